This design comes from an exercise in tuning for small area, a short achievable clock period and few clock cycles on the open sky130 flow, not from production work.
Where RTL was checked, it was by simulation tests only, not by an equivalence proof against the original.
Runs are listed by start time; runs that overlapped did not see each other's results, and the first one shown may already differ from the original design.
Not every run is shown, and edits may drop behaviour that the tests do not exercise.
No functional check of the RTL was part of runs 3 to 13, 17, 19, 25, 32 and 33.
No activity file was given, so power comes from the tool's default toggle rates.

==> config.mk <==
export PLATFORM = sky130hd
export DESIGN_NAME = octree_searcher
export DESIGN_NICKNAME = octree_searcher
export VERILOG_FILES = /design/flow/design.v
export SDC_FILE = /design/flow/constraint.sdc
export NUM_CORES = 4
export LEC_CHECK = 0
export CAP_MARGIN = 20
export CORE_MARGIN = 2
export CORE_UTILIZATION = 40
export SLEW_MARGIN = 20
==> constraint.sdc <==
create_clock -name core_clock -period 6.0 [get_ports {clk}]
set_input_delay 1.2000 -clock core_clock [delete_from_list [all_inputs] [get_ports {clk}]]
set_output_delay 1.2000 -clock core_clock [all_outputs]
set_load 0.01 [all_outputs]
==> design.v <==
`default_nettype none
package octree_pkg;
  typedef logic [16-1:0]   addr_t;
  typedef logic [64-1:0]   word_t;
  typedef logic [3-1:0]  level_t;
  typedef logic [12-1:0]    pos_t;
  typedef logic [12-1:0]   slot_t;
  typedef logic [4-1:0] lod_mask_t;
  typedef enum logic [1:0] {WALK_IDLE, WALK_POP, WALK_READ, WALK_SCAN} walk_state_e;
  typedef enum logic [1:0] {FETCH_IDLE, FETCH_READ, FETCH_WAIT, FETCH_HOLD} fetch_state_e;
endpackage
`default_nettype wire
`timescale 1ns/1ps
`default_nettype none
module sync_fifo #(
  parameter int WIDTH = 8,
  parameter int DEPTH = 16
) (
  input  logic                  clk,
  input  logic                  rst_n,
  input  logic                  push_i,
  input  logic      [WIDTH-1:0] data_i,
  input  logic                  pop_i,
  output logic      [WIDTH-1:0] data_o,
  output logic                  empty_o,
  output logic                  full_o
);
  localparam int PTR_W = (DEPTH > 1) ? $clog2(DEPTH) : 1;
  localparam int CNT_W = $clog2(DEPTH + 1);
  logic [WIDTH-1:0] mem [DEPTH];
  logic [PTR_W-1:0] wr_ptr;
  logic [PTR_W-1:0] rd_ptr;
  logic [CNT_W-1:0] count;
  logic             do_push;
  logic             do_pop;
  assign do_push = push_i && !full_o;
  assign do_pop  = pop_i && !empty_o;
  assign empty_o = (count == '0);
  assign full_o  = (count == CNT_W'(DEPTH));
  assign data_o  = mem[rd_ptr];
  always_ff @(posedge clk) begin
    if (do_push) begin
      mem[wr_ptr] <= data_i;
    end
  end
  always_ff @(posedge clk or negedge rst_n) begin
    if (!rst_n) begin
      wr_ptr <= '0;
      rd_ptr <= '0;
      count  <= '0;
    end else begin
      if (do_push) begin
        wr_ptr <= (wr_ptr == PTR_W'(DEPTH - 1)) ? '0 : wr_ptr + PTR_W'(1);
      end
      if (do_pop) begin
        rd_ptr <= (rd_ptr == PTR_W'(DEPTH - 1)) ? '0 : rd_ptr + PTR_W'(1);
      end
      if (do_push && !do_pop) begin
        count <= count + CNT_W'(1);
      end else if (do_pop && !do_push) begin
        count <= count - CNT_W'(1);
      end
    end
  end
endmodule
`default_nettype wire
`timescale 1ns/1ps
`default_nettype none
import octree_pkg::*;
module tree_walker
(
  input  logic           clk,
  input  logic           rst_n,
  input  logic           start_i,
  input  octree_pkg::lod_mask_t      lod_mask_i,
  output logic           req_o,
  output octree_pkg::addr_t          addr_o,
  input  logic           gnt_i,
  input  logic           rvalid_i,
  input  octree_pkg::word_t          rdata_i,
  output logic           anchor_push_o,
  output octree_pkg::level_t         anchor_level_o,
  output octree_pkg::pos_t           anchor_pos_o,
  input  logic           anchor_full_i,
  output logic           walk_done_o
);
  function automatic octree_pkg::slot_t level_base(input octree_pkg::level_t lvl);
    octree_pkg::slot_t base;
    base = '0;
    for (int k = 0; k < 4; k++) begin
      if (k < $unsigned(lvl)) begin
        base = base + (octree_pkg::slot_t'(1) << (3 * k));
      end
    end
    level_base = base;
  endfunction
  localparam int ENTRY_BITS = 3 + 12;
  octree_pkg::walk_state_e state;
  octree_pkg::level_t      cur_level;
  octree_pkg::pos_t        cur_pos;
  logic [7:0]  child_bits;
  logic [7:0]  self_bits;
  logic [2:0]  oct;
  logic        rd_pending;
  octree_pkg::slot_t       node_slot;
  octree_pkg::level_t      child_level;
  octree_pkg::pos_t        child_pos;
  logic [15:0] lane_bits;
  logic        stall;
  logic        root_push;
  logic        child_push;
  logic                  sq_push;
  logic [ENTRY_BITS-1:0] sq_din;
  logic                  sq_pop;
  logic [ENTRY_BITS-1:0] sq_dout;
  logic                  sq_empty;
  logic                  sq_full;
  assign node_slot   = level_base(cur_level) + octree_pkg::slot_t'(cur_pos);
  assign child_level = cur_level + octree_pkg::level_t'(1);
  assign child_pos   = {cur_pos[12-4:0], oct};
  assign lane_bits   = rdata_i[{node_slot[1:0], 4'b0000} +: 16];
  assign stall      = anchor_full_i || sq_full;
  assign root_push  = (state == WALK_IDLE) && start_i;
  assign child_push = (state == WALK_SCAN) && !stall && child_bits[oct] &&
                      (child_level < octree_pkg::level_t'(4));
  assign anchor_push_o  = (state == WALK_SCAN) && !stall && self_bits[oct] &&
                          lod_mask_i[cur_level[1:0]];
  assign anchor_level_o = child_level;
  assign anchor_pos_o   = child_pos;
  assign sq_push = root_push || child_push;
  assign sq_din  = root_push ? '0 : {child_level, child_pos};
  assign sq_pop  = (state == WALK_POP) && !sq_empty;
  assign req_o       = (state == WALK_READ) && !rd_pending;
  assign addr_o      = octree_pkg::addr_t'(0) + octree_pkg::addr_t'(node_slot[12-1:2]);
  assign walk_done_o = (state == WALK_POP) && sq_empty;
  always_ff @(posedge clk or negedge rst_n) begin
    if (!rst_n) begin
      state      <= WALK_IDLE;
      oct        <= '0;
      rd_pending <= 1'b0;
    end else begin
      case (state)
        WALK_IDLE: begin
          if (start_i) begin
            state <= WALK_POP;
          end
        end
        WALK_POP: begin
          state <= sq_empty ? WALK_IDLE : WALK_READ;
        end
        WALK_READ: begin
          if (gnt_i) begin
            rd_pending <= 1'b1;
          end
          if (rvalid_i) begin
            rd_pending <= 1'b0;
            oct        <= '0;
            state      <= WALK_SCAN;
          end
        end
        WALK_SCAN: begin
          if (!stall) begin
            oct <= oct + 3'd1;
            if (oct == 3'd7) begin
              state <= WALK_POP;
            end
          end
        end
        default: state <= WALK_IDLE;
      endcase
    end
  end
  always_ff @(posedge clk) begin
    if (sq_pop) begin
      {cur_level, cur_pos} <= sq_dout;
    end
    if ((state == WALK_READ) && rvalid_i) begin
      for (int i = 0; i < 8; i++) begin
        child_bits[i] <= lane_bits[2*i];
        self_bits[i]  <= lane_bits[2*i+1];
      end
    end
  end
  sync_fifo #(
    .WIDTH (ENTRY_BITS),
    .DEPTH (64)
  ) u_search_q (
    .clk     (clk),
    .rst_n   (rst_n),
    .push_i  (sq_push),
    .data_i  (sq_din),
    .pop_i   (sq_pop),
    .data_o  (sq_dout),
    .empty_o (sq_empty),
    .full_o  (sq_full)
  );
endmodule
`default_nettype wire
`timescale 1ns/1ps
`default_nettype none
import octree_pkg::*;
module feature_fetcher
(
  input  logic        clk,
  input  logic        rst_n,
  input  logic        start_i,
  input  logic        anchor_push_i,
  input  octree_pkg::level_t      anchor_level_i,
  input  octree_pkg::pos_t        anchor_pos_i,
  output logic        anchor_full_o,
  input  logic        walk_done_i,
  output logic        req_o,
  output octree_pkg::addr_t       addr_o,
  input  logic        gnt_i,
  input  logic        rvalid_i,
  input  octree_pkg::word_t       rdata_i,
  output octree_pkg::word_t       feature_o,
  output logic        feature_valid_o,
  input  logic        feature_ready_i,
  output logic        busy_o,
  output logic        done_o
);
  function automatic octree_pkg::slot_t level_base(input octree_pkg::level_t lvl);
    octree_pkg::slot_t base;
    base = '0;
    for (int k = 0; k < 4; k++) begin
      if (k < $unsigned(lvl)) begin
        base = base + (octree_pkg::slot_t'(1) << (3 * k));
      end
    end
    level_base = base;
  endfunction
  localparam int ENTRY_BITS = 3 + 12;
  localparam int WCNT_BITS  = (4 > 1) ? $clog2(4) : 1;
  octree_pkg::fetch_state_e                  state;
  logic [8-1:0] fslot;
  logic [WCNT_BITS-1:0]          word_cnt;
  octree_pkg::word_t                         feature_q;
  logic                          busy_q;
  logic                          walk_seen;
  logic [ENTRY_BITS-1:0] aq_din;
  logic [ENTRY_BITS-1:0] aq_dout;
  logic                  aq_pop;
  logic                  aq_empty;
  octree_pkg::level_t                head_level;
  octree_pkg::pos_t                  head_pos;
  octree_pkg::slot_t                 head_slot;
  logic                  last_word;
  assign aq_din                 = {anchor_level_i, anchor_pos_i};
  assign {head_level, head_pos} = aq_dout;
  assign head_slot              = level_base(head_level) + octree_pkg::slot_t'(head_pos);
  assign aq_pop                 = (state == FETCH_IDLE) && !aq_empty;
  assign last_word              = (word_cnt == WCNT_BITS'(4 - 1));
  assign req_o  = (state == FETCH_READ);
  assign addr_o = octree_pkg::addr_t'(1024) + octree_pkg::addr_t'(fslot) * octree_pkg::addr_t'(4) +
                  octree_pkg::addr_t'(word_cnt);
  assign feature_valid_o = (state == FETCH_HOLD);
  assign feature_o       = feature_q;
  assign done_o = busy_q && walk_seen && aq_empty && (state == FETCH_IDLE);
  assign busy_o = busy_q;
  always_ff @(posedge clk or negedge rst_n) begin
    if (!rst_n) begin
      state     <= FETCH_IDLE;
      word_cnt  <= '0;
      busy_q    <= 1'b0;
      walk_seen <= 1'b0;
    end else begin
      case (state)
        FETCH_IDLE: begin
          if (!aq_empty) begin
            word_cnt <= '0;
            state    <= FETCH_READ;
          end
        end
        FETCH_READ: begin
          if (gnt_i) begin
            state <= FETCH_WAIT;
          end
        end
        FETCH_WAIT: begin
          if (rvalid_i) begin
            state <= FETCH_HOLD;
          end
        end
        FETCH_HOLD: begin
          if (feature_ready_i) begin
            word_cnt <= word_cnt + WCNT_BITS'(1);
            state    <= last_word ? FETCH_IDLE : FETCH_READ;
          end
        end
        default: state <= FETCH_IDLE;
      endcase
      if (start_i && !busy_q) begin
        busy_q    <= 1'b1;
        walk_seen <= 1'b0;
      end else if (done_o) begin
        busy_q <= 1'b0;
      end
      if (walk_done_i) begin
        walk_seen <= 1'b1;
      end
    end
  end
  always_ff @(posedge clk) begin
    if (aq_pop) begin
      fslot <= head_slot[8-1:0];
    end
    if ((state == FETCH_WAIT) && rvalid_i) begin
      feature_q <= rdata_i;
    end
  end
  sync_fifo #(
    .WIDTH (ENTRY_BITS),
    .DEPTH (16)
  ) u_anchor_q (
    .clk     (clk),
    .rst_n   (rst_n),
    .push_i  (anchor_push_i),
    .data_i  (aq_din),
    .pop_i   (aq_pop),
    .data_o  (aq_dout),
    .empty_o (aq_empty),
    .full_o  (anchor_full_o)
  );
endmodule
`default_nettype wire
`timescale 1ns/1ps
`default_nettype none
import octree_pkg::*;
module sram_arbiter
(
  input  logic       clk,
  input  logic       rst_n,
  input  logic       walk_req_i,
  input  octree_pkg::addr_t      walk_addr_i,
  output logic       walk_gnt_o,
  output logic       walk_rvalid_o,
  output octree_pkg::word_t      walk_rdata_o,
  input  logic       fetch_req_i,
  input  octree_pkg::addr_t      fetch_addr_i,
  output logic       fetch_gnt_o,
  output logic       fetch_rvalid_o,
  output octree_pkg::word_t      fetch_rdata_o,
  output logic       sram_cen_o,
  output octree_pkg::addr_t      sram_addr_o,
  input  octree_pkg::word_t      sram_q_i
);
  logic walk_pend;
  logic fetch_pend;
  assign walk_gnt_o  = walk_req_i;
  assign fetch_gnt_o = fetch_req_i && !walk_req_i;
  assign sram_cen_o  = !(walk_req_i || fetch_req_i);
  assign sram_addr_o = walk_req_i ? walk_addr_i : fetch_addr_i;
  always_ff @(posedge clk or negedge rst_n) begin
    if (!rst_n) begin
      walk_pend  <= 1'b0;
      fetch_pend <= 1'b0;
    end else begin
      walk_pend  <= walk_gnt_o;
      fetch_pend <= fetch_gnt_o;
    end
  end
  assign walk_rvalid_o  = walk_pend;
  assign fetch_rvalid_o = fetch_pend;
  assign walk_rdata_o   = sram_q_i;
  assign fetch_rdata_o  = sram_q_i;
endmodule
`default_nettype wire
`timescale 1ns/1ps
`default_nettype none
import octree_pkg::*;
module octree_searcher
(
  input  logic           clk,
  input  logic           rst_n,
  input  logic           start_i,
  input  octree_pkg::lod_mask_t      lod_mask_i,
  output logic           busy_o,
  output logic           done_o,
  output logic           sram_cen_o,
  output octree_pkg::addr_t          sram_addr_o,
  input  octree_pkg::word_t          sram_q_i,
  output octree_pkg::word_t          feature_o,
  output logic           feature_valid_o,
  input  logic           feature_ready_i
);
  logic   start_go;
  logic   walk_req;
  octree_pkg::addr_t  walk_addr;
  logic   walk_gnt;
  logic   walk_rvalid;
  octree_pkg::word_t  walk_rdata;
  logic   fetch_req;
  octree_pkg::addr_t  fetch_addr;
  logic   fetch_gnt;
  logic   fetch_rvalid;
  octree_pkg::word_t  fetch_rdata;
  logic   anchor_push;
  octree_pkg::level_t anchor_level;
  octree_pkg::pos_t   anchor_pos;
  logic   anchor_full;
  logic   walk_done;
  assign start_go = start_i && !busy_o;
  tree_walker u_walker (
    .clk            (clk),
    .rst_n          (rst_n),
    .start_i        (start_go),
    .lod_mask_i     (lod_mask_i),
    .req_o          (walk_req),
    .addr_o         (walk_addr),
    .gnt_i          (walk_gnt),
    .rvalid_i       (walk_rvalid),
    .rdata_i        (walk_rdata),
    .anchor_push_o  (anchor_push),
    .anchor_level_o (anchor_level),
    .anchor_pos_o   (anchor_pos),
    .anchor_full_i  (anchor_full),
    .walk_done_o    (walk_done)
  );
  feature_fetcher u_fetcher (
    .clk             (clk),
    .rst_n           (rst_n),
    .start_i         (start_go),
    .anchor_push_i   (anchor_push),
    .anchor_level_i  (anchor_level),
    .anchor_pos_i    (anchor_pos),
    .anchor_full_o   (anchor_full),
    .walk_done_i     (walk_done),
    .req_o           (fetch_req),
    .addr_o          (fetch_addr),
    .gnt_i           (fetch_gnt),
    .rvalid_i        (fetch_rvalid),
    .rdata_i         (fetch_rdata),
    .feature_o       (feature_o),
    .feature_valid_o (feature_valid_o),
    .feature_ready_i (feature_ready_i),
    .busy_o          (busy_o),
    .done_o          (done_o)
  );
  sram_arbiter u_arbiter (
    .clk            (clk),
    .rst_n          (rst_n),
    .walk_req_i     (walk_req),
    .walk_addr_i    (walk_addr),
    .walk_gnt_o     (walk_gnt),
    .walk_rvalid_o  (walk_rvalid),
    .walk_rdata_o   (walk_rdata),
    .fetch_req_i    (fetch_req),
    .fetch_addr_i   (fetch_addr),
    .fetch_gnt_o    (fetch_gnt),
    .fetch_rvalid_o (fetch_rvalid),
    .fetch_rdata_o  (fetch_rdata),
    .sram_cen_o     (sram_cen_o),
    .sram_addr_o    (sram_addr_o),
    .sram_q_i       (sram_q_i)
  );
endmodule
`default_nettype wire
==> run.sh <==
#!/bin/bash
# synth_recipe.tcl (not shown) runs the flow's synth.tcl, then flattens the netlist and writes it again
# the make line also repeats each setting of config.mk as NAME=value (left out here)
make -C /OpenROAD-flow-scripts/flow DESIGN_CONFIG=/design/flow/config.mk WORK_HOME=/design/flow/orfs CLKGATE_MAP_FILE= SYNTH_SCRIPT=/design/flow/synth_recipe.tcl finish
==> results of run 1 <==
==> Yosys cell counts, types with 20 or more instances <==
master	instances	share of area
edfxtp_1	1239	0.74
mux4_2	379	0.17
nor2_1	102	0.0076
clkbuf_1	53	0.0039
nand2_1	51	0.0038
dfrtp_1	46	0.023
ha_1	40	0.0099
buf_2	39	0.0039
o21ai_0	33	0.0033
buf_1	23	0.0017
xnor2_1	22	0.0038
inv_1	21	0.0016
mux2i_1	20	0.0040
==> power by group through the flow <==
| stage | Sequential (mW) | Combinational, mW | Clock, mW |
|---|---|---|---|
| after floorplan | 12.1 | 6.00 | 0 |
| after global placement | 12.6 | 8.96 | 0 |
| after detailed placement | 12.6 | 9.16 | 0 |
| after CTS | 12.4 | 9.18 | 8.09 |
| after global routing | 12.5 | 9.61 | 8.46 |
| final | 12.4 | 9.01 | 7.91 |
==> per-stage QoR <==
step                cell area, um^2  hold WS, ns
global placement              54500        0.473
detailed placement            54600        0.489
finish                        58800        0.498
CTS                           58800        0.502
floorplan                     50500        0.452
global route                  58800        0.519
==> worst register-to-register path, cell delays in order, from the launching register on <==
cell	delay (ns)
dfrtp_1	0.43
or4_1	0.56
or4b_1	0.60
o21a_1	0.18
nand2_1	0.26
inv_1	0.09
ha_1	0.22
inv_1	0.22
ha_1	0.32
a21o_1	0.20
a21oi_1	0.23
o21bai_1	0.11
a21oi_1	0.20
mux2i_1	0.25
xnor2_1	0.13
==> final timing paths <==
path                                              start                       endpoint  slack (ns)  cells past startpoint
hold / removal                      u_fetcher.walk_seen            u_fetcher.walk_seen        0.50                      1
max in group asynchronous                         rst_n  u_walker.u_search_q.rd_ptr[0]        4.89                      2
setup / recovery                    u_walker.cur_pos[3]                 sram_addr_o[9]        1.17                      8
setup reg to reg           u_walker.u_search_q.count[0]   u_walker.u_search_q.count[6]        1.94                     14
hold reg to reg                     u_fetcher.walk_seen            u_fetcher.walk_seen        0.50                      1
min in group asynchronous                         rst_n          u_fetcher.word_cnt[0]        0.59                      2
==> per-layer routing <==
metal	vias up	GRT usage	wire length, um
met5	-	0	0
met4	0	0.0511	2620
met3	155	0.0355	7910
met2	801	0.294	57400
met1	12800	0.248	48600
li1	10000	-	-
==> layout make-up <==
class | instances | area, um^2
clock buffers | 162 | 3500
clock inverters | 84 | 718
fillers | 10200 | 66600
inverters | 22 | 82.6
multi-input cells | 832 | 11600
flip-flops and latches | 1285 | 38400
well taps | 1650 | 2060
repair buffers | 269 | 2480
==> flip-flops by register name (all words and copies together), names as in the netlist, 3 cells and up <==
signal and cells:
u_walker.cur_pos 12, u_walker.u_search_q.rd_ptr 6, u_walker.u_search_q.wr_ptr 6, u_fetcher.u_anchor_q.rd_ptr 4, u_fetcher.u_anchor_q.mem 176, u_walker.self_bits 8
u_walker.child_bits 8, u_walker.cur_level 3, u_fetcher.feature_q 64, u_walker.oct 3, u_fetcher.u_anchor_q.count 5, u_fetcher.u_anchor_q.wr_ptr 4
u_walker.u_search_q.mem 960, u_walker.u_search_q.count 7, u_fetcher.fslot 8
==> cells by family (layout without fill, tap and decap cells) <==
family | Yosys count | in the layout | synth area share
xor gates and xnor gates | 33 | 33 | 0.00572
muxes | 413 | 413 | 0.176
other | 1 | 5 | 0.0000743
buffers and inverters | 147 | 537 | 0.0129
DFF | 1285 | 1285 | 0.760
adders and majority gates | 42 | 42 | 0.0107
and+or+nand+nor | 241 | 241 | 0.0224
AOI/OAI and AO/OA | 98 | 98 | 0.0125
==> cells in the final DEF (no fill, tap or decap), types with 22 or more instances in the layout <==
cell type and instances:
buf_4 112, clkbuf_1 25, clkbuf_16 135, clkdlybuf4s50_1 149, clkinv_1 34, clkinv_2 22, dfrtp_1 40, edfxtp_1 1239
ha_1 40, mux4_2 379, nand2_1 51, nor2_1 99, o21ai_0 33, xnor2_1 22
==> impl_results.md, run 1 <==
- Status: complete, no violations
- Crit path time final: 4.83 ns
- Final Hold Fails: 0
- CTS Buf Count: 134
- CTS tree: done
- Final Max Tran Viols: 0
- Total Power: ~30 mW
- Flop pwr share: 0.423
- Unrepaired setup endpoints after global routing: no
- Antenna Cells: 0
- Setup TNS: 0 ns
- Clock sinks: between 1,000 and 1,500
- Placed cells: between 4,000 and 5,000
- CTS Hold Buffers Added: 0
- Cts repair resizes: 0
- Max Cap Violations: 0
- CP Max Fanout: 18
- Antenna viol nets, final: 0
- Final setup viols: 0
- Pre-CTS setup slack: about 1.2 ns
- Comb pwr share: 0.307
- Max Clock Freq: 207 MHz
- Gpl congestion: 0.831
- Critical path's most frequent cell: o21ai_0
- Worst Setup Start Kind: flop
- CP max stage delay: 0.80 ns
- Delay-heaviest family, CP: compound AO/OA/AOI/OAI gates
- Seq/Total Area, Yosys: 0.760
- Num rows: 130
- Root Driver: clkbuf_16
- Worst-path clk slew: about 0.060 ns
- Worst hold-check path type: reg -> reg
- Synthesized area: about 0.050 mm^2
- Count of cell types in the netlist: 55
- Mapped Cells: 2,260
- Post-CTS Setup Bufs: 0
- Leak: between 15 and 20 nW
- Period utilization: 0.805
- Slowest CP cell: edfxtp_1
- 1st-pass router iterations: 7
- Layout cell share with drive strength beyond 1: 0.280
- Maximum clock insertion buffer count: 3
- Cell Chain, Critical Path: ha_1, a41o_1, a41oi_1, nor2_1, o21ai_0, xor2_1, o21ai_0, clkdlybuf4s50_1
- Grt total ovfl: 0
- Slew HR: 0.255
- Sw frac: 0.320
- Switching pwr: 9.38 mW
- Starting Density: 0.403
- Core box area: ~0.13 mm^2
- Routed WL per cell: 27.1 um
- DR vias/cell: 5.52
- Yosys reg bits: 1,285
- Clock Latency Late Sink: 0.74 ns
- Layout Skew: approximately 0.028 ns
- DIE AREA: 0.129 mm^2
- EDFF count, synth: 1,239
- CP arrival: 3.63 ns
- PwrDens: 499 mW/mm^2
- First-pass GRT wire length: approximately 170,000 um
- Worst vdd ir: between 0.0004 and 0.0005 V
- Global Route Usage Sum: 0.181
- Largest net degree at the start of global routing: 65
- Kind of critical path: reg -> out
- Synth Flop Type: edfxtp_1
- Dpl hpwl: 72,800 um
- Antenna violations before repair: 5
- PortBufs: 150
- Critical Path RT: 4.80 ns
- Worst setup margin: 1.17 ns
- Crit end category: primary output
- Die width: 359 um
- P_int: 20.0 mW
- WL final: 117,000 um
- CP Buf/Inv Count: 1
- Drc violations: 0
- Slew @ Worst Pin: 1.12 ns
- Clk pwr share: 0.269
- Syn Area/Cell: approximately 22 um^2
- Vias in the first global route: 24,300
- Starting DRT DRC Count: roughly 2,700
- Ports: 156
- Die height: ~360 um
- Nets: 2,658
- Final cell count without fillers: 4,304
- Post-layout util: 0.469
- Synthesis-to-finish area growth: 16.4%
- Via count: 23,700
- Asr flop ratio synth: 0.0358
- H-tree levels: 4
- Ys Warns: 5
Testbench counts, summed over its fixed seeds: cycles 163,936.
==> run 2, diff against run 1 <==
==> design.v (replaced) <==
`default_nettype none
package octree_pkg;
  typedef logic [16-1:0]   addr_t;
  typedef logic [64-1:0]   word_t;
  typedef logic [3-1:0]  level_t;
  typedef logic [12-1:0]    pos_t;
  typedef logic [12-1:0]   slot_t;
  typedef logic [4-1:0] lod_mask_t;
  typedef enum logic [1:0] {WALK_IDLE, WALK_POP, WALK_READ, WALK_SCAN} walk_state_e;
  typedef enum logic [1:0] {FETCH_IDLE, FETCH_READ, FETCH_WAIT, FETCH_HOLD} fetch_state_e;
endpackage
`default_nettype wire
`timescale 1ns/1ps
`default_nettype none
import octree_pkg::*;
module octree_searcher
(
  input  logic           clk,
  input  logic           rst_n,
  input  logic           start_i,
  input  octree_pkg::lod_mask_t      lod_mask_i,
  output logic           busy_o,
  output logic           done_o,
  output logic           sram_cen_o,
  output octree_pkg::addr_t          sram_addr_o,
  input  octree_pkg::word_t          sram_q_i,
  output octree_pkg::word_t          feature_o,
  output logic           feature_valid_o,
  input  logic           feature_ready_i
);
  function automatic logic [2:0] ffs8(input logic [7:0] m);
    ffs8 = m[0] ? 3'd0 : m[1] ? 3'd1 : m[2] ? 3'd2 : m[3] ? 3'd3 :
           m[4] ? 3'd4 : m[5] ? 3'd5 : m[6] ? 3'd6 : 3'd7;
  endfunction
  typedef enum logic [2:0] {W_IDLE, W_ISSUE, W_DATA, W_HOLD, W_NEXT, W_DONE} wst_e;
  wst_e        wst;
  logic        busy_q;
  logic        qfeat_q;    
  logic [1:0]  lvl_q;      
  logic [1:0]  dep_q;      
  logic [7:0]  m0_q, m1_q, m2_q;   
  logic [7:0]  wself_q;    
  logic [7:0]  waddr_q;    
  logic [1:0]  wlane_q;    
  logic        fbusy_q;
  logic [4:0]  fx_q;       
  logic [7:0]  fmask_q;    
  logic [1:0]  fk_q;       
  logic        wsel, can_rd, wfire, ffire;
  logic [7:0]  fa;
  assign wsel   = (wst == W_ISSUE) || (wst == W_IDLE);
  assign can_rd = !qfeat_q || feature_ready_i;
  assign wfire  = can_rd && ((wst == W_ISSUE) || ((wst == W_IDLE) && start_i));
  assign ffire  = can_rd && fbusy_q && !wsel;
  assign fa     = {fx_q, 3'b000} + 8'd1 + {5'b0, ffs8(fmask_q)};
  assign sram_cen_o  = !(wfire || ffire);
  assign sram_addr_o = wsel ? {8'b0, waddr_q} : {5'b0, 1'b1, fa, fk_q};
  assign feature_o       = sram_q_i;
  assign feature_valid_o = qfeat_q;
  assign busy_o          = busy_q;
  logic [7:0] fmask_rest;
  logic       f_finish, f_accept;
  assign fmask_rest = fmask_q & (fmask_q - 8'd1);
  assign f_finish   = ffire && (fk_q == 2'd3) && (fmask_rest == 8'd0);
  assign f_accept   = !fbusy_q || f_finish;
  assign done_o = busy_q && (wst == W_DONE) && !fbusy_q && can_rd;
  logic [15:0] lane;
  logic [7:0]  cbits, sbits;
  assign lane = sram_q_i[{wlane_q, 4'b0000} +: 16];
  always_comb begin
    for (int i = 0; i < 8; i++) begin
      cbits[i] = lane[2*i];
      sbits[i] = lane[2*i+1];
    end
  end
  logic leaf;
  assign leaf = (dep_q == lvl_q);
  logic [7:0] m0_rest, m1_rest, m2_rest;
  logic       more0, more1, more2;
  assign m0_rest = m0_q & (m0_q - 8'd1);
  assign m1_rest = m1_q & (m1_q - 8'd1);
  assign m2_rest = m2_q & (m2_q - 8'd1);
  assign more0 = |m0_rest;
  assign more1 = |m1_rest;
  assign more2 = |m2_rest;
  logic [3:0] lod_above;
  logic       has_next_lvl;
  logic [1:0] next_lvl;
  always_comb begin
    for (int i = 0; i < 4; i++) lod_above[i] = lod_mask_i[i] && (2'(i) > lvl_q);
    has_next_lvl = |lod_above;
    next_lvl = lod_above[0] ? 2'd0 : lod_above[1] ? 2'd1 : lod_above[2] ? 2'd2 : 2'd3;
  end
  logic [9:0] slot;
  logic [3:0] o0, o1, o2;
  always_comb begin
    o0 = 4'd1 + {1'b0, ffs8(m0_q)};
    o1 = 4'd1 + {1'b0, ffs8(m1_q)};
    o2 = 4'd1 + {1'b0, ffs8(m2_q)};
    case (dep_q)
      2'd0: slot = 10'd0;
      2'd1: slot = {6'd0, o0};
      2'd2: slot = {3'd0, o0, 3'd0} + {6'd0, o1};
      default: slot = {o0, 6'd0} + {3'd0, o1, 3'd0} + {6'd0, o2};
    endcase
  end
  logic handoff;
  logic [7:0] hand_mask;
  always_ff @(posedge clk or negedge rst_n) begin
    if (!rst_n) begin
      wst     <= W_IDLE;
      busy_q  <= 1'b0;
      qfeat_q <= 1'b0;
      fbusy_q <= 1'b0;
      fk_q    <= 2'd0;
      waddr_q <= 8'd0;
      wlane_q <= 2'd0;
      dep_q   <= 2'd0;
      lvl_q   <= 2'd0;
    end else begin
      qfeat_q <= ffire || (qfeat_q && !feature_ready_i);
      if (start_i && !busy_q) busy_q <= 1'b1;
      else if (done_o) busy_q <= 1'b0;
      if (ffire) begin
        fk_q <= fk_q + 2'd1;
        if (fk_q == 2'd3) begin
          if (fmask_rest == 8'd0) fbusy_q <= 1'b0;
        end
      end
      if (handoff) fbusy_q <= 1'b1;
      case (wst)
        W_IDLE: begin
          if (start_i) begin
            dep_q <= 2'd0;
            lvl_q <= lod_mask_i[0] ? 2'd0 : lod_mask_i[1] ? 2'd1 : lod_mask_i[2] ? 2'd2 : 2'd3;
            wst   <= (lod_mask_i == 4'd0) ? W_DONE : W_DATA;
          end
        end
        W_ISSUE: begin
          if (wfire) wst <= W_DATA;
        end
        W_NEXT: begin
          waddr_q <= slot[9:2];
          wlane_q <= slot[1:0];
          wst     <= W_ISSUE;
        end
        W_DONE: begin
          if (done_o) begin
            wst     <= W_IDLE;
            waddr_q <= 8'd0;
            wlane_q <= 2'd0;
            dep_q   <= 2'd0;
          end
        end
        default: begin  
          if ((wst == W_DATA) && !leaf && (cbits != 8'd0)) begin
            dep_q <= dep_q + 2'd1;
            wst   <= W_NEXT;
          end else if ((wst == W_DATA) && leaf && (sbits != 8'd0) && !f_accept) begin
            wst <= W_HOLD;
          end else if ((wst == W_DATA) || f_accept) begin
            if ((dep_q == 2'd3) && more2) begin
              dep_q <= 2'd3;
              wst   <= W_NEXT;
            end else if ((dep_q >= 2'd2) && more1) begin
              dep_q <= 2'd2;
              wst   <= W_NEXT;
            end else if ((dep_q >= 2'd1) && more0) begin
              dep_q <= 2'd1;
              wst   <= W_NEXT;
            end else if (has_next_lvl) begin
              lvl_q   <= next_lvl;
              dep_q   <= 2'd0;
              waddr_q <= 8'd0;
              wlane_q <= 2'd0;
              wst     <= W_ISSUE;
            end else begin
              wst <= W_DONE;
            end
          end
        end
      endcase
    end
  end
  logic advance;
  assign advance = ((wst == W_DATA) && !(!leaf && (cbits != 8'd0)) &&
                    !(leaf && (sbits != 8'd0) && !f_accept)) ||
                   ((wst == W_HOLD) && f_accept);
  assign handoff   = ((wst == W_DATA) && leaf && (sbits != 8'd0) && f_accept) ||
                     ((wst == W_HOLD) && f_accept);
  assign hand_mask = (wst == W_DATA) ? sbits : wself_q;
  always_ff @(posedge clk) begin
    if ((wst == W_DATA) && !leaf) begin
      case (dep_q)
        2'd0: m0_q <= cbits;
        2'd1: m1_q <= cbits;
        default: m2_q <= cbits;
      endcase
    end
    if (advance) begin
      if ((dep_q == 2'd3) && more2) m2_q <= m2_rest;
      else if ((dep_q >= 2'd2) && more1) m1_q <= m1_rest;
      else if ((dep_q >= 2'd1) && more0) m0_q <= m0_rest;
    end
    if (wst == W_DATA) wself_q <= sbits;
    if (ffire && (fk_q == 2'd3)) fmask_q <= fmask_rest;
    if (handoff) begin
      fmask_q <= hand_mask;
      fx_q    <= {waddr_q[2:0], wlane_q};
    end
  end
endmodule
`default_nettype wire
==> run 2 against run 1 <==
  * Largest cell class is now multi-input gates
  * Final area fell by 89%
  * Clock power decreased by 93%
  * Combinational power is 82% lower
  * Clock skew is 0.021 ns lower
  * First-iteration DRC count fell by 92%
  * Power shrank 89%
  * Core utilization increased by 4.1 points
  * Via count down 81%
  * Area after synthesis down 90%
==> impl_results.md, run 2 <==
- Critical Path RT: 4.80 ns (about the same)
- Routed WL per cell: 17.3 um (-36%)
- Worst-path clk slew: 0.06 ns (about the same)
- Maximum clock insertion buffer count: 2 (-1)
- Antenna viol nets, final: 0 (unchanged)
- Crit path time final: 4.52 ns (-0.305 ns)
- Clock Latency Late Sink: 0.33 ns (-0.41 ns)
- Leak: 2.61 nW (-86%)
- Unrepaired setup endpoints after global routing: no
- Sw frac: 0.426 (+0.106)
- Die width: 119 um (-67%)
- Area fraction in and, or, nand and nor cells after synthesis: 0.165 (+0.143)
- Dpl hpwl: 10,900 um (-85%)
- Nets: 714 (-73%)
- 1st-pass router iterations: 5 (-2)
- Reg-to-Reg Start: wlane_q[0]
- Synth Flop Type: dfxtp_1
- Final Max Tran Viols: 0 (unchanged)
- CP max stage delay: 0.73 ns (-0.07 ns)
- DIE AREA: 0.0142 mm^2 (-89%)
- Complex-gate fraction of the synthesized area: 0.196 (+0.184)
- Cell Chain, Critical Path: or4_1, nor4_1, nand3_1, xor2_1, o21ai_0, clkdlybuf4s50_1
- Root Driver: clkbuf_16
- Slowest CP cell: nor4_1
- Count leader, synth: buf_4
- Clk pwr share: 0.173 (-0.096)
- Worst vdd ir: 0.000154 V (-65%)
- Worst setup margin: 1.48 ns (+0.305 ns)
- Slew @ Worst Pin: 0.934 ns (-0.183 ns)
- WL final: 14,000 um (-88%)
- PortBufs: 150 (unchanged)
- Gpl congestion: 0.818 (-1.6%)
- Grt total ovfl: 0 (unchanged)
- CP arrival: 3.32 ns (-0.31 ns)
- Yosys reg bits: 67 (-95%)
- Setup TNS: 0 ns (unchanged)
- Worst Setup Start Kind: flop
- Kind of critical path: reg -> out
- CTS Hold Buffers Added: 0 (unchanged)
- Reg-to-reg endpoint: m1_q[1]
- Ys Warns: 1 (-4)
- Share of the synthesized area in the top cell type: 0.121 (-0.616)
- Layout Skew: 0.00617 ns (-0.0214 ns)
- Mapped Cells: 567 (-75%)
- Max Cap Violations: 0 (unchanged)
- Clock sinks: 67 (-95%)
- Asr flop ratio synth: 0.328 (+0.293)
- H-tree levels: 3 (-1)
- First-pass GRT wire length: 22,100 um (-87%)
- Layout cell share with drive strength beyond 1: 0.0866 (-0.193)
- Pre-CTS setup slack: 1.59 ns (+0.439 ns)
- R2r worst-path depth: 8 (-6)
- Crit end category: primary output
- Status: complete, no violations
- EDFF count, synth: 13 (-99%)
- Antenna violations before repair: 0 (-5)
- Count of cell types in the netlist: 77 (+40%)
- Flop pwr share: 0.303 (-0.120)
- Starting DRT DRC Count: 212 (-92%)
- DR vias/cell: 5.42 (-1.7%)
- Drc violations: 0 (unchanged)
- Largest net degree at the start of global routing: 23 (-65%)
- Post-CTS Setup Bufs: 0 (unchanged)
- Die height: 119 um (-67%)
- Adder-Cell Fraction of Synth Area: 0.0397 (+0.0290)
- Setup crit end: sram_addr_o[7]
- Top cell type by total area after synthesis: dfxtp_1
- Total Power: 3.13 mW (-89%)
- Switching pwr: 1.33 mW (-86%)
- Vias in the first global route: 4,210 (-83%)
- Final Hold Fails: 0 (unchanged)
- Num rows: 42 (-68%)
- Mux contribution to synthesized area: 0.121 (-0.0552)
- Top post-synthesis cells by count: 70 x buf_4, 47 x nand2_1, 44 x nor2_1, 32 x dfxtp_1, 27 x a22o_1
- Core box area: 0.0131 mm^2 (-90%)
- Seq/Total Area, Yosys: 0.299 (-0.461)
- Top cells by area, synth: dfxtp_1 12%, dfrtp_1 10%, buf_4 9.9%
- Comb pwr share: 0.524 (+0.217)
- Synthesis-to-finish area growth: 25.8%
- Commonest non-fill, non-tap cell in the layout: clkdlybuf4s50_1
- Antenna Cells: 0 (unchanged)
- Synthesized area: 0.00530 mm^2 (-90%)
- CTS tree: done
- Worst hold-check path type: reg -> reg
- Via count: 4,397 (-81%)
- CP Max Fanout: 9 (-9)
- Fill cell count: 1,212 (-88%)
- Crit path from: fmask_q[1]
- Ports: 156 (unchanged)
- Largest family of logic cells by synthesized area: compound AO/OA/AOI/OAI gates
- Max Clock Freq: 221 MHz (+6.7%)
- WHS: 0.475 ns (-0.0225 ns)
- P_int: 1.80 mW (-91%)
- Cts repair resizes: 0 (unchanged)
- Global Route Usage Sum: 0.197 (+0.0169)
- Most frequent cells in the layout: 149 x clkdlybuf4s50_1, 47 x nand2_1, 44 x nor2_1
- Syn Area/Cell: 9.34 um^2 (-58%)
- CTS Buf Count: 9 (-93%)
- Final setup viols: 0 (unchanged)
- Slew HR: 0.378 (+0.122)
- Period utilization: 0.754 (-0.0508)
- XOR/XNOR share of the synthesized area: 0.0347 (+0.0290)
- PwrDens: 469 mW/mm^2 (-5.9%)
- R2R Setup Slk: 2.06 ns (+0.12 ns)
- Starting Density: 0.405 (+0.00211)
-- run 2: changes by cell type after synthesis, moves of 23 or more --
cell | previous run | this run
nor2_1 | 102 | 44
buf_2 | 39 | 5
edfxtp_1 | 1239 | 13
buf_1 | 23 | 0
clkbuf_1 | 53 | 26
buf_4 | 7 | 70
ha_1 | 40 | 12
dfxtp_1 | 0 | 32
mux4_2 | 379 | 12
dfrtp_1 | 46 | 22
-- run 2: power by group through the flow --
stage / combinational [mW] / sequential [mW] / clock [mW]
finish: 1.64 / 0.948 / 0.543
global route: 1.80 / 0.987 / 0.572
CTS: 1.64 / 0.944 / 0.554
detailed placement: 1.63 / 0.951 / 0
global placement: 1.61 / 0.943 / 0
floorplan: 1.38 / 0.764 / 0
-- run 2: critical path: cells and delay by family, from the launching register on --
family	cells	cell delay, ns
AO/OA/AOI/OAI	1	0.18
AND/OR/NAND/NOR	3	1.58
buffers and inverters	1	0.57
flip-flops	1	0.50
XOR/XNOR	1	0.18
-- run 2: worst min path at each step --
stage / from / end / slack, ns / cells after the start
after global placement: m0_q[7] / m0_q[7] / 0.45 / 2
after detailed placement: m0_q[7] / m0_q[7] / 0.46 / 2
final: wself_q[0] / wself_q[0] / 0.48 / 1
after floorplan: wlane_q[1] / fx_q[1] / 0.42 / 0
after CTS: m0_q[7] / m0_q[7] / 0.47 / 2
after global routing: wself_q[0] / wself_q[0] / 0.49 / 1
-- run 2: cell families after synthesis --
family,after synthesis
and+or+nand+nor,171
AOI/OAI and AO/OA,127
buffers and inverters,121
DFF,67
muxes,41
xor gates and xnor gates,21
adders and majority gates,18
other,1
-- run 2: through the flow --
step	std cells	cell area (um^2)	util
CTS	811	6660	0.509
detailed placement	795	6350	0.486
finish	811	6660	0.509
global placement	795	6350	0.486
global route	811	6660	0.509
floorplan	571	5310	-
-- run 2: layer usage --
| layer | up-vias | global-route usage | part of all wire |
|---|---|---|---|
| li1 | 2156 | - | - |
| met1 | 2096 | 0.268 | 0.47 |
| met2 | 134 | 0.321 | 0.48 |
| met3 | 11 | 0.0388 | 0.046 |
| met4 | 0 | 0.0528 | 0.012 |
| met5 | - | 0 | 0 |
-- run 2: final cells by class --
| cell class | count | area, um^2 | share of cell area |
|---|---|---|---|
| inverter | 16 | 60.1 | 0.00901 |
| multi-input combinational | 383 | 2970 | 0.446 |
| clock buffer | 14 | 274 | 0.0411 |
| sequential | 67 | 1580 | 0.237 |
| timing repair buffer | 153 | 1520 | 0.228 |
| tap | 176 | 220 | 0.0330 |
| clock inverter | 2 | 35.0 | 0.00526 |
Testbench counts for the RTL of run 2, summed over its fixed seeds: cycles 54,847.
==> run 3, diff against run 2 <==
--- a/design.v
+++ b/design.v
@@ -32,7 +32,7 @@
     ffs8 = m[0] ? 3'd0 : m[1] ? 3'd1 : m[2] ? 3'd2 : m[3] ? 3'd3 :
            m[4] ? 3'd4 : m[5] ? 3'd5 : m[6] ? 3'd6 : 3'd7;
   endfunction
-  typedef enum logic [2:0] {W_IDLE, W_ISSUE, W_DATA, W_HOLD, W_NEXT, W_DONE} wst_e;
+  typedef enum logic [2:0] {W_IDLE, W_ISSUE, W_DATA, W_HOLD, W_DONE} wst_e;
   wst_e        wst;
   logic        busy_q;
   logic        qfeat_q;    
@@ -91,18 +91,21 @@
     has_next_lvl = |lod_above;
     next_lvl = lod_above[0] ? 2'd0 : lod_above[1] ? 2'd1 : lod_above[2] ? 2'd2 : 2'd3;
   end
-  logic [9:0] slot;
-  logic [3:0] o0, o1, o2;
+  logic [9:0] slot_cur, child_slot, sib3_slot, sib2_slot, sib1_slot;
+  logic [2:0] ic, p1, p2, n1, n2, n3;
   always_comb begin
-    o0 = 4'd1 + {1'b0, ffs8(m0_q)};
-    o1 = 4'd1 + {1'b0, ffs8(m1_q)};
-    o2 = 4'd1 + {1'b0, ffs8(m2_q)};
-    case (dep_q)
-      2'd0: slot = 10'd0;
-      2'd1: slot = {6'd0, o0};
-      2'd2: slot = {3'd0, o0, 3'd0} + {6'd0, o1};
-      default: slot = {o0, 6'd0} + {3'd0, o1, 3'd0} + {6'd0, o2};
-    endcase
+    slot_cur = {waddr_q, wlane_q};
+    ic = ffs8(cbits);
+    p1 = ffs8(m0_q);
+    p2 = ffs8(m1_q);
+    n1 = ffs8(m0_rest);
+    n2 = ffs8(m1_rest);
+    n3 = ffs8(m2_rest);
+    child_slot = {slot_cur[6:0], 3'b000} + 10'd1 + {7'd0, ic};
+    sib3_slot  = {1'b0, 3'd0, 6'd0} + {({1'b0, p1} + 4'd1), 6'd0} + {3'd0, ({1'b0, p2} + 4'd1), 3'd0} +
+                 10'd1 + {7'd0, n3};
+    sib2_slot  = {3'd0, ({1'b0, p1} + 4'd1), 3'd0} + 10'd1 + {7'd0, n2};
+    sib1_slot  = 10'd1 + {7'd0, n1};
   end
   logic handoff;
   logic [7:0] hand_mask;
@@ -139,11 +142,6 @@
         W_ISSUE: begin
           if (wfire) wst <= W_DATA;
         end
-        W_NEXT: begin
-          waddr_q <= slot[9:2];
-          wlane_q <= slot[1:0];
-          wst     <= W_ISSUE;
-        end
         W_DONE: begin
           if (done_o) begin
             wst     <= W_IDLE;
@@ -154,20 +152,28 @@
         end
         default: begin  
           if ((wst == W_DATA) && !leaf && (cbits != 8'd0)) begin
-            dep_q <= dep_q + 2'd1;
-            wst   <= W_NEXT;
+            dep_q   <= dep_q + 2'd1;
+            waddr_q <= child_slot[9:2];
+            wlane_q <= child_slot[1:0];
+            wst     <= W_ISSUE;
           end else if ((wst == W_DATA) && leaf && (sbits != 8'd0) && !f_accept) begin
             wst <= W_HOLD;
           end else if ((wst == W_DATA) || f_accept) begin
             if ((dep_q == 2'd3) && more2) begin
-              dep_q <= 2'd3;
-              wst   <= W_NEXT;
+              dep_q   <= 2'd3;
+              waddr_q <= sib3_slot[9:2];
+              wlane_q <= sib3_slot[1:0];
+              wst     <= W_ISSUE;
             end else if ((dep_q >= 2'd2) && more1) begin
-              dep_q <= 2'd2;
-              wst   <= W_NEXT;
+              dep_q   <= 2'd2;
+              waddr_q <= sib2_slot[9:2];
+              wlane_q <= sib2_slot[1:0];
+              wst     <= W_ISSUE;
             end else if ((dep_q >= 2'd1) && more0) begin
-              dep_q <= 2'd1;
-              wst   <= W_NEXT;
+              dep_q   <= 2'd1;
+              waddr_q <= sib1_slot[9:2];
+              wlane_q <= sib1_slot[1:0];
+              wst     <= W_ISSUE;
             end else if (has_next_lvl) begin
               lvl_q   <= next_lvl;
               dep_q   <= 2'd0;
--- a/config.mk
+++ b/config.mk
@@ -8,4 +8,5 @@
 export CAP_MARGIN = 20
 export CORE_MARGIN = 2
 export CORE_UTILIZATION = 40
+export SETUP_SLACK_MARGIN = 3.2
 export SLEW_MARGIN = 20
==> run 3 against run 2 <==
  * Still clean on timing, DRC and antenna
  * Non-clock buffer count up 92
  * Synthesized cell count rose by 21%
  * Area after synthesis rose by 12%
  * Clock skew hardly changed
  * Combinational power up 110%
  * Critical path type is now in -> reg
  * Highest routed layer unchanged
==> impl_results.md, run 3 <==
- Top post-synthesis cells by count: 69 x buf_4, 52 x nor2_1, 40 x nand2_1, 34 x clkbuf_1, 32 x dfxtp_1
- EDFF count, synth: 13 (unchanged)
- Dpl hpwl: 14,200 um (+30%)
- R2r worst-path depth: 8 (unchanged)
- CTS Hold Buffers Added: 0 (unchanged)
- CP Buf/Inv Count: 1 (unchanged)
- Critical Path RT: 6.23 ns (+1.43 ns)
- Leak: 3.52 nW (+35%)
- Maximum clock insertion buffer count: 2 (unchanged)
- Placed cells: 918 (+15%)
- Starting DRT DRC Count: 401 (+89%)
- Status: complete, no violations
- Most Crowded Layer GR: met2
- First-pass GRT wire length: 31,600 um (+43%)
- Slew HR: 0.356 (-0.0219)
- Clock Latency Late Sink: 0.34 ns (about the same)
- Mapped Cells: 687 (+21%)
- Die width: 126 um (+5.7%)
- Crit end category: flop
- Worst setup margin: 2.44 ns (+0.965 ns)
- Stages on worst setup path: 8 (+2)
- Unrepaired setup endpoints after global routing: yes
- Starting Density: 0.408 (+0.00373)
- Cells on Worst Hold Path: 1 (unchanged)
- Max Clock Freq: 281 MHz (+27%)
- Antenna violations before repair: 0 (unchanged)
- PortBufs: 150 (unchanged)
- Worst vdd ir: 0.000295 V (+91%)
- Root Driver: clkbuf_16
- Seq/Total Area, Yosys: 0.266 (-0.0322)
- CP arrival: 3.79 ns (+0.47 ns)
- Share of the synthesized area in the top cell type: 0.108 (-0.0131)
- Vias in the first global route: 5,790 (+38%)
- Yosys reg bits: 67 (unchanged)
- Routed WL per cell: 19.8 um (+15%)
- CTS tree: done
- Setup TNS: 0 ns (unchanged)
- Pre-CTS setup slack: 0.916 ns (-0.677 ns)
- Num rows: 44 (+4.8%)
- Commonest non-fill, non-tap cell in the layout: buf_4
- Hold endpoint: wself_q[0]
- Global Route Usage Sum: 0.249 (+0.0516)
- Period utilization: 0.593 (-0.161)
- Core box area: 0.0145 mm^2 (+11%)
- Gpl congestion: 0.955 (+17%)
- CP max stage delay: 0.59 ns (-0.14 ns)
- Cell Chain, Critical Path: buf_6, mux4_2, or4_4, o21a_4, a2111o_1, o22ai_4, a21boi_4, mux2_4
- Layout cell share with drive strength beyond 1: 0.379 (+0.292)
- DR vias/cell: 5.81 (+7.1%)
- Final Hold Fails: 0 (unchanged)
- Most frequent cells in the layout: 69 x buf_4, 65 x buf_2, 49 x nor2_1
- Final setup viols: 0 (unchanged)
- PwrDens: 610 mW/mm^2 (+30%)
- Syn Area/Cell: 8.64 um^2 (-7.5%)
- Count leader, synth: buf_4
- Slew @ Worst Pin: 0.958 ns (+0.0241 ns)
- Worst hold-check path type: reg -> reg
- CP Max Fanout: 4 (-5)
- Ys Warns: 1 (unchanged)
- Die height: 126 um (+5.7%)
- Layout Skew: 0.00597 ns (-0.000200 ns)
- Drc violations: 0 (unchanged)
- 1st-pass router iterations: 7 (+2)
- DIE AREA: 0.0158 mm^2 (+12%)
- Reg-to-Reg Start: wlane_q[0]
- Crit path from: sram_q_i[50]
- HP Start: wself_q[0]
- Synthesis-to-finish area growth: 38.7%
- Asr flop ratio synth: 0.328 (unchanged)
- Delay-heaviest family, CP: compound AO/OA/AOI/OAI gates
- Reg-to-reg endpoint: dep_q[1]
- Crit path time final: 3.56 ns (-0.965 ns)
- Ports: 156 (unchanged)
- Final Max Tran Viols: 0 (unchanged)
- Synthesized area: 0.00594 mm^2 (+12%)
- M3 GR Usage: 0.0425 (+0.00369)
- Worst Setup Start Kind: input pin
- R2R Setup Slk: 2.54 ns (+0.48 ns)
- Antenna Cells: 0 (unchanged)
- CTS Buf Count: 9 (unchanged)
- Synth Flop Type: dfxtp_1
- Post-layout util: 0.566 (+0.0571)
- Kind of critical path: in -> reg
- Grt met1 use: 0.334 (+0.0652)
- Met2 Track Usage GR: 0.413 (+0.0919)
- Clock sinks: 67 (unchanged)
- Worst-path clk slew: 0.06 ns (about the same)
- Slowest CP cell: or4_4
- Via count: 5,931 (+35%)
- Antenna viol nets, final: 0 (unchanged)
- Max Cap Violations: 0 (unchanged)
- Nets: 919 (+29%)
- Total Power: 5.02 mW (+61%)
- H-tree levels: 3 (unchanged)
- Largest net degree at the start of global routing: 23 (unchanged)
- Top cells by area, synth: dfxtp_1 11%, dfrtp_1 9.3%, buf_4 8.7%
- Count of cell types in the netlist: 74 (-3.9%)
- WL final: 20,200 um (+44%)
- Final cell count without fillers: 1,021 (+26%)
- Grt total ovfl: 0 (unchanged)
- Top cell type by total area after synthesis: dfxtp_1
==> run 3: cell count changes after synthesis, moves of 6 or more <==
cell | before | now
a211oi_1 | 2 | 11
a22o_1 | 27 | 9
o21ai_0 | 12 | 28
inv_1 | 15 | 23
nand3_1 | 11 | 20
or2_2 | 2 | 8
clkbuf_1 | 26 | 34
nor2b_1 | 4 | 10
nand2_1 | 47 | 40
a32oi_1 | 1 | 8
xnor2_1 | 10 | 20
a21oi_1 | 12 | 27
nor2_1 | 44 | 52
==> run 3: routing by layer <==
| metal | share of wire | vias up | wire length, um |
|---|---|---|---|
| met2 | 0.49 | 204 | 9850 |
| met1 | 0.44 | 2906 | 8810 |
| met3 | 0.048 | 41 | 976 |
| li1 | - | 2780 | - |
| met5 | 0 | - | 0 |
| met4 | 0.028 | 0 | 556 |
==> run 3: worst max path at each step <==
| stage | end | slack [ns] |
|---|---|---|
| floorplan | dep_q[1] | 2.15 |
| finish | dep_q[1] | 2.44 |
| global route | sram_addr_o[7] | 2.39 |
| CTS | dep_q[1] | 2.42 |
| detailed placement | dep_q[1] | 0.92 |
| global placement | dep_q[1] | 1.03 |
==> run 3: final cells by class <==
cell class | count | area (um^2)
repair buffers | 245 | 1990
flip-flops and latches | 67 | 1590
multi-input cells | 484 | 3970
clock inverters | 6 | 113
inverters | 25 | 111
well taps | 184 | 230
clock buffers | 10 | 229
fillers | 1334 | 6300
==> run 3: cell families (layout without fill, tap and decap cells) <==
group,count (synthesis),after routing,synth area share
buffers and inverters,140,286,0.135
multiplexers,43,43,0.109
adder cells (fa/ha/maj),20,20,0.0400
AND/OR/NAND/NOR,205,205,0.179
other,1,5,0.000632
flip-flops,67,67,0.266
AO/OA/AOI/OAI,177,177,0.220
XOR/XNOR,34,34,0.0502
==> run 3: timing repair <==
item | CTS | global route
gates cloned | 0 | 0
pin swaps | 36 | 26
endpoints found under the hold margin | 0 | 0
gates resized for setup | 513 | 55
setup buffers | 72 | 15
setup endpoints to repair | 139 | 75
==> run 3: power by group <==
group	leakage [nW]	switching [mW]	internal, mW
sequential	0.646	0.355	0.668
combinational	2.71	1.78	1.60
clock	0.167	0.208	0.407
total	3.52	2.35	2.68
==> run 3: per-stage QoR <==
stage / hold slack [ns] / area (um^2)
2_1_floorplan: 0.420 / 6070
3_3_place_gp: 0.455 / 7120
3_5_place_dp: 0.462 / 7120
4_1_cts: 0.474 / 7950
5_1_grt: 0.496 / 8230
6_report: 0.474 / 8230
==> run 3: worst reg2reg max path, cell delays in order (launching register included) <==
cell and delay, ns:
dfrtp_4 0.60, buf_4 0.22, mux4_2 0.55, or4_4 0.58, o21a_4 0.23, a2111o_1 0.39
o22ai_4 0.23, a21boi_4 0.25, mux2_4 0.32
==> run 4, diff against run 3 <==
--- a/config.mk
+++ b/config.mk
@@ -5,6 +5,7 @@
 export SDC_FILE = /design/flow/constraint.sdc
 export NUM_CORES = 4
 export LEC_CHECK = 0
+export ABC_CLOCK_PERIOD_IN_PS = 2800
 export CAP_MARGIN = 20
 export CORE_MARGIN = 2
 export CORE_UTILIZATION = 40
==> run 4 against run 3 <==
  * Global-route usage unchanged
  * First-iteration DRC count unchanged
  * Setup slack unchanged
  * Largest power group unchanged
  * Via count unchanged
  * Sequential share of layout area unchanged
  * Worst hold slack unchanged
==> impl_results.md, run 4 <==
- Pre-CTS setup slack: 0.916 ns (unchanged)
- Slew HR: 0.356 (unchanged)
- Nets: 919 (unchanged)
- Starting DRT DRC Count: 401 (unchanged)
- Yosys reg bits: 67 (unchanged)
- Ports: 156 (unchanged)
- Synthesis-to-finish area growth: 38.7% (unchanged)
- Antenna violations before repair: 0 (unchanged)
- Seq/Total Area, Yosys: 0.266 (unchanged)
- Synth Flop Type: dfxtp_1
- Worst hold-check path type: reg -> reg
- Vias in the first global route: 5,790 (unchanged)
- Global Route Usage Sum: 0.249 (unchanged)
- Critical Path RT: 6.23 ns (about the same)
- Worst setup margin: 2.44 ns (unchanged)
- PortBufs: 150 (unchanged)
- Largest net degree at the start of global routing: 23 (unchanged)
- Antenna viol nets, final: 0 (unchanged)
- Die width: 126 um (unchanged)
- Syn Area/Cell: 8.64 um^2 (unchanged)
- Final Max Tran Viols: 0 (unchanged)
- CTS tree: done
- Leak: 3.52 nW (unchanged)
- DR vias/cell: 5.81 (unchanged)
- Period utilization: 0.593 (unchanged)
- Post-layout util: 0.566 (unchanged)
- Worst Setup Start Kind: input pin
- Crit path time final: 3.56 ns (unchanged)
- Crit end category: flop
- Fill cell count: 1,334 (unchanged)
- Maximum clock insertion buffer count: 2 (unchanged)
- Layout Skew: 0.00597 ns (unchanged)
- Commonest non-fill, non-tap cell in the layout: buf_4
- Routed WL per cell: 19.8 um (unchanged)
- WL final: 20,200 um (unchanged)
- Status: complete, no violations
- Clock sinks: 67 (unchanged)
- Final setup viols: 0 (unchanged)
- Count leader, synth: buf_4
- Count of cell types in the netlist: 74 (unchanged)
- Die height: 126 um (unchanged)
- CP Max Fanout: 4 (unchanged)
- Kind of critical path: in -> reg
- Share of the synthesized area in the top cell type: 0.108 (unchanged)
- CP arrival: 3.79 ns (about the same)
- PwrDens: 610 mW/mm^2 (unchanged)
- Asr flop ratio synth: 0.328 (unchanged)
- Top cell type by total area after synthesis: dfxtp_1
- Final Hold Fails: 0 (unchanged)
- Clock Latency Late Sink: 0.34 ns (about the same)
- Root Driver: clkbuf_16
- Grt total ovfl: 0 (unchanged)
- Layout cell share with drive strength beyond 1: 0.379 (unchanged)
- Most frequent cells in the layout: 69 x buf_4, 65 x buf_2, 49 x nor2_1
- Ys Warns: 1 (unchanged)
- Unrepaired setup endpoints after global routing: yes
- Slew @ Worst Pin: 0.958 ns (unchanged)
- Starting Density: 0.408 (unchanged)
- CTS Buf Count: 9 (unchanged)
- Core box area: 0.0145 mm^2 (unchanged)
- Max Cap Violations: 0 (unchanged)
- Gpl congestion: 0.955 (unchanged)
- Synthesized area: 0.00594 mm^2 (unchanged)
- 1st-pass router iterations: 7 (unchanged)
- Num rows: 44 (unchanged)
- Worst-path clk slew: 0.06 ns (about the same)
- Mapped Cells: 687 (unchanged)
- Via count: 5,931 (unchanged)
- EDFF count, synth: 13 (unchanged)
- Top post-synthesis cells by count: 69 x buf_4, 52 x nor2_1, 40 x nand2_1, 34 x clkbuf_1, 32 x dfxtp_1
- Drc violations: 0 (unchanged)
- First-pass GRT wire length: 31,600 um (unchanged)
- Setup TNS: 0 ns (unchanged)
- Top cells by area, synth: dfxtp_1 11%, dfrtp_1 9.3%, buf_4 8.7%
- Antenna Cells: 0 (unchanged)
- H-tree levels: 3 (unchanged)
- Worst vdd ir: 0.000295 V (unchanged)
- Dpl hpwl: 14,200 um (unchanged)
- DIE AREA: 0.0158 mm^2 (unchanged)
- Max Clock Freq: 281 MHz (unchanged)
-- run 4: cell counts in the layout (fill, tap and decap cells not counted) --
No cell type changed its count.
-- run 4: cells by family after synthesis --
| group | after synthesis | share of synthesized area |
|---|---|---|
| adder cells (fa/ha/maj) | 20 | 0.0400 |
| AO/OA/AOI/OAI | 177 | 0.220 |
| other | 1 | 0.000632 |
| AND/OR/NAND/NOR | 205 | 0.179 |
| buffers and inverters | 140 | 0.135 |
| flip-flops | 67 | 0.266 |
| multiplexers | 43 | 0.109 |
| XOR/XNOR | 34 | 0.0502 |
-- run 4: where the power goes --
group          switching, mW  internal (mW)
sequential             0.355          0.668
combinational           1.78           1.60
clock                  0.208          0.407
-- run 4: worst max-delay path, stage by stage --
cell and delay (ns):
buf_6 0.09, mux4_2 0.48, or4_4 0.59, o21a_4 0.25, a2111o_1 0.39, o22ai_4 0.22
a21boi_4 0.24, mux2_4 0.32
-- run 4: final cells by class --
type | instances | area, um^2 | share of cell area
Multi-Input combinational cell | 484 | 3970 | 0.482
Timing Repair Buffer | 245 | 1990 | 0.242
Sequential cell | 67 | 1590 | 0.193
Tap cell | 184 | 230 | 0.0280
Clock buffer | 10 | 229 | 0.0278
Clock inverter | 6 | 113 | 0.0137
Inverter | 25 | 111 | 0.0135
-- run 4: path summary, 6_finish.rpt --
check,slack (ns),start,endpoint,cells after the start
worst max-delay path,2.44,sram_q_i[50],dep_q[1],8
worst min-delay path,0.47,wself_q[0],wself_q[0],1
worst max register to register,2.54,wlane_q[0],dep_q[1],8
worst min register to register,0.47,wself_q[0],wself_q[0],1
max in group asynchronous,4.75,rst_n,wlane_q[0],1
min in group asynchronous,0.83,rst_n,qfeat_q,1
-- run 4: per-stage QoR --
stage               cells  power (mW)  instance area, um^2  hold slack [ns]
floorplan             691        2.94                 6070            0.420
global placement      918        3.69                 7120            0.455
detailed placement    918        3.73                 7120            0.462
CTS                  1006        4.78                 7950            0.474
global route         1021        5.36                 8230            0.496
finish               1021        5.02                 8230            0.474
-- run 4: timing repair --
item | CTS | global route
hold endpoints to repair | 0 | 0
setup endpoints to repair | 139 | 75
setup buffers | 72 | 15
hold buffers | 0 | 0
pin swaps | 36 | 26
resized for setup | 513 | 55
-- run 4: metal layers --
| metal | GRT usage | part of all wire | up-vias |
|---|---|---|---|
| met3 | 0.0425 | 0.048 | 41 |
| met2 | 0.413 | 0.49 | 204 |
| met1 | 0.334 | 0.44 | 2906 |
| li1 | - | - | 2780 |
| met5 | 0 | 0 | - |
| met4 | 0.0763 | 0.028 | 0 |
==> run 5, diff against run 4 <==
==> design.v (replaced) <==
`default_nettype none
package octree_pkg;
  typedef logic [16-1:0]   addr_t;
  typedef logic [64-1:0]   word_t;
  typedef logic [3-1:0]  level_t;
  typedef logic [12-1:0]    pos_t;
  typedef logic [12-1:0]   slot_t;
  typedef logic [4-1:0] lod_mask_t;
  typedef enum logic [1:0] {WALK_IDLE, WALK_POP, WALK_READ, WALK_SCAN} walk_state_e;
  typedef enum logic [1:0] {FETCH_IDLE, FETCH_READ, FETCH_WAIT, FETCH_HOLD} fetch_state_e;
endpackage
`default_nettype wire
`timescale 1ns/1ps
`default_nettype none
import octree_pkg::*;
module octree_searcher
(
  input  logic           clk,
  input  logic           rst_n,
  input  logic           start_i,
  input  octree_pkg::lod_mask_t      lod_mask_i,
  output logic           busy_o,
  output logic           done_o,
  output logic           sram_cen_o,
  output octree_pkg::addr_t          sram_addr_o,
  input  octree_pkg::word_t          sram_q_i,
  output octree_pkg::word_t          feature_o,
  output logic           feature_valid_o,
  input  logic           feature_ready_i
);
  function automatic logic [2:0] ffs8(input logic [7:0] m);
    ffs8 = m[0] ? 3'd0 : m[1] ? 3'd1 : m[2] ? 3'd2 : m[3] ? 3'd3 :
           m[4] ? 3'd4 : m[5] ? 3'd5 : m[6] ? 3'd6 : 3'd7;
  endfunction
  logic        s_idle, s_issue, s_data, s_dec, s_done;
  logic        busy_q;
  logic        qfeat_q;    
  logic [1:0]  lvl_q;      
  logic [1:0]  dep_q;      
  logic [7:0]  m0_q, m1_q, m2_q;   
  logic [7:0]  cap_q;      
  logic [7:0]  waddr_q;    
  logic [1:0]  wlane_q;    
  logic        fbusy_q;
  logic [7:0]  fa_q;       
  logic [7:0]  frest_q;    
  logic [1:0]  fk_q;       
  logic        wreq, freq, ffire;
  assign wreq  = s_issue;
  assign freq  = fbusy_q && !s_issue && !s_idle;
  assign ffire = freq && (!qfeat_q || feature_ready_i);
  assign sram_cen_o  = !((s_idle && start_i) ||
                         ((wreq || freq) && (!qfeat_q || feature_ready_i)));
  assign sram_addr_o = (s_issue || s_idle) ? {8'b0, waddr_q} : {5'b0, 1'b1, fa_q, fk_q};
  assign feature_o       = sram_q_i;
  assign feature_valid_o = qfeat_q;
  assign busy_o          = busy_q;
  assign done_o          = s_done && !fbusy_q && (!qfeat_q || feature_ready_i);
  logic       f_last, f_accept;
  logic [2:0] fn;
  assign f_last   = (fk_q == 2'd3) && (frest_q == 8'd0);
  assign f_accept = !fbusy_q || (ffire && f_last);
  assign fn       = ffs8(frest_q);
  logic [15:0] lane;
  logic [7:0]  cbits, sbits;
  assign lane = sram_q_i[{wlane_q, 4'b0000} +: 16];
  always_comb begin
    for (int i = 0; i < 8; i++) begin
      cbits[i] = lane[2*i];
      sbits[i] = lane[2*i+1];
    end
  end
  logic leaf, any;
  assign leaf = (dep_q == lvl_q);
  assign any  = |cap_q;
  logic [7:0] m0_rest, m1_rest, m2_rest;
  logic       more0, more1, more2;
  assign m0_rest = m0_q & (m0_q - 8'd1);
  assign m1_rest = m1_q & (m1_q - 8'd1);
  assign m2_rest = m2_q & (m2_q - 8'd1);
  assign more0 = |m0_rest;
  assign more1 = |m1_rest;
  assign more2 = |m2_rest;
  logic adv3, adv2, adv1;
  assign adv3 = (dep_q == 2'd3) && more2;
  assign adv2 = !adv3 && dep_q[1] && more1;
  assign adv1 = !adv3 && !adv2 && (dep_q != 2'd0) && more0;
  logic [3:0] lod_above;
  logic       has_next_lvl;
  logic [1:0] next_lvl;
  always_comb begin
    for (int i = 0; i < 4; i++) lod_above[i] = lod_mask_i[i] && (2'(i) > lvl_q);
    has_next_lvl = |lod_above;
    next_lvl = lod_above[1] ? 2'd1 : lod_above[2] ? 2'd2 : 2'd3;
  end
  logic [9:0] slot_cur, child_slot, sib3_slot, sib2_slot, sib1_slot, adv_slot;
  logic [2:0] ic, p1, p2, n1, n2, n3;
  always_comb begin
    slot_cur = {waddr_q, wlane_q};
    ic = ffs8(cap_q);
    p1 = ffs8(m0_q);
    p2 = ffs8(m1_q);
    n1 = ffs8(m0_rest);
    n2 = ffs8(m1_rest);
    n3 = ffs8(m2_rest);
    child_slot = {slot_cur[6:0] + 7'(ic == 3'd7), 3'(ic + 3'd1)};
    sib3_slot  = {({1'b0, p1} + 4'd1), 6'd0} + {3'd0, ({1'b0, p2} + 4'd1), 3'd0} +
                 {6'd0, ({1'b0, n3} + 4'd1)};
    sib2_slot  = {3'd0, ({1'b0, p1} + 4'd1), 3'd0} + {6'd0, ({1'b0, n2} + 4'd1)};
    sib1_slot  = {6'd0, ({1'b0, n1} + 4'd1)};
    adv_slot   = adv3 ? sib3_slot : adv2 ? sib2_slot : adv1 ? sib1_slot : 10'd0;
  end
  logic [7:0] fa_first, fa_next;
  assign fa_first = {slot_cur[4:0] + 5'(ic == 3'd7), 3'(ic + 3'd1)};
  assign fa_next  = {fa_q[7:3] + 5'(fn == 3'd7), 3'(fn + 3'd1)};
  logic dec_desc, dec_hold, dec_adv, handoff;
  assign dec_desc = s_dec && !leaf && any;
  assign dec_hold = s_dec && leaf && any && !f_accept;
  assign dec_adv  = s_dec && !dec_desc && !dec_hold;
  assign handoff  = s_dec && leaf && any && f_accept;
  always_ff @(posedge clk or negedge rst_n) begin
    if (!rst_n) begin
      s_idle  <= 1'b1;
      s_issue <= 1'b0;
      s_data  <= 1'b0;
      s_dec   <= 1'b0;
      s_done  <= 1'b0;
      busy_q  <= 1'b0;
      qfeat_q <= 1'b0;
      fbusy_q <= 1'b0;
      fk_q    <= 2'd0;
      waddr_q <= 8'd0;
      wlane_q <= 2'd0;
    end else begin
      qfeat_q <= ffire || (qfeat_q && !feature_ready_i);
      if (s_idle && start_i) busy_q <= 1'b1;
      else if (done_o) busy_q <= 1'b0;
      if (ffire) begin
        fk_q <= fk_q + 2'd1;
        if (f_last) fbusy_q <= 1'b0;
      end
      if (handoff) fbusy_q <= 1'b1;
      if (s_idle && start_i) begin
        s_idle <= 1'b0;
        if (lod_mask_i == 4'd0) s_done <= 1'b1;
        else s_data <= 1'b1;
      end
      if (s_issue && (!qfeat_q || feature_ready_i)) begin
        s_issue <= 1'b0;
        s_data  <= 1'b1;
      end
      if (s_data) begin
        s_data <= 1'b0;
        s_dec  <= 1'b1;
      end
      if (dec_desc) begin
        s_dec   <= 1'b0;
        s_issue <= 1'b1;
        waddr_q <= child_slot[9:2];
        wlane_q <= child_slot[1:0];
      end
      if (dec_adv) begin
        s_dec   <= 1'b0;
        waddr_q <= adv_slot[9:2];
        wlane_q <= adv_slot[1:0];
        if (adv3 || adv2 || adv1 || has_next_lvl) s_issue <= 1'b1;
        else s_done <= 1'b1;
      end
      if (s_done && done_o) begin
        s_done <= 1'b0;
        s_idle <= 1'b1;
        waddr_q <= 8'd0;
        wlane_q <= 2'd0;
      end
    end
  end
  always_ff @(posedge clk) begin
    if (s_idle && start_i) begin
      dep_q <= 2'd0;
      lvl_q <= lod_mask_i[0] ? 2'd0 : lod_mask_i[1] ? 2'd1 : lod_mask_i[2] ? 2'd2 : 2'd3;
    end
    if (s_data) cap_q <= leaf ? sbits : cbits;
    if (dec_desc) begin
      dep_q <= dep_q + 2'd1;
      case (dep_q)
        2'd0: m0_q <= cap_q;
        2'd1: m1_q <= cap_q;
        default: m2_q <= cap_q;
      endcase
    end
    if (dec_adv) begin
      if (adv3) begin
        m2_q  <= m2_rest;
      end else if (adv2) begin
        dep_q <= 2'd2;
        m1_q  <= m1_rest;
      end else if (adv1) begin
        dep_q <= 2'd1;
        m0_q  <= m0_rest;
      end else begin
        dep_q <= 2'd0;
        lvl_q <= next_lvl;
      end
    end
    if (ffire && (fk_q == 2'd3)) begin
      fa_q    <= fa_next;
      frest_q <= frest_q & (frest_q - 8'd1);
    end
    if (handoff) begin
      fa_q    <= fa_first;
      frest_q <= cap_q & (cap_q - 8'd1);
    end
  end
endmodule
`default_nettype wire
--- a/config.mk
+++ b/config.mk
@@ -5,9 +5,8 @@
 export SDC_FILE = /design/flow/constraint.sdc
 export NUM_CORES = 4
 export LEC_CHECK = 0
-export ABC_CLOCK_PERIOD_IN_PS = 2800
 export CAP_MARGIN = 20
 export CORE_MARGIN = 2
 export CORE_UTILIZATION = 40
-export SETUP_SLACK_MARGIN = 3.2
+export SETUP_SLACK_MARGIN = 3.3
 export SLEW_MARGIN = 20
==> run 5 against run 4 <==
  * Clock-buffer cell count rose by 1
  * Critical path depth fell by 3
  * First-iteration DRC count rose by 19%
  * Register-to-register slack improved by 0.56 ns
  * Worst hold slack improved by 0.024 ns
  * Still clean on timing, DRC and antenna
  * Flip-flop and latch count rose by 4
  * Synthesized cell count rose by 0.15%
  * Clock power fell by 18%
==> impl_results.md, run 5 <==
- Placed cell areas: 0.00722 mm^2 (+1.5%)
- H-tree levels: 3 (unchanged)
- Crit path time final: 3.04 ns (-0.521 ns)
- Asr flop ratio synth: 0.282 (-0.0467)
- Worst vdd ir: 0.000219 V (-26%)
- Synthesis-to-finish area growth: 40.4%
- Mapped Cells: 688 (+0.15%)
- Drc violations: 0 (unchanged)
- Nets: 944 (+2.7%)
- Max Clock Freq: 329 MHz (+17%)
- CTS tree: done
- WL final: 22,500 um (+11%)
- Global Route Usage Sum: 0.265 (+0.0161)
- CP arrival: 1.84 ns (-1.95 ns)
- Maximum clock insertion buffer count: 2 (unchanged)
- Ports: 156 (unchanged)
- Period utilization: 0.506 (-0.0869)
- Worst hold-check path type: reg -> reg
- Delay-heaviest family, CP: simple AND/OR/NAND/NOR gates
- Worst Setup Start Kind: input pin
- Final setup viols: 0 (unchanged)
- Top post-synthesis cells by count: 70 x buf_4, 61 x nand2_1, 36 x o21ai_0, 35 x nor2_1, 33 x clkbuf_1
- Cell Chain, Critical Path: buf_6, nand2b_4, nand2_4, and3_4, buf_6
- Register area: 0.00178 mm^2 (+12%)
- CP Max Fanout: 5 (+1)
- CP Buf/Inv Count: 2 (+1)
- Final Hold Fails: 0 (unchanged)
- Kind of critical path: in -> out
- Ys Warns: 1 (unchanged)
- Final Max Tran Viols: 0 (unchanged)
- Worst-path clk slew: 0.06 ns (about the same)
- Commonest non-fill, non-tap cell in the layout: buf_2
- Status: complete, no violations
- Setup TNS: 0 ns (unchanged)
- Max Cap Violations: 0 (unchanged)
- DIE AREA: 0.0164 mm^2 (+3.3%)
- DR vias/cell: 5.89 (+1.4%)
- Slew HR: 0.335 (-0.0206)
- Seq/Total Area, Yosys: 0.286 (+0.0192)
- Vias in the first global route: 6,006 (+3.7%)
- Antenna violations before repair: 0 (unchanged)
- Starting Density: 0.407 (-0.00169)
- Critical Path RT: 4.80 ns (-1.43 ns)
- Share of the synthesized area in the top cell type: 0.113 (+0.00461)
- Synthesized area: 0.00614 mm^2 (+3.4%)
- Top cell type by total area after synthesis: edfxtp_1
- Layout Skew: 0.00793 ns (+0.00196 ns)
- Fill cell count: 1,346 (+0.90%)
- Grt total ovfl: 0 (unchanged)
- Crit end category: primary output
- PwrDens: 614 mW/mm^2 (+0.55%)
- Largest net degree at the start of global routing: 21 (-8.7%)
- Count of cell types in the netlist: 84 (+14%)
- Gpl congestion: 0.897 (-6.1%)
- Yosys reg bits: 71 (+6.0%)
- Die height: 128 um (+1.6%)
- 1st-pass router iterations: 5 (-2)
- Clock Latency Late Sink: 0.34 ns (about the same)
- Clock sinks: 71 (+6.0%)
- Synth Flop Type: dfxtp_1
- Critical path's most frequent cell: buf_6
- Worst setup margin: 2.96 ns (+0.521 ns)
- CP max stage delay: 0.19 ns (-0.40 ns)
- Via count: 6,156 (+3.8%)
- Leak: 3.60 nW (+2.4%)
- Slew @ Worst Pin: 0.998 ns (+0.0397 ns)
- Dpl hpwl: 14,300 um (+0.59%)
- Antenna viol nets, final: 0 (unchanged)
- Core box area: 0.0151 mm^2 (+3.8%)
- EDFF count, synth: 23 (+10)
- Pre-CTS setup slack: 1.84 ns (+0.925 ns)
- Num rows: 45 (+2.3%)
- First-pass GRT wire length: 33,400 um (+5.7%)
- PortBufs: 150 (unchanged)
- Multi-input gate area: 0.00419 mm^2 (+5.6%)
- CTS Buf Count: 9 (unchanged)
- Die width: 128 um (+1.6%)
- Syn Area/Cell: 8.92 um^2 (+3.2%)
- Cell area after layout: 0.00862 mm^2 (+4.7%)
- Count leader, synth: buf_4
- Most frequent cells in the layout: 92 x buf_2, 80 x buf_4, 73 x buf_6
- Unrepaired setup endpoints after global routing: yes
- Routed WL per cell: 21.5 um (+8.7%)
- Root Driver: clkbuf_16
- Layout cell share with drive strength beyond 1: 0.474 (+0.0950)
- Slowest CP cell: and3_4
- Starting DRT DRC Count: 479 (+19%)
- Top cells by area, synth: edfxtp_1 11%, dfxtp_1 9.1%, buf_4 8.6%
- Antenna Cells: 0 (unchanged)
==> run 5: cell count changes after synthesis, moves of 5 or more <==
cell / previous run / this run
nor2_1: 52 / 35
o21ai_0: 28 / 36
o41ai_1: 5 / 0
o31ai_1: 10 / 4
edfxtp_1: 13 / 23
o211ai_1: 4 / 12
nand2b_1: 9 / 3
nand2_1: 40 / 61
a21o_1: 11 / 2
mux2_2: 13 / 19
ha_1: 15 / 20
a32oi_1: 8 / 2
==> run 5: cell families after synthesis <==
| logic type | after synthesis | synth area share |
|---|---|---|
| AND/OR/NAND/NOR | 205 | 0.170 |
| AO/OA/AOI/OAI | 169 | 0.207 |
| buffers and inverters | 143 | 0.137 |
| XOR/XNOR | 27 | 0.0385 |
| multiplexers | 50 | 0.118 |
| other | 1 | 0.000611 |
| adder cells (fa/ha/maj) | 22 | 0.0440 |
| flip-flops | 71 | 0.286 |
==> run 5: repair_timing <==
item                       in CTS  in global routing
cloned                          1                  4
pin swaps                      25                 47
hold buffers                    0                  0
setup buffers                  74                 34
resized for setup             635                 98
setup endpoints to repair     147                 67
==> run 5: cell type report <==
class	instances	area share
clock buffers	11	0.0282
flip-flops and latches	71	0.206
multi-input cells	483	0.486
inverters	27	0.0118
clock inverters	5	0.00377
repair buffers	260	0.237
well taps	188	0.0273
==> run 5: worst paths after layout <==
path | start | cells past startpoint | slack, ns | endpoint
setup / recovery | feature_ready_i | 5 | 2.96 | sram_cen_o
hold / removal | fk_q[0] | 1 | 0.50 | fk_q[0]
setup reg to reg | m2_q[3] | 14 | 3.10 | waddr_q[4]
hold reg to reg | fk_q[0] | 1 | 0.50 | fk_q[0]
max in group asynchronous | rst_n | 1 | 3.97 | s_issue
min in group asynchronous | rst_n | 1 | 1.39 | s_done
==> run 5: layer usage <==
layer	global-route usage	routed length (um)
met2	0.461	11400
met4	0.0970	735
met3	0.0518	1390
met1	0.327	8900
met5	0	0
==> run 5: power by group <==
part           internal, mW  switching, mW  total [mW]
Sequential            0.773          0.430        1.20
Combinational          1.73           1.85        3.58
Clock                 0.291          0.216       0.506
Total                  2.79           2.50        5.29
==> run 5: per-stage QoR <==
step / util / hold slack [ns] / instances / total power [mW]
2_1_floorplan: - / 0.468 / 692 / 2.93
3_3_place_gp: 0.479 / 0.493 / 916 / 3.62
3_5_place_dp: 0.479 / 0.492 / 916 / 3.66
4_1_cts: 0.526 / 0.503 / 1007 / 4.73
5_1_grt: 0.571 / 0.536 / 1045 / 5.59
6_report: 0.571 / 0.498 / 1045 / 5.29
==> run 6, diff against run 5 <==
==> flow/run.sh (new file) <==
#!/bin/bash
# Standard ORFS layout, with small buffers on the ports instead of the default choice.
set -euo pipefail
export BUFFER_PORTS_ARGS="-buffer_cell sky130_fd_sc_hd__buf_2"
bash standard.sh > standard_make.log 2>&1
==> standard.sh (new file) <==
#!/bin/bash
# synth_recipe.tcl (not shown) runs the flow's synth.tcl, then flattens the netlist and writes it again
# the make line also repeats each setting of config.mk as NAME=value (left out here)
make -C /OpenROAD-flow-scripts/flow DESIGN_CONFIG=/design/flow/config.mk WORK_HOME=/design/flow/orfs CLKGATE_MAP_FILE= SYNTH_SCRIPT=/design/flow/synth_recipe.tcl "${@:-finish}"
removed: run.sh
==> run 6 against run 5 <==
  * Still clean
  * Critical path depth unchanged
  * Global-route usage decreased by 2.6 points
  * Setup slack improved by 0.0033 ns
  * Sequential share of layout area increased by 2.1 points
  * Power decreased by 6.9%
  * Register-to-register slack improved by 0.13 ns
  * Routed wire length decreased by 9.9%
  * Final cell count decreased by 4.3%
  * Synthesized cell count unchanged
  * Final area decreased by 9.3%
  * First-iteration DRC count increased by 18%
  * Critical path type unchanged
  * Largest cell class unchanged
==> impl_results.md, run 6 <==
- Status: complete, no violations
- Global Route Usage Sum: 0.239 (-0.0264)
- DIE AREA: 0.0164 mm^2 (unchanged)
- Antenna Cells: 0 (unchanged)
- Crit end category: primary output
- Slew @ Worst Pin: 0.989 ns (-0.00880 ns)
- Worst-path clk slew: 0.06 ns (about the same)
- Vias in the first global route: 5,635 (-6.2%)
- Num rows: 45 (unchanged)
- First-pass GRT wire length: 30,200 um (-9.5%)
- Total Power: 4.92 mW (-6.9%)
- Top cell type by total area after synthesis: edfxtp_1
- Clock Latency Late Sink: 0.34 ns (about the same)
- Seq/Total Area, Yosys: 0.286 (unchanged)
- Largest net degree at the start of global routing: 21 (unchanged)
- CTS Buf Count: 9 (unchanged)
- Worst hold-check path type: reg -> reg
- Multi-input gate area: 0.00401 mm^2 (-4.3%)
- Unrepaired setup endpoints after global routing: yes
- Dpl hpwl: 13,900 um (-2.6%)
- Register area: 0.00177 mm^2 (-0.14%)
- Cell area after layout: 0.00782 mm^2 (-9.3%)
- Antenna viol nets, final: 0 (unchanged)
- EDFF count, synth: 23 (unchanged)
- H-tree levels: 3 (unchanged)
- PwrDens: 629 mW/mm^2 (+2.6%)
- Layout cell share with drive strength beyond 1: 0.432 (-0.0415)
- Top cells by area, synth: edfxtp_1 11%, dfxtp_1 9.1%, buf_4 8.6%
- CTS tree: done
- Yosys reg bits: 71 (unchanged)
- Die height: 128 um (unchanged)
- Critical Path RT: 4.80 ns (about the same)
- CTS Hold Buffers Added: 0 (unchanged)
- Synthesis-to-finish area growth: 27.4%
- Top post-synthesis cells by count: 70 x buf_4, 61 x nand2_1, 36 x o21ai_0, 35 x nor2_1, 33 x clkbuf_1
- Crit path time final: 3.04 ns (-0.00334 ns)
- Starting Density: 0.407 (unchanged)
- Flop pwr share: 0.246 (+0.018)
- Count of cell types in the netlist: 84 (unchanged)
- Period utilization: 0.506 (-0.000557)
- Clock sinks: 71 (unchanged)
- Clk pwr share: 0.117 (+0.021)
- Gpl congestion: 0.972 (+8.4%)
- Maximum clock insertion buffer count: 2 (unchanged)
- Count leader, synth: buf_4
- Share of the synthesized area in the top cell type: 0.113 (unchanged)
- CP arrival: 1.84 ns (about the same)
- Syn Area/Cell: 8.92 um^2 (unchanged)
- Nets: 899 (-4.8%)
- Die width: 128 um (unchanged)
- Starting DRT DRC Count: 567 (+18%)
- Switching pwr: 2.30 mW (-8.1%)
- DR vias/cell: 5.99 (+1.8%)
- Drc violations: 0 (unchanged)
- Layout Skew: 0.00872 ns (+0.000791 ns)
- 1st-pass router iterations: 5 (unchanged)
- Max Cap Violations: 0 (unchanged)
- Commonest non-fill, non-tap cell in the layout: buf_2
- Ports: 156 (unchanged)
- Max Clock Freq: 329 MHz (+0.11%)
- Antenna violations before repair: 0 (unchanged)
- Worst Setup Start Kind: input pin
- Ys Warns: 1 (unchanged)
- Synth Flop Type: dfxtp_1
- Final Max Tran Viols: 0 (unchanged)
- Leak: 3.27 nW (-9.3%)
- Mapped Cells: 688 (unchanged)
- Final cell count without fillers: 1,000 (-4.3%)
- Setup TNS: 0 ns (unchanged)
- Root Driver: clkbuf_16
- Slew HR: 0.341 (+0.00586)
- PortBufs: 150 (unchanged)
- Final Hold Fails: 0 (unchanged)
- WHS: 0.517 ns (+0.0187 ns)
- Placed cell areas: 0.00647 mm^2 (-10%)
- Synthesized area: 0.00614 mm^2 (unchanged)
- Final setup viols: 0 (unchanged)
- Asr flop ratio synth: 0.282 (unchanged)
- Grt total ovfl: 0 (unchanged)
- Routed WL per cell: 20.2 um (-5.9%)
- Pre-CTS setup slack: 2.36 ns (+0.517 ns)
- Fill cell count: 1,351 (+0.37%)
- Core box area: 0.0151 mm^2 (unchanged)
- CP Max Fanout: 5 (unchanged)
- WL final: 20,200 um (-9.9%)
- P_int: 2.62 mW (-5.9%)
- Placed cells: 916 (unchanged)
- Sw frac: 0.467 (-0.00572)
- Via count: 5,994 (-2.6%)
- Most frequent cells in the layout: 141 x buf_2, 63 x buf_4, 57 x nand2_1
- Post-layout util: 0.518 (-0.0530)
- Comb pwr share: 0.637 (-0.040)
- Worst setup margin: 2.96 ns (+0.00334 ns)
- Kind of critical path: in -> out
- Worst vdd ir: 0.000244 V (+11%)
==> run 6: cell count changes in the layout (fill, tap and decap cells not counted), moves of 3 or more <==
cell,previous run,this run
clkbuf_2,4,0
mux2_2,16,13
nor3_1,10,14
clkdlybuf4s50_1,7,0
buf_4,80,63
buf_2,92,141
nand2_4,4,1
mux2_4,3,6
buf_6,73,12
nand3_2,5,1
==> run 6: layout make-up <==
| type | count | share of cell area |
|---|---|---|
| multi-input combinational | 479 | 0.513 |
| inverter | 27 | 0.0133 |
| clock buffer | 12 | 0.0315 |
| sequential | 71 | 0.227 |
| timing repair buffer | 219 | 0.176 |
| tap | 188 | 0.0301 |
| clock inverter | 4 | 0.00912 |
==> run 6: final timing paths <==
check | slack, ns | to | cells after the start | startpoint
setup / recovery | 2.96 | sram_cen_o | 5 | feature_ready_i
hold / removal | 0.52 | fk_q[0] | 1 | fk_q[0]
max in group asynchronous | 4.82 | s_idle | 1 | rst_n
hold reg to reg | 0.52 | fk_q[0] | 1 | fk_q[0]
min in group asynchronous | 0.83 | busy_q | 1 | rst_n
setup reg to reg | 3.23 | waddr_q[2] | 12 | m2_q[2]
==> run 6: power by group through the flow <==
stage,sequential [mW],combinational (mW),clock [mW]
after floorplan,0.929,2.00,0
after global placement,1.23,2.27,0
after detailed placement,1.24,2.31,0
after CTS,1.18,2.82,0.581
final,1.21,3.13,0.576
after global routing,1.24,3.36,0.601
==> run 6: kinds of logic (layout without fill, tap and decap cells) <==
| group | count (synthesis) | after routing | synth area share |
|---|---|---|---|
| other | 1 | 5 | 0.000611 |
| AO/OA/AOI/OAI | 169 | 169 | 0.207 |
| multiplexers | 50 | 50 | 0.118 |
| flip-flops | 71 | 71 | 0.286 |
| adder cells (fa/ha/maj) | 22 | 22 | 0.0440 |
| buffers and inverters | 143 | 262 | 0.137 |
| XOR/XNOR | 27 | 27 | 0.0385 |
| AND/OR/NAND/NOR | 205 | 206 | 0.170 |
==> run 6: worst max-delay path: stages <==
cell and delay, ns:
buf_6 0.09, nand2b_4 0.16, nand3_4 0.09, and3_4 0.19
buf_6 0.10
==> run 6: per-layer routing <==
metal | global-route usage | vias up | wire length [um] | part of all wire
met5 | 0 | - | 0 | 0
met4 | 0.115 | 0 | 860 | 0.042
met3 | 0.0305 | 49 | 1250 | 0.062
met2 | 0.417 | 295 | 10200 | 0.50
met1 | 0.291 | 2919 | 7970 | 0.39
li1 | - | 2731 | - | -
==> run 6: what timing repair did <==
action                                  CTS  global route
cloned                                    0             2
endpoints found under the setup margin   82            67
pin swaps                                14            19
resized for setup                        57            50
setup buffers                            50            16
==> run 7, diff against run 6 <==
--- a/design.v
+++ b/design.v
@@ -46,16 +46,16 @@
   logic [7:0]  frest_q;    
   logic [1:0]  fk_q;       
   logic        wreq, freq, ffire;
+  logic        rq_free_q, rq_held_q, dn_free_q, dn_held_q;
   assign wreq  = s_issue;
   assign freq  = fbusy_q && !s_issue && !s_idle;
   assign ffire = freq && (!qfeat_q || feature_ready_i);
-  assign sram_cen_o  = !((s_idle && start_i) ||
-                         ((wreq || freq) && (!qfeat_q || feature_ready_i)));
+  assign sram_cen_o  = !((s_idle && start_i) || rq_free_q || (rq_held_q && feature_ready_i));
   assign sram_addr_o = (s_issue || s_idle) ? {8'b0, waddr_q} : {5'b0, 1'b1, fa_q, fk_q};
   assign feature_o       = sram_q_i;
   assign feature_valid_o = qfeat_q;
   assign busy_o          = busy_q;
-  assign done_o          = s_done && !fbusy_q && (!qfeat_q || feature_ready_i);
+  assign done_o          = dn_free_q || (dn_held_q && feature_ready_i);
   logic       f_last, f_accept;
   logic [2:0] fn;
   assign f_last   = (fk_q == 2'd3) && (frest_q == 8'd0);
@@ -118,6 +118,37 @@
   assign dec_hold = s_dec && leaf && any && !f_accept;
   assign dec_adv  = s_dec && !dec_desc && !dec_hold;
   assign handoff  = s_dec && leaf && any && f_accept;
+  logic n_issue, n_fbusy, n_qfeat, n_done, n_idle;
+  always_comb begin
+    n_qfeat = ffire || (qfeat_q && !feature_ready_i);
+    n_fbusy = fbusy_q;
+    if (ffire && f_last) n_fbusy = 1'b0;
+    if (handoff) n_fbusy = 1'b1;
+    n_issue = s_issue;
+    if (s_issue && (!qfeat_q || feature_ready_i)) n_issue = 1'b0;
+    if (dec_desc) n_issue = 1'b1;
+    if (dec_adv && (adv3 || adv2 || adv1 || has_next_lvl)) n_issue = 1'b1;
+    n_done = s_done;
+    if (s_idle && start_i && (lod_mask_i == 4'd0)) n_done = 1'b1;
+    if (dec_adv && !(adv3 || adv2 || adv1 || has_next_lvl)) n_done = 1'b1;
+    if (s_done && done_o) n_done = 1'b0;
+    n_idle = s_idle;
+    if (s_idle && start_i) n_idle = 1'b0;
+    if (s_done && done_o) n_idle = 1'b1;
+  end
+  always_ff @(posedge clk or negedge rst_n) begin
+    if (!rst_n) begin
+      rq_free_q <= 1'b0;
+      rq_held_q <= 1'b0;
+      dn_free_q <= 1'b0;
+      dn_held_q <= 1'b0;
+    end else begin
+      rq_free_q <= (n_issue || (n_fbusy && !n_idle)) && !n_qfeat;
+      rq_held_q <= (n_issue || (n_fbusy && !n_idle)) && n_qfeat;
+      dn_free_q <= n_done && !n_fbusy && !n_qfeat;
+      dn_held_q <= n_done && !n_fbusy && n_qfeat;
+    end
+  end
   always_ff @(posedge clk or negedge rst_n) begin
     if (!rst_n) begin
       s_idle  <= 1'b1;
--- a/config.mk
+++ b/config.mk
@@ -8,5 +8,5 @@
 export CAP_MARGIN = 20
 export CORE_MARGIN = 2
 export CORE_UTILIZATION = 40
-export SETUP_SLACK_MARGIN = 3.3
+export SETUP_SLACK_MARGIN = 3.25
 export SLEW_MARGIN = 20
==> run 7 against run 6 <==
  * Flip-flop and latch count grew 4
  * Still clean
  * First-iteration DRC count shrank 24%
  * Area after synthesis shrank 1.8%
  * Setup slack gained 0.099 ns
  * Final area shrank 5.5%
  * Clock power shrank 3%
  * Critical path depth shrank 2
  * Core utilization shrank 1.3 points
==> impl_results.md, run 7 <==
- Gpl congestion: 0.899 (-7.5%)
- CP Buf/Inv Count: 2 (unchanged)
- Largest family of logic cells by synthesized area: compound AO/OA/AOI/OAI gates
- Sw frac: 0.459 (-0.00833)
- Comb pwr share: 0.572 (-0.065)
- Slew HR: 0.382 (+0.0416)
- Layout cell share with drive strength beyond 1: 0.426 (-0.00610)
- Starting Density: 0.411 (+0.00468)
- Top cell type by total area after synthesis: edfxtp_1
- Clk pwr share: 0.136 (+0.019)
- Total Power: 4.12 mW (-16%)
- Routed WL per cell: 18.8 um (-7.1%)
- Period utilization: 0.489 (-0.0164)
- P_int: 2.23 mW (-15%)
- Share of the synthesized area in the top cell type: 0.115 (+0.00210)
- Syn Area/Cell: 9.02 um^2 (+1.1%)
- Most frequent cells in the layout: 148 x buf_2, 43 x nor2_1, 43 x nand2_1
- Clock Latency Late Sink: 0.35 ns (about the same)
- Top cells by area, synth: edfxtp_1 11%, dfrtp_1 9.6%, dfxtp_1 9.3%
- First-pass GRT wire length: 27,500 um (-9.2%)
- Slowest CP cell: a221oi_2
- CP max stage delay: 0.26 ns (+0.07 ns)
- Delay-heaviest family, CP: buffers and inverters
- Critical Path RT: 4.80 ns (about the same)
- Maximum clock insertion buffer count: 2 (unchanged)
- Placed cells: 900 (-1.7%)
- Antenna Cells: 0 (unchanged)
- Mapped Cells: 668 (-2.9%)
- Antenna viol nets, final: 0 (unchanged)
- Vias in the first global route: 5,186 (-8.0%)
- Setup TNS: 0 ns (unchanged)
- Top post-synthesis cells by count: 69 x buf_4, 47 x nand2_1, 47 x nor2_1, 42 x o21ai_0, 30 x clkbuf_1
- Worst-path clk slew: 0.06 ns (about the same)
- Crit path time final: 2.94 ns (-0.0986 ns)
- Starting DRT DRC Count: 432 (-24%)
- WHS: 0.477 ns (-0.0400 ns)
- Final setup viols: 0 (unchanged)
- Nets: 859 (-4.4%)
- Slew @ Worst Pin: 0.926 ns (-0.0625 ns)
- XOR/XNOR share of the synthesized area: 0.0407 (+0.00217)
- CTS tree: done
- Count leader, synth: buf_4
- Complex-gate fraction of the synthesized area: 0.191 (-0.0163)
- Root Driver: clkbuf_16
- WL final: 18,000 um (-11%)
- Synthesized area: 0.00603 mm^2 (-1.8%)
- Layout Skew: 0.00741 ns (-0.00131 ns)
- Die width: 127 um (-0.90%)
- EDFF count, synth: 23 (unchanged)
- Mux contribution to synthesized area: 0.119 (+0.000960)
- DIE AREA: 0.0161 mm^2 (-1.8%)
- Final Hold Fails: 0 (unchanged)
- Worst Setup Start Kind: input pin
- Seq/Total Area, Yosys: 0.308 (+0.0219)
- 1st-pass router iterations: 5 (unchanged)
- Clock sinks: 75 (+5.6%)
- Max Clock Freq: 341 MHz (+3.4%)
- Largest net degree at the start of global routing: 27 (+29%)
- Cell Chain, Critical Path: buf_8, a221oi_2, buf_2
- H-tree levels: 3 (unchanged)
- PortBufs: 150 (unchanged)
- Kind of critical path: in -> out
- Synth Flop Type: dfxtp_1
- Dpl hpwl: 12,900 um (-7.1%)
- Drc violations: 0 (unchanged)
- Adder-Cell Fraction of Synth Area: 0.0482 (+0.00415)
- DR vias/cell: 5.73 (-4.3%)
- Worst vdd ir: 0.000218 V (-10%)
- Yosys reg bits: 75 (+5.6%)
- Final Max Tran Viols: 0 (unchanged)
- Crit end category: primary output
- CTS Buf Count: 9 (unchanged)
- Antenna violations before repair: 1 (+1)
- Global Route Usage Sum: 0.219 (-0.0194)
- Max Cap Violations: 0 (unchanged)
- Status: complete, no violations
- Switching pwr: 1.89 mW (-18%)
- Worst hold-check path type: reg -> reg
- Grt total ovfl: 0 (unchanged)
- Via count: 5,481 (-8.6%)
- CP Max Fanout: 2 (-3)
- Asr flop ratio synth: 0.320 (+0.0383)
- Ports: 156 (unchanged)
- Leak: 3.13 nW (-4.2%)
- Core box area: 0.0146 mm^2 (-3.0%)
- Count of cell types in the netlist: 77 (-8.3%)
- Ys Warns: 1 (unchanged)
- Die height: 127 um (-0.90%)
- Flop pwr share: 0.292 (+0.046)
- Unrepaired setup endpoints after global routing: yes
- Final cell count without fillers: 956 (-4.4%)
- Area fraction in and, or, nand and nor cells after synthesis: 0.167 (-0.00264)
- Num rows: 44 (-2.2%)
- Commonest non-fill, non-tap cell in the layout: buf_2
- CP arrival: 1.74 ns (-0.10 ns)
- Synthesis-to-finish area growth: 22.7%
- PwrDens: 557 mW/mm^2 (-12%)
## run 7: changes by cell type in the layout (fill, tap and decap cells not counted), moves of 7 or more
| cell | change |
|---|---|
| buf_2 | +7 |
| buf_4 | -25 |
| buf_6 | -12 |
| mux2_2 | +12 |
| mux2i_1 | -9 |
| nand2_1 | -14 |
| nor2_1 | +10 |
| o211ai_1 | -8 |
| o21ai_0 | +10 |
## run 7: layout make-up
type	instances	area (um^2)
tap	184	230
sequential	75	1880
inverter	25	96.3
clock buffer	13	293
clock inverter	3	17.5
multi-input combinational	466	3780
fill	1350	7250
timing repair buffer	190	1100
## run 7: worst paths after layout
kind                              end  slack (ns)  startpoint  depth (start not counted)
min in group asynchronous      busy_q        0.85       rst_n                          1
setup reg to reg           waddr_q[4]        3.18     m1_q[1]                         10
hold / removal                m0_q[7]        0.48     m0_q[7]                          2
hold reg to reg               m0_q[7]        0.48     m0_q[7]                          2
max in group asynchronous  wlane_q[0]        4.74       rst_n                          1
setup / recovery           sram_cen_o        3.06     start_i                          3
## run 7: power by group through the flow
stage / Combinational [mW] / Sequential, mW / Clock (mW)
after floorplan: 1.69 / 0.887 / 0
after global placement: 1.86 / 1.19 / 0
after detailed placement: 1.89 / 1.19 / 0
after CTS: 2.14 / 1.19 / 0.563
after global routing: 2.57 / 1.24 / 0.585
final: 2.35 / 1.20 / 0.559
## run 7: worst reg2reg max path, stage by stage (launching register included)
cell and delay, ns:
dfxtp_2 0.46, or4_4 0.22, o31ai_1 0.08, or4b_2 0.69, nand2_1 0.16, inv_1 0.10
ha_1 0.20, and3_1 0.18, a21oi_1 0.16, o22ai_1 0.13, a221o_1 0.32
## run 7: per-stage QoR
step	setup slack [ns]	util	area, um^2
floorplan	3.00	-	6090
global placement	2.62	0.437	6400
detailed placement	2.53	0.437	6400
CTS	3.13	0.485	7100
global route	3.06	0.505	7390
finish	3.06	0.505	7390
## run 7: cell families (layout without fill, tap and decap cells)
family          count (synthesis)  count (layout)
simple gates                  197             197
compound gates                163             164
buf+inv                       132             231
flops                          75              75
mux                            48              48
xor+xnor                       28              28
fa+ha+maj                      24              24
other cells                     1               5
## run 7: what timing repair did
item	4_1_cts	5_1_grt
setup buffers	21	18
hold buffers	0	0
hold endpoints to repair	0	0
endpoints found under the setup margin	83	40
gates cloned	0	1
resized for setup	50	36
pin swaps	11	11
## run 7: layer usage
| metal | vias to the layer above | share of wire | track usage |
|---|---|---|---|
| met5 | - | 0 | 0 |
| met4 | 0 | 0.027 | 0.0776 |
| met3 | 32 | 0.060 | 0.0515 |
| met2 | 235 | 0.51 | 0.387 |
| met1 | 2632 | 0.40 | 0.261 |
| li1 | 2582 | - | - |
==> run 8, diff against run 7 <==
--- a/config.mk
+++ b/config.mk
@@ -5,6 +5,7 @@
 export SDC_FILE = /design/flow/constraint.sdc
 export NUM_CORES = 4
 export LEC_CHECK = 0
+export ABC_AREA = 1
 export CAP_MARGIN = 20
 export CORE_MARGIN = 2
 export CORE_UTILIZATION = 40
==> run 8 against run 7 <==
  * Largest power group unchanged
  * Synthesized cell count rose by 29%
  * Sequential share of layout area rose by 1.4 points
  * Routed wire length fell by 4.9%
  * Still clean
  * Clock skew fell by 0.00050 ns
  * Largest cell class unchanged
  * Maximum frequency rose by 0.95%
  * Final area fell by 6.8%
  * First-iteration DRC count fell by 11%
==> impl_results.md, run 8 <==
- Status: complete, no violations
- CTS Buf Count: 9 (unchanged)
- Asr flop ratio synth: 0.320 (unchanged)
- Grt total ovfl: 0 (unchanged)
- Global Route Usage Sum: 0.215 (-0.00440)
- Flop pwr share: 0.270 (-0.022)
- Maximum clock insertion buffer count: 2 (unchanged)
- Placed cell areas: 0.00642 mm^2 (+0.33%)
- Placed cells: 1,112 (+24%)
- Ports: 156 (unchanged)
- Slew HR: 0.414 (+0.0317)
- Unrepaired setup endpoints after global routing: yes
- Count of cell types in the netlist: 51 (-34%)
- Reg-to-Reg Start: cap_q[3]
- Layout cell share with drive strength beyond 1: 0.276 (-0.150)
- Top cell type by total area after synthesis: edfxtp_1
- Layout Skew: 0.00691 ns (-0.000500 ns)
- PwrDens: 554 mW/mm^2 (-0.42%)
- H-tree levels: 3 (unchanged)
- Crit path time final: 2.91 ns (-0.0275 ns)
- Synthesized area: 0.00604 mm^2 (+0.25%)
- Ys Warns: 1 (unchanged)
- Yosys reg bits: 75 (unchanged)
- P_int: 1.86 mW (-17%)
- R2r worst-path depth: 15 (+5)
- Total Power: 3.82 mW (-7.2%)
- Largest net degree at the start of global routing: 34 (+26%)
- Slowest CP cell: buf_2
- Most frequent cells in the layout: 175 x nand2_1, 149 x buf_2, 107 x nor2_1
- Final cell count without fillers: 1,141 (+19%)
- Vias in the first global route: 5,495 (+6.0%)
- Setup TNS: 0 ns (unchanged)
- Max Cap Violations: 0 (unchanged)
- Cell Chain, Critical Path: buf_2, nand2_4, inv_4, a211oi_2, buf_2
- Fill cell count: 1,533 (+14%)
- DIE AREA: 0.0161 mm^2 (+0.24%)
- Num rows: 44 (unchanged)
- CP max stage delay: 0.15 ns (-0.11 ns)
- EDFF count, synth: 23 (unchanged)
- Mapped Cells: 864 (+29%)
- CTS Hold Buffers Added: 0 (unchanged)
- WL final: 17,100 um (-4.9%)
- Worst-path clk slew: 0.06 ns (about the same)
- Syn Area/Cell: 6.99 um^2 (-22%)
- Max Clock Freq: 344 MHz (+0.95%)
- Critical path's most frequent cell: buf_2
- Crit path from: start_i
- Antenna viol nets, final: 0 (unchanged)
- Kind of critical path: in -> out
- Slew @ Worst Pin: 0.878 ns (-0.0485 ns)
- Antenna Cells: 0 (unchanged)
- Share of the synthesized area in the top cell type: 0.114 (-0.000285)
- Starting Density: 0.413 (+0.00103)
- CP arrival: 1.71 ns (-0.03 ns)
- 1st-pass router iterations: 4 (-1)
- DR vias/cell: 5.10 (-11%)
- HP Start: busy_q
- CTS tree: done
- Switching pwr: 1.96 mW (+3.9%)
- R2R Setup Slk: 3.44 ns (+0.26 ns)
- Crit end category: primary output
- CP Max Fanout: 6 (+4)
- Final setup viols: 0 (unchanged)
- Core box area: 0.0146 mm^2 (unchanged)
- Top cells by area, synth: edfxtp_1 11%, nand2_1 11%, dfrtp_1 9.5%
- Die height: 127 um (+0.12%)
- Root Driver: clkbuf_16
- Antenna violations before repair: 0 (-1)
- Leak: 3.40 nW (+8.5%)
- Nets: 1,044 (+22%)
- Final Hold Fails: 0 (unchanged)
- Worst hold-check path type: reg -> reg
- Via count: 5,817 (+6.1%)
- PortBufs: 150 (unchanged)
- Commonest non-fill, non-tap cell in the layout: nand2_1
- Cell area after layout: 0.00689 mm^2 (-6.8%)
- Routed WL per cell: 15.0 um (-20%)
- Comb pwr share: 0.592 (+0.020)
- Period utilization: 0.485 (-0.00459)
- Reg-to-reg endpoint: waddr_q[7]
- Synthesis-to-finish area growth: 14.0%
- Drc violations: 0 (unchanged)
- Sw frac: 0.513 (+0.0549)
- First-pass GRT wire length: 27,200 um (-0.85%)
- Seq/Total Area, Yosys: 0.307 (-0.000764)
- Starting DRT DRC Count: 383 (-11%)
- Synth Flop Type: dfxtp_1
- Critical Path RT: 4.80 ns (about the same)
- Clock sinks: 75 (unchanged)
- Top post-synthesis cells by count: 180 x nand2_1, 110 x nor2_1, 81 x inv_1, 79 x o21ai_0, 70 x buf_4
- Dpl hpwl: 13,700 um (+6.2%)
- Count leader, synth: nand2_1
- Final Max Tran Viols: 0 (unchanged)
- Die width: 127 um (+0.12%)
- Clock Latency Late Sink: 0.34 ns (about the same)
- Gpl congestion: 0.892 (-0.78%)
- Worst setup margin: 3.09 ns (+0.0275 ns)
- Worst Setup Start Kind: input pin
- Pre-CTS setup slack: 2.88 ns (+0.350 ns)
- Clk pwr share: 0.138 (+0.002)
- Worst vdd ir: 0.000180 V (-17%)
- Setup crit end: sram_cen_o
[run 8: cell families after synthesis]
kind of cell | count (synthesis) | synth area share
DFF | 75 | 0.307
adders and majority gates | 20 | 0.0414
xor gates and xnor gates | 12 | 0.0174
muxes | 5 | 0.00870
buffers and inverters | 184 | 0.162
and+or+nand+nor | 396 | 0.298
other | 1 | 0.000621
AOI/OAI and AO/OA | 171 | 0.165
[run 8: power groups by stage]
stage          clock, mW  sequential, mW  combinational [mW]
3_3_place_gp           0            1.05                2.15
3_5_place_dp           0            1.04                2.16
6_report           0.528            1.03                2.26
5_1_grt            0.564            1.06                2.56
4_1_cts            0.534            1.03                2.20
2_1_floorplan          0           0.958                1.69
[run 8: cell type report]
type                       count  area (um^2)  area share
multi-input combinational    609         3290       0.478
sequential                    75         1850       0.269
timing repair buffer         163          858       0.125
inverter                      93          358      0.0520
tap                          184          230      0.0334
clock buffer                   9          225      0.0327
clock inverter                 7         61.3     0.00890
timing repair inverter         1         7.51     0.00109
[run 8: how the worst min path moves through the flow]
stage                 end  slack, ns  cells past startpoint
3_5_place_dp       busy_q       0.47                      2
5_1_grt            busy_q       0.51                      2
6_report           busy_q       0.48                      2
2_1_floorplan  waddr_q[6]       0.45                      2
4_1_cts           m1_q[7]       0.48                      2
3_3_place_gp      m1_q[7]       0.47                      2
[run 8: metal layers]
metal,vias to the layer above,track usage,routed length [um]
li1,2962,-,-
met1,2631,0.276,7470
met2,192,0.371,8200
met3,32,0.0240,919
met4,0,0.0808,499
met5,-,0,0
[run 8: worst max-delay path: cells and delay by family]
family / cells / cell delay (ns)
simple gates: 1 / 0.07
compound gates: 1 / 0.12
buf+inv: 3 / 0.31
[run 8: timing repair]
action                     CTS  global route
gates resized for setup     16            13
pin swaps                    3             4
setup endpoints to repair   25            42
cloned                       1             0
setup buffers                3             9
[run 8: metrics by stage]
| step | hold WS [ns] | utilization |
|---|---|---|
| 2_1_floorplan | 0.449 | - |
| 3_3_place_gp | 0.468 | 0.439 |
| 3_5_place_dp | 0.470 | 0.439 |
| 4_1_cts | 0.483 | 0.463 |
| 5_1_grt | 0.510 | 0.470 |
| 6_report | 0.478 | 0.470 |
==> run 9, diff against run 8 <==
--- a/design.v
+++ b/design.v
@@ -33,7 +33,6 @@
            m[4] ? 3'd4 : m[5] ? 3'd5 : m[6] ? 3'd6 : 3'd7;
   endfunction
   logic        s_idle, s_issue, s_data, s_dec, s_done;
-  logic        busy_q;
   logic        qfeat_q;    
   logic [1:0]  lvl_q;      
   logic [1:0]  dep_q;      
@@ -50,11 +49,11 @@
   assign wreq  = s_issue;
   assign freq  = fbusy_q && !s_issue && !s_idle;
   assign ffire = freq && (!qfeat_q || feature_ready_i);
-  assign sram_cen_o  = !((s_idle && start_i) || rq_free_q || (rq_held_q && feature_ready_i));
+  assign sram_cen_o  = !(rq_free_q || (rq_held_q && feature_ready_i));
   assign sram_addr_o = (s_issue || s_idle) ? {8'b0, waddr_q} : {5'b0, 1'b1, fa_q, fk_q};
   assign feature_o       = sram_q_i;
   assign feature_valid_o = qfeat_q;
-  assign busy_o          = busy_q;
+  assign busy_o          = !s_idle;
   assign done_o          = dn_free_q || (dn_held_q && feature_ready_i);
   logic       f_last, f_accept;
   logic [2:0] fn;
@@ -94,19 +93,17 @@
     next_lvl = lod_above[1] ? 2'd1 : lod_above[2] ? 2'd2 : 2'd3;
   end
   logic [9:0] slot_cur, child_slot, sib3_slot, sib2_slot, sib1_slot, adv_slot;
-  logic [2:0] ic, p1, p2, n1, n2, n3;
+  logic [2:0] ic, p1, n1, n2, n3;
   always_comb begin
     slot_cur = {waddr_q, wlane_q};
     ic = ffs8(cap_q);
     p1 = ffs8(m0_q);
-    p2 = ffs8(m1_q);
     n1 = ffs8(m0_rest);
     n2 = ffs8(m1_rest);
     n3 = ffs8(m2_rest);
     child_slot = {slot_cur[6:0] + 7'(ic == 3'd7), 3'(ic + 3'd1)};
-    sib3_slot  = {({1'b0, p1} + 4'd1), 6'd0} + {3'd0, ({1'b0, p2} + 4'd1), 3'd0} +
-                 {6'd0, ({1'b0, n3} + 4'd1)};
-    sib2_slot  = {3'd0, ({1'b0, p1} + 4'd1), 3'd0} + {6'd0, ({1'b0, n2} + 4'd1)};
+    sib3_slot  = {slot_cur[9:3] + 7'(n3 == 3'd7), 3'(n3 + 3'd1)};
+    sib2_slot  = {3'd0, ({1'b0, p1} + 4'd1) + 4'(n2 == 3'd7), 3'(n2 + 3'd1)};
     sib1_slot  = {6'd0, ({1'b0, n1} + 4'd1)};
     adv_slot   = adv3 ? sib3_slot : adv2 ? sib2_slot : adv1 ? sib1_slot : 10'd0;
   end
@@ -138,12 +135,12 @@
   end
   always_ff @(posedge clk or negedge rst_n) begin
     if (!rst_n) begin
-      rq_free_q <= 1'b0;
+      rq_free_q <= 1'b1;
       rq_held_q <= 1'b0;
       dn_free_q <= 1'b0;
       dn_held_q <= 1'b0;
     end else begin
-      rq_free_q <= (n_issue || (n_fbusy && !n_idle)) && !n_qfeat;
+      rq_free_q <= (n_issue || n_fbusy || n_idle) && !n_qfeat;
       rq_held_q <= (n_issue || (n_fbusy && !n_idle)) && n_qfeat;
       dn_free_q <= n_done && !n_fbusy && !n_qfeat;
       dn_held_q <= n_done && !n_fbusy && n_qfeat;
@@ -156,7 +153,6 @@
       s_data  <= 1'b0;
       s_dec   <= 1'b0;
       s_done  <= 1'b0;
-      busy_q  <= 1'b0;
       qfeat_q <= 1'b0;
       fbusy_q <= 1'b0;
       fk_q    <= 2'd0;
@@ -164,8 +160,6 @@
       wlane_q <= 2'd0;
     end else begin
       qfeat_q <= ffire || (qfeat_q && !feature_ready_i);
-      if (s_idle && start_i) busy_q <= 1'b1;
-      else if (done_o) busy_q <= 1'b0;
       if (ffire) begin
         fk_q <= fk_q + 2'd1;
         if (f_last) fbusy_q <= 1'b0;
==> run 9 against run 8 <==
  * Power is 5.9% lower
  * Clock skew is 0.00075 ns higher
  * Final area decreased by 6.1%
  * Clock-buffer cell count grew 6
  * Clock power barely moved
  * Sequential power about the same
  * Sequential share of layout area up 1.4 points
  * Critical path type unchanged
==> impl_results.md, run 9 <==
- Status: complete, no violations
- WL final: 16,100 um (-5.9%)
- R2r worst-path depth: 13 (-2)
- Die height: 123 um (-2.9%)
- Crit end category: primary output
- Hold endpoint: m1_q[7]
- Most frequent cells in the layout: 148 x buf_2, 140 x nand2_1, 119 x nor2_1
- Delay-heaviest family, CP: buffers and inverters
- Period utilization: 0.456 (-0.0284)
- CP Buf/Inv Count: 2 (-1)
- Worst hold-check path type: reg -> reg
- Final setup viols: 0 (unchanged)
- Core box area: 0.0139 mm^2 (-5.2%)
- Dpl hpwl: 12,800 um (-6.8%)
- Setup TNS: 0 ns (unchanged)
- DR vias/cell: 4.98 (-2.3%)
- Global Route Usage Sum: 0.218 (+0.00308)
- Syn Area/Cell: 7.05 um^2 (+0.82%)
- Critical Path RT: 4.80 ns (about the same)
- Count leader, synth: nand2_1
- Nets: 979 (-6.2%)
- Cell Chain, Critical Path: buf_6, a21oi_2, buf_2
- Top post-synthesis cells by count: 143 x nand2_1, 120 x nor2_1, 99 x o21ai_0, 89 x inv_1, 69 x buf_4
- Largest net degree at the start of global routing: 36 (+5.9%)
- Cells on Worst Hold Path: 2 (unchanged)
- Clock sinks: 74 (-1.3%)
- Top cell type by total area after synthesis: edfxtp_1
- Ports: 156 (unchanged)
- HP Start: m1_q[7]
- CP Max Fanout: 3 (-3)
- Slew HR: 0.460 (+0.0459)
- Ys Warns: 1 (unchanged)
- Yosys reg bits: 74 (-1.3%)
- Worst setup margin: 3.26 ns (+0.171 ns)
- Reg-to-reg endpoint: waddr_q[5]
- Top cells by area, synth: edfxtp_1 12%, dfxtp_1 9.9%, nand2_1 9.4%
- Drc violations: 0 (unchanged)
- Gpl congestion: 0.893 (about the same)
- Worst vdd ir: 0.000205 V (+14%)
- Pre-CTS setup slack: 2.75 ns (-0.127 ns)
- Die width: 123 um (-2.9%)
- Worst-path clk slew: 0.06 ns (about the same)
- First-pass GRT wire length: 25,300 um (-7.0%)
- Synth Flop Type: dfxtp_1
- Register area: 0.00183 mm^2 (-1.1%)
- PortBufs: 150 (unchanged)
- Slew @ Worst Pin: 0.809 ns (-0.0688 ns)
- Starting Density: 0.409 (-0.00319)
- Slowest CP cell: buf_2
- Share of the synthesized area in the top cell type: 0.122 (+0.00723)
- Multi-input gate area: 0.00295 mm^2 (-10%)
- Fill cell count: 1,491 (-2.7%)
- Leak: 3.15 nW (-7.2%)
- Asr flop ratio synth: 0.311 (-0.00919)
- Commonest non-fill, non-tap cell in the layout: buf_2
- Final Max Tran Viols: 0 (unchanged)
- CTS tree: done
- CP arrival: 1.54 ns (-0.17 ns)
- CP max stage delay: 0.13 ns (-0.02 ns)
- Starting DRT DRC Count: 325 (-15%)
- Root Driver: clkbuf_16
- Reg-to-Reg Start: cap_q[5]
- EDFF count, synth: 23 (unchanged)
- Max Cap Violations: 0 (unchanged)
- Synthesis-to-finish area growth: 13.9%
- PwrDens: 556 mW/mm^2 (+0.25%)
- Via count: 5,340 (-8.2%)
- DIE AREA: 0.0152 mm^2 (-5.8%)
- Crit path time final: 2.74 ns (-0.171 ns)
- Clock Latency Late Sink: 0.34 ns (about the same)
- Num rows: 43 (-2.3%)
- Antenna violations before repair: 1 (+1)
- Worst Setup Start Kind: input pin
- CTS Hold Buffers Added: 0 (unchanged)
- CTS Buf Count: 9 (unchanged)
- Mapped Cells: 806 (-6.7%)
- Maximum clock insertion buffer count: 2 (unchanged)
- Count of cell types in the netlist: 46 (-9.8%)
- Seq/Total Area, Yosys: 0.322 (+0.0152)
- Grt total ovfl: 0 (unchanged)
- Final Hold Fails: 0 (unchanged)
- Synthesized area: 0.00568 mm^2 (-5.9%)
- Routed WL per cell: 15.0 um (+0.15%)
- H-tree levels: 3 (unchanged)
- Kind of critical path: in -> out
- Antenna viol nets, final: 0 (unchanged)
- 1st-pass router iterations: 5 (+1)
- Layout cell share with drive strength beyond 1: 0.254 (-0.0222)
- Vias in the first global route: 4,952 (-9.9%)
- R2R Setup Slk: 3.43 ns (about the same)
- Layout Skew: 0.00766 ns (+0.000753 ns)
- Unrepaired setup endpoints after global routing: yes
- Max Clock Freq: 365 MHz (+6.2%)
-- run 9: cell count changes after synthesis, sizes merged, moves of 7 or more --
cell | previous run | this run
nand4 | 7 | 0
nand3 | 52 | 35
o21ai | 98 | 111
nand2 | 197 | 158
nor2 | 124 | 132
a21oi | 29 | 16
-- run 9: worst max-delay path by stage --
stage	from	endpoint	slack, ns	cells past startpoint
final	feature_ready_i	sram_cen_o	3.26	3
after global routing	m2_q[1]	waddr_q[7]	3.23	16
after CTS	feature_ready_i	done_o	3.26	4
after detailed placement	feature_ready_i	frest_q[1]	2.75	9
after global placement	feature_ready_i	frest_q[7]	2.81	9
after floorplan	feature_ready_i	fa_q[0]	3.38	9
-- run 9: worst reg2reg max path, delay by kind of cell (launching register included) --
family | cells | cell delay (ns)
and+or+nand+nor | 2 | 0.20
DFF | 1 | 0.43
buffers and inverters | 1 | 0.14
AOI/OAI and AO/OA | 5 | 0.61
xor gates and xnor gates | 1 | 0.22
adders and majority gates | 4 | 0.84
-- run 9: cell type report --
cell class | count | share of cell area
inverter | 94 | 0.0555
sequential | 74 | 0.283
antenna | 1 | 0.000387
clock inverter | 1 | 0.000774
multi-input combinational | 553 | 0.456
timing repair buffer | 154 | 0.125
tap | 180 | 0.0348
clock buffer | 15 | 0.0447
-- run 9: cell families (layout without fill, tap and decap cells) --
logic type,count (synthesis),after routing,share of synthesized area
xor gates and xnor gates,17,17,0.0262
other,1,6,0.000660
and+or+nand+nor,337,337,0.263
DFF,74,74,0.322
muxes,3,3,0.00573
adders and majority gates,21,21,0.0462
AOI/OAI and AO/OA,170,170,0.165
buffers and inverters,183,264,0.171
-- run 9: timing repair --
action | CTS | global route
endpoints found under the setup margin | 24 | 10
setup buffers | 2 | 1
pin swaps | 3 | 2
gates resized for setup | 5 | 17
-- run 9: stage by stage --
stage          hold slack [ns]  cell area (um^2)  utilization  total power, mW  instances
5_1_grt                  0.502              6470        0.466             3.95       1072
3_5_place_dp             0.474              6070        0.437             3.01       1052
4_1_cts                  0.486              6410        0.462             3.58       1070
2_1_floorplan            0.450              5700            -             2.49        810
3_3_place_gp             0.468              6070        0.437             2.99       1052
6_report                 0.480              6470        0.466             3.60       1072
-- run 9: layer usage --
layer  part of all wire  GRT usage
met5                  0          0
met4              0.027     0.0909
met3              0.047     0.0281
met2               0.48      0.366
met1               0.45      0.281
-- run 9: where the power goes --
part	switching, mW	internal (mW)	total [mW]	leakage [nW]
clock	0.203	0.328	0.531	0.145
sequential	0.252	0.804	1.06	0.732
combinational	1.29	0.722	2.01	2.27
==> run 10, diff against run 9 <==
--- a/config.mk
+++ b/config.mk
@@ -9,5 +9,5 @@
 export CAP_MARGIN = 20
 export CORE_MARGIN = 2
 export CORE_UTILIZATION = 40
-export SETUP_SLACK_MARGIN = 3.25
+export SETUP_SLACK_MARGIN = 3.4
 export SLEW_MARGIN = 20
==> run 10 against run 9 <==
  * Core utilization increased by 10 points
  * Routed wire length is 15% higher
  * Via count increased by 8.5%
  * Critical path depth increased by 1
  * Clock-buffer cell count did not move
  * Register-to-register slack improved by 0.07 ns
  * Synthesized cell count unchanged
  * Global-route usage increased by 2.4 points
  * Combinational power rose by 14%
  * Largest cell class unchanged
  * Highest routed layer unchanged
==> impl_results.md, run 10 <==
- Top cells by area, synth: edfxtp_1 12%, dfxtp_1 9.9%, nand2_1 9.4%
- Total Power: 3.90 mW (+8.6%)
- Antenna violations before repair: 0 (-1)
- Seq/Total Area, Yosys: 0.322 (unchanged)
- Global Route Usage Sum: 0.242 (+0.0244)
- R2r worst-path depth: 14 (+1)
- Period utilization: 0.458 (+0.00176)
- Critical Path RT: 4.80 ns (about the same)
- Share of the synthesized area in the top cell type: 0.122 (unchanged)
- CP Max Fanout: 3 (unchanged)
- 1st-pass router iterations: 5 (unchanged)
- Clock Latency Late Sink: 0.34 ns (about the same)
- PwrDens: 495 mW/mm^2 (-11%)
- Syn Area/Cell: 7.05 um^2 (unchanged)
- CTS Buf Count: 9 (unchanged)
- Yosys reg bits: 74 (unchanged)
- WL final: 18,500 um (+15%)
- Synthesis-to-finish area growth: 38.8%
- Worst Setup Start Kind: input pin
- Core box area: 0.0139 mm^2 (unchanged)
- Starting DRT DRC Count: 370 (+14%)
- Starting Density: 0.409 (unchanged)
- Final cell count without fillers: 1,120 (+4.5%)
- Fill cell count: 1,271 (-15%)
- R2R Setup Slk: 3.50 ns (+0.07 ns)
- Synth Flop Type: dfxtp_1
- Antenna viol nets, final: 0 (unchanged)
- Nets: 1,028 (+5.0%)
- Vias in the first global route: 5,633 (+14%)
- Gpl congestion: 0.876 (-1.9%)
- Max Cap Violations: 0 (unchanged)
- Kind of critical path: in -> out
- Mapped Cells: 806 (unchanged)
- Num rows: 43 (unchanged)
- EDFF count, synth: 23 (unchanged)
- Layout Skew: 0.0109 ns (+0.00324 ns)
- Crit path time final: 2.75 ns (+0.0106 ns)
- DR vias/cell: 5.17 (+3.9%)
- Reg-to-reg endpoint: waddr_q[7]
- Antenna Cells: 0 (-1)
- Count of cell types in the netlist: 46 (unchanged)
- Multi-input gate area: 0.00308 mm^2 (+4.3%)
- Placed cells: 1,053 (+0.095%)
- Via count: 5,794 (+8.5%)
- Largest net degree at the start of global routing: 36 (unchanged)
- Layout cell share with drive strength beyond 1: 0.321 (+0.0676)
- Count leader, synth: nand2_1
- Routed WL per cell: 16.5 um (+9.9%)
- Most frequent cells in the layout: 132 x nand2_1, 116 x nor2_1, 104 x buf_6
- Grt total ovfl: 0 (unchanged)
- Reg-to-Reg Start: m2_q[1]
- Unrepaired setup endpoints after global routing: yes
- CTS Hold Buffers Added: 0 (unchanged)
- First-pass GRT wire length: 28,400 um (+12%)
- Worst-path clk slew: 0.06 ns (about the same)
- Cell area after layout: 0.00789 mm^2 (+22%)
- CTS tree: done
- Placed cell areas: 0.00609 mm^2 (+0.31%)
- Setup TNS: 0 ns (unchanged)
- Crit end category: primary output
- CP arrival: 1.55 ns (about the same)
- PortBufs: 150 (unchanged)
- Crit path from: feature_ready_i
- Asr flop ratio synth: 0.311 (unchanged)
- Top cell type by total area after synthesis: edfxtp_1
- Max Clock Freq: 364 MHz (-0.38%)
- Synthesized area: 0.00568 mm^2 (unchanged)
- Register area: 0.00185 mm^2 (+1.0%)
- Die width: 123 um (unchanged)
- Maximum clock insertion buffer count: 2 (unchanged)
- Ys Warns: 1 (unchanged)
- Final Hold Fails: 0 (unchanged)
- Clock sinks: 74 (unchanged)
- Top post-synthesis cells by count: 143 x nand2_1, 120 x nor2_1, 99 x o21ai_0, 89 x inv_1, 69 x buf_4
- Slew @ Worst Pin: 0.827 ns (+0.0176 ns)
- Worst hold-check path type: reg -> reg
- Commonest non-fill, non-tap cell in the layout: nand2_1
- DIE AREA: 0.0152 mm^2 (unchanged)
- Drc violations: 0 (unchanged)
- Final Max Tran Viols: 0 (unchanged)
- Root Driver: clkbuf_16
- Die height: 123 um (unchanged)
- Slew HR: 0.448 (-0.0117)
- H-tree levels: 3 (unchanged)
- Dpl hpwl: 12,600 um (-1.4%)
- Final setup viols: 0 (unchanged)
- Setup crit end: done_o
- Cells on Worst Hold Path: 2 (unchanged)
- Leak: 3.70 nW (+18%)
- Status: complete, no violations
- WHS: 0.482 ns (+0.00209 ns)
- Worst vdd ir: 0.000215 V (+4.9%)
- Ports: 156 (unchanged)
## run 10: area by class of cell
| cell class | instances | area share |
|---|---|---|
| Clock buffer | 15 | 0.0379 |
| Clock inverter | 1 | 0.000635 |
| Inverter | 94 | 0.0459 |
| Sequential cell | 74 | 0.235 |
| Tap cell | 180 | 0.0286 |
| Timing Repair Buffer | 203 | 0.262 |
| Multi-Input combinational cell | 553 | 0.390 |
## run 10: repair_timing
action	4_1_cts	5_1_grt
setup buffers	24	26
endpoints found under the setup margin	110	113
pin swaps	8	15
resized for setup	191	55
cloned	1	0
## run 10: metal layers
| layer | wire length (um) | part of all wire | GRT usage |
|---|---|---|---|
| met4 | 556 | 0.030 | 0.114 |
| met2 | 8940 | 0.48 | 0.409 |
| met3 | 1210 | 0.065 | 0.0494 |
| met1 | 7770 | 0.42 | 0.295 |
| met5 | 0 | 0 | 0 |
## run 10: kinds of logic after synthesis
family	synth area share
and+or+nand+nor	0.263
buffers and inverters	0.171
AOI/OAI and AO/OA	0.165
DFF	0.322
adders and majority gates	0.0462
xor gates and xnor gates	0.0262
muxes	0.00573
other	0.000660
## run 10: critical path, stage by stage
cell and delay [ns]:
buf_8 0.10, nand2_2 0.06, nand2_2 0.06, buf_6 0.12
## run 10: worst min-delay path by stage
stage          slack [ns]       to     from
6_report             0.48  m0_q[7]  m0_q[7]
3_5_place_dp         0.47  m1_q[7]  m1_q[7]
2_1_floorplan        0.45  m0_q[7]  m0_q[7]
5_1_grt              0.52  m0_q[7]  m0_q[7]
4_1_cts              0.48  m1_q[7]  m1_q[7]
3_3_place_gp         0.48  m1_q[7]  m1_q[7]
## run 10: per-stage QoR
step                      worst slack, ns  utilization
after global routing                 3.23        0.568
final                                3.25        0.568
after floorplan                      3.42            -
after detailed placement             2.72        0.439
after CTS                            3.26        0.542
after global placement               2.78        0.439
## run 10: report_power, final
part           internal, mW  switching [mW]  leakage [nW]
sequential            0.815           0.250         0.734
clock                 0.339           0.208         0.151
combinational         0.879            1.41          2.82
total                  2.03            1.87          3.70
==> run 11, diff against run 10 <==
--- a/design.v
+++ b/design.v
@@ -44,9 +44,7 @@
   logic [7:0]  fa_q;       
   logic [7:0]  frest_q;    
   logic [1:0]  fk_q;       
-  logic        wreq, freq, ffire;
-  logic        rq_free_q, rq_held_q, dn_free_q, dn_held_q;
-  assign wreq  = s_issue;
+  logic        freq, ffire, rq_free_q, rq_held_q;
   assign freq  = fbusy_q && !s_issue && !s_idle;
   assign ffire = freq && (!qfeat_q || feature_ready_i);
   assign sram_cen_o  = !(rq_free_q || (rq_held_q && feature_ready_i));
@@ -54,7 +52,7 @@
   assign feature_o       = sram_q_i;
   assign feature_valid_o = qfeat_q;
   assign busy_o          = !s_idle;
-  assign done_o          = dn_free_q || (dn_held_q && feature_ready_i);
+  assign done_o          = s_done && !fbusy_q && !qfeat_q;
   logic       f_last, f_accept;
   logic [2:0] fn;
   assign f_last   = (fk_q == 2'd3) && (frest_q == 8'd0);
@@ -80,7 +78,7 @@
   assign more0 = |m0_rest;
   assign more1 = |m1_rest;
   assign more2 = |m2_rest;
-  logic adv3, adv2, adv1;
+  logic adv3, adv2, adv1, adv_any;
   assign adv3 = (dep_q == 2'd3) && more2;
   assign adv2 = !adv3 && dep_q[1] && more1;
   assign adv1 = !adv3 && !adv2 && (dep_q != 2'd0) && more0;
@@ -92,11 +90,12 @@
     has_next_lvl = |lod_above;
     next_lvl = lod_above[1] ? 2'd1 : lod_above[2] ? 2'd2 : 2'd3;
   end
+  assign adv_any = adv3 || adv2 || adv1 || has_next_lvl;
   logic [9:0] slot_cur, child_slot, sib3_slot, sib2_slot, sib1_slot, adv_slot;
   logic [2:0] ic, p1, n1, n2, n3;
   always_comb begin
     slot_cur = {waddr_q, wlane_q};
-    ic = ffs8(cap_q);
+    ic = ffs8(cbits);
     p1 = ffs8(m0_q);
     n1 = ffs8(m0_rest);
     n2 = ffs8(m1_rest);
@@ -107,15 +106,21 @@
     sib1_slot  = {6'd0, ({1'b0, n1} + 4'd1)};
     adv_slot   = adv3 ? sib3_slot : adv2 ? sib2_slot : adv1 ? sib1_slot : 10'd0;
   end
+  logic fast, dec_desc, dec_hold, dec_adv, adv_go, handoff;
+  logic [7:0] hmask;
+  logic [2:0] hi;
+  assign fast     = s_data && (leaf ? !fbusy_q : (cbits == 8'd0));
+  assign dec_desc = s_data && !leaf && (cbits != 8'd0);
+  assign dec_hold = s_dec && any && !f_accept;
+  assign dec_adv  = s_dec && !dec_hold;
+  assign adv_go   = dec_adv || fast;
+  assign hmask    = fast ? sbits : cap_q;
+  assign handoff  = ((fast && leaf) || (s_dec && f_accept)) && (hmask != 8'd0);
+  assign hi       = ffs8(hmask);
   logic [7:0] fa_first, fa_next;
-  assign fa_first = {slot_cur[4:0] + 5'(ic == 3'd7), 3'(ic + 3'd1)};
+  assign fa_first = {slot_cur[4:0] + 5'(hi == 3'd7), 3'(hi + 3'd1)};
   assign fa_next  = {fa_q[7:3] + 5'(fn == 3'd7), 3'(fn + 3'd1)};
-  logic dec_desc, dec_hold, dec_adv, handoff;
-  assign dec_desc = s_dec && !leaf && any;
-  assign dec_hold = s_dec && leaf && any && !f_accept;
-  assign dec_adv  = s_dec && !dec_desc && !dec_hold;
-  assign handoff  = s_dec && leaf && any && f_accept;
-  logic n_issue, n_fbusy, n_qfeat, n_done, n_idle;
+  logic n_issue, n_fbusy, n_qfeat, n_idle;
   always_comb begin
     n_qfeat = ffire || (qfeat_q && !feature_ready_i);
     n_fbusy = fbusy_q;
@@ -123,77 +128,55 @@
     if (handoff) n_fbusy = 1'b1;
     n_issue = s_issue;
     if (s_issue && (!qfeat_q || feature_ready_i)) n_issue = 1'b0;
-    if (dec_desc) n_issue = 1'b1;
-    if (dec_adv && (adv3 || adv2 || adv1 || has_next_lvl)) n_issue = 1'b1;
-    n_done = s_done;
-    if (s_idle && start_i && (lod_mask_i == 4'd0)) n_done = 1'b1;
-    if (dec_adv && !(adv3 || adv2 || adv1 || has_next_lvl)) n_done = 1'b1;
-    if (s_done && done_o) n_done = 1'b0;
+    if (dec_desc || (adv_go && adv_any)) n_issue = 1'b1;
     n_idle = s_idle;
     if (s_idle && start_i) n_idle = 1'b0;
-    if (s_done && done_o) n_idle = 1'b1;
+    if (done_o) n_idle = 1'b1;
   end
   always_ff @(posedge clk or negedge rst_n) begin
     if (!rst_n) begin
+      s_idle    <= 1'b1;
+      s_issue   <= 1'b0;
+      s_data    <= 1'b0;
+      s_dec     <= 1'b0;
+      s_done    <= 1'b0;
+      qfeat_q   <= 1'b0;
+      fbusy_q   <= 1'b0;
+      fk_q      <= 2'd0;
+      waddr_q   <= 8'd0;
+      wlane_q   <= 2'd0;
       rq_free_q <= 1'b1;
       rq_held_q <= 1'b0;
-      dn_free_q <= 1'b0;
-      dn_held_q <= 1'b0;
     end else begin
+      qfeat_q   <= n_qfeat;
+      fbusy_q   <= n_fbusy;
+      s_issue   <= n_issue;
+      s_idle    <= n_idle;
       rq_free_q <= (n_issue || n_fbusy || n_idle) && !n_qfeat;
       rq_held_q <= (n_issue || (n_fbusy && !n_idle)) && n_qfeat;
-      dn_free_q <= n_done && !n_fbusy && !n_qfeat;
-      dn_held_q <= n_done && !n_fbusy && n_qfeat;
-    end
-  end
-  always_ff @(posedge clk or negedge rst_n) begin
-    if (!rst_n) begin
-      s_idle  <= 1'b1;
-      s_issue <= 1'b0;
-      s_data  <= 1'b0;
-      s_dec   <= 1'b0;
-      s_done  <= 1'b0;
-      qfeat_q <= 1'b0;
-      fbusy_q <= 1'b0;
-      fk_q    <= 2'd0;
-      waddr_q <= 8'd0;
-      wlane_q <= 2'd0;
-    end else begin
-      qfeat_q <= ffire || (qfeat_q && !feature_ready_i);
-      if (ffire) begin
-        fk_q <= fk_q + 2'd1;
-        if (f_last) fbusy_q <= 1'b0;
-      end
-      if (handoff) fbusy_q <= 1'b1;
+      if (ffire) fk_q <= fk_q + 2'd1;
       if (s_idle && start_i) begin
-        s_idle <= 1'b0;
         if (lod_mask_i == 4'd0) s_done <= 1'b1;
         else s_data <= 1'b1;
       end
-      if (s_issue && (!qfeat_q || feature_ready_i)) begin
-        s_issue <= 1'b0;
-        s_data  <= 1'b1;
-      end
+      if (s_issue && (!qfeat_q || feature_ready_i)) s_data <= 1'b1;
       if (s_data) begin
         s_data <= 1'b0;
-        s_dec  <= 1'b1;
+        s_dec  <= leaf && fbusy_q;
       end
       if (dec_desc) begin
         s_dec   <= 1'b0;
-        s_issue <= 1'b1;
         waddr_q <= child_slot[9:2];
         wlane_q <= child_slot[1:0];
       end
-      if (dec_adv) begin
+      if (adv_go) begin
         s_dec   <= 1'b0;
         waddr_q <= adv_slot[9:2];
         wlane_q <= adv_slot[1:0];
-        if (adv3 || adv2 || adv1 || has_next_lvl) s_issue <= 1'b1;
-        else s_done <= 1'b1;
-      end
-      if (s_done && done_o) begin
-        s_done <= 1'b0;
-        s_idle <= 1'b1;
+        if (!adv_any) s_done <= 1'b1;
+      end
+      if (done_o) begin
+        s_done  <= 1'b0;
         waddr_q <= 8'd0;
         wlane_q <= 2'd0;
       end
@@ -204,16 +187,16 @@
       dep_q <= 2'd0;
       lvl_q <= lod_mask_i[0] ? 2'd0 : lod_mask_i[1] ? 2'd1 : lod_mask_i[2] ? 2'd2 : 2'd3;
     end
-    if (s_data) cap_q <= leaf ? sbits : cbits;
+    if (s_data) cap_q <= sbits;
     if (dec_desc) begin
       dep_q <= dep_q + 2'd1;
       case (dep_q)
-        2'd0: m0_q <= cap_q;
-        2'd1: m1_q <= cap_q;
-        default: m2_q <= cap_q;
+        2'd0: m0_q <= cbits;
+        2'd1: m1_q <= cbits;
+        default: m2_q <= cbits;
       endcase
     end
-    if (dec_adv) begin
+    if (adv_go) begin
       if (adv3) begin
         m2_q  <= m2_rest;
       end else if (adv2) begin
@@ -233,7 +216,7 @@
     end
     if (handoff) begin
       fa_q    <= fa_first;
-      frest_q <= cap_q & (cap_q - 8'd1);
+      frest_q <= hmask & (hmask - 8'd1);
     end
   end
 endmodule
--- a/config.mk
+++ b/config.mk
@@ -9,5 +9,5 @@
 export CAP_MARGIN = 20
 export CORE_MARGIN = 2
 export CORE_UTILIZATION = 40
-export SETUP_SLACK_MARGIN = 3.4
+export SETUP_SLACK_MARGIN = 3.25
 export SLEW_MARGIN = 20
==> run 11 against run 10 <==
  * Final cell count is 5.4% higher
  * Clock power is 1% higher
  * Highest routed layer unchanged
  * First-iteration DRC count is 14% higher
  * Setup slack worse by 0.39 ns
  * Clock skew is 0.0015 ns lower
  * Final area is 7.6% higher
  * Largest power group unchanged
  * Register-to-register slack worse by 0.60 ns
  * Non-clock buffer count is 37 higher
  * Critical path type is now in -> reg
==> impl_results.md, run 11 <==
- Count of cell types in the netlist: 46 (unchanged)
- Maximum clock insertion buffer count: 2 (unchanged)
- Starting Density: 0.408 (-0.00135)
- Count leader, synth: nand2_1
- Unrepaired setup endpoints after global routing: yes
- Top cell type by total area after synthesis: nand2_1
- HP Start: m0_q[7]
- Die width: 123 um (-0.16%)
- Reg-to-Reg Start: wlane_q[1]
- Worst setup margin: 2.86 ns (-0.391 ns)
- Yosys reg bits: 72 (-2.7%)
- CTS Buf Count: 9 (unchanged)
- Vias in the first global route: 5,627 (-0.11%)
- CTS tree: done
- Global Route Usage Sum: 0.235 (-0.00710)
- Worst hold-check path type: reg -> reg
- Share of the synthesized area in the top cell type: 0.151 (+0.0296)
- Slew @ Worst Pin: 0.518 ns (-0.309 ns)
- Syn Area/Cell: 6.88 um^2 (-2.4%)
- H-tree levels: 3 (unchanged)
- R2R Setup Slk: 2.90 ns (-0.60 ns)
- Cells on Worst Hold Path: 2 (unchanged)
- Hold endpoint: m0_q[7]
- Seq/Total Area, Yosys: 0.314 (-0.00777)
- Crit end category: flop
- Via count: 6,110 (+5.5%)
- Largest net degree at the start of global routing: 35 (-2.8%)
- Root Driver: clkbuf_16
- Grt total ovfl: 0 (unchanged)
- Most frequent cells in the layout: 152 x nand2_1, 123 x buf_2, 78 x inv_1
- Drc violations: 0 (unchanged)
- Layout cell share with drive strength beyond 1: 0.463 (+0.141)
- Num rows: 43 (unchanged)
- Layout Skew: 0.00941 ns (-0.00149 ns)
- 1st-pass router iterations: 5 (unchanged)
- CP max stage delay: 0.19 ns (+0.07 ns)
- Commonest non-fill, non-tap cell in the layout: nand2_1
- CP arrival: 3.23 ns (+1.68 ns)
- Antenna viol nets, final: 0 (unchanged)
- Dpl hpwl: 12,300 um (-2.8%)
- First-pass GRT wire length: 28,000 um (-1.7%)
- Kind of critical path: in -> reg
- Status: complete, no violations
- Asr flop ratio synth: 0.292 (-0.0191)
- Final setup viols: 0 (unchanged)
- Antenna Cells: 0 (unchanged)
- Die height: 123 um (-0.16%)
- Antenna violations before repair: 0 (unchanged)
- Register area: 0.00178 mm^2 (-3.6%)
- Routed WL per cell: 15.9 um (-3.7%)
- PwrDens: 499 mW/mm^2 (+0.77%)
- Clock Latency Late Sink: 0.34 ns (about the same)
- Max Clock Freq: 318 MHz (-12%)
- Worst vdd ir: 0.000245 V (+14%)
- Multi-input gate area: 0.00399 mm^2 (+30%)
- EDFF count, synth: 23 (unchanged)
- Starting DRT DRC Count: 421 (+14%)
- Synthesis-to-finish area growth: 49.9%
- Reg-to-reg endpoint: fa_q[7]
- WHS: 0.487 ns (+0.00438 ns)
- Fill cell count: 1,164 (-8.4%)
- Ports: 156 (unchanged)
- Pre-CTS setup slack: 2.13 ns (-0.596 ns)
- Synth Flop Type: dfxtp_1
- CTS Hold Buffers Added: 0 (unchanged)
- Gpl congestion: 0.910 (+3.9%)
- Clock sinks: 72 (-2.7%)
- Top cells by area, synth: nand2_1 15%, edfxtp_1 12%, dfxtp_1 9.9%
- R2r worst-path depth: 18 (+4)
- Top post-synthesis cells by count: 228 x nand2_1, 92 x inv_1, 71 x buf_4, 67 x o21ai_0, 49 x nor2_1
- Period utilization: 0.523 (+0.0652)
- Final Max Tran Viols: 0 (unchanged)
- Synthesized area: 0.00566 mm^2 (-0.33%)
- Post-layout util: 0.612 (+0.0434)
- Cell Chain, Critical Path: buf_2, nand2_2, nand3_2, nand2_4, nand2_4, nor2_4, nand2_4, nand2_8, nand3_2, nand2_2, nand2_4, nor3_2, nand2_2, inv_2, ha_4, ha_4, nand3_4, xor2_2, o21ai_1
- PortBufs: 150 (unchanged)
- Ys Warns: 1 (unchanged)
- Critical Path RT: 6.09 ns (+1.29 ns)
- Core box area: 0.0139 mm^2 (unchanged)
- Slowest CP cell: nor3_2
- Setup TNS: 0 ns (unchanged)
- DIE AREA: 0.0151 mm^2 (-0.32%)
- Mapped Cells: 823 (+2.1%)
- DR vias/cell: 5.17 (about the same)
- Critical path's most frequent cell: nand2_4
- Worst-path clk slew: 0.06 ns (about the same)
- Crit path time final: 3.14 ns (+0.391 ns)
- Slew HR: 0.655 (+0.206)
- CP Max Fanout: 6 (+3)
- Final Hold Fails: 0 (unchanged)
- Worst Setup Start Kind: input pin
- WL final: 18,800 um (+1.6%)
- Leak: 4.04 nW (+9.0%)
- Max Cap Violations: 0 (unchanged)
- Nets: 1,090 (+6.0%)
## run 11: worst max path at each step
stage          slack [ns]       to  cells after the start         start
5_1_grt              2.75  fa_q[7]                     19  sram_q_i[10]
4_1_cts              2.91  fa_q[7]                     20   sram_q_i[2]
3_3_place_gp         2.13  fa_q[2]                     21  sram_q_i[62]
2_1_floorplan        2.82  fa_q[2]                     19  sram_q_i[32]
6_report             2.86  fa_q[7]                     19  sram_q_i[44]
3_5_place_dp         2.13  fa_q[2]                     21  sram_q_i[30]
## run 11: cell type report
cell class,count,area share
Clock buffer,15,0.0352
Timing Repair Buffer,240,0.208
Clock inverter,1,0.000884
Tap cell,180,0.0265
Multi-Input combinational cell,574,0.470
Sequential cell,72,0.210
Inverter,99,0.0491
## run 11: per-stage QoR
stage | power, mW | instances | cell area, um^2
floorplan | 2.26 | 827 | 5850
global placement | 2.71 | 1069 | 6210
detailed placement | 2.72 | 1069 | 6210
CTS | 3.75 | 1145 | 7500
global route | 4.56 | 1181 | 8490
finish | 4.23 | 1181 | 8490
## run 11: where the power goes
group          switching [mW]  internal [mW]  total, mW
sequential              0.198          0.739      0.937
combinational            1.62           1.13       2.74
clock                   0.213          0.340      0.553
## run 11: cells by family (layout without fill, tap and decap cells)
group                      after synthesis  in the layout  share of synthesized area
and+or+nand+nor                        364            371                      0.272
buffers and inverters                  188            355                      0.175
AOI/OAI and AO/OA                      157            157                      0.160
DFF                                     72             72                      0.314
adders and majority gates               22             22                     0.0486
xor gates and xnor gates                19             19                     0.0294
other                                    1              5                   0.000662
## run 11: routing by layer
metal / track usage / up-vias / routed length, um
li1: - / 2989 / -
met1: 0.304 / 2938 / 8190
met2: 0.402 / 153 / 9560
met3: 0.0406 / 30 / 661
met4: 0.0682 / 0 / 355
met5: 0 / - / 0
## run 11: repair_timing
action / in CTS / in global routing
pin swaps: 52 / 71
gates cloned: 5 / 3
endpoints found under the setup margin: 82 / 79
gates resized for setup: 138 / 177
setup buffers: 55 / 33
## run 11: worst max-delay path, delay by kind of cell
| kind | cells | cell delay (ns) |
|---|---|---|
| fa+ha+maj | 2 | 0.30 |
| compound gates | 1 | 0.07 |
| buf+inv | 2 | 0.18 |
| xor+xnor | 1 | 0.17 |
| simple gates | 13 | 1.32 |
==> run 12, diff against run 11 <==
--- a/design.v
+++ b/design.v
@@ -93,6 +93,7 @@
   assign adv_any = adv3 || adv2 || adv1 || has_next_lvl;
   logic [9:0] slot_cur, child_slot, sib3_slot, sib2_slot, sib1_slot, adv_slot;
   logic [2:0] ic, p1, n1, n2, n3;
+  logic [6:0] inc_lo;
   always_comb begin
     slot_cur = {waddr_q, wlane_q};
     ic = ffs8(cbits);
@@ -100,8 +101,9 @@
     n1 = ffs8(m0_rest);
     n2 = ffs8(m1_rest);
     n3 = ffs8(m2_rest);
-    child_slot = {slot_cur[6:0] + 7'(ic == 3'd7), 3'(ic + 3'd1)};
-    sib3_slot  = {slot_cur[9:3] + 7'(n3 == 3'd7), 3'(n3 + 3'd1)};
+    inc_lo     = slot_cur[6:0] + 7'd1;
+    child_slot = {(ic == 3'd7) ? inc_lo : slot_cur[6:0], 3'(ic + 3'd1)};
+    sib3_slot  = {(n3 == 3'd7) ? slot_cur[9:3] + 7'd1 : slot_cur[9:3], 3'(n3 + 3'd1)};
     sib2_slot  = {3'd0, ({1'b0, p1} + 4'd1) + 4'(n2 == 3'd7), 3'(n2 + 3'd1)};
     sib1_slot  = {6'd0, ({1'b0, n1} + 4'd1)};
     adv_slot   = adv3 ? sib3_slot : adv2 ? sib2_slot : adv1 ? sib1_slot : 10'd0;
@@ -118,8 +120,8 @@
   assign handoff  = ((fast && leaf) || (s_dec && f_accept)) && (hmask != 8'd0);
   assign hi       = ffs8(hmask);
   logic [7:0] fa_first, fa_next;
-  assign fa_first = {slot_cur[4:0] + 5'(hi == 3'd7), 3'(hi + 3'd1)};
-  assign fa_next  = {fa_q[7:3] + 5'(fn == 3'd7), 3'(fn + 3'd1)};
+  assign fa_first = {(hi == 3'd7) ? inc_lo[4:0] : slot_cur[4:0], 3'(hi + 3'd1)};
+  assign fa_next  = {(fn == 3'd7) ? fa_q[7:3] + 5'd1 : fa_q[7:3], 3'(fn + 3'd1)};
   logic n_issue, n_fbusy, n_qfeat, n_idle;
   always_comb begin
     n_qfeat = ffire || (qfeat_q && !feature_ready_i);
==> run 12 against run 11 <==
  * Clock power decreased by 12%
  * Non-clock buffer count decreased by 29
  * Final area down 7.9%
  * Power is 8.8% higher
  * Sequential power is 6.3% higher
  * Register-to-register slack gained 0.12 ns
  * Clock-buffer cell count decreased by 3
  * Maximum frequency is 1.9% higher
  * Core utilization down 5.2 points
  * Flip-flop and latch count stayed put
  * Worst hold slack improved by 0.011 ns
  * Synthesized cell count rose by 2.6%
  * Critical path type unchanged
  * Critical endpoint is now fa_q[2]
  * Largest cell class unchanged
==> impl_results.md, run 12 <==
- Status: complete, no violations
- P_int: 2.28 mW (+3.3%)
- Largest net degree at the start of global routing: 36 (+2.9%)
- Nets: 1,077 (-1.2%)
- Synthesized area: 0.00578 mm^2 (+2.1%)
- Largest family of logic cells by synthesized area: simple AND/OR/NAND/NOR gates
- WL final: 17,400 um (-7.4%)
- Complex-gate fraction of the synthesized area: 0.158 (-0.00178)
- DR vias/cell: 5.08 (-1.9%)
- Period utilization: 0.514 (-0.00980)
- Top cells by area, synth: nand2_1 15%, edfxtp_1 12%, dfxtp_1 9.7%
- EDFF count, synth: 23 (unchanged)
- CTS Hold Buffers Added: 0 (unchanged)
- R2r worst-path depth: 22 (+4)
- Antenna viol nets, final: 0 (unchanged)
- Hold endpoint: m0_q[6]
- Core box area: 0.0140 mm^2 (+0.78%)
- Worst vdd ir: 0.000259 V (+6.0%)
- Dpl hpwl: 12,000 um (-2.3%)
- Setup TNS: 0 ns (unchanged)
- Slew @ Worst Pin: 0.771 ns (+0.253 ns)
- Count leader, synth: nand2_1
- Cells on Worst Hold Path: 2 (unchanged)
- Die width: 124 um (+1.0%)
- Num rows: 43 (unchanged)
- Critical Path RT: 6.10 ns (about the same)
- Die height: 124 um (+1.0%)
- Layout cell share with drive strength beyond 1: 0.380 (-0.0829)
- Root Driver: clkbuf_16
- Final Max Tran Viols: 0 (unchanged)
- Reg-to-Reg Start: wlane_q[0]
- HP Start: m0_q[6]
- PwrDens: 589 mW/mm^2 (+18%)
- Final Hold Fails: 0 (unchanged)
- Synthesis-to-finish area growth: 35.3%
- Count of cell types in the netlist: 50 (+8.7%)
- Max Cap Violations: 0 (unchanged)
- Comb pwr share: 0.679 (+0.031)
- Unrepaired setup endpoints after global routing: yes
- Drc violations: 0 (unchanged)
- Most frequent cells in the layout: 176 x nand2_1, 131 x buf_2, 90 x inv_1
- Leak: 3.79 nW (-6.2%)
- Clock sinks: 72 (unchanged)
- Vias in the first global route: 5,430 (-3.5%)
- Ys Warns: 1 (unchanged)
- Worst-path clk slew: 0.05 ns (about the same)
- Top post-synthesis cells by count: 233 x nand2_1, 94 x inv_1, 74 x o21ai_0, 72 x buf_4, 53 x nor2_1
- DIE AREA: 0.0154 mm^2 (+2.0%)
- Gpl congestion: 0.886 (-2.7%)
- 1st-pass router iterations: 5 (unchanged)
- Grt total ovfl: 0 (unchanged)
- Clk pwr share: 0.105 (-0.026)
- CP Max Fanout: 7 (+1)
- Area fraction in and, or, nand and nor cells after synthesis: 0.294 (+0.0212)
- Slew HR: 0.480 (-0.174)
- Adder-Cell Fraction of Synth Area: 0.0368 (-0.0118)
- Worst Setup Start Kind: input pin
- WHS: 0.498 ns (+0.0112 ns)
- CTS Buf Count: 9 (unchanged)
- Global Route Usage Sum: 0.209 (-0.0262)
- Sw frac: 0.505 (+0.0264)
- Layout Skew: 0.00988 ns (+0.000474 ns)
- First-pass GRT wire length: 26,500 um (-5.2%)
- Routed WL per cell: 14.8 um (-6.8%)
- Share of the synthesized area in the top cell type: 0.151 (about the same)
- Switching pwr: 2.33 mW (+15%)
- Asr flop ratio synth: 0.292 (unchanged)
- Reg-to-reg endpoint: fa_q[2]
- Ports: 156 (unchanged)
- Maximum clock insertion buffer count: 2 (unchanged)
- Yosys reg bits: 72 (unchanged)
- PortBufs: 150 (unchanged)
- Crit path from: sram_q_i[56]
- Starting Density: 0.413 (+0.00536)
- Commonest non-fill, non-tap cell in the layout: nand2_1
- CP arrival: 3.18 ns (-0.05 ns)
- Worst hold-check path type: reg -> reg
- Clock Latency Late Sink: 0.35 ns (about the same)
- Antenna Cells: 0 (unchanged)
- XOR/XNOR share of the synthesized area: 0.0258 (-0.00363)
- Via count: 5,953 (-2.6%)
- Mapped Cells: 844 (+2.6%)
- Flop pwr share: 0.216 (-0.005)
- Antenna violations before repair: 0 (unchanged)
- Crit end category: flop
- Final setup viols: 0 (unchanged)
- Mux contribution to synthesized area: 0.00195 (+0.00195)
- Crit path time final: 3.08 ns (-0.0588 ns)
- R2R Setup Slk: 3.02 ns (+0.12 ns)
- CTS tree: done
- Top cell type by total area after synthesis: nand2_1
- H-tree levels: 3 (unchanged)
- Synth Flop Type: dfxtp_1
- Starting DRT DRC Count: 345 (-18%)
- Seq/Total Area, Yosys: 0.308 (-0.00646)
- Kind of critical path: in -> reg
- Max Clock Freq: 325 MHz (+1.9%)
- Syn Area/Cell: 6.85 um^2 (-0.44%)
==> run 12: changes by cell type in the layout (fill, tap and decap cells not counted), moves of 7 or more <==
| cell | before | now |
|---|---|---|
| nand3_1 | 21 | 30 |
| buf_6 | 53 | 27 |
| buf_2 | 123 | 131 |
| o21ai_1 | 29 | 16 |
| buf_4 | 57 | 50 |
| nand2_2 | 48 | 37 |
| nand2_1 | 152 | 176 |
| o21ai_2 | 14 | 7 |
| nor2_2 | 9 | 0 |
| nor2_1 | 36 | 48 |
| o21ai_0 | 37 | 56 |
| inv_1 | 78 | 90 |
==> run 12: power by group through the flow <==
stage	Combinational [mW]	Clock (mW)	Sequential [mW]
after floorplan	1.80	0	0.920
after global placement	2.25	0	0.984
after detailed placement	2.26	0	0.982
after CTS	2.64	0.495	0.979
after global routing	3.45	0.517	1.03
final	3.13	0.485	0.996
==> run 12: how the worst max path moves through the flow <==
stage	end	slack [ns]	cells after the start
6_report	fa_q[2]	2.92	20
3_3_place_gp	fa_q[2]	2.46	20
2_1_floorplan	fa_q[2]	2.86	19
3_5_place_dp	fa_q[2]	2.41	20
5_1_grt	fa_q[2]	2.80	20
4_1_cts	fa_q[2]	3.02	20
==> run 12: kinds of logic (layout without fill, tap and decap cells) <==
logic type | after synthesis | in the layout
AO/OA/AOI/OAI | 160 | 160
AND/OR/NAND/NOR | 388 | 393
adder cells (fa/ha/maj) | 17 | 17
XOR/XNOR | 17 | 17
multiplexers | 1 | 1
buffers and inverters | 188 | 328
other | 1 | 5
flip-flops | 72 | 72
==> run 12: final cells by class <==
class	instances	area, um^2
sequential	72	1780
clock inverter	4	21.3
fill	1302	6170
timing repair buffer	211	1390
inverter	101	414
tap	180	225
multi-input combinational	593	3750
clock buffer	12	236
==> run 12: layer usage <==
metal | up-vias | track usage | wire length (um)
met5 | - | 0 | 0
met4 | 0 | 0.0707 | 473
met3 | 41 | 0.0422 | 646
met2 | 144 | 0.358 | 8820
met1 | 2773 | 0.262 | 7440
li1 | 2995 | - | -
==> run 12: what timing repair did <==
action                                  4_1_cts  5_1_grt
gates cloned                                  4        1
endpoints found under the setup margin       71       77
setup buffers                                28       32
endpoints found under the hold margin         0        0
pin swaps                                    41       61
resized for setup                            74      117
==> run 12: worst max-delay path: stages <==
cell      delay [ns]
buf_6           0.09
nand2_1         0.07
nand3_2         0.08
nand2_4         0.13
nand2_4         0.07
nor2_4          0.12
nand2_4         0.10
nand2_8         0.15
nand2_8         0.09
nand2_2         0.11
nand2_2         0.07
nand2_4         0.07
nor2_4          0.04
nand2_4         0.09
nand2_8         0.08
nand2_4         0.09
a21boi_4        0.20
ha_4            0.15
nand3b_1        0.10
nand2_1         0.06
==> run 12: stage by stage <==
step / util / area [um^2] / setup slack, ns / total power, mW / cells
finish: 0.559 / 7820 / 2.92 / 4.61 / 1173
global route: 0.559 / 7820 / 2.80 / 5.00 / 1173
CTS: 0.507 / 7100 / 3.02 / 4.11 / 1140
detailed placement: 0.449 / 6280 / 2.41 / 3.24 / 1092
global placement: 0.449 / 6280 / 2.46 / 3.23 / 1092
floorplan: - / 5930 / 2.86 / 2.72 / 848
==> run 13, diff against run 12 <==
--- a/design.v
+++ b/design.v
@@ -111,13 +111,13 @@
   logic fast, dec_desc, dec_hold, dec_adv, adv_go, handoff;
   logic [7:0] hmask;
   logic [2:0] hi;
-  assign fast     = s_data && (leaf ? !fbusy_q : (cbits == 8'd0));
+  assign fast     = s_data && !leaf && (cbits == 8'd0);
   assign dec_desc = s_data && !leaf && (cbits != 8'd0);
   assign dec_hold = s_dec && any && !f_accept;
   assign dec_adv  = s_dec && !dec_hold;
   assign adv_go   = dec_adv || fast;
-  assign hmask    = fast ? sbits : cap_q;
-  assign handoff  = ((fast && leaf) || (s_dec && f_accept)) && (hmask != 8'd0);
+  assign hmask    = cap_q;
+  assign handoff  = s_dec && f_accept && (hmask != 8'd0);
   assign hi       = ffs8(hmask);
   logic [7:0] fa_first, fa_next;
   assign fa_first = {(hi == 3'd7) ? inc_lo[4:0] : slot_cur[4:0], 3'(hi + 3'd1)};
@@ -164,7 +164,7 @@
       if (s_issue && (!qfeat_q || feature_ready_i)) s_data <= 1'b1;
       if (s_data) begin
         s_data <= 1'b0;
-        s_dec  <= leaf && fbusy_q;
+        s_dec  <= leaf;
       end
       if (dec_desc) begin
         s_dec   <= 1'b0;
==> run 13 against run 12 <==
  * Register-to-register slack improved by 0.47 ns
  * First-iteration DRC count fell by 12%
  * Power fell by 20%
  * Final cell count fell by 2.5%
  * Maximum frequency rose by 13%
  * Critical endpoint is now sram_cen_o
  * Largest cell class unchanged
==> impl_results.md, run 13 <==
- Routed WL per cell: 13.2 um (-11%)
- P_int: 1.88 mW (-17%)
- Crit path from: feature_ready_i
- Layout cell share with drive strength beyond 1: 0.281 (-0.0984)
- Comb pwr share: 0.590 (-0.089)
- Root Driver: clkbuf_16
- Reg-to-Reg Start: wlane_q[0]
- Top post-synthesis cells by count: 220 x nand2_1, 108 x nor2_1, 75 x inv_1, 71 x buf_4, 68 x o21ai_0
- Global Route Usage Sum: 0.193 (-0.0162)
- Starting DRT DRC Count: 304 (-12%)
- CP arrival: 1.53 ns (-1.65 ns)
- Reg-to-reg endpoint: waddr_q[2]
- Setup TNS: 0 ns (unchanged)
- Clock Latency Late Sink: 0.35 ns (about the same)
- Largest family of logic cells by synthesized area: simple AND/OR/NAND/NOR gates
- Final cell count without fillers: 1,144 (-2.5%)
- Clk pwr share: 0.149 (+0.044)
- Unrepaired setup endpoints after global routing: no
- H-tree levels: 3 (unchanged)
- Worst-path clk slew: 0.06 ns (about the same)
- Via count: 5,633 (-5.4%)
- Final Max Tran Viols: 0 (unchanged)
- Switching pwr: 1.81 mW (-22%)
- Antenna violations before repair: 0 (unchanged)
- PortBufs: 150 (unchanged)
- Share of the synthesized area in the top cell type: 0.140 (-0.0118)
- Top cell type by total area after synthesis: nand2_1
- DIE AREA: 0.0158 mm^2 (+2.3%)
- Status: complete, no violations
- PwrDens: 542 mW/mm^2 (-8.0%)
- Count of cell types in the netlist: 48 (-4.0%)
- XOR/XNOR share of the synthesized area: 0.0252 (-0.000599)
- Mux contribution to synthesized area: 0.00190 (-0.0000453)
- Slew @ Worst Pin: 0.718 ns (-0.0536 ns)
- Max Cap Violations: 0 (unchanged)
- First-pass GRT wire length: 24,800 um (-6.3%)
- Starting Density: 0.409 (-0.00450)
- Syn Area/Cell: 6.87 um^2 (+0.24%)
- CTS tree: done
- Kind of critical path: in -> out
- Final Hold Fails: 0 (unchanged)
- Crit end category: primary output
- Adder-Cell Fraction of Synth Area: 0.0359 (-0.000855)
- Most frequent cells in the layout: 214 x nand2_1, 149 x buf_2, 105 x nor2_1
- Gpl congestion: 0.871 (-1.6%)
- Synth Flop Type: dfxtp_1
- Nets: 1,044 (-3.1%)
- Yosys reg bits: 72 (unchanged)
- Fill cell count: 1,490 (+14%)
- Grt total ovfl: 0 (unchanged)
- Placed cells: 1,108 (+1.5%)
- Vias in the first global route: 5,085 (-6.4%)
- Drc violations: 0 (unchanged)
- CP Max Fanout: 2 (-5)
- Max Clock Freq: 366 MHz (+13%)
- Num rows: 44 (+2.3%)
- Critical Path RT: 4.80 ns (-1.30 ns)
- CTS Buf Count: 9 (unchanged)
- Antenna viol nets, final: 0 (unchanged)
- EDFF count, synth: 23 (unchanged)
- Complex-gate fraction of the synthesized area: 0.142 (-0.0159)
- Worst vdd ir: 0.000214 V (-18%)
- Ports: 156 (unchanged)
- Leak: 3.43 nW (-9.5%)
- Period utilization: 0.456 (-0.0579)
- Count leader, synth: nand2_1
- Core box area: 0.0145 mm^2 (+3.5%)
- Slew HR: 0.517 (+0.0361)
- Final setup viols: 0 (unchanged)
- Worst Setup Start Kind: input pin
- Flop pwr share: 0.261 (+0.045)
- Die width: 126 um (+1.1%)
- Worst hold-check path type: reg -> reg
- R2R Setup Slk: 3.49 ns (+0.47 ns)
- Top cells by area, synth: nand2_1 14%, edfxtp_1 12%, dfxtp_1 9.5%
- Synthesis-to-finish area growth: 15.3%
- Maximum clock insertion buffer count: 2 (unchanged)
- Largest net degree at the start of global routing: 35 (-2.8%)
- Seq/Total Area, Yosys: 0.301 (-0.00715)
- Mapped Cells: 862 (+2.1%)
- R2r worst-path depth: 22 (unchanged)
- Sw frac: 0.491 (-0.0143)
- Layout Skew: 0.00793 ns (-0.00195 ns)
- Asr flop ratio synth: 0.292 (unchanged)
- Area fraction in and, or, nand and nor cells after synthesis: 0.321 (+0.0276)
- Die height: 126 um (+1.1%)
- Commonest non-fill, non-tap cell in the layout: nand2_1
- Synthesized area: 0.00592 mm^2 (+2.4%)
- WL final: 15,100 um (-13%)
- 1st-pass router iterations: 5 (unchanged)
- Dpl hpwl: 11,800 um (-1.8%)
- Antenna Cells: 0 (unchanged)
- Setup crit end: sram_cen_o
- Crit path time final: 2.73 ns (-0.348 ns)
- DR vias/cell: 4.92 (-3.0%)
- Ys Warns: 1 (unchanged)
- Clock sinks: 72 (unchanged)
-- run 13: cell types whose count changed after synthesis, sizes merged, moves of 4 or more --
cell | before | now
or2 | 4 | 0
o211ai | 9 | 5
a32o | 8 | 0
nand3 | 54 | 60
a21oi | 39 | 18
a31oi | 6 | 2
nor2 | 60 | 112
buf | 80 | 85
o21ai | 79 | 95
o22ai | 5 | 10
inv | 101 | 81
-- run 13: timing repair --
item                                    in CTS  in global routing
setup buffers                                2                 18
endpoints found under the setup margin      10                 40
hold buffers                                 0                  0
pin swaps                                    0                 12
resized for setup                            4                 28
-- run 13: worst min path at each step --
stage	from	endpoint	slack, ns	depth (start not counted)
after floorplan	m0_q[7]	m0_q[7]	0.43	2
after global placement	m0_q[7]	m0_q[7]	0.44	2
after detailed placement	m0_q[7]	m0_q[7]	0.45	2
after CTS	m0_q[7]	m0_q[7]	0.47	2
after global routing	m0_q[7]	m0_q[7]	0.53	2
final	m0_q[7]	m0_q[7]	0.46	2
-- run 13: layer usage --
metal | GRT usage | wire (um) | vias to the layer above
met3 | 0.0412 | 671 | 15
met2 | 0.304 | 6900 | 140
met4 | 0.0529 | 184 | 0
met5 | 0 | 0 | -
li1 | - | - | 2908
met1 | 0.268 | 7360 | 2570
-- run 13: final cells by class --
type	instances	area, um^2	area share
well taps	184	230	0.0337
flip-flops and latches	72	1780	0.261
clock buffers	9	225	0.0330
inverters	82	323	0.0473
multi-input cells	618	3250	0.477
repair buffers	172	933	0.137
clock inverters	7	77.6	0.0114
-- run 13: critical path, cell delays in order --
cell	delay, ns
buf_6	0.09
a21oi_2	0.11
buf_2	0.13
-- run 13: cells by family (layout without fill, tap and decap cells) --
family                   count (synthesis)  count (layout)
flip-flops                              72              72
buffers and inverters                  176             270
adder cells (fa/ha/maj)                 17              17
XOR/XNOR                                17              17
multiplexers                             1               1
AND/OR/NAND/NOR                        433             433
other                                    1               5
AO/OA/AOI/OAI                          145             145
-- run 13: power groups by stage --
stage | clock network (mW) | registers (mW) | logic [mW]
after floorplan | 0 | 0.890 | 1.67
after global placement | 0 | 0.958 | 2.04
after detailed placement | 0 | 0.959 | 2.05
after CTS | 0.565 | 0.953 | 2.07
after global routing | 0.586 | 0.994 | 2.50
final | 0.552 | 0.965 | 2.18
-- run 13: metrics by stage --
| stage | power (mW) | hold WS (ns) | area [um^2] | setup WS, ns | util |
|---|---|---|---|---|---|
| floorplan | 2.56 | 0.428 | 5970 | 3.23 | - |
| global route | 4.08 | 0.533 | 6820 | 3.24 | 0.471 |
| detailed placement | 3.00 | 0.452 | 6250 | 2.71 | 0.432 |
| finish | 3.70 | 0.461 | 6820 | 3.27 | 0.471 |
| global placement | 3.00 | 0.444 | 6250 | 2.76 | 0.432 |
| CTS | 3.58 | 0.467 | 6590 | 3.26 | 0.455 |
==> run 14, diff against run 13 <==
--- a/design.v
+++ b/design.v
@@ -93,35 +93,27 @@
   assign adv_any = adv3 || adv2 || adv1 || has_next_lvl;
   logic [9:0] slot_cur, child_slot, sib3_slot, sib2_slot, sib1_slot, adv_slot;
   logic [2:0] ic, p1, n1, n2, n3;
-  logic [6:0] inc_lo;
   always_comb begin
     slot_cur = {waddr_q, wlane_q};
-    ic = ffs8(cbits);
+    ic = ffs8(cap_q);
     p1 = ffs8(m0_q);
     n1 = ffs8(m0_rest);
     n2 = ffs8(m1_rest);
     n3 = ffs8(m2_rest);
-    inc_lo     = slot_cur[6:0] + 7'd1;
-    child_slot = {(ic == 3'd7) ? inc_lo : slot_cur[6:0], 3'(ic + 3'd1)};
-    sib3_slot  = {(n3 == 3'd7) ? slot_cur[9:3] + 7'd1 : slot_cur[9:3], 3'(n3 + 3'd1)};
+    child_slot = {slot_cur[6:0] + 7'(ic == 3'd7), 3'(ic + 3'd1)};
+    sib3_slot  = {slot_cur[9:3] + 7'(n3 == 3'd7), 3'(n3 + 3'd1)};
     sib2_slot  = {3'd0, ({1'b0, p1} + 4'd1) + 4'(n2 == 3'd7), 3'(n2 + 3'd1)};
     sib1_slot  = {6'd0, ({1'b0, n1} + 4'd1)};
     adv_slot   = adv3 ? sib3_slot : adv2 ? sib2_slot : adv1 ? sib1_slot : 10'd0;
   end
-  logic fast, dec_desc, dec_hold, dec_adv, adv_go, handoff;
-  logic [7:0] hmask;
-  logic [2:0] hi;
-  assign fast     = s_data && !leaf && (cbits == 8'd0);
-  assign dec_desc = s_data && !leaf && (cbits != 8'd0);
-  assign dec_hold = s_dec && any && !f_accept;
-  assign dec_adv  = s_dec && !dec_hold;
-  assign adv_go   = dec_adv || fast;
-  assign hmask    = cap_q;
-  assign handoff  = s_dec && f_accept && (hmask != 8'd0);
-  assign hi       = ffs8(hmask);
+  logic dec_desc, dec_hold, dec_adv, handoff;
+  assign dec_desc = s_dec && !leaf && any;
+  assign dec_hold = s_dec && leaf && any && !f_accept;
+  assign dec_adv  = s_dec && !dec_desc && !dec_hold;
+  assign handoff  = s_dec && leaf && any && f_accept;
   logic [7:0] fa_first, fa_next;
-  assign fa_first = {(hi == 3'd7) ? inc_lo[4:0] : slot_cur[4:0], 3'(hi + 3'd1)};
-  assign fa_next  = {(fn == 3'd7) ? fa_q[7:3] + 5'd1 : fa_q[7:3], 3'(fn + 3'd1)};
+  assign fa_first = {slot_cur[4:0] + 5'(ic == 3'd7), 3'(ic + 3'd1)};
+  assign fa_next  = {fa_q[7:3] + 5'(fn == 3'd7), 3'(fn + 3'd1)};
   logic n_issue, n_fbusy, n_qfeat, n_idle;
   always_comb begin
     n_qfeat = ffire || (qfeat_q && !feature_ready_i);
@@ -130,7 +122,7 @@
     if (handoff) n_fbusy = 1'b1;
     n_issue = s_issue;
     if (s_issue && (!qfeat_q || feature_ready_i)) n_issue = 1'b0;
-    if (dec_desc || (adv_go && adv_any)) n_issue = 1'b1;
+    if (dec_desc || (dec_adv && adv_any)) n_issue = 1'b1;
     n_idle = s_idle;
     if (s_idle && start_i) n_idle = 1'b0;
     if (done_o) n_idle = 1'b1;
@@ -164,14 +156,14 @@
       if (s_issue && (!qfeat_q || feature_ready_i)) s_data <= 1'b1;
       if (s_data) begin
         s_data <= 1'b0;
-        s_dec  <= leaf;
+        s_dec  <= 1'b1;
       end
       if (dec_desc) begin
         s_dec   <= 1'b0;
         waddr_q <= child_slot[9:2];
         wlane_q <= child_slot[1:0];
       end
-      if (adv_go) begin
+      if (dec_adv) begin
         s_dec   <= 1'b0;
         waddr_q <= adv_slot[9:2];
         wlane_q <= adv_slot[1:0];
@@ -189,16 +181,16 @@
       dep_q <= 2'd0;
       lvl_q <= lod_mask_i[0] ? 2'd0 : lod_mask_i[1] ? 2'd1 : lod_mask_i[2] ? 2'd2 : 2'd3;
     end
-    if (s_data) cap_q <= sbits;
+    if (s_data) cap_q <= leaf ? sbits : cbits;
     if (dec_desc) begin
       dep_q <= dep_q + 2'd1;
       case (dep_q)
-        2'd0: m0_q <= cbits;
-        2'd1: m1_q <= cbits;
-        default: m2_q <= cbits;
+        2'd0: m0_q <= cap_q;
+        2'd1: m1_q <= cap_q;
+        default: m2_q <= cap_q;
       endcase
     end
-    if (adv_go) begin
+    if (dec_adv) begin
       if (adv3) begin
         m2_q  <= m2_rest;
       end else if (adv2) begin
@@ -218,7 +210,7 @@
     end
     if (handoff) begin
       fa_q    <= fa_first;
-      frest_q <= hmask & (hmask - 8'd1);
+      frest_q <= cap_q & (cap_q - 8'd1);
     end
   end
 endmodule
--- a/config.mk
+++ b/config.mk
@@ -8,6 +8,7 @@
 export ABC_AREA = 1
 export CAP_MARGIN = 20
 export CORE_MARGIN = 2
-export CORE_UTILIZATION = 40
+export CORE_UTILIZATION = 60
+export CTS_BUF_LIST = sky130_fd_sc_hd__clkbuf_8
 export SETUP_SLACK_MARGIN = 3.25
 export SLEW_MARGIN = 20
==> run 14 against run 13 <==
  * Still clean
  * Via count rose by 0.14%
  * Combinational power fell by 8%
  * Sequential power grew 7%
  * Routed wire length up 5.7%
  * Clock-buffer cell count unchanged
  * Final area decreased by 6.5%
  * Core utilization rose by 22 points
  * Worst hold slack improved by 0.025 ns
  * Synthesized cell count shrank 3.6%
  * Final cell count down 9.0%
  * Critical path depth unchanged
  * Critical path type unchanged
==> impl_results.md, run 14 <==
- DIE AREA: 0.0104 mm^2 (-34%)
- Period utilization: 0.460 (+0.00420)
- Slew HR: 0.471 (-0.0456)
- Max Clock Freq: 362 MHz (-0.91%)
- Drc violations: 0 (unchanged)
- Switching pwr: 1.76 mW (-3.0%)
- CP arrival: 1.56 ns (+0.03 ns)
- Worst Setup Start Kind: input pin
- Dpl hpwl: 12,500 um (+5.9%)
- Maximum clock insertion buffer count: 2 (unchanged)
- Worst setup margin: 3.24 ns (-0.0252 ns)
- PortBufs: 150 (unchanged)
- H-tree levels: 3 (unchanged)
- CP Max Fanout: 2 (unchanged)
- Clock Latency Late Sink: 0.37 ns (+0.02 ns)
- Comb pwr share: 0.573 (-0.017)
- Critical Path RT: 4.80 ns (about the same)
- Layout cell share with drive strength beyond 1: 0.252 (-0.0291)
- Share of the synthesized area in the top cell type: 0.122 (-0.0176)
- Ports: 156 (unchanged)
- Pre-CTS setup slack: 2.88 ns (+0.172 ns)
- Die width: 102 um (-19%)
- Antenna Cells: 0 (unchanged)
- Worst hold-check path type: reg -> reg
- Slowest CP cell: buf_2
- Worst vdd ir: 0.000231 V (+7.9%)
- Antenna violations before repair: 0 (unchanged)
- Delay-heaviest family, CP: buffers and inverters
- Count leader, synth: nand2_1
- EDFF count, synth: 23 (unchanged)
- DR vias/cell: 5.42 (+10%)
- Layout Skew: 0.0110 ns (+0.00310 ns)
- Count of cell types in the netlist: 49 (+2.1%)
- Final Hold Fails: 0 (unchanged)
- Synthesis-to-finish area growth: 10.8%
- Crit end category: primary output
- 1st-pass router iterations: 5 (unchanged)
- Via count: 5,641 (+0.14%)
- Root Driver: clkbuf_8
- Syn Area/Cell: 6.93 um^2 (+0.90%)
- Top cell type by total area after synthesis: nand2_1
- Yosys reg bits: 72 (unchanged)
- CTS tree: done
- P_int: 1.75 mW (-6.9%)
- Vias in the first global route: 5,199 (+2.2%)
- Fill cell count: 835 (-44%)
- Starting DRT DRC Count: 280 (-7.9%)
- Antenna viol nets, final: 0 (unchanged)
- Final Max Tran Viols: 0 (unchanged)
- Clock sinks: 72 (unchanged)
- Slew @ Worst Pin: 0.793 ns (+0.0752 ns)
- Starting Density: 0.620 (+0.211)
- Unrepaired setup endpoints after global routing: yes
- Num rows: 35 (-20%)
- Routed WL per cell: 15.4 um (+16%)
- Asr flop ratio synth: 0.292 (unchanged)
- Nets: 1,000 (-4.2%)
- Top post-synthesis cells by count: 187 x nand2_1, 127 x nor2_1, 81 x inv_1, 76 x o21ai_0, 70 x buf_4
- Seq/Total Area, Yosys: 0.309 (+0.00843)
- CP max stage delay: 0.14 ns (about the same)
- CTS Hold Buffers Added: 0 (unchanged)
- Most frequent cells in the layout: 185 x nand2_1, 149 x buf_2, 126 x nor2_1
- Global Route Usage Sum: 0.308 (+0.115)
- Mapped Cells: 831 (-3.6%)
- Die height: 102 um (-19%)
- Largest net degree at the start of global routing: 35 (unchanged)
- Clk pwr share: 0.135 (-0.014)
- Ys Warns: 1 (unchanged)
- Crit path time final: 2.76 ns (+0.0252 ns)
- Gpl congestion: 0.959 (+10%)
- Cell Chain, Critical Path: buf_6, a21oi_2, buf_2
- WL final: 16,000 um (+5.7%)
- CP Buf/Inv Count: 2 (unchanged)
- Commonest non-fill, non-tap cell in the layout: nand2_1
- Flop pwr share: 0.292 (+0.031)
- Max Cap Violations: 0 (unchanged)
- Synthesized area: 0.00576 mm^2 (-2.7%)
- Leak: 3.19 nW (-7.0%)
- Sw frac: 0.501 (+0.0103)
- Synth Flop Type: dfxtp_1
- CTS Buf Count: 9 (unchanged)
- Worst-path clk slew: 0.08 ns (+0.02 ns)
- Core box area: 0.00928 mm^2 (-36%)
- Setup TNS: 0 ns (unchanged)
- Status: complete, no violations
- Grt total ovfl: 0 (unchanged)
- Final setup viols: 0 (unchanged)
- First-pass GRT wire length: 24,800 um (-0.17%)
- Kind of critical path: in -> out
- Top cells by area, synth: nand2_1 12%, edfxtp_1 12%, dfxtp_1 9.7%
- PwrDens: 550 mW/mm^2 (+1.6%)
- WHS: 0.486 ns (+0.0250 ns)
run 14: power groups by stage:
stage | clock, mW | sequential, mW | combinational, mW
final | 0.473 | 1.03 | 2.01
after global routing | 0.495 | 1.05 | 2.28
after global placement | 0 | 1.01 | 1.88
after floorplan | 0 | 0.905 | 1.57
after detailed placement | 0 | 1.01 | 1.94
after CTS | 0.469 | 1.01 | 1.97
run 14: through the flow:
stage,utilization,cells,area [um^2],power [mW]
detailed placement,0.652,1022,6050,2.95
floorplan,-,835,5780,2.47
finish,0.687,1041,6380,3.51
global route,0.687,1041,6380,3.83
CTS,0.680,1040,6320,3.44
global placement,0.652,1022,6050,2.89
run 14: final cells by class:
class,instances,area (um^2),share of cell area
clock buffers,9,124,0.0194
inverters,87,333,0.0521
flip-flops and latches,72,1780,0.279
repair buffers,154,787,0.123
well taps,129,161,0.0253
multi-input cells,583,3080,0.483
clock inverters,7,111,0.0174
run 14: metal layers:
| layer | routed length, um | share of wire | vias up | GRT usage |
|---|---|---|---|---|
| met2 | 8100 | 0.51 | 203 | 0.543 |
| met3 | 1010 | 0.063 | 21 | 0.0643 |
| li1 | - | - | 2773 | - |
| met4 | 248 | 0.016 | 0 | 0.0851 |
| met5 | 0 | 0 | - | 0 |
| met1 | 6630 | 0.41 | 2644 | 0.383 |
run 14: worst paths after layout:
path                                 start          to  slack, ns  cells after the start
min reg2reg                        m1_q[7]     m1_q[7]       0.49                      2
max in group asynchronous            rst_n      s_idle       4.85                      1
max reg2reg                        m2_q[0]  waddr_q[7]       3.29                     16
min in group asynchronous            rst_n     fk_q[0]       0.78                      1
max                        feature_ready_i  sram_cen_o       3.24                      3
min                                m1_q[7]     m1_q[7]       0.49                      2
run 14: logic make-up (layout without fill, tap and decap cells):
family	count (synthesis)	after routing	share of synthesized area
mux	2	2	0.00369
fa+ha+maj	21	21	0.0456
xor+xnor	18	18	0.0274
simple gates	377	377	0.281
buf+inv	180	257	0.169
other cells	1	5	0.000651
flops	72	72	0.309
compound gates	160	160	0.163
run 14: what timing repair did:
action,CTS,global route
hold endpoints to repair,0,0
gates resized for setup,5,15
setup buffers,2,1
pin swaps,2,3
setup endpoints to repair,9,26
run 14: worst reg2reg max path, stage by stage (launching register included):
cell,delay [ns]
dfxtp_2,0.35
nor2_2,0.13
nand2_2,0.12
o21ai_4,0.19
nand2_1,0.10
a32oi_1,0.24
ha_1,0.18
ha_1,0.19
ha_4,0.16
ha_2,0.19
nand3_1,0.11
nor2_1,0.12
nand2_1,0.07
xor2_1,0.15
o21ai_1,0.12
o21ai_1,0.08
o21ai_1,0.13
Testbench counts for the RTL of run 14, summed over its fixed seeds: cycles 54,976.
==> run 15, diff against run 14 <==
--- a/config.mk
+++ b/config.mk
@@ -8,7 +8,7 @@
 export ABC_AREA = 1
 export CAP_MARGIN = 20
 export CORE_MARGIN = 2
-export CORE_UTILIZATION = 60
+export CORE_UTILIZATION = 40
 export CTS_BUF_LIST = sky130_fd_sc_hd__clkbuf_8
 export SETUP_SLACK_MARGIN = 3.25
 export SLEW_MARGIN = 20
==> run 15 against run 14 <==
  * Still clean on timing, DRC and antenna
  * Final cell count rose by 5.0%
  * Area after synthesis did not move
  * Sequential power fell by 4%
  * Sequential share of layout area fell by 0.14 points
  * Core utilization fell by 23 points
  * First-iteration DRC count fell by 1.4%
==> impl_results.md, run 15 <==
- Status: complete, no violations
- Crit end category: primary output
- Maximum clock insertion buffer count: 2 (unchanged)
- Comb pwr share: 0.587 (+0.014)
- DR vias/cell: 4.91 (-9.4%)
- Asr flop ratio synth: 0.292 (unchanged)
- Global Route Usage Sum: 0.211 (-0.0971)
- Top cells by area, synth: nand2_1 12%, edfxtp_1 12%, dfxtp_1 9.7%
- Gpl congestion: 0.872 (-9.1%)
- R2r worst-path depth: 16 (unchanged)
- R2R Setup Slk: 3.30 ns (about the same)
- WHS: 0.483 ns (-0.00297 ns)
- PwrDens: 535 mW/mm^2 (-2.9%)
- Final Hold Fails: 0 (unchanged)
- Setup TNS: 0 ns (unchanged)
- Commonest non-fill, non-tap cell in the layout: nand2_1
- Drc violations: 0 (unchanged)
- Num rows: 43 (+23%)
- Slew @ Worst Pin: 0.862 ns (+0.0690 ns)
- Dpl hpwl: 12,600 um (+1.4%)
- Worst-path clk slew: 0.07 ns (about the same)
- Root Driver: clkbuf_8
- Vias in the first global route: 4,997 (-3.9%)
- Largest net degree at the start of global routing: 35 (unchanged)
- First-pass GRT wire length: 24,800 um (-0.14%)
- Most frequent cells in the layout: 185 x nand2_1, 149 x buf_2, 125 x nor2_1
- Switching pwr: 1.72 mW (-2.5%)
- Starting Density: 0.412 (-0.209)
- Final Max Tran Viols: 0 (unchanged)
- Syn Area/Cell: 6.93 um^2 (unchanged)
- Via count: 5,366 (-4.9%)
- Cells on Worst Hold Path: 2 (unchanged)
- Period utilization: 0.458 (-0.00217)
- DIE AREA: 0.0154 mm^2 (+48%)
- CTS Buf Count: 9 (unchanged)
- Slew HR: 0.425 (-0.0461)
- PortBufs: 150 (unchanged)
- Layout cell share with drive strength beyond 1: 0.250 (-0.00219)
- Worst vdd ir: 0.000173 V (-25%)
- Count leader, synth: nand2_1
- Core box area: 0.0140 mm^2 (+51%)
- Ys Warns: 1 (unchanged)
- Flop pwr share: 0.289 (-0.003)
- Worst Setup Start Kind: input pin
- CTS tree: done
- Antenna viol nets, final: 0 (unchanged)
- Starting DRT DRC Count: 276 (-1.4%)
- Count of cell types in the netlist: 49 (unchanged)
- EDFF count, synth: 23 (unchanged)
- CP arrival: 1.55 ns (about the same)
- WL final: 15,800 um (-1.2%)
- Top post-synthesis cells by count: 187 x nand2_1, 127 x nor2_1, 81 x inv_1, 76 x o21ai_0, 70 x buf_4
- Worst hold-check path type: reg -> reg
- Seq/Total Area, Yosys: 0.309 (unchanged)
- Grt total ovfl: 0 (unchanged)
- 1st-pass router iterations: 5 (unchanged)
- Clk pwr share: 0.124 (-0.011)
- Mapped Cells: 831 (unchanged)
- Die width: 124 um (+22%)
- Top cell type by total area after synthesis: nand2_1
- Crit path time final: 2.75 ns (-0.0130 ns)
- Unrepaired setup endpoints after global routing: yes
- Synthesis-to-finish area growth: 11.2%
- Total Power: 3.42 mW (-2.5%)
- Kind of critical path: in -> out
- Share of the synthesized area in the top cell type: 0.122 (unchanged)
- Routed WL per cell: 14.5 um (-5.9%)
- H-tree levels: 3 (unchanged)
- Leak: 3.19 nW (about the same)
- Max Cap Violations: 0 (unchanged)
- Die height: 124 um (+22%)
- Antenna violations before repair: 1 (+1)
- Yosys reg bits: 72 (unchanged)
- Layout Skew: 0.00833 ns (-0.00270 ns)
- P_int: 1.71 mW (-2.6%)
- Max Clock Freq: 364 MHz (+0.47%)
- Ports: 156 (unchanged)
- Clock sinks: 72 (unchanged)
- CP Max Fanout: 2 (unchanged)
- Sw frac: 0.502 (about the same)
- Nets: 1,000 (unchanged)
- Critical Path RT: 4.80 ns (about the same)
- Final setup viols: 0 (unchanged)
- Clock Latency Late Sink: 0.36 ns (about the same)
- Synth Flop Type: dfxtp_1
- Synthesized area: 0.00576 mm^2 (unchanged)
## run 15: cell counts after synthesis
Identical to the previous run, type by type.
## run 15: path summary, 6_finish.rpt
| kind | start | endpoint |
|---|---|---|
| worst max-delay path | feature_ready_i | sram_cen_o |
| worst min-delay path | m2_q[7] | m2_q[7] |
| worst max register to register | m2_q[0] | waddr_q[7] |
| worst min register to register | m2_q[7] | m2_q[7] |
| max in group asynchronous | rst_n | s_idle |
| min in group asynchronous | rst_n | fk_q[1] |
## run 15: cell type report
type | instances | area (um^2)
Timing Repair Buffer | 154 | 787
Clock inverter | 6 | 76.3
Clock buffer | 10 | 138
Antenna cell | 1 | 2.50
Fill cell | 1503 | 7580
Multi-Input combinational cell | 583 | 3070
Inverter | 87 | 329
Tap cell | 180 | 225
Sequential cell | 72 | 1780
## run 15: per-stage QoR
stage               setup WS [ns]   util  cell area (um^2)  std cells
finish                       3.25  0.458              6400       1093
global route                 3.02  0.458              6400       1093
CTS                          3.25  0.455              6360       1091
detailed placement           2.80  0.438              6120       1074
global placement             2.83  0.438              6120       1074
floorplan                    3.40      -              5780        835
## run 15: power groups by stage
stage / logic, mW / registers [mW] / clock network, mW
floorplan: 1.57 / 0.905 / 0
global placement: 1.97 / 0.991 / 0
detailed placement: 1.98 / 0.989 / 0
CTS: 2.00 / 0.982 / 0.434
global route: 2.31 / 1.02 / 0.454
finish: 2.01 / 0.988 / 0.426
## run 15: kinds of logic (layout without fill, tap and decap cells)
family | Yosys count | count (layout) | synth area share
compound gates | 160 | 160 | 0.163
buf+inv | 180 | 257 | 0.169
fa+ha+maj | 21 | 21 | 0.0456
flops | 72 | 72 | 0.309
other cells | 1 | 6 | 0.000651
mux | 2 | 2 | 0.00369
simple gates | 377 | 377 | 0.281
xor+xnor | 18 | 18 | 0.0274
## run 15: routing by layer
| layer | global-route usage | vias up | part of all wire |
|---|---|---|---|
| met1 | 0.268 | 2424 | 0.44 |
| met4 | 0.0723 | 0 | 0.015 |
| li1 | - | 2769 | - |
| met5 | 0 | - | 0 |
| met3 | 0.0288 | 15 | 0.050 |
| met2 | 0.367 | 158 | 0.49 |
## run 15: timing repair
item / CTS / global route
pin swaps: 1 / 3
hold buffers: 0 / 0
endpoints found under the setup margin: 23 / 32
setup buffers: 1 / 1
resized for setup: 3 / 12
## run 15: critical path, stage by stage
cell	delay [ns]
buf_6	0.09
a21oi_2	0.12
buf_2	0.13
==> run 16, diff against run 15 <==
--- a/config.mk
+++ b/config.mk
@@ -10,5 +10,5 @@
 export CORE_MARGIN = 2
 export CORE_UTILIZATION = 40
 export CTS_BUF_LIST = sky130_fd_sc_hd__clkbuf_8
-export SETUP_SLACK_MARGIN = 3.25
+export SETUP_SLACK_MARGIN = 3.15
 export SLEW_MARGIN = 20
==> run 16 against run 15 <==
  * Core utilization rose by 0.13 points
  * Sequential share of layout area about the same
  * Setup slack lost 0.0088 ns
  * Critical path type unchanged
  * Clock power is essentially flat
  * Synthesized cell count is the same
  * Sequential power about the same
  * Still clean
==> impl_results.md, run 16 <==
- Status: complete, no violations
- Max Clock Freq: 363 MHz (-0.32%)
- PwrDens: 534 mW/mm^2 (about the same)
- WL final: 15,700 um (-0.58%)
- Switching pwr: 1.71 mW (-0.15%)
- P_int: 1.72 mW (+0.63%)
- Leak: 3.20 nW (+0.23%)
- H-tree levels: 3 (unchanged)
- Worst Setup Start Kind: input pin
- Global Route Usage Sum: 0.210 (-0.00107)
- Worst vdd ir: 0.000173 V (-0.19%)
- Count of cell types in the netlist: 49 (unchanged)
- Top post-synthesis cells by count: 187 x nand2_1, 127 x nor2_1, 81 x inv_1, 76 x o21ai_0, 70 x buf_4
- CTS Buf Count: 9 (unchanged)
- Synthesized area: 0.00576 mm^2 (unchanged)
- Final cell count without fillers: 1,095 (+0.18%)
- DIE AREA: 0.0154 mm^2 (unchanged)
- Antenna violations before repair: 1 (unchanged)
- CTS Hold Buffers Added: 0 (unchanged)
- Unrepaired setup endpoints after global routing: no
- Syn Area/Cell: 6.93 um^2 (unchanged)
- CTS tree: done
- Final Hold Fails: 0 (unchanged)
- Comb pwr share: 0.588 (about the same)
- DR vias/cell: 4.93 (+0.39%)
- Die width: 124 um (unchanged)
- PortBufs: 150 (unchanged)
- First-pass GRT wire length: 24,600 um (-0.50%)
- Clock Latency Late Sink: 0.36 ns (about the same)
- Layout Skew: 0.00865 ns (+0.000322 ns)
- Top cells by area, synth: nand2_1 12%, edfxtp_1 12%, dfxtp_1 9.7%
- Synth Flop Type: dfxtp_1
- EDFF count, synth: 23 (unchanged)
- Placed cells: 1,074 (unchanged)
- Dpl hpwl: 12,600 um (unchanged)
- Worst hold-check path type: reg -> reg
- Seq/Total Area, Yosys: 0.309 (unchanged)
- Slew HR: 0.423 (-0.00171)
- Root Driver: clkbuf_8
- Final setup viols: 0 (unchanged)
- Mapped Cells: 831 (unchanged)
- Routed WL per cell: 14.3 um (-0.76%)
- Antenna viol nets, final: 0 (unchanged)
- Kind of critical path: in -> out
- Top cell type by total area after synthesis: nand2_1
- Gpl congestion: 0.872 (unchanged)
- Maximum clock insertion buffer count: 2 (unchanged)
- 1st-pass router iterations: 4 (-1)
- Slew @ Worst Pin: 0.864 ns (+0.00255 ns)
- Starting DRT DRC Count: 272 (-1.4%)
- Starting Density: 0.412 (unchanged)
- Ports: 156 (unchanged)
- Period utilization: 0.459 (+0.00147)
- Worst-path clk slew: 0.07 ns (about the same)
- Asr flop ratio synth: 0.292 (unchanged)
- Core box area: 0.0140 mm^2 (unchanged)
- Sw frac: 0.500 (-0.00195)
- Yosys reg bits: 72 (unchanged)
- Ys Warns: 1 (unchanged)
- CP Max Fanout: 2 (unchanged)
- Crit path time final: 2.75 ns (+0.00883 ns)
- Nets: 1,002 (+0.20%)
- Fill cell count: 1,497 (-0.40%)
- Clk pwr share: 0.124 (about the same)
- Die height: 124 um (unchanged)
- Synthesis-to-finish area growth: 11.6%
- Count leader, synth: nand2_1
- Via count: 5,397 (+0.58%)
- Critical Path RT: 4.80 ns (about the same)
- Share of the synthesized area in the top cell type: 0.122 (unchanged)
- Grt total ovfl: 0 (unchanged)
- Num rows: 43 (unchanged)
- Most frequent cells in the layout: 184 x nand2_1, 150 x buf_2, 126 x nor2_1
- Commonest non-fill, non-tap cell in the layout: nand2_1
- Clock sinks: 72 (unchanged)
- Vias in the first global route: 4,975 (-0.44%)
- Setup TNS: 0 ns (unchanged)
- Flop pwr share: 0.288 (about the same)
- Layout cell share with drive strength beyond 1: 0.254 (+0.00383)
- Crit end category: primary output
- Drc violations: 0 (unchanged)
- Final Max Tran Viols: 0 (unchanged)
- Max Cap Violations: 0 (unchanged)
- Largest net degree at the start of global routing: 35 (unchanged)
- CP arrival: 1.55 ns (about the same)
## run 16: changes by cell type in the layout (fill, tap and decap cells not counted), moves of 2 or more
cell	change
ha_2	+2
buf_4	+2
dfxtp_1	-2
ha_1	-2
dfxtp_2	+2
## run 16: per-layer routing
metal / up-vias / part of all wire / global-route usage
li1: 2775 / - / -
met1: 2446 / 0.44 / 0.266
met2: 161 / 0.50 / 0.366
met3: 15 / 0.055 / 0.0288
met4: 0 / 0.015 / 0.0723
met5: - / 0 / 0
## run 16: worst max-delay path: stages
cell     delay, ns
buf_2         0.10
a21oi_1       0.11
buf_2         0.14
## run 16: timing repair
action | CTS | global route
pin swaps | 0 | 7
resized for setup | 1 | 16
setup endpoints to repair | 7 | 26
setup buffers | 0 | 4
gates cloned | 0 | 0
## run 16: layout make-up
type	count	area (um^2)	share of cell area
Inverter	87	329	0.0512
Tap cell	180	225	0.0351
Timing Repair Buffer	156	796	0.124
Sequential cell	72	1780	0.277
Multi-Input combinational cell	583	3080	0.479
Clock buffer	10	138	0.0214
Antenna cell	1	2.50	0.000390
Clock inverter	6	76.3	0.0119
## run 16: cells by family (layout without fill, tap and decap cells)
| logic type | count (synthesis) | count (layout) | synth area share |
|---|---|---|---|
| AOI/OAI and AO/OA | 160 | 160 | 0.163 |
| xor gates and xnor gates | 18 | 18 | 0.0274 |
| adders and majority gates | 21 | 21 | 0.0456 |
| buffers and inverters | 180 | 259 | 0.169 |
| DFF | 72 | 72 | 0.309 |
| muxes | 2 | 2 | 0.00369 |
| other | 1 | 6 | 0.000651 |
| and+or+nand+nor | 377 | 377 | 0.281 |
## run 16: power groups by stage
stage / clock [mW] / sequential, mW / combinational (mW)
global placement: 0 / 0.991 / 1.97
CTS: 0.434 / 0.981 / 1.99
global route: 0.454 / 1.02 / 2.32
finish: 0.426 / 0.990 / 2.02
floorplan: 0 / 0.905 / 1.57
detailed placement: 0 / 0.989 / 1.98
## run 16: final timing paths
check / cells after the start / to / slack, ns / startpoint
min in group asynchronous: 1 / fk_q[1] / 0.80 / rst_n
hold / removal: 2 / m2_q[7] / 0.48 / m2_q[7]
setup reg to reg: 16 / waddr_q[7] / 3.35 / m2_q[0]
max in group asynchronous: 1 / s_idle / 4.84 / rst_n
setup / recovery: 3 / sram_cen_o / 3.25 / feature_ready_i
hold reg to reg: 2 / m2_q[7] / 0.48 / m2_q[7]
## run 16: through the flow
step	worst slack, ns	util	instance area, um^2	total power, mW	hold slack [ns]
final	3.25	0.459	6420	3.43	0.483
after detailed placement	2.80	0.438	6120	2.96	0.470
after CTS	3.16	0.453	6340	3.40	0.485
after global routing	3.12	0.459	6420	3.80	0.511
after global placement	2.83	0.438	6120	2.96	0.474
after floorplan	3.40	-	5780	2.47	0.448
==> run 17, diff against run 16 <==
==> design.v (replaced) <==
`default_nettype none
package octree_pkg;
  typedef logic [16-1:0]   addr_t;
  typedef logic [64-1:0]   word_t;
  typedef logic [3-1:0]  level_t;
  typedef logic [12-1:0]    pos_t;
  typedef logic [12-1:0]   slot_t;
  typedef logic [4-1:0] lod_mask_t;
  typedef enum logic [1:0] {WALK_IDLE, WALK_POP, WALK_READ, WALK_SCAN} walk_state_e;
  typedef enum logic [1:0] {FETCH_IDLE, FETCH_READ, FETCH_WAIT, FETCH_HOLD} fetch_state_e;
endpackage
`default_nettype wire
`timescale 1ns/1ps
`default_nettype none
import octree_pkg::*;
module octree_searcher
(
  input  logic           clk,
  input  logic           rst_n,
  input  logic           start_i,
  input  octree_pkg::lod_mask_t      lod_mask_i,
  output logic           busy_o,
  output logic           done_o,
  output logic           sram_cen_o,
  output octree_pkg::addr_t          sram_addr_o,
  input  octree_pkg::word_t          sram_q_i,
  output octree_pkg::word_t          feature_o,
  output logic           feature_valid_o,
  input  logic           feature_ready_i
);
  function automatic logic [2:0] ffs8(input logic [7:0] m);
    ffs8 = m[0] ? 3'd0 : m[1] ? 3'd1 : m[2] ? 3'd2 : m[3] ? 3'd3 :
           m[4] ? 3'd4 : m[5] ? 3'd5 : m[6] ? 3'd6 : 3'd7;
  endfunction
  logic        s_idle, s_issue, s_data, s_dec, s_adv, s_done;
  logic        qfeat_q;    
  logic [1:0]  lvl_q;      
  logic [1:0]  dep_q;      
  logic [7:0]  m0_q, m1_q, m2_q;   
  logic [7:0]  cap_q;      
  logic [9:0]  slot_q;     
  logic        fbusy_q;
  logic [7:0]  fa_q;       
  logic [7:0]  frest_q;    
  logic [1:0]  fk_q;       
  logic        freq, ffire, rq_free_q, rq_held_q;
  assign freq  = fbusy_q && !s_issue && !s_idle;
  assign ffire = freq && (!qfeat_q || feature_ready_i);
  assign sram_cen_o  = !(rq_free_q || (rq_held_q && feature_ready_i));
  assign sram_addr_o = (s_issue || s_idle) ? {8'b0, slot_q[9:2]} : {5'b0, 1'b1, fa_q, fk_q};
  assign feature_o       = sram_q_i;
  assign feature_valid_o = qfeat_q;
  assign busy_o          = !s_idle;
  assign done_o          = s_done && !fbusy_q && !qfeat_q;
  logic       f_last, f_accept;
  logic [2:0] fn;
  assign f_last   = (fk_q == 2'd3) && (frest_q == 8'd0);
  assign f_accept = !fbusy_q || (ffire && f_last);
  assign fn       = ffs8(frest_q);
  logic [15:0] lane;
  logic [7:0]  cbits, sbits;
  assign lane = sram_q_i[{slot_q[1:0], 4'b0000} +: 16];
  always_comb begin
    for (int i = 0; i < 8; i++) begin
      cbits[i] = lane[2*i];
      sbits[i] = lane[2*i+1];
    end
  end
  logic leaf, any;
  assign leaf = (dep_q == lvl_q);
  assign any  = |cap_q;
  logic [7:0] mp, mp_rest;
  logic       more;
  logic [2:0] n;
  assign mp      = (dep_q == 2'd1) ? m0_q : (dep_q == 2'd2) ? m1_q : m2_q;
  assign mp_rest = mp & (mp - 8'd1);
  assign more    = (dep_q != 2'd0) && (mp_rest != 8'd0);
  assign n       = ffs8(mp_rest);
  logic [3:0] lod_above;
  logic       has_next_lvl;
  logic [1:0] next_lvl;
  always_comb begin
    for (int i = 0; i < 4; i++) lod_above[i] = lod_mask_i[i] && (2'(i) > lvl_q);
    has_next_lvl = |lod_above;
    next_lvl = lod_above[1] ? 2'd1 : lod_above[2] ? 2'd2 : 2'd3;
  end
  logic [2:0] ic;
  logic [9:0] child_slot, sib_slot, par_slot;
  always_comb begin
    ic         = ffs8(cap_q);
    child_slot = {slot_q[6:0] + 7'(ic == 3'd7), 3'(ic + 3'd1)};
    sib_slot   = {slot_q[9:3] + 7'(n == 3'd7), 3'(n + 3'd1)};
    par_slot   = {3'd0, slot_q[9:3] - 7'(slot_q[2:0] == 3'd0)};
  end
  logic dec_desc, dec_hold, handoff, adv, adv_sib, adv_up, adv_end;
  assign dec_desc = s_dec && !leaf && any;
  assign dec_hold = s_dec && leaf && any && !f_accept;
  assign handoff  = s_dec && leaf && any && f_accept;
  assign adv      = s_adv || (s_dec && !dec_desc && !dec_hold);
  assign adv_sib  = adv && more;
  assign adv_up   = adv && !more && (dep_q != 2'd0);
  assign adv_end  = adv && (dep_q == 2'd0);
  logic [7:0] fa_next;
  assign fa_next = {fa_q[7:3] + 5'(fn == 3'd7), 3'(fn + 3'd1)};
  logic n_issue, n_fbusy, n_qfeat, n_idle;
  always_comb begin
    n_qfeat = ffire || (qfeat_q && !feature_ready_i);
    n_fbusy = fbusy_q;
    if (ffire && f_last) n_fbusy = 1'b0;
    if (handoff) n_fbusy = 1'b1;
    n_issue = s_issue;
    if (s_issue && (!qfeat_q || feature_ready_i)) n_issue = 1'b0;
    if (dec_desc || adv_sib || (adv_end && has_next_lvl)) n_issue = 1'b1;
    n_idle = s_idle;
    if (s_idle && start_i) n_idle = 1'b0;
    if (done_o) n_idle = 1'b1;
  end
  always_ff @(posedge clk or negedge rst_n) begin
    if (!rst_n) begin
      s_idle    <= 1'b1;
      s_issue   <= 1'b0;
      s_data    <= 1'b0;
      s_dec     <= 1'b0;
      s_adv     <= 1'b0;
      s_done    <= 1'b0;
      qfeat_q   <= 1'b0;
      fbusy_q   <= 1'b0;
      fk_q      <= 2'd0;
      slot_q    <= 10'd0;
      rq_free_q <= 1'b1;
      rq_held_q <= 1'b0;
    end else begin
      qfeat_q   <= n_qfeat;
      fbusy_q   <= n_fbusy;
      s_issue   <= n_issue;
      s_idle    <= n_idle;
      rq_free_q <= (n_issue || n_fbusy || n_idle) && !n_qfeat;
      rq_held_q <= (n_issue || (n_fbusy && !n_idle)) && n_qfeat;
      if (ffire) fk_q <= fk_q + 2'd1;
      if (s_idle && start_i) begin
        if (lod_mask_i == 4'd0) s_done <= 1'b1;
        else s_data <= 1'b1;
      end
      if (s_issue && (!qfeat_q || feature_ready_i)) s_data <= 1'b1;
      if (s_data) begin
        s_data <= 1'b0;
        s_dec  <= 1'b1;
      end
      if (dec_desc) begin
        s_dec  <= 1'b0;
        slot_q <= child_slot;
      end
      if (adv) begin
        s_dec <= 1'b0;
        s_adv <= adv_up;
      end
      if (adv_sib) slot_q <= sib_slot;
      if (adv_up) slot_q <= par_slot;
      if (adv_end) begin
        slot_q <= 10'd0;
        if (!has_next_lvl) s_done <= 1'b1;
      end
      if (done_o) s_done <= 1'b0;
    end
  end
  always_ff @(posedge clk) begin
    if (s_idle && start_i) begin
      dep_q <= 2'd0;
      lvl_q <= lod_mask_i[0] ? 2'd0 : lod_mask_i[1] ? 2'd1 : lod_mask_i[2] ? 2'd2 : 2'd3;
    end
    if (s_data) cap_q <= leaf ? sbits : cbits;
    if (dec_desc) begin
      dep_q <= dep_q + 2'd1;
      case (dep_q)
        2'd0: m0_q <= cap_q;
        2'd1: m1_q <= cap_q;
        default: m2_q <= cap_q;
      endcase
    end
    if (adv_sib) begin
      case (dep_q)
        2'd1: m0_q <= mp_rest;
        2'd2: m1_q <= mp_rest;
        default: m2_q <= mp_rest;
      endcase
    end
    if (adv_up) dep_q <= dep_q - 2'd1;
    if (adv_end) lvl_q <= next_lvl;
    if (ffire && (fk_q == 2'd3)) begin
      fa_q    <= fa_next;
      frest_q <= frest_q & (frest_q - 8'd1);
    end
    if (handoff) begin
      fa_q    <= child_slot[7:0];
      frest_q <= cap_q & (cap_q - 8'd1);
    end
  end
endmodule
`default_nettype wire
--- a/config.mk
+++ b/config.mk
@@ -10,5 +10,5 @@
 export CORE_MARGIN = 2
 export CORE_UTILIZATION = 40
 export CTS_BUF_LIST = sky130_fd_sc_hd__clkbuf_8
-export SETUP_SLACK_MARGIN = 3.15
+export SETUP_SLACK_MARGIN = 3.25
 export SLEW_MARGIN = 20
==> run 17 against run 16 <==
  * Core utilization up 2.9 points
  * Setup slack worse by 0.32 ns
  * Die area down 1.4%
  * Clock-buffer cell count unchanged
  * Clock skew hardly changed
  * Sequential power fell by 5.4%
  * Routed wire length is essentially flat
  * Critical endpoint is now slot_q[9]
  * Largest power group unchanged
==> impl_results.md, run 17 <==
- Vias in the first global route: 5,023 (+0.96%)
- Most frequent cells in the layout: 152 x nand2_1, 149 x buf_2, 91 x nor2_1
- Top cells by area, synth: edfxtp_1 14%, nand2_1 11%, buf_4 9.7%
- CP Max Fanout: 4 (+2)
- Share of the synthesized area in the top cell type: 0.143 (+0.0210)
- PortBufs: 150 (unchanged)
- Grt total ovfl: 0 (unchanged)
- Root Driver: clkbuf_8
- Antenna Cells: 0 (-1)
- First-pass GRT wire length: 24,300 um (-1.3%)
- Die height: 123 um (-0.71%)
- Count of cell types in the netlist: 49 (unchanged)
- CTS tree: done
- Global Route Usage Sum: 0.208 (-0.00127)
- Seq/Total Area, Yosys: 0.325 (+0.0160)
- DIE AREA: 0.0152 mm^2 (-1.4%)
- 1st-pass router iterations: 5 (+1)
- Gpl congestion: 0.890 (+2.1%)
- EDFF count, synth: 27 (+17%)
- Final Max Tran Viols: 0 (unchanged)
- Synthesized area: 0.00567 mm^2 (-1.5%)
- Commonest non-fill, non-tap cell in the layout: nand2_1
- Top reg by flops: slot_q
- Yosys reg bits: 73 (+1.4%)
- Synth Flop Type: edfxtp_1
- Nets: 978 (-2.4%)
- Slew HR: 0.479 (+0.0561)
- WL met2: 7850 um (+0.91%)
- Top cell type by total area after synthesis: edfxtp_1
- Count leader, synth: nand2_1
- Num rows: 43 (unchanged)
- Kind of critical path: reg -> reg
- DR vias/cell: 4.92 (-0.14%)
- Crit end category: flop
- Drc violations: 0 (unchanged)
- Leak: 3.36 nW (+5.0%)
- Placed cells: 1,032 (-3.9%)
- DRT met1 WL: 6860 um (+0.42%)
- PwrDens: 487 mW/mm^2 (-8.8%)
- Maximum clock insertion buffer count: 2 (unchanged)
- Clock sinks: 73 (+1.4%)
- Ports: 156 (unchanged)
- Crit path time final: 3.07 ns (+0.319 ns)
- Core box area: 0.0139 mm^2 (-0.77%)
- Critical Path RT: 6.26 ns (+1.46 ns)
- Status: complete, no violations
- Slew @ Worst Pin: 0.780 ns (-0.0841 ns)
- Largest net degree at the start of global routing: 36 (+2.9%)
- Ys Warns: 1 (unchanged)
- Antenna viol nets, final: 0 (unchanged)
- Via count: 5,281 (-2.1%)
- Layout cell share with drive strength beyond 1: 0.320 (+0.0664)
- Unrepaired setup endpoints after global routing: yes
- Top post-synthesis cells by count: 173 x nand2_1, 95 x nor2_1, 92 x o21ai_0, 81 x inv_1, 73 x buf_4
- Largest register FFs: 10
- Fill cell count: 1,431 (-4.4%)
- Asr flop ratio synth: 0.301 (+0.00970)
- Dpl hpwl: 12,100 um (-4.2%)
- CTS Hold Buffers Added: 0 (unchanged)
- Met3 wire len: 606 um (-30%)
- Final setup viols: 0 (unchanged)
- Clock Latency Late Sink: 0.37 ns (about the same)
- Mapped Cells: 791 (-4.8%)
- CTS Buf Count: 9 (unchanged)
- Worst-path clk slew: 0.08 ns (about the same)
- Worst Setup Start Kind: flop
- Period utilization: 0.512 (+0.0532)
- Die width: 123 um (-0.71%)
- Layout Skew: 0.00863 ns (-0.0000278 ns)
- Antenna violations before repair: 0 (-1)
- CP arrival: 3.33 ns (+1.78 ns)
- H-tree levels: 3 (unchanged)
- Starting DRT DRC Count: 286 (+5.1%)
- Setup TNS: 0 ns (unchanged)
- WL final: 15,700 um (about the same)
- Max Used Layer: met4
- Worst hold-check path type: reg -> reg
- Syn Area/Cell: 7.17 um^2 (+3.5%)
- Max Clock Freq: 325 MHz (-10%)
- Final Hold Fails: 0 (unchanged)
- Max Cap Violations: 0 (unchanged)
- Synthesis-to-finish area growth: 19.5%
- Routed WL per cell: 14.6 um (+2.1%)
- Starting Density: 0.409 (-0.00285)
- Total Power: 3.30 mW (-3.7%)
- Final cell count without fillers: 1,073 (-2.0%)
- R2R Setup Slk: 2.93 ns (-0.42 ns)
- Worst vdd ir: 0.000178 V (+2.6%)
[run 17: final timing paths]
kind / cells past startpoint / endpoint / startpoint
max: 24 / slot_q[9] / dep_q[1]
min: 2 / m1_q[0] / m1_q[0]
max reg2reg: 24 / slot_q[9] / dep_q[1]
min reg2reg: 2 / m1_q[0] / m1_q[0]
max in group asynchronous: 1 / rq_free_q / rst_n
min in group asynchronous: 1 / s_done / rst_n
[run 17: power by group]
part / internal [mW] / total, mW / switching, mW
clock network: 0.246 / 0.446 / 0.200
registers: 0.738 / 0.937 / 0.199
logic: 0.780 / 1.92 / 1.14
[run 17: cells by family (layout without fill, tap and decap cells)]
logic type	count (synthesis)	count (layout)	synth area share
buf+inv	179	277	0.171
mux	16	16	0.0315
other cells	1	5	0.000661
simple gates	348	348	0.270
flops	73	73	0.325
xor+xnor	18	18	0.0278
compound gates	138	138	0.134
fa+ha+maj	18	18	0.0397
[run 17: metal layers]
| layer | GRT usage | vias to the layer above |
|---|---|---|
| li1 | - | 2688 |
| met1 | 0.248 | 2430 |
| met2 | 0.372 | 141 |
| met3 | 0.0392 | 22 |
| met4 | 0.0774 | 0 |
| met5 | 0 | - |
[run 17: per-stage QoR]
| step | hold slack, ns | util | cell area (um^2) | setup slack, ns |
|---|---|---|---|---|
| finish | 0.492 | 0.488 | 6780 | 2.93 |
| global route | 0.525 | 0.488 | 6780 | 2.71 |
| CTS | 0.493 | 0.474 | 6580 | 2.97 |
| detailed placement | 0.468 | 0.441 | 6120 | 2.65 |
| global placement | 0.468 | 0.441 | 6120 | 2.69 |
| floorplan | 0.450 | - | 5790 | 3.15 |
[run 17: worst max-delay path: stages (launching register included)]
cell and delay, ns:
edfxtp_1 0.42, buf_6 0.15, ha_4 0.20, buf_6 0.15, nand2_4 0.05, nand3_2 0.07, nand2_2 0.11, nand2_2 0.08
o21bai_4 0.17, buf_6 0.11, nand3_2 0.06, nand2_1 0.06, nand2_1 0.06, nand2_1 0.07, nand2_2 0.07, ha_4 0.17
ha_4 0.15, ha_4 0.16, ha_4 0.17, nand3_4 0.10, nor3_4 0.05, xor2_1 0.14, nand2_1 0.07, nand3_1 0.06
nand2_1 0.05
[run 17: final cells by class]
class	instances	area (um^2)	area share
Timing Repair inverter	1	8.76	0.00129
Tap cell	180	225	0.0332
Inverter	85	342	0.0504
Timing Repair Buffer	175	972	0.143
Clock buffer	10	138	0.0203
Multi-Input combinational cell	543	3160	0.466
Clock inverter	6	90.1	0.0133
Sequential cell	73	1840	0.272
[run 17: timing repair]
action | 4_1_cts | 5_1_grt
setup endpoints to repair | 24 | 67
cloned | 0 | 1
pin swaps | 23 | 21
resized for setup | 25 | 34
setup buffers | 18 | 6
==> run 18, diff against run 17 <==
==> design.v: back to that of run 14 <==
==> flow/run.sh (replaced) <==
#!/bin/bash
# Standard ORFS layout, with small buffers on the ports instead of the default choice.
set -euo pipefail
export BUFFER_PORTS_ARGS="-buffer_cell sky130_fd_sc_hd__buf_1"
bash standard.sh > standard_make.log 2>&1
==> run 18 against run 17 <==
  * Flip-flop and latch count shrank 1
  * Clock-buffer cell count is 1 lower
  * Final cell count increased by 2.3%
  * Maximum frequency rose by 11%
  * First-iteration DRC count rose by 7.7%
  * Final area is 6.8% lower
  * Setup slack better by 0.31 ns
  * Still clean
==> impl_results.md, run 18 <==
- Status: complete, no violations
- Dpl hpwl: 12,500 um (+2.9%)
- Worst vdd ir: 0.000203 V (+14%)
- Num rows: 43 (unchanged)
- Setup TNS: 0 ns (unchanged)
- Slowest CP cell: buf_2
- Count leader, synth: nand2_1
- Commonest non-fill, non-tap cell in the layout: nand2_1
- Seq/Total Area, Yosys: 0.309 (-0.0160)
- Period utilization: 0.461 (-0.0509)
- Top cell type by total area after synthesis: nand2_1
- CTS Buf Count: 9 (unchanged)
- Final Hold Fails: 0 (unchanged)
- Layout cell share with drive strength beyond 1: 0.101 (-0.219)
- Root Driver: clkbuf_8
- WL final: 16,000 um (+1.5%)
- PwrDens: 555 mW/mm^2 (+14%)
- Critical Path RT: 4.80 ns (-1.46 ns)
- Ports: 156 (unchanged)
- Final Max Tran Viols: 0 (unchanged)
- Crit path time final: 2.77 ns (-0.306 ns)
- Yosys reg bits: 72 (-1.4%)
- First-pass GRT wire length: 25,000 um (+2.7%)
- Layout Skew: 0.0111 ns (+0.00245 ns)
- Largest net degree at the start of global routing: 35 (-2.8%)
- CP max stage delay: 0.14 ns (-0.28 ns)
- Max Cap Violations: 0 (unchanged)
- Mapped Cells: 831 (+5.1%)
- Antenna violations before repair: 1 (+1)
- Starting Density: 0.412 (+0.00285)
- Slew @ Worst Pin: 0.837 ns (+0.0570 ns)
- Die height: 124 um (+0.71%)
- Via count: 5,416 (+2.6%)
- Vias in the first global route: 5,028 (+0.10%)
- Top post-synthesis cells by count: 187 x nand2_1, 127 x nor2_1, 81 x inv_1, 76 x o21ai_0, 70 x buf_4
- Die width: 124 um (+0.71%)
- Final setup viols: 0 (unchanged)
- Share of the synthesized area in the top cell type: 0.122 (-0.0210)
- Max Clock Freq: 361 MHz (+11%)
- CTS Hold Buffers Added: 0 (unchanged)
- Synthesized area: 0.00576 mm^2 (+1.5%)
- H-tree levels: 3 (unchanged)
- Gpl congestion: 0.906 (+1.8%)
- Maximum clock insertion buffer count: 2 (unchanged)
- Slew HR: 0.441 (-0.0380)
- Leak: 2.81 nW (-16%)
- 1st-pass router iterations: 5 (unchanged)
- Worst hold-check path type: reg -> reg
- Ys Warns: 1 (unchanged)
- Cell Chain, Critical Path: buf_1, a21oi_2, buf_2
- Synth Flop Type: dfxtp_1
- CP arrival: 1.57 ns (-1.76 ns)
- Synthesis-to-finish area growth: 9.76%
- Starting DRT DRC Count: 308 (+7.7%)
- Clock sinks: 72 (-1.4%)
- Worst Setup Start Kind: input pin
- Unrepaired setup endpoints after global routing: yes
- Antenna viol nets, final: 0 (unchanged)
- WHS: 0.477 ns (-0.0150 ns)
- Nets: 1,005 (+2.8%)
- Count of cell types in the netlist: 49 (unchanged)
- Grt total ovfl: 0 (unchanged)
- Clock Latency Late Sink: 0.38 ns (about the same)
- Crit end category: primary output
- PortBufs: 150 (unchanged)
- Kind of critical path: in -> out
- Worst-path clk slew: 0.07 ns (about the same)
- Most frequent cells in the layout: 184 x nand2_1, 144 x buf_1, 127 x nor2_1
- Asr flop ratio synth: 0.292 (-0.00970)
- Drc violations: 0 (unchanged)
- CTS tree: done
- CP Max Fanout: 2 (-2)
- DIE AREA: 0.0154 mm^2 (+1.4%)
- Syn Area/Cell: 6.93 um^2 (-3.4%)
- Core box area: 0.0140 mm^2 (+0.78%)
- Routed WL per cell: 14.5 um (-0.77%)
- Top cells by area, synth: nand2_1 12%, edfxtp_1 12%, dfxtp_1 9.7%
- Cells on Worst Hold Path: 2 (unchanged)
- DR vias/cell: 4.93 (+0.22%)
- R2r worst-path depth: 16 (-33%)
- Global Route Usage Sum: 0.213 (+0.00476)
- EDFF count, synth: 23 (-15%)
[run 18: cell count changes after synthesis, moves of 5 or more]
cell,delta
mux2_2,-14
nand2_1,+14
nand2_4,+5
nand3_1,-12
nor2_1,+32
o21ai_0,-16
o21ai_1,+18
o21ai_2,+14
[run 18: layer usage]
metal,part of all wire,GRT usage
met5,0,0
met4,0.024,0.0934
met3,0.055,0.0375
met2,0.49,0.366
met1,0.43,0.262
[run 18: worst paths after layout]
check	from	end	slack [ns]
hold reg to reg	m2_q[7]	m2_q[7]	0.48
setup / recovery	feature_ready_i	sram_cen_o	3.23
max in group asynchronous	rst_n	s_idle	4.94
hold / removal	m2_q[7]	m2_q[7]	0.48
min in group asynchronous	rst_n	waddr_q[5]	0.77
setup reg to reg	m2_q[0]	waddr_q[7]	3.34
[run 18: cells by family after synthesis]
logic type | share of synthesized area
AOI/OAI and AO/OA | 0.163
other | 0.000651
and+or+nand+nor | 0.281
xor gates and xnor gates | 0.0274
buffers and inverters | 0.169
adders and majority gates | 0.0456
DFF | 0.309
muxes | 0.00369
[run 18: report_power, final]
| part | switching, mW | internal [mW] |
|---|---|---|
| Sequential | 0.246 | 0.751 |
| Combinational | 1.31 | 0.727 |
| Clock | 0.201 | 0.273 |
| Total | 1.76 | 1.75 |
[run 18: cell type report]
cell class	count	area [um^2]
antenna	1	2.50
clock buffer	9	124
clock inverter	7	110
fill	1516	7670
inverter	87	329
multi-input combinational	583	3110
sequential	72	1780
tap	180	225
timing repair buffer	159	642
[run 18: timing repair]
item                                   CTS  global route
resized for setup                        6            24
setup buffers                            1             5
endpoints found under the hold margin    0             0
pin swaps                                1             6
setup endpoints to repair               28            13
[run 18: worst max-delay path: cells and delay by family]
family,cells,cell delay [ns]
AOI/OAI and AO/OA,1,0.12
buffers and inverters,2,0.24
[run 18: metrics by stage]
stage | worst slack (ns) | area (um^2) | util | std cells | total power, mW
final | 3.23 | 6320 | 0.452 | 1098 | 3.51
after global routing | 3.15 | 6320 | 0.452 | 1098 | 3.87
after CTS | 3.25 | 6200 | 0.443 | 1092 | 3.44
after detailed placement | 2.74 | 5940 | 0.425 | 1075 | 2.94
after global placement | 2.77 | 5940 | 0.425 | 1075 | 2.93
after floorplan | 3.40 | 5780 | - | 835 | 2.47
Testbench counts for the RTL of run 18, summed over its fixed seeds: cycles 54,976.
==> run 19, diff against run 18 <==
==> design.v (replaced) <==
`default_nettype none
package octree_pkg;
  typedef logic [16-1:0]   addr_t;
  typedef logic [64-1:0]   word_t;
  typedef logic [3-1:0]  level_t;
  typedef logic [12-1:0]    pos_t;
  typedef logic [12-1:0]   slot_t;
  typedef logic [4-1:0] lod_mask_t;
  typedef enum logic [1:0] {WALK_IDLE, WALK_POP, WALK_READ, WALK_SCAN} walk_state_e;
  typedef enum logic [1:0] {FETCH_IDLE, FETCH_READ, FETCH_WAIT, FETCH_HOLD} fetch_state_e;
endpackage
`default_nettype wire
`timescale 1ns/1ps
`default_nettype none
import octree_pkg::*;
module octree_searcher
(
  input  logic           clk,
  input  logic           rst_n,
  input  logic           start_i,
  input  octree_pkg::lod_mask_t      lod_mask_i,
  output logic           busy_o,
  output logic           done_o,
  output logic           sram_cen_o,
  output octree_pkg::addr_t          sram_addr_o,
  input  octree_pkg::word_t          sram_q_i,
  output octree_pkg::word_t          feature_o,
  output logic           feature_valid_o,
  input  logic           feature_ready_i
);
  function automatic logic [2:0] ffs8(input logic [7:0] m);
    ffs8 = m[0] ? 3'd0 : m[1] ? 3'd1 : m[2] ? 3'd2 : m[3] ? 3'd3 :
           m[4] ? 3'd4 : m[5] ? 3'd5 : m[6] ? 3'd6 : 3'd7;
  endfunction
  function automatic logic [7:0] rest8(input logic [7:0] m);
    logic below;
    below = 1'b0;
    for (int i = 0; i < 8; i++) begin
      rest8[i] = m[i] && below;
      below = below || m[i];
    end
  endfunction
  logic        s_idle, s_issue, s_data, s_dec, s_adv, s_done;
  logic        qfeat_q;    
  logic [1:0]  lvl_q;      
  logic [1:0]  dep_q;      
  logic [7:0]  m0_q, m1_q, m2_q;   
  logic [7:0]  cap_q;      
  logic [9:0]  slot_q;     
  logic        fbusy_q;
  logic [7:0]  fa_q;       
  logic [7:0]  frest_q;    
  logic [1:0]  fk_q;       
  logic        freq, ffire, rq_free_q, rq_held_q;
  assign freq  = fbusy_q && !s_issue && !s_idle;
  assign ffire = freq && (!qfeat_q || feature_ready_i);
  assign sram_cen_o  = !(rq_free_q || (rq_held_q && feature_ready_i));
  assign sram_addr_o = (s_issue || s_idle) ? {8'b0, slot_q[9:2]} : {5'b0, 1'b1, fa_q, fk_q};
  assign feature_o       = sram_q_i;
  assign feature_valid_o = qfeat_q;
  assign busy_o          = !s_idle;
  assign done_o          = s_done && !fbusy_q && !qfeat_q;
  logic       f_last, f_accept;
  logic [2:0] fn;
  assign f_last   = (fk_q == 2'd3) && (frest_q == 8'd0);
  assign f_accept = !fbusy_q || (ffire && f_last);
  assign fn       = ffs8(frest_q);
  logic [15:0] lane;
  logic [7:0]  cbits, sbits;
  assign lane = sram_q_i[{slot_q[1:0], 4'b0000} +: 16];
  always_comb begin
    for (int i = 0; i < 8; i++) begin
      cbits[i] = lane[2*i];
      sbits[i] = lane[2*i+1];
    end
  end
  logic leaf, any;
  assign leaf = (dep_q == lvl_q);
  assign any  = |cap_q;
  logic [7:0] mp, mp_rest;
  logic       more;
  logic [2:0] n;
  assign mp      = (dep_q == 2'd1) ? m0_q : (dep_q == 2'd2) ? m1_q : m2_q;
  assign mp_rest = rest8(mp);
  assign more    = (dep_q != 2'd0) && (mp_rest != 8'd0);
  assign n       = ffs8(mp_rest);
  logic [3:0] lod_above;
  logic       has_next_lvl;
  logic [1:0] next_lvl;
  always_comb begin
    for (int i = 0; i < 4; i++) lod_above[i] = lod_mask_i[i] && (2'(i) > lvl_q);
    has_next_lvl = |lod_above;
    next_lvl = lod_above[1] ? 2'd1 : lod_above[2] ? 2'd2 : 2'd3;
  end
  logic [2:0] ic;
  logic [9:0] child_slot, sib_slot, par_slot;
  logic [6:0] lo_inc, hi_inc, hi_dec;
  always_comb begin
    lo_inc     = slot_q[6:0] + 7'd1;
    hi_inc     = slot_q[9:3] + 7'd1;
    hi_dec     = slot_q[9:3] - 7'd1;
    ic         = ffs8(cap_q);
    child_slot = {(ic == 3'd7) ? lo_inc : slot_q[6:0], 3'(ic + 3'd1)};
    sib_slot   = {(n == 3'd7) ? hi_inc : slot_q[9:3], 3'(n + 3'd1)};
    par_slot   = {3'd0, (slot_q[2:0] == 3'd0) ? hi_dec : slot_q[9:3]};
  end
  logic dec_desc, dec_hold, handoff, adv, adv_sib, adv_up, adv_end;
  assign dec_desc = s_dec && !leaf && any;
  assign dec_hold = s_dec && leaf && any && !f_accept;
  assign handoff  = s_dec && leaf && any && f_accept;
  assign adv      = s_adv || (s_dec && !dec_desc && !dec_hold);
  assign adv_sib  = adv && more;
  assign adv_up   = adv && !more && (dep_q != 2'd0);
  assign adv_end  = adv && (dep_q == 2'd0);
  logic [7:0] fa_next;
  assign fa_next = {(fn == 3'd7) ? fa_q[7:3] + 5'd1 : fa_q[7:3], 3'(fn + 3'd1)};
  logic n_issue, n_fbusy, n_qfeat, n_idle;
  always_comb begin
    n_qfeat = ffire || (qfeat_q && !feature_ready_i);
    n_fbusy = fbusy_q;
    if (ffire && f_last) n_fbusy = 1'b0;
    if (handoff) n_fbusy = 1'b1;
    n_issue = s_issue;
    if (s_issue && (!qfeat_q || feature_ready_i)) n_issue = 1'b0;
    if (dec_desc || adv_sib || (adv_end && has_next_lvl)) n_issue = 1'b1;
    n_idle = s_idle;
    if (s_idle && start_i) n_idle = 1'b0;
    if (done_o) n_idle = 1'b1;
  end
  always_ff @(posedge clk or negedge rst_n) begin
    if (!rst_n) begin
      s_idle    <= 1'b1;
      s_issue   <= 1'b0;
      s_data    <= 1'b0;
      s_dec     <= 1'b0;
      s_adv     <= 1'b0;
      s_done    <= 1'b0;
      qfeat_q   <= 1'b0;
      fbusy_q   <= 1'b0;
      fk_q      <= 2'd0;
      slot_q    <= 10'd0;
      rq_free_q <= 1'b1;
      rq_held_q <= 1'b0;
    end else begin
      qfeat_q   <= n_qfeat;
      fbusy_q   <= n_fbusy;
      s_issue   <= n_issue;
      s_idle    <= n_idle;
      rq_free_q <= (n_issue || n_fbusy || n_idle) && !n_qfeat;
      rq_held_q <= (n_issue || (n_fbusy && !n_idle)) && n_qfeat;
      if (ffire) fk_q <= fk_q + 2'd1;
      if (s_idle && start_i) begin
        if (lod_mask_i == 4'd0) s_done <= 1'b1;
        else s_data <= 1'b1;
      end
      if (s_issue && (!qfeat_q || feature_ready_i)) s_data <= 1'b1;
      if (s_data) begin
        s_data <= 1'b0;
        s_dec  <= 1'b1;
      end
      if (dec_desc) begin
        s_dec  <= 1'b0;
        slot_q <= child_slot;
      end
      if (adv) begin
        s_dec <= 1'b0;
        s_adv <= adv_up;
      end
      if (adv_sib) slot_q <= sib_slot;
      if (adv_up) slot_q <= par_slot;
      if (adv_end) begin
        slot_q <= 10'd0;
        if (!has_next_lvl) s_done <= 1'b1;
      end
      if (done_o) s_done <= 1'b0;
    end
  end
  always_ff @(posedge clk) begin
    if (s_idle && start_i) begin
      dep_q <= 2'd0;
      lvl_q <= lod_mask_i[0] ? 2'd0 : lod_mask_i[1] ? 2'd1 : lod_mask_i[2] ? 2'd2 : 2'd3;
    end
    if (s_data) cap_q <= leaf ? sbits : cbits;
    if (dec_desc) begin
      dep_q <= dep_q + 2'd1;
      case (dep_q)
        2'd0: m0_q <= cap_q;
        2'd1: m1_q <= cap_q;
        default: m2_q <= cap_q;
      endcase
    end
    if (adv_sib) begin
      case (dep_q)
        2'd1: m0_q <= mp_rest;
        2'd2: m1_q <= mp_rest;
        default: m2_q <= mp_rest;
      endcase
    end
    if (adv_up) dep_q <= dep_q - 2'd1;
    if (adv_end) lvl_q <= next_lvl;
    if (ffire && (fk_q == 2'd3)) begin
      fa_q    <= fa_next;
      frest_q <= rest8(frest_q);
    end
    if (handoff) begin
      fa_q    <= child_slot[7:0];
      frest_q <= rest8(cap_q);
    end
  end
endmodule
`default_nettype wire
==> run 19 against run 18 <==
  * Critical endpoint is now feature_o[61]
  * Die area fell by 2.0%
  * Area after synthesis fell by 2.1%
  * Core utilization rose by 2.5 points
  * Routed wire length rose by 2.0%
  * Final area rose by 4.2%
  * Clock-buffer cell count rose by 1
  * Flip-flop and latch count rose by 1
  * Still clean
  * Clock skew fell by 0.0020 ns
  * Final cell count fell by 3.1%
  * Global-route usage fell by 0.22 points
  * Worst hold slack improved by 0.023 ns
==> impl_results.md, run 19 <==
- Status: complete, no violations
- Slowest CP cell: buf_1
- Share of the synthesized area in the top cell type: 0.144 (+0.0219)
- Syn Area/Cell: 7.35 um^2 (+6.1%)
- Starting Density: 0.408 (-0.00397)
- Largest register FFs: 10
- Die height: 123 um (-1.0%)
- DR vias/cell: 4.95 (+0.41%)
- Leak: 2.81 nW (-0.18%)
- HP Start: m0_q[0]
- Critical Path RT: 4.80 ns (about the same)
- Synth Flop Type: edfxtp_1
- Gpl congestion: 0.832 (-8.1%)
- Worst vdd ir: 0.000200 V (-1.7%)
- CP Max Fanout: 2 (unchanged)
- CTS Hold Buffers Added: 0 (unchanged)
- Clock Latency Late Sink: 0.36 ns (-0.02 ns)
- Final Hold Fails: 0 (unchanged)
- Top cell type by total area after synthesis: edfxtp_1
- Max Used Layer: met4
- CP arrival: 1.53 ns (-0.04 ns)
- Period utilization: 0.454 (-0.00709)
- Layout cell share with drive strength beyond 1: 0.188 (+0.0864)
- Nets: 966 (-3.9%)
- Yosys reg bits: 73 (+1.4%)
- Asr flop ratio synth: 0.301 (+0.00970)
- WL met2: 8080 um (+3.8%)
- PortBufs: 150 (unchanged)
- PwrDens: 520 mW/mm^2 (-6.4%)
- CP max stage delay: 0.18 ns (+0.04 ns)
- Layout Skew: 0.00904 ns (-0.00203 ns)
- H-tree levels: 3 (unchanged)
- Seq/Total Area, Yosys: 0.327 (+0.0182)
- Count of cell types in the netlist: 51 (+4.1%)
- Dpl hpwl: 12,300 um (-1.5%)
- Routed WL per cell: 15.3 um (+5.2%)
- Ys Warns: 1 (unchanged)
- Crit end category: primary output
- Unrepaired setup endpoints after global routing: yes
- EDFF count, synth: 27 (+17%)
- CTS tree: done
- Maximum clock insertion buffer count: 2 (unchanged)
- WL final: 16,300 um (+2.0%)
- Core box area: 0.0138 mm^2 (-1.2%)
- Drc violations: 0 (unchanged)
- Top reg by flops: slot_q
- Clock sinks: 73 (+1.4%)
- Worst Setup Start Kind: input pin
- First-pass GRT wire length: 24,200 um (-3.1%)
- Setup TNS: 0 ns (unchanged)
- Grt total ovfl: 0 (unchanged)
- Commonest non-fill, non-tap cell in the layout: nand2_1
- Slew @ Worst Pin: 0.695 ns (-0.142 ns)
- Via count: 5,270 (-2.7%)
- Final Max Tran Viols: 0 (unchanged)
- Max Cap Violations: 0 (unchanged)
- Worst setup margin: 3.27 ns (+0.0425 ns)
- 1st-pass router iterations: 4 (-1)
- CTS Buf Count: 9 (unchanged)
- Antenna Cells: 0 (-1)
- Crit path time final: 2.73 ns (-0.0425 ns)
- Cell Chain, Critical Path: buf_2, buf_1
- Met3 wire len: 848 um (-3.1%)
- Worst hold-check path type: reg -> reg
- Num rows: 43 (unchanged)
- Top post-synthesis cells by count: 159 x nand2_1, 89 x nor2_1, 79 x o21ai_0, 72 x buf_4, 69 x inv_1
- Ports: 156 (unchanged)
- Max Clock Freq: 367 MHz (+1.6%)
- Reg-to-Reg Start: dep_q[0]
- Largest net degree at the start of global routing: 37 (+5.7%)
- Worst-path clk slew: 0.08 ns (about the same)
- Slew HR: 0.537 (+0.0953)
- Count leader, synth: nand2_1
- Total Power: 3.42 mW (-2.4%)
- Root Driver: clkbuf_8
- Most frequent cells in the layout: 145 x nand2_1, 143 x buf_1, 81 x nor2_1
- Antenna viol nets, final: 0 (unchanged)
- Crit path from: sram_q_i[61]
- Top cells by area, synth: edfxtp_1 14%, nand2_1 11%, buf_4 9.6%
- Pre-CTS setup slack: 2.45 ns (-0.295 ns)
- Vias in the first global route: 4,777 (-5.0%)
- Die width: 123 um (-1.0%)
- CP Buf/Inv Count: 2 (unchanged)
- Kind of critical path: in -> out
- Global Route Usage Sum: 0.211 (-0.00218)
- Delay-heaviest family, CP: buffers and inverters
- Final setup viols: 0 (unchanged)
- Antenna violations before repair: 0 (-1)
- Synthesis-to-finish area growth: 16.9%
- Synthesized area: 0.00564 mm^2 (-2.1%)
- Mapped Cells: 767 (-7.7%)
- DIE AREA: 0.0151 mm^2 (-2.0%)
- DRT met1 WL: 6840 um (-0.91%)
- Starting DRT DRC Count: 290 (-5.8%)
## run 19: changes by cell type in the layout (fill, tap and decap cells not counted), moves of 9 or more
| cell | before | now |
|---|---|---|
| nand2_2 | 9 | 19 |
| nand2_1 | 184 | 145 |
| o21ai_2 | 13 | 4 |
| mux2_2 | 1 | 14 |
| buf_4 | 8 | 32 |
| inv_1 | 79 | 65 |
| nor2_1 | 127 | 81 |
## run 19: cell type report
class / instances / area, um^2
flip-flops and latches: 73 / 1840
repair inverters: 1 / 6.26
repair buffers: 185 / 855
multi-input cells: 531 / 3130
clock buffers: 10 / 138
well taps: 180 / 225
fillers: 1427 / 7240
clock inverters: 6 / 65.1
inverters: 78 / 329
## run 19: worst min-delay path, stage by stage (launching register included)
cell,delay [ns]
dfxtp_1,0.32
o21ai_0,0.08
a21oi_1,0.06
## run 19: power by group
group	total (mW)	internal [mW]	switching [mW]
Sequential	0.923	0.734	0.189
Combinational	2.10	0.820	1.28
Clock	0.404	0.205	0.200
## run 19: stage by stage
| stage | hold WS [ns] | instance area [um^2] | util | cells |
|---|---|---|---|---|
| after detailed placement | 0.484 | 5830 | 0.422 | 1012 |
| after CTS | 0.496 | 6230 | 0.450 | 1041 |
| after floorplan | 0.450 | 5670 | - | 771 |
| after global placement | 0.480 | 5830 | 0.422 | 1012 |
| final | 0.501 | 6590 | 0.476 | 1064 |
| after global routing | 0.522 | 6590 | 0.476 | 1064 |
## run 19: timing repair
action | CTS | global route
setup endpoints to repair | 72 | 44
setup buffers | 12 | 20
hold endpoints to repair | 0 | 0
pin swaps | 10 | 27
cloned | 1 | 3
gates resized for setup | 31 | 53
## run 19: path summary, 6_finish.rpt
check / to / slack (ns) / cells past startpoint
min in group asynchronous: s_adv / 0.81 / 2
worst max-delay path: feature_o[61] / 3.27 / 2
worst min register to register: m0_q[0] / 0.50 / 2
worst min-delay path: m0_q[0] / 0.50 / 2
worst max register to register: slot_q[9] / 3.34 / 19
max in group asynchronous: rq_free_q / 4.90 / 2
## run 19: layer usage
| layer | up-vias | GRT usage |
|---|---|---|
| li1 | 2664 | - |
| met1 | 2388 | 0.252 |
| met2 | 193 | 0.367 |
| met3 | 25 | 0.0376 |
| met4 | 0 | 0.0970 |
| met5 | - | 0 |
## run 19: kinds of logic (layout without fill, tap and decap cells)
family / after synthesis / after routing / synth area share
buf+inv: 170 / 280 / 0.169
fa+ha+maj: 15 / 15 / 0.0333
mux: 16 / 16 / 0.0315
compound gates: 148 / 148 / 0.146
other cells: 1 / 5 / 0.000665
simple gates: 322 / 325 / 0.258
xor+xnor: 22 / 22 / 0.0342
flops: 73 / 73 / 0.327
==> run 20, diff against run 19 <==
==> design.v: back to that of run 14 <==
==> flow/run.sh (replaced) <==
#!/bin/bash
# Standard ORFS layout, with small buffers on the ports and a clock tree
# without dummy balancing loads, built from larger sink clusters.
set -euo pipefail
export BUFFER_PORTS_ARGS="-buffer_cell sky130_fd_sc_hd__buf_1"
export CTS_ARGS="-sink_clustering_enable -repair_clock_nets -buf_list sky130_fd_sc_hd__clkbuf_8 -sink_clustering_size 40 -sink_clustering_max_diameter 100 -dont_use_dummy_load"
bash standard.sh > standard_make.log 2>&1
==> run 20 against run 19 <==
  * Still clean
  * First-iteration DRC count is 22% higher
  * Flip-flop and latch count is 1 lower
  * Sequential share of layout area is 0.75 points higher
  * Die area is 2.1% higher
  * Clock-buffer cell count is 1 lower
  * Via count is 2.4% higher
  * Non-clock buffer count is 28 lower
  * Core utilization is 3.3 points lower
  * Critical path depth is 1 higher
==> impl_results.md, run 20 <==
- Global Route Usage Sum: 0.211 (+0.000412)
- Top cells by area, synth: nand2_1 12%, edfxtp_1 12%, dfxtp_1 9.7%
- Synthesis-to-finish area growth: 7.63%
- Top cell type by total area after synthesis: nand2_1
- Final Hold Fails: 0 (unchanged)
- Starting DRT DRC Count: 355 (+22%)
- Antenna viol nets, final: 0 (unchanged)
- Largest net degree at the start of global routing: 35 (-5.4%)
- Share of the synthesized area in the top cell type: 0.122 (-0.0219)
- Via count: 5,397 (+2.4%)
- Nets: 1,003 (+3.8%)
- PortBufs: 150 (unchanged)
- Slew @ Worst Pin: 0.835 ns (+0.140 ns)
- Routed WL per cell: 14.6 um (-4.8%)
- Antenna violations before repair: 1 (+1)
- Max Cap Violations: 0 (unchanged)
- Register area: 0.00178 mm^2 (-3.4%)
- CP arrival: 1.57 ns (+0.04 ns)
- Worst hold-check path type: reg -> reg
- Worst vdd ir: 0.000203 V (+1.7%)
- Crit end category: primary output
- Syn Area/Cell: 6.93 um^2 (-5.7%)
- Core box area: 0.0140 mm^2 (+1.2%)
- Max Clock Freq: 361 MHz (-1.5%)
- Count leader, synth: nand2_1
- Dpl hpwl: 12,500 um (+1.5%)
- Multi-input gate area: 0.00311 mm^2 (-0.56%)
- WL final: 15,800 um (-2.6%)
- Gpl congestion: 0.906 (+8.9%)
- Starting Density: 0.412 (+0.00397)
- Status: complete, no violations
- Layout Skew: 0.0233 ns (+0.0142 ns)
- PwrDens: 538 mW/mm^2 (+3.5%)
- EDFF count, synth: 23 (-15%)
- WHS: 0.473 ns (-0.0273 ns)
- Kind of critical path: in -> out
- Synthesized area: 0.00576 mm^2 (+2.2%)
- Period utilization: 0.461 (+0.00705)
- Final setup viols: 0 (unchanged)
- CP Max Fanout: 2 (unchanged)
- Critical Path RT: 4.80 ns (about the same)
- DR vias/cell: 4.96 (about the same)
- Drc violations: 0 (unchanged)
- Top post-synthesis cells by count: 187 x nand2_1, 127 x nor2_1, 81 x inv_1, 76 x o21ai_0, 70 x buf_4
- Seq/Total Area, Yosys: 0.309 (-0.0182)
- Cell area after layout: 0.00620 mm^2 (-5.9%)
- Unrepaired setup endpoints after global routing: yes
- Final Max Tran Viols: 0 (unchanged)
- R2R Setup Slk: 3.36 ns (+0.02 ns)
- Fill cell count: 1,526 (+6.9%)
- Root Driver: clkbuf_8
- Post-layout util: 0.443 (-0.0334)
- CTS Buf Count: 9 (unchanged)
- Worst Setup Start Kind: input pin
- Yosys reg bits: 72 (-1.4%)
- Clock sinks: 72 (-1.4%)
- Num rows: 43 (unchanged)
- Worst-path clk slew: 0.06 ns (-0.02 ns)
- DIE AREA: 0.0154 mm^2 (+2.1%)
- Die height: 124 um (+1.0%)
- Ports: 156 (unchanged)
- Maximum clock insertion buffer count: 2 (unchanged)
- Mapped Cells: 831 (+8.3%)
- Ys Warns: 1 (unchanged)
- Leak: 2.75 nW (-2.0%)
- Commonest non-fill, non-tap cell in the layout: nand2_1
- CP max stage delay: 0.14 ns (-0.04 ns)
- Die width: 124 um (+1.0%)
- Most frequent cells in the layout: 184 x nand2_1, 144 x buf_1, 127 x nor2_1
- Vias in the first global route: 5,022 (+5.1%)
- Slowest CP cell: buf_2
- Setup TNS: 0 ns (unchanged)
- Cell Chain, Critical Path: buf_1, a21oi_2, buf_2
- First-pass GRT wire length: 24,800 um (+2.5%)
- Crit path time final: 2.77 ns (+0.0423 ns)
- CTS tree: done
- Synth Flop Type: dfxtp_1
- Total Power: 3.34 mW (-2.6%)
- Clock Latency Late Sink: 0.37 ns (about the same)
- Slew HR: 0.443 (-0.0938)
- Layout cell share with drive strength beyond 1: 0.0958 (-0.0920)
- Grt total ovfl: 0 (unchanged)
- 1st-pass router iterations: 4 (unchanged)
- Placed cell areas: 0.00594 mm^2 (+1.9%)
- Count of cell types in the netlist: 49 (-3.9%)
- H-tree levels: 3 (unchanged)
- Asr flop ratio synth: 0.292 (-0.00970)
[run 20: path summary, 6_finish.rpt]
path                                  from    endpoint  depth (start not counted)
max                        feature_ready_i  sram_cen_o                          3
min                                m2_q[7]     m2_q[7]                          2
max reg2reg                        m2_q[0]  waddr_q[7]                         16
min reg2reg                        m2_q[7]     m2_q[7]                          2
max in group asynchronous            rst_n   rq_free_q                          2
min in group asynchronous            rst_n  waddr_q[5]                          2
[run 20: logic make-up after synthesis]
group | share of synthesized area
adder cells (fa/ha/maj) | 0.0456
XOR/XNOR | 0.0274
other | 0.000651
flip-flops | 0.309
buffers and inverters | 0.169
multiplexers | 0.00369
AND/OR/NAND/NOR | 0.281
AO/OA/AOI/OAI | 0.163
[run 20: area by class of cell]
class / instances / area share
multi-input combinational: 583 / 0.502
sequential: 72 / 0.288
timing repair buffer: 157 / 0.101
inverter: 87 / 0.0531
tap: 180 / 0.0363
clock buffer: 9 / 0.0200
antenna: 1 / 0.000404
[run 20: power by group]
group / internal, mW / leakage, nW / switching, mW
clock: 0.134 / 0.0647 / 0.175
combinational: 0.721 / 1.99 / 1.31
sequential: 0.751 / 0.695 / 0.244
total: 1.61 / 2.75 / 1.73
[run 20: what timing repair did]
action / in CTS / in global routing
pin swaps: 1 / 6
setup buffers: 1 / 3
gates resized for setup: 6 / 25
hold buffers: 0 / 0
endpoints found under the setup margin: 28 / 11
[run 20: routing by layer]
layer | track usage | up-vias | share of wire
met1 | 0.261 | 2436 | 0.44
li1 | - | 2776 | -
met5 | 0 | - | 0
met2 | 0.362 | 167 | 0.49
met3 | 0.0362 | 18 | 0.050
met4 | 0.0941 | 0 | 0.023
[run 20: worst max-delay path, delay by kind of cell]
family	cells	cell delay, ns
AOI/OAI and AO/OA	1	0.12
buffers and inverters	2	0.24
[run 20: stage by stage]
| step | worst slack [ns] | std cells |
|---|---|---|
| after floorplan | 3.40 | 835 |
| after global placement | 2.77 | 1075 |
| after detailed placement | 2.74 | 1075 |
| after CTS | 3.25 | 1085 |
| after global routing | 3.17 | 1089 |
| final | 3.23 | 1089 |
Testbench counts for the RTL of run 20, summed over its fixed seeds: cycles 54,976.
==> run 21, diff against run 20 <==
==> design.v (replaced) <==
`default_nettype none
package octree_pkg;
  typedef logic [16-1:0]   addr_t;
  typedef logic [64-1:0]   word_t;
  typedef logic [3-1:0]  level_t;
  typedef logic [12-1:0]    pos_t;
  typedef logic [12-1:0]   slot_t;
  typedef logic [4-1:0] lod_mask_t;
  typedef enum logic [1:0] {WALK_IDLE, WALK_POP, WALK_READ, WALK_SCAN} walk_state_e;
  typedef enum logic [1:0] {FETCH_IDLE, FETCH_READ, FETCH_WAIT, FETCH_HOLD} fetch_state_e;
endpackage
`default_nettype wire
`timescale 1ns/1ps
`default_nettype none
import octree_pkg::*;
module octree_searcher
(
  input  logic           clk,
  input  logic           rst_n,
  input  logic           start_i,
  input  octree_pkg::lod_mask_t      lod_mask_i,
  output logic           busy_o,
  output logic           done_o,
  output logic           sram_cen_o,
  output octree_pkg::addr_t          sram_addr_o,
  input  octree_pkg::word_t          sram_q_i,
  output octree_pkg::word_t          feature_o,
  output logic           feature_valid_o,
  input  logic           feature_ready_i
);
  function automatic logic [2:0] ffs8(input logic [7:0] m);
    ffs8 = m[0] ? 3'd0 : m[1] ? 3'd1 : m[2] ? 3'd2 : m[3] ? 3'd3 :
           m[4] ? 3'd4 : m[5] ? 3'd5 : m[6] ? 3'd6 : 3'd7;
  endfunction
  function automatic logic [7:0] rest8(input logic [7:0] m);
    logic below;
    below = 1'b0;
    for (int i = 0; i < 8; i++) begin
      rest8[i] = m[i] && below;
      below = below || m[i];
    end
  endfunction
  logic        s_idle, s_issue, s_data, s_dec, s_adv, s_done;
  logic        qfeat_q;    
  logic [1:0]  lvl_q;      
  logic [1:0]  dep_q;      
  logic [7:0]  m0_q, m1_q, m2_q;   
  logic [7:0]  cap_q;      
  logic [9:0]  slot_q;     
  logic        fbusy_q;
  logic [7:0]  fa_q;       
  logic [7:0]  fmask_q;    
  logic [1:0]  fk_q;       
  logic        freq, ffire, rq_free_q, rq_held_q;
  assign freq  = fbusy_q && !s_issue && !s_idle;
  assign ffire = freq && (!qfeat_q || feature_ready_i);
  assign sram_cen_o  = !(rq_free_q || (rq_held_q && feature_ready_i));
  assign sram_addr_o = (s_issue || s_idle) ? {8'b0, slot_q[9:2]} : {5'b0, 1'b1, fa_q, fk_q};
  assign feature_o       = sram_q_i;
  assign feature_valid_o = qfeat_q;
  assign busy_o          = !s_idle;
  assign done_o          = s_done && !fbusy_q && !qfeat_q;
  logic [7:0] fafter, frest;
  logic       f_last, f_accept;
  logic [2:0] fn;
  always_comb begin
    for (int j = 0; j < 8; j++) fafter[j] = (fa_q[2:0] != 3'd0) && (3'(j) >= fa_q[2:0]);
  end
  assign frest    = fmask_q & fafter;
  assign f_last   = (fk_q == 2'd3) && (frest == 8'd0);
  assign f_accept = !fbusy_q || (ffire && f_last);
  assign fn       = ffs8(frest);
  logic [15:0] lane;
  logic [7:0]  cbits, sbits;
  assign lane = sram_q_i[{slot_q[1:0], 4'b0000} +: 16];
  always_comb begin
    for (int i = 0; i < 8; i++) begin
      cbits[i] = lane[2*i];
      sbits[i] = lane[2*i+1];
    end
  end
  logic leaf, any;
  assign leaf = (dep_q == lvl_q);
  assign any  = |cap_q;
  logic [7:0] mp, mp_rest, after;
  logic       more;
  logic [2:0] n;
  always_comb begin
    for (int j = 0; j < 8; j++) after[j] = (slot_q[2:0] != 3'd0) && (3'(j) >= slot_q[2:0]);
  end
  assign mp      = (dep_q == 2'd1) ? m0_q : (dep_q == 2'd2) ? m1_q : m2_q;
  assign mp_rest = mp & after;
  assign more    = (dep_q != 2'd0) && (mp_rest != 8'd0);
  assign n       = ffs8(mp_rest);
  logic [3:0] lod_above;
  logic       has_next_lvl;
  logic [1:0] next_lvl;
  always_comb begin
    for (int i = 0; i < 4; i++) lod_above[i] = lod_mask_i[i] && (2'(i) > lvl_q);
    has_next_lvl = |lod_above;
    next_lvl = lod_above[1] ? 2'd1 : lod_above[2] ? 2'd2 : 2'd3;
  end
  logic [2:0] ic;
  logic [9:0] child_slot, sib_slot, par_slot;
  logic [6:0] lo_inc, hi_inc, hi_dec;
  always_comb begin
    lo_inc     = slot_q[6:0] + 7'd1;
    hi_inc     = slot_q[9:3] + 7'd1;
    hi_dec     = slot_q[9:3] - 7'd1;
    ic         = ffs8(cap_q);
    child_slot = {(ic == 3'd7) ? lo_inc : slot_q[6:0], 3'(ic + 3'd1)};
    sib_slot   = {(n == 3'd7) ? hi_inc : slot_q[9:3], 3'(n + 3'd1)};
    par_slot   = {3'd0, (slot_q[2:0] == 3'd0) ? hi_dec : slot_q[9:3]};
  end
  logic dec_desc, dec_hold, handoff, adv, adv_sib, adv_up, adv_end;
  assign dec_desc = s_dec && !leaf && any;
  assign dec_hold = s_dec && leaf && any && !f_accept;
  assign handoff  = s_dec && leaf && any && f_accept;
  assign adv      = s_adv || (s_dec && !dec_desc && !dec_hold);
  assign adv_sib  = adv && more;
  assign adv_up   = adv && !more && (dep_q != 2'd0);
  assign adv_end  = adv && (dep_q == 2'd0);
  logic [7:0] fa_next;
  assign fa_next = {(fn == 3'd7) ? fa_q[7:3] + 5'd1 : fa_q[7:3], 3'(fn + 3'd1)};
  logic n_issue, n_fbusy, n_qfeat, n_idle;
  always_comb begin
    n_qfeat = ffire || (qfeat_q && !feature_ready_i);
    n_fbusy = fbusy_q;
    if (ffire && f_last) n_fbusy = 1'b0;
    if (handoff) n_fbusy = 1'b1;
    n_issue = s_issue;
    if (s_issue && (!qfeat_q || feature_ready_i)) n_issue = 1'b0;
    if (dec_desc || adv_sib || (adv_end && has_next_lvl)) n_issue = 1'b1;
    n_idle = s_idle;
    if (s_idle && start_i) n_idle = 1'b0;
    if (done_o) n_idle = 1'b1;
  end
  always_ff @(posedge clk or negedge rst_n) begin
    if (!rst_n) begin
      s_idle    <= 1'b1;
      s_issue   <= 1'b0;
      s_data    <= 1'b0;
      s_dec     <= 1'b0;
      s_adv     <= 1'b0;
      s_done    <= 1'b0;
      qfeat_q   <= 1'b0;
      fbusy_q   <= 1'b0;
      fk_q      <= 2'd0;
      slot_q    <= 10'd0;
      rq_free_q <= 1'b1;
      rq_held_q <= 1'b0;
    end else begin
      qfeat_q   <= n_qfeat;
      fbusy_q   <= n_fbusy;
      s_issue   <= n_issue;
      s_idle    <= n_idle;
      rq_free_q <= (n_issue || n_fbusy || n_idle) && !n_qfeat;
      rq_held_q <= (n_issue || (n_fbusy && !n_idle)) && n_qfeat;
      if (ffire) fk_q <= fk_q + 2'd1;
      if (s_idle && start_i) begin
        if (lod_mask_i == 4'd0) s_done <= 1'b1;
        else s_data <= 1'b1;
      end
      if (s_issue && (!qfeat_q || feature_ready_i)) s_data <= 1'b1;
      if (s_data) begin
        s_data <= 1'b0;
        s_dec  <= 1'b1;
      end
      if (dec_desc) begin
        s_dec  <= 1'b0;
        slot_q <= child_slot;
      end
      if (adv) begin
        s_dec <= 1'b0;
        s_adv <= adv_up;
      end
      if (adv_sib) slot_q <= sib_slot;
      if (adv_up) slot_q <= par_slot;
      if (adv_end) begin
        slot_q <= 10'd0;
        if (!has_next_lvl) s_done <= 1'b1;
      end
      if (done_o) s_done <= 1'b0;
    end
  end
  always_ff @(posedge clk) begin
    if (s_idle && start_i) begin
      dep_q <= 2'd0;
      lvl_q <= lod_mask_i[0] ? 2'd0 : lod_mask_i[1] ? 2'd1 : lod_mask_i[2] ? 2'd2 : 2'd3;
    end
    if (s_data) cap_q <= leaf ? sbits : cbits;
    if (dec_desc) begin
      dep_q <= dep_q + 2'd1;
      case (dep_q)
        2'd0: m0_q <= cap_q;
        2'd1: m1_q <= cap_q;
        default: m2_q <= cap_q;
      endcase
    end
    if (adv_up) dep_q <= dep_q - 2'd1;
    if (adv_end) lvl_q <= next_lvl;
    if (ffire && (fk_q == 2'd3)) fa_q <= fa_next;
    if (handoff) begin
      fa_q    <= child_slot[7:0];
      fmask_q <= cap_q;
    end
  end
endmodule
`default_nettype wire
--- a/config.mk
+++ b/config.mk
@@ -9,6 +9,5 @@
 export CAP_MARGIN = 20
 export CORE_MARGIN = 2
 export CORE_UTILIZATION = 40
-export CTS_BUF_LIST = sky130_fd_sc_hd__clkbuf_8
-export SETUP_SLACK_MARGIN = 3.25
+export SETUP_SLACK_MARGIN = 3.2
 export SLEW_MARGIN = 20
==> run 21 against run 20 <==
  * Still clean
  * First-iteration DRC count down 19%
  * Power down 9.1%
  * Final area down 7.4%
  * Combinational power down 11%
  * Sequential power down 6.4%
  * Maximum frequency down 1.1%
  * Largest power group unchanged
==> impl_results.md, run 21 <==
- Reg-to-Reg Start: dep_q[0]
- Mapped Cells: 671 (-19%)
- Asr flop ratio synth: 0.301 (+0.00970)
- Yosys reg bits: 73 (+1.4%)
- Largest net degree at the start of global routing: 38 (+8.6%)
- Status: complete, no violations
- Grt total ovfl: 0 (unchanged)
- Layout Skew: 0.0213 ns (-0.00192 ns)
- Stages on worst setup path: 2 (-1)
- Ys Warns: 1 (unchanged)
- Placed cells: 911 (-15%)
- Global Route Usage Sum: 0.200 (-0.0117)
- Largest register FFs: 10
- Worst setup margin: 3.20 ns (-0.0303 ns)
- Antenna viol nets, final: 0 (unchanged)
- Die height: 119 um (-4.1%)
- H-tree levels: 3 (unchanged)
- Count of cell types in the netlist: 46 (-6.1%)
- Unrepaired setup endpoints after global routing: yes
- CP Buf/Inv Count: 2 (unchanged)
- Die width: 119 um (-4.1%)
- DIE AREA: 0.0141 mm^2 (-8.1%)
- Final setup viols: 0 (unchanged)
- Kind of critical path: in -> out
- Worst Setup Start Kind: input pin
- Antenna violations before repair: 0 (-1)
- Crit end category: primary output
- Placed cell areas: 0.00547 mm^2 (-8.0%)
- Cell Chain, Critical Path: buf_1, buf_1
- Share of the synthesized area in the top cell type: 0.290 (+0.168)
- WL final: 14,300 um (-9.8%)
- CP Max Fanout: 2 (unchanged)
- Slew @ Worst Pin: 0.744 ns (-0.0908 ns)
- Vias in the first global route: 4,290 (-15%)
- Synthesized area: 0.00528 mm^2 (-8.4%)
- Crit path time final: 2.80 ns (+0.0303 ns)
- Slew HR: 0.502 (+0.0593)
- Post-layout util: 0.451 (+0.00800)
- Drc violations: 0 (unchanged)
- Worst hold-check path type: reg -> reg
- Routed WL per cell: 15.4 um (+5.8%)
- Maximum clock insertion buffer count: 2 (unchanged)
- Num rows: 41 (-4.7%)
- Reg-to-reg endpoint: slot_q[9]
- Top cells by area, synth: edfxtp_1 29%, buf_4 10%, dfrtp_1 9.5%
- CTS Buf Count: 9 (unchanged)
- Starting Density: 0.415 (+0.00301)
- Ports: 156 (unchanged)
- Crit path from: sram_q_i[36]
- EDFF count, synth: 51 (+120%)
- Starting DRT DRC Count: 286 (-19%)
- Nets: 847 (-16%)
- Max Clock Freq: 357 MHz (-1.1%)
- Dpl hpwl: 10,900 um (-12%)
- CTS tree: done
- Syn Area/Cell: 7.86 um^2 (+13%)
- Max Cap Violations: 0 (unchanged)
- CTS Hold Buffers Added: 0 (unchanged)
- Top post-synthesis cells by count: 129 x nand2_1, 96 x nor2_1, 72 x buf_4, 59 x o21ai_0, 51 x edfxtp_1
- Most frequent cells in the layout: 149 x buf_1, 127 x nand2_1, 95 x nor2_1
- WHS: 0.511 ns (+0.0378 ns)
- Critical Path RT: 4.80 ns (about the same)
- Setup TNS: 0 ns (unchanged)
- Worst vdd ir: 0.000148 V (-27%)
- Setup crit end: feature_o[36]
- Total Power: 3.03 mW (-9.1%)
- Via count: 4,718 (-13%)
- CP max stage delay: 0.21 ns (+0.07 ns)
- Cells on Worst Hold Path: 1 (-1)
- DR vias/cell: 5.08 (+2.5%)
- R2r worst-path depth: 19 (+3)
- Period utilization: 0.466 (+0.00505)
- Final cell count without fillers: 929 (-15%)
- Delay-heaviest family, CP: buffers and inverters
- Slowest CP cell: buf_1
- Final Max Tran Viols: 0 (unchanged)
- Gpl congestion: 0.942 (+4.0%)
- Clock Latency Late Sink: 0.37 ns (about the same)
- Leak: 2.39 nW (-13%)
- Worst-path clk slew: 0.07 ns (about the same)
- Layout cell share with drive strength beyond 1: 0.0911 (-0.00467)
- 1st-pass router iterations: 5 (+1)
- Top reg by flops: slot_q
- Core box area: 0.0127 mm^2 (-9.1%)
- Final Hold Fails: 0 (unchanged)
- Top cell type by total area after synthesis: edfxtp_1
- CP arrival: 1.60 ns (+0.03 ns)
- Seq/Total Area, Yosys: 0.395 (+0.0862)
- Clock sinks: 73 (+1.4%)
- Count leader, synth: nand2_1
- Cell area after layout: 0.00574 mm^2 (-7.4%)
- First-pass GRT wire length: 21,900 um (-12%)
- Commonest non-fill, non-tap cell in the layout: buf_1
- Synth Flop Type: edfxtp_1
- PwrDens: 528 mW/mm^2 (-1.8%)
- R2R Setup Slk: 3.44 ns (+0.08 ns)
- Synthesis-to-finish area growth: 8.78%
- Antenna Cells: 0 (-1)
- Critical path's most frequent cell: buf_1
- Pre-CTS setup slack: 2.77 ns (+0.0245 ns)
- PortBufs: 150 (unchanged)
- Root Driver: clkbuf_8
-- run 21: cell types whose count changed in the layout (fill, tap and decap cells not counted), moves of 12 or more --
cell      before  now
o21ai_0       72   59
o21ai_2       13    1
nor2_1       127   95
inv_1         79   49
nand2_1      184  127
nand3_1       26   43
o21ai_1       21    2
dfxtp_1       26    0
edfxtp_1      23   51
-- run 21: what timing repair did --
item / in CTS / in global routing
pin swaps: 0 / 2
gates resized for setup: 4 / 23
setup endpoints to repair: 34 / 24
setup buffers: 0 / 7
cloned: 0 / 2
-- run 21: kinds of logic after synthesis --
| family | share of synthesized area |
|---|---|
| multiplexers | 0.00213 |
| buffers and inverters | 0.162 |
| AND/OR/NAND/NOR | 0.265 |
| AO/OA/AOI/OAI | 0.105 |
| adder cells (fa/ha/maj) | 0.0380 |
| other | 0.000711 |
| XOR/XNOR | 0.0315 |
| flip-flops | 0.395 |
-- run 21: worst min-delay path by stage --
stage,start,to
final,fk_q[0],fk_q[0]
after global routing,fk_q[0],fk_q[0]
after CTS,fk_q[0],fk_q[0]
after detailed placement,fk_q[0],fk_q[0]
after global placement,fk_q[0],fk_q[0]
after floorplan,fk_q[0],fk_q[0]
-- run 21: layer usage --
layer  track usage  part of all wire  vias to the layer above
li1              -                 -                     2314
met2         0.331              0.48                      172
met5             0                 0                        -
met4        0.0997             0.036                        0
met3        0.0307             0.050                       23
met1         0.254              0.43                     2209
-- run 21: report_power, final --
part | internal (mW) | leakage, nW | total (mW) | switching [mW]
clock network | 0.134 | 0.0647 | 0.295 | 0.162
logic | 0.606 | 1.59 | 1.81 | 1.20
registers | 0.768 | 0.733 | 0.931 | 0.162
-- run 21: cell type report --
type | count | area [um^2]
inverters | 60 | 244
repair inverters | 1 | 5.00
well taps | 172 | 215
clock buffers | 9 | 124
flip-flops and latches | 73 | 2090
repair buffers | 161 | 651
fillers | 1327 | 6980
multi-input cells | 453 | 2410
Testbench counts for the RTL of run 21, summed over its fixed seeds: cycles 55,432.
==> run 22, diff against run 21 <==
--- a/design.v
+++ b/design.v
@@ -32,14 +32,6 @@
     ffs8 = m[0] ? 3'd0 : m[1] ? 3'd1 : m[2] ? 3'd2 : m[3] ? 3'd3 :
            m[4] ? 3'd4 : m[5] ? 3'd5 : m[6] ? 3'd6 : 3'd7;
   endfunction
-  function automatic logic [7:0] rest8(input logic [7:0] m);
-    logic below;
-    below = 1'b0;
-    for (int i = 0; i < 8; i++) begin
-      rest8[i] = m[i] && below;
-      below = below || m[i];
-    end
-  endfunction
   logic        s_idle, s_issue, s_data, s_dec, s_adv, s_done;
   logic        qfeat_q;    
   logic [1:0]  lvl_q;      
@@ -51,10 +43,10 @@
   logic [7:0]  fa_q;       
   logic [7:0]  fmask_q;    
   logic [1:0]  fk_q;       
-  logic        freq, ffire, rq_free_q, rq_held_q;
+  logic        freq, ffire;
   assign freq  = fbusy_q && !s_issue && !s_idle;
   assign ffire = freq && (!qfeat_q || feature_ready_i);
-  assign sram_cen_o  = !(rq_free_q || (rq_held_q && feature_ready_i));
+  assign sram_cen_o  = qfeat_q && !feature_ready_i;
   assign sram_addr_o = (s_issue || s_idle) ? {8'b0, slot_q[9:2]} : {5'b0, 1'b1, fa_q, fk_q};
   assign feature_o       = sram_q_i;
   assign feature_valid_o = qfeat_q;
@@ -122,19 +114,6 @@
   assign adv_end  = adv && (dep_q == 2'd0);
   logic [7:0] fa_next;
   assign fa_next = {(fn == 3'd7) ? fa_q[7:3] + 5'd1 : fa_q[7:3], 3'(fn + 3'd1)};
-  logic n_issue, n_fbusy, n_qfeat, n_idle;
-  always_comb begin
-    n_qfeat = ffire || (qfeat_q && !feature_ready_i);
-    n_fbusy = fbusy_q;
-    if (ffire && f_last) n_fbusy = 1'b0;
-    if (handoff) n_fbusy = 1'b1;
-    n_issue = s_issue;
-    if (s_issue && (!qfeat_q || feature_ready_i)) n_issue = 1'b0;
-    if (dec_desc || adv_sib || (adv_end && has_next_lvl)) n_issue = 1'b1;
-    n_idle = s_idle;
-    if (s_idle && start_i) n_idle = 1'b0;
-    if (done_o) n_idle = 1'b1;
-  end
   always_ff @(posedge clk or negedge rst_n) begin
     if (!rst_n) begin
       s_idle    <= 1'b1;
@@ -147,40 +126,49 @@
       fbusy_q   <= 1'b0;
       fk_q      <= 2'd0;
       slot_q    <= 10'd0;
-      rq_free_q <= 1'b1;
-      rq_held_q <= 1'b0;
     end else begin
-      qfeat_q   <= n_qfeat;
-      fbusy_q   <= n_fbusy;
-      s_issue   <= n_issue;
-      s_idle    <= n_idle;
-      rq_free_q <= (n_issue || n_fbusy || n_idle) && !n_qfeat;
-      rq_held_q <= (n_issue || (n_fbusy && !n_idle)) && n_qfeat;
-      if (ffire) fk_q <= fk_q + 2'd1;
+      qfeat_q <= ffire || (qfeat_q && !feature_ready_i);
+      if (ffire) begin
+        fk_q <= fk_q + 2'd1;
+        if (f_last) fbusy_q <= 1'b0;
+      end
+      if (handoff) fbusy_q <= 1'b1;
       if (s_idle && start_i) begin
+        s_idle <= 1'b0;
         if (lod_mask_i == 4'd0) s_done <= 1'b1;
         else s_data <= 1'b1;
       end
-      if (s_issue && (!qfeat_q || feature_ready_i)) s_data <= 1'b1;
+      if (s_issue && (!qfeat_q || feature_ready_i)) begin
+        s_issue <= 1'b0;
+        s_data  <= 1'b1;
+      end
       if (s_data) begin
         s_data <= 1'b0;
         s_dec  <= 1'b1;
       end
       if (dec_desc) begin
-        s_dec  <= 1'b0;
-        slot_q <= child_slot;
+        s_dec   <= 1'b0;
+        s_issue <= 1'b1;
+        slot_q  <= child_slot;
       end
       if (adv) begin
         s_dec <= 1'b0;
         s_adv <= adv_up;
       end
-      if (adv_sib) slot_q <= sib_slot;
+      if (adv_sib) begin
+        s_issue <= 1'b1;
+        slot_q  <= sib_slot;
+      end
       if (adv_up) slot_q <= par_slot;
       if (adv_end) begin
         slot_q <= 10'd0;
-        if (!has_next_lvl) s_done <= 1'b1;
+        if (has_next_lvl) s_issue <= 1'b1;
+        else s_done <= 1'b1;
       end
-      if (done_o) s_done <= 1'b0;
+      if (done_o) begin
+        s_done <= 1'b0;
+        s_idle <= 1'b1;
+      end
     end
   end
   always_ff @(posedge clk) begin
--- a/config.mk
+++ b/config.mk
@@ -9,5 +9,5 @@
 export CAP_MARGIN = 20
 export CORE_MARGIN = 2
 export CORE_UTILIZATION = 40
-export SETUP_SLACK_MARGIN = 3.2
+export SETUP_SLACK_MARGIN = 3.25
 export SLEW_MARGIN = 20
==> run 22 against run 21 <==
  * Setup slack better by 0.049 ns
  * Non-clock buffer count is 6 higher
  * Final cell count up 0.11%
  * Clock power is essentially flat
  * Worst hold slack got worse by 0.014 ns
  * Synthesized cell count shrank 0.75%
  * Largest cell class unchanged
  * Critical path type unchanged
  * Via count decreased by 3.6%
  * First-iteration DRC count down 14%
  * Final area up 1.0%
  * Sequential power is 1% higher
  * Still clean
  * Core utilization is 0.65 points higher
  * Global-route usage down 0.62 points
==> impl_results.md, run 22 <==
- Critical Path RT: 4.80 ns (about the same)
- Asr flop ratio synth: 0.282 (-0.0197)
- Yosys reg bits: 71 (-2.7%)
- WL final: 13,800 um (-3.8%)
- Setup TNS: 0 ns (unchanged)
- Top reg by flops: slot_q
- Mapped Cells: 666 (-0.75%)
- Slew @ Worst Pin: 0.681 ns (-0.0636 ns)
- CTS tree: done
- Layout Skew: 0.0383 ns (+0.0170 ns)
- Antenna Cells: 0 (unchanged)
- Final setup viols: 0 (unchanged)
- Crit end category: primary output
- Period utilization: 0.458 (-0.00816)
- Commonest non-fill, non-tap cell in the layout: buf_1
- Unrepaired setup endpoints after global routing: yes
- Top post-synthesis cells by count: 132 x nand2_1, 98 x nor2_1, 71 x buf_4, 51 x edfxtp_1, 51 x o21ai_0
- Ports: 156 (unchanged)
- Global Route Usage Sum: 0.194 (-0.00618)
- Most frequent cells in the layout: 142 x buf_1, 131 x nand2_1, 98 x nor2_1
- Seq/Total Area, Yosys: 0.390 (-0.00510)
- Flop pwr share: 0.304 (-0.003)
- Status: complete, no violations
- Starting DRT DRC Count: 246 (-14%)
- Largest register FFs: 10 (unchanged)
- Antenna viol nets, final: 0 (unchanged)
- Worst vdd ir: 0.000193 V (+30%)
- P_int: 1.59 mW (+5.4%)
- Ys Warns: 1 (unchanged)
- Root Driver: clkbuf_8
- Worst hold-check path type: reg -> reg
- Worst Setup Start Kind: input pin
- Maximum clock insertion buffer count: 2 (unchanged)
- Synthesized area: 0.00521 mm^2 (-1.2%)
- Leak: 2.46 nW (+3.2%)
- Slew HR: 0.545 (+0.0426)
- Count of cell types in the netlist: 44 (-4.3%)
- Placed cell areas: 0.00540 mm^2 (-1.1%)
- Final Max Tran Viols: 0 (unchanged)
- Count leader, synth: nand2_1
- Grt total ovfl: 0 (unchanged)
- Clk pwr share: 0.094 (-0.003)
- Synthesis-to-finish area growth: 11.2%
- Largest net degree at the start of global routing: 39 (+2.6%)
- Gpl congestion: 0.938 (-0.41%)
- Kind of critical path: in -> out
- Clock sinks: 71 (-2.7%)
- CP arrival: 1.55 ns (-0.05 ns)
- 1st-pass router iterations: 4 (-1)
- Dpl hpwl: 10,600 um (-3.4%)
- Starting Density: 0.411 (-0.00326)
- Antenna violations before repair: 0 (unchanged)
- DR vias/cell: 4.89 (-3.7%)
- H-tree levels: 3 (unchanged)
- Max Clock Freq: 364 MHz (+1.8%)
- DIE AREA: 0.0140 mm^2 (-1.1%)
- PortBufs: 150 (unchanged)
- Final Hold Fails: 0 (unchanged)
- Top cells by area, synth: edfxtp_1 29%, buf_4 10%, nand2_1 9.5%
- Syn Area/Cell: 7.83 um^2 (-0.44%)
- Switching pwr: 1.51 mW (-0.79%)
- WHS: 0.497 ns (-0.0138 ns)
- First-pass GRT wire length: 21,600 um (-1.4%)
- Max Cap Violations: 0 (unchanged)
- Top cell type by total area after synthesis: edfxtp_1
- Clock Latency Late Sink: 0.36 ns (about the same)
- Die width: 118 um (-0.57%)
- Nets: 848 (+0.12%)
- Comb pwr share: 0.602 (+0.006)
- Via count: 4,548 (-3.6%)
- Synth Flop Type: edfxtp_1
- Num rows: 41 (unchanged)
- Cell area after layout: 0.00580 mm^2 (+1.0%)
- EDFF count, synth: 51 (unchanged)
- Drc violations: 0 (unchanged)
- Layout cell share with drive strength beyond 1: 0.112 (+0.0210)
- Share of the synthesized area in the top cell type: 0.294 (+0.00348)
- Sw frac: 0.488 (-0.0151)
- Die height: 118 um (-0.57%)
- Post-layout util: 0.457 (+0.00647)
- Crit path time final: 2.75 ns (-0.0490 ns)
- CTS Buf Count: 9 (unchanged)
- CP Max Fanout: 3 (+1)
- Vias in the first global route: 4,433 (+3.3%)
- Core box area: 0.0127 mm^2 (-0.40%)
- Worst-path clk slew: 0.06 ns (about the same)
- CTS Hold Buffers Added: 0 (unchanged)
- PwrDens: 535 mW/mm^2 (+1.2%)
- Routed WL per cell: 14.8 um (-3.9%)
## run 22: changes by cell type after synthesis, moves of 3 or more
cell / previous run / this run
buf_2: 1 / 4
nand3_1: 43 / 34
nand2_1: 129 / 132
xnor2_1: 3 / 0
o21ai_1: 2 / 6
xor2_1: 16 / 22
inv_2: 9 / 13
o21ai_0: 59 / 51
## run 22: metrics by stage
stage | total power, mW | cells | worst slack (ns)
finish | 3.10 | 930 | 3.25
global route | 3.40 | 930 | 3.24
CTS | 2.93 | 916 | 3.25
detailed placement | 2.60 | 905 | 2.90
global placement | 2.58 | 905 | 3.00
floorplan | 2.22 | 670 | 3.37
## run 22: layer usage
metal / part of all wire / GRT usage / vias up
li1: - / - / 2295
met1: 0.42 / 0.236 / 2076
met2: 0.49 / 0.345 / 160
met3: 0.059 / 0.0241 / 17
met4: 0.023 / 0.0776 / 0
met5: 0 / 0 / -
## run 22: cell families after synthesis
group                      after synthesis  share of synthesized area
xor gates and xnor gates                22                     0.0370
buffers and inverters                  153                      0.165
adders and majority gates               16                     0.0384
muxes                                    1                    0.00216
AOI/OAI and AO/OA                      100                      0.109
other                                    1                   0.000719
and+or+nand+nor                        302                      0.258
DFF                                     71                      0.390
## run 22: final timing paths
check	start	end	slack, ns	cells past startpoint
setup / recovery	feature_ready_i	sram_cen_o	3.25	3
hold / removal	fk_q[0]	fk_q[0]	0.50	1
setup reg to reg	dep_q[0]	slot_q[9]	3.48	15
hold reg to reg	fk_q[0]	fk_q[0]	0.50	1
max in group asynchronous	rst_n	s_idle	4.92	2
min in group asynchronous	rst_n	slot_q[5]	0.81	2
## run 22: final cells by class
| cell class | instances | area (um^2) |
|---|---|---|
| fill | 1308 | 6870 |
| multi-input combinational | 447 | 2390 |
| clock buffer | 9 | 124 |
| sequential | 71 | 2040 |
| inverter | 63 | 263 |
| timing repair buffer | 167 | 759 |
| timing repair inverter | 1 | 5.00 |
| tap | 172 | 215 |
## run 22: worst max-delay path, cell delays in order
cell	delay, ns
buf_6	0.10
nor2_4	0.13
buf_6	0.12
## run 22: power groups by stage
stage                     clock (mW)  combinational [mW]  sequential, mW
final                          0.292                1.87           0.941
after floorplan                    0                1.34           0.873
after global placement             0                1.64           0.938
after global routing           0.312                2.12           0.966
after detailed placement           0                1.67           0.939
after CTS                      0.296                1.69           0.939
## run 22: what timing repair did
item | 4_1_cts | 5_1_grt
gates cloned | 1 | 2
setup buffers | 1 | 12
resized for setup | 16 | 18
pin swaps | 2 | 3
setup endpoints to repair | 19 | 26
Testbench counts for the RTL of run 22, summed over its fixed seeds: cycles 55,432.
==> run 23, diff against run 22 <==
--- a/config.mk
+++ b/config.mk
@@ -9,5 +9,5 @@
 export CAP_MARGIN = 20
 export CORE_MARGIN = 2
 export CORE_UTILIZATION = 40
-export SETUP_SLACK_MARGIN = 3.25
+export SETUP_SLACK_MARGIN = 3.3
 export SLEW_MARGIN = 20
==> run 23 against run 22 <==
  * Still clean
  * Clock skew grew 0.0019 ns
  * Synthesized cell count is the same
  * Die area is the same
  * Critical path type unchanged
  * Critical endpoint unchanged
==> impl_results.md, run 23 <==
- Status: complete, no violations
- Clock Latency Late Sink: 0.36 ns (about the same)
- Max Cap Violations: 0 (unchanged)
- Synthesized area: 0.00521 mm^2 (unchanged)
- Clock sinks: 71 (unchanged)
- Yosys reg bits: 71 (unchanged)
- HP Start: fk_q[0]
- Seq/Total Area, Yosys: 0.390 (unchanged)
- Hold endpoint: fk_q[0]
- Max Clock Freq: 362 MHz (-0.44%)
- Drc violations: 0 (unchanged)
- Fill cell count: 1,291 (-1.3%)
- Antenna Cells: 0 (unchanged)
- WHS: 0.501 ns (+0.00409 ns)
- Dpl hpwl: 10,600 um (unchanged)
- Nets: 857 (+1.1%)
- PwrDens: 536 mW/mm^2 (+0.24%)
- Placed cell areas: 0.00540 mm^2 (unchanged)
- WL final: 14,000 um (+2.0%)
- Final Hold Fails: 0 (unchanged)
- Gpl congestion: 0.938 (unchanged)
- R2R Setup Slk: 3.52 ns (+0.04 ns)
- Top reg by flops: slot_q
- Final cell count without fillers: 939 (+0.97%)
- Slew @ Worst Pin: 0.687 ns (+0.00617 ns)
- Worst hold-check path type: reg -> reg
- Top post-synthesis cells by count: 132 x nand2_1, 98 x nor2_1, 71 x buf_4, 51 x edfxtp_1, 51 x o21ai_0
- Mapped Cells: 666 (unchanged)
- 1st-pass router iterations: 5 (+1)
- Commonest non-fill, non-tap cell in the layout: nand2_1
- Vias in the first global route: 4,529 (+2.2%)
- Via count: 4,640 (+2.0%)
- H-tree levels: 3 (unchanged)
- Worst-path clk slew: 0.06 ns (about the same)
- Ys Warns: 1 (unchanged)
- Synthesis-to-finish area growth: 13.4%
- Syn Area/Cell: 7.83 um^2 (unchanged)
- Adder-Cell Fraction of Synth Area: 0.0384 (unchanged)
- Crit end category: primary output
- Top cells by area, synth: edfxtp_1 29%, buf_4 10%, nand2_1 9.5%
- Antenna violations before repair: 0 (unchanged)
- Leak: 2.57 nW (+4.4%)
- Root Driver: clkbuf_8
- CP arrival: 1.56 ns (about the same)
- Final Max Tran Viols: 0 (unchanged)
- Layout cell share with drive strength beyond 1: 0.151 (+0.0391)
- Asr flop ratio synth: 0.282 (unchanged)
- Kind of critical path: in -> out
- Die height: 118 um (unchanged)
- Starting Density: 0.411 (unchanged)
- DIE AREA: 0.0140 mm^2 (unchanged)
- Cell area after layout: 0.00591 mm^2 (+2.0%)
- Critical Path RT: 4.80 ns (about the same)
- Largest net degree at the start of global routing: 37 (-5.1%)
- Slew HR: 0.541 (-0.00413)
- Crit path time final: 2.76 ns (+0.0122 ns)
- Starting DRT DRC Count: 269 (+9.3%)
- XOR/XNOR share of the synthesized area: 0.0370 (unchanged)
- Unrepaired setup endpoints after global routing: yes
- Antenna viol nets, final: 0 (unchanged)
- Count of cell types in the netlist: 44 (unchanged)
- First-pass GRT wire length: 22,100 um (+2.6%)
- Global Route Usage Sum: 0.199 (+0.00579)
- CTS Hold Buffers Added: 0 (unchanged)
- EDFF count, synth: 51 (unchanged)
- Most frequent cells in the layout: 131 x nand2_1, 122 x buf_1, 98 x nor2_1
- Maximum clock insertion buffer count: 2 (unchanged)
- Largest family of logic cells by synthesized area: simple AND/OR/NAND/NOR gates
- Count leader, synth: nand2_1
- Worst vdd ir: 0.000195 V (+0.80%)
- R2r worst-path depth: 13 (-2)
- Cells on Worst Hold Path: 1 (unchanged)
- PortBufs: 150 (unchanged)
- CTS Buf Count: 9 (unchanged)
- Period utilization: 0.460 (+0.00204)
- DR vias/cell: 4.94 (+1.0%)
- Layout Skew: 0.0402 ns (+0.00188 ns)
- CTS tree: done
- Setup TNS: 0 ns (unchanged)
- Die width: 118 um (unchanged)
- Pre-CTS setup slack: 2.90 ns (unchanged)
- Worst Setup Start Kind: input pin
- Core box area: 0.0127 mm^2 (unchanged)
- Grt total ovfl: 0 (unchanged)
- Area fraction in and, or, nand and nor cells after synthesis: 0.258 (unchanged)
- Mux contribution to synthesized area: 0.00216 (unchanged)
- Largest register FFs: 10 (unchanged)
- Top cell type by total area after synthesis: edfxtp_1
- Routed WL per cell: 15.0 um (+1.1%)
- Placed cells: 905 (unchanged)
- Synth Flop Type: edfxtp_1
- Ports: 156 (unchanged)
- Reg-to-Reg Start: cap_q[6]
- CP Max Fanout: 3 (unchanged)
- Complex-gate fraction of the synthesized area: 0.109 (unchanged)
- Num rows: 41 (unchanged)
- Final setup viols: 0 (unchanged)
- Reg-to-reg endpoint: slot_q[6]
- Multi-input gate area: 0.00240 mm^2 (+0.26%)
- Register area: 0.00204 mm^2 (unchanged)
- Share of the synthesized area in the top cell type: 0.294 (unchanged)
- Worst setup margin: 3.24 ns (-0.0122 ns)
-- run 23: cell families (layout without fill, tap and decap cells) --
family	count (synthesis)	count (layout)
AND/OR/NAND/NOR	302	302
buffers and inverters	153	249
AO/OA/AOI/OAI	100	101
flip-flops	71	71
XOR/XNOR	22	22
adder cells (fa/ha/maj)	16	16
other	1	5
multiplexers	1	1
-- run 23: per-layer routing --
metal / vias up / wire (um) / GRT usage / share of wire
li1: 2311 / - / - / -
met1: 2131 / 6010 / 0.241 / 0.43
met2: 169 / 6940 / 0.357 / 0.49
met3: 29 / 656 / 0.0236 / 0.047
met4: 0 / 436 / 0.0828 / 0.031
met5: - / 0 / 0 / 0
-- run 23: final cells by class --
| class | count | area share |
|---|---|---|
| repair buffers | 176 | 0.146 |
| repair inverters | 1 | 0.000847 |
| multi-input cells | 447 | 0.406 |
| clock buffers | 9 | 0.0210 |
| well taps | 172 | 0.0364 |
| inverters | 63 | 0.0449 |
| flip-flops and latches | 71 | 0.344 |
-- run 23: how the worst max path moves through the flow --
stage                          from          to  slack [ns]  cells past startpoint
CTS                 feature_ready_i  sram_cen_o        3.26                      3
detailed placement  feature_ready_i     fa_q[5]        2.90                     10
floorplan           feature_ready_i  sram_cen_o        3.37                      1
global route        feature_ready_i  sram_cen_o        3.22                      3
global placement    feature_ready_i     fa_q[6]        3.00                     10
finish              feature_ready_i  sram_cen_o        3.24                      3
-- run 23: stage by stage --
| step | power, mW | util |
|---|---|---|
| finish | 3.17 | 0.467 |
| global route | 3.47 | 0.467 |
| CTS | 3.03 | 0.450 |
| detailed placement | 2.60 | 0.426 |
| global placement | 2.58 | 0.426 |
| floorplan | 2.22 | - |
-- run 23: repair_timing --
item / 4_1_cts / 5_1_grt
cloned: 3 / 0
endpoints found under the hold margin: 0 / 0
pin swaps: 3 / 1
setup endpoints to repair: 34 / 22
setup buffers: 5 / 17
resized for setup: 38 / 21
-- run 23: report_power, final --
| group | switching (mW) | internal (mW) |
|---|---|---|
| registers | 0.162 | 0.771 |
| logic | 1.21 | 0.734 |
| clock network | 0.159 | 0.134 |
| total | 1.53 | 1.64 |
-- run 23: critical path, stage by stage --
cell and delay (ns):
buf_6 0.10, nor2_4 0.14, buf_6 0.12
==> run 24, diff against run 23 <==
==> design.v: back to that of run 21 <==
--- a/config.mk
+++ b/config.mk
@@ -9,5 +9,5 @@
 export CAP_MARGIN = 20
 export CORE_MARGIN = 2
 export CORE_UTILIZATION = 40
-export SETUP_SLACK_MARGIN = 3.3
+export SETUP_SLACK_MARGIN = 3.25
 export SLEW_MARGIN = 20
==> run 24 against run 23 <==
  * Maximum frequency is 0.96% higher
  * Flip-flop and latch count is 2 higher
  * Global-route usage is 0.080 points higher
  * Largest power group unchanged
==> impl_results.md, run 24 <==
- Status: complete, no violations
- WHS: 0.511 ns (+0.00936 ns)
- Gpl congestion: 0.942 (+0.42%)
- Critical path's most frequent cell: buf_1
- First-pass GRT wire length: 22,000 um (-0.81%)
- Starting Density: 0.415 (+0.00326)
- Crit end category: primary output
- Asr flop ratio synth: 0.301 (+0.0197)
- Leak: 2.43 nW (-5.5%)
- Reg-to-Reg Start: dep_q[0]
- Ports: 156 (unchanged)
- Top cells by area, synth: edfxtp_1 29%, buf_4 10%, dfrtp_1 9.5%
- Most frequent cells in the layout: 141 x buf_1, 126 x nand2_1, 94 x nor2_1
- Largest net degree at the start of global routing: 38 (+2.7%)
- Antenna violations before repair: 0 (unchanged)
- Kind of critical path: in -> out
- Starting DRT DRC Count: 270 (+0.37%)
- PortBufs: 150 (unchanged)
- Via count: 4,722 (+1.8%)
- R2R Setup Slk: 3.43 ns (-0.09 ns)
- Mapped Cells: 671 (+0.75%)
- Antenna viol nets, final: 0 (unchanged)
- Fill cell count: 1,318 (+2.1%)
- WL met2: 6970 um (+0.42%)
- Synthesized area: 0.00528 mm^2 (+1.2%)
- Max Cap Violations: 0 (unchanged)
- Maximum clock insertion buffer count: 2 (unchanged)
- Top cell type by total area after synthesis: edfxtp_1
- Top reg by flops: slot_q
- Layout cell share with drive strength beyond 1: 0.111 (-0.0407)
- Crit path from: sram_q_i[1]
- EDFF count, synth: 51 (unchanged)
- PwrDens: 530 mW/mm^2 (-1.1%)
- Worst hold-check path type: reg -> reg
- CP max stage delay: 0.17 ns (+0.03 ns)
- Ys Warns: 1 (unchanged)
- Max Used Layer: met4
- Worst-path clk slew: 0.07 ns (about the same)
- Reg-to-reg endpoint: slot_q[9]
- Antenna Cells: 0 (unchanged)
- Core box area: 0.0127 mm^2 (+0.40%)
- Drc violations: 0 (unchanged)
- Syn Area/Cell: 7.86 um^2 (+0.45%)
- CTS tree: done
- Slew @ Worst Pin: 0.734 ns (+0.0477 ns)
- Seq/Total Area, Yosys: 0.395 (+0.00510)
- Synth Flop Type: edfxtp_1
- Final Max Tran Viols: 0 (unchanged)
- DIE AREA: 0.0141 mm^2 (+1.2%)
- Max Clock Freq: 366 MHz (+0.96%)
- Pre-CTS setup slack: 2.77 ns (-0.137 ns)
- Worst Setup Start Kind: input pin
- Top post-synthesis cells by count: 129 x nand2_1, 96 x nor2_1, 72 x buf_4, 59 x o21ai_0, 51 x edfxtp_1
- Critical Path RT: 4.80 ns (about the same)
- Period utilization: 0.456 (-0.00437)
- Crit path time final: 2.74 ns (-0.0262 ns)
- DRT met1 WL: 6020 um (+0.13%)
- Met3 wire len: 891 um (+36%)
- DR vias/cell: 5.07 (+2.5%)
- Slowest CP cell: buf_1
- CP Buf/Inv Count: 2 (unchanged)
- Clock Latency Late Sink: 0.37 ns (about the same)
- Routed WL per cell: 15.5 um (+3.4%)
- Count of cell types in the netlist: 46 (+4.5%)
- WL final: 14,400 um (+2.6%)
- CP Max Fanout: 2 (-1)
- Share of the synthesized area in the top cell type: 0.290 (-0.00348)
- Worst setup margin: 3.26 ns (+0.0262 ns)
- Largest register FFs: 10 (unchanged)
- Nets: 850 (-0.82%)
- Global Route Usage Sum: 0.200 (+0.000802)
- Grt total ovfl: 0 (unchanged)
- Die height: 119 um (+0.58%)
- 1st-pass router iterations: 5 (unchanged)
- Cell Chain, Critical Path: buf_1, buf_1
- Synthesis-to-finish area growth: 9.94%
- H-tree levels: 3 (unchanged)
- Final setup viols: 0 (unchanged)
- Num rows: 41 (unchanged)
- Unrepaired setup endpoints after global routing: yes
- CTS Buf Count: 9 (unchanged)
- Vias in the first global route: 4,323 (-4.5%)
- Setup TNS: 0 ns (unchanged)
- Root Driver: clkbuf_8
- Worst vdd ir: 0.000152 V (-22%)
- Total Power: 3.08 mW (-3.0%)
- Count leader, synth: nand2_1
- Final Hold Fails: 0 (unchanged)
- Commonest non-fill, non-tap cell in the layout: buf_1
- Dpl hpwl: 10,900 um (+3.5%)
- Delay-heaviest family, CP: buffers and inverters
- Setup crit end: feature_o[1]
- Clock sinks: 73 (+2.8%)
- Die width: 119 um (+0.58%)
- Stages on worst setup path: 2 (-1)
- Yosys reg bits: 73 (+2.8%)
- Slew HR: 0.509 (-0.0319)
- Layout Skew: 0.0228 ns (-0.0174 ns)
- R2r worst-path depth: 16 (+3)
- CP arrival: 1.54 ns (-0.02 ns)
==> run 24: worst min path at each step <==
| stage | from | end | slack [ns] | cells after the start |
|---|---|---|---|---|
| 6_report | fk_q[0] | fk_q[0] | 0.51 | 1 |
| 5_1_grt | fk_q[0] | fk_q[0] | 0.53 | 1 |
| 4_1_cts | fk_q[0] | fk_q[0] | 0.52 | 1 |
| 3_5_place_dp | fk_q[0] | fk_q[0] | 0.51 | 1 |
| 3_3_place_gp | fk_q[0] | fk_q[0] | 0.49 | 1 |
| 2_1_floorplan | fk_q[0] | fk_q[0] | 0.47 | 1 |
==> run 24: cell type report <==
type | instances | area, um^2 | area share
Clock buffer | 9 | 124 | 0.0214
Multi-Input combinational cell | 453 | 2430 | 0.419
Sequential cell | 73 | 2090 | 0.360
Tap cell | 172 | 215 | 0.0371
Inverter | 60 | 251 | 0.0434
Timing Repair inverter | 1 | 5.00 | 0.000863
Timing Repair Buffer | 164 | 684 | 0.118
==> run 24: kinds of logic (layout without fill, tap and decap cells) <==
family | Yosys count | after routing | share of synthesized area
xor+xnor | 19 | 19 | 0.0315
compound gates | 100 | 100 | 0.105
fa+ha+maj | 16 | 16 | 0.0380
mux | 1 | 1 | 0.00213
other cells | 1 | 5 | 0.000711
buf+inv | 150 | 234 | 0.162
simple gates | 311 | 312 | 0.265
flops | 73 | 73 | 0.395
==> run 24: what timing repair did <==
action                                  CTS  global route
endpoints found under the setup margin   46            30
pin swaps                                 0             2
setup buffers                             1             9
cloned                                    0             2
gates resized for setup                  14            28
hold buffers                              0             0
==> run 24: worst register-to-register path, cell delays in order, from the launching register on <==
cell      delay [ns]
edfxtp_1        0.42
inv_1           0.15
ha_4            0.22
clkbuf_2        0.21
nand2_1         0.07
nand3_1         0.10
nand3_2         0.11
nand2_1         0.09
nand2_1         0.07
nand2_2         0.08
inv_1           0.04
ha_1            0.18
ha_1            0.21
nand3b_1        0.23
nand2_4         0.15
nand2_1         0.06
o21ai_1         0.09
==> run 24: power by group <==
group	switching [mW]	internal, mW	total (mW)
clock network	0.162	0.134	0.296
logic	1.22	0.628	1.85
registers	0.159	0.769	0.928
total	1.54	1.53	3.08
==> run 24: through the flow <==
stage / cells / instance area [um^2] / util
after floorplan: 675 / 5290 / -
after global placement: 911 / 5470 / 0.430
after detailed placement: 911 / 5470 / 0.430
after CTS: 921 / 5630 / 0.442
after global routing: 932 / 5800 / 0.456
final: 932 / 5800 / 0.456
==> run 24: per-layer routing <==
| metal | vias up | GRT usage |
|---|---|---|
| met5 | - | 0 |
| met4 | 0 | 0.0990 |
| met3 | 27 | 0.0307 |
| met2 | 179 | 0.333 |
| met1 | 2191 | 0.254 |
| li1 | 2325 | - |
Testbench counts for the RTL of run 24, summed over its fixed seeds: cycles 55,432.
==> run 25, diff against run 24 <==
--- a/design.v
+++ b/design.v
@@ -32,14 +32,6 @@
     ffs8 = m[0] ? 3'd0 : m[1] ? 3'd1 : m[2] ? 3'd2 : m[3] ? 3'd3 :
            m[4] ? 3'd4 : m[5] ? 3'd5 : m[6] ? 3'd6 : 3'd7;
   endfunction
-  function automatic logic [7:0] rest8(input logic [7:0] m);
-    logic below;
-    below = 1'b0;
-    for (int i = 0; i < 8; i++) begin
-      rest8[i] = m[i] && below;
-      below = below || m[i];
-    end
-  endfunction
   logic        s_idle, s_issue, s_data, s_dec, s_adv, s_done;
   logic        qfeat_q;    
   logic [1:0]  lvl_q;      
@@ -51,10 +43,10 @@
   logic [7:0]  fa_q;       
   logic [7:0]  fmask_q;    
   logic [1:0]  fk_q;       
-  logic        freq, ffire, rq_free_q, rq_held_q;
+  logic        freq, ffire;
   assign freq  = fbusy_q && !s_issue && !s_idle;
   assign ffire = freq && (!qfeat_q || feature_ready_i);
-  assign sram_cen_o  = !(rq_free_q || (rq_held_q && feature_ready_i));
+  assign sram_cen_o  = qfeat_q && !feature_ready_i;
   assign sram_addr_o = (s_issue || s_idle) ? {8'b0, slot_q[9:2]} : {5'b0, 1'b1, fa_q, fk_q};
   assign feature_o       = sram_q_i;
   assign feature_valid_o = qfeat_q;
@@ -100,41 +92,31 @@
     has_next_lvl = |lod_above;
     next_lvl = lod_above[1] ? 2'd1 : lod_above[2] ? 2'd2 : 2'd3;
   end
-  logic [2:0] ic;
+  logic [2:0] ic, ia;
   logic [9:0] child_slot, sib_slot, par_slot;
+  logic [7:0] fa_first;
   logic [6:0] lo_inc, hi_inc, hi_dec;
   always_comb begin
     lo_inc     = slot_q[6:0] + 7'd1;
     hi_inc     = slot_q[9:3] + 7'd1;
     hi_dec     = slot_q[9:3] - 7'd1;
-    ic         = ffs8(cap_q);
+    ic         = ffs8(cbits);
+    ia         = ffs8(cap_q);
     child_slot = {(ic == 3'd7) ? lo_inc : slot_q[6:0], 3'(ic + 3'd1)};
+    fa_first   = {(ia == 3'd7) ? lo_inc[4:0] : slot_q[4:0], 3'(ia + 3'd1)};
     sib_slot   = {(n == 3'd7) ? hi_inc : slot_q[9:3], 3'(n + 3'd1)};
     par_slot   = {3'd0, (slot_q[2:0] == 3'd0) ? hi_dec : slot_q[9:3]};
   end
   logic dec_desc, dec_hold, handoff, adv, adv_sib, adv_up, adv_end;
-  assign dec_desc = s_dec && !leaf && any;
-  assign dec_hold = s_dec && leaf && any && !f_accept;
-  assign handoff  = s_dec && leaf && any && f_accept;
-  assign adv      = s_adv || (s_dec && !dec_desc && !dec_hold);
+  assign dec_desc = s_data && !leaf && (cbits != 8'd0);
+  assign dec_hold = s_dec && any && !f_accept;
+  assign handoff  = s_dec && any && f_accept;
+  assign adv      = s_adv || (s_dec && !dec_hold) || (s_data && !leaf && (cbits == 8'd0));
   assign adv_sib  = adv && more;
   assign adv_up   = adv && !more && (dep_q != 2'd0);
   assign adv_end  = adv && (dep_q == 2'd0);
   logic [7:0] fa_next;
   assign fa_next = {(fn == 3'd7) ? fa_q[7:3] + 5'd1 : fa_q[7:3], 3'(fn + 3'd1)};
-  logic n_issue, n_fbusy, n_qfeat, n_idle;
-  always_comb begin
-    n_qfeat = ffire || (qfeat_q && !feature_ready_i);
-    n_fbusy = fbusy_q;
-    if (ffire && f_last) n_fbusy = 1'b0;
-    if (handoff) n_fbusy = 1'b1;
-    n_issue = s_issue;
-    if (s_issue && (!qfeat_q || feature_ready_i)) n_issue = 1'b0;
-    if (dec_desc || adv_sib || (adv_end && has_next_lvl)) n_issue = 1'b1;
-    n_idle = s_idle;
-    if (s_idle && start_i) n_idle = 1'b0;
-    if (done_o) n_idle = 1'b1;
-  end
   always_ff @(posedge clk or negedge rst_n) begin
     if (!rst_n) begin
       s_idle    <= 1'b1;
@@ -147,40 +129,48 @@
       fbusy_q   <= 1'b0;
       fk_q      <= 2'd0;
       slot_q    <= 10'd0;
-      rq_free_q <= 1'b1;
-      rq_held_q <= 1'b0;
     end else begin
-      qfeat_q   <= n_qfeat;
-      fbusy_q   <= n_fbusy;
-      s_issue   <= n_issue;
-      s_idle    <= n_idle;
-      rq_free_q <= (n_issue || n_fbusy || n_idle) && !n_qfeat;
-      rq_held_q <= (n_issue || (n_fbusy && !n_idle)) && n_qfeat;
-      if (ffire) fk_q <= fk_q + 2'd1;
+      qfeat_q <= ffire || (qfeat_q && !feature_ready_i);
+      if (ffire) begin
+        fk_q <= fk_q + 2'd1;
+        if (f_last) fbusy_q <= 1'b0;
+      end
+      if (handoff) fbusy_q <= 1'b1;
       if (s_idle && start_i) begin
+        s_idle <= 1'b0;
         if (lod_mask_i == 4'd0) s_done <= 1'b1;
         else s_data <= 1'b1;
       end
-      if (s_issue && (!qfeat_q || feature_ready_i)) s_data <= 1'b1;
+      if (s_issue && (!qfeat_q || feature_ready_i)) begin
+        s_issue <= 1'b0;
+        s_data  <= 1'b1;
+      end
       if (s_data) begin
         s_data <= 1'b0;
-        s_dec  <= 1'b1;
+        s_dec  <= leaf;
       end
       if (dec_desc) begin
-        s_dec  <= 1'b0;
-        slot_q <= child_slot;
+        s_issue <= 1'b1;
+        slot_q  <= child_slot;
       end
       if (adv) begin
         s_dec <= 1'b0;
         s_adv <= adv_up;
       end
-      if (adv_sib) slot_q <= sib_slot;
+      if (adv_sib) begin
+        s_issue <= 1'b1;
+        slot_q  <= sib_slot;
+      end
       if (adv_up) slot_q <= par_slot;
       if (adv_end) begin
         slot_q <= 10'd0;
-        if (!has_next_lvl) s_done <= 1'b1;
+        if (has_next_lvl) s_issue <= 1'b1;
+        else s_done <= 1'b1;
       end
-      if (done_o) s_done <= 1'b0;
+      if (done_o) begin
+        s_done <= 1'b0;
+        s_idle <= 1'b1;
+      end
     end
   end
   always_ff @(posedge clk) begin
@@ -188,20 +178,20 @@
       dep_q <= 2'd0;
       lvl_q <= lod_mask_i[0] ? 2'd0 : lod_mask_i[1] ? 2'd1 : lod_mask_i[2] ? 2'd2 : 2'd3;
     end
-    if (s_data) cap_q <= leaf ? sbits : cbits;
+    if (s_data) cap_q <= sbits;
     if (dec_desc) begin
       dep_q <= dep_q + 2'd1;
       case (dep_q)
-        2'd0: m0_q <= cap_q;
-        2'd1: m1_q <= cap_q;
-        default: m2_q <= cap_q;
+        2'd0: m0_q <= cbits;
+        2'd1: m1_q <= cbits;
+        default: m2_q <= cbits;
       endcase
     end
     if (adv_up) dep_q <= dep_q - 2'd1;
     if (adv_end) lvl_q <= next_lvl;
     if (ffire && (fk_q == 2'd3)) fa_q <= fa_next;
     if (handoff) begin
-      fa_q    <= child_slot[7:0];
+      fa_q    <= fa_first;
       fmask_q <= cap_q;
     end
   end
==> run 25 against run 24 <==
  * Power up 6.6%
  * Core utilization up 0.71 points
  * Die area up 0.53%
  * Sequential power decreased by 2%
  * Combinational power is 12% higher
  * Via count is 1.5% higher
  * Area after synthesis grew 0.55%
  * Clock-buffer cell count is the same
  * Flip-flop and latch count down 2
  * Final cell count rose by 4.1%
  * Critical path depth up 2
  * Critical endpoint is now sram_cen_o
==> impl_results.md, run 25 <==
- Fill cell count: 1,302 (-1.2%)
- Period utilization: 0.482 (+0.0264)
- Top reg by flops: slot_q
- Worst Setup Start Kind: input pin
- Leak: 2.56 nW (+5.4%)
- First-pass GRT wire length: 21,800 um (-0.66%)
- CTS Hold Buffers Added: 0 (unchanged)
- Ports: 156 (unchanged)
- Largest family of logic cells by synthesized area: simple AND/OR/NAND/NOR gates
- Vias in the first global route: 4,374 (+1.2%)
- Status: complete, no violations
- Commonest non-fill, non-tap cell in the layout: nand2_1
- PwrDens: 541 mW/mm^2 (+2.1%)
- Antenna Cells: 0 (unchanged)
- Final Hold Fails: 0 (unchanged)
- Crit path time final: 2.89 ns (+0.158 ns)
- Synthesized area: 0.00530 mm^2 (+0.55%)
- Synthesis-to-finish area growth: 14.2%
- Share of the synthesized area in the top cell type: 0.289 (-0.00158)
- Mapped Cells: 688 (+2.5%)
- Max Clock Freq: 346 MHz (-5.5%)
- Routed WL per cell: 14.4 um (-6.6%)
- CTS Buf Count: 9 (unchanged)
- WL final: 14,000 um (-2.8%)
- CP Max Fanout: 5 (+3)
- Grt total ovfl: 0 (unchanged)
- EDFF count, synth: 51 (unchanged)
- Drc violations: 0 (unchanged)
- Multi-input gate area: 0.00260 mm^2 (+7.0%)
- Clock sinks: 71 (-2.7%)
- Die height: 119 um (+0.27%)
- Yosys reg bits: 71 (-2.7%)
- Global Route Usage Sum: 0.193 (-0.00730)
- Register area: 0.00204 mm^2 (-2.5%)
- Starting Density: 0.405 (-0.00930)
- Critical Path RT: 4.80 ns (about the same)
- Worst vdd ir: 0.000208 V (+37%)
- Complex-gate fraction of the synthesized area: 0.106 (+0.000845)
- Max Cap Violations: 0 (unchanged)
- Asr flop ratio synth: 0.282 (-0.0197)
- Slew HR: 0.542 (+0.0336)
- PortBufs: 150 (unchanged)
- Via count: 4,792 (+1.5%)
- Syn Area/Cell: 7.71 um^2 (-1.9%)
- Worst hold-check path type: reg -> reg
- Slew @ Worst Pin: 0.687 ns (-0.0476 ns)
- Nets: 880 (+3.5%)
- Adder-Cell Fraction of Synth Area: 0.0283 (-0.00964)
- Final setup viols: 0 (unchanged)
- H-tree levels: 3 (unchanged)
- Count leader, synth: nand2_1
- Largest net degree at the start of global routing: 40 (+5.3%)
- Top cells by area, synth: edfxtp_1 29%, nand2_1 12%, buf_4 10%
- Setup TNS: 0 ns (unchanged)
- XOR/XNOR share of the synthesized area: 0.0297 (-0.00182)
- Cell Chain, Critical Path: buf_1, or2_4, inv_2, buf_6
- Dpl hpwl: 10,300 um (-6.2%)
- Die width: 119 um (+0.27%)
- CTS tree: done
- Most frequent cells in the layout: 166 x nand2_1, 149 x buf_1, 63 x nor2_1
- Count of cell types in the netlist: 45 (-2.2%)
- Layout Skew: 0.0358 ns (+0.0130 ns)
- Delay-heaviest family, CP: buffers and inverters
- WHS: 0.474 ns (-0.0365 ns)
- Synth Flop Type: edfxtp_1
- Unrepaired setup endpoints after global routing: yes
- Largest register FFs: 10 (unchanged)
- Num rows: 42 (+2.4%)
- Starting DRT DRC Count: 263 (-2.6%)
- CP arrival: 1.69 ns (+0.15 ns)
- Maximum clock insertion buffer count: 2 (unchanged)
- Kind of critical path: in -> out
- Core box area: 0.0131 mm^2 (+2.9%)
- Worst-path clk slew: 0.09 ns (+0.02 ns)
- 1st-pass router iterations: 5 (unchanged)
- Clock Latency Late Sink: 0.35 ns (-0.02 ns)
- Antenna violations before repair: 0 (unchanged)
- Placed cells: 934 (+2.5%)
- Final cell count without fillers: 970 (+4.1%)
- Root Driver: clkbuf_8
- Antenna viol nets, final: 0 (unchanged)
- Crit end category: primary output
- CP max stage delay: 0.25 ns (+0.08 ns)
- Area fraction in and, or, nand and nor cells after synthesis: 0.286 (+0.0212)
- DR vias/cell: 4.94 (-2.5%)
- Layout cell share with drive strength beyond 1: 0.150 (+0.0393)
- Top cell type by total area after synthesis: edfxtp_1
- Slowest CP cell: or2_4
- Ys Warns: 1 (unchanged)
- Gpl congestion: 0.908 (-3.7%)
- Mux contribution to synthesized area: 0.00212 (-0.0000116)
- Final Max Tran Viols: 0 (unchanged)
- Top post-synthesis cells by count: 172 x nand2_1, 73 x buf_4, 67 x nor2_1, 58 x nand3_1
- Seq/Total Area, Yosys: 0.383 (-0.0118)
- CP Buf/Inv Count: 3 (+1)
- DIE AREA: 0.0142 mm^2 (+0.53%)
==> run 25: timing repair <==
item,4_1_cts,5_1_grt
hold endpoints to repair,0,0
cloned,1,5
setup buffers,11,10
setup endpoints to repair,17,44
resized for setup,11,39
pin swaps,3,6
==> run 25: worst paths after layout <==
| path | start | endpoint | depth (start not counted) | slack, ns |
|---|---|---|---|---|
| worst max register to register | dep_q[1] | slot_q[1] | 16 | 3.30 |
| worst min register to register | cap_q[7] | fmask_q[7] | 0 | 0.47 |
| worst min-delay path | cap_q[7] | fmask_q[7] | 0 | 0.47 |
| min in group asynchronous | rst_n | s_data | 2 | 0.81 |
| worst max-delay path | feature_ready_i | sram_cen_o | 4 | 3.11 |
| max in group asynchronous | rst_n | s_idle | 2 | 4.92 |
==> run 25: cell families after synthesis <==
family,count (synthesis)
AOI/OAI and AO/OA,95
other,1
buffers and inverters,151
DFF,71
xor gates and xnor gates,18
and+or+nand+nor,339
muxes,1
adders and majority gates,12
==> run 25: cell type report <==
class	count	area share
tap	176	0.0364
clock buffer	9	0.0205
multi-input combinational	474	0.430
timing repair inverter	1	0.000826
timing repair buffer	176	0.133
inverter	63	0.0434
sequential	71	0.336
==> run 25: power by group <==
part | switching [mW] | internal [mW] | total, mW
combinational | 1.34 | 0.726 | 2.07
clock | 0.164 | 0.134 | 0.298
sequential | 0.149 | 0.762 | 0.911
==> run 25: metrics by stage <==
stage / utilization / instance area [um^2] / setup slack [ns] / power (mW)
after floorplan: - / 5340 / 3.05 / 2.25
after global routing: 0.463 / 6060 / 3.08 / 3.57
after global placement: 0.422 / 5520 / 2.74 / 2.63
after detailed placement: 0.422 / 5530 / 2.70 / 2.66
after CTS: 0.442 / 5780 / 3.10 / 3.06
final: 0.463 / 6060 / 3.11 / 3.28
==> run 25: per-layer routing <==
metal | up-vias | GRT usage | wire length (um)
li1 | 2410 | - | -
met1 | 2186 | 0.256 | 6160
met2 | 180 | 0.325 | 6790
met3 | 16 | 0.0287 | 828
met4 | 0 | 0.0580 | 216
met5 | - | 0 | 0
==> run 26, diff against run 25 <==
==> design.v: back to that of run 22 <==
--- a/config.mk
+++ b/config.mk
@@ -11,3 +11,4 @@
 export CORE_UTILIZATION = 40
 export SETUP_SLACK_MARGIN = 3.25
 export SLEW_MARGIN = 20
+export TNS_END_PERCENT = 10
==> run 26 against run 25 <==
  * Final cell count shrank 4.4%
  * Non-clock buffer count decreased by 12
  * Clock skew increased by 0.0037 ns
  * Highest routed layer unchanged
  * Still clean
==> impl_results.md, run 26 <==
- Antenna Cells: 0 (unchanged)
- Layout cell share with drive strength beyond 1: 0.0993 (-0.0505)
- Ports: 156 (unchanged)
- Max Cap Violations: 0 (unchanged)
- Largest register FFs: 10 (unchanged)
- Cell Chain, Critical Path: buf_1, buf_1
- Cells on Worst Hold Path: 1 (+1)
- Crit end category: primary output
- Maximum clock insertion buffer count: 2 (unchanged)
- Reg-to-reg endpoint: slot_q[3]
- Setup TNS: 0 ns (unchanged)
- Kind of critical path: in -> out
- Routed WL per cell: 14.8 um (+2.6%)
- Commonest non-fill, non-tap cell in the layout: buf_1
- Crit path time final: 2.84 ns (-0.0523 ns)
- Yosys reg bits: 71 (unchanged)
- Share of the synthesized area in the top cell type: 0.294 (+0.00506)
- Clock sinks: 71 (unchanged)
- Flop pwr share: 0.307 (+0.029)
- Placed cells: 905 (-3.1%)
- PortBufs: 150 (unchanged)
- Sw frac: 0.490 (-0.0153)
- HP Start: fk_q[0]
- Top cells by area, synth: edfxtp_1 29%, buf_4 10%, nand2_1 9.5%
- Unrepaired setup endpoints after global routing: yes
- Final Max Tran Viols: 0 (unchanged)
- Final cell count without fillers: 927 (-4.4%)
- Delay-heaviest family, CP: buffers and inverters
- CP Max Fanout: 2 (-3)
- Hold endpoint: fk_q[0]
- Top post-synthesis cells by count: 132 x nand2_1, 98 x nor2_1, 71 x buf_4, 51 x edfxtp_1, 51 x o21ai_0
- Largest net degree at the start of global routing: 39 (-2.5%)
- Asr flop ratio synth: 0.282 (unchanged)
- Die width: 118 um (-0.84%)
- H-tree levels: 3 (unchanged)
- Starting DRT DRC Count: 239 (-9.1%)
- Num rows: 41 (-2.4%)
- Worst Setup Start Kind: input pin
- Max Clock Freq: 352 MHz (+1.8%)
- P_int: 1.56 mW (-3.8%)
- CP Buf/Inv Count: 2 (-1)
- Total Power: 3.06 mW (-6.7%)
- Leak: 2.42 nW (-5.3%)
- Critical Path RT: 4.80 ns (about the same)
- Final Hold Fails: 0 (unchanged)
- Count of cell types in the netlist: 44 (-2.2%)
- Antenna violations before repair: 0 (unchanged)
- Comb pwr share: 0.598 (-0.033)
- R2r worst-path depth: 15 (-1)
- CTS tree: done
- DR vias/cell: 4.89 (-1.1%)
- DIE AREA: 0.0140 mm^2 (-1.7%)
- Die height: 118 um (-0.84%)
- CTS Buf Count: 9 (unchanged)
- Worst hold-check path type: reg -> reg
- Starting Density: 0.411 (+0.00604)
- Synthesis-to-finish area growth: 10.1%
- Seq/Total Area, Yosys: 0.390 (+0.00672)
- First-pass GRT wire length: 21,400 um (-1.8%)
- Slew HR: 0.542 (about the same)
- Nets: 845 (-4.0%)
- Layout Skew: 0.0395 ns (+0.00367 ns)
- Core box area: 0.0127 mm^2 (-3.2%)
- Count leader, synth: nand2_1
- Critical path's most frequent cell: buf_1
- Post-layout util: 0.453 (-0.0101)
- CP arrival: 1.64 ns (-0.05 ns)
- Grt total ovfl: 0 (unchanged)
- Syn Area/Cell: 7.83 um^2 (+1.5%)
- Drc violations: 0 (unchanged)
- 1st-pass router iterations: 4 (-1)
- PwrDens: 533 mW/mm^2 (-1.5%)
- Gpl congestion: 0.938 (+3.4%)
- Antenna viol nets, final: 0 (unchanged)
- Synthesized area: 0.00521 mm^2 (-1.7%)
- Reg-to-Reg Start: dep_q[0]
- Via count: 4,529 (-5.5%)
- EDFF count, synth: 51 (unchanged)
- Final setup viols: 0 (unchanged)
- Top cell type by total area after synthesis: edfxtp_1
- CP max stage delay: 0.25 ns (about the same)
- Crit path from: sram_q_i[53]
- Slew @ Worst Pin: 0.684 ns (-0.00254 ns)
- Slowest CP cell: buf_1
- Worst vdd ir: 0.000192 V (-7.7%)
- Worst-path clk slew: 0.06 ns (-0.03 ns)
- Most frequent cells in the layout: 148 x buf_1, 131 x nand2_1, 98 x nor2_1
- Status: complete, no violations
- Ys Warns: 1 (unchanged)
- Root Driver: clkbuf_8
- Switching pwr: 1.50 mW (-9.5%)
- Vias in the first global route: 4,412 (+0.87%)
- Fill cell count: 1,316 (+1.1%)
- Global Route Usage Sum: 0.192 (-0.00112)
- Clock Latency Late Sink: 0.35 ns (about the same)
- R2R Setup Slk: 3.49 ns (+0.19 ns)
- WL final: 13,700 um (-1.9%)
- Top reg by flops: slot_q
- Mapped Cells: 666 (-3.2%)
- Synth Flop Type: edfxtp_1
- Dpl hpwl: 10,600 um (+3.0%)
- Period utilization: 0.474 (-0.00871)
- Clk pwr share: 0.095 (+0.004)
run 26: through the flow:
stage | instance area, um^2 | hold WS (ns) | setup slack, ns
after CTS | 5550 | 0.509 | 3.18
after detailed placement | 5400 | 0.496 | 2.90
after floorplan | 5230 | 0.469 | 3.37
final | 5740 | 0.499 | 3.16
after global routing | 5740 | 0.541 | 3.15
after global placement | 5400 | 0.493 | 3.00
run 26: routing by layer:
| metal | track usage | routed length [um] | vias up |
|---|---|---|---|
| li1 | - | - | 2289 |
| met1 | 0.235 | 5780 | 2063 |
| met2 | 0.340 | 6840 | 157 |
| met3 | 0.0241 | 755 | 20 |
| met4 | 0.0761 | 363 | 0 |
| met5 | 0 | 0 | - |
run 26: how the worst max path moves through the flow:
stage / cells after the start / slack [ns] / to
after CTS: 2 / 3.18 / feature_o[53]
after detailed placement: 10 / 2.90 / fa_q[5]
after global routing: 3 / 3.15 / sram_cen_o
final: 2 / 3.16 / feature_o[53]
after global placement: 10 / 3.00 / fa_q[6]
after floorplan: 1 / 3.37 / sram_cen_o
run 26: cell type report:
type | instances | area [um^2] | share of cell area
repair inverters | 1 | 5.00 | 0.000872
multi-input cells | 447 | 2390 | 0.417
clock buffers | 9 | 124 | 0.0216
repair buffers | 164 | 704 | 0.123
well taps | 172 | 215 | 0.0375
inverters | 63 | 259 | 0.0451
flip-flops and latches | 71 | 2040 | 0.355
run 26: kinds of logic (layout without fill, tap and decap cells):
| family | after synthesis | after routing | share of synthesized area |
|---|---|---|---|
| compound gates | 100 | 101 | 0.109 |
| buf+inv | 153 | 237 | 0.165 |
| mux | 1 | 1 | 0.00216 |
| other cells | 1 | 5 | 0.000719 |
| flops | 71 | 71 | 0.390 |
| fa+ha+maj | 16 | 16 | 0.0384 |
| xor+xnor | 22 | 22 | 0.0370 |
| simple gates | 302 | 302 | 0.258 |
run 26: power by group through the flow:
stage	clock, mW	sequential [mW]	combinational [mW]
after detailed placement	0	0.939	1.67
final	0.289	0.939	1.83
after global placement	0	0.938	1.64
after global routing	0.312	0.965	2.08
after CTS	0.296	0.933	1.68
after floorplan	0	0.873	1.34
run 26: timing repair:
action,CTS,global route
resized for setup,6,19
setup buffers,0,10
pin swaps,0,2
hold buffers,0,0
endpoints found under the setup margin,19,32
cloned,0,3
Testbench counts for the RTL of run 26, summed over its fixed seeds: cycles 55,432.
==> run 27, diff against run 26 <==
==> flow/run.sh (replaced) <==
#!/bin/bash
# Standard ORFS layout, with small buffers on the ports and a clock tree
# without dummy balancing loads, built from larger sink clusters.
set -euo pipefail
export BUFFER_PORTS_ARGS="-buffer_cell sky130_fd_sc_hd__buf_1"
export CTS_ARGS="-sink_clustering_enable -repair_clock_nets -buf_list sky130_fd_sc_hd__clkbuf_16 -sink_clustering_size 40 -sink_clustering_max_diameter 100 -dont_use_dummy_load"
bash standard.sh > standard_make.log 2>&1
--- a/config.mk
+++ b/config.mk
@@ -8,7 +8,7 @@
 export ABC_AREA = 1
 export CAP_MARGIN = 20
 export CORE_MARGIN = 2
-export CORE_UTILIZATION = 40
+export CORE_UTILIZATION = 65
+export PLACE_DENSITY = 0.8
 export SETUP_SLACK_MARGIN = 3.25
 export SLEW_MARGIN = 20
-export TNS_END_PERCENT = 10
==> run 27 against run 26 <==
  * Still clean
  * Via count is 4.8% higher
  * Clock power is 49% higher
  * Maximum frequency is 3.0% higher
  * Register-to-register slack worse by 0.05 ns
  * Critical path type unchanged
  * Largest power group unchanged
==> impl_results.md, run 27 <==
- Num rows: 32 (-22%)
- Sw frac: 0.483 (-0.00756)
- Grt total ovfl: 0 (unchanged)
- Clk pwr share: 0.135 (+0.040)
- Cell Chain, Critical Path: buf_6, nor2_4, buf_6
- Leak: 2.45 nW (+1.1%)
- Starting DRT DRC Count: 426 (+78%)
- Share of the synthesized area in the top cell type: 0.294 (unchanged)
- Count leader, synth: nand2_1
- R2R Setup Slk: 3.44 ns (-0.05 ns)
- Antenna Cells: 0 (unchanged)
- Vias in the first global route: 4,230 (-4.1%)
- Drc violations: 0 (unchanged)
- Stages on worst setup path: 3 (+1)
- Clock sinks: 71 (unchanged)
- Reg-to-Reg Start: slot_q[1]
- Layout Skew: 0.0141 ns (-0.0254 ns)
- Kind of critical path: in -> out
- Max Cap Violations: 0 (unchanged)
- Die width: 93.6 um (-21%)
- Layout cell share with drive strength beyond 1: 0.0995 (+0.000132)
- Yosys reg bits: 71 (unchanged)
- CP max stage delay: 0.14 ns (-0.11 ns)
- Status: complete, no violations
- Via count: 4,748 (+4.8%)
- Final setup viols: 0 (unchanged)
- Top cell type by total area after synthesis: edfxtp_1
- Slew HR: 0.528 (-0.0145)
- Reg-to-reg endpoint: slot_q[4]
- Synthesis-to-finish area growth: 9.39%
- First-pass GRT wire length: 20,200 um (-5.5%)
- PwrDens: 559 mW/mm^2 (+4.8%)
- Post-layout util: 0.734 (+0.281)
- Final Max Tran Viols: 0 (unchanged)
- Final Hold Fails: 0 (unchanged)
- Worst-path clk slew: 0.05 ns (about the same)
- Antenna viol nets, final: 0 (unchanged)
- CTS tree: done
- Setup TNS: 0 ns (unchanged)
- Comb pwr share: 0.565 (-0.033)
- Slew @ Worst Pin: 0.706 ns (+0.0217 ns)
- Synthesized area: 0.00521 mm^2 (unchanged)
- CTS Hold Buffers Added: 0 (unchanged)
- Critical Path RT: 4.80 ns (about the same)
- Hold endpoint: fk_q[0]
- Seq/Total Area, Yosys: 0.390 (unchanged)
- Worst vdd ir: 0.000266 V (+39%)
- Synth Flop Type: edfxtp_1
- Crit end category: primary output
- Top post-synthesis cells by count: 132 x nand2_1, 98 x nor2_1, 71 x buf_4, 51 x edfxtp_1, 51 x o21ai_0
- Maximum clock insertion buffer count: 2 (unchanged)
- Worst Setup Start Kind: input pin
- HP Start: fk_q[0]
- CP arrival: 1.56 ns (-0.08 ns)
- DIE AREA: 0.00875 mm^2 (-37%)
- Top cells by area, synth: edfxtp_1 29%, buf_4 10%, nand2_1 9.5%
- WL final: 13,300 um (-3.3%)
- Root Driver: clkbuf_16
- Dpl hpwl: 9650 um (-8.7%)
- Count of cell types in the netlist: 44 (unchanged)
- Routed WL per cell: 15.5 um (+4.7%)
- DR vias/cell: 5.55 (+14%)
- Antenna violations before repair: 0 (unchanged)
- CTS Buf Count: 9 (unchanged)
- Top reg by flops: slot_q
- Clock Latency Late Sink: 0.33 ns (-0.02 ns)
- CP Max Fanout: 3 (+1)
- Ys Warns: 1 (unchanged)
- Ports: 156 (unchanged)
- Largest register FFs: 10 (unchanged)
- Core box area: 0.00777 mm^2 (-39%)
- Mapped Cells: 666 (unchanged)
- Most frequent cells in the layout: 148 x buf_1, 131 x nand2_1, 98 x nor2_1
- Slowest CP cell: nor2_4
- P_int: 1.65 mW (+5.7%)
- Commonest non-fill, non-tap cell in the layout: buf_1
- Asr flop ratio synth: 0.282 (unchanged)
- Flop pwr share: 0.300 (-0.007)
- Switching pwr: 1.54 mW (+2.6%)
- Max Clock Freq: 363 MHz (+3.0%)
- Global Route Usage Sum: 0.300 (+0.108)
- Critical path's most frequent cell: buf_6
- Gpl congestion: 0.965 (+2.8%)
- Starting Density: 0.671 (+0.260)
- Syn Area/Cell: 7.83 um^2 (unchanged)
- WHS: 0.524 ns (+0.0254 ns)
- Period utilization: 0.460 (-0.0140)
- CP Buf/Inv Count: 2 (unchanged)
- Cells on Worst Hold Path: 1 (unchanged)
- Unrepaired setup endpoints after global routing: yes
- Delay-heaviest family, CP: buffers and inverters
- Crit path time final: 2.76 ns (-0.0838 ns)
- 1st-pass router iterations: 5 (+1)
- Worst hold-check path type: reg -> reg
- R2r worst-path depth: 15 (unchanged)
- EDFF count, synth: 51 (unchanged)
- PortBufs: 150 (unchanged)
- H-tree levels: 3 (unchanged)
- Nets: 844 (-0.12%)
- Largest net degree at the start of global routing: 38 (-2.6%)
- Die height: 93.6 um (-21%)
==> run 27: cell counts after synthesis <==
No cell type changed its count.
==> run 27: final cells by class <==
type                            count  area, um^2
Clock buffer                        9         225
Fill cell                         638        2070
Inverter                           63         253
Multi-Input combinational cell    447        2380
Sequential cell                    71        2040
Tap cell                          102         128
Timing Repair Buffer              162         672
Timing Repair inverter              2        10.0
==> run 27: worst max-delay path by stage <==
stage                  to            start  slack, ns
2_1_floorplan  sram_cen_o  feature_ready_i       3.37
5_1_grt         slot_q[4]         dep_q[1]       3.20
3_5_place_dp    slot_q[9]        slot_q[1]       2.67
3_3_place_gp    slot_q[9]        slot_q[1]       2.80
4_1_cts        sram_cen_o  feature_ready_i       3.25
6_report       sram_cen_o  feature_ready_i       3.24
==> run 27: power groups by stage <==
stage / combinational (mW) / clock [mW] / sequential [mW]
3_3_place_gp: 1.60 / 0 / 0.952
6_report: 1.80 / 0.430 / 0.955
5_1_grt: 2.00 / 0.449 / 0.977
2_1_floorplan: 1.34 / 0 / 0.873
3_5_place_dp: 1.63 / 0 / 0.961
4_1_cts: 1.67 / 0.428 / 0.959
==> run 27: routing by layer <==
metal | GRT usage | up-vias | wire [um]
met2 | 0.486 | 258 | 6340
li1 | - | 2287 | -
met1 | 0.419 | 2177 | 5610
met3 | 0.0459 | 26 | 1080
met4 | 0.0870 | 0 | 239
met5 | 0 | - | 0
==> run 27: logic make-up (layout without fill, tap and decap cells) <==
family / Yosys count / in the layout / share of synthesized area
and+or+nand+nor: 302 / 302 / 0.258
adders and majority gates: 16 / 16 / 0.0384
other: 1 / 5 / 0.000719
xor gates and xnor gates: 22 / 22 / 0.0370
buffers and inverters: 153 / 236 / 0.165
muxes: 1 / 1 / 0.00216
AOI/OAI and AO/OA: 100 / 101 / 0.109
DFF: 71 / 71 / 0.390
==> run 27: timing repair <==
| item | 4_1_cts | 5_1_grt |
|---|---|---|
| gates resized for setup | 9 | 15 |
| setup buffers | 2 | 8 |
| gates cloned | 1 | 2 |
| endpoints found under the setup margin | 16 | 17 |
| pin swaps | 1 | 2 |
==> run 27: through the flow <==
stage / instances / total power [mW] / instance area (um^2) / worst slack [ns]
after global placement: 833 / 2.55 / 5300 / 2.80
after detailed placement: 834 / 2.59 / 5310 / 2.67
final: 856 / 3.19 / 5700 / 3.24
after global routing: 856 / 3.43 / 5700 / 3.20
after floorplan: 670 / 2.22 / 5230 / 3.37
after CTS: 846 / 3.06 / 5590 / 3.25
==> run 28, diff against run 27 <==
==> flow/run.sh (replaced) <==
#!/bin/bash
# Standard ORFS layout, with small buffers on the ports and a clock tree
# without dummy balancing loads, built from larger sink clusters.
set -euo pipefail
export BUFFER_PORTS_ARGS="-buffer_cell sky130_fd_sc_hd__buf_1"
export CTS_ARGS="-sink_clustering_enable -repair_clock_nets -buf_list sky130_fd_sc_hd__clkbuf_8 -sink_clustering_size 40 -sink_clustering_max_diameter 100 -dont_use_dummy_load"
bash standard.sh > standard_make.log 2>&1
--- a/config.mk
+++ b/config.mk
@@ -8,7 +8,7 @@
 export ABC_AREA = 1
 export CAP_MARGIN = 20
 export CORE_MARGIN = 2
-export CORE_UTILIZATION = 65
-export PLACE_DENSITY = 0.8
+export CORE_UTILIZATION = 55
+export PLACE_DENSITY = 0.7
 export SETUP_SLACK_MARGIN = 3.25
 export SLEW_MARGIN = 20
==> run 28 against run 27 <==
  * Core utilization shrank 12 points
  * Via count shrank 1.3%
  * Maximum frequency increased by 1.3%
  * Power decreased by 4.4%
  * Final area decreased by 0.88%
  * Routed wire length rose by 5.9%
  * Die area is 17% higher
  * Clock-buffer cell count is the same
  * Flip-flop and latch count stayed put
  * Critical path depth is 1 lower
  * Final cell count grew 1.4%
  * Highest routed layer unchanged
==> impl_results.md, run 28 <==
- Status: complete, no violations
- Max Cap Violations: 0 (unchanged)
- Worst-path clk slew: 0.05 ns (about the same)
- H-tree levels: 3 (unchanged)
- Nets: 847 (+0.36%)
- Delay-heaviest family, CP: buffers and inverters
- Cell Chain, Critical Path: buf_1, buf_1
- Antenna viol nets, final: 0 (unchanged)
- Sw frac: 0.494 (+0.0112)
- Switching pwr: 1.50 mW (-2.2%)
- CP max stage delay: 0.18 ns (+0.04 ns)
- Layout Skew: 0.0155 ns (+0.00140 ns)
- First-pass GRT wire length: 21,600 um (+6.9%)
- Flop pwr share: 0.309 (+0.009)
- Largest net degree at the start of global routing: 38 (unchanged)
- Synthesized area: 0.00521 mm^2 (unchanged)
- Mapped Cells: 666 (unchanged)
- Met3 wire len: 893 um (-17%)
- Via count: 4,685 (-1.3%)
- Crit end category: primary output
- Gpl congestion: 0.945 (-2.0%)
- Comb pwr share: 0.596 (+0.031)
- Clock Latency Late Sink: 0.34 ns (about the same)
- Synthesis-to-finish area growth: 8.43%
- Leak: 2.44 nW (-0.26%)
- Dpl hpwl: 11,000 um (+14%)
- Starting DRT DRC Count: 309 (-27%)
- Most frequent cells in the layout: 140 x buf_1, 131 x nand2_1, 98 x nor2_1
- Final Hold Fails: 0 (unchanged)
- DR vias/cell: 5.40 (-2.7%)
- PwrDens: 539 mW/mm^2 (-3.5%)
- Antenna Cells: 0 (unchanged)
- Drc violations: 0 (unchanged)
- Period utilization: 0.454 (-0.00575)
- Layout cell share with drive strength beyond 1: 0.114 (+0.0141)
- Count leader, synth: nand2_1
- Syn Area/Cell: 7.83 um^2 (unchanged)
- Global Route Usage Sum: 0.275 (-0.0241)
- CP Buf/Inv Count: 2 (unchanged)
- CTS tree: done
- Max Clock Freq: 367 MHz (+1.3%)
- Reg-to-Reg Start: dep_q[0]
- Placed cells: 843 (+1.1%)
- Vias in the first global route: 4,373 (+3.4%)
- Crit path time final: 2.72 ns (-0.0345 ns)
- Asr flop ratio synth: 0.282 (unchanged)
- Largest register FFs: 10 (unchanged)
- Yosys reg bits: 71 (unchanged)
- Antenna violations before repair: 0 (unchanged)
- Clk pwr share: 0.095 (-0.040)
- Core box area: 0.00920 mm^2 (+18%)
- Worst Setup Start Kind: input pin
- P_int: 1.54 mW (-6.5%)
- Worst vdd ir: 0.000216 V (-19%)
- 1st-pass router iterations: 6 (+1)
- Max Used Layer: met4
- Die width: 101 um (+8.3%)
- Worst hold-check path type: reg -> reg
- Slew HR: 0.530 (+0.00207)
- Setup TNS: 0 ns (unchanged)
- Slew @ Worst Pin: 0.702 ns (-0.00432 ns)
- Routed WL per cell: 16.2 um (+4.4%)
- DRT met1 WL: 5540 um (-1.3%)
- Top cells by area, synth: edfxtp_1 29%, buf_4 10%, nand2_1 9.5%
- Grt total ovfl: 0 (unchanged)
- Num rows: 35 (+9.4%)
- HP Start: fk_q[0]
- PortBufs: 150 (unchanged)
- Starting Density: 0.567 (-0.104)
- Count of cell types in the netlist: 44 (unchanged)
- Unrepaired setup endpoints after global routing: yes
- Top reg by flops: slot_q
- EDFF count, synth: 51 (unchanged)
- Ports: 156 (unchanged)
- Share of the synthesized area in the top cell type: 0.294 (unchanged)
- Critical path's most frequent cell: buf_1
- WL met2: 7310 um (+15%)
- CTS Buf Count: 9 (unchanged)
- Kind of critical path: in -> out
- Critical Path RT: 4.80 ns (about the same)
- Clock sinks: 71 (unchanged)
- Die height: 101 um (+8.3%)
- Maximum clock insertion buffer count: 2 (unchanged)
- Top cell type by total area after synthesis: edfxtp_1
- CP Max Fanout: 2 (-1)
- Final Max Tran Viols: 0 (unchanged)
- Slowest CP cell: buf_1
- Ys Warns: 1 (unchanged)
- WHS: 0.503 ns (-0.0209 ns)
- Post-layout util: 0.615 (-0.119)
- Final setup viols: 0 (unchanged)
- Synth Flop Type: edfxtp_1
- Commonest non-fill, non-tap cell in the layout: buf_1
- Root Driver: clkbuf_8
- Crit path from: sram_q_i[59]
- CP arrival: 1.52 ns (-0.04 ns)
- Top post-synthesis cells by count: 132 x nand2_1, 98 x nor2_1, 71 x buf_4, 51 x edfxtp_1, 51 x o21ai_0
- WL final: 14,100 um (+5.9%)
- Final cell count without fillers: 868 (+1.4%)
- Seq/Total Area, Yosys: 0.390 (unchanged)
- DIE AREA: 0.0103 mm^2 (+17%)
[run 28: power by group through the flow]
| stage | clock network [mW] | logic, mW | registers, mW |
|---|---|---|---|
| after floorplan | 0 | 1.34 | 0.873 |
| after global placement | 0 | 1.63 | 0.946 |
| after detailed placement | 0 | 1.65 | 0.954 |
| after CTS | 0.290 | 1.68 | 0.942 |
| after global routing | 0.309 | 2.05 | 0.964 |
| final | 0.289 | 1.82 | 0.941 |
[run 28: path summary, 6_finish.rpt]
| path | to | slack (ns) | depth (start not counted) |
|---|---|---|---|
| min reg2reg | fk_q[0] | 0.50 | 1 |
| min in group asynchronous | slot_q[7] | 0.82 | 1 |
| min | fk_q[0] | 0.50 | 1 |
| max in group asynchronous | s_idle | 4.61 | 2 |
| max | feature_o[59] | 3.28 | 2 |
| max reg2reg | slot_q[2] | 3.45 | 15 |
[run 28: cell type report]
type,count,area [um^2]
Sequential cell,71,2040
Tap cell,111,139
Clock buffer,9,124
Inverter,63,248
Multi-Input combinational cell,447,2380
Fill cell,881,3540
Timing Repair inverter,2,10.0
Timing Repair Buffer,165,717
[run 28: what timing repair did]
item / 4_1_cts / 5_1_grt
hold buffers: 0 / 0
pin swaps: 1 / 3
setup buffers: 2 / 11
gates resized for setup: 15 / 16
gates cloned: 1 / 2
endpoints found under the setup margin: 21 / 26
[run 28: per-layer routing]
layer,track usage,up-vias
li1,-,2294
met1,0.336,2160
met2,0.497,205
met3,0.0414,26
met4,0.0946,0
met5,0,-
[run 28: cells by family after synthesis]
kind of cell	synth area share
adder cells (fa/ha/maj)	0.0384
AO/OA/AOI/OAI	0.109
buffers and inverters	0.165
multiplexers	0.00216
AND/OR/NAND/NOR	0.258
other	0.000719
flip-flops	0.390
XOR/XNOR	0.0370
[run 28: worst register-to-register path, cell delays in order, from the launching register on]
cell,delay (ns)
edfxtp_1,0.44
ha_2,0.26
inv_2,0.22
nor2_1,0.09
nand3b_1,0.17
or2_2,0.28
nand2_1,0.07
nand2_1,0.05
nand2_1,0.08
inv_1,0.05
ha_1,0.17
ha_2,0.31
nand3_1,0.07
nand3_1,0.10
nand3_1,0.08
nand2_1,0.06
[run 28: stage by stage]
step	total power, mW	cell area (um^2)	setup WS [ns]
after floorplan	2.22	5230	3.37
after global placement	2.58	5310	2.76
after detailed placement	2.60	5330	2.69
after CTS	2.92	5510	3.25
after global routing	3.32	5650	3.25
final	3.05	5650	3.28
==> run 29, diff against run 28 <==
==> flow/run.sh (replaced) <==
#!/bin/bash
# Standard ORFS layout, with small buffers on the ports and a clock tree
# without dummy balancing loads, built from larger sink clusters.
set -euo pipefail
export BUFFER_PORTS_ARGS="-buffer_cell sky130_fd_sc_hd__buf_1"
export CTS_ARGS="-sink_clustering_enable -repair_clock_nets -buf_list sky130_fd_sc_hd__clkbuf_4 -root_buf sky130_fd_sc_hd__clkbuf_8 -sink_clustering_size 40 -sink_clustering_max_diameter 100 -dont_use_dummy_load"
bash standard.sh > standard_make.log 2>&1
==> run 29 against run 28 <==
  * Still clean on timing, DRC and antenna
  * Final cell count unchanged
  * Synthesized cell count stayed put
  * Non-clock buffer count is the same
  * Clock-buffer cell count unchanged
  * Clock skew did not move
  * Critical endpoint unchanged
==> impl_results.md, run 29 <==
- Top reg by flops: slot_q
- CTS Hold Buffers Added: 0 (unchanged)
- H-tree levels: 3 (unchanged)
- Final cell count without fillers: 868 (unchanged)
- Via count: 4,685 (unchanged)
- Top cells by area, synth: edfxtp_1 29%, buf_4 10%, nand2_1 9.5%
- CP Max Fanout: 2 (unchanged)
- Leak: 2.44 nW (unchanged)
- Worst hold-check path type: reg -> reg
- Final Hold Fails: 0 (unchanged)
- Worst-path clk slew: 0.05 ns (about the same)
- Asr flop ratio synth: 0.282 (unchanged)
- Dpl hpwl: 11,000 um (unchanged)
- Mapped Cells: 666 (unchanged)
- Layout Skew: 0.0155 ns (unchanged)
- Placed cells: 843 (unchanged)
- CP arrival: 1.52 ns (about the same)
- Yosys reg bits: 71 (unchanged)
- Share of the synthesized area in the top cell type: 0.294 (unchanged)
- CTS tree: done
- Count of cell types in the netlist: 44 (unchanged)
- Clock sinks: 71 (unchanged)
- Final setup viols: 0 (unchanged)
- Die width: 101 um (unchanged)
- Top post-synthesis cells by count: 132 x nand2_1, 98 x nor2_1, 71 x buf_4, 51 x edfxtp_1, 51 x o21ai_0
- Synthesis-to-finish area growth: 8.43% (unchanged)
- Final Max Tran Viols: 0 (unchanged)
- Syn Area/Cell: 7.83 um^2 (unchanged)
- Commonest non-fill, non-tap cell in the layout: buf_1
- Synth Flop Type: edfxtp_1
- CP max stage delay: 0.18 ns (about the same)
- Largest net degree at the start of global routing: 38 (unchanged)
- Kind of critical path: in -> out
- Slew HR: 0.530 (unchanged)
- WL final: 14,100 um (unchanged)
- Count leader, synth: nand2_1
- Worst Setup Start Kind: input pin
- CP Buf/Inv Count: 2 (unchanged)
- DR vias/cell: 5.40 (unchanged)
- Slowest CP cell: buf_1
- Top cell type by total area after synthesis: edfxtp_1
- DIE AREA: 0.0103 mm^2 (unchanged)
- Setup TNS: 0 ns (unchanged)
- Worst vdd ir: 0.000216 V (unchanged)
- Post-layout util: 0.615 (unchanged)
- Critical path's most frequent cell: buf_1
- Critical Path RT: 4.80 ns (about the same)
- Period utilization: 0.454 (unchanged)
- Vias in the first global route: 4,373 (unchanged)
- PortBufs: 150 (unchanged)
- Clock Latency Late Sink: 0.34 ns (about the same)
- Ys Warns: 1 (unchanged)
- Most frequent cells in the layout: 140 x buf_1, 131 x nand2_1, 98 x nor2_1
- Gpl congestion: 0.945 (unchanged)
- Routed WL per cell: 16.2 um (unchanged)
- 1st-pass router iterations: 6 (unchanged)
- Delay-heaviest family, CP: buffers and inverters
- Antenna Cells: 0 (unchanged)
- First-pass GRT wire length: 21,600 um (unchanged)
- Global Route Usage Sum: 0.275 (unchanged)
- Antenna viol nets, final: 0 (unchanged)
- Largest register FFs: 10 (unchanged)
- Die height: 101 um (unchanged)
- Crit end category: primary output
- Maximum clock insertion buffer count: 2 (unchanged)
- Synthesized area: 0.00521 mm^2 (unchanged)
- Unrepaired setup endpoints after global routing: yes
- Starting DRT DRC Count: 309 (unchanged)
- EDFF count, synth: 51 (unchanged)
- Ports: 156 (unchanged)
- Max Clock Freq: 367 MHz (unchanged)
- Drc violations: 0 (unchanged)
- Starting Density: 0.567 (unchanged)
- Max Cap Violations: 0 (unchanged)
- WHS: 0.503 ns (unchanged)
- Antenna violations before repair: 0 (unchanged)
- PwrDens: 539 mW/mm^2 (unchanged)
- Core box area: 0.00920 mm^2 (unchanged)
- Nets: 847 (unchanged)
- Layout cell share with drive strength beyond 1: 0.114 (unchanged)
- Crit path time final: 2.72 ns (unchanged)
- Seq/Total Area, Yosys: 0.390 (unchanged)
- Cell Chain, Critical Path: buf_1, buf_1
- Grt total ovfl: 0 (unchanged)
- Status: complete, no violations
- Root Driver: clkbuf_8
- Num rows: 35 (unchanged)
- Slew @ Worst Pin: 0.702 ns (unchanged)
- CTS Buf Count: 9 (unchanged)
-- run 29: worst paths after layout --
| kind | start | end | slack [ns] | depth (start not counted) |
|---|---|---|---|---|
| max | sram_q_i[59] | feature_o[59] | 3.28 | 2 |
| min | fk_q[0] | fk_q[0] | 0.50 | 1 |
| max reg2reg | dep_q[0] | slot_q[2] | 3.45 | 15 |
| min reg2reg | fk_q[0] | fk_q[0] | 0.50 | 1 |
| max in group asynchronous | rst_n | s_idle | 4.61 | 2 |
| min in group asynchronous | rst_n | slot_q[7] | 0.82 | 1 |
-- run 29: layer usage --
metal	track usage	share of wire
met4	0.0946	0.022
met2	0.497	0.52
met1	0.336	0.39
met3	0.0414	0.064
met5	0	0
-- run 29: per-stage QoR --
stage          worst slack [ns]  instance area, um^2  total power [mW]
3_5_place_dp               2.69                 5330              2.60
5_1_grt                    3.25                 5650              3.32
4_1_cts                    3.25                 5510              2.92
6_report                   3.28                 5650              3.05
3_3_place_gp               2.76                 5310              2.58
2_1_floorplan              3.37                 5230              2.22
-- run 29: report_power, final --
group | switching (mW) | internal [mW] | total [mW]
clock | 0.155 | 0.134 | 0.289
combinational | 1.18 | 0.636 | 1.82
sequential | 0.169 | 0.772 | 0.941
-- run 29: layout make-up --
class                   instances  area [um^2]
repair inverters                2         10.0
clock buffers                   9          124
inverters                      63          248
fillers                       881         3540
well taps                     111          139
multi-input cells             447         2380
repair buffers                165          717
flip-flops and latches         71         2040
-- run 29: repair_timing --
item,in CTS,in global routing
setup buffers,2,11
cloned,1,2
endpoints found under the setup margin,21,26
pin swaps,1,3
resized for setup,15,16
-- run 29: cells by family after synthesis --
| family | synth area share |
|---|---|
| other | 0.000719 |
| adders and majority gates | 0.0384 |
| buffers and inverters | 0.165 |
| AOI/OAI and AO/OA | 0.109 |
| xor gates and xnor gates | 0.0370 |
| and+or+nand+nor | 0.258 |
| DFF | 0.390 |
| muxes | 0.00216 |
==> run 30, diff against run 29 <==
==> design.v: back to that of run 21 <==
==> flow/run.sh (replaced) <==
#!/bin/bash
# Standard ORFS layout, with small buffers on the ports and a clock tree
# without dummy balancing loads, built from larger sink clusters.
set -euo pipefail
export BUFFER_PORTS_ARGS="-buffer_cell sky130_fd_sc_hd__buf_1"
export CTS_ARGS="-sink_clustering_enable -repair_clock_nets -buf_list sky130_fd_sc_hd__clkbuf_8 -sink_clustering_size 40 -sink_clustering_max_diameter 100 -dont_use_dummy_load"
bash standard.sh > standard_make.log 2>&1
==> run 30 against run 29 <==
  * Final area rose by 1.5%
  * Maximum frequency fell by 0.98%
  * Still clean
  * Clock-buffer cell count is the same
  * Die area rose by 1.2%
  * Largest cell class unchanged
  * Combinational power about the same
  * Clock power rose by 2%
  * Critical path type unchanged
  * Critical path depth stayed put
  * Final cell count up 2.4%
  * Routed wire length grew 1.0%
==> impl_results.md, run 30 <==
- Status: complete, no violations
- Pre-CTS setup slack: 2.75 ns (+0.0656 ns)
- Cell area after layout: 0.00573 mm^2 (+1.5%)
- Comb pwr share: 0.596 (about the same)
- Fill cell count: 880 (-0.11%)
- DIE AREA: 0.0104 mm^2 (+1.2%)
- H-tree levels: 3 (unchanged)
- Starting Density: 0.568 (+0.00139)
- CTS Hold Buffers Added: 0 (unchanged)
- Synthesized area: 0.00528 mm^2 (+1.2%)
- Final setup viols: 0 (unchanged)
- Seq/Total Area, Yosys: 0.395 (+0.00510)
- Clock Latency Late Sink: 0.37 ns (+0.03 ns)
- Count leader, synth: nand2_1
- Via count: 4,838 (+3.3%)
- Slew HR: 0.514 (-0.0159)
- Asr flop ratio synth: 0.301 (+0.0197)
- Dpl hpwl: 10,700 um (-2.5%)
- Vias in the first global route: 4,434 (+1.4%)
- 1st-pass router iterations: 5 (-1)
- Ys Warns: 1 (unchanged)
- Yosys reg bits: 73 (+2.8%)
- Share of the synthesized area in the top cell type: 0.290 (-0.00348)
- CTS tree: done
- Commonest non-fill, non-tap cell in the layout: buf_1
- CTS Buf Count: 9 (unchanged)
- PwrDens: 531 mW/mm^2 (-1.5%)
- Top cell type by total area after synthesis: edfxtp_1
- Antenna viol nets, final: 0 (unchanged)
- Delay-heaviest family, CP: buffers and inverters
- First-pass GRT wire length: 21,700 um (+0.29%)
- Most frequent cells in the layout: 143 x buf_1, 127 x nand2_1, 95 x nor2_1
- Grt total ovfl: 0 (unchanged)
- Clock sinks: 73 (+2.8%)
- R2R Setup Slk: 3.38 ns (-0.07 ns)
- Leak: 2.42 nW (-0.92%)
- Worst hold-check path type: reg -> reg
- Antenna violations before repair: 0 (unchanged)
- Nets: 850 (+0.35%)
- DRT met1 WL: 6060 um (+9.3%)
- Final Hold Fails: 0 (unchanged)
- WL final: 14,200 um (+1.0%)
- Critical Path RT: 4.80 ns (about the same)
- Setup crit end: feature_o[62]
- Root Driver: clkbuf_8
- Drc violations: 0 (unchanged)
- Crit path time final: 2.75 ns (+0.0271 ns)
- Flop pwr share: 0.307 (-0.002)
- EDFF count, synth: 51 (unchanged)
- CP max stage delay: 0.18 ns (about the same)
- WL met2: 6840 um (-6.5%)
- Max Used Layer: met4
- Crit end category: primary output
- Met3 wire len: 873 um (-2.2%)
- Cell Chain, Critical Path: buf_1, buf_1
- Clk pwr share: 0.097 (+0.002)
- Antenna Cells: 0 (unchanged)
- CP Max Fanout: 2 (unchanged)
- Worst-path clk slew: 0.07 ns (+0.02 ns)
- Starting DRT DRC Count: 363 (+17%)
- Slew @ Worst Pin: 0.727 ns (+0.0250 ns)
- Die height: 102 um (+0.58%)
- Layout Skew: 0.0369 ns (+0.0214 ns)
- Worst vdd ir: 0.000268 V (+24%)
- Setup TNS: 0 ns (unchanged)
- P_int: 1.52 mW (-1.5%)
- Count of cell types in the netlist: 46 (+4.5%)
- Worst Setup Start Kind: input pin
- Worst setup margin: 3.25 ns (-0.0271 ns)
- Reg-to-Reg Start: dep_q[1]
- Top cells by area, synth: edfxtp_1 29%, buf_4 10%, dfrtp_1 9.5%
- CP arrival: 1.55 ns (+0.03 ns)
- Final Max Tran Viols: 0 (unchanged)
- Routed WL per cell: 16.0 um (-1.4%)
- Critical path's most frequent cell: buf_1
- Switching pwr: 1.53 mW (+1.4%)
- Num rows: 35 (unchanged)
- Slowest CP cell: buf_1
- R2r worst-path depth: 18 (+3)
- PortBufs: 150 (unchanged)
- Synth Flop Type: edfxtp_1
- Placed cell areas: 0.00541 mm^2 (+1.4%)
- Die width: 102 um (+0.58%)
- Largest net degree at the start of global routing: 38 (unchanged)
- Kind of critical path: in -> out
- Sw frac: 0.501 (+0.00732)
- Maximum clock insertion buffer count: 2 (unchanged)
- Synthesis-to-finish area growth: 8.70%
- Crit path from: sram_q_i[62]
- Largest register FFs: 10 (unchanged)
- Mapped Cells: 671 (+0.75%)
- Period utilization: 0.458 (+0.00451)
- CP Buf/Inv Count: 2 (unchanged)
- Ports: 156 (unchanged)
- Top reg by flops: slot_q
- DR vias/cell: 5.44 (+0.83%)
- Post-layout util: 0.618 (+0.00310)
- Global Route Usage Sum: 0.272 (-0.00324)
- Reg-to-reg endpoint: slot_q[7]
- Max Clock Freq: 364 MHz (-0.98%)
- Core box area: 0.00928 mm^2 (+0.95%)
- Gpl congestion: 0.961 (+1.7%)
- Syn Area/Cell: 7.86 um^2 (+0.45%)
- Top post-synthesis cells by count: 129 x nand2_1, 96 x nor2_1, 72 x buf_4, 59 x o21ai_0, 51 x edfxtp_1
- Max Cap Violations: 0 (unchanged)
- Layout cell share with drive strength beyond 1: 0.104 (-0.00966)
- Unrepaired setup endpoints after global routing: yes
- Stages on worst setup path: 2 (unchanged)
- WHS: 0.527 ns (+0.0239 ns)
- HP Start: fk_q[0]
==> run 30: cell types whose count changed after synthesis, sizes merged, moves of 2 or more <==
cell | before | now
inv | 62 | 59
xnor2 | 0 | 3
a21oi | 12 | 10
o21ai | 58 | 62
o21a | 3 | 1
nand4 | 5 | 7
clkbuf | 11 | 13
nand3 | 37 | 45
nand2 | 141 | 139
nor2 | 106 | 103
buf | 79 | 77
xor2 | 22 | 16
==> run 30: cell families after synthesis <==
family / synth area share
AND/OR/NAND/NOR: 0.265
adder cells (fa/ha/maj): 0.0380
other: 0.000711
XOR/XNOR: 0.0315
multiplexers: 0.00213
AO/OA/AOI/OAI: 0.105
flip-flops: 0.395
buffers and inverters: 0.162
==> run 30: worst min-delay path by stage <==
| stage | cells after the start | end |
|---|---|---|
| detailed placement | 1 | fk_q[0] |
| global placement | 1 | fk_q[0] |
| global route | 1 | fk_q[0] |
| CTS | 1 | fk_q[0] |
| finish | 1 | fk_q[0] |
| floorplan | 1 | fk_q[0] |
==> run 30: area by class of cell <==
| type | count | area (um^2) | area share |
|---|---|---|---|
| timing repair buffer | 164 | 696 | 0.121 |
| tap | 129 | 161 | 0.0281 |
| sequential | 73 | 2090 | 0.364 |
| clock buffer | 9 | 124 | 0.0216 |
| inverter | 60 | 248 | 0.0432 |
| multi-input combinational | 454 | 2420 | 0.421 |
==> run 30: layer usage <==
layer,track usage,up-vias
li1,-,2308
met1,0.340,2295
met2,0.463,200
met3,0.0554,35
met4,0.112,0
met5,0,-
==> run 30: stage by stage <==
step           power (mW)  std cells
2_1_floorplan        2.22        675
3_3_place_gp         2.56        867
3_5_place_dp         2.60        867
4_1_cts              2.92        879
5_1_grt              3.30        889
6_report             3.04        889
==> run 30: timing repair <==
item                       4_1_cts  5_1_grt
pin swaps                        0        3
setup endpoints to repair       50       28
setup buffers                    3        8
gates resized for setup         13       23
cloned                           0        2
==> run 30: power groups by stage <==
| stage | sequential, mW | combinational (mW) | clock (mW) |
|---|---|---|---|
| after floorplan | 0.864 | 1.36 | 0 |
| after global placement | 0.933 | 1.63 | 0 |
| after detailed placement | 0.941 | 1.66 | 0 |
| after CTS | 0.929 | 1.69 | 0.296 |
| after global routing | 0.955 | 2.03 | 0.314 |
| final | 0.936 | 1.81 | 0.294 |
Testbench counts for the RTL of run 30, summed over its fixed seeds: cycles 55,432.
==> run 31, diff against run 30 <==
==> design.v: back to that of run 22 <==
--- a/config.mk
+++ b/config.mk
@@ -8,7 +8,7 @@
 export ABC_AREA = 1
 export CAP_MARGIN = 20
 export CORE_MARGIN = 2
-export CORE_UTILIZATION = 55
-export PLACE_DENSITY = 0.7
+export CORE_UTILIZATION = 70
+export PLACE_DENSITY = 0.85
 export SETUP_SLACK_MARGIN = 3.25
 export SLEW_MARGIN = 20
==> run 31 against run 30 <==
  * Still clean on timing, DRC and antenna
  * First-iteration DRC count grew 23%
  * Non-clock buffer count unchanged
  * Critical path depth up 1
  * Setup slack gained 0.0015 ns
  * Die area down 22%
  * Power grew 2.7%
  * Highest routed layer unchanged
==> impl_results.md, run 31 <==
- Kind of critical path: in -> out
- Worst vdd ir: 0.000311 V (+16%)
- Setup TNS: 0 ns (unchanged)
- Ys Warns: 1 (unchanged)
- Top reg by flops: slot_q
- CTS tree: done
- Root Driver: clkbuf_8
- Reg-to-Reg Start: dep_q[0]
- Antenna violations before repair: 0 (unchanged)
- Maximum clock insertion buffer count: 2 (unchanged)
- Top post-synthesis cells by count: 132 x nand2_1, 98 x nor2_1, 71 x buf_4, 51 x edfxtp_1, 51 x o21ai_0
- Most frequent cells in the layout: 143 x buf_1, 131 x nand2_1, 96 x nor2_1
- Switching pwr: 1.56 mW (+2.6%)
- Antenna viol nets, final: 0 (unchanged)
- Slew @ Worst Pin: 0.743 ns (+0.0162 ns)
- Die height: 90.3 um (-11%)
- 1st-pass router iterations: 6 (+1)
- Crit path from: feature_ready_i
- Layout cell share with drive strength beyond 1: 0.111 (+0.00716)
- Commonest non-fill, non-tap cell in the layout: buf_1
- Leak: 2.44 nW (+0.62%)
- WL final: 14,000 um (-1.2%)
- PwrDens: 553 mW/mm^2 (+4.3%)
- Crit end category: primary output
- Mux contribution to synthesized area: 0.00216 (+0.0000256)
- Final Max Tran Viols: 0 (unchanged)
- PortBufs: 150 (unchanged)
- Synthesized area: 0.00521 mm^2 (-1.2%)
- Num rows: 31 (-11%)
- DIE AREA: 0.00815 mm^2 (-22%)
- Vias in the first global route: 4,386 (-1.1%)
- P_int: 1.56 mW (+2.8%)
- Largest register FFs: 10 (unchanged)
- Largest family of logic cells by synthesized area: simple AND/OR/NAND/NOR gates
- Clock sinks: 71 (-2.7%)
- Yosys reg bits: 71 (-2.7%)
- CP arrival: 1.55 ns (about the same)
- Final Hold Fails: 0 (unchanged)
- Period utilization: 0.458 (about the same)
- CTS Buf Count: 9 (unchanged)
- Top cells by area, synth: edfxtp_1 29%, buf_4 10%, nand2_1 9.5%
- Flop pwr share: 0.303 (-0.004)
- Starting Density: 0.723 (+0.154)
- Complex-gate fraction of the synthesized area: 0.109 (+0.00390)
- Clk pwr share: 0.092 (-0.005)
- EDFF count, synth: 51 (unchanged)
- Unrepaired setup endpoints after global routing: yes
- XOR/XNOR share of the synthesized area: 0.0370 (+0.00542)
- Count leader, synth: nand2_1
- Adder-Cell Fraction of Synth Area: 0.0384 (+0.000455)
- Layout Skew: 0.0251 ns (-0.0118 ns)
- Slew HR: 0.503 (-0.0108)
- Syn Area/Cell: 7.83 um^2 (-0.44%)
- Core box area: 0.00721 mm^2 (-22%)
- Ports: 156 (unchanged)
- H-tree levels: 3 (unchanged)
- Area fraction in and, or, nand and nor cells after synthesis: 0.258 (-0.00738)
- Synth Flop Type: edfxtp_1
- Pre-CTS setup slack: 2.61 ns (-0.142 ns)
- Worst Setup Start Kind: input pin
- Share of the synthesized area in the top cell type: 0.294 (+0.00348)
- Largest net degree at the start of global routing: 38 (unchanged)
- Nets: 846 (-0.47%)
- CP Max Fanout: 2 (unchanged)
- Starting DRT DRC Count: 446 (+23%)
- Mapped Cells: 666 (-0.75%)
- Seq/Total Area, Yosys: 0.390 (-0.00510)
- Final setup viols: 0 (unchanged)
- Max Clock Freq: 364 MHz (about the same)
- Routed WL per cell: 16.4 um (+2.8%)
- Drc violations: 0 (unchanged)
- Grt total ovfl: 0 (unchanged)
- Critical Path RT: 4.80 ns (about the same)
- Dpl hpwl: 10,400 um (-2.8%)
- Worst setup margin: 3.25 ns (+0.00151 ns)
- Die width: 90.3 um (-11%)
- Antenna Cells: 0 (unchanged)
- Count of cell types in the netlist: 44 (-4.3%)
- Worst-path clk slew: 0.08 ns (about the same)
- Worst hold-check path type: reg -> reg
- Via count: 4,888 (+1.0%)
- Sw frac: 0.501 (about the same)
- Synthesis-to-finish area growth: 8.38%
- Max Cap Violations: 0 (unchanged)
- HP Start: fk_q[0]
- Status: complete, no violations
- Clock Latency Late Sink: 0.35 ns (-0.02 ns)
- Comb pwr share: 0.605 (+0.009)
- Top cell type by total area after synthesis: edfxtp_1
- Global Route Usage Sum: 0.338 (+0.0661)
- First-pass GRT wire length: 21,600 um (-0.67%)
- Gpl congestion: 0.958 (-0.29%)
- Asr flop ratio synth: 0.282 (-0.0197)
- Crit path time final: 2.75 ns (-0.00151 ns)
- DR vias/cell: 5.72 (+5.1%)
==> run 31: kinds of logic after synthesis <==
family | count (synthesis)
buffers and inverters | 153
muxes | 1
and+or+nand+nor | 302
adders and majority gates | 16
xor gates and xnor gates | 22
other | 1
DFF | 71
AOI/OAI and AO/OA | 100
==> run 31: through the flow <==
stage	utilization	cells	total power, mW	hold WS (ns)	area [um^2]
floorplan	-	670	2.22	0.469	5230
global placement	0.734	830	2.56	0.490	5300
detailed placement	0.734	830	2.62	0.492	5300
CTS	0.760	842	2.95	0.507	5480
global route	0.783	855	3.36	0.536	5650
finish	0.783	855	3.13	0.506	5650
==> run 31: area by class of cell <==
type,count,area [um^2]
multi-input cells,447,2380
flip-flops and latches,71,2040
fillers,556,1570
repair buffers,164,721
inverters,63,250
clock buffers,9,124
well taps,99,124
repair inverters,2,10.0
==> run 31: repair_timing <==
| action | CTS | global route |
|---|---|---|
| pin swaps | 1 | 4 |
| hold buffers | 0 | 0 |
| resized for setup | 10 | 18 |
| endpoints found under the setup margin | 19 | 27 |
| gates cloned | 1 | 2 |
| setup buffers | 2 | 11 |
| endpoints found under the hold margin | 0 | 0 |
==> run 31: worst paths after layout <==
kind / endpoint / slack, ns / depth (start not counted)
setup / recovery: sram_cen_o / 3.25 / 3
hold / removal: fk_q[0] / 0.51 / 1
setup reg to reg: slot_q[8] / 3.46 / 15
hold reg to reg: fk_q[0] / 0.51 / 1
max in group asynchronous: slot_q[1] / 4.78 / 1
min in group asynchronous: qfeat_q / 0.81 / 1
==> run 31: power groups by stage <==
| stage | clock, mW | sequential (mW) | combinational [mW] |
|---|---|---|---|
| CTS | 0.287 | 0.953 | 1.71 |
| floorplan | 0 | 0.873 | 1.34 |
| detailed placement | 0 | 0.958 | 1.66 |
| finish | 0.288 | 0.946 | 1.89 |
| global placement | 0 | 0.948 | 1.61 |
| global route | 0.305 | 0.962 | 2.10 |
==> run 31: layer usage <==
layer | share of wire | global-route usage
met5 | 0 | 0
met4 | 0.018 | 0.0962
met3 | 0.087 | 0.0659
met2 | 0.49 | 0.566
met1 | 0.40 | 0.452
==> run 31: critical path: stages <==
cell	delay, ns
buf_1	0.10
nor2_4	0.13
buf_6	0.12
Testbench counts for the RTL of run 31, summed over its fixed seeds: cycles 55,432.
==> run 32, diff against run 31 <==
--- a/design.v
+++ b/design.v
@@ -43,14 +43,19 @@
   logic [7:0]  fa_q;       
   logic [7:0]  fmask_q;    
   logic [1:0]  fk_q;       
-  logic        freq, ffire;
-  assign freq  = fbusy_q && !s_issue && !s_idle;
+  logic        freq, ffire, wsel, dsel;
+  logic [9:0]  child_slot;
+  assign dsel  = s_dec && (dep_q != lvl_q) && (cap_q != 8'd0);
+  assign wsel  = s_issue || s_idle || dsel;
+  assign freq  = fbusy_q && !wsel;
   assign ffire = freq && (!qfeat_q || feature_ready_i);
   assign sram_cen_o  = qfeat_q && !feature_ready_i;
-  assign sram_addr_o = (s_issue || s_idle) ? {8'b0, slot_q[9:2]} : {5'b0, 1'b1, fa_q, fk_q};
+  assign sram_addr_o = (s_issue || s_idle) ? {8'b0, slot_q[9:2]} :
+                       dsel ? {8'b0, child_slot[9:2]} : {5'b0, 1'b1, fa_q, fk_q};
   assign feature_o       = sram_q_i;
   assign feature_valid_o = qfeat_q;
   assign busy_o          = !s_idle;
+  assign s_done          = !(s_idle || s_issue || s_data || s_dec || s_adv);
   assign done_o          = s_done && !fbusy_q && !qfeat_q;
   logic [7:0] fafter, frest;
   logic       f_last, f_accept;
@@ -93,7 +98,7 @@
     next_lvl = lod_above[1] ? 2'd1 : lod_above[2] ? 2'd2 : 2'd3;
   end
   logic [2:0] ic;
-  logic [9:0] child_slot, sib_slot, par_slot;
+  logic [9:0] sib_slot, par_slot;
   logic [6:0] lo_inc, hi_inc, hi_dec;
   always_comb begin
     lo_inc     = slot_q[6:0] + 7'd1;
@@ -121,7 +126,6 @@
       s_data    <= 1'b0;
       s_dec     <= 1'b0;
       s_adv     <= 1'b0;
-      s_done    <= 1'b0;
       qfeat_q   <= 1'b0;
       fbusy_q   <= 1'b0;
       fk_q      <= 2'd0;
@@ -135,8 +139,7 @@
       if (handoff) fbusy_q <= 1'b1;
       if (s_idle && start_i) begin
         s_idle <= 1'b0;
-        if (lod_mask_i == 4'd0) s_done <= 1'b1;
-        else s_data <= 1'b1;
+        s_data <= (lod_mask_i != 4'd0);
       end
       if (s_issue && (!qfeat_q || feature_ready_i)) begin
         s_issue <= 1'b0;
@@ -148,8 +151,9 @@
       end
       if (dec_desc) begin
         s_dec   <= 1'b0;
-        s_issue <= 1'b1;
         slot_q  <= child_slot;
+        if (!qfeat_q || feature_ready_i) s_data <= 1'b1;
+        else s_issue <= 1'b1;
       end
       if (adv) begin
         s_dec <= 1'b0;
@@ -163,12 +167,8 @@
       if (adv_end) begin
         slot_q <= 10'd0;
         if (has_next_lvl) s_issue <= 1'b1;
-        else s_done <= 1'b1;
       end
-      if (done_o) begin
-        s_done <= 1'b0;
-        s_idle <= 1'b1;
-      end
+      if (done_o) s_idle <= 1'b1;
     end
   end
   always_ff @(posedge clk) begin
--- a/config.mk
+++ b/config.mk
@@ -8,7 +8,7 @@
 export ABC_AREA = 1
 export CAP_MARGIN = 20
 export CORE_MARGIN = 2
-export CORE_UTILIZATION = 70
-export PLACE_DENSITY = 0.85
+export CORE_UTILIZATION = 55
+export PLACE_DENSITY = 0.7
 export SETUP_SLACK_MARGIN = 3.25
 export SLEW_MARGIN = 20
==> run 32 against run 31 <==
  * Routed wire length grew 3.7%
  * Critical path type is now reg -> out
  * First-iteration DRC count shrank 30%
  * Final cell count grew 3.2%
  * Final area grew 6.8%
  * Synthesized cell count shrank 2.4%
  * Critical path depth grew 8
==> impl_results.md, run 32 <==
- Status: complete, no violations
- Final setup viols: 0 (unchanged)
- Global Route Usage Sum: 0.292 (-0.0467)
- Ys Warns: 1 (unchanged)
- PortBufs: 150 (unchanged)
- Synthesis-to-finish area growth: 17.8%
- Mapped Cells: 650 (-2.4%)
- Maximum clock insertion buffer count: 2 (unchanged)
- Unrepaired setup endpoints after global routing: yes
- Area fraction in and, or, nand and nor cells after synthesis: 0.237 (-0.0204)
- CP arrival: 2.39 ns (+0.84 ns)
- Final Max Tran Viols: 0 (unchanged)
- Final Hold Fails: 0 (unchanged)
- Vias in the first global route: 4,651 (+6.0%)
- EDFF count, synth: 51 (unchanged)
- Worst-path clk slew: 0.08 ns (about the same)
- Crit end category: primary output
- Nets: 861 (+1.8%)
- XOR/XNOR share of the synthesized area: 0.0308 (-0.00619)
- Largest register FFs: 10 (unchanged)
- CTS tree: done
- Die height: 101 um (+11%)
- Setup TNS: 0 ns (unchanged)
- DR vias/cell: 5.56 (-2.8%)
- Largest family of logic cells by synthesized area: simple AND/OR/NAND/NOR gates
- Core box area: 0.00915 mm^2 (+27%)
- Worst hold-check path type: reg -> reg
- Post-layout util: 0.659 (-0.124)
- Critical Path RT: 4.80 ns (about the same)
- Cell area after layout: 0.00603 mm^2 (+6.8%)
- Layout cell share with drive strength beyond 1: 0.191 (+0.0796)
- Slew HR: 0.464 (-0.0388)
- Top cells by area, synth: edfxtp_1 30%, buf_4 10%, nand2_1 9.7%
- Syn Area/Cell: 7.88 um^2 (+0.69%)
- Kind of critical path: reg -> out
- Worst vdd ir: 0.000241 V (-22%)
- HP Start: slot_q[8]
- Antenna violations before repair: 0 (unchanged)
- Layout Skew: 0.0257 ns (+0.000573 ns)
- Yosys reg bits: 70 (-1.4%)
- First-pass GRT wire length: 22,600 um (+4.6%)
- Seq/Total Area, Yosys: 0.392 (+0.00197)
- Largest net degree at the start of global routing: 21 (-45%)
- Via count: 4,903 (+0.31%)
- Top reg by flops: slot_q
- Antenna Cells: 0 (unchanged)
- 1st-pass router iterations: 5 (-1)
- Starting Density: 0.560 (-0.163)
- DIE AREA: 0.0101 mm^2 (+24%)
- Max Clock Freq: 279 MHz (-23%)
- Placed cell areas: 0.00530 mm^2 (about the same)
- Ports: 156 (unchanged)
- CP Max Fanout: 4 (+2)
- Leak: 2.57 nW (+5.3%)
- PwrDens: 548 mW/mm^2 (-0.99%)
- Count of cell types in the netlist: 42 (-4.5%)
- Count leader, synth: nand2_1
- Root Driver: clkbuf_8
- Routed WL per cell: 16.5 um (+0.54%)
- Reg-to-Reg Start: slot_q[1]
- Crit path time final: 3.59 ns (+0.837 ns)
- Grt total ovfl: 0 (unchanged)
- Asr flop ratio synth: 0.271 (-0.0103)
- Top post-synthesis cells by count: 132 x nand2_1, 83 x nor2_1, 70 x buf_4, 55 x inv_1, 51 x edfxtp_1
- Fill cell count: 793 (+43%)
- Period utilization: 0.598 (+0.139)
- Max Cap Violations: 0 (unchanged)
- Num rows: 35 (+13%)
- Synth Flop Type: edfxtp_1
- Share of the synthesized area in the top cell type: 0.299 (+0.00517)
- Worst Setup Start Kind: flop
- Complex-gate fraction of the synthesized area: 0.131 (+0.0219)
- Crit path from: cap_q[4]
- Commonest non-fill, non-tap cell in the layout: buf_1
- Clock sinks: 70 (-1.4%)
- Die width: 101 um (+11%)
- Mux contribution to synthesized area: 0 (-0.00216)
- Synthesized area: 0.00512 mm^2 (-1.7%)
- WL final: 14,600 um (+3.7%)
- Drc violations: 0 (unchanged)
- Antenna viol nets, final: 0 (unchanged)
- Adder-Cell Fraction of Synth Area: 0.0391 (+0.000675)
- Starting DRT DRC Count: 314 (-30%)
- CTS Hold Buffers Added: 0 (unchanged)
- Gpl congestion: 0.972 (+1.5%)
- Slew @ Worst Pin: 0.801 ns (+0.0579 ns)
- Top cell type by total area after synthesis: edfxtp_1
- CTS Buf Count: 9 (unchanged)
- Most frequent cells in the layout: 134 x buf_1, 125 x nand2_1, 77 x nor2_1
- Clock Latency Late Sink: 0.36 ns (about the same)
- H-tree levels: 3 (unchanged)
- Dpl hpwl: 10,500 um (+0.27%)
[run 32: cell count changes in the layout (fill, tap and decap cells not counted), sizes merged, moves of 3 or more]
cell    delta
buf       +27
clkbuf     +4
nand3b     -3
nor2      -17
o211ai     +9
o21ai      -8
o221ai     +7
xor2       -5
[run 32: path summary, 6_finish.rpt]
check / slack, ns / cells past startpoint / end
setup / recovery: 2.41 / 11 / sram_addr_o[5]
hold / removal: 0.51 / 2 / slot_q[8]
setup reg to reg: 3.29 / 21 / slot_q[8]
hold reg to reg: 0.51 / 2 / slot_q[8]
max in group asynchronous: 4.79 / 1 / slot_q[1]
min in group asynchronous: 0.82 / 1 / s_data
[run 32: layout make-up]
cell class | count | area [um^2] | area share
Clock buffer | 9 | 124 | 0.0205
Multi-Input combinational cell | 430 | 2490 | 0.413
Timing Repair Buffer | 196 | 997 | 0.165
Tap cell | 111 | 139 | 0.0230
Sequential cell | 70 | 2010 | 0.334
Inverter | 65 | 263 | 0.0435
Timing Repair inverter | 1 | 5.00 | 0.000829
[run 32: logic make-up (layout without fill, tap and decap cells)]
| family | after synthesis | count (layout) |
|---|---|---|
| AO/OA/AOI/OAI | 111 | 111 |
| XOR/XNOR | 18 | 18 |
| AND/OR/NAND/NOR | 280 | 280 |
| adder cells (fa/ha/maj) | 16 | 16 |
| other | 1 | 5 |
| buffers and inverters | 154 | 271 |
| flip-flops | 70 | 70 |
[run 32: per-stage QoR]
stage | hold WS (ns) | total power, mW | instances | setup slack (ns)
after floorplan | 0.449 | 2.17 | 654 | 2.89
after global placement | 0.483 | 2.50 | 828 | 2.52
after detailed placement | 0.488 | 2.55 | 828 | 2.44
after CTS | 0.501 | 3.11 | 867 | 2.41
after global routing | 0.521 | 3.58 | 882 | 2.26
final | 0.506 | 3.31 | 882 | 2.41
[run 32: critical path, cell delays in order, from the launching register on]
cell and delay [ns]:
edfxtp_1 0.45, a21oi_2 0.15, o21ai_2 0.07, a21oi_2 0.16
ha_2 0.21, ha_4 0.14, nand4_1 0.14, buf_4 0.19
xor2_1 0.14, inv_1 0.09, o221ai_2 0.13, buf_2 0.16
[run 32: timing repair]
item / in CTS / in global routing
cloned: 2 / 0
gates resized for setup: 35 / 41
setup buffers: 28 / 15
pin swaps: 9 / 12
setup endpoints to repair: 46 / 38
[run 32: power by group]
| part | total [mW] | internal, mW | switching [mW] |
|---|---|---|---|
| sequential | 0.912 | 0.759 | 0.153 |
| combinational | 2.11 | 0.824 | 1.28 |
| clock | 0.287 | 0.133 | 0.154 |
[run 32: per-layer routing]
layer / vias to the layer above / global-route usage / routed length, um
met5: - / 0 / 0
met4: 0 / 0.132 / 450
li1: 2340 / - / -
met1: 2309 / 0.347 / 5630
met3: 36 / 0.0395 / 1010
met2: 218 / 0.523 / 7460
==> run 33, diff against run 32 <==
--- a/design.v
+++ b/design.v
@@ -45,13 +45,14 @@
   logic [1:0]  fk_q;       
   logic        freq, ffire, wsel, dsel;
   logic [9:0]  child_slot;
+  logic [7:0]  child_word;
   assign dsel  = s_dec && (dep_q != lvl_q) && (cap_q != 8'd0);
   assign wsel  = s_issue || s_idle || dsel;
   assign freq  = fbusy_q && !wsel;
   assign ffire = freq && (!qfeat_q || feature_ready_i);
   assign sram_cen_o  = qfeat_q && !feature_ready_i;
   assign sram_addr_o = (s_issue || s_idle) ? {8'b0, slot_q[9:2]} :
-                       dsel ? {8'b0, child_slot[9:2]} : {5'b0, 1'b1, fa_q, fk_q};
+                       dsel ? {8'b0, child_word} : {5'b0, 1'b1, fa_q, fk_q};
   assign feature_o       = sram_q_i;
   assign feature_valid_o = qfeat_q;
   assign busy_o          = !s_idle;
@@ -106,6 +107,8 @@
     hi_dec     = slot_q[9:3] - 7'd1;
     ic         = ffs8(cap_q);
     child_slot = {(ic == 3'd7) ? lo_inc : slot_q[6:0], 3'(ic + 3'd1)};
+    child_word = (cap_q[2:0] != 3'd0) ? {slot_q[6:0], 1'b0} :
+                 (cap_q[6:3] != 4'd0) ? {slot_q[6:0], 1'b1} : {lo_inc, 1'b0};
     sib_slot   = {(n == 3'd7) ? hi_inc : slot_q[9:3], 3'(n + 3'd1)};
     par_slot   = {3'd0, (slot_q[2:0] == 3'd0) ? hi_dec : slot_q[9:3]};
   end
==> run 33 against run 32 <==
  * Still clean
  * Global-route usage is 2.1 points higher
  * Maximum frequency increased by 14%
  * Sequential power down 2%
  * Worst hold slack improved by 0.00094 ns
  * Flip-flop and latch count unchanged
  * Combinational power up 2%
  * Register-to-register slack worse by 0.04 ns
  * Setup slack improved by 0.45 ns
  * Critical path type unchanged
  * Largest power group unchanged
  * Highest routed layer unchanged
==> impl_results.md, run 33 <==
- Grt total ovfl: 0 (unchanged)
- Leak: 2.66 nW (+3.6%)
- Unrepaired setup endpoints after global routing: yes
- Worst-path clk slew: 0.06 ns (-0.02 ns)
- Top reg by flops: slot_q
- Yosys reg bits: 70 (unchanged)
- Switching pwr: 1.66 mW (+4.3%)
- Fill cell count: 782 (-1.4%)
- Ports: 156 (unchanged)
- Clock Latency Late Sink: 0.36 ns (about the same)
- Gpl congestion: 0.932 (-4.1%)
- Nets: 897 (+4.2%)
- Largest family of logic cells by synthesized area: simple AND/OR/NAND/NOR gates
- CP Buf/Inv Count: 4 (+1)
- Final Max Tran Viols: 0 (unchanged)
- Top post-synthesis cells by count: 133 x nand2_1, 99 x nor2_1, 71 x buf_4, 51 x edfxtp_1, 49 x o21ai_0
- Antenna viol nets, final: 0 (unchanged)
- H-tree levels: 3 (unchanged)
- Vias in the first global route: 4,816 (+3.5%)
- Starting Density: 0.570 (+0.00987)
- Antenna Cells: 0 (unchanged)
- Stages on worst setup path: 10 (-1)
- XOR/XNOR share of the synthesized area: 0.0364 (+0.00566)
- Area fraction in and, or, nand and nor cells after synthesis: 0.240 (+0.00253)
- CP max stage delay: 0.46 ns (about the same)
- Starting DRT DRC Count: 452 (+44%)
- Via count: 5,264 (+7.4%)
- CTS Buf Count: 9 (unchanged)
- Top cell type by total area after synthesis: edfxtp_1
- Global Route Usage Sum: 0.312 (+0.0207)
- Worst Setup Start Kind: flop
- Flop pwr share: 0.268 (-0.008)
- Multi-input gate area: 0.00274 mm^2 (+9.7%)
- Synthesis-to-finish area growth: 19.8%
- Slew @ Worst Pin: 0.788 ns (-0.0131 ns)
- WL final: 16,400 um (+13%)
- Count leader, synth: nand2_1
- Layout Skew: 0.0322 ns (+0.00656 ns)
- Antenna violations before repair: 0 (unchanged)
- Die width: 102 um (+1.5%)
- Share of the synthesized area in the top cell type: 0.290 (-0.00934)
- Register area: 0.00202 mm^2 (+0.19%)
- Mapped Cells: 686 (+5.5%)
- Routed WL per cell: 17.5 um (+6.3%)
- Critical Path RT: 4.80 ns (about the same)
- Synthesized area: 0.00529 mm^2 (+3.2%)
- Delay-heaviest family, CP: simple AND/OR/NAND/NOR gates
- Root Driver: clkbuf_8
- EDFF count, synth: 51 (unchanged)
- Asr flop ratio synth: 0.271 (unchanged)
- Top cells by area, synth: edfxtp_1 29%, buf_4 10%, nand2_1 9.4%
- CTS Hold Buffers Added: 0 (unchanged)
- DR vias/cell: 5.62 (+1.2%)
- Max Cap Violations: 0 (unchanged)
- Clk pwr share: 0.087 (about the same)
- Most frequent cells in the layout: 135 x buf_1, 123 x nand2_1, 90 x nor2_1
- Cells on Worst Hold Path: 1 (-1)
- Adder-Cell Fraction of Synth Area: 0.0379 (-0.00122)
- Layout cell share with drive strength beyond 1: 0.204 (+0.0138)
- Slew HR: 0.473 (+0.00876)
- Complex-gate fraction of the synthesized area: 0.135 (+0.00443)
- Reg-to-Reg Start: dep_q[0]
- PwrDens: 528 mW/mm^2 (-3.6%)
- Crit end category: primary output
- Worst vdd ir: 0.000259 V (+7.2%)
- Num rows: 35 (unchanged)
- Syn Area/Cell: 7.71 um^2 (-2.2%)
- Ys Warns: 1 (unchanged)
- Seq/Total Area, Yosys: 0.380 (-0.0122)
- Status: complete, no violations
- Worst setup margin: 2.86 ns (+0.448 ns)
- Synth Flop Type: edfxtp_1
- CP arrival: 1.94 ns (-0.45 ns)
- Cell Chain, Critical Path: inv_2, nand2_4, nor2_4, nand2_2, nand3_4, inv_6, nor2_4, inv_2, o221ai_2, buf_2
- Final setup viols: 0 (unchanged)
- CP Max Fanout: 5 (+1)
- Kind of critical path: reg -> out
- Crit path time final: 3.14 ns (-0.448 ns)
- Period utilization: 0.523 (-0.0746)
- HP Start: fk_q[0]
- CTS tree: done
- Mux contribution to synthesized area: 0.00213 (+0.00213)
- 1st-pass router iterations: 5 (unchanged)
- First-pass GRT wire length: 24,700 um (+9.5%)
- Clock sinks: 70 (unchanged)
- Dpl hpwl: 11,200 um (+7.4%)
- Worst hold-check path type: reg -> reg
- R2r worst-path depth: 21 (unchanged)
- Setup TNS: 0 ns (unchanged)
- Largest net degree at the start of global routing: 20 (-4.8%)
- Reg-to-reg endpoint: slot_q[3]
- Commonest non-fill, non-tap cell in the layout: buf_1
- Drc violations: 0 (unchanged)
- Die height: 102 um (+1.5%)
- Sw frac: 0.496 (+0.0153)
- Hold endpoint: fk_q[0]
- Pre-CTS setup slack: 2.48 ns (+0.0469 ns)
- R2R Setup Slk: 3.25 ns (-0.04 ns)
- Comb pwr share: 0.645 (+0.008)
- Slowest CP cell: edfxtp_1
- DIE AREA: 0.0104 mm^2 (+3.1%)
- Final Hold Fails: 0 (unchanged)
- Maximum clock insertion buffer count: 2 (unchanged)
- Largest register FFs: 10 (unchanged)
- Max Clock Freq: 319 MHz (+14%)
- P_int: 1.69 mW (-1.8%)
- Core box area: 0.00928 mm^2 (+1.4%)
- PortBufs: 150 (unchanged)
- Count of cell types in the netlist: 50 (+19%)
## run 33: cell types whose count changed after synthesis, sizes merged, moves of 2 or more
| cell | before | now |
|---|---|---|
| a31oi | 12 | 10 |
| o211ai | 13 | 5 |
| clkbuf | 11 | 13 |
| xnor2 | 1 | 4 |
| o22ai | 9 | 11 |
| nand3 | 37 | 39 |
| nor2 | 89 | 101 |
| o311ai | 0 | 2 |
| nor3 | 5 | 7 |
| o21ai | 51 | 65 |
| a21oi | 11 | 14 |
## run 33: cells by family (layout without fill, tap and decap cells)
family,Yosys count,in the layout
AND/OR/NAND/NOR,298,300
multiplexers,1,1
adder cells (fa/ha/maj),16,16
buffers and inverters,158,273
other,1,5
flip-flops,70,70
AO/OA/AOI/OAI,120,120
XOR/XNOR,22,22
## run 33: through the flow
stage	hold slack [ns]	total power, mW	cell area (um^2)	util	instances
5_1_grt	0.550	3.56	6330	0.682	936
6_report	0.507	3.34	6330	0.682	936
4_1_cts	0.505	3.17	6150	0.663	929
3_3_place_gp	0.499	2.48	5430	0.585	879
3_5_place_dp	0.502	2.49	5440	0.585	879
2_1_floorplan	0.474	2.09	5340	-	690
## run 33: cell type report
class / instances / share of cell area
Multi-Input combinational cell: 464 / 0.432
Inverter: 66 / 0.0447
Timing Repair inverter: 2 / 0.00158
Sequential cell: 70 / 0.319
Tap cell: 129 / 0.0255
Clock buffer: 9 / 0.0196
Timing Repair Buffer: 196 / 0.158
## run 33: how the worst max path moves through the flow
stage / from / end
finish: cap_q[5] / sram_addr_o[4]
floorplan: cap_q[3] / sram_addr_o[4]
CTS: cap_q[0] / sram_addr_o[7]
detailed placement: dep_q[0] / sram_addr_o[7]
global route: cap_q[5] / sram_addr_o[4]
global placement: dep_q[0] / sram_addr_o[7]
## run 33: worst reg2reg max path, stage by stage (launching register included)
cell	delay, ns
edfxtp_1	0.45
inv_2	0.11
ha_2	0.33
inv_2	0.14
nand2_1	0.08
nand3_1	0.11
nand4_1	0.13
nand3_1	0.08
nand2_1	0.07
nand2_1	0.04
nand2_1	0.06
nand2_1	0.05
nand2_1	0.08
inv_1	0.06
ha_1	0.18
ha_1	0.18
inv_1	0.07
nand3_2	0.11
nand2_4	0.13
inv_1	0.06
nand3_1	0.08
nand2_1	0.05
## run 33: what timing repair did
| action | CTS | global route |
|---|---|---|
| endpoints found under the setup margin | 54 | 36 |
| gates resized for setup | 76 | 33 |
| cloned | 4 | 1 |
| setup buffers | 37 | 6 |
| pin swaps | 17 | 10 |
## run 33: power by group through the flow
stage | clock (mW) | combinational (mW) | sequential [mW]
after CTS | 0.289 | 2.00 | 0.881
after floorplan | 0 | 1.26 | 0.834
after detailed placement | 0 | 1.57 | 0.917
after global routing | 0.310 | 2.34 | 0.908
final | 0.291 | 2.16 | 0.895
after global placement | 0 | 1.57 | 0.912
## run 33: metal layers
metal	vias up	wire, um	GRT usage
met4	0	603	0.118
li1	2456	-	-
met1	2445	6710	0.422
met3	49	1440	0.0472
met5	-	0	0
met2	314	7660	0.510
==> run 34, diff against run 33 <==
==> design.v: back to that of run 22 <==
==> flow/run.sh (replaced) <==
#!/bin/bash
# Standard ORFS layout with three changes in how it is made:
# - synthesis maps the logic for area only (abc_area.script beside this file
#   replaces ORFS's area script; the timing repair later sizes what needs it),
# - small buffers on the ports,
# - a clock tree without dummy balancing loads.
set -euo pipefail
rm -rf orfs_scripts
cp -r "$FLOW_HOME/scripts" orfs_scripts
cp flow/abc_area.script orfs_scripts/abc_area.script
export SCRIPTS_DIR="$PWD/orfs_scripts"
export BUFFER_PORTS_ARGS="-buffer_cell sky130_fd_sc_hd__buf_1"
export CTS_ARGS="-sink_clustering_enable -repair_clock_nets -buf_list sky130_fd_sc_hd__clkbuf_8 -sink_clustering_size 40 -sink_clustering_max_diameter 100 -dont_use_dummy_load"
bash standard.sh > standard_make.log 2>&1
==> flow/abc_area.script (new file) <==
strash
dch
amap
topo
==> run 34 against run 33 <==
  * Still clean
  * Power grew 8.6%
  * Clock power barely moved
  * Setup slack improved by 0.20 ns
  * Die area down 12%
  * Register-to-register slack got worse by 0.18 ns
  * Flip-flop and latch count is 1 higher
  * Sequential share of layout area up 1.7 points
  * Clock skew fell by 0.012 ns
  * Final cell count decreased by 19%
  * Largest cell class unchanged
  * Highest routed layer unchanged
==> impl_results.md, run 34 <==
- Ports: 156 (unchanged)
- Top post-synthesis cells by count: 69 x buf_4, 54 x nor2_1, 52 x clkinv_1, 51 x edfxtp_1, 39 x o22ai_1
- CP max stage delay: 0.36 ns (-0.10 ns)
- Slowest CP cell: a31oi_4
- Share of the synthesized area in the top cell type: 0.331 (+0.0416)
- Largest net degree at the start of global routing: 21 (+5.0%)
- Vias in the first global route: 4,226 (-12%)
- Synth Flop Type: edfxtp_1
- R2R Setup Slk: 3.07 ns (-0.18 ns)
- Worst vdd ir: 0.000262 V (+1.2%)
- Fill cell count: 611 (-22%)
- Setup TNS: 0 ns (unchanged)
- Top cell type by total area after synthesis: edfxtp_1
- H-tree levels: 3 (unchanged)
- Top reg by flops: slot_q
- Max Clock Freq: 340 MHz (+6.8%)
- R2r worst-path depth: 14 (-33%)
- Core box area: 0.00818 mm^2 (-12%)
- Slew @ Worst Pin: 0.754 ns (-0.0336 ns)
- CP Max Fanout: 6 (+1)
- Worst setup margin: 3.06 ns (+0.200 ns)
- Root Driver: clkbuf_8
- Clock Latency Late Sink: 0.35 ns (about the same)
- Count leader, synth: buf_4
- Unrepaired setup endpoints after global routing: yes
- Via count: 4,759 (-9.6%)
- Register area: 0.00204 mm^2 (+1.2%)
- Die height: 95.7 um (-6.2%)
- Period utilization: 0.490 (-0.0333)
- Critical Path RT: 6.21 ns (+1.41 ns)
- Crit path time final: 2.94 ns (-0.200 ns)
- Setup crit end: slot_q[1]
- Total Power: 3.63 mW (+8.6%)
- PwrDens: 596 mW/mm^2 (+13%)
- Most frequent cells in the layout: 144 x buf_1, 51 x edfxtp_1, 49 x buf_4
- DIE AREA: 0.00916 mm^2 (-12%)
- Num rows: 33 (-5.7%)
- Cell Chain, Critical Path: buf_6, nor2b_4, nor3_4, nand2_2, a211oi_4, a31oi_4, nand4_1, a31oi_4, clkinv_4, nand2_4, nor2_4, buf_6, a221oi_2, o32ai_1
- Synthesis-to-finish area growth: 31.7%
- CTS tree: done
- Synthesized area: 0.00462 mm^2 (-13%)
- Global Route Usage Sum: 0.336 (+0.0238)
- CTS Buf Count: 9 (unchanged)
- CP arrival: 3.15 ns (+1.21 ns)
- Final setup viols: 0 (unchanged)
- Top cells by area, synth: edfxtp_1 33%, buf_4 11%, dfrtp_1 10%
- Commonest non-fill, non-tap cell in the layout: buf_1
- Mapped Cells: 496 (-28%)
- Maximum clock insertion buffer count: 2 (unchanged)
- Syn Area/Cell: 9.32 um^2 (+21%)
- PortBufs: 150 (unchanged)
- Starting DRT DRC Count: 386 (-15%)
- Leak: 2.17 nW (-18%)
- Layout Skew: 0.0204 ns (-0.0118 ns)
- Crit end category: flop
- Antenna violations before repair: 0 (unchanged)
- Die width: 95.7 um (-6.2%)
- Reg-to-Reg Start: cap_q[3]
- Slew HR: 0.495 (+0.0216)
- EDFF count, synth: 51 (unchanged)
- Dpl hpwl: 10,500 um (-6.5%)
- Clock sinks: 71 (+1.4%)
- Gpl congestion: 0.854 (-8.4%)
- Starting Density: 0.566 (-0.00404)
- Final Hold Fails: 0 (unchanged)
- Nets: 744 (-17%)
- Status: complete, no violations
- Worst-path clk slew: 0.07 ns (about the same)
- Worst hold-check path type: reg -> reg
- Seq/Total Area, Yosys: 0.440 (+0.0600)
- Ys Warns: 1 (unchanged)
- First-pass GRT wire length: 22,600 um (-8.4%)
- Asr flop ratio synth: 0.282 (+0.0103)
- Max Cap Violations: 0 (unchanged)
- Final Max Tran Viols: 0 (unchanged)
- Pre-CTS setup slack: 2.20 ns (-0.282 ns)
- Grt total ovfl: 0 (unchanged)
- Antenna viol nets, final: 0 (unchanged)
- DR vias/cell: 6.27 (+11%)
- Crit path from: feature_ready_i
- 1st-pass router iterations: 6 (+1)
- WL final: 15,600 um (-5.2%)
- WHS: 0.512 ns (+0.00523 ns)
- Antenna Cells: 0 (unchanged)
- Routed WL per cell: 20.5 um (+17%)
- Yosys reg bits: 71 (+1.4%)
- Layout cell share with drive strength beyond 1: 0.266 (+0.0616)
- CTS Hold Buffers Added: 0 (unchanged)
- Worst Setup Start Kind: input pin
- Multi-input gate area: 0.00240 mm^2 (-12%)
- Drc violations: 0 (unchanged)
- Largest register FFs: 10 (unchanged)
- Reg-to-reg endpoint: slot_q[6]
- Kind of critical path: in -> reg
- Count of cell types in the netlist: 32 (-36%)
run 34: metal layers:
metal | wire [um] | GRT usage | up-vias
li1 | - | - | 2135
met1 | 6170 | 0.449 | 2292
met2 | 7850 | 0.566 | 291
met3 | 1170 | 0.0435 | 41
met4 | 362 | 0.112 | 0
met5 | 0 | 0 | -
run 34: power by group:
part           total [mW]  switching (mW)  internal [mW]
logic                2.42            1.39           1.03
registers           0.916           0.167          0.749
clock network       0.293           0.159          0.134
total                3.63            1.72           1.91
run 34: area by class of cell:
class                           instances  share of cell area
Tap cell                              105              0.0216
Sequential cell                        71               0.335
Multi-Input combinational cell        308               0.394
Clock buffer                            9              0.0203
Inverter                               52              0.0471
Timing Repair inverter                  4             0.00514
Timing Repair Buffer                  210               0.177
run 34: kinds of logic after synthesis:
group | share of synthesized area
flip-flops | 0.440
adder cells (fa/ha/maj) | 0.0433
other | 0.000811
buffers and inverters | 0.154
AND/OR/NAND/NOR | 0.113
AO/OA/AOI/OAI | 0.249
run 34: critical path, delay by kind of cell:
family,cells,cell delay (ns)
AND/OR/NAND/NOR,6,0.64
AO/OA/AOI/OAI,5,0.94
buffers and inverters,3,0.37
run 34: worst min path at each step:
stage                          to  cells past startpoint    start
final                      s_idle                      1  qfeat_q
after global routing       s_idle                      1  qfeat_q
after CTS                  s_idle                      1  qfeat_q
after detailed placement   s_idle                      1  qfeat_q
after global placement     s_idle                      1  qfeat_q
after floorplan           fk_q[0]                      1  fk_q[0]
run 34: through the flow:
step           cells   util  instance area [um^2]
2_1_floorplan    500      -                  4910
3_3_place_gp     687  0.623                  5090
3_5_place_dp     687  0.623                  5090
4_1_cts          735  0.707                  5780
5_1_grt          759  0.745                  6090
6_report         759  0.745                  6090
run 34: repair_timing:
item,CTS,global route
cloned,4,0
setup endpoints to repair,84,59
pin swaps,20,16
setup buffers,35,24
resized for setup,65,33
Testbench counts for the RTL of run 34, summed over its fixed seeds: cycles 55,432.
==> run 35, diff against run 34 <==
--- a/flow/run.sh
+++ b/flow/run.sh
@@ -1,6 +1,6 @@
 #!/bin/bash
 # Standard ORFS layout with three changes in how it is made:
-# - synthesis maps the logic for area only (abc_area.script beside this file
+# - synthesis maps the logic without ABC's own gate sizing (abc_area.script beside this file
 #   replaces ORFS's area script; the timing repair later sizes what needs it),
 # - small buffers on the ports,
 # - a clock tree without dummy balancing loads.
==> flow/abc_area.script (replaced) <==
strash
dch
map -B 0.9
topo
==> run 35 against run 34 <==
  * Sequential power rose by 5.1%
  * Clock skew is essentially flat
  * Power fell by 16%
  * Combinational power is 26% lower
  * Critical endpoint is now sram_cen_o
  * Largest cell class unchanged
==> impl_results.md, run 35 <==
- Status: complete, no violations
- Core box area: 0.00872 mm^2 (+6.7%)
- Antenna viol nets, final: 0 (unchanged)
- Slew HR: 0.512 (+0.0176)
- Nets: 849 (+14%)
- Total Power: 3.05 mW (-16%)
- Num rows: 34 (+3.0%)
- Layout Skew: 0.0202 ns (-0.000181 ns)
- Share of the synthesized area in the top cell type: 0.308 (-0.0229)
- Final Hold Fails: 0 (unchanged)
- Setup TNS: 0 ns (unchanged)
- Largest register FFs: 10 (unchanged)
- CTS tree: done
- Ys Warns: 1 (unchanged)
- Final setup viols: 0 (unchanged)
- Top cell type by total area after synthesis: edfxtp_1
- Worst Setup Start Kind: input pin
- Yosys reg bits: 71 (unchanged)
- Final Max Tran Viols: 0 (unchanged)
- CP Max Fanout: 3 (-3)
- Drc violations: 0 (unchanged)
- Crit end category: primary output
- Antenna Cells: 0 (unchanged)
- CP Buf/Inv Count: 2 (-1)
- Gpl congestion: 0.984 (+15%)
- Via count: 4,708 (-1.1%)
- Crit path time final: 2.81 ns (-0.129 ns)
- Starting DRT DRC Count: 354 (-8.3%)
- Most frequent cells in the layout: 144 x buf_1, 136 x nand2_1, 98 x nor2_1
- Mapped Cells: 645 (+30%)
- Critical Path RT: 4.80 ns (-1.41 ns)
- DIE AREA: 0.00981 mm^2 (+7.1%)
- Synth Flop Type: edfxtp_1
- PwrDens: 542 mW/mm^2 (-9.0%)
- Antenna violations before repair: 0 (unchanged)
- Count leader, synth: nand2_1
- Post-layout util: 0.644 (-0.101)
- Dpl hpwl: 10,200 um (-3.1%)
- Delay-heaviest family, CP: buffers and inverters
- Worst hold-check path type: reg -> reg
- Clock Latency Late Sink: 0.35 ns (about the same)
- EDFF count, synth: 51 (unchanged)
- HP Start: fk_q[0]
- R2r worst-path depth: 18 (+4)
- First-pass GRT wire length: 21,800 um (-3.6%)
- Period utilization: 0.468 (-0.0216)
- Synthesized area: 0.00497 mm^2 (+7.4%)
- Count of cell types in the netlist: 25 (-22%)
- Pre-CTS setup slack: 2.66 ns (+0.458 ns)
- Seq/Total Area, Yosys: 0.409 (-0.0305)
- Maximum clock insertion buffer count: 2 (unchanged)
- Die height: 99.0 um (+3.5%)
- Reg-to-reg endpoint: slot_q[7]
- Top post-synthesis cells by count: 141 x nand2_1, 106 x nor2_1, 69 x buf_4, 63 x clkinv_1, 58 x o21ai_0
- R2R Setup Slk: 3.45 ns (+0.38 ns)
- Top reg by flops: slot_q
- CTS Buf Count: 9 (unchanged)
- Die width: 99.0 um (+3.5%)
- Asr flop ratio synth: 0.282 (unchanged)
- Grt total ovfl: 0 (unchanged)
- Leak: 2.26 nW (+3.9%)
- 1st-pass router iterations: 4 (-2)
- Kind of critical path: in -> out
- Layout cell share with drive strength beyond 1: 0.0949 (-0.171)
- Root Driver: clkbuf_8
- Cell Chain, Critical Path: buf_1, nor2_2, buf_2
- Cells on Worst Hold Path: 1 (unchanged)
- Slowest CP cell: buf_2
- Clock sinks: 71 (unchanged)
- Synthesis-to-finish area growth: 13.0%
- Global Route Usage Sum: 0.286 (-0.0505)
- WHS: 0.511 ns (-0.00141 ns)
- Unrepaired setup endpoints after global routing: yes
- Commonest non-fill, non-tap cell in the layout: buf_1
- Worst setup margin: 3.19 ns (+0.129 ns)
- Syn Area/Cell: 7.70 um^2 (-17%)
- Max Clock Freq: 356 MHz (+4.6%)
- Starting Density: 0.570 (+0.00408)
- Max Cap Violations: 0 (unchanged)
- Ports: 156 (unchanged)
- WL final: 13,800 um (-11%)
- Reg-to-Reg Start: dep_q[1]
- H-tree levels: 3 (unchanged)
- Worst-path clk slew: 0.07 ns (about the same)
- CP arrival: 1.61 ns (-1.54 ns)
- Hold endpoint: fk_q[0]
- Largest net degree at the start of global routing: 37 (+76%)
- Slew @ Worst Pin: 0.729 ns (-0.0250 ns)
- Top cells by area, synth: edfxtp_1 31%, nand2_1 11%, buf_4 10%
- PortBufs: 150 (unchanged)
- CP max stage delay: 0.17 ns (-0.19 ns)
- Vias in the first global route: 4,391 (+3.9%)
- Routed WL per cell: 15.9 um (-22%)
- Worst vdd ir: 0.000296 V (+13%)
- DR vias/cell: 5.43 (-13%)
## run 35: cell types whose count changed in the layout (fill, tap and decap cells not counted), moves of 8 or more
cell / before / now
buf_4: 49 / 17
nand2_1: 24 / 136
clkinv_4: 9 / 1
clkinv_1: 30 / 54
o22ai_1: 37 / 9
o21ai_0: 17 / 55
nor2_1: 39 / 98
o22a_1: 10 / 0
a22oi_1: 34 / 1
a31oi_1: 2 / 10
xor2_1: 0 / 22
nand3_1: 4 / 36
buf_6: 11 / 1
## run 35: timing repair
| action | in CTS | in global routing |
|---|---|---|
| setup buffers | 7 | 11 |
| gates resized for setup | 17 | 24 |
| hold buffers | 0 | 0 |
| setup endpoints to repair | 39 | 21 |
| cloned | 0 | 1 |
| pin swaps | 2 | 3 |
## run 35: cell type report
cell class              instances  area, um^2
flip-flops and latches         71        2040
inverters                      63         270
fillers                       779        3110
clock buffers                   9         124
well taps                     108         135
repair buffers                169         729
repair inverters                1        8.76
multi-input cells             446        2310
## run 35: worst max path at each step
stage	start	endpoint	slack (ns)	cells past startpoint
2_1_floorplan	slot_q[0]	slot_q[8]	3.25	15
3_3_place_gp	slot_q[1]	slot_q[8]	2.70	17
3_5_place_dp	slot_q[1]	slot_q[9]	2.66	17
4_1_cts	feature_ready_i	sram_cen_o	3.24	3
5_1_grt	feature_ready_i	sram_cen_o	3.17	3
6_report	feature_ready_i	sram_cen_o	3.19	3
## run 35: through the flow
stage / cells / area [um^2]
detailed placement: 839 / 5220
global route: 867 / 5620
floorplan: 649 / 5030
CTS: 855 / 5450
finish: 867 / 5620
global placement: 839 / 5210
## run 35: power breakdown
part	total, mW	switching, mW	internal [mW]
sequential	0.963	0.188	0.775
clock	0.292	0.159	0.134
combinational	1.79	1.15	0.643
## run 35: cell families (layout without fill, tap and decap cells)
logic type	after synthesis	after routing	share of synthesized area
DFF	71	71	0.409
buffers and inverters	132	242	0.152
adders and majority gates	16	16	0.0403
muxes	1	1	0.00227
AOI/OAI and AO/OA	100	100	0.111
other	1	5	0.000755
and+or+nand+nor	302	302	0.246
xor gates and xnor gates	22	22	0.0388
## run 35: worst reg2reg max path, delay by kind of cell, from the launching register on
| kind | cells | cell delay (ns) |
|---|---|---|
| AO/OA/AOI/OAI | 2 | 0.26 |
| AND/OR/NAND/NOR | 9 | 0.80 |
| buffers and inverters | 4 | 0.46 |
| adder cells (fa/ha/maj) | 3 | 0.55 |
| flip-flops | 1 | 0.42 |
## run 35: per-layer routing
layer  global-route usage  share of wire  wire length (um)
met1                0.382           0.44              6050
met3               0.0383          0.053               728
met2                0.471           0.48              6610
met4                0.116          0.028               384
met5                    0              0                 0
==> run 36, diff against run 35 <==
==> flow/run.sh (replaced) <==
#!/bin/bash
# Standard ORFS layout, with small buffers on the ports and a clock tree
# without dummy balancing loads, built from larger sink clusters.
set -euo pipefail
export BUFFER_PORTS_ARGS="-buffer_cell sky130_fd_sc_hd__buf_1"
export CTS_ARGS="-sink_clustering_enable -repair_clock_nets -buf_list sky130_fd_sc_hd__clkbuf_8 -sink_clustering_size 40 -sink_clustering_max_diameter 100 -dont_use_dummy_load"
bash standard.sh > standard_make.log 2>&1
--- a/config.mk
+++ b/config.mk
@@ -8,7 +8,7 @@
 export ABC_AREA = 1
 export CAP_MARGIN = 20
 export CORE_MARGIN = 2
-export CORE_UTILIZATION = 55
-export PLACE_DENSITY = 0.7
+export CORE_UTILIZATION = 50
+export PLACE_DENSITY = 0.65
 export SETUP_SLACK_MARGIN = 3.25
 export SLEW_MARGIN = 20
removed: flow/abc_area.script
==> run 36 against run 35 <==
  * Still clean
  * Routed wire length up 2.7%
  * Register-to-register slack worse by 0.02 ns
  * Area after synthesis up 4.9%
  * Clock power about the same
  * Critical path depth unchanged
  * Critical path type unchanged
  * Critical endpoint unchanged
  * Largest power group unchanged
  * Highest routed layer unchanged
==> impl_results.md, run 36 <==
- Status: complete, no violations
- DR vias/cell: 5.17 (-4.7%)
- CP Buf/Inv Count: 2 (unchanged)
- Reg-to-Reg Start: slot_q[0]
- Leak: 2.41 nW (+6.7%)
- Count of cell types in the netlist: 44 (+76%)
- Clock Latency Late Sink: 0.35 ns (about the same)
- Share of the synthesized area in the top cell type: 0.294 (-0.0145)
- Mapped Cells: 666 (+3.3%)
- Starting Density: 0.509 (-0.0601)
- Kind of critical path: in -> out
- CTS Hold Buffers Added: 0 (unchanged)
- Layout Skew: 0.0198 ns (-0.000363 ns)
- Slew @ Worst Pin: 0.699 ns (-0.0296 ns)
- Worst Setup Start Kind: input pin
- Global Route Usage Sum: 0.254 (-0.0320)
- Worst-path clk slew: 0.06 ns (about the same)
- PortBufs: 150 (unchanged)
- Seq/Total Area, Yosys: 0.390 (-0.0193)
- Top cells by area, synth: edfxtp_1 29%, buf_4 10%, nand2_1 9.5%
- Nets: 840 (-1.1%)
- Critical Path RT: 4.80 ns (about the same)
- Final Max Tran Viols: 0 (unchanged)
- Antenna viol nets, final: 0 (unchanged)
- Synth Flop Type: edfxtp_1
- Max Clock Freq: 361 MHz (+1.5%)
- CTS tree: done
- Cell Chain, Critical Path: buf_6, nor2_4, buf_6
- WHS: 0.503 ns (-0.00782 ns)
- H-tree levels: 3 (unchanged)
- Grt total ovfl: 0 (unchanged)
- Dpl hpwl: 10,800 um (+6.2%)
- Antenna Cells: 0 (unchanged)
- Largest register FFs: 10 (unchanged)
- Core box area: 0.0102 mm^2 (+17%)
- Synthesized area: 0.00521 mm^2 (+4.9%)
- Slowest CP cell: nor2_4
- Largest net degree at the start of global routing: 37 (unchanged)
- EDFF count, synth: 51 (unchanged)
- Reg-to-reg endpoint: slot_q[3]
- Ys Warns: 1 (unchanged)
- Hold endpoint: fk_q[0]
- Via count: 4,585 (-2.6%)
- Die width: 106 um (+7.1%)
- R2r worst-path depth: 20 (+2)
- Final cell count without fillers: 886 (+2.2%)
- HP Start: fk_q[0]
- CP max stage delay: 0.14 ns (-0.03 ns)
- Delay-heaviest family, CP: buffers and inverters
- Starting DRT DRC Count: 309 (-13%)
- Most Crowded Layer GR: met2
- Clock sinks: 71 (unchanged)
- Top cell type by total area after synthesis: edfxtp_1
- R2R Setup Slk: 3.43 ns (-0.02 ns)
- Drc violations: 0 (unchanged)
- Slew HR: 0.532 (+0.0198)
- Top post-synthesis cells by count: 132 x nand2_1, 98 x nor2_1, 71 x buf_4, 51 x edfxtp_1, 51 x o21ai_0
- Grt met1 use: 0.296 (-0.0856)
- Final setup viols: 0 (unchanged)
- Crit path time final: 2.77 ns (-0.0421 ns)
- Placed cells: 867 (+3.3%)
- Ports: 156 (unchanged)
- Worst hold-check path type: reg -> reg
- Critical path's most frequent cell: buf_6
- Die height: 106 um (+7.1%)
- Count leader, synth: nand2_1
- Period utilization: 0.461 (-0.00701)
- Root Driver: clkbuf_8
- Antenna violations before repair: 0 (unchanged)
- Commonest non-fill, non-tap cell in the layout: buf_1
- CP Max Fanout: 4 (+1)
- WL final: 14,200 um (+2.7%)
- Maximum clock insertion buffer count: 2 (unchanged)
- Syn Area/Cell: 7.83 um^2 (+1.6%)
- Gpl congestion: 0.928 (-5.7%)
- Vias in the first global route: 4,501 (+2.5%)
- Cells on Worst Hold Path: 1 (unchanged)
- Setup TNS: 0 ns (unchanged)
- Synthesis-to-finish area growth: 8.33%
- Final Hold Fails: 0 (unchanged)
- Top reg by flops: slot_q
- DIE AREA: 0.0113 mm^2 (+15%)
- Layout cell share with drive strength beyond 1: 0.101 (+0.00647)
- Max Cap Violations: 0 (unchanged)
- PwrDens: 536 mW/mm^2 (-1.2%)
- CTS Buf Count: 9 (unchanged)
- M3 GR Usage: 0.0429 (+0.00462)
- Crit end category: primary output
- Asr flop ratio synth: 0.282 (unchanged)
- 1st-pass router iterations: 4 (unchanged)
- CP arrival: 1.57 ns (-0.04 ns)
- Met2 Track Usage GR: 0.462 (-0.00844)
- Most frequent cells in the layout: 144 x buf_1, 130 x nand2_1, 98 x nor2_1
- Unrepaired setup endpoints after global routing: yes
- Routed WL per cell: 16.0 um (+0.52%)
- Yosys reg bits: 71 (unchanged)
- First-pass GRT wire length: 22,000 um (+1.0%)
- Num rows: 37 (+8.8%)
- Worst vdd ir: 0.000198 V (-33%)
-- run 36: area by class of cell --
cell class / count / area (um^2)
clock buffer: 9 / 124
multi-input combinational: 447 / 2380
timing repair buffer: 159 / 667
timing repair inverter: 1 / 5.00
inverter: 63 / 255
fill: 963 / 4580
sequential: 71 / 2040
tap: 136 / 170
-- run 36: logic make-up (layout without fill, tap and decap cells) --
| group | Yosys count | after routing | share of synthesized area |
|---|---|---|---|
| compound gates | 100 | 101 | 0.109 |
| xor+xnor | 22 | 22 | 0.0370 |
| fa+ha+maj | 16 | 16 | 0.0384 |
| buf+inv | 153 | 232 | 0.165 |
| flops | 71 | 71 | 0.390 |
| mux | 1 | 1 | 0.00216 |
| other cells | 1 | 5 | 0.000719 |
| simple gates | 302 | 302 | 0.258 |
-- run 36: through the flow --
| step | instance area, um^2 | setup WS (ns) | util | power [mW] |
|---|---|---|---|---|
| after floorplan | 5230 | 3.37 | - | 2.22 |
| after global placement | 5340 | 2.45 | 0.522 | 2.56 |
| after detailed placement | 5340 | 2.22 | 0.522 | 2.59 |
| after CTS | 5550 | 3.25 | 0.542 | 2.93 |
| after global routing | 5650 | 3.21 | 0.552 | 3.29 |
| final | 5650 | 3.23 | 0.552 | 3.03 |
-- run 36: where the power goes --
group	leakage (nW)	switching, mW	total [mW]	internal, mW
Clock	0.0647	0.156	0.289	0.134
Sequential	0.715	0.184	0.958	0.774
Combinational	1.63	1.16	1.78	0.617
-- run 36: repair_timing --
action	in CTS	in global routing
pin swaps	1	2
gates cloned	1	1
setup buffers	3	5
setup endpoints to repair	25	22
gates resized for setup	18	11
-- run 36: worst max-delay path by stage --
stage,from,end,slack (ns),depth (start not counted)
after floorplan,feature_ready_i,sram_cen_o,3.37,1
after global placement,slot_q[0],slot_q[9],2.45,15
after detailed placement,slot_q[0],slot_q[8],2.22,17
after CTS,feature_ready_i,sram_cen_o,3.25,3
after global routing,feature_ready_i,sram_cen_o,3.21,3
final,feature_ready_i,sram_cen_o,3.23,3
-- run 36: metal layers --
metal | vias up | share of wire
li1 | 2274 | -
met1 | 2099 | 0.41
met2 | 185 | 0.50
met3 | 27 | 0.053
met4 | 0 | 0.029
met5 | - | 0
==> run 37, diff against run 36 <==
--- a/config.mk
+++ b/config.mk
@@ -8,7 +8,7 @@
 export ABC_AREA = 1
 export CAP_MARGIN = 20
 export CORE_MARGIN = 2
-export CORE_UTILIZATION = 50
-export PLACE_DENSITY = 0.65
+export CORE_UTILIZATION = 60
+export PLACE_DENSITY = 0.75
 export SETUP_SLACK_MARGIN = 3.25
 export SLEW_MARGIN = 20
==> run 37 against run 36 <==
  * Final area decreased by 0.69%
  * Non-clock buffer count is 2 higher
  * Critical path type unchanged
  * Largest cell class unchanged
  * Synthesized cell count is the same
  * Core utilization increased by 10 points
  * Via count up 2.4%
==> impl_results.md, run 37 <==
- Worst-path clk slew: 0.06 ns (about the same)
- Maximum clock insertion buffer count: 2 (unchanged)
- CTS tree: done
- Synthesized area: 0.00521 mm^2 (unchanged)
- Grt total ovfl: 0 (unchanged)
- Top post-synthesis cells by count: 132 x nand2_1, 98 x nor2_1, 71 x buf_4, 51 x edfxtp_1, 51 x o21ai_0
- Final Max Tran Viols: 0 (unchanged)
- Slew HR: 0.530 (-0.00235)
- WL final: 14,100 um (-0.28%)
- EDFF count, synth: 51 (unchanged)
- Kind of critical path: in -> out
- Crit path from: feature_ready_i
- Max Cap Violations: 0 (unchanged)
- H-tree levels: 3 (unchanged)
- Mapped Cells: 666 (unchanged)
- 1st-pass router iterations: 5 (+1)
- Ports: 156 (unchanged)
- Routed WL per cell: 16.4 um (+2.7%)
- Slowest CP cell: nor2_4
- Top reg by flops: slot_q
- Top cells by area, synth: edfxtp_1 29%, buf_4 10%, nand2_1 9.5%
- Largest net degree at the start of global routing: 38 (+2.7%)
- Final setup viols: 0 (unchanged)
- Num rows: 34 (-8.1%)
- Antenna viol nets, final: 0 (unchanged)
- Status: complete, no violations
- PortBufs: 150 (unchanged)
- Layout cell share with drive strength beyond 1: 0.102 (+0.00106)
- Largest register FFs: 10 (unchanged)
- Root Driver: clkbuf_8
- Gpl congestion: 0.982 (+5.8%)
- Synth Flop Type: edfxtp_1
- Leak: 2.41 nW (+0.16%)
- PwrDens: 543 mW/mm^2 (+1.4%)
- Core box area: 0.00855 mm^2 (-16%)
- WHS: 0.516 ns (+0.0136 ns)
- Count leader, synth: nand2_1
- Commonest non-fill, non-tap cell in the layout: buf_1
- Yosys reg bits: 71 (unchanged)
- CTS Buf Count: 9 (unchanged)
- First-pass GRT wire length: 22,400 um (+1.8%)
- Slew @ Worst Pin: 0.702 ns (+0.00229 ns)
- Starting DRT DRC Count: 220 (-29%)
- DIE AREA: 0.00945 mm^2 (-16%)
- Starting Density: 0.610 (+0.100)
- Clock sinks: 71 (unchanged)
- Clock Latency Late Sink: 0.36 ns (about the same)
- Critical path's most frequent cell: buf_6
- Critical Path RT: 4.80 ns (about the same)
- Worst vdd ir: 0.000234 V (+18%)
- Cell Chain, Critical Path: buf_6, nor2_4, buf_6
- Antenna violations before repair: 0 (unchanged)
- Seq/Total Area, Yosys: 0.390 (unchanged)
- CP arrival: 1.55 ns (-0.02 ns)
- Ys Warns: 1 (unchanged)
- Die height: 97.2 um (-8.4%)
- DR vias/cell: 5.46 (+5.5%)
- Most frequent cells in the layout: 142 x buf_1, 131 x nand2_1, 98 x nor2_1
- Die width: 97.2 um (-8.4%)
- Period utilization: 0.458 (-0.00292)
- Unrepaired setup endpoints after global routing: yes
- Global Route Usage Sum: 0.301 (+0.0474)
- HP Start: slot_q[8]
- Nets: 842 (+0.24%)
- CP Max Fanout: 3 (-1)
- Fill cell count: 782 (-19%)
- CP max stage delay: 0.13 ns (about the same)
- Count of cell types in the netlist: 44 (unchanged)
- Share of the synthesized area in the top cell type: 0.294 (unchanged)
- Worst Setup Start Kind: input pin
- Vias in the first global route: 4,583 (+1.8%)
- Setup TNS: 0 ns (unchanged)
- Worst hold-check path type: reg -> reg
- Synthesis-to-finish area growth: 7.59%
- Antenna Cells: 0 (unchanged)
- Dpl hpwl: 10,900 um (+0.85%)
- Final Hold Fails: 0 (unchanged)
- Crit path time final: 2.75 ns (-0.0175 ns)
- Max Clock Freq: 364 MHz (+0.64%)
- Top cell type by total area after synthesis: edfxtp_1
- Reg-to-Reg Start: slot_q[1]
- Drc violations: 0 (unchanged)
- Via count: 4,697 (+2.4%)
- Layout Skew: 0.0252 ns (+0.00541 ns)
- Syn Area/Cell: 7.83 um^2 (unchanged)
- Crit end category: primary output
- Asr flop ratio synth: 0.282 (unchanged)
[run 37: cell counts after synthesis]
No cell type changed its count.
[run 37: final timing paths]
path | endpoint | slack, ns | cells after the start
max | sram_cen_o | 3.25 | 3
min | slot_q[8] | 0.52 | 2
max reg2reg | slot_q[9] | 3.41 | 17
min reg2reg | slot_q[8] | 0.52 | 2
max in group asynchronous | slot_q[1] | 4.78 | 1
min in group asynchronous | slot_q[5] | 0.82 | 1
[run 37: routing by layer]
layer / wire length (um) / vias to the layer above / track usage
li1: - / 2274 / -
met1: 5700 / 2190 / 0.367
met2: 7210 / 199 / 0.541
met3: 805 / 34 / 0.0432
met4: 396 / 0 / 0.111
met5: 0 / - / 0
[run 37: through the flow]
stage	cells	cell area (um^2)	setup slack (ns)	power, mW	utilization
detailed placement	839	5310	2.60	2.63	0.621
global placement	839	5310	2.73	2.58	0.621
global route	860	5610	3.23	3.30	0.656
floorplan	670	5230	3.37	2.22	-
finish	860	5610	3.25	3.05	0.656
CTS	851	5490	3.25	2.94	0.642
[run 37: repair_timing]
item | 4_1_cts | 5_1_grt
resized for setup | 13 | 13
hold buffers | 0 | 0
setup endpoints to repair | 21 | 23
pin swaps | 1 | 2
setup buffers | 2 | 8
gates cloned | 1 | 1
hold endpoints to repair | 0 | 0
[run 37: where the power goes]
part	switching (mW)	internal [mW]	total, mW
combinational	1.19	0.622	1.81
clock	0.156	0.134	0.290
sequential	0.173	0.772	0.945
total	1.52	1.53	3.05
[run 37: critical path: cells and delay by family]
| family | cells | cell delay, ns |
|---|---|---|
| buffers and inverters | 2 | 0.22 |
| and+or+nand+nor | 1 | 0.13 |
[run 37: cell families (layout without fill, tap and decap cells)]
group,Yosys count,count (layout),synth area share
muxes,1,1,0.00216
DFF,71,71,0.390
buffers and inverters,153,234,0.165
and+or+nand+nor,302,302,0.258
other,1,5,0.000719
adders and majority gates,16,16,0.0384
AOI/OAI and AO/OA,100,101,0.109
xor gates and xnor gates,22,22,0.0370
[run 37: area by class of cell]
cell class / count / area (um^2) / share of cell area
Multi-Input combinational cell: 447 / 2370 / 0.423
Sequential cell: 71 / 2040 / 0.363
Timing Repair Buffer: 161 / 681 / 0.121
Inverter: 63 / 254 / 0.0453
Tap cell: 108 / 135 / 0.0241
Clock buffer: 9 / 124 / 0.0221
Timing Repair inverter: 1 / 5.00 / 0.000892

afterwards: timing with drivers on the ports:
The results above use ideal ports. As a check the final layouts listed here were re-extracted and re-timed, cells and wires unchanged.
Step 1, drivers: a clkbuf_16 drives clk and a buf_2 each remaining input, both assumed.
Step 2 times the ports against the registers' clock, not the clock port: input delays grow and output delays shrink by t, the midpoint of the rising clock arrivals with the driver on.
Three values: no drivers, after step 1, after step 2; two values: the first two.
run | t, ns | setup slack, ns | worst setup path at the end
run 1 | 0.796 | 1.170 / 1.103 / 1.080 | input to register
run 2 | 0.364 | 1.475 / 1.435 / 1.590 | input to register
run 3 | 0.383 | 2.440 / 2.450 / 2.067 | input to register
run 4 | 0.383 | 2.440 / 2.450 / 2.067 | input to register
run 5 | 0.380 | 2.961 / 2.924 / 2.924 | input to output
run 6 | 0.377 | 2.965 / 2.931 / 2.931 | input to output
run 7 | 0.386 | 3.063 / 3.019 / 2.923 | input to register
run 8 | 0.382 | 3.091 / 3.068 / 3.068 | input to output
run 9 | 0.373 | 3.261 / 3.229 / 3.084 | input to register
run 10 | 0.376 | 3.251 / 3.195 / 3.115 | input to register
run 11 | 0.378 | 2.860 / 2.854 / 2.476 | input to register
run 12 | 0.386 | 2.919 / 2.924 / 2.538 | input to register
run 13 | 0.385 | 3.266 / 3.234 / 2.998 | input to register
run 14 | 0.402 | 3.241 / 3.204 / 3.093 | input to register
run 15 | 0.390 | 3.254 / 3.222 / 3.076 | input to register
run 16 | 0.393 | 3.245 / 3.226 / 3.083 | input to register
run 17 | 0.402 | 2.926 / 2.926 / 2.926 | register to register
run 18 | 0.403 | 3.232 / 3.211 / 3.038 | input to register
run 19 | 0.385 | 3.274 / 3.240 / 2.994 | input to register
run 20 | 0.394 | 3.232 / 3.211 / 3.036 | input to register
run 21 | 0.394 | 3.202 / 3.180 / 3.010 | input to register
run 22 | 0.376 | 3.251 / 3.219 / 3.081 | input to register
run 23 | 0.376 | 3.238 / 3.206 / 3.082 | input to register
run 24 | 0.394 | 3.265 / 3.243 / 3.055 | input to register
run 25 | 0.371 | 3.106 / 3.083 / 2.889 | input to register
run 26 | 0.370 | 3.158 / 3.137 / 3.019 | input to register
run 27 | 0.359 | 3.242 / 3.211 / 3.097 | input to register
run 28 | 0.371 | 3.277 / 3.251 / 3.020 | input to register
run 29 | 0.371 | 3.277 / 3.251 / 3.020 | input to register
run 30 | 0.381 | 3.250 / 3.188 / 3.049 | input to register
run 31 | 0.370 | 3.251 / 3.228 / 3.016 | input to register
run 32 | 0.379 | 2.414 / 2.381 / 2.760 | register to output
run 33 | 0.385 | 2.862 / 2.824 / 3.023 | input to register
run 34 | 0.377 | 3.062 / 3.066 / 2.689 | input to register
run 35 | 0.375 | 3.191 / 3.168 / 3.110 | input to register
run 36 | 0.369 | 3.233 / 3.197 / 3.062 | input to register
run 37 | 0.379 | 3.251 / 3.212 / 3.133 | input to register
After both steps every run listed still meets setup and hold. The setup slack of run 11, which loses most, moves by -0.006 ns with the drivers and by -0.384 ns with both steps.
